This is an optimization exercise on Yosys and OpenROAD, whose aim is small area and a short achievable clock period, not a production implementation. Only simulation tests tie the RTL to the original design; equivalence was not proved. Order is by start time. A run may have started before the one above it ended, and the first run may already hold edits. The series may have gaps, and a smaller design here may also do less where the tests do not look.

--- flow/run.sh ---
#!/bin/bash
# synth_recipe.tcl (not shown) runs the flow's synth.tcl, then flattens the netlist and writes it again
# the make line also repeats each setting of config.mk as NAME=value (left out here)
make -C /OpenROAD-flow-scripts/flow DESIGN_CONFIG=/design/flow/config.mk WORK_HOME=/design/flow/orfs CLKGATE_MAP_FILE= SYNTH_SCRIPT=/design/flow/synth_recipe.tcl finish
--- flow/config.mk ---
export PLATFORM = sky130hd
export DESIGN_NAME = apb_acc_top
export DESIGN_NICKNAME = apb_acc_top
export VERILOG_FILES = /design/flow/design.v
export SDC_FILE = /design/flow/constraint.sdc
export NUM_CORES = 4
export LEC_CHECK = 0
export CAP_MARGIN = 20
export CORE_MARGIN = 2
export CORE_UTILIZATION = 40
export SLEW_MARGIN = 20
--- flow/constraint.sdc ---
create_clock -name core_clock -period 7.0 [get_ports {i_clk}]
set_input_delay 1.4000 -clock core_clock [delete_from_list [all_inputs] [get_ports {i_clk}]]
set_output_delay 1.4000 -clock core_clock [all_outputs]
set_load 0.01 [all_outputs]
--- flow/design.v ---
`timescale 1ns/100ps
`default_nettype none
module apb_regs #(
  parameter int NTAPS = 8,
  parameter int IW    = 12,
  parameter int OW    = 31
) (
  input  wire logic                  i_clk,
  input  wire logic                  i_reset,
  input  wire logic [11:0]           i_paddr,
  input  wire logic [31:0]           i_pwdata,
  input  wire logic                  i_pwrite,
  input  wire logic                  i_psel,
  input  wire logic                  i_penable,
  output logic      [31:0]           o_prdata,
  output logic      [NTAPS*IW-1:0]   o_taps,
  output logic      [$clog2(NTAPS+1)-1:0] o_ntaps,
  output logic      [IW-1:0]         o_sample,
  output logic                       o_sample_stb,
  output logic                       o_filter_clear,
  output logic                       o_pop,
  output logic                       o_fifo_clear,
  output logic                       o_fifo_en,
  input  wire logic [OW-1:0]         i_head,
  input  wire logic                  i_empty,
  input  wire logic                  i_full,
  input  wire logic                  i_overflow
);
  localparam int AW = 12;
  localparam int DW = 32;
  localparam int NW = $clog2(NTAPS + 1);
  localparam logic [9:0] REG_ACC_IN  = 10'd1;
  localparam logic [9:0] REG_ACC_OUT = 10'd2;
  localparam logic [9:0] REG_CONFIG  = 10'd3;
  localparam logic [9:0] REG_STATUS  = 10'd5;
  localparam logic [9:0] REG_NTAPS   = 10'd6;
  localparam logic [9:0] REG_TAP_0   = 10'd7;
  localparam int CFG_FILTER_CLEAR = 0;
  localparam int CFG_FIFO_CLEAR   = 1;
  localparam int CFG_FIFO_EN      = 2;
  localparam int STAT_EMPTY    = 0;
  localparam int STAT_FULL     = 1;
  localparam int STAT_OVERFLOW = 2;
  localparam logic [DW-1:0] READ_UNMAPPED = '1;
  logic [2:0]           cfg_q;
  logic [NW-1:0]        ntaps_q;
  logic [NTAPS*IW-1:0]  tap_q;
  logic [AW-3:0]        word_idx;
  logic                 wr_acc;
  logic                 rd_acc;
  logic                 ntaps_ok;
  assign word_idx = i_paddr[AW-1:2];
  assign wr_acc = i_psel & i_penable & i_pwrite;
  assign rd_acc = i_psel & i_penable & ~i_pwrite;
  assign ntaps_ok = (i_pwdata >= DW'(1)) && (i_pwdata <= DW'(NTAPS));
  always_ff @(posedge i_clk or posedge i_reset)
  begin
    if (i_reset)
    begin
      cfg_q   <= '0;
      ntaps_q <= NW'(NTAPS);
      tap_q   <= '0;
    end
    else if (wr_acc)
    begin
      case (word_idx)
        REG_CONFIG:
        begin
          cfg_q[CFG_FILTER_CLEAR] <= i_pwdata[CFG_FILTER_CLEAR];
          cfg_q[CFG_FIFO_CLEAR]   <= i_pwdata[CFG_FIFO_CLEAR];
          cfg_q[CFG_FIFO_EN]      <= i_pwdata[CFG_FIFO_EN];
        end
        REG_NTAPS:
        begin
          if (ntaps_ok)
            ntaps_q <= i_pwdata[NW-1:0];
        end
        default:
        begin
          for (int k = 0; k < NTAPS; k++)
            if (word_idx == REG_TAP_0 + 10'(k))
              tap_q[k*IW +: IW] <= i_pwdata[IW-1:0];
        end
      endcase
    end
  end
  assign o_taps         = tap_q;
  assign o_ntaps        = ntaps_q;
  assign o_sample       = i_pwdata[IW-1:0];
  assign o_sample_stb   = wr_acc && (word_idx == REG_ACC_IN);
  assign o_filter_clear = cfg_q[CFG_FILTER_CLEAR];
  assign o_pop        = rd_acc && (word_idx == REG_ACC_OUT);
  assign o_fifo_clear = cfg_q[CFG_FIFO_CLEAR];
  assign o_fifo_en    = cfg_q[CFG_FIFO_EN];
  always_comb
  begin
    o_prdata = READ_UNMAPPED;
    case (word_idx)
      REG_ACC_OUT:
        o_prdata = DW'($signed(i_head));
      REG_CONFIG:
        o_prdata = DW'(cfg_q);
      REG_STATUS:
      begin
        o_prdata = '0;
        o_prdata[STAT_EMPTY]    = i_empty;
        o_prdata[STAT_FULL]     = i_full;
        o_prdata[STAT_OVERFLOW] = i_overflow;
      end
      REG_NTAPS:
        o_prdata = DW'(ntaps_q);
      default:
      begin
        for (int k = 0; k < NTAPS; k++)
          if (word_idx == REG_TAP_0 + 10'(k))
            o_prdata = DW'($signed(tap_q[k*IW +: IW]));
      end
    endcase
  end
endmodule
`default_nettype wire
`timescale 1ns/100ps
`default_nettype none
module fir_filter #(
  parameter int NTAPS = 8,
  parameter int IW    = 12
) (
  input  wire logic                        i_clk,
  input  wire logic                        i_reset,
  input  wire logic [NTAPS*IW-1:0]         i_taps,
  input  wire logic [$clog2(NTAPS+1)-1:0]  i_ntaps,
  input  wire logic [IW-1:0]               i_sample,
  input  wire logic                        i_sample_stb,
  input  wire logic                        i_filter_clear,
  output logic                             o_push,
  output logic      [2*IW+6:0]             o_data
);
  localparam int PW = 2 * IW;
  localparam int OW = 2 * IW + 7;
  logic signed [IW-1:0] dly   [NTAPS];
  logic signed [IW-1:0] x_in  [NTAPS];
  logic signed [PW-1:0] prod  [NTAPS];
  logic signed [OW-1:0] sum_d;
  logic signed [OW-1:0] sum_q;
  logic [1:0]           vld;
  always_comb
  begin
    x_in[0] = i_sample;
    for (int k = 1; k < NTAPS; k++)
      x_in[k] = dly[k-1];
  end
  always_ff @(posedge i_clk or posedge i_reset)
  begin
    if (i_reset)
    begin
      vld <= '0;
      for (int k = 0; k < NTAPS; k++)
        dly[k] <= '0;
    end
    else if (i_filter_clear)
    begin
      vld <= '0;
      for (int k = 0; k < NTAPS; k++)
        dly[k] <= '0;
    end
    else
    begin
      vld <= {vld[0], i_sample_stb};
      if (i_sample_stb)
        for (int k = 0; k < NTAPS; k++)
          dly[k] <= x_in[k];
    end
  end
  always_ff @(posedge i_clk)
  begin
    if (i_sample_stb)
    begin
      for (int k = 0; k < NTAPS; k++)
      begin
        if (k < i_ntaps)
          prod[k] <= $signed(i_taps[k*IW +: IW]) * x_in[k];
        else
          prod[k] <= '0;
      end
    end
  end
  always_comb
  begin
    sum_d = '0;
    for (int k = 0; k < NTAPS; k++)
      sum_d = sum_d + OW'(prod[k]);
  end
  always_ff @(posedge i_clk)
  begin
    if (vld[0])
      sum_q <= sum_d;
  end
  assign o_push = vld[1];
  assign o_data = sum_q;
endmodule
`default_nettype wire
`timescale 1ns/100ps
`default_nettype none
module result_fifo #(
  parameter int DEPTH = 16,
  parameter int WIDTH = 31
) (
  input  wire logic             i_clk,
  input  wire logic             i_reset,
  input  wire logic             i_push,
  input  wire logic [WIDTH-1:0] i_data,
  input  wire logic             i_pop,
  input  wire logic             i_clear,
  input  wire logic             i_en,
  output logic      [WIDTH-1:0] o_head,
  output logic                  o_empty,
  output logic                  o_full,
  output logic                  o_overflow
);
  localparam int AW = $clog2(DEPTH);
  logic [WIDTH-1:0] mem [DEPTH];
  logic [AW-1:0]    wr_ptr;
  logic [AW-1:0]    rd_ptr;
  logic [AW:0]      count;
  logic             overflow_q;
  logic             do_push;
  logic             do_pop;
  assign o_empty    = (count == '0);
  assign o_full     = (count == (AW+1)'(DEPTH));
  assign o_overflow = overflow_q;
  assign o_head     = o_empty ? '0 : mem[rd_ptr];
  assign do_push = i_push & i_en & ~o_full & ~i_clear;
  assign do_pop  = i_pop & ~o_empty & ~i_clear;
  always_ff @(posedge i_clk or posedge i_reset)
  begin
    if (i_reset)
    begin
      wr_ptr     <= '0;
      rd_ptr     <= '0;
      count      <= '0;
      overflow_q <= 1'b0;
    end
    else if (i_clear)
    begin
      wr_ptr     <= '0;
      rd_ptr     <= '0;
      count      <= '0;
      overflow_q <= 1'b0;
    end
    else
    begin
      if (do_push)
        wr_ptr <= (wr_ptr == AW'(DEPTH - 1)) ? '0 : wr_ptr + 1'b1;
      if (do_pop)
        rd_ptr <= (rd_ptr == AW'(DEPTH - 1)) ? '0 : rd_ptr + 1'b1;
      count <= count + (AW+1)'(do_push) - (AW+1)'(do_pop);
      if (i_push && i_en && o_full)
        overflow_q <= 1'b1;
    end
  end
  always_ff @(posedge i_clk)
  begin
    if (do_push)
      mem[wr_ptr] <= i_data;
  end
endmodule
`default_nettype wire
`timescale 1ns/100ps
`default_nettype none
module apb_acc_top #(
  parameter int NTAPS      = 8,
  parameter int IW         = 12,
  parameter int FIFO_DEPTH = 16
) (
  input  wire logic         i_clk,
  input  wire logic         i_reset,
  input  wire logic [11:0]  i_paddr,
  input  wire logic [31:0]  i_pwdata,
  input  wire logic         i_pwrite,
  input  wire logic         i_psel,
  input  wire logic         i_penable,
  output logic      [31:0]  o_prdata,
  output logic              o_pready,
  output logic              o_pslverr
);
  localparam int OW = 2 * IW + 7;
  localparam int NW = $clog2(NTAPS + 1);
  logic [NTAPS*IW-1:0] taps;
  logic [NW-1:0]       ntaps;
  logic [IW-1:0]       sample;
  logic                sample_stb;
  logic                filter_clear;
  logic                push;
  logic [OW-1:0]       data;
  logic                pop;
  logic                fifo_clear;
  logic                fifo_en;
  logic [OW-1:0]       head;
  logic                empty;
  logic                full;
  logic                overflow;
  assign o_pready  = 1'b1;
  assign o_pslverr = 1'b0;
  apb_regs #(
    .NTAPS (NTAPS),
    .IW    (IW),
    .OW    (OW)
  ) u_regs (
    .i_clk          (i_clk),
    .i_reset        (i_reset),
    .i_paddr        (i_paddr),
    .i_pwdata       (i_pwdata),
    .i_pwrite       (i_pwrite),
    .i_psel         (i_psel),
    .i_penable      (i_penable),
    .o_prdata       (o_prdata),
    .o_taps         (taps),
    .o_ntaps        (ntaps),
    .o_sample       (sample),
    .o_sample_stb   (sample_stb),
    .o_filter_clear (filter_clear),
    .o_pop          (pop),
    .o_fifo_clear   (fifo_clear),
    .o_fifo_en      (fifo_en),
    .i_head         (head),
    .i_empty        (empty),
    .i_full         (full),
    .i_overflow     (overflow)
  );
  fir_filter #(
    .NTAPS (NTAPS),
    .IW    (IW)
  ) u_filter (
    .i_clk          (i_clk),
    .i_reset        (i_reset),
    .i_taps         (taps),
    .i_ntaps        (ntaps),
    .i_sample       (sample),
    .i_sample_stb   (sample_stb),
    .i_filter_clear (filter_clear),
    .o_push         (push),
    .o_data         (data)
  );
  result_fifo #(
    .DEPTH (FIFO_DEPTH),
    .WIDTH (OW)
  ) u_fifo (
    .i_clk      (i_clk),
    .i_reset    (i_reset),
    .i_push     (push),
    .i_data     (data),
    .i_pop      (pop),
    .i_clear    (fifo_clear),
    .i_en       (fifo_en),
    .o_head     (head),
    .o_empty    (empty),
    .o_full     (full),
    .o_overflow (overflow)
  );
endmodule
`default_nettype wire
==> flow_summary.yaml, run 1 <==
logic_synthesis:
  synth_fa_ha_area_frac: 0.365
  synth_compound_area_frac: 0.0464
  yosys-mux-area-fraction: 0.0556
  ys.flop_type: "edfxtp_1"
  ys_seq_area_frac: 0.318
  synth_edf_count: 719
  synth-seq-cells: 922
  yosys.area_share.simple: 0.116
  synthesis.instances: 7439
  synth_comb_area_leader: "adder cells"
  synth_area_mm2: 0.0838
  synth-xor-area-share: 0.0223
  async_reset_ff_frac: 0.220
  synth_nets: 9193
  synth.avg_cell_area_um2: 11.3
  ys_types: 78
  yosysWarningCount: 6
clock_tree:
  h-tree-depth: 3
  cts_made_buffers: 99
  cts_hold_buf: 0
  postCtsSetupBuffers: 0
  cts_resized: 0
  cts-root-buf: "clkbuf_16"
  clk_pin_slew_ps: 60
  cts.sinks: 922
  tritoncts: "done"
  clk_path_buf_depth: 3
  clkLatencyLatePin_ps: 750
place:
  gp_congestion: 0.910
  pre_cts_slack_ps: -184
  portBuffers: 78
  dp.final_hpwl_um: 167000
floorplan:
  floorplan.die.width_um: 462
  num_io_pins: 83
  die_y_um: 462
  initial_core_util: 0.403
  dieArea_mm2: 0.213
  core-area_mm2: 0.208
  core.rowCount: 167
sta:
  drv_slew: 0
  skew_ps: 50.4
  grt_setup_unrepaired: "no"
  worst_pin_slew_ps: 1080
  clock.fmax_ghz: 0.148
  fin_ws_ps: 255
  setup_viol: 0
  slew_headroom: 0.278
  fin_crit_ps: 6750
  hold_violations: 0
  period_share: 0.964
finish:
  area_delta_synth_final_pct: 9.86
  layout-drive-gt1-share: 0.0913
  finalNetCount: 9246
routing:
  post_drt_via_cell_ratio: 5.23
  drc: 0
  wirelength_um: 221000
  ant_nets: 0
  drtIter0Drc: 4257
  vias: 54140
  wire_per_inst_um: 21.3
  dr.pass1.iters: 8
critical_path:
  cp.arrival_ps: 5350
  critPathKind: "in2out"
  critPathRequiredTime_ps: 5600
  critPathCaptureType: "primary output"
  crit_fanout: 13
  worstSetupStartpointType: "input port"
global_route:
  grt_pass1_wl_um: 344000
  antenna_found_initial: 9
  grt_use_total: 0.212
  grt_max_degree: 122
  grt-ovfl-total: 0
  grt_pass1_vias: 57210
run_status:
  status: "complete, no violations"
worst_hold_path:
  hold_class: "reg2reg"
flow_run:
  cap_violations: 0
## layer usage
layer  vias up  wire (µm)  global-route usage
met4         6       8840              0.0767
met1     28327      94800               0.295
met5         -         44                   0
met2      1620     103000               0.340
met3       330      14300              0.0305
li1      23857          -                   -
## cell families after synthesis
kind of cell | after synthesis
compound gates | 622
xor+xnor | 213
fa+ha+maj | 1705
buf+inv | 1686
flops | 922
mux | 259
other cells | 2
simple gates | 2030
## cell usage in the layout, fill, tap and decap left out, types with 16 or more instances in the layout
cell type / count
a31oi_1: 20
nand3_1: 56
xnor2_1: 136
o21a_1: 31
nor2_1: 211
and2_1: 438
a21oi_1: 217
and3_1: 28
xor2_1: 77
inv_1: 1356
o211ai_1: 16
or3_1: 24
mux2_2: 97
a21o_1: 43
clkbuf_16: 99
a211oi_1: 32
ha_1: 469
buf_4: 203
nor2b_1: 62
edfxtp_1: 719
dfrtp_1: 197
nor3_1: 55
a22oi_1: 18
fa_1: 1232
o21ai_0: 121
clkdlybuf4s50_1: 73
mux4_2: 155
nand2b_1: 120
nand2_1: 944
## synth_stat cells (56+ instances only)
library cell | count | share of area
edfxtp_1 | 719 | 0.26
inv_1 | 1357 | 0.061
nand3_1 | 56 | 0.0033
fa_1 | 1234 | 0.29
nand2b_1 | 120 | 0.0090
mux4_2 | 155 | 0.042
xor2_1 | 77 | 0.0081
nor2b_1 | 64 | 0.0048
xnor2_1 | 136 | 0.014
nor3_1 | 61 | 0.0036
and2_1 | 438 | 0.033
o21ai_0 | 124 | 0.0074
dfrtp_1 | 202 | 0.060
clkbuf_1 | 289 | 0.013
nand2_1 | 944 | 0.042
ha_1 | 471 | 0.070
mux2_2 | 97 | 0.013
a21oi_1 | 220 | 0.013
nor2_1 | 228 | 0.010
## critical path: stages
cell and delay [ps]:
clkdlybuf4s50_1 450, nor4_4 510, nand2_1 250, or4_1 760
o22ai_1 300, nor2_1 70, o21ai_0 150, a31oi_1 360
a221o_1 410, buf_4 190, clkdlybuf4s50_1 480
## area by class of cell
cell class	instances	area, µm²
tap	2788	3490
clock inverter	69	847
timing repair buffer	281	2350
clock buffer	111	2530
antenna	2	5.00
fill	19252	116000
inverter	1357	5100
sequential	922	26700
multi-input combinational	4831	51000
## flip-flops by register name (all words and copies together), names as in the netlist
name	flops
u_fifo.mem	496
u_filter.prod	192
u_regs.tap_q	96
u_filter.dly	84
u_filter.sum_q	31
u_fifo.count	5
u_fifo.rd_ptr	4
u_fifo.wr_ptr	4
u_regs.ntaps_q	4
u_regs.cfg_q	3
u_filter.vld	2
u_fifo.overflow_q	1
## metrics by stage
| stage | utilization | TNS [ps] | hold WS, ps | instance area (µm²) | cells |
|---|---|---|---|---|---|
| after floorplan | - | -295180 | 463 | 83800 | 7439 |
| after global placement | 0.426 | -277 | 488 | 88500 | 10179 |
| after detailed placement | 0.426 | -336 | 491 | 88500 | 10179 |
| after CTS | 0.443 | 0 | 508 | 91900 | 10359 |
| after global routing | 0.443 | 0 | 556 | 92000 | 10359 |
| final | 0.443 | 0 | 499 | 92000 | 10361 |
## worst paths after layout
path,cells past startpoint,slack [ps],from,to
setup / recovery,11,250,i_paddr[7],o_prdata[6]
hold / removal,1,500,u_filter.vld[0],u_filter.vld[1]
setup reg to reg,25,290,u_filter.prod[2][2],u_filter.sum_q[28]
hold reg to reg,1,500,u_filter.vld[0],u_filter.vld[1]
max in group asynchronous,3,4550,i_reset,u_regs.cfg_q[0]
min in group asynchronous,2,1210,i_reset,u_filter.dly[3][8]
Power of run 1 is not shown: the default activity estimate is doubtful for this run.
## Run 2: large edit since run 1, in outline
flow/design.v: 361 -> 2741 lines; modules unchanged: 0
  apb_regs: edited, 118 -> 110 lines
  fir_filter: edited, 77 -> 2469 lines, shown in part
  result_fifo: edited, 63 -> 77 lines
  apb_acc_top: edited, 91 -> 73 lines
==> module apb_regs as of run 2 <==
module apb_regs (
  input  wire logic         i_clk,
  input  wire logic         i_reset,
  input  wire logic [11:0]  i_paddr,
  input  wire logic [31:0]  i_pwdata,
  input  wire logic         i_pwrite,
  input  wire logic         i_psel,
  input  wire logic         i_penable,
  output logic      [31:0]  o_prdata,
  output logic      [95:0]  o_taps,
  output logic      [3:0]   o_ntaps_n,
  output logic              o_setup,
  output logic              o_access,
  output logic              o_sample_wr,
  output logic              o_filter_clear,
  output logic              o_pop,
  output logic              o_fifo_clear,
  output logic              o_fifo_en,
  input  wire logic [31:0]  i_head_n,       
  input  wire logic [2:0]   i_status_n      
);
  logic [9:0]  word;
  logic        setup;
  logic        ntaps_ok;
  logic        acc_q;
  logic        we_in_q;
  logic        we_cfg_q;
  logic        we_nt_q;
  logic [7:0]  we_tap_q;
  logic        rd_out_q;
  logic [2:0]  cfg_q;
  logic [3:0]  ntaps_q;
  logic [11:0] tap_q [8];
  assign word  = i_paddr[11:2];
  assign setup = i_psel & ~i_penable;
  assign ntaps_ok = (i_pwdata[31:4] == '0) && (i_pwdata[3:0] != 4'd0) &&
                    (i_pwdata[3:0] <= 4'd8);
  always_ff @(posedge i_clk or posedge i_reset)
  begin
    if (i_reset)
    begin
      acc_q    <= 1'b0;
      we_in_q  <= 1'b0;
      we_cfg_q <= 1'b0;
      we_nt_q  <= 1'b0;
      we_tap_q <= '0;
      rd_out_q <= 1'b0;
    end
    else
    begin
      acc_q    <= setup;
      we_in_q  <= setup & i_pwrite & (word == 10'd1);
      we_cfg_q <= setup & i_pwrite & (word == 10'd3);
      we_nt_q  <= setup & i_pwrite & (word == 10'd6) & ntaps_ok;
      for (int k = 0; k < 8; k++)
        we_tap_q[k] <= setup & i_pwrite & (word == 10'(7 + k));
      rd_out_q <= setup & ~i_pwrite & (word == 10'd2);
    end
  end
  always_ff @(posedge i_clk or posedge i_reset)
  begin
    if (i_reset)
    begin
      cfg_q   <= '0;
      ntaps_q <= 4'd8;
      for (int k = 0; k < 8; k++)
        tap_q[k] <= '0;
    end
    else
    begin
      if (we_cfg_q)
        cfg_q <= i_pwdata[2:0];
      if (we_nt_q)
        ntaps_q <= i_pwdata[3:0];
      for (int k = 0; k < 8; k++)
        if (we_tap_q[k])
          tap_q[k] <= i_pwdata[11:0];
    end
  end
  always_comb
    for (int k = 0; k < 8; k++)
      o_taps[12*k +: 12] = tap_q[k];
  assign o_ntaps_n      = we_nt_q ? i_pwdata[3:0] : ntaps_q;
  assign o_setup        = setup;
  assign o_access       = acc_q;
  assign o_sample_wr    = we_in_q;
  assign o_filter_clear = cfg_q[0];
  assign o_pop          = rd_out_q;
  assign o_fifo_clear   = cfg_q[1];
  assign o_fifo_en      = cfg_q[2];
  logic [31:0] rd_d;
  logic [26:0] rd_q;
  always_comb
  begin
    rd_d = '1;
    case (word)
      10'd2:   rd_d = i_head_n;
      10'd3:   rd_d = {29'd0, cfg_q};
      10'd5:   rd_d = {29'd0, i_status_n};
      10'd6:   rd_d = {28'd0, ntaps_q};
      default:
        for (int k = 0; k < 8; k++)
          if (word == 10'(7 + k))
            rd_d = {{20{tap_q[k][11]}}, tap_q[k]};
    endcase
  end
  always_ff @(posedge i_clk)
    rd_q <= rd_d[26:0];
  assign o_prdata = {{5{rd_q[26]}}, rd_q};
endmodule
==> module fir_filter, changes in run 2, first 53 of 2521 lines <==
@@ -1,28 +1,25 @@
-module fir_filter #(
-  parameter int NTAPS = 8,
-  parameter int IW    = 12
-) (
-  input  wire logic                        i_clk,
-  input  wire logic                        i_reset,
-  input  wire logic [NTAPS*IW-1:0]         i_taps,
-  input  wire logic [$clog2(NTAPS+1)-1:0]  i_ntaps,
-  input  wire logic [IW-1:0]               i_sample,
-  input  wire logic                        i_sample_stb,
-  input  wire logic                        i_filter_clear,
-  output logic                             o_push,
-  output logic      [2*IW+6:0]             o_data
+module fir_filter (
+  input  wire logic        i_clk,
+  input  wire logic        i_reset,
+  input  wire logic [95:0] i_taps,          
+  input  wire logic [3:0]  i_ntaps_n,       
+  input  wire logic [11:0] i_pwdata,        
+  input  wire logic        i_setup,         
+  input  wire logic        i_access,        
+  input  wire logic        i_sample_wr,     
+  input  wire logic        i_filter_clear,
+  output logic             o_push,          
+  output logic      [26:0] o_data
 );
-  localparam int PW = 2 * IW;
-  localparam int OW = 2 * IW + 7;
-  logic signed [IW-1:0] dly   [NTAPS];
-  logic signed [IW-1:0] x_in  [NTAPS];
-  logic signed [PW-1:0] prod  [NTAPS];
-  logic signed [OW-1:0] sum_d;
-  logic signed [OW-1:0] sum_q;
-  logic [1:0]           vld;
+  logic [11:0] dly   [7];
+  logic [11:0] dly_n [7];
   always_comb
   begin
-    x_in[0] = i_sample;
-    for (int k = 1; k < NTAPS; k++)
-      x_in[k] = dly[k-1];
+    for (int k = 0; k < 7; k++)
+      if (i_filter_clear)
+        dly_n[k] = '0;
+      else if (i_sample_wr)
+        dly_n[k] = (k == 0) ? i_pwdata : dly[k-1];
+      else
+        dly_n[k] = dly[k];
   end
@@ -31,31 +28,39 @@
     if (i_reset)
-    begin
==> module result_fifo as of run 2 <==
module result_fifo (
  input  wire logic         i_clk,
  input  wire logic         i_reset,
  input  wire logic         i_push,
  input  wire logic [26:0]  i_data,
  input  wire logic         i_pop,
  input  wire logic         i_clear,
  input  wire logic         i_en,
  output logic      [31:0]  o_head_n,     
  output logic      [2:0]   o_status_n    
);
  logic [25:0] mem [16];
  logic [3:0]  wr_ptr;
  logic [3:0]  rd_ptr;
  logic [4:0]  count;
  logic        overflow_q;
  logic        empty;
  logic        full;
  logic        do_push;
  logic        do_pop;
  logic [4:0]  count_n;
  logic        ovf_n;
  assign empty   = (count == 5'd0);
  assign full    = count[4];
  assign do_push = i_push & i_en & ~full & ~i_clear;
  assign do_pop  = i_pop & ~empty & ~i_clear;
  assign count_n = i_clear ? 5'd0 : count + 5'(do_push) - 5'(do_pop);
  assign ovf_n   = ~i_clear & (overflow_q | (i_push & i_en & full));
  always_ff @(posedge i_clk or posedge i_reset)
  begin
    if (i_reset)
    begin
      wr_ptr     <= '0;
      rd_ptr     <= '0;
      count      <= '0;
      overflow_q <= 1'b0;
    end
    else
    begin
      count      <= count_n;
      overflow_q <= ovf_n;
      if (i_clear)
      begin
        wr_ptr <= '0;
        rd_ptr <= '0;
      end
      else
      begin
        if (do_push)
          wr_ptr <= wr_ptr + 4'd1;
        if (do_pop)
          rd_ptr <= rd_ptr + 4'd1;
      end
    end
  end
  always_ff @(posedge i_clk)
  begin
    if (do_push)
      mem[wr_ptr] <= i_data[25:0];
  end
  logic [25:0] h;
  logic        h_neg;
  assign h     = mem[rd_ptr];
  assign h_neg = h[25] & (h[24:0] != '0);
  always_comb
  begin
    if (i_clear)
      o_head_n = '0;
    else if (!empty)
      o_head_n = {{6{h_neg}}, h};
    else if (do_push)
      o_head_n = {{5{i_data[26]}}, i_data};
    else
      o_head_n = '0;
  end
  assign o_status_n = {ovf_n, count_n[4], count_n == 5'd0};
endmodule
==> module apb_acc_top as of run 2 <==
module apb_acc_top (
  input  wire logic         i_clk,
  input  wire logic         i_reset,
  input  wire logic [11:0]  i_paddr,
  input  wire logic [31:0]  i_pwdata,
  input  wire logic         i_pwrite,
  input  wire logic         i_psel,
  input  wire logic         i_penable,
  output logic      [31:0]  o_prdata,
  output logic              o_pready,
  output logic              o_pslverr
);
  logic [95:0] taps;
  logic [3:0]  ntaps_n;
  logic        setup;
  logic        access;
  logic        sample_wr;
  logic        filter_clear;
  logic        push;
  logic [26:0] data;
  logic        pop;
  logic        fifo_clear;
  logic        fifo_en;
  logic [31:0] head_n;
  logic [2:0]  status_n;
  assign o_pready  = 1'b1;
  assign o_pslverr = 1'b0;
  apb_regs u_regs (
    .i_clk          (i_clk),
    .i_reset        (i_reset),
    .i_paddr        (i_paddr),
    .i_pwdata       (i_pwdata),
    .i_pwrite       (i_pwrite),
    .i_psel         (i_psel),
    .i_penable      (i_penable),
    .o_prdata       (o_prdata),
    .o_taps         (taps),
    .o_ntaps_n      (ntaps_n),
    .o_setup        (setup),
    .o_access       (access),
    .o_sample_wr    (sample_wr),
    .o_filter_clear (filter_clear),
    .o_pop          (pop),
    .o_fifo_clear   (fifo_clear),
    .o_fifo_en      (fifo_en),
    .i_head_n       (head_n),
    .i_status_n     (status_n)
  );
  fir_filter u_filter (
    .i_clk          (i_clk),
    .i_reset        (i_reset),
    .i_taps         (taps),
    .i_ntaps_n      (ntaps_n),
    .i_pwdata       (i_pwdata[11:0]),
    .i_setup        (setup),
    .i_access       (access),
    .i_sample_wr    (sample_wr),
    .i_filter_clear (filter_clear),
    .o_push         (push),
    .o_data         (data)
  );
  result_fifo u_fifo (
    .i_clk      (i_clk),
    .i_reset    (i_reset),
    .i_push     (push),
    .i_data     (data),
    .i_pop      (pop),
    .i_clear    (fifo_clear),
    .i_en       (fifo_en),
    .o_head_n   (head_n),
    .o_status_n (status_n)
  );
endmodule
==> run 2 against run 1 <==
  * Via count down 42%
  * Flip-flop and latch count up 37
  * Utilization up 0.51 points
  * Hold slack worse by 150 ps
  * Non-clock buffer count down 129
  * Cell count down 45%
  * Register-to-register slack better by 2400 ps
  * Critical endpoint is now u_filter.ng_q[4][1]
  * Largest cell class is now sequential cells
==> flow_summary.yaml, run 2 <==
run_status:
  status: "complete, no violations"
clock_tree:
  cts_made_buffers: 100
  clkLatencyLatePin_ps: 740
  cts-root-buf: "clkbuf_16"
  h-tree-depth: 3
  cts.sinks: 959
  cts_resized: 0
  postCtsSetupBuffers: 0
  cts_hold_buf: 0
  tritoncts: "done"
  clk_pin_slew_ps: 60
  clk_path_buf_depth: 3
global_route:
  grt-ovfl-total: 0
  grt_pass1_wl_um: 223000
  grt_use_total: 0.242
  grt_max_degree: 142
  grt_pass1_vias: 31358
  antenna_found_initial: 13
floorplan:
  num_io_pins: 83
  core-area_mm2: 0.123
  core.rowCount: 129
  die_y_um: 357
  floorplan.die.width_um: 357
  initial_core_util: 0.403
  dieArea_mm2: 0.127
logic_synthesis:
  yosys-top-cells-area: "edfxtp_1 (25%), fa_1 (14%), dfxtp_1 (13%)"
  synth_area_mm2: 0.0497
  yosysMostFrequentCell: "edfxtp_1"
  synthesis.instances: 3986
  synth_fa_ha_area_frac: 0.157
  synth_common_cells: "edfxtp_1 (416), fa_1 (343), inv_1 (331)"
  async_reset_ff_frac: 0.225
  ys_types: 70
  yosys-mux-area-fraction: 0.0911
  synth_top_area_frac: 0.251
  yosysWarningCount: 12
  synth_nets: 4452
  synth_edf_count: 416
  yosys.area_share.simple: 0.0563
  synth_compound_area_frac: 0.0908
  yosys.area.top_type: "edfxtp_1"
  synth.avg_cell_area_um2: 12.5
  ys_seq_area_frac: 0.492
  ys.flop_type: "edfxtp_1"
  synth-seq-cells: 959
  synth_comb_area_leader: "adder cells"
  synth-xor-area-share: 0.0617
finish:
  layout-drive-gt1-share: 0.119
  finalNetCount: 4387
  mostFrequentLayoutCell: "edfxtp_1"
  regMostFlops: "u_fifo.mem"
  area_delta_synth_final_pct: 11.3
  layout_common_cells: "edfxtp_1 (416), fa_1 (343), inv_1 (330), dfxtp_1 (327)"
  largest_register_ffs: 416
  top_regs: "u_fifo.mem x416, u_regs.tap_q x96, u_filter.dly x84"
  utilization: 0.448
critical_path:
  crit_fanout: 10
  worstSetupStartpointType: "input port"
  critPathKind: "in2reg"
  cpPeakStageDelay_ps: 1050
  critPathRequiredTime_ps: 7560
  critPathCaptureType: "register"
  crit_chain: "clkdlybuf4s50_1 > mux2i_1 > inv_2 > a21oi_1 > nor2b_1 > nor2_1"
  r2r_slack_ps: 2710
  critPathSlowestCell: "mux2i_1"
  cp.arrival_ps: 4910
  r2r_cells: 16
sta:
  slew_headroom: 0.246
  hold_violations: 0
  fin_crit_ps: 4350
  grt_setup_unrepaired: "no"
  tns_ps: 0
  setup_viol: 0
  drv_slew: 0
  worst_pin_slew_ps: 1120
  skew_ps: 68.6
  clock.fmax_ghz: 0.230
  period_share: 0.621
routing:
  dr.pass1.iters: 6
  drc: 0
  wirelength_um: 153000
  drtIter0Drc: 3634
  wire_per_inst_um: 27.1
  post_drt_via_cell_ratio: 5.57
  ant_nets: 0
  vias: 31458
worst_hold_path:
  whs_path_depth: 0
  hold_class: "reg2reg"
place:
  dp.final_hpwl_um: 109000
  gp_congestion: 1.01
  portBuffers: 78
flow_run:
  cap_violations: 0
-- run 2: worst paths after layout --
| kind | startpoint | end |
|---|---|---|
| worst max-delay path | i_pwdata[3] | u_filter.ng_q[4][1] |
| worst min-delay path | u_filter.vld[0] | u_filter.vld[1] |
| worst max register to register | u_fifo.count[2] | u_regs.rd_q[0] |
| worst min register to register | u_filter.vld[0] | u_filter.vld[1] |
| max in group asynchronous | i_reset | u_filter.dly[0][11] |
| min in group asynchronous | i_reset | u_fifo.wr_ptr[3] |
-- run 2: cell type report --
type                       instances  area (µm²)
antenna                            5        12.5
clock buffer                     150        2890
clock inverter                    40         422
fill                           11220       68100
inverter                         344        1290
multi-input combinational       2364       22900
sequential                       959       24500
tap                             1637        2050
timing repair buffer             152        1350
-- run 2: cell families (layout without fill, tap and decap cells) --
logic type	after synthesis	in the layout
mux	358	358
xor+xnor	350	350
buf+inv	663	686
flops	959	959
simple gates	595	595
other cells	2	7
compound gates	641	641
fa+ha+maj	418	418
-- run 2: critical path, delay by kind of cell --
kind	cells	cell delay (ps)
buffers and inverters	2	1120
muxes	1	1050
AOI/OAI and AO/OA	1	570
and+or+nand+nor	2	740
-- run 2: metrics by stage --
stage / std cells / area [µm²] / setup slack, ps / hold WS (ps)
after floorplan: 3986 / 49700 / 2730 / 331
final: 5651 / 55300 / 2650 / 349
after detailed placement: 5456 / 52000 / 1980 / 338
after global placement: 5455 / 52000 / 2060 / 336
after global routing: 5646 / 55300 / 2350 / 365
after CTS: 5646 / 55300 / 2420 / 352
-- run 2: metal layers --
| layer | routed length [µm] | vias up | part of all wire | GRT usage |
|---|---|---|---|---|
| met4 | 6930 | 2 | 0.045 | 0.101 |
| met5 | 14 | - | 0.000091 | 0 |
| met1 | 65000 | 16128 | 0.42 | 0.337 |
| li1 | - | 13716 | - | - |
| met2 | 68900 | 1350 | 0.45 | 0.370 |
| met3 | 12200 | 262 | 0.080 | 0.0458 |
Power of run 2 is not shown: the default activity estimate is doubtful for this run.
==> run 3, diff against run 2 <==
--- a/flow/config.mk
+++ b/flow/config.mk
@@ -10,2 +10,3 @@
 export CORE_UTILIZATION = 40
+export SETUP_SLACK_MARGIN = 4.4
 export SLEW_MARGIN = 20
==> run 3 against run 2 <==
  * Still clean on timing, DRC and antenna
  * Final area grew 13%
  * Cell count grew 6.2%
  * Global-route usage grew 1.5 points
  * Utilization grew 5.8 points
  * Die area is the same
  * Register-to-register slack gained 720 ps
  * Flip-flop and latch count is the same
  * Critical path depth grew 7
  * Non-clock buffer count grew 344
  * Maximum frequency grew 22%
  * Clock skew shrank 11 ps
  * Routed wire length grew 8.7%
  * Critical endpoint is now u_regs.rd_q[24]
==> flow_summary.yaml, run 3 <==
place:
  portBuffers: 78
  gp_congestion: 0.963
  dp.final_hpwl_um: 110000
  pre_cts_slack_ps: 2350
routing:
  drc: 0
  wire_per_inst_um: 27.7
  dr.pass1.iters: 6
  vias: 33494
  wirelength_um: 166000
  ant_nets: 0
  post_drt_via_cell_ratio: 5.58
  drtIter0Drc: 3400
sta:
  period_share: 0.509
  skew_ps: 58.0
  fin_ws_ps: 3430
  grt_setup_unrepaired: "yes"
  tns_ps: 0
  hold_violations: 0
  clock.fmax_ghz: 0.280
  setup_viol: 0
  fin_crit_ps: 3570
  slew_headroom: 0.326
  worst_pin_slew_ps: 1010
  drv_slew: 0
finish:
  fillCellCount: 10561
  regArea_mm2: 0.0248
  mostFrequentLayoutCell: "edfxtp_1"
  area_delta_synth_final_pct: 25.7
  largest_register_ffs: 416
  regMostFlops: "u_fifo.mem"
  finalNetCount: 4741
  layout-drive-gt1-share: 0.349
  layout_common_cells: "edfxtp_1 (416), inv_1 (295), buf_4 (273), fa_1 (260), dfxtp_1 (247)"
  top_regs: "u_fifo.mem x416, u_regs.tap_q x96, u_filter.dly x84"
  multi_input_area_mm2: 0.0259
critical_path:
  worstSetupStartpointType: "register"
  cp_num_cells: 13
  cpPeakStageDelay_ps: 490
  critPathSlowestCell: "fa_2"
  crit_chain: "fa_2 > ha_4 > buf_4 > nor3_2 > nor2_1 > o22a_2 > o41ai_4 > o211ai_4 > a221oi_4 > o211ai_1 > xor2_4 > buf_12 > a221o_1"
  critPathKind: "reg2reg"
  crit_fanout: 7
  critPathCaptureType: "register"
  cp.arrival_ps: 4160
  path_buf_inv: 2
  crit_family: "compound AO/OA/AOI/OAI gates"
  r2r_cells: 13
  critPathRequiredTime_ps: 7600
clock_tree:
  clkLatencyLatePin_ps: 720
  cts_made_buffers: 98
  clk_pin_slew_ps: 70
  cts_hold_buf: 0
  cts-root-buf: "clkbuf_16"
  clk_path_buf_depth: 3
  tritoncts: "done"
  cts.sinks: 959
  h-tree-depth: 3
worst_hold_path:
  hold_class: "reg2reg"
  whs_path_depth: 0
logic_synthesis:
  synth_fa_ha_area_frac: 0.157
  yosys.area_share.simple: 0.0563
  yosys-mux-area-fraction: 0.0911
  synth_nets: 4452
  synth_compound_area_frac: 0.0908
  ys_types: 70
  synth_area_mm2: 0.0497
  synth_comb_area_leader: "adder cells"
  synth_common_cells: "edfxtp_1 (416), fa_1 (343), inv_1 (331)"
  yosysMostFrequentCell: "edfxtp_1"
  ys.flop_type: "edfxtp_1"
  synth-seq-cells: 959
  yosysWarningCount: 12
  yosys-top-cells-area: "edfxtp_1 (25%), fa_1 (14%), dfxtp_1 (13%)"
  synth-xor-area-share: 0.0617
  yosys.area.top_type: "edfxtp_1"
  synthesis.instances: 3986
  synth_top_area_frac: 0.251
  synth_edf_count: 416
  synth.avg_cell_area_um2: 12.5
  ys_seq_area_frac: 0.492
  async_reset_ff_frac: 0.225
floorplan:
  floorplan.die.width_um: 357
  die_y_um: 357
  core.rowCount: 129
  dieArea_mm2: 0.127
  core-area_mm2: 0.123
  num_io_pins: 83
  initial_core_util: 0.403
run_status:
  status: "complete, no violations"
global_route:
  grt-ovfl-total: 0
  grt_use_total: 0.257
  antenna_found_initial: 8
  grt_max_degree: 144
  grt_pass1_vias: 33592
  grt_pass1_wl_um: 236000
flow_run:
  cap_violations: 0
==> run 3: cell type report <==
type                            instances  area share
Multi-Input combinational cell       2375       0.415
Clock inverter                         54     0.00823
Clock buffer                          131      0.0457
Antenna cell                            3    0.000120
Timing Repair inverter                  1    0.000180
Inverter                              344      0.0216
Timing Repair Buffer                  496      0.0797
Sequential cell                       959       0.397
Tap cell                             1637      0.0328
==> run 3: cells by family after synthesis <==
group,after synthesis
adder cells (fa/ha/maj),418
buffers and inverters,663
AO/OA/AOI/OAI,641
AND/OR/NAND/NOR,595
XOR/XNOR,350
multiplexers,358
other,2
flip-flops,959
==> run 3: worst register-to-register path: cells and delay by family, from the launching register on <==
kind | cells | cell delay [ps]
xor+xnor | 1 | 220
compound gates | 6 | 1500
flops | 1 | 370
fa+ha+maj | 2 | 680
simple gates | 2 | 340
buf+inv | 2 | 340
==> run 3: worst paths after layout <==
path,start,endpoint,slack (ps)
setup / recovery,u_filter.r2_5_1,u_regs.rd_q[24],3430
hold / removal,u_filter.vld[0],u_filter.vld[1],360
setup reg to reg,u_filter.r2_5_1,u_regs.rd_q[24],3430
hold reg to reg,u_filter.vld[0],u_filter.vld[1],360
max in group asynchronous,i_reset,u_fifo.rd_ptr[2],4830
min in group asynchronous,i_reset,u_filter.dly[5][7],1230
==> run 3: timing repair <==
item                       4_1_cts  5_1_grt
setup endpoints to repair      585      622
pin swaps                      116      154
resized for setup              735      318
cloned                          21        6
setup buffers                  246      108
==> run 3: stage by stage <==
step                      cells  hold slack (ps)   util  cell area [µm²]
after floorplan            3986              331      -            50700
after detailed placement   5431              345  0.425            52500
final                      6000              357  0.506            62500
after global routing       5997              364  0.506            62500
after global placement     5431              335  0.425            52500
after CTS                  5883              358  0.488            60300
==> run 3: routing by layer <==
metal | routed length, µm | up-vias | part of all wire | GRT usage
met5 | 43 | - | 0.00026 | 0
met4 | 9940 | 6 | 0.060 | 0.126
met3 | 11600 | 390 | 0.070 | 0.0493
met2 | 77700 | 1429 | 0.47 | 0.415
met1 | 67000 | 17224 | 0.40 | 0.332
li1 | - | 14445 | - | -
Power of run 3 is not shown: the default activity estimate is doubtful for this run.
==> run 4, diff against run 3 <==
--- a/flow/config.mk
+++ b/flow/config.mk
@@ -9,3 +9,3 @@
 export CORE_MARGIN = 2
-export CORE_UTILIZATION = 40
+export CORE_UTILIZATION = 60
 export SETUP_SLACK_MARGIN = 4.4
==> run 4 against run 3 <==
  * Register-to-register slack got worse by 90 ps
  * Sequential share of layout area increased by 0.40 points
  * Routed wire length is 2.0% higher
  * Highest routed layer unchanged
==> flow_summary.yaml, run 4 <==
clock_tree:
  cts_made_buffers: 98
  tritoncts: "done"
  cts-root-buf: "clkbuf_16"
  clk_path_buf_depth: 3
  h-tree-depth: 3
  clk_pin_slew_ps: 60
  clkLatencyLatePin_ps: 700
  cts_hold_buf: 0
  cts.sinks: 959
place:
  gp_congestion: 1.04
  portBuffers: 78
  dp.final_hpwl_um: 109000
global_route:
  grt_use_total: 0.393
  grt-ovfl-total: 0
  antenna_found_initial: 11
  grt_pass1_wl_um: 240000
  grt_max_degree: 141
  grt_pass1_vias: 34697
logic_synthesis:
  synth_compound_area_frac: 0.0908
  synth_top_area_frac: 0.251
  yosys.area_share.simple: 0.0563
  synth_common_cells: "edfxtp_1 (416), fa_1 (343), inv_1 (331)"
  synth.avg_cell_area_um2: 12.5
  ys.flop_type: "edfxtp_1"
  yosysMostFrequentCell: "edfxtp_1"
  ys_types: 70
  yosys.area.top_type: "edfxtp_1"
  synth_edf_count: 416
  yosysWarningCount: 12
  synth-xor-area-share: 0.0617
  yosys-top-cells-area: "edfxtp_1 (25%), fa_1 (14%), dfxtp_1 (13%)"
  synth_fa_ha_area_frac: 0.157
  async_reset_ff_frac: 0.225
  synth_area_mm2: 0.0497
  yosys-mux-area-fraction: 0.0911
  synth-seq-cells: 959
  ys_seq_area_frac: 0.492
  synth_comb_area_leader: "adder cells"
  synthesis.instances: 3986
  synth_nets: 4452
routing:
  post_drt_via_cell_ratio: 6.42
  dr.pass1.iters: 6
  wirelength_um: 170000
  vias: 34790
  wire_per_inst_um: 31.3
  drc: 0
  drtIter0Drc: 3886
  ant_nets: 0
worst_hold_path:
  hold_start: "u_filter.vld[0]"
  hold_class: "reg2reg"
  worst_hold_path.endpoint: "u_filter.vld[1]"
  whs_path_depth: 0
sta:
  drv_slew: 0
  slew_headroom: 0.353
  tns_ps: 0
  setup_viol: 0
  skew_ps: 64.4
  hold_violations: 0
  worst_pin_slew_ps: 967
  grt_setup_unrepaired: "yes"
  fin_crit_ps: 3660
  period_share: 0.523
  clock.fmax_ghz: 0.273
critical_path:
  cp.arrival_ps: 4230
  crit_fanout: 4
  worstSetupStartpointType: "register"
  r2r-end: "u_regs.rd_q[24]"
  critPathRequiredTime_ps: 7570
  critPathCaptureType: "register"
  r2r_cells: 13
  regToRegStartpoint: "u_filter.r2_1_2"
  r2r_slack_ps: 3340
  critPathKind: "reg2reg"
finish:
  largest_register_ffs: 416
  layout-drive-gt1-share: 0.333
  regMostFlops: "u_fifo.mem"
  finalNetCount: 4723
  layout_common_cells: "edfxtp_1 (416), inv_1 (292), fa_1 (264), buf_4 (263), dfxtp_1 (256)"
  area_delta_synth_final_pct: 24.3
  fillCellCount: 5017
  mostFrequentLayoutCell: "edfxtp_1"
  top_regs: "u_fifo.mem x416, u_regs.tap_q x96, u_filter.dly x84"
floorplan:
  die_y_um: 292
  num_io_pins: 83
  floorplan.die.width_um: 292
  core-area_mm2: 0.0821
  core.rowCount: 105
  initial_core_util: 0.605
  dieArea_mm2: 0.0852
run_status:
  status: "complete, no violations"
flow_run:
  cap_violations: 0
## run 4: logic make-up after synthesis
logic type,Yosys count
DFF,959
buffers and inverters,663
AOI/OAI and AO/OA,641
and+or+nand+nor,595
adders and majority gates,418
muxes,358
xor gates and xnor gates,350
other,2
## run 4: worst max-delay path by stage
stage	to	slack [ps]	from
floorplan	u_fifo.count[0]	2790	i_reset
global placement	u_filter.r1_12_8	2070	i_pwdata[3]
detailed placement	u_filter.r1_12_8	2050	i_pwdata[3]
CTS	u_regs.rd_q[24]	3340	u_filter.r2_1_2
global route	u_regs.rd_q[24]	3270	u_filter.r2_1_2
finish	u_regs.rd_q[24]	3340	u_filter.r2_1_2
## run 4: metal layers
metal,vias up,share of wire,GRT usage
met5,-,0.000077,0
met4,2,0.089,0.262
met3,602,0.091,0.0798
met2,2149,0.46,0.626
met1,17603,0.36,0.491
li1,14434,-,-
## run 4: repair_timing
action                     CTS  global route
cloned                      27             4
gates resized for setup    741           273
setup endpoints to repair  633           549
pin swaps                  113           161
setup buffers              239            86
## run 4: worst max-delay path, cell delays in order (launching register included)
cell and delay [ps]:
dfxtp_2 330, inv_2 40, fa_1 560, fa_2 270, nor2b_4 50, o31a_1 340
o22a_2 250, o41ai_4 340, o211ai_4 140, a221oi_4 300, o211ai_1 250, xor2_4 220
buf_12 170, a221o_1 280
## run 4: area by class of cell
| type | count | area [µm²] | share of cell area |
|---|---|---|---|
| multi-input cells | 2378 | 26000 | 0.421 |
| flip-flops and latches | 959 | 24800 | 0.401 |
| repair buffers | 475 | 4860 | 0.0787 |
| clock buffers | 141 | 2900 | 0.0470 |
| inverters | 344 | 1340 | 0.0217 |
| well taps | 1070 | 1340 | 0.0217 |
| clock inverters | 45 | 568 | 0.00919 |
| diodes | 5 | 12.5 | 0.000202 |
| repair inverters | 1 | 6.26 | 0.000101 |
## run 4: through the flow
stage	hold WS (ps)	instances	cell area [µm²]	utilization	worst slack [ps]
global placement	334	4868	51800	0.631	2070
floorplan	331	3986	50700	-	2790
CTS	359	5323	59800	0.729	3340
detailed placement	345	4871	51900	0.632	2050
global route	364	5413	61800	0.753	3270
finish	355	5418	61800	0.753	3340
Power of run 4 is not shown: the default activity estimate is doubtful for this run.
## Run 5: large edit since run 4, in outline
flow/design.v: 2741 -> 3132 lines; modules unchanged: 1
  apb_regs: edited, 110 -> 126 lines
  fir_filter: edited, 2469 -> 2825 lines, shown in part
  result_fifo: edited, 77 -> 96 lines
==> module apb_regs, changes in run 5 <==
@@ -92,15 +92,31 @@
   logic [26:0] rd_q;
+  logic [26:0] rd_lo;
+  logic        hit_out;
+  logic        miss;
   always_comb
   begin
-    rd_d = '1;
-    case (word)
-      10'd2:   rd_d = i_head_n;
-      10'd3:   rd_d = {29'd0, cfg_q};
-      10'd5:   rd_d = {29'd0, i_status_n};
-      10'd6:   rd_d = {28'd0, ntaps_q};
-      default:
-        for (int k = 0; k < 8; k++)
-          if (word == 10'(7 + k))
-            rd_d = {{20{tap_q[k][11]}}, tap_q[k]};
+    rd_lo = '1;
+    case (word[3:0])
+      4'd3:    rd_lo = {24'd0, cfg_q};
+      4'd5:    rd_lo = {24'd0, i_status_n};
+      4'd6:    rd_lo = {23'd0, ntaps_q};
+      4'd7:    rd_lo = {{15{tap_q[0][11]}}, tap_q[0]};
+      4'd8:    rd_lo = {{15{tap_q[1][11]}}, tap_q[1]};
+      4'd9:    rd_lo = {{15{tap_q[2][11]}}, tap_q[2]};
+      4'd10:   rd_lo = {{15{tap_q[3][11]}}, tap_q[3]};
+      4'd11:   rd_lo = {{15{tap_q[4][11]}}, tap_q[4]};
+      4'd12:   rd_lo = {{15{tap_q[5][11]}}, tap_q[5]};
+      4'd13:   rd_lo = {{15{tap_q[6][11]}}, tap_q[6]};
+      4'd14:   rd_lo = {{15{tap_q[7][11]}}, tap_q[7]};
+      default: rd_lo = '1;
     endcase
+  end
+  assign miss    = (word[9:4] != '0);
+  assign hit_out = ~miss & (word[3:0] == 4'd2);
+  always_comb
+  begin
+    if (hit_out)
+      rd_d = i_head_n;
+    else
+      rd_d = {5'h1f, rd_lo | {27{miss}}};
   end
==> module fir_filter, changes in run 5, first 41 of 2522 lines <==
@@ -43,5 +43,5 @@
   assign o_push = vld[1];
-  logic [2:0] ng [8];
-  logic [2:0] on [8];
-  logic [2:0] tw [8];
+  logic [2:0] ng [1:7];
+  logic [2:0] on [1:7];
+  logic [2:0] tw [1:7];
   logic [2:0] ng_q [1:7];
@@ -68,12 +68,8 @@
   end
-  logic [6:0] b0;
-  assign b0 = half(i_pwdata, i_access);
+  logic [5:0] b0;
+  logic       n5;
+  assign b0 = i_access ? i_pwdata[5:0] : i_pwdata[11:6];
+  assign n5 = b0[5] & ~i_access;
   always_comb
   begin
-    for (int d = 0; d < 3; d++)
-    begin
-      ng[0][d] = b0[2*d+2];
-      on[0][d] = b0[2*d+1] ^ b0[2*d];
-      tw[0][d] = (b0[2*d+2] & ~b0[2*d+1] & ~b0[2*d]) | (~b0[2*d+2] & b0[2*d+1] & b0[2*d]);
-    end
     for (int k = 1; k < 8; k++)
@@ -85,41 +81,75 @@
   end
-  wire pp_0_0_0 = ((on[0][0] & i_taps[0]) | (tw[0][0] & 1'b0)) ^ ng[0][0];
-  wire pp_0_0_1 = ((on[0][0] & i_taps[1]) | (tw[0][0] & i_taps[0])) ^ ng[0][0];
-  wire pp_0_0_2 = ((on[0][0] & i_taps[2]) | (tw[0][0] & i_taps[1])) ^ ng[0][0];
-  wire pp_0_0_3 = ((on[0][0] & i_taps[3]) | (tw[0][0] & i_taps[2])) ^ ng[0][0];
-  wire pp_0_0_4 = ((on[0][0] & i_taps[4]) | (tw[0][0] & i_taps[3])) ^ ng[0][0];
-  wire pp_0_0_5 = ((on[0][0] & i_taps[5]) | (tw[0][0] & i_taps[4])) ^ ng[0][0];
-  wire pp_0_0_6 = ((on[0][0] & i_taps[6]) | (tw[0][0] & i_taps[5])) ^ ng[0][0];
-  wire pp_0_0_7 = ((on[0][0] & i_taps[7]) | (tw[0][0] & i_taps[6])) ^ ng[0][0];
-  wire pp_0_0_8 = ((on[0][0] & i_taps[8]) | (tw[0][0] & i_taps[7])) ^ ng[0][0];
-  wire pp_0_0_9 = ((on[0][0] & i_taps[9]) | (tw[0][0] & i_taps[8])) ^ ng[0][0];
-  wire pp_0_0_10 = ((on[0][0] & i_taps[10]) | (tw[0][0] & i_taps[9])) ^ ng[0][0];
-  wire pp_0_0_11 = ((on[0][0] & i_taps[11]) | (tw[0][0] & i_taps[10])) ^ ng[0][0];
-  wire pp_0_0_12 = ((on[0][0] & i_taps[11]) | (tw[0][0] & i_taps[11])) ^ ng[0][0];
==> module result_fifo as of run 5 <==
module result_fifo (
  input  wire logic         i_clk,
  input  wire logic         i_reset,
  input  wire logic         i_push,
  input  wire logic [26:0]  i_data,
  input  wire logic         i_pop,
  input  wire logic         i_clear,
  input  wire logic         i_en,
  output logic      [31:0]  o_head_n,     
  output logic      [2:0]   o_status_n    
);
  logic [25:0] mem [16];
  logic [3:0]  wr_ptr;
  logic [3:0]  rd_ptr;
  logic        empty_q;
  logic        full_q;
  logic        overflow_q;
  logic        do_push;
  logic        do_pop;
  logic        empty_n;
  logic        full_n;
  logic        ovf_n;
  assign do_push = i_push & i_en & ~full_q & ~i_clear;
  assign do_pop  = i_pop & ~empty_q & ~i_clear;
  assign ovf_n   = ~i_clear & (overflow_q | (i_push & i_en & full_q));
  always_comb
  begin
    empty_n = empty_q;
    full_n  = full_q;
    if (i_clear)
    begin
      empty_n = 1'b1;
      full_n  = 1'b0;
    end
    else if (do_push & ~do_pop)
    begin
      empty_n = 1'b0;
      full_n  = (wr_ptr + 4'd1 == rd_ptr);
    end
    else if (do_pop & ~do_push)
    begin
      empty_n = (rd_ptr + 4'd1 == wr_ptr);
      full_n  = 1'b0;
    end
  end
  always_ff @(posedge i_clk or posedge i_reset)
  begin
    if (i_reset)
    begin
      wr_ptr     <= '0;
      rd_ptr     <= '0;
      empty_q    <= 1'b1;
      full_q     <= 1'b0;
      overflow_q <= 1'b0;
    end
    else
    begin
      empty_q    <= empty_n;
      full_q     <= full_n;
      overflow_q <= ovf_n;
      if (i_clear)
      begin
        wr_ptr <= '0;
        rd_ptr <= '0;
      end
      else
      begin
        if (do_push)
          wr_ptr <= wr_ptr + 4'd1;
        if (do_pop)
          rd_ptr <= rd_ptr + 4'd1;
      end
    end
  end
  always_ff @(posedge i_clk)
  begin
    if (do_push)
      mem[wr_ptr] <= i_data[25:0];
  end
  logic [25:0] h;
  logic        h_neg;
  assign h     = mem[rd_ptr];
  assign h_neg = h[25] & (h[24:0] != '0);
  always_comb
  begin
    if (i_clear)
      o_head_n = '0;
    else if (!empty_q)
      o_head_n = {{6{h_neg}}, h};
    else if (do_push)
      o_head_n = {{5{i_data[26]}}, i_data};
    else
      o_head_n = '0;
  end
  assign o_status_n = {ovf_n, full_n, empty_n};
endmodule
--- a/flow/config.mk
+++ b/flow/config.mk
@@ -9,4 +9,4 @@
 export CORE_MARGIN = 2
-export CORE_UTILIZATION = 60
-export SETUP_SLACK_MARGIN = 4.4
+export CORE_UTILIZATION = 40
+export SETUP_SLACK_MARGIN = 4.3
 export SLEW_MARGIN = 20
==> run 5 against run 4 <==
  * Via count is 1.5% lower
  * Register-to-register slack improved by 380 ps
  * First-iteration DRC count down 7.2%
  * Cell count is 12% higher
  * Maximum frequency increased by 12%
  * Die area increased by 51%
  * Final area increased by 1.7%
  * Routed wire length decreased by 0.81%
  * Sequential share of layout area is 0.70 points lower
  * Critical path depth shrank 4
  * Synthesized cell count rose by 1.5%
  * Highest routed layer unchanged
==> flow_summary.yaml, run 5 <==
routing:
  ant_nets: 0
  drtIter0Drc: 3606
  drc: 0
  vias: 34256
  post_drt_via_cell_ratio: 5.64
  wire_per_inst_um: 27.7
  dr.pass1.iters: 6
  wirelength_um: 168000
logic_synthesis:
  yosys.area.top_type: "edfxtp_1"
  synth_edf_count: 416
  ys_seq_area_frac: 0.485
  ys.flop_type: "edfxtp_1"
  ys_types: 79
  yosys.area_share.simple: 0.0603
  synth_common_cells: "edfxtp_1 (416), fa_1 (374), inv_1 (371)"
  synth_top_area_frac: 0.248
  synth-seq-cells: 958
  synth_comb_area_leader: "adder cells"
  synth.avg_cell_area_um2: 12.4
  yosys-mux-area-fraction: 0.0865
  synth_fa_ha_area_frac: 0.165
  synth-xor-area-share: 0.0592
  yosysWarningCount: 12
  yosysMostFrequentCell: "edfxtp_1"
  async_reset_ff_frac: 0.222
  yosys-top-cells-area: "edfxtp_1 (25%), fa_1 (15%), dfxtp_1 (13%)"
  synthesis.instances: 4045
  synth_nets: 4532
  synth_compound_area_frac: 0.0890
  synth_area_mm2: 0.0503
finish:
  finalNetCount: 4817
  layout_common_cells: "edfxtp_1 (416), inv_1 (320), fa_1 (247), dfxtp_1 (246), buf_4 (227)"
  layout-drive-gt1-share: 0.337
  area_delta_synth_final_pct: 25.0
  top_regs: "u_fifo.mem x416, u_regs.tap_q x96, u_filter.dly x84"
  regMostFlops: "u_fifo.mem"
  mostFrequentLayoutCell: "edfxtp_1"
  largest_register_ffs: 416
critical_path:
  r2r-end: "u_regs.rd_q[24]"
  cp.arrival_ps: 3900
  r2r_cells: 9
  regToRegStartpoint: "u_filter.r2_5_2"
  critPathRequiredTime_ps: 7620
  r2r_slack_ps: 3720
  critPathCaptureType: "register"
  critPathKind: "reg2reg"
  worstSetupStartpointType: "register"
  crit_fanout: 17
clock_tree:
  h-tree-depth: 3
  clk_path_buf_depth: 3
  clkLatencyLatePin_ps: 730
  clk_pin_slew_ps: 60
  cts_made_buffers: 101
  cts_hold_buf: 0
  cts.sinks: 958
  cts-root-buf: "clkbuf_16"
  tritoncts: "done"
place:
  portBuffers: 78
  gp_congestion: 0.955
  dp.final_hpwl_um: 111000
sta:
  grt_setup_unrepaired: "yes"
  slew_headroom: 0.343
  clock.fmax_ghz: 0.305
  setup_viol: 0
  drv_slew: 0
  period_share: 0.468
  worst_pin_slew_ps: 981
  hold_violations: 0
  fin_crit_ps: 3280
  skew_ps: 77.0
  tns_ps: 0
global_route:
  grt-ovfl-total: 0
  grt_use_total: 0.259
  grt_max_degree: 127
  grt_pass1_wl_um: 240000
  antenna_found_initial: 13
  grt_pass1_vias: 34488
flow_run:
  cap_violations: 0
run_status:
  status: "complete, no violations"
worst_hold_path:
  hold_start: "u_filter.vld[0]"
  hold_class: "reg2reg"
  worst_hold_path.endpoint: "u_filter.vld[1]"
  whs_path_depth: 0
floorplan:
  core.rowCount: 130
  dieArea_mm2: 0.129
  num_io_pins: 83
  core-area_mm2: 0.125
  initial_core_util: 0.402
  floorplan.die.width_um: 359
  die_y_um: 359
## run 5: cell types whose count changed after synthesis, sizes merged, moves of 13 or more
cell / delta
nand2: +29
inv: +37
xnor2: -108
nand2b: +13
fa: +31
nor2: -19
clkbuf: -14
o21a: +18
xor2: +98
and2: +21
## run 5: final cells by class
class / count / area [µm²]
Antenna cell: 3 / 7.51
Clock inverter: 54 / 621
Sequential cell: 958 / 24800
Tap cell: 1650 / 2060
Fill cell: 10771 / 62400
Timing Repair Buffer: 486 / 5270
Multi-Input combinational cell: 2403 / 25800
Inverter: 380 / 1450
Clock buffer: 138 / 2870
## run 5: worst max path at each step
stage                     slack (ps)            start              end  cells past startpoint
after detailed placement        1860       i_paddr[4]  u_regs.rd_q[26]                      8
final                           3720  u_filter.r2_5_2  u_regs.rd_q[24]                      9
after global placement          1900       i_paddr[4]  u_regs.rd_q[26]                      8
after global routing            3660  u_filter.r2_6_2  u_regs.rd_q[24]                      9
after floorplan                 2830          i_reset    u_fifo.full_q                      1
after CTS                       3710  u_filter.r2_2_2  u_regs.rd_q[24]                     10
## run 5: what timing repair did
item,in CTS,in global routing
gates resized for setup,799,258
endpoints found under the setup margin,812,462
setup buffers,261,60
pin swaps,169,158
gates cloned,16,11
## run 5: stage by stage
| stage | hold slack, ps | instance area (µm²) | util | setup WS [ps] | instances |
|---|---|---|---|---|---|
| 2_1_floorplan | 331 | 51200 | - | 2830 | 4045 |
| 3_3_place_gp | 336 | 53000 | 0.423 | 1900 | 5525 |
| 3_5_place_dp | 339 | 53100 | 0.424 | 1860 | 5529 |
| 4_1_cts | 352 | 61100 | 0.488 | 3710 | 5998 |
| 5_1_grt | 370 | 62900 | 0.502 | 3660 | 6069 |
| 6_report | 350 | 62900 | 0.502 | 3720 | 6072 |
## run 5: logic make-up (layout without fill, tap and decap cells)
| group | after synthesis | after routing |
|---|---|---|
| compound gates | 631 | 631 |
| buf+inv | 692 | 1058 |
| simple gates | 634 | 639 |
| mux | 349 | 351 |
| xor+xnor | 340 | 341 |
| fa+ha+maj | 439 | 439 |
| other cells | 2 | 5 |
| flops | 958 | 958 |
## run 5: critical path: stages (launching register included)
cell	delay [ps]
dfxtp_2	360
fa_1	490
ha_2	230
or3_1	430
o21a_2	260
a211o_4	370
a2111oi_4	390
a211oi_4	90
buf_12	180
a221o_1	350
## run 5: per-layer routing
layer  global-route usage  up-vias  routed length, µm
met5                    0        -                 28
met1                0.340    17551              66900
met2                0.418     1684              77700
met4                0.114        4               9700
li1                     -    14557                  -
met3               0.0503      460              14000
Power of run 5 is not shown: the default activity estimate is doubtful for this run.
==> run 6, diff against run 5 <==
--- a/flow/design.v
+++ b/flow/design.v
@@ -2976,2 +2976,5 @@
   logic        overflow_q;
+  logic [25:0] pend_data;
+  logic [3:0]  pend_ptr;
+  logic        pend_q;
   logic        do_push;
@@ -3033,6 +3036,15 @@
   end
+  always_ff @(posedge i_clk or posedge i_reset)
+  begin
+    if (i_reset)
+      pend_q <= 1'b0;
+    else
+      pend_q <= do_push;
+  end
   always_ff @(posedge i_clk)
   begin
-    if (do_push)
-      mem[wr_ptr] <= i_data[25:0];
+    pend_data <= i_data[25:0];
+    pend_ptr  <= wr_ptr;
+    if (pend_q)
+      mem[pend_ptr] <= pend_data;
   end
@@ -3040,3 +3052,3 @@
   logic        h_neg;
-  assign h     = mem[rd_ptr];
+  assign h     = (pend_q && pend_ptr == rd_ptr) ? pend_data : mem[rd_ptr];
   assign h_neg = h[25] & (h[24:0] != '0);
--- a/flow/config.mk
+++ b/flow/config.mk
@@ -12 +12,2 @@
 export SLEW_MARGIN = 20
+export SYNTH_HIERARCHICAL = 1
==> run 6 against run 5 <==
  * Utilization shrank 0.96 points
  * Flip-flop and latch count grew 31
  * Die area rose by 2.2%
  * Register-to-register slack got worse by 130 ps
  * Critical endpoint is now u_regs.rd_q[26]
  * Maximum frequency fell by 3.9%
  * Count of clock-buffer cells in the layout down 5
  * Via count hardly changed
  * Routed wire length shrank 0.76%
  * Synthesized cell count increased by 0.89%
==> flow_summary.yaml, run 6 <==
global_route:
  grt_pass1_wl_um: 242000
  antenna_found_initial: 12
  grt-ovfl-total: 0
  grt_use_total: 0.254
  grt_pass1_vias: 34758
  grt_max_degree: 85
critical_path:
  r2r-end: "u_regs.rd_q[26]"
  cp-endpoint: "u_regs.rd_q[26]"
  critPathRequiredTime_ps: 7660
  cp.arrival_ps: 4070
  r2r_slack_ps: 3590
  regToRegStartpoint: "u_fifo.rd_ptr[3]"
  critPathKind: "reg2reg"
  worstSetupStartpointType: "register"
  critPathCaptureType: "register"
  crit_fanout: 25
  critPathLaunch: "u_fifo.rd_ptr[3]"
  r2r_cells: 10
finish:
  largest_register_ffs: 416
  layout-drive-gt1-share: 0.315
  area_delta_synth_final_pct: 22.2
  top_regs: "u_fifo.mem x416, u_regs.tap_q x96, u_filter.dly x84"
  layout_common_cells: "edfxtp_1 (416), inv_1 (380), dfxtp_1 (287), fa_1 (250), buf_4 (233)"
  mostFrequentLayoutCell: "edfxtp_1"
  finalNetCount: 4853
  regMostFlops: "u_fifo.mem"
sta:
  slew_headroom: 0.421
  worst_pin_slew_ps: 868
  period_share: 0.488
  grt_setup_unrepaired: "yes"
  skew_ps: 76.7
  clock.fmax_ghz: 0.293
  setup_viol: 0
  hold_violations: 0
  drv_slew: 0
  tns_ps: 0
  fin_crit_ps: 3410
routing:
  vias: 34245
  drc: 0
  wire_per_inst_um: 27.3
  ant_nets: 0
  post_drt_via_cell_ratio: 5.59
  drtIter0Drc: 3661
  dr.pass1.iters: 8
  wirelength_um: 167000
floorplan:
  dieArea_mm2: 0.131
  core-area_mm2: 0.128
  initial_core_util: 0.403
  core.rowCount: 131
  die_y_um: 362
  num_io_pins: 83
  floorplan.die.width_um: 362
logic_synthesis:
  synth_nets: 4565
  synthesis.instances: 4081
  synth.avg_cell_area_um2: 12.6
  synth_area_mm2: 0.0514
  yosysWarningCount: 18
clock_tree:
  cts.sinks: 989
  cts-root-buf: "clkbuf_16"
  tritoncts: "done"
  clk_path_buf_depth: 3
  clkLatencyLatePin_ps: 760
  clk_pin_slew_ps: 70
  cts_made_buffers: 101
  h-tree-depth: 3
worst_hold_path:
  hold_class: "reg2reg"
run_status:
  status: "complete, no violations"
place:
  dp.final_hpwl_um: 112000
  portBuffers: 78
  gp_congestion: 0.999
flow_run:
  cap_violations: 0
## run 6: how the worst min path moves through the flow
stage / startpoint / end / depth (start not counted)
after global routing: u_filter.vld[0] / u_filter.vld[1] / 0
after CTS: u_filter.vld[0] / u_filter.vld[1] / 0
after global placement: u_filter.vld[0] / u_filter.vld[1] / 0
after detailed placement: u_filter.vld[0] / u_filter.vld[1] / 0
final: u_filter.vld[0] / u_filter.vld[1] / 0
after floorplan: u_filter.vld[0] / u_filter.vld[1] / 0
## run 6: repair_timing
item / 4_1_cts / 5_1_grt
hold buffers: 0 / 0
setup buffers: 206 / 50
endpoints found under the setup margin: 261 / 123
gates cloned: 11 / 2
pin swaps: 179 / 99
resized for setup: 732 / 164
## run 6: area by class of cell
class,instances,area (µm²)
fillers,11069,64700
multi-input cells,2438,26200
flip-flops and latches,989,25400
repair buffers,408,3980
clock buffers,133,2870
well taps,1662,2080
inverters,431,1660
clock inverters,57,624
diodes,3,7.51
## run 6: critical path, cell delays in order, from the launching register on
cell	delay, ps
dfrtp_1	400
buf_6	320
inv_1	190
buf_6	250
a2111oi_0	430
nor4_1	120
o31ai_1	560
nand4_1	280
nor4_2	410
a31oi_1	130
o21a_1	180
## run 6: stage by stage
step | instance area, µm² | util | std cells | setup WS, ps | hold slack (ps)
floorplan | 52000 | - | 4081 | 3900 | 331
global placement | 54100 | 0.424 | 5659 | 2640 | 341
detailed placement | 54100 | 0.424 | 5659 | 2590 | 353
CTS | 61600 | 0.483 | 6066 | 3510 | 368
global route | 62800 | 0.492 | 6119 | 3450 | 377
finish | 62800 | 0.492 | 6121 | 3590 | 364
## run 6: metal layers
metal / vias up / track usage / wire, µm
li1: 14643 / - / -
met1: 17486 / 0.329 / 66500
met2: 1659 / 0.407 / 77600
met3: 449 / 0.0538 / 13600
met4: 8 / 0.117 / 9410
met5: - / 0 / 51
Power of run 6 is not shown: the default activity estimate is doubtful for this run.
--- run 7: outline of the changes from run 6 ---
flow/design.v: 3144 -> 2793 lines; modules unchanged: 0
  apb_regs: edited, 126 -> 130 lines
  fir_filter: edited, 2825 -> 2466 lines, shown in part
  result_fifo: edited, 108 -> 108 lines
  apb_acc_top: edited, 73 -> 77 lines
==> module apb_regs, changes in run 7 <==
@@ -19,2 +19,4 @@
   input  wire logic [31:0]  i_head_n,       
+  input  wire logic         i_bypass,       
+  input  wire logic [26:0]  i_data,         
   input  wire logic [2:0]   i_status_n      
@@ -91,3 +93,3 @@
   logic [31:0] rd_d;
-  logic [26:0] rd_q;
+  logic [31:0] rd_q;
   logic [26:0] rd_lo;
@@ -117,10 +119,12 @@
   begin
-    if (hit_out)
+    if (hit_out & i_bypass)
+      rd_d = {{5{i_data[26]}}, i_data};
+    else if (hit_out)
       rd_d = i_head_n;
     else
-      rd_d = {5'h1f, rd_lo | {27{miss}}};
+      rd_d = {{5{rd_lo[26] | miss}}, rd_lo | {27{miss}}};
   end
   always_ff @(posedge i_clk)
-    rd_q <= rd_d[26:0];
-  assign o_prdata = {{5{rd_q[26]}}, rd_q};
+    rd_q <= rd_d;
+  assign o_prdata = rd_q;
 endmodule
==> module fir_filter, changes in run 7, first 66 of 2370 lines <==
@@ -863,2 +863,46 @@
   wire c436;
+  wire s437;
+  wire c438;
+  wire s439;
+  wire c440;
+  wire s441;
+  wire c442;
+  wire s443;
+  wire c444;
+  wire s445;
+  wire c446;
+  wire s447;
+  wire c448;
+  wire s449;
+  wire c450;
+  wire s451;
+  wire c452;
+  wire s453;
+  wire c454;
+  wire s455;
+  wire c456;
+  wire s457;
+  wire c458;
+  wire s459;
+  wire c460;
+  wire s461;
+  wire c462;
+  wire s463;
+  wire c464;
+  wire s465;
+  wire c466;
+  wire s467;
+  wire c468;
+  wire s469;
+  wire c470;
+  wire s471;
+  wire c472;
+  wire s473;
+  wire c474;
+  wire s475;
+  wire c476;
+  wire s477;
+  wire c478;
+  wire s479;
+  wire c480;
   assign s1 = ng[1][0] ^ ng[2][0] ^ ng[3][0];
@@ -869,450 +913,480 @@
   assign c6 = (ng[7][0] & pp_1_0_0) | (pp_2_0_0 & (ng[7][0] ^ pp_1_0_0));
-  assign s7 = c2 ^ c4 ^ pp_1_0_1;
-  assign c8 = (c2 & c4) | (pp_1_0_1 & (c2 ^ c4));
-  assign s9 = pp_2_0_1 ^ pp_3_0_1;
-  assign c10 = pp_2_0_1 & pp_3_0_1;
-  assign s11 = ng[1][1] ^ ng[2][1] ^ ng[3][1];
-  assign c12 = (ng[1][1] & ng[2][1]) | (ng[3][1] & (ng[1][1] ^ ng[2][1]));
-  assign s13 = ng[4][1] ^ ng[5][1] ^ ng[6][1];
-  assign c14 = (ng[4][1] & ng[5][1]) | (ng[6][1] & (ng[4][1] ^ ng[5][1]));
-  assign s15 = ng[7][1] ^ pp_1_0_2 ^ pp_1_1_0;
-  assign c16 = (ng[7][1] & pp_1_0_2) | (pp_1_1_0 & (ng[7][1] ^ pp_1_0_2));
-  assign s17 = pp_2_0_2 ^ pp_2_1_0 ^ pp_3_0_2;
-  assign c18 = (pp_2_0_2 & pp_2_1_0) | (pp_3_0_2 & (pp_2_0_2 ^ pp_2_1_0));
-  assign s19 = pp_3_1_0 ^ pp_4_0_2 ^ pp_4_1_0;
-  assign c20 = (pp_3_1_0 & pp_4_0_2) | (pp_4_1_0 & (pp_3_1_0 ^ pp_4_0_2));
-  assign s21 = pp_5_0_2 ^ pp_5_1_0 ^ pp_6_0_2;
-  assign c22 = (pp_5_0_2 & pp_5_1_0) | (pp_6_0_2 & (pp_5_0_2 ^ pp_5_1_0));
-  assign s23 = pp_6_1_0 ^ pp_7_0_2 ^ pp_7_1_0;
==> module result_fifo, changes in run 7 <==
@@ -9,2 +9,3 @@
   output logic      [31:0]  o_head_n,     
+  output logic              o_bypass,     
   output logic      [2:0]   o_status_n    
@@ -101,4 +102,2 @@
       o_head_n = {{6{h_neg}}, h};
-    else if (do_push)
-      o_head_n = {{5{i_data[26]}}, i_data};
     else
@@ -106,2 +105,3 @@
   end
+  assign o_bypass = empty_q & do_push;
   assign o_status_n = {ovf_n, full_n, empty_n};
==> module apb_acc_top, changes in run 7 <==
@@ -25,2 +25,3 @@
   logic [2:0]  status_n;
+  logic        bypass;
   assign o_pready  = 1'b1;
@@ -46,3 +47,5 @@
     .i_head_n       (head_n),
-    .i_status_n     (status_n)
+    .i_status_n     (status_n),
+    .i_bypass       (bypass),
+    .i_data         (data)
   );
@@ -70,3 +73,4 @@
     .o_head_n   (head_n),
-    .o_status_n (status_n)
+    .o_status_n (status_n),
+    .o_bypass   (bypass)
   );
--- a/flow/config.mk
+++ b/flow/config.mk
@@ -10,3 +10,3 @@
 export CORE_UTILIZATION = 40
-export SETUP_SLACK_MARGIN = 4.3
+export SETUP_SLACK_MARGIN = 4.2
 export SLEW_MARGIN = 20
==> run 7 against run 6 <==
  * Routed wire length fell by 9.4%
  * Utilization is 1.7 points lower
  * First-iteration DRC count fell by 6.1%
  * Synthesized area fell by 3.0%
  * Largest cell class is now sequential cells
  * Highest routed layer unchanged
==> flow_summary.yaml, run 7 <==
sta:
  worst_pin_slew_ps: 941
  setup_viol: 0
  clock.fmax_ghz: 0.293
  period_share: 0.487
  tns_ps: 0
  hold_violations: 0
  fin_crit_ps: 3410
  fin_ws_ps: 3590
  slew_headroom: 0.366
  drv_slew: 0
  skew_ps: 56.3
  grt_setup_unrepaired: "yes"
logic_synthesis:
  synth-seq-cells: 946
  yosys.area.top_type: "edfxtp_1"
  synth_area_mm2: 0.0499
  synth_nets: 4415
  ys.flop_type: "edfxtp_1"
  yosysMostFrequentCell: "inv_1"
  yosys-top-cells-area: "edfxtp_1 (25%), fa_1 (14%), dfxtp_1 (13%)"
  yosysWarningCount: 18
  synth_edf_count: 416
  synth_top_area_frac: 0.250
  synth.avg_cell_area_um2: 12.5
  ys_seq_area_frac: 0.485
  ys_types: 97
  synthesis.instances: 3980
  async_reset_ff_frac: 0.226
  synth_common_cells: "inv_1 (428), edfxtp_1 (416), fa_1 (341)"
critical_path:
  critPathRequiredTime_ps: 7580
  critPathKind: "reg2reg"
  crit_chain: "buf_12 > buf_12 > buf_6 > mux4_2 > nor2_2 > o22ai_2 > o22a_1 > or4_1 > or4_1 > o31a_1 > nand2_1 > a21oi_1"
  critPathCaptureType: "register"
  crit_fanout: 7
  worstSetupStartpointType: "register"
  path_buf_inv: 3
  crit_family: "simple AND/OR/NAND/NOR gates"
  critPathSlowestCell: "or4_1"
  cp.arrival_ps: 3980
  cpPeakStageDelay_ps: 530
finish:
  multi_input_area_mm2: 0.0243
  layout-drive-gt1-share: 0.228
  regArea_mm2: 0.0244
  fillCellCount: 11035
  regMostFlops: "u_fifo.mem"
  largest_register_ffs: 416
  area_delta_synth_final_pct: 17.7
  layout_common_cells: "edfxtp_1 (416), inv_1 (414), fa_1 (295), dfxtp_1 (245), a22oi_1 (221)"
  mostFrequentLayoutCell: "edfxtp_1"
  top_regs: "u_fifo.mem x416, u_regs.tap_q x96, u_filter.dly x84"
  finalNetCount: 4560
clock_tree:
  cts-root-buf: "clkbuf_16"
  clkLatencyLatePin_ps: 720
  cts_made_buffers: 98
  clk_path_buf_depth: 3
  cts_hold_buf: 0
  cts.sinks: 946
  h-tree-depth: 3
  clk_pin_slew_ps: 60
  tritoncts: "done"
global_route:
  grt_max_degree: 73
  grt_pass1_wl_um: 222000
  grt-ovfl-total: 0
  grt_use_total: 0.237
  grt_pass1_vias: 33346
  antenna_found_initial: 10
routing:
  vias: 32647
  wirelength_um: 151000
  drtIter0Drc: 3437
  wire_per_inst_um: 25.9
  drc: 0
  post_drt_via_cell_ratio: 5.58
  ant_nets: 0
  dr.pass1.iters: 7
flow_run:
  cap_violations: 0
floorplan:
  dieArea_mm2: 0.128
  floorplan.die.width_um: 357
  die_y_um: 357
  initial_core_util: 0.403
  core-area_mm2: 0.124
  core.rowCount: 129
  num_io_pins: 83
place:
  pre_cts_slack_ps: 2620
  dp.final_hpwl_um: 104000
  portBuffers: 78
  gp_congestion: 0.973
worst_hold_path:
  hold_class: "reg2reg"
run_status:
  status: "complete, no violations"
[run 7: cell types whose count changed in the layout (fill, tap and decap cells not counted), moves of 32 or more]
cell     delta
a21oi_1    +34
a22oi_2    -58
xnor2_1    -44
fa_2       -78
buf_4      -98
a22oi_1    +59
inv_1      +34
nand2_1    -32
fa_1       +45
dfxtp_1    -42
xor2_1     +71
[run 7: kinds of logic (layout without fill, tap and decap cells)]
| group | after synthesis | count (layout) | synth area share |
|---|---|---|---|
| simple gates | 677 | 678 | 0.0667 |
| other cells | 2 | 3 | 0.000151 |
| xor+xnor | 348 | 348 | 0.0611 |
| compound gates | 572 | 572 | 0.0793 |
| fa+ha+maj | 387 | 387 | 0.148 |
| buf+inv | 662 | 887 | 0.0557 |
| flops | 946 | 946 | 0.485 |
| mux | 386 | 391 | 0.104 |
[run 7: routing by layer]
metal / global-route usage / share of wire / up-vias
met2: 0.381 / 0.46 / 1458
met1: 0.315 / 0.41 / 16747
met5: 0 / 0.00071 / -
met3: 0.0512 / 0.085 / 402
met4: 0.0902 / 0.041 / 10
li1: - / - / 14030
[run 7: per-stage QoR]
step            util  hold WS, ps  cell area (µm²)  cells
2_1_floorplan      -          310            50200   3980
3_3_place_gp   0.422          312            52200   5517
3_5_place_dp   0.422          315            52200   5517
4_1_cts        0.466          311            57700   5794
5_1_grt        0.475          320            58700   5848
6_report       0.475          309            58700   5849
[run 7: timing repair]
action                                  4_1_cts  5_1_grt
gates resized for setup                     361      161
endpoints found under the hold margin         0        0
pin swaps                                    45       69
cloned                                        8        2
setup buffers                                83       50
endpoints found under the setup margin      255       83
[run 7: worst paths after layout]
check                                endpoint  slack [ps]  depth (start not counted)        startpoint
setup / recovery              u_regs.rd_q[26]        3590                         12  u_fifo.rd_ptr[0]
max in group asynchronous  u_regs.tap_q[1][8]        4450                          3           i_reset
min in group asynchronous    u_fifo.wr_ptr[1]        1200                          2           i_reset
hold reg to reg               u_filter.r2_0_1         310                          0   u_filter.r1_0_1
hold / removal                u_filter.r2_0_1         310                          0   u_filter.r1_0_1
setup reg to reg              u_regs.rd_q[26]        3590                         12  u_fifo.rd_ptr[0]
[run 7: worst reg2reg max path, delay by kind of cell, from the launching register on]
kind,cells,cell delay (ps)
multiplexers,1,420
AND/OR/NAND/NOR,4,1250
buffers and inverters,3,460
flip-flops,1,490
AO/OA/AOI/OAI,4,660
[run 7: per-module statistics from Yosys, one instance, submodules excluded]
module       cell area, µm²  flip-flops and latches
apb_acc_top            22.5                       0
apb_regs               6700                     148
fir_filter            25400                     340
result_fifo           17800                     458
[run 7: final cells by class]
class	instances	share of cell area
multi-input combinational	2378	0.414
timing repair buffer	270	0.0473
inverter	431	0.0280
clock buffer	132	0.0485
clock inverter	54	0.0111
antenna	1	0.0000426
tap	1637	0.0349
sequential	946	0.416
Power of run 7 is not shown: the default activity estimate is doubtful for this run.
==> run 8, diff against run 7 <==
--- a/flow/design.v
+++ b/flow/design.v
@@ -1042,2 +1042,18 @@
   wire c480;
+  wire s481;
+  wire c482;
+  wire s483;
+  wire c484;
+  wire s485;
+  wire c486;
+  wire s487;
+  wire c488;
+  wire s489;
+  wire c490;
+  wire s491;
+  wire c492;
+  wire s493;
+  wire c494;
+  wire s495;
+  wire c496;
   assign s1 = ng[1][0] ^ ng[2][0] ^ ng[3][0];
@@ -1234,290 +1250,306 @@
   assign c192 = (s177 & s179) | (s181 & (s177 ^ s179));
-  assign s193 = pp_1_0_7 ^ pp_1_1_5 ^ pp_1_2_3;
-  assign c194 = (pp_1_0_7 & pp_1_1_5) | (pp_1_2_3 & (pp_1_0_7 ^ pp_1_1_5));
-  assign s195 = pp_2_0_7 ^ pp_2_1_5 ^ pp_2_2_3;
-  assign c196 = (pp_2_0_7 & pp_2_1_5) | (pp_2_2_3 & (pp_2_0_7 ^ pp_2_1_5));
-  assign s197 = pp_3_0_7 ^ pp_3_1_5 ^ pp_3_2_3;
-  assign c198 = (pp_3_0_7 & pp_3_1_5) | (pp_3_2_3 & (pp_3_0_7 ^ pp_3_1_5));
-  assign s199 = pp_4_0_7 ^ pp_4_1_5 ^ pp_4_2_3;
-  assign c200 = (pp_4_0_7 & pp_4_1_5) | (pp_4_2_3 & (pp_4_0_7 ^ pp_4_1_5));
-  assign s201 = pp_5_0_7 ^ pp_5_1_5 ^ pp_5_2_3;
-  assign c202 = (pp_5_0_7 & pp_5_1_5) | (pp_5_2_3 & (pp_5_0_7 ^ pp_5_1_5));
-  assign s203 = pp_6_0_7 ^ pp_6_1_5 ^ pp_6_2_3;
-  assign c204 = (pp_6_0_7 & pp_6_1_5) | (pp_6_2_3 & (pp_6_0_7 ^ pp_6_1_5));
-  assign s205 = pp_7_0_7 ^ pp_7_1_5 ^ pp_7_2_3;
-  assign c206 = (pp_7_0_7 & pp_7_1_5) | (pp_7_2_3 & (pp_7_0_7 ^ pp_7_1_5));
-  assign s207 = c158 ^ c160 ^ c162;
-  assign c208 = (c158 & c160) | (c162 & (c158 ^ c160));
-  assign s209 = c164 ^ c166 ^ c168;
-  assign c210 = (c164 & c166) | (c168 & (c164 ^ c166));
-  assign s211 = c170 ^ s193 ^ s195;
-  assign c212 = (c170 & s193) | (s195 & (c170 ^ s193));
-  assign s213 = s197 ^ s199 ^ s201;
-  assign c214 = (s197 & s199) | (s201 & (s197 ^ s199));
-  assign s215 = s203 ^ s205 ^ ap_0_7;
-  assign c216 = (s203 & s205) | (ap_0_7 & (s203 ^ s205));
-  assign s217 = ap_1_6 ^ ap_2_5 ^ ap_3_4;
-  assign c218 = (ap_1_6 & ap_2_5) | (ap_3_4 & (ap_1_6 ^ ap_2_5));
-  assign s219 = ap_4_3 ^ ap_5_2 ^ c172;
-  assign c220 = (ap_4_3 & ap_5_2) | (c172 & (ap_4_3 ^ ap_5_2));
-  assign s221 = c174 ^ c176 ^ c178;
-  assign c222 = (c174 & c176) | (c178 & (c174 ^ c176));
-  assign s223 = s207 ^ s209 ^ c180;
-  assign c224 = (s207 & s209) | (c180 & (s207 ^ s209));
-  assign s225 = c182 ^ s211 ^ s213;
-  assign c226 = (c182 & s211) | (s213 & (c182 ^ s211));
-  assign s227 = s215 ^ s217 ^ c184;
-  assign c228 = (s215 & s217) | (c184 & (s215 ^ s217));
-  assign s229 = pp_1_0_8 ^ pp_1_1_6 ^ pp_1_2_4;
-  assign c230 = (pp_1_0_8 & pp_1_1_6) | (pp_1_2_4 & (pp_1_0_8 ^ pp_1_1_6));
-  assign s231 = pp_2_0_8 ^ pp_2_1_6 ^ pp_2_2_4;
-  assign c232 = (pp_2_0_8 & pp_2_1_6) | (pp_2_2_4 & (pp_2_0_8 ^ pp_2_1_6));
-  assign s233 = pp_3_0_8 ^ pp_3_1_6 ^ pp_3_2_4;
-  assign c234 = (pp_3_0_8 & pp_3_1_6) | (pp_3_2_4 & (pp_3_0_8 ^ pp_3_1_6));
-  assign s235 = pp_4_0_8 ^ pp_4_1_6 ^ pp_4_2_4;
-  assign c236 = (pp_4_0_8 & pp_4_1_6) | (pp_4_2_4 & (pp_4_0_8 ^ pp_4_1_6));
-  assign s237 = pp_5_0_8 ^ pp_5_1_6 ^ pp_5_2_4;
-  assign c238 = (pp_5_0_8 & pp_5_1_6) | (pp_5_2_4 & (pp_5_0_8 ^ pp_5_1_6));
-  assign s239 = pp_6_0_8 ^ pp_6_1_6 ^ pp_6_2_4;
-  assign c240 = (pp_6_0_8 & pp_6_1_6) | (pp_6_2_4 & (pp_6_0_8 ^ pp_6_1_6));
-  assign s241 = pp_7_0_8 ^ pp_7_1_6 ^ pp_7_2_4;
-  assign c242 = (pp_7_0_8 & pp_7_1_6) | (pp_7_2_4 & (pp_7_0_8 ^ pp_7_1_6));
-  assign s243 = c194 ^ c196 ^ c198;
-  assign c244 = (c194 & c196) | (c198 & (c194 ^ c196));
-  assign s245 = c200 ^ c202 ^ c204;
-  assign c246 = (c200 & c202) | (c204 & (c200 ^ c202));
-  assign s247 = c206 ^ s229 ^ s231;
-  assign c248 = (c206 & s229) | (s231 & (c206 ^ s229));
-  assign s249 = s233 ^ s235 ^ s237;
-  assign c250 = (s233 & s235) | (s237 & (s233 ^ s235));
-  assign s251 = s239 ^ s241 ^ ap_0_8;
-  assign c252 = (s239 & s241) | (ap_0_8 & (s239 ^ s241));
-  assign s253 = ap_1_7 ^ ap_2_6 ^ ap_3_5;
-  assign c254 = (ap_1_7 & ap_2_6) | (ap_3_5 & (ap_1_7 ^ ap_2_6));
-  assign s255 = ap_4_4 ^ ap_5_3 ^ c208;
-  assign c256 = (ap_4_4 & ap_5_3) | (c208 & (ap_4_4 ^ ap_5_3));
-  assign s257 = c210 ^ c212 ^ c214;
-  assign c258 = (c210 & c212) | (c214 & (c210 ^ c212));
-  assign s259 = s243 ^ s245 ^ c216;
-  assign c260 = (s243 & s245) | (c216 & (s243 ^ s245));
-  assign s261 = c218 ^ s247 ^ s249;
-  assign c262 = (c218 & s247) | (s249 & (c218 ^ s247));
-  assign s263 = s251 ^ s253 ^ c220;
-  assign c264 = (s251 & s253) | (c220 & (s251 ^ s253));
-  assign s265 = pp_1_0_9 ^ pp_1_1_7 ^ pp_1_2_5;
-  assign c266 = (pp_1_0_9 & pp_1_1_7) | (pp_1_2_5 & (pp_1_0_9 ^ pp_1_1_7));
-  assign s267 = pp_2_0_9 ^ pp_2_1_7 ^ pp_2_2_5;
-  assign c268 = (pp_2_0_9 & pp_2_1_7) | (pp_2_2_5 & (pp_2_0_9 ^ pp_2_1_7));
-  assign s269 = pp_3_0_9 ^ pp_3_1_7 ^ pp_3_2_5;
-  assign c270 = (pp_3_0_9 & pp_3_1_7) | (pp_3_2_5 & (pp_3_0_9 ^ pp_3_1_7));
-  assign s271 = pp_4_0_9 ^ pp_4_1_7 ^ pp_4_2_5;
-  assign c272 = (pp_4_0_9 & pp_4_1_7) | (pp_4_2_5 & (pp_4_0_9 ^ pp_4_1_7));
-  assign s273 = pp_5_0_9 ^ pp_5_1_7 ^ pp_5_2_5;
-  assign c274 = (pp_5_0_9 & pp_5_1_7) | (pp_5_2_5 & (pp_5_0_9 ^ pp_5_1_7));
-  assign s275 = pp_6_0_9 ^ pp_6_1_7 ^ pp_6_2_5;
-  assign c276 = (pp_6_0_9 & pp_6_1_7) | (pp_6_2_5 & (pp_6_0_9 ^ pp_6_1_7));
-  assign s277 = pp_7_0_9 ^ pp_7_1_7 ^ pp_7_2_5;
-  assign c278 = (pp_7_0_9 & pp_7_1_7) | (pp_7_2_5 & (pp_7_0_9 ^ pp_7_1_7));
-  assign s279 = c230 ^ c232 ^ c234;
-  assign c280 = (c230 & c232) | (c234 & (c230 ^ c232));
-  assign s281 = c236 ^ c238 ^ c240;
-  assign c282 = (c236 & c238) | (c240 & (c236 ^ c238));
-  assign s283 = c242 ^ s265 ^ s267;
-  assign c284 = (c242 & s265) | (s267 & (c242 ^ s265));
-  assign s285 = s269 ^ s271 ^ s273;
-  assign c286 = (s269 & s271) | (s273 & (s269 ^ s271));
-  assign s287 = s275 ^ s277 ^ ap_0_9;
-  assign c288 = (s275 & s277) | (ap_0_9 & (s275 ^ s277));
-  assign s289 = ap_1_8 ^ ap_2_7 ^ ap_3_6;
-  assign c290 = (ap_1_8 & ap_2_7) | (ap_3_6 & (ap_1_8 ^ ap_2_7));
-  assign s291 = ap_4_5 ^ ap_5_4 ^ c244;
-  assign c292 = (ap_4_5 & ap_5_4) | (c244 & (ap_4_5 ^ ap_5_4));
-  assign s293 = c246 ^ c248 ^ c250;
-  assign c294 = (c246 & c248) | (c250 & (c246 ^ c248));
-  assign s295 = s279 ^ s281 ^ c252;
-  assign c296 = (s279 & s281) | (c252 & (s279 ^ s281));
-  assign s297 = c254 ^ s283 ^ s285;
-  assign c298 = (c254 & s283) | (s285 & (c254 ^ s283));
-  assign s299 = s287 ^ s289 ^ c256;
-  assign c300 = (s287 & s289) | (c256 & (s287 ^ s289));
-  assign s301 = pp_1_0_10 ^ pp_1_1_8 ^ pp_1_2_6;
-  assign c302 = (pp_1_0_10 & pp_1_1_8) | (pp_1_2_6 & (pp_1_0_10 ^ pp_1_1_8));
-  assign s303 = pp_2_0_10 ^ pp_2_1_8 ^ pp_2_2_6;
-  assign c304 = (pp_2_0_10 & pp_2_1_8) | (pp_2_2_6 & (pp_2_0_10 ^ pp_2_1_8));
-  assign s305 = pp_3_0_10 ^ pp_3_1_8 ^ pp_3_2_6;
-  assign c306 = (pp_3_0_10 & pp_3_1_8) | (pp_3_2_6 & (pp_3_0_10 ^ pp_3_1_8));
-  assign s307 = pp_4_0_10 ^ pp_4_1_8 ^ pp_4_2_6;
-  assign c308 = (pp_4_0_10 & pp_4_1_8) | (pp_4_2_6 & (pp_4_0_10 ^ pp_4_1_8));
-  assign s309 = pp_5_0_10 ^ pp_5_1_8 ^ pp_5_2_6;
-  assign c310 = (pp_5_0_10 & pp_5_1_8) | (pp_5_2_6 & (pp_5_0_10 ^ pp_5_1_8));
-  assign s311 = pp_6_0_10 ^ pp_6_1_8 ^ pp_6_2_6;
-  assign c312 = (pp_6_0_10 & pp_6_1_8) | (pp_6_2_6 & (pp_6_0_10 ^ pp_6_1_8));
-  assign s313 = pp_7_0_10 ^ pp_7_1_8 ^ pp_7_2_6;
-  assign c314 = (pp_7_0_10 & pp_7_1_8) | (pp_7_2_6 & (pp_7_0_10 ^ pp_7_1_8));
-  assign s315 = c266 ^ c268 ^ c270;
-  assign c316 = (c266 & c268) | (c270 & (c266 ^ c268));
-  assign s317 = c272 ^ c274 ^ c276;
-  assign c318 = (c272 & c274) | (c276 & (c272 ^ c274));
-  assign s319 = c278 ^ s301 ^ s303;
-  assign c320 = (c278 & s301) | (s303 & (c278 ^ s301));
-  assign s321 = s305 ^ s307 ^ s309;
-  assign c322 = (s305 & s307) | (s309 & (s305 ^ s307));
-  assign s323 = s311 ^ s313 ^ ap_0_10;
-  assign c324 = (s311 & s313) | (ap_0_10 & (s311 ^ s313));
-  assign s325 = ap_1_9 ^ ap_2_8 ^ ap_3_7;
-  assign c326 = (ap_1_9 & ap_2_8) | (ap_3_7 & (ap_1_9 ^ ap_2_8));
-  assign s327 = ap_4_6 ^ ap_5_5 ^ c280;
-  assign c328 = (ap_4_6 & ap_5_5) | (c280 & (ap_4_6 ^ ap_5_5));
-  assign s329 = c282 ^ c284 ^ c286;
-  assign c330 = (c282 & c284) | (c286 & (c282 ^ c284));
-  assign s331 = s315 ^ s317 ^ c288;
-  assign c332 = (s315 & s317) | (c288 & (s315 ^ s317));
-  assign s333 = c290 ^ s319 ^ s321;
-  assign c334 = (c290 & s319) | (s321 & (c290 ^ s319));
-  assign s335 = s323 ^ s325 ^ c292;
-  assign c336 = (s323 & s325) | (c292 & (s323 ^ s325));
-  assign s337 = pp_1_0_11 ^ pp_1_1_9 ^ pp_1_2_7;
-  assign c338 = (pp_1_0_11 & pp_1_1_9) | (pp_1_2_7 & (pp_1_0_11 ^ pp_1_1_9));
-  assign s339 = pp_2_0_11 ^ pp_2_1_9 ^ pp_2_2_7;
-  assign c340 = (pp_2_0_11 & pp_2_1_9) | (pp_2_2_7 & (pp_2_0_11 ^ pp_2_1_9));
-  assign s341 = pp_3_0_11 ^ pp_3_1_9 ^ pp_3_2_7;
-  assign c342 = (pp_3_0_11 & pp_3_1_9) | (pp_3_2_7 & (pp_3_0_11 ^ pp_3_1_9));
-  assign s343 = pp_4_0_11 ^ pp_4_1_9 ^ pp_4_2_7;
-  assign c344 = (pp_4_0_11 & pp_4_1_9) | (pp_4_2_7 & (pp_4_0_11 ^ pp_4_1_9));
-  assign s345 = pp_5_0_11 ^ pp_5_1_9 ^ pp_5_2_7;
-  assign c346 = (pp_5_0_11 & pp_5_1_9) | (pp_5_2_7 & (pp_5_0_11 ^ pp_5_1_9));
-  assign s347 = pp_6_0_11 ^ pp_6_1_9 ^ pp_6_2_7;
-  assign c348 = (pp_6_0_11 & pp_6_1_9) | (pp_6_2_7 & (pp_6_0_11 ^ pp_6_1_9));
-  assign s349 = pp_7_0_11 ^ pp_7_1_9 ^ pp_7_2_7;
-  assign c350 = (pp_7_0_11 & pp_7_1_9) | (pp_7_2_7 & (pp_7_0_11 ^ pp_7_1_9));
-  assign s351 = c302 ^ c304 ^ c306;
-  assign c352 = (c302 & c304) | (c306 & (c302 ^ c304));
-  assign s353 = c308 ^ c310 ^ c312;
-  assign c354 = (c308 & c310) | (c312 & (c308 ^ c310));
-  assign s355 = c314 ^ s337 ^ s339;
-  assign c356 = (c314 & s337) | (s339 & (c314 ^ s337));
-  assign s357 = s341 ^ s343 ^ s345;
-  assign c358 = (s341 & s343) | (s345 & (s341 ^ s343));
-  assign s359 = s347 ^ s349 ^ ap_1_10;
-  assign c360 = (s347 & s349) | (ap_1_10 & (s347 ^ s349));
-  assign s361 = ap_2_9 ^ ap_3_8 ^ ap_4_7;
-  assign c362 = (ap_2_9 & ap_3_8) | (ap_4_7 & (ap_2_9 ^ ap_3_8));
-  assign s363 = ~ap_0_11 ^ ap_5_6 ^ c316;
-  assign c364 = (~ap_0_11 & ap_5_6) | (c316 & (~ap_0_11 ^ ap_5_6));
-  assign s365 = c318 ^ c320 ^ c322;
-  assign c366 = (c318 & c320) | (c322 & (c318 ^ c320));
-  assign s367 = s351 ^ s353 ^ c324;
-  assign c368 = (s351 & s353) | (c324 & (s351 ^ s353));
-  assign s369 = c326 ^ s355 ^ s357;
-  assign c370 = (c326 & s355) | (s357 & (c326 ^ s355));
-  assign s371 = s359 ^ s361 ^ c328;
-  assign c372 = (s359 & s361) | (c328 & (s359 ^ s361));
-  assign s373 = pp_1_1_10 ^ pp_1_2_8 ^ pp_2_1_10;
-  assign c374 = (pp_1_1_10 & pp_1_2_8) | (pp_2_1_10 & (pp_1_1_10 ^ pp_1_2_8));
-  assign s375 = pp_2_2_8 ^ pp_3_1_10 ^ pp_3_2_8;
-  assign c376 = (pp_2_2_8 & pp_3_1_10) | (pp_3_2_8 & (pp_2_2_8 ^ pp_3_1_10));
-  assign s377 = pp_4_1_10 ^ pp_4_2_8 ^ pp_5_1_10;
-  assign c378 = (pp_4_1_10 & pp_4_2_8) | (pp_5_1_10 & (pp_4_1_10 ^ pp_4_2_8));
-  assign s379 = pp_5_2_8 ^ pp_6_1_10 ^ pp_6_2_8;
-  assign c380 = (pp_5_2_8 & pp_6_1_10) | (pp_6_2_8 & (pp_5_2_8 ^ pp_6_1_10));
-  assign s381 = pp_7_1_10 ^ pp_7_2_8 ^ ~pp_1_0_12;
-  assign c382 = (pp_7_1_10 & pp_7_2_8) | (~pp_1_0_12 & (pp_7_1_10 ^ pp_7_2_8));
-  assign s383 = ~pp_2_0_12 ^ ~pp_3_0_12 ^ ~pp_4_0_12;
-  assign c384 = (~pp_2_0_12 & ~pp_3_0_12) | (~pp_4_0_12 & (~pp_2_0_12 ^ ~pp_3_0_12));
-  assign s385 = ~pp_5_0_12 ^ ~pp_6_0_12 ^ ~pp_7_0_12;
-  assign c386 = (~pp_5_0_12 & ~pp_6_0_12) | (~pp_7_0_12 & (~pp_5_0_12 ^ ~pp_6_0_12));
-  assign s387 = c338 ^ c340 ^ c342;
-  assign c388 = (c338 & c340) | (c342 & (c338 ^ c340));
-  assign s389 = c344 ^ c346 ^ c348;
-  assign c390 = (c344 & c346) | (c348 & (c344 ^ c346));
-  assign s391 = c350 ^ s373 ^ s375;
-  assign c392 = (c350 & s373) | (s375 & (c350 ^ s373));
-  assign s393 = s377 ^ s379 ^ s381;
-  assign c394 = (s377 & s379) | (s381 & (s377 ^ s379));
-  assign s395 = s383 ^ s385 ^ ap_2_10;
-  assign c396 = (s383 & s385) | (ap_2_10 & (s383 ^ s385));
-  assign s397 = ap_3_9 ^ ap_4_8 ^ ~ap_1_11;
-  assign c398 = (ap_3_9 & ap_4_8) | (~ap_1_11 & (ap_3_9 ^ ap_4_8));
-  assign s399 = ap_5_7 ^ c352 ^ c354;
-  assign c400 = (ap_5_7 & c352) | (c354 & (ap_5_7 ^ c352));
-  assign s401 = c356 ^ c358 ^ s387;
-  assign c402 = (c356 & c358) | (s387 & (c356 ^ c358));
-  assign s403 = s389 ^ c360 ^ c362;
-  assign c404 = (s389 & c360) | (c362 & (s389 ^ c360));
-  assign s405 = s391 ^ s393 ^ s395;
-  assign c406 = (s391 & s393) | (s395 & (s391 ^ s393));
-  assign s407 = pp_1_1_11 ^ pp_1_2_9 ^ pp_2_1_11;
-  assign c408 = (pp_1_1_11 & pp_1_2_9) | (pp_2_1_11 & (pp_1_1_11 ^ pp_1_2_9));
-  assign s409 = pp_2_2_9 ^ pp_3_1_11 ^ pp_3_2_9;
-  assign c410 = (pp_2_2_9 & pp_3_1_11) | (pp_3_2_9 & (pp_2_2_9 ^ pp_3_1_11));
-  assign s411 = pp_4_1_11 ^ pp_4_2_9 ^ pp_5_1_11;
-  assign c412 = (pp_4_1_11 & pp_4_2_9) | (pp_5_1_11 & (pp_4_1_11 ^ pp_4_2_9));
-  assign s413 = pp_5_2_9 ^ pp_6_1_11 ^ pp_6_2_9;
-  assign c414 = (pp_5_2_9 & pp_6_1_11) | (pp_6_2_9 & (pp_5_2_9 ^ pp_6_1_11));
-  assign s415 = pp_7_1_11 ^ pp_7_2_9 ^ c374;
-  assign c416 = (pp_7_1_11 & pp_7_2_9) | (c374 & (pp_7_1_11 ^ pp_7_2_9));
-  assign s417 = c376 ^ c378 ^ c380;
-  assign c418 = (c376 & c378) | (c380 & (c376 ^ c378));
-  assign s419 = c382 ^ c384 ^ c386;
-  assign c420 = (c382 & c384) | (c386 & (c382 ^ c384));
-  assign s421 = s407 ^ s409 ^ s411;
-  assign c422 = (s407 & s409) | (s411 & (s407 ^ s409));
-  assign s423 = s413 ^ ap_3_10 ^ ap_4_9;
-  assign c424 = (s413 & ap_3_10) | (ap_4_9 & (s413 ^ ap_3_10));
-  assign s425 = ~ap_2_11 ^ ap_5_8 ^ c388;
-  assign c426 = (~ap_2_11 & ap_5_8) | (c388 & (~ap_2_11 ^ ap_5_8));
-  assign s427 = c390 ^ c392 ^ s415;
-  assign c428 = (c390 & c392) | (s415 & (c390 ^ c392));
-  assign s429 = s417 ^ c394 ^ s419;
-  assign c430 = (s417 & c394) | (s419 & (s417 ^ c394));
-  assign s431 = c396 ^ s421 ^ c398;
-  assign c432 = (c396 & s421) | (c398 & (c396 ^ s421));
-  assign s433 = pp_1_2_10 ^ pp_2_2_10 ^ pp_3_2_10;
-  assign c434 = (pp_1_2_10 & pp_2_2_10) | (pp_3_2_10 & (pp_1_2_10 ^ pp_2_2_10));
-  assign s435 = pp_4_2_10 ^ pp_5_2_10 ^ pp_6_2_10;
-  assign c436 = (pp_4_2_10 & pp_5_2_10) | (pp_6_2_10 & (pp_4_2_10 ^ pp_5_2_10));
-  assign s437 = pp_7_2_10 ^ ~pp_1_1_12 ^ ~pp_2_1_12;
-  assign c438 = (pp_7_2_10 & ~pp_1_1_12) | (~pp_2_1_12 & (pp_7_2_10 ^ ~pp_1_1_12));
-  assign s439 = ~pp_3_1_12 ^ ~pp_4_1_12 ^ ~pp_5_1_12;
-  assign c440 = (~pp_3_1_12 & ~pp_4_1_12) | (~pp_5_1_12 & (~pp_3_1_12 ^ ~pp_4_1_12));
-  assign s441 = ~pp_6_1_12 ^ ~pp_7_1_12 ^ c408;
-  assign c442 = (~pp_6_1_12 & ~pp_7_1_12) | (c408 & (~pp_6_1_12 ^ ~pp_7_1_12));
-  assign s443 = c410 ^ c412 ^ c414;
-  assign c444 = (c410 & c412) | (c414 & (c410 ^ c412));
-  assign s445 = s433 ^ s435 ^ s437;
-  assign c446 = (s433 & s435) | (s437 & (s433 ^ s435));
-  assign s447 = s439 ^ ap_4_10 ^ ~ap_3_11;
-  assign c448 = (s439 & ap_4_10) | (~ap_3_11 & (s439 ^ ap_4_10));
-  assign s449 = ap_5_9 ^ c416 ^ c418;
-  assign c450 = (ap_5_9 & c416) | (c418 & (ap_5_9 ^ c416));
-  assign s451 = c420 ^ c422 ^ s441;
-  assign c452 = (c420 & c422) | (s441 & (c420 ^ c422));
-  assign s453 = s443 ^ c424 ^ s445;
-  assign c454 = (s443 & c424) | (s445 & (s443 ^ c424));
-  assign s455 = pp_1_2_11 ^ pp_2_2_11 ^ pp_3_2_11;
-  assign c456 = (pp_1_2_11 & pp_2_2_11) | (pp_3_2_11 & (pp_1_2_11 ^ pp_2_2_11));
-  assign s457 = pp_4_2_11 ^ pp_5_2_11 ^ pp_6_2_11;
-  assign c458 = (pp_4_2_11 & pp_5_2_11) | (pp_6_2_11 & (pp_4_2_11 ^ pp_5_2_11));
-  assign s459 = pp_7_2_11 ^ c434 ^ c436;
-  assign c460 = (pp_7_2_11 & c434) | (c436 & (pp_7_2_11 ^ c434));
-  assign s461 = c438 ^ c440 ^ s455;
-  assign c462 = (c438 & c440) | (s455 & (c438 ^ c440));
-  assign s463 = s457 ^ ~ap_4_11 ^ ap_5_10;
-  assign c464 = (s457 & ~ap_4_11) | (ap_5_10 & (s457 ^ ~ap_4_11));
-  assign s465 = c442 ^ c444 ^ s459;
-  assign c466 = (c442 & c444) | (s459 & (c442 ^ c444));
-  assign s467 = c446 ^ s461 ^ c448;
-  assign c468 = (c446 & s461) | (c448 & (c446 ^ s461));
-  assign s469 = ~pp_1_2_12 ^ ~pp_2_2_12 ^ ~pp_3_2_12;
-  assign c470 = (~pp_1_2_12 & ~pp_2_2_12) | (~pp_3_2_12 & (~pp_1_2_12 ^ ~pp_2_2_12));
-  assign s471 = ~pp_4_2_12 ^ ~pp_5_2_12 ^ ~pp_6_2_12;
-  assign c472 = (~pp_4_2_12 & ~pp_5_2_12) | (~pp_6_2_12 & (~pp_4_2_12 ^ ~pp_5_2_12));
-  assign s473 = ~pp_7_2_12 ^ c456 ^ c458;
-  assign c474 = (~pp_7_2_12 & c456) | (c458 & (~pp_7_2_12 ^ c456));
-  assign s475 = s469 ^ s471 ^ ap_5_11;
-  assign c476 = (s469 & s471) | (ap_5_11 & (s469 ^ s471));
-  assign s477 = c460 ^ c462 ^ s473;
-  assign c478 = (c460 & c462) | (s473 & (c460 ^ c462));
-  assign s479 = c470 ^ c472 ^ ~ap_5_12;
-  assign c480 = (c470 & c472) | (~ap_5_12 & (c470 ^ c472));
+  assign s193 = c148 ^ c150 ^ c152;
+  assign c194 = (c148 & c150) | (c152 & (c148 ^ c150));
+  assign s195 = pp_1_0_7 ^ pp_1_1_5 ^ pp_1_2_3;
+  assign c196 = (pp_1_0_7 & pp_1_1_5) | (pp_1_2_3 & (pp_1_0_7 ^ pp_1_1_5));
+  assign s197 = pp_2_0_7 ^ pp_2_1_5 ^ pp_2_2_3;
+  assign c198 = (pp_2_0_7 & pp_2_1_5) | (pp_2_2_3 & (pp_2_0_7 ^ pp_2_1_5));
+  assign s199 = pp_3_0_7 ^ pp_3_1_5 ^ pp_3_2_3;
+  assign c200 = (pp_3_0_7 & pp_3_1_5) | (pp_3_2_3 & (pp_3_0_7 ^ pp_3_1_5));
+  assign s201 = pp_4_0_7 ^ pp_4_1_5 ^ pp_4_2_3;
+  assign c202 = (pp_4_0_7 & pp_4_1_5) | (pp_4_2_3 & (pp_4_0_7 ^ pp_4_1_5));
+  assign s203 = pp_5_0_7 ^ pp_5_1_5 ^ pp_5_2_3;
+  assign c204 = (pp_5_0_7 & pp_5_1_5) | (pp_5_2_3 & (pp_5_0_7 ^ pp_5_1_5));
+  assign s205 = pp_6_0_7 ^ pp_6_1_5 ^ pp_6_2_3;
+  assign c206 = (pp_6_0_7 & pp_6_1_5) | (pp_6_2_3 & (pp_6_0_7 ^ pp_6_1_5));
+  assign s207 = pp_7_0_7 ^ pp_7_1_5 ^ pp_7_2_3;
+  assign c208 = (pp_7_0_7 & pp_7_1_5) | (pp_7_2_3 & (pp_7_0_7 ^ pp_7_1_5));
+  assign s209 = c158 ^ c160 ^ c162;
+  assign c210 = (c158 & c160) | (c162 & (c158 ^ c160));
+  assign s211 = c164 ^ c166 ^ c168;
+  assign c212 = (c164 & c166) | (c168 & (c164 ^ c166));
+  assign s213 = c170 ^ s195 ^ s197;
+  assign c214 = (c170 & s195) | (s197 & (c170 ^ s195));
+  assign s215 = s199 ^ s201 ^ s203;
+  assign c216 = (s199 & s201) | (s203 & (s199 ^ s201));
+  assign s217 = s205 ^ s207 ^ ap_0_7;
+  assign c218 = (s205 & s207) | (ap_0_7 & (s205 ^ s207));
+  assign s219 = ap_1_6 ^ ap_2_5 ^ ap_3_4;
+  assign c220 = (ap_1_6 & ap_2_5) | (ap_3_4 & (ap_1_6 ^ ap_2_5));
+  assign s221 = ap_4_3 ^ ap_5_2 ^ c172;
+  assign c222 = (ap_4_3 & ap_5_2) | (c172 & (ap_4_3 ^ ap_5_2));
+  assign s223 = c174 ^ c176 ^ c178;
+  assign c224 = (c174 & c176) | (c178 & (c174 ^ c176));
+  assign s225 = s209 ^ s211 ^ c180;
+  assign c226 = (s209 & s211) | (c180 & (s209 ^ s211));
+  assign s227 = c182 ^ s213 ^ s215;
+  assign c228 = (c182 & s213) | (s215 & (c182 ^ s213));
+  assign s229 = s217 ^ s219 ^ c184;
+  assign c230 = (s217 & s219) | (c184 & (s217 ^ s219));
+  assign s231 = c186 ^ c188 ^ s221;
+  assign c232 = (c186 & c188) | (s221 & (c186 ^ c188));
+  assign s233 = pp_1_0_8 ^ pp_1_1_6 ^ pp_1_2_4;
+  assign c234 = (pp_1_0_8 & pp_1_1_6) | (pp_1_2_4 & (pp_1_0_8 ^ pp_1_1_6));
+  assign s235 = pp_2_0_8 ^ pp_2_1_6 ^ pp_2_2_4;
+  assign c236 = (pp_2_0_8 & pp_2_1_6) | (pp_2_2_4 & (pp_2_0_8 ^ pp_2_1_6));
+  assign s237 = pp_3_0_8 ^ pp_3_1_6 ^ pp_3_2_4;
+  assign c238 = (pp_3_0_8 & pp_3_1_6) | (pp_3_2_4 & (pp_3_0_8 ^ pp_3_1_6));
+  assign s239 = pp_4_0_8 ^ pp_4_1_6 ^ pp_4_2_4;
+  assign c240 = (pp_4_0_8 & pp_4_1_6) | (pp_4_2_4 & (pp_4_0_8 ^ pp_4_1_6));
+  assign s241 = pp_5_0_8 ^ pp_5_1_6 ^ pp_5_2_4;
+  assign c242 = (pp_5_0_8 & pp_5_1_6) | (pp_5_2_4 & (pp_5_0_8 ^ pp_5_1_6));
+  assign s243 = pp_6_0_8 ^ pp_6_1_6 ^ pp_6_2_4;
+  assign c244 = (pp_6_0_8 & pp_6_1_6) | (pp_6_2_4 & (pp_6_0_8 ^ pp_6_1_6));
+  assign s245 = pp_7_0_8 ^ pp_7_1_6 ^ pp_7_2_4;
+  assign c246 = (pp_7_0_8 & pp_7_1_6) | (pp_7_2_4 & (pp_7_0_8 ^ pp_7_1_6));
+  assign s247 = c196 ^ c198 ^ c200;
+  assign c248 = (c196 & c198) | (c200 & (c196 ^ c198));
+  assign s249 = c202 ^ c204 ^ c206;
+  assign c250 = (c202 & c204) | (c206 & (c202 ^ c204));
+  assign s251 = c208 ^ s233 ^ s235;
+  assign c252 = (c208 & s233) | (s235 & (c208 ^ s233));
+  assign s253 = s237 ^ s239 ^ s241;
+  assign c254 = (s237 & s239) | (s241 & (s237 ^ s239));
+  assign s255 = s243 ^ s245 ^ ap_0_8;
+  assign c256 = (s243 & s245) | (ap_0_8 & (s243 ^ s245));
+  assign s257 = ap_1_7 ^ ap_2_6 ^ ap_3_5;
+  assign c258 = (ap_1_7 & ap_2_6) | (ap_3_5 & (ap_1_7 ^ ap_2_6));
+  assign s259 = ap_4_4 ^ ap_5_3 ^ c210;
+  assign c260 = (ap_4_4 & ap_5_3) | (c210 & (ap_4_4 ^ ap_5_3));
+  assign s261 = c212 ^ c214 ^ c216;
+  assign c262 = (c212 & c214) | (c216 & (c212 ^ c214));
+  assign s263 = s247 ^ s249 ^ c218;
+  assign c264 = (s247 & s249) | (c218 & (s247 ^ s249));
+  assign s265 = c220 ^ s251 ^ s253;
+  assign c266 = (c220 & s251) | (s253 & (c220 ^ s251));
+  assign s267 = s255 ^ s257 ^ c222;
+  assign c268 = (s255 & s257) | (c222 & (s255 ^ s257));
+  assign s269 = c224 ^ s259 ^ c226;
+  assign c270 = (c224 & s259) | (c226 & (c224 ^ s259));
+  assign s271 = pp_1_0_9 ^ pp_1_1_7 ^ pp_1_2_5;
+  assign c272 = (pp_1_0_9 & pp_1_1_7) | (pp_1_2_5 & (pp_1_0_9 ^ pp_1_1_7));
+  assign s273 = pp_2_0_9 ^ pp_2_1_7 ^ pp_2_2_5;
+  assign c274 = (pp_2_0_9 & pp_2_1_7) | (pp_2_2_5 & (pp_2_0_9 ^ pp_2_1_7));
+  assign s275 = pp_3_0_9 ^ pp_3_1_7 ^ pp_3_2_5;
+  assign c276 = (pp_3_0_9 & pp_3_1_7) | (pp_3_2_5 & (pp_3_0_9 ^ pp_3_1_7));
+  assign s277 = pp_4_0_9 ^ pp_4_1_7 ^ pp_4_2_5;
+  assign c278 = (pp_4_0_9 & pp_4_1_7) | (pp_4_2_5 & (pp_4_0_9 ^ pp_4_1_7));
+  assign s279 = pp_5_0_9 ^ pp_5_1_7 ^ pp_5_2_5;
+  assign c280 = (pp_5_0_9 & pp_5_1_7) | (pp_5_2_5 & (pp_5_0_9 ^ pp_5_1_7));
+  assign s281 = pp_6_0_9 ^ pp_6_1_7 ^ pp_6_2_5;
+  assign c282 = (pp_6_0_9 & pp_6_1_7) | (pp_6_2_5 & (pp_6_0_9 ^ pp_6_1_7));
+  assign s283 = pp_7_0_9 ^ pp_7_1_7 ^ pp_7_2_5;
+  assign c284 = (pp_7_0_9 & pp_7_1_7) | (pp_7_2_5 & (pp_7_0_9 ^ pp_7_1_7));
+  assign s285 = c234 ^ c236 ^ c238;
+  assign c286 = (c234 & c236) | (c238 & (c234 ^ c236));
+  assign s287 = c240 ^ c242 ^ c244;
+  assign c288 = (c240 & c242) | (c244 & (c240 ^ c242));
+  assign s289 = c246 ^ s271 ^ s273;
+  assign c290 = (c246 & s271) | (s273 & (c246 ^ s271));
+  assign s291 = s275 ^ s277 ^ s279;
+  assign c292 = (s275 & s277) | (s279 & (s275 ^ s277));
+  assign s293 = s281 ^ s283 ^ ap_0_9;
+  assign c294 = (s281 & s283) | (ap_0_9 & (s281 ^ s283));
+  assign s295 = ap_1_8 ^ ap_2_7 ^ ap_3_6;
+  assign c296 = (ap_1_8 & ap_2_7) | (ap_3_6 & (ap_1_8 ^ ap_2_7));
+  assign s297 = ap_4_5 ^ ap_5_4 ^ c248;
+  assign c298 = (ap_4_5 & ap_5_4) | (c248 & (ap_4_5 ^ ap_5_4));
+  assign s299 = c250 ^ c252 ^ c254;
+  assign c300 = (c250 & c252) | (c254 & (c250 ^ c252));
+  assign s301 = s285 ^ s287 ^ c256;
+  assign c302 = (s285 & s287) | (c256 & (s285 ^ s287));
+  assign s303 = c258 ^ s289 ^ s291;
+  assign c304 = (c258 & s289) | (s291 & (c258 ^ s289));
+  assign s305 = s293 ^ s295 ^ c260;
+  assign c306 = (s293 & s295) | (c260 & (s293 ^ s295));
+  assign s307 = c262 ^ s297 ^ c264;
+  assign c308 = (c262 & s297) | (c264 & (c262 ^ s297));
+  assign s309 = pp_1_0_10 ^ pp_1_1_8 ^ pp_1_2_6;
+  assign c310 = (pp_1_0_10 & pp_1_1_8) | (pp_1_2_6 & (pp_1_0_10 ^ pp_1_1_8));
+  assign s311 = pp_2_0_10 ^ pp_2_1_8 ^ pp_2_2_6;
+  assign c312 = (pp_2_0_10 & pp_2_1_8) | (pp_2_2_6 & (pp_2_0_10 ^ pp_2_1_8));
+  assign s313 = pp_3_0_10 ^ pp_3_1_8 ^ pp_3_2_6;
+  assign c314 = (pp_3_0_10 & pp_3_1_8) | (pp_3_2_6 & (pp_3_0_10 ^ pp_3_1_8));
+  assign s315 = pp_4_0_10 ^ pp_4_1_8 ^ pp_4_2_6;
+  assign c316 = (pp_4_0_10 & pp_4_1_8) | (pp_4_2_6 & (pp_4_0_10 ^ pp_4_1_8));
+  assign s317 = pp_5_0_10 ^ pp_5_1_8 ^ pp_5_2_6;
+  assign c318 = (pp_5_0_10 & pp_5_1_8) | (pp_5_2_6 & (pp_5_0_10 ^ pp_5_1_8));
+  assign s319 = pp_6_0_10 ^ pp_6_1_8 ^ pp_6_2_6;
+  assign c320 = (pp_6_0_10 & pp_6_1_8) | (pp_6_2_6 & (pp_6_0_10 ^ pp_6_1_8));
+  assign s321 = pp_7_0_10 ^ pp_7_1_8 ^ pp_7_2_6;
+  assign c322 = (pp_7_0_10 & pp_7_1_8) | (pp_7_2_6 & (pp_7_0_10 ^ pp_7_1_8));
+  assign s323 = c272 ^ c274 ^ c276;
+  assign c324 = (c272 & c274) | (c276 & (c272 ^ c274));
+  assign s325 = c278 ^ c280 ^ c282;
+  assign c326 = (c278 & c280) | (c282 & (c278 ^ c280));
+  assign s327 = c284 ^ s309 ^ s311;
+  assign c328 = (c284 & s309) | (s311 & (c284 ^ s309));
+  assign s329 = s313 ^ s315 ^ s317;
+  assign c330 = (s313 & s315) | (s317 & (s313 ^ s315));
+  assign s331 = s319 ^ s321 ^ ap_0_10;
+  assign c332 = (s319 & s321) | (ap_0_10 & (s319 ^ s321));
+  assign s333 = ap_1_9 ^ ap_2_8 ^ ap_3_7;
+  assign c334 = (ap_1_9 & ap_2_8) | (ap_3_7 & (ap_1_9 ^ ap_2_8));
+  assign s335 = ap_4_6 ^ ap_5_5 ^ c286;
+  assign c336 = (ap_4_6 & ap_5_5) | (c286 & (ap_4_6 ^ ap_5_5));
+  assign s337 = c288 ^ c290 ^ c292;
+  assign c338 = (c288 & c290) | (c292 & (c288 ^ c290));
+  assign s339 = s323 ^ s325 ^ c294;
+  assign c340 = (s323 & s325) | (c294 & (s323 ^ s325));
+  assign s341 = c296 ^ s327 ^ s329;
+  assign c342 = (c296 & s327) | (s329 & (c296 ^ s327));
+  assign s343 = s331 ^ s333 ^ c298;
+  assign c344 = (s331 & s333) | (c298 & (s331 ^ s333));
+  assign s345 = c300 ^ s335 ^ c302;
+  assign c346 = (c300 & s335) | (c302 & (c300 ^ s335));
+  assign s347 = pp_1_0_11 ^ pp_1_1_9 ^ pp_1_2_7;
+  assign c348 = (pp_1_0_11 & pp_1_1_9) | (pp_1_2_7 & (pp_1_0_11 ^ pp_1_1_9));
+  assign s349 = pp_2_0_11 ^ pp_2_1_9 ^ pp_2_2_7;
+  assign c350 = (pp_2_0_11 & pp_2_1_9) | (pp_2_2_7 & (pp_2_0_11 ^ pp_2_1_9));
+  assign s351 = pp_3_0_11 ^ pp_3_1_9 ^ pp_3_2_7;
+  assign c352 = (pp_3_0_11 & pp_3_1_9) | (pp_3_2_7 & (pp_3_0_11 ^ pp_3_1_9));
+  assign s353 = pp_4_0_11 ^ pp_4_1_9 ^ pp_4_2_7;
+  assign c354 = (pp_4_0_11 & pp_4_1_9) | (pp_4_2_7 & (pp_4_0_11 ^ pp_4_1_9));
+  assign s355 = pp_5_0_11 ^ pp_5_1_9 ^ pp_5_2_7;
+  assign c356 = (pp_5_0_11 & pp_5_1_9) | (pp_5_2_7 & (pp_5_0_11 ^ pp_5_1_9));
+  assign s357 = pp_6_0_11 ^ pp_6_1_9 ^ pp_6_2_7;
+  assign c358 = (pp_6_0_11 & pp_6_1_9) | (pp_6_2_7 & (pp_6_0_11 ^ pp_6_1_9));
+  assign s359 = pp_7_0_11 ^ pp_7_1_9 ^ pp_7_2_7;
+  assign c360 = (pp_7_0_11 & pp_7_1_9) | (pp_7_2_7 & (pp_7_0_11 ^ pp_7_1_9));
+  assign s361 = c310 ^ c312 ^ c314;
+  assign c362 = (c310 & c312) | (c314 & (c310 ^ c312));
+  assign s363 = c316 ^ c318 ^ c320;
+  assign c364 = (c316 & c318) | (c320 & (c316 ^ c318));
+  assign s365 = c322 ^ s347 ^ s349;
+  assign c366 = (c322 & s347) | (s349 & (c322 ^ s347));
+  assign s367 = s351 ^ s353 ^ s355;
+  assign c368 = (s351 & s353) | (s355 & (s351 ^ s353));
+  assign s369 = s357 ^ s359 ^ ap_1_10;
+  assign c370 = (s357 & s359) | (ap_1_10 & (s357 ^ s359));
+  assign s371 = ap_2_9 ^ ap_3_8 ^ ap_4_7;
+  assign c372 = (ap_2_9 & ap_3_8) | (ap_4_7 & (ap_2_9 ^ ap_3_8));
+  assign s373 = ~ap_0_11 ^ ap_5_6 ^ c324;
+  assign c374 = (~ap_0_11 & ap_5_6) | (c324 & (~ap_0_11 ^ ap_5_6));
+  assign s375 = c326 ^ c328 ^ c330;
+  assign c376 = (c326 & c328) | (c330 & (c326 ^ c328));
+  assign s377 = s361 ^ s363 ^ c332;
+  assign c378 = (s361 & s363) | (c332 & (s361 ^ s363));
+  assign s379 = c334 ^ s365 ^ s367;
+  assign c380 = (c334 & s365) | (s367 & (c334 ^ s365));
+  assign s381 = s369 ^ s371 ^ c336;
+  assign c382 = (s369 & s371) | (c336 & (s369 ^ s371));
+  assign s383 = c338 ^ s373 ^ c340;
+  assign c384 = (c338 & s373) | (c340 & (c338 ^ s373));
+  assign s385 = pp_1_1_10 ^ pp_1_2_8 ^ pp_2_1_10;
+  assign c386 = (pp_1_1_10 & pp_1_2_8) | (pp_2_1_10 & (pp_1_1_10 ^ pp_1_2_8));
+  assign s387 = pp_2_2_8 ^ pp_3_1_10 ^ pp_3_2_8;
+  assign c388 = (pp_2_2_8 & pp_3_1_10) | (pp_3_2_8 & (pp_2_2_8 ^ pp_3_1_10));
+  assign s389 = pp_4_1_10 ^ pp_4_2_8 ^ pp_5_1_10;
+  assign c390 = (pp_4_1_10 & pp_4_2_8) | (pp_5_1_10 & (pp_4_1_10 ^ pp_4_2_8));
+  assign s391 = pp_5_2_8 ^ pp_6_1_10 ^ pp_6_2_8;
+  assign c392 = (pp_5_2_8 & pp_6_1_10) | (pp_6_2_8 & (pp_5_2_8 ^ pp_6_1_10));
+  assign s393 = pp_7_1_10 ^ pp_7_2_8 ^ ~pp_1_0_12;
+  assign c394 = (pp_7_1_10 & pp_7_2_8) | (~pp_1_0_12 & (pp_7_1_10 ^ pp_7_2_8));
+  assign s395 = ~pp_2_0_12 ^ ~pp_3_0_12 ^ ~pp_4_0_12;
+  assign c396 = (~pp_2_0_12 & ~pp_3_0_12) | (~pp_4_0_12 & (~pp_2_0_12 ^ ~pp_3_0_12));
+  assign s397 = ~pp_5_0_12 ^ ~pp_6_0_12 ^ ~pp_7_0_12;
+  assign c398 = (~pp_5_0_12 & ~pp_6_0_12) | (~pp_7_0_12 & (~pp_5_0_12 ^ ~pp_6_0_12));
+  assign s399 = c348 ^ c350 ^ c352;
+  assign c400 = (c348 & c350) | (c352 & (c348 ^ c350));
+  assign s401 = c354 ^ c356 ^ c358;
+  assign c402 = (c354 & c356) | (c358 & (c354 ^ c356));
+  assign s403 = c360 ^ s385 ^ s387;
+  assign c404 = (c360 & s385) | (s387 & (c360 ^ s385));
+  assign s405 = s389 ^ s391 ^ s393;
+  assign c406 = (s389 & s391) | (s393 & (s389 ^ s391));
+  assign s407 = s395 ^ s397 ^ ap_2_10;
+  assign c408 = (s395 & s397) | (ap_2_10 & (s395 ^ s397));
+  assign s409 = ap_3_9 ^ ap_4_8 ^ ~ap_1_11;
+  assign c410 = (ap_3_9 & ap_4_8) | (~ap_1_11 & (ap_3_9 ^ ap_4_8));
+  assign s411 = ap_5_7 ^ c362 ^ c364;
+  assign c412 = (ap_5_7 & c362) | (c364 & (ap_5_7 ^ c362));
+  assign s413 = c366 ^ c368 ^ s399;
+  assign c414 = (c366 & c368) | (s399 & (c366 ^ c368));
+  assign s415 = s401 ^ c370 ^ c372;
+  assign c416 = (s401 & c370) | (c372 & (s401 ^ c370));
+  assign s417 = s403 ^ s405 ^ s407;
+  assign c418 = (s403 & s405) | (s407 & (s403 ^ s405));
+  assign s419 = s409 ^ c374 ^ c376;
+  assign c420 = (s409 & c374) | (c376 & (s409 ^ c374));
+  assign s421 = pp_1_1_11 ^ pp_1_2_9 ^ pp_2_1_11;
+  assign c422 = (pp_1_1_11 & pp_1_2_9) | (pp_2_1_11 & (pp_1_1_11 ^ pp_1_2_9));
+  assign s423 = pp_2_2_9 ^ pp_3_1_11 ^ pp_3_2_9;
+  assign c424 = (pp_2_2_9 & pp_3_1_11) | (pp_3_2_9 & (pp_2_2_9 ^ pp_3_1_11));
+  assign s425 = pp_4_1_11 ^ pp_4_2_9 ^ pp_5_1_11;
+  assign c426 = (pp_4_1_11 & pp_4_2_9) | (pp_5_1_11 & (pp_4_1_11 ^ pp_4_2_9));
+  assign s427 = pp_5_2_9 ^ pp_6_1_11 ^ pp_6_2_9;
+  assign c428 = (pp_5_2_9 & pp_6_1_11) | (pp_6_2_9 & (pp_5_2_9 ^ pp_6_1_11));
+  assign s429 = pp_7_1_11 ^ pp_7_2_9 ^ c386;
+  assign c430 = (pp_7_1_11 & pp_7_2_9) | (c386 & (pp_7_1_11 ^ pp_7_2_9));
+  assign s431 = c388 ^ c390 ^ c392;
+  assign c432 = (c388 & c390) | (c392 & (c388 ^ c390));
+  assign s433 = c394 ^ c396 ^ c398;
+  assign c434 = (c394 & c396) | (c398 & (c394 ^ c396));
+  assign s435 = s421 ^ s423 ^ s425;
+  assign c436 = (s421 & s423) | (s425 & (s421 ^ s423));
+  assign s437 = s427 ^ ap_3_10 ^ ap_4_9;
+  assign c438 = (s427 & ap_3_10) | (ap_4_9 & (s427 ^ ap_3_10));
+  assign s439 = ~ap_2_11 ^ ap_5_8 ^ c400;
+  assign c440 = (~ap_2_11 & ap_5_8) | (c400 & (~ap_2_11 ^ ap_5_8));
+  assign s441 = c402 ^ c404 ^ s429;
+  assign c442 = (c402 & c404) | (s429 & (c402 ^ c404));
+  assign s443 = s431 ^ c406 ^ s433;
+  assign c444 = (s431 & c406) | (s433 & (s431 ^ c406));
+  assign s445 = c408 ^ s435 ^ c410;
+  assign c446 = (c408 & s435) | (c410 & (c408 ^ s435));
+  assign s447 = s437 ^ c412 ^ c414;
+  assign c448 = (s437 & c412) | (c414 & (s437 ^ c412));
+  assign s449 = pp_1_2_10 ^ pp_2_2_10 ^ pp_3_2_10;
+  assign c450 = (pp_1_2_10 & pp_2_2_10) | (pp_3_2_10 & (pp_1_2_10 ^ pp_2_2_10));
+  assign s451 = pp_4_2_10 ^ pp_5_2_10 ^ pp_6_2_10;
+  assign c452 = (pp_4_2_10 & pp_5_2_10) | (pp_6_2_10 & (pp_4_2_10 ^ pp_5_2_10));
+  assign s453 = pp_7_2_10 ^ ~pp_1_1_12 ^ ~pp_2_1_12;
+  assign c454 = (pp_7_2_10 & ~pp_1_1_12) | (~pp_2_1_12 & (pp_7_2_10 ^ ~pp_1_1_12));
+  assign s455 = ~pp_3_1_12 ^ ~pp_4_1_12 ^ ~pp_5_1_12;
+  assign c456 = (~pp_3_1_12 & ~pp_4_1_12) | (~pp_5_1_12 & (~pp_3_1_12 ^ ~pp_4_1_12));
+  assign s457 = ~pp_6_1_12 ^ ~pp_7_1_12 ^ c422;
+  assign c458 = (~pp_6_1_12 & ~pp_7_1_12) | (c422 & (~pp_6_1_12 ^ ~pp_7_1_12));
+  assign s459 = c424 ^ c426 ^ c428;
+  assign c460 = (c424 & c426) | (c428 & (c424 ^ c426));
+  assign s461 = s449 ^ s451 ^ s453;
+  assign c462 = (s449 & s451) | (s453 & (s449 ^ s451));
+  assign s463 = s455 ^ ap_4_10 ^ ~ap_3_11;
+  assign c464 = (s455 & ap_4_10) | (~ap_3_11 & (s455 ^ ap_4_10));
+  assign s465 = ap_5_9 ^ c430 ^ c432;
+  assign c466 = (ap_5_9 & c430) | (c432 & (ap_5_9 ^ c430));
+  assign s467 = c434 ^ c436 ^ s457;
+  assign c468 = (c434 & c436) | (s457 & (c434 ^ c436));
+  assign s469 = s459 ^ c438 ^ s461;
+  assign c470 = (s459 & c438) | (s461 & (s459 ^ c438));
+  assign s471 = pp_1_2_11 ^ pp_2_2_11 ^ pp_3_2_11;
+  assign c472 = (pp_1_2_11 & pp_2_2_11) | (pp_3_2_11 & (pp_1_2_11 ^ pp_2_2_11));
+  assign s473 = pp_4_2_11 ^ pp_5_2_11 ^ pp_6_2_11;
+  assign c474 = (pp_4_2_11 & pp_5_2_11) | (pp_6_2_11 & (pp_4_2_11 ^ pp_5_2_11));
+  assign s475 = pp_7_2_11 ^ c450 ^ c452;
+  assign c476 = (pp_7_2_11 & c450) | (c452 & (pp_7_2_11 ^ c450));
+  assign s477 = c454 ^ c456 ^ s471;
+  assign c478 = (c454 & c456) | (s471 & (c454 ^ c456));
+  assign s479 = s473 ^ ~ap_4_11 ^ ap_5_10;
+  assign c480 = (s473 & ~ap_4_11) | (ap_5_10 & (s473 ^ ~ap_4_11));
+  assign s481 = c458 ^ c460 ^ s475;
+  assign c482 = (c458 & c460) | (s475 & (c458 ^ c460));
+  assign s483 = c462 ^ s477 ^ c464;
+  assign c484 = (c462 & s477) | (c464 & (c462 ^ s477));
+  assign s485 = ~pp_1_2_12 ^ ~pp_2_2_12 ^ ~pp_3_2_12;
+  assign c486 = (~pp_1_2_12 & ~pp_2_2_12) | (~pp_3_2_12 & (~pp_1_2_12 ^ ~pp_2_2_12));
+  assign s487 = ~pp_4_2_12 ^ ~pp_5_2_12 ^ ~pp_6_2_12;
+  assign c488 = (~pp_4_2_12 & ~pp_5_2_12) | (~pp_6_2_12 & (~pp_4_2_12 ^ ~pp_5_2_12));
+  assign s489 = ~pp_7_2_12 ^ c472 ^ c474;
+  assign c490 = (~pp_7_2_12 & c472) | (c474 & (~pp_7_2_12 ^ c472));
+  assign s491 = s485 ^ s487 ^ ap_5_11;
+  assign c492 = (s485 & s487) | (ap_5_11 & (s485 ^ s487));
+  assign s493 = c476 ^ c478 ^ s489;
+  assign c494 = (c476 & c478) | (s489 & (c476 ^ c478));
+  assign s495 = c486 ^ c488 ^ ~ap_5_12;
+  assign c496 = (c486 & c488) | (~ap_5_12 & (c486 ^ c488));
   logic r1_0_0;
@@ -1561,4 +1593,2 @@
   logic r1_6_7;
-  logic r1_6_8;
-  logic r1_6_9;
   logic r1_7_0;
@@ -1571,3 +1601,2 @@
   logic r1_7_7;
-  logic r1_7_8;
   logic r1_8_0;
@@ -1580,3 +1609,2 @@
   logic r1_8_7;
-  logic r1_8_8;
   logic r1_9_0;
@@ -1589,3 +1617,2 @@
   logic r1_9_7;
-  logic r1_9_8;
   logic r1_10_0;
@@ -1598,3 +1625,2 @@
   logic r1_10_7;
-  logic r1_10_8;
   logic r1_11_0;
@@ -1607,3 +1633,2 @@
   logic r1_11_7;
-  logic r1_11_8;
   logic r1_12_0;
@@ -1617,3 +1642,2 @@
   logic r1_12_8;
-  logic r1_12_9;
   logic r1_13_0;
@@ -1626,3 +1650,2 @@
   logic r1_13_7;
-  logic r1_13_8;
   logic r1_14_0;
@@ -1635,2 +1658,3 @@
   logic r1_14_7;
+  logic r1_14_8;
   logic r1_15_0;
@@ -1684,100 +1708,92 @@
     r1_5_8 <= s155;
-    r1_6_0 <= c148;
-    r1_6_1 <= c150;
-    r1_6_2 <= c152;
-    r1_6_3 <= s183;
-    r1_6_4 <= c154;
-    r1_6_5 <= s185;
-    r1_6_6 <= s187;
-    r1_6_7 <= c156;
-    r1_6_8 <= s189;
-    r1_6_9 <= s191;
-    r1_7_0 <= c186;
-    r1_7_1 <= c188;
-    r1_7_2 <= s219;
-    r1_7_3 <= c190;
-    r1_7_4 <= s221;
-    r1_7_5 <= c192;
-    r1_7_6 <= s223;
-    r1_7_7 <= s225;
-    r1_7_8 <= s227;
-    r1_8_0 <= c222;
-    r1_8_1 <= s255;
-    r1_8_2 <= c224;
-    r1_8_3 <= c226;
-    r1_8_4 <= s257;
-    r1_8_5 <= s259;
-    r1_8_6 <= s261;
-    r1_8_7 <= c228;
-    r1_8_8 <= s263;
-    r1_9_0 <= c258;
-    r1_9_1 <= s291;
-    r1_9_2 <= c260;
-    r1_9_3 <= c262;
-    r1_9_4 <= s293;
-    r1_9_5 <= s295;
-    r1_9_6 <= s297;
-    r1_9_7 <= c264;
-    r1_9_8 <= s299;
-    r1_10_0 <= c294;
-    r1_10_1 <= s327;
-    r1_10_2 <= c296;
-    r1_10_3 <= c298;
-    r1_10_4 <= s329;
-    r1_10_5 <= s331;
-    r1_10_6 <= s333;
-    r1_10_7 <= c300;
-    r1_10_8 <= s335;
-    r1_11_0 <= c330;
-    r1_11_1 <= s363;
-    r1_11_2 <= c332;
-    r1_11_3 <= c334;
-    r1_11_4 <= s365;
-    r1_11_5 <= s367;
-    r1_11_6 <= s369;
-    r1_11_7 <= c336;
-    r1_11_8 <= s371;
-    r1_12_0 <= s397;
-    r1_12_1 <= c364;
-    r1_12_2 <= c366;
-    r1_12_3 <= s399;
-    r1_12_4 <= c368;
-    r1_12_5 <= c370;
-    r1_12_6 <= s401;
-    r1_12_7 <= s403;
-    r1_12_8 <= s405;
-    r1_12_9 <= c372;
-    r1_13_0 <= s423;
-    r1_13_1 <= c400;
-    r1_13_2 <= c402;
-    r1_13_3 <= s425;
-    r1_13_4 <= c404;
-    r1_13_5 <= s427;
-    r1_13_6 <= s429;
-    r1_13_7 <= c406;
-    r1_13_8 <= s431;
-    r1_14_0 <= s447;
-    r1_14_1 <= c426;
-    r1_14_2 <= c428;
-    r1_14_3 <= s449;
-    r1_14_4 <= c430;
-    r1_14_5 <= s451;
-    r1_14_6 <= c432;
-    r1_14_7 <= s453;
-    r1_15_0 <= c450;
-    r1_15_1 <= s463;
-    r1_15_2 <= c452;
-    r1_15_3 <= s465;
-    r1_15_4 <= c454;
-    r1_15_5 <= s467;
-    r1_16_0 <= c464;
-    r1_16_1 <= s475;
-    r1_16_2 <= c466;
-    r1_16_3 <= s477;
-    r1_16_4 <= c468;
-    r1_17_0 <= c474;
-    r1_17_1 <= c476;
-    r1_17_2 <= s479;
-    r1_17_3 <= c478;
-    r1_18_0 <= c480;
+    r1_6_0 <= s183;
+    r1_6_1 <= c154;
+    r1_6_2 <= s185;
+    r1_6_3 <= s187;
+    r1_6_4 <= c156;
+    r1_6_5 <= s189;
+    r1_6_6 <= s191;
+    r1_6_7 <= s193;
+    r1_7_0 <= c190;
+    r1_7_1 <= s223;
+    r1_7_2 <= c192;
+    r1_7_3 <= s225;
+    r1_7_4 <= s227;
+    r1_7_5 <= s229;
+    r1_7_6 <= c194;
+    r1_7_7 <= s231;
+    r1_8_0 <= c228;
+    r1_8_1 <= s261;
+    r1_8_2 <= s263;
+    r1_8_3 <= s265;
+    r1_8_4 <= c230;
+    r1_8_5 <= s267;
+    r1_8_6 <= c232;
+    r1_8_7 <= s269;
+    r1_9_0 <= c266;
+    r1_9_1 <= s299;
+    r1_9_2 <= s301;
+    r1_9_3 <= s303;
+    r1_9_4 <= c268;
+    r1_9_5 <= s305;
+    r1_9_6 <= c270;
+    r1_9_7 <= s307;
+    r1_10_0 <= c304;
+    r1_10_1 <= s337;
+    r1_10_2 <= s339;
+    r1_10_3 <= s341;
+    r1_10_4 <= c306;
+    r1_10_5 <= s343;
+    r1_10_6 <= c308;
+    r1_10_7 <= s345;
+    r1_11_0 <= c342;
+    r1_11_1 <= s375;
+    r1_11_2 <= s377;
+    r1_11_3 <= s379;
+    r1_11_4 <= c344;
+    r1_11_5 <= s381;
+    r1_11_6 <= c346;
+    r1_11_7 <= s383;
+    r1_12_0 <= s411;
+    r1_12_1 <= c378;
+    r1_12_2 <= c380;
+    r1_12_3 <= s413;
+    r1_12_4 <= s415;
+    r1_12_5 <= s417;
+    r1_12_6 <= c382;
+    r1_12_7 <= c384;
+    r1_12_8 <= s419;
+    r1_13_0 <= s439;
+    r1_13_1 <= c416;
+    r1_13_2 <= s441;
+    r1_13_3 <= s443;
+    r1_13_4 <= c418;
+    r1_13_5 <= s445;
+    r1_13_6 <= c420;
+    r1_13_7 <= s447;
+    r1_14_0 <= s463;
+    r1_14_1 <= c440;
+    r1_14_2 <= c442;
+    r1_14_3 <= s465;
+    r1_14_4 <= c444;
+    r1_14_5 <= s467;
+    r1_14_6 <= c446;
+    r1_14_7 <= s469;
+    r1_14_8 <= c448;
+    r1_15_0 <= c466;
+    r1_15_1 <= s479;
+    r1_15_2 <= c468;
+    r1_15_3 <= s481;
+    r1_15_4 <= c470;
+    r1_15_5 <= s483;
+    r1_16_0 <= c480;
+    r1_16_1 <= s491;
+    r1_16_2 <= c482;
+    r1_16_3 <= s493;
+    r1_16_4 <= c484;
+    r1_17_0 <= c490;
+    r1_17_1 <= c492;
+    r1_17_2 <= s495;
+    r1_17_3 <= c494;
+    r1_18_0 <= c496;
   end
@@ -1830,18 +1846,2 @@
   logic r2_26_0;
-  wire s481;
-  wire c482;
-  wire s483;
-  wire c484;
-  wire s485;
-  wire c486;
-  wire s487;
-  wire c488;
-  wire s489;
-  wire c490;
-  wire s491;
-  wire c492;
-  wire s493;
-  wire c494;
-  wire s495;
-  wire c496;
   wire s497;
@@ -2038,154 +2038,138 @@
   wire c688;
-  assign s481 = r1_2_0 ^ r1_2_1 ^ r1_2_2;
-  assign c482 = (r1_2_0 & r1_2_1) | (r1_2_2 & (r1_2_0 ^ r1_2_1));
-  assign s483 = r1_2_3 ^ r1_2_4;
-  assign c484 = r1_2_3 & r1_2_4;
-  assign s485 = r1_3_0 ^ r1_3_1 ^ r1_3_2;
-  assign c486 = (r1_3_0 & r1_3_1) | (r1_3_2 & (r1_3_0 ^ r1_3_1));
-  assign s487 = r1_3_3 ^ r1_3_4 ^ c484;
-  assign c488 = (r1_3_3 & r1_3_4) | (c484 & (r1_3_3 ^ r1_3_4));
-  assign s489 = c482 ^ s485;
-  assign c490 = c482 & s485;
-  assign s491 = r1_4_0 ^ r1_4_1 ^ r1_4_2;
-  assign c492 = (r1_4_0 & r1_4_1) | (r1_4_2 & (r1_4_0 ^ r1_4_1));
-  assign s493 = r1_4_3 ^ r1_4_4 ^ r1_4_5;
-  assign c494 = (r1_4_3 & r1_4_4) | (r1_4_5 & (r1_4_3 ^ r1_4_4));
-  assign s495 = r1_4_6 ^ r1_4_7 ^ c486;
-  assign c496 = (r1_4_6 & r1_4_7) | (c486 & (r1_4_6 ^ r1_4_7));
-  assign s497 = s491 ^ s493 ^ c488;
-  assign c498 = (s491 & s493) | (c488 & (s491 ^ s493));
-  assign s499 = c490 ^ s495;
-  assign c500 = c490 & s495;
-  assign s501 = r1_5_0 ^ r1_5_1 ^ r1_5_2;
-  assign c502 = (r1_5_0 & r1_5_1) | (r1_5_2 & (r1_5_0 ^ r1_5_1));
-  assign s503 = r1_5_3 ^ r1_5_4 ^ r1_5_5;
-  assign c504 = (r1_5_3 & r1_5_4) | (r1_5_5 & (r1_5_3 ^ r1_5_4));
-  assign s505 = r1_5_6 ^ r1_5_7 ^ r1_5_8;
-  assign c506 = (r1_5_6 & r1_5_7) | (r1_5_8 & (r1_5_6 ^ r1_5_7));
-  assign s507 = c492 ^ c494 ^ s501;
-  assign c508 = (c492 & c494) | (s501 & (c492 ^ c494));
-  assign s509 = s503 ^ s505 ^ c496;
-  assign c510 = (s503 & s505) | (c496 & (s503 ^ s505));
-  assign s511 = s507 ^ c498 ^ c500;
-  assign c512 = (s507 & c498) | (c500 & (s507 ^ c498));
-  assign s513 = r1_6_0 ^ r1_6_1 ^ r1_6_2;
-  assign c514 = (r1_6_0 & r1_6_1) | (r1_6_2 & (r1_6_0 ^ r1_6_1));
-  assign s515 = r1_6_3 ^ r1_6_4 ^ r1_6_5;
-  assign c516 = (r1_6_3 & r1_6_4) | (r1_6_5 & (r1_6_3 ^ r1_6_4));
-  assign s517 = r1_6_6 ^ r1_6_7 ^ r1_6_8;
-  assign c518 = (r1_6_6 & r1_6_7) | (r1_6_8 & (r1_6_6 ^ r1_6_7));
-  assign s519 = r1_6_9 ^ c502 ^ c504;
-  assign c520 = (r1_6_9 & c502) | (c504 & (r1_6_9 ^ c502));
-  assign s521 = c506 ^ s513 ^ s515;
-  assign c522 = (c506 & s513) | (s515 & (c506 ^ s513));
-  assign s523 = s517 ^ c508 ^ s519;
-  assign c524 = (s517 & c508) | (s519 & (s517 ^ c508));
-  assign s525 = s521 ^ c510 ^ s523;
-  assign c526 = (s521 & c510) | (s523 & (s521 ^ c510));
-  assign s527 = r1_7_0 ^ r1_7_1 ^ r1_7_2;
-  assign c528 = (r1_7_0 & r1_7_1) | (r1_7_2 & (r1_7_0 ^ r1_7_1));
-  assign s529 = r1_7_3 ^ r1_7_4 ^ r1_7_5;
-  assign c530 = (r1_7_3 & r1_7_4) | (r1_7_5 & (r1_7_3 ^ r1_7_4));
-  assign s531 = r1_7_6 ^ r1_7_7 ^ r1_7_8;
-  assign c532 = (r1_7_6 & r1_7_7) | (r1_7_8 & (r1_7_6 ^ r1_7_7));
-  assign s533 = c514 ^ c516 ^ c518;
-  assign c534 = (c514 & c516) | (c518 & (c514 ^ c516));
-  assign s535 = s527 ^ s529 ^ s531;
-  assign c536 = (s527 & s529) | (s531 & (s527 ^ s529));
-  assign s537 = c520 ^ c522 ^ s533;
-  assign c538 = (c520 & c522) | (s533 & (c520 ^ c522));
-  assign s539 = s535 ^ c524 ^ s537;
-  assign c540 = (s535 & c524) | (s537 & (s535 ^ c524));
-  assign s541 = r1_8_0 ^ r1_8_1 ^ r1_8_2;
-  assign c542 = (r1_8_0 & r1_8_1) | (r1_8_2 & (r1_8_0 ^ r1_8_1));
-  assign s543 = r1_8_3 ^ r1_8_4 ^ r1_8_5;
-  assign c544 = (r1_8_3 & r1_8_4) | (r1_8_5 & (r1_8_3 ^ r1_8_4));
-  assign s545 = r1_8_6 ^ r1_8_7 ^ r1_8_8;
-  assign c546 = (r1_8_6 & r1_8_7) | (r1_8_8 & (r1_8_6 ^ r1_8_7));
-  assign s547 = c528 ^ c530 ^ c532;
-  assign c548 = (c528 & c530) | (c532 & (c528 ^ c530));
-  assign s549 = s541 ^ s543 ^ s545;
-  assign c550 = (s541 & s543) | (s545 & (s541 ^ s543));
-  assign s551 = c534 ^ c536 ^ s547;
-  assign c552 = (c534 & c536) | (s547 & (c534 ^ c536));
-  assign s553 = s549 ^ c538 ^ s551;
-  assign c554 = (s549 & c538) | (s551 & (s549 ^ c538));
-  assign s555 = r1_9_0 ^ r1_9_1 ^ r1_9_2;
-  assign c556 = (r1_9_0 & r1_9_1) | (r1_9_2 & (r1_9_0 ^ r1_9_1));
-  assign s557 = r1_9_3 ^ r1_9_4 ^ r1_9_5;
-  assign c558 = (r1_9_3 & r1_9_4) | (r1_9_5 & (r1_9_3 ^ r1_9_4));
-  assign s559 = r1_9_6 ^ r1_9_7 ^ r1_9_8;
-  assign c560 = (r1_9_6 & r1_9_7) | (r1_9_8 & (r1_9_6 ^ r1_9_7));
-  assign s561 = c542 ^ c544 ^ c546;
-  assign c562 = (c542 & c544) | (c546 & (c542 ^ c544));
-  assign s563 = s555 ^ s557 ^ s559;
-  assign c564 = (s555 & s557) | (s559 & (s555 ^ s557));
-  assign s565 = c548 ^ c550 ^ s561;
-  assign c566 = (c548 & c550) | (s561 & (c548 ^ c550));
-  assign s567 = s563 ^ c552 ^ s565;
-  assign c568 = (s563 & c552) | (s565 & (s563 ^ c552));
-  assign s569 = r1_10_0 ^ r1_10_1 ^ r1_10_2;
-  assign c570 = (r1_10_0 & r1_10_1) | (r1_10_2 & (r1_10_0 ^ r1_10_1));
-  assign s571 = r1_10_3 ^ r1_10_4 ^ r1_10_5;
-  assign c572 = (r1_10_3 & r1_10_4) | (r1_10_5 & (r1_10_3 ^ r1_10_4));
-  assign s573 = r1_10_6 ^ r1_10_7 ^ r1_10_8;
-  assign c574 = (r1_10_6 & r1_10_7) | (r1_10_8 & (r1_10_6 ^ r1_10_7));
-  assign s575 = c556 ^ c558 ^ c560;
-  assign c576 = (c556 & c558) | (c560 & (c556 ^ c558));
-  assign s577 = s569 ^ s571 ^ s573;
-  assign c578 = (s569 & s571) | (s573 & (s569 ^ s571));
-  assign s579 = c562 ^ c564 ^ s575;
-  assign c580 = (c562 & c564) | (s575 & (c562 ^ c564));
-  assign s581 = s577 ^ c566 ^ s579;
-  assign c582 = (s577 & c566) | (s579 & (s577 ^ c566));
-  assign s583 = 1'b1 ^ r1_11_0 ^ r1_11_1;
-  assign c584 = (1'b1 & r1_11_0) | (r1_11_1 & (1'b1 ^ r1_11_0));
-  assign s585 = r1_11_2 ^ r1_11_3 ^ r1_11_4;
-  assign c586 = (r1_11_2 & r1_11_3) | (r1_11_4 & (r1_11_2 ^ r1_11_3));
-  assign s587 = r1_11_5 ^ r1_11_6 ^ r1_11_7;
-  assign c588 = (r1_11_5 & r1_11_6) | (r1_11_7 & (r1_11_5 ^ r1_11_6));
-  assign s589 = r1_11_8 ^ c570 ^ c572;
-  assign c590 = (r1_11_8 & c570) | (c572 & (r1_11_8 ^ c570));
-  assign s591 = c574 ^ s583 ^ s585;
-  assign c592 = (c574 & s583) | (s585 & (c574 ^ s583));
-  assign s593 = s587 ^ c576 ^ c578;
-  assign c594 = (s587 & c576) | (c578 & (s587 ^ c576));
-  assign s595 = s589 ^ s591 ^ c580;
-  assign c596 = (s589 & s591) | (c580 & (s589 ^ s591));
-  assign s597 = s593 ^ c582;
-  assign c598 = s593 & c582;
-  assign s599 = 1'b1 ^ r1_12_0 ^ r1_12_1;
-  assign c600 = (1'b1 & r1_12_0) | (r1_12_1 & (1'b1 ^ r1_12_0));
-  assign s601 = r1_12_2 ^ r1_12_3 ^ r1_12_4;
-  assign c602 = (r1_12_2 & r1_12_3) | (r1_12_4 & (r1_12_2 ^ r1_12_3));
-  assign s603 = r1_12_5 ^ r1_12_6 ^ r1_12_7;
-  assign c604 = (r1_12_5 & r1_12_6) | (r1_12_7 & (r1_12_5 ^ r1_12_6));
-  assign s605 = r1_12_8 ^ r1_12_9 ^ c584;
-  assign c606 = (r1_12_8 & r1_12_9) | (c584 & (r1_12_8 ^ r1_12_9));
-  assign s607 = c586 ^ c588 ^ s599;
-  assign c608 = (c586 & c588) | (s599 & (c586 ^ c588));
-  assign s609 = s601 ^ s603 ^ c590;
-  assign c610 = (s601 & s603) | (c590 & (s601 ^ s603));
-  assign s611 = c592 ^ s605 ^ s607;
-  assign c612 = (c592 & s605) | (s607 & (c592 ^ s605));
-  assign s613 = c594 ^ s609 ^ s611;
-  assign c614 = (c594 & s609) | (s611 & (c594 ^ s609));
-  assign s615 = c596 ^ s613;
-  assign c616 = c596 & s613;
-  assign s617 = r1_13_0 ^ r1_13_1 ^ r1_13_2;
-  assign c618 = (r1_13_0 & r1_13_1) | (r1_13_2 & (r1_13_0 ^ r1_13_1));
-  assign s619 = r1_13_3 ^ r1_13_4 ^ r1_13_5;
-  assign c620 = (r1_13_3 & r1_13_4) | (r1_13_5 & (r1_13_3 ^ r1_13_4));
-  assign s621 = r1_13_6 ^ r1_13_7 ^ r1_13_8;
-  assign c622 = (r1_13_6 & r1_13_7) | (r1_13_8 & (r1_13_6 ^ r1_13_7));
-  assign s623 = c600 ^ c602 ^ c604;
-  assign c624 = (c600 & c602) | (c604 & (c600 ^ c602));
-  assign s625 = s617 ^ s619 ^ s621;
-  assign c626 = (s617 & s619) | (s621 & (s617 ^ s619));
-  assign s627 = c606 ^ c608 ^ s623;
-  assign c628 = (c606 & c608) | (s623 & (c606 ^ c608));
-  assign s629 = s625 ^ c610 ^ c612;
-  assign c630 = (s625 & c610) | (c612 & (s625 ^ c610));
-  assign s631 = s627 ^ s629 ^ c614;
-  assign c632 = (s627 & s629) | (c614 & (s627 ^ s629));
+  assign s497 = r1_2_0 ^ r1_2_1 ^ r1_2_2;
+  assign c498 = (r1_2_0 & r1_2_1) | (r1_2_2 & (r1_2_0 ^ r1_2_1));
+  assign s499 = r1_2_3 ^ r1_2_4;
+  assign c500 = r1_2_3 & r1_2_4;
+  assign s501 = r1_3_0 ^ r1_3_1 ^ r1_3_2;
+  assign c502 = (r1_3_0 & r1_3_1) | (r1_3_2 & (r1_3_0 ^ r1_3_1));
+  assign s503 = r1_3_3 ^ r1_3_4 ^ c500;
+  assign c504 = (r1_3_3 & r1_3_4) | (c500 & (r1_3_3 ^ r1_3_4));
+  assign s505 = c498 ^ s501;
+  assign c506 = c498 & s501;
+  assign s507 = r1_4_0 ^ r1_4_1 ^ r1_4_2;
+  assign c508 = (r1_4_0 & r1_4_1) | (r1_4_2 & (r1_4_0 ^ r1_4_1));
+  assign s509 = r1_4_3 ^ r1_4_4 ^ r1_4_5;
+  assign c510 = (r1_4_3 & r1_4_4) | (r1_4_5 & (r1_4_3 ^ r1_4_4));
+  assign s511 = r1_4_6 ^ r1_4_7 ^ c502;
+  assign c512 = (r1_4_6 & r1_4_7) | (c502 & (r1_4_6 ^ r1_4_7));
+  assign s513 = s507 ^ s509 ^ c504;
+  assign c514 = (s507 & s509) | (c504 & (s507 ^ s509));
+  assign s515 = c506 ^ s511;
+  assign c516 = c506 & s511;
+  assign s517 = r1_5_0 ^ r1_5_1 ^ r1_5_2;
+  assign c518 = (r1_5_0 & r1_5_1) | (r1_5_2 & (r1_5_0 ^ r1_5_1));
+  assign s519 = r1_5_3 ^ r1_5_4 ^ r1_5_5;
+  assign c520 = (r1_5_3 & r1_5_4) | (r1_5_5 & (r1_5_3 ^ r1_5_4));
+  assign s521 = r1_5_6 ^ r1_5_7 ^ r1_5_8;
+  assign c522 = (r1_5_6 & r1_5_7) | (r1_5_8 & (r1_5_6 ^ r1_5_7));
+  assign s523 = c508 ^ c510 ^ s517;
+  assign c524 = (c508 & c510) | (s517 & (c508 ^ c510));
+  assign s525 = s519 ^ s521 ^ c512;
+  assign c526 = (s519 & s521) | (c512 & (s519 ^ s521));
+  assign s527 = s523 ^ c514 ^ c516;
+  assign c528 = (s523 & c514) | (c516 & (s523 ^ c514));
+  assign s529 = r1_6_0 ^ r1_6_1 ^ r1_6_2;
+  assign c530 = (r1_6_0 & r1_6_1) | (r1_6_2 & (r1_6_0 ^ r1_6_1));
+  assign s531 = r1_6_3 ^ r1_6_4 ^ r1_6_5;
+  assign c532 = (r1_6_3 & r1_6_4) | (r1_6_5 & (r1_6_3 ^ r1_6_4));
+  assign s533 = r1_6_6 ^ r1_6_7 ^ c518;
+  assign c534 = (r1_6_6 & r1_6_7) | (c518 & (r1_6_6 ^ r1_6_7));
+  assign s535 = c520 ^ c522 ^ s529;
+  assign c536 = (c520 & c522) | (s529 & (c520 ^ c522));
+  assign s537 = s531 ^ c524 ^ s533;
+  assign c538 = (s531 & c524) | (s533 & (s531 ^ c524));
+  assign s539 = s535 ^ c526 ^ s537;
+  assign c540 = (s535 & c526) | (s537 & (s535 ^ c526));
+  assign s541 = r1_7_0 ^ r1_7_1 ^ r1_7_2;
+  assign c542 = (r1_7_0 & r1_7_1) | (r1_7_2 & (r1_7_0 ^ r1_7_1));
+  assign s543 = r1_7_3 ^ r1_7_4 ^ r1_7_5;
+  assign c544 = (r1_7_3 & r1_7_4) | (r1_7_5 & (r1_7_3 ^ r1_7_4));
+  assign s545 = r1_7_6 ^ r1_7_7 ^ c530;
+  assign c546 = (r1_7_6 & r1_7_7) | (c530 & (r1_7_6 ^ r1_7_7));
+  assign s547 = c532 ^ s541 ^ s543;
+  assign c548 = (c532 & s541) | (s543 & (c532 ^ s541));
+  assign s549 = c534 ^ c536 ^ s545;
+  assign c550 = (c534 & c536) | (s545 & (c534 ^ c536));
+  assign s551 = s547 ^ c538 ^ s549;
+  assign c552 = (s547 & c538) | (s549 & (s547 ^ c538));
+  assign s553 = r1_8_0 ^ r1_8_1 ^ r1_8_2;
+  assign c554 = (r1_8_0 & r1_8_1) | (r1_8_2 & (r1_8_0 ^ r1_8_1));
+  assign s555 = r1_8_3 ^ r1_8_4 ^ r1_8_5;
+  assign c556 = (r1_8_3 & r1_8_4) | (r1_8_5 & (r1_8_3 ^ r1_8_4));
+  assign s557 = r1_8_6 ^ r1_8_7 ^ c542;
+  assign c558 = (r1_8_6 & r1_8_7) | (c542 & (r1_8_6 ^ r1_8_7));
+  assign s559 = c544 ^ s553 ^ s555;
+  assign c560 = (c544 & s553) | (s555 & (c544 ^ s553));
+  assign s561 = c546 ^ c548 ^ s557;
+  assign c562 = (c546 & c548) | (s557 & (c546 ^ c548));
+  assign s563 = s559 ^ c550 ^ s561;
+  assign c564 = (s559 & c550) | (s561 & (s559 ^ c550));
+  assign s565 = r1_9_0 ^ r1_9_1 ^ r1_9_2;
+  assign c566 = (r1_9_0 & r1_9_1) | (r1_9_2 & (r1_9_0 ^ r1_9_1));
+  assign s567 = r1_9_3 ^ r1_9_4 ^ r1_9_5;
+  assign c568 = (r1_9_3 & r1_9_4) | (r1_9_5 & (r1_9_3 ^ r1_9_4));
+  assign s569 = r1_9_6 ^ r1_9_7 ^ c554;
+  assign c570 = (r1_9_6 & r1_9_7) | (c554 & (r1_9_6 ^ r1_9_7));
+  assign s571 = c556 ^ s565 ^ s567;
+  assign c572 = (c556 & s565) | (s567 & (c556 ^ s565));
+  assign s573 = c558 ^ c560 ^ s569;
+  assign c574 = (c558 & c560) | (s569 & (c558 ^ c560));
+  assign s575 = s571 ^ c562 ^ s573;
+  assign c576 = (s571 & c562) | (s573 & (s571 ^ c562));
+  assign s577 = r1_10_0 ^ r1_10_1 ^ r1_10_2;
+  assign c578 = (r1_10_0 & r1_10_1) | (r1_10_2 & (r1_10_0 ^ r1_10_1));
+  assign s579 = r1_10_3 ^ r1_10_4 ^ r1_10_5;
+  assign c580 = (r1_10_3 & r1_10_4) | (r1_10_5 & (r1_10_3 ^ r1_10_4));
+  assign s581 = r1_10_6 ^ r1_10_7 ^ c566;
+  assign c582 = (r1_10_6 & r1_10_7) | (c566 & (r1_10_6 ^ r1_10_7));
+  assign s583 = c568 ^ s577 ^ s579;
+  assign c584 = (c568 & s577) | (s579 & (c568 ^ s577));
+  assign s585 = c570 ^ c572 ^ s581;
+  assign c586 = (c570 & c572) | (s581 & (c570 ^ c572));
+  assign s587 = s583 ^ c574 ^ s585;
+  assign c588 = (s583 & c574) | (s585 & (s583 ^ c574));
+  assign s589 = 1'b1 ^ r1_11_0 ^ r1_11_1;
+  assign c590 = (1'b1 & r1_11_0) | (r1_11_1 & (1'b1 ^ r1_11_0));
+  assign s591 = r1_11_2 ^ r1_11_3 ^ r1_11_4;
+  assign c592 = (r1_11_2 & r1_11_3) | (r1_11_4 & (r1_11_2 ^ r1_11_3));
+  assign s593 = r1_11_5 ^ r1_11_6 ^ r1_11_7;
+  assign c594 = (r1_11_5 & r1_11_6) | (r1_11_7 & (r1_11_5 ^ r1_11_6));
+  assign s595 = c578 ^ c580 ^ s589;
+  assign c596 = (c578 & c580) | (s589 & (c578 ^ c580));
+  assign s597 = s591 ^ s593 ^ c582;
+  assign c598 = (s591 & s593) | (c582 & (s591 ^ s593));
+  assign s599 = c584 ^ s595 ^ c586;
+  assign c600 = (c584 & s595) | (c586 & (c584 ^ s595));
+  assign s601 = s597 ^ c588;
+  assign c602 = s597 & c588;
+  assign s603 = 1'b1 ^ r1_12_0 ^ r1_12_1;
+  assign c604 = (1'b1 & r1_12_0) | (r1_12_1 & (1'b1 ^ r1_12_0));
+  assign s605 = r1_12_2 ^ r1_12_3 ^ r1_12_4;
+  assign c606 = (r1_12_2 & r1_12_3) | (r1_12_4 & (r1_12_2 ^ r1_12_3));
+  assign s607 = r1_12_5 ^ r1_12_6 ^ r1_12_7;
+  assign c608 = (r1_12_5 & r1_12_6) | (r1_12_7 & (r1_12_5 ^ r1_12_6));
+  assign s609 = r1_12_8 ^ c590 ^ c592;
+  assign c610 = (r1_12_8 & c590) | (c592 & (r1_12_8 ^ c590));
+  assign s611 = c594 ^ s603 ^ s605;
+  assign c612 = (c594 & s603) | (s605 & (c594 ^ s603));
+  assign s613 = s607 ^ c596 ^ s609;
+  assign c614 = (s607 & c596) | (s609 & (s607 ^ c596));
+  assign s615 = s611 ^ c598 ^ s613;
+  assign c616 = (s611 & c598) | (s613 & (s611 ^ c598));
+  assign s617 = c600 ^ s615;
+  assign c618 = c600 & s615;
+  assign s619 = r1_13_0 ^ r1_13_1 ^ r1_13_2;
+  assign c620 = (r1_13_0 & r1_13_1) | (r1_13_2 & (r1_13_0 ^ r1_13_1));
+  assign s621 = r1_13_3 ^ r1_13_4 ^ r1_13_5;
+  assign c622 = (r1_13_3 & r1_13_4) | (r1_13_5 & (r1_13_3 ^ r1_13_4));
+  assign s623 = r1_13_6 ^ r1_13_7 ^ c604;
+  assign c624 = (r1_13_6 & r1_13_7) | (c604 & (r1_13_6 ^ r1_13_7));
+  assign s625 = c606 ^ c608 ^ s619;
+  assign c626 = (c606 & c608) | (s619 & (c606 ^ c608));
+  assign s627 = s621 ^ c610 ^ c612;
+  assign c628 = (s621 & c610) | (c612 & (s621 ^ c610));
+  assign s629 = s623 ^ s625 ^ c614;
+  assign c630 = (s623 & s625) | (c614 & (s623 ^ s625));
+  assign s631 = s627 ^ c616 ^ s629;
+  assign c632 = (s627 & c616) | (s629 & (s627 ^ c616));
   assign s633 = 1'b1 ^ r1_14_0 ^ r1_14_1;
@@ -2196,4 +2180,4 @@
   assign c638 = (r1_14_5 & r1_14_6) | (r1_14_7 & (r1_14_5 ^ r1_14_6));
-  assign s639 = c618 ^ c620 ^ c622;
-  assign c640 = (c618 & c620) | (c622 & (c618 ^ c620));
+  assign s639 = r1_14_8 ^ c620 ^ c622;
+  assign c640 = (r1_14_8 & c620) | (c622 & (r1_14_8 ^ c620));
   assign s641 = s633 ^ s635 ^ s637;
@@ -2252,25 +2236,25 @@
     r2_1_1 <= r1_1_1;
-    r2_2_0 <= s483;
-    r2_2_1 <= s481;
-    r2_3_0 <= s487;
-    r2_3_1 <= s489;
-    r2_4_0 <= s497;
-    r2_4_1 <= s499;
-    r2_5_0 <= s509;
-    r2_5_1 <= s511;
-    r2_6_0 <= c512;
-    r2_6_1 <= s525;
-    r2_7_0 <= c526;
-    r2_7_1 <= s539;
-    r2_8_0 <= c540;
-    r2_8_1 <= s553;
-    r2_9_0 <= c554;
-    r2_9_1 <= s567;
-    r2_10_0 <= c568;
-    r2_10_1 <= s581;
-    r2_11_0 <= s595;
-    r2_11_1 <= s597;
-    r2_12_0 <= c598;
-    r2_12_1 <= s615;
-    r2_13_0 <= c616;
+    r2_2_0 <= s499;
+    r2_2_1 <= s497;
+    r2_3_0 <= s503;
+    r2_3_1 <= s505;
+    r2_4_0 <= s513;
+    r2_4_1 <= s515;
+    r2_5_0 <= s525;
+    r2_5_1 <= s527;
+    r2_6_0 <= c528;
+    r2_6_1 <= s539;
+    r2_7_0 <= c540;
+    r2_7_1 <= s551;
+    r2_8_0 <= c552;
+    r2_8_1 <= s563;
+    r2_9_0 <= c564;
+    r2_9_1 <= s575;
+    r2_10_0 <= c576;
+    r2_10_1 <= s587;
+    r2_11_0 <= s599;
+    r2_11_1 <= s601;
+    r2_12_0 <= c602;
+    r2_12_1 <= s617;
+    r2_13_0 <= c618;
     r2_13_1 <= s631;
==> run 8 against run 7 <==
  * Routed wire length increased by 2.8%
  * Maximum frequency decreased by 1.3%
  * Synthesized cell count decreased by 2.2%
  * Count of clock-buffer cells in the layout unchanged
  * Final area increased by 3.2%
  * Critical path depth decreased by 1
  * Cell count increased by 0.67%
  * Hold slack improved by 18 ps
  * Critical path type unchanged
  * First-iteration DRC count about the same
  * Highest routed layer unchanged
==> flow_summary.yaml, run 8 <==
logic_synthesis:
  ys_types: 95
  ys.flop_type: "edfxtp_1"
  async_reset_ff_frac: 0.228
  yosys.area.top_type: "edfxtp_1"
  yosysWarningCount: 18
  synth_common_cells: "edfxtp_1 (416), inv_1 (377), fa_1 (341)"
  yosysMostFrequentCell: "edfxtp_1"
  synthesis.instances: 3892
  synth_top_area_frac: 0.252
  ys_seq_area_frac: 0.485
  synth_edf_count: 416
  synth.avg_cell_area_um2: 12.7
  synth_nets: 4327
  yosys-top-cells-area: "edfxtp_1 (25%), fa_1 (14%), dfxtp_1 (12%)"
  synth_area_mm2: 0.0495
  synth-seq-cells: 938
finish:
  regMostFlops: "u_fifo.mem"
  top_regs: "u_fifo.mem x416, u_regs.tap_q x96, u_filter.dly x84"
  largest_register_ffs: 416
  area_delta_synth_final_pct: 22.5
  fillCellCount: 10571
  instances_no_fill: 5888
  finalNetCount: 4601
  mostFrequentLayoutCell: "edfxtp_1"
  layout-drive-gt1-share: 0.320
  layout_common_cells: "edfxtp_1 (416), inv_1 (334), fa_1 (240), dfxtp_1 (235), buf_4 (226)"
place:
  portBuffers: 78
  dpl.cell_count: 5433
  gp_congestion: 0.963
  dp.final_hpwl_um: 102000
  pre_cts_slack_ps: 2530
global_route:
  grt_max_degree: 61
  grt_pass1_wl_um: 226000
  grt-ovfl-total: 0
  antenna_found_initial: 9
  grt_pass1_vias: 33708
  grt_use_total: 0.244
routing:
  ant_nets: 0
  drtIter0Drc: 3436
  post_drt_via_cell_ratio: 5.63
  wire_per_inst_um: 26.4
  vias: 33140
  drc: 0
  wirelength_um: 156000
  dr.pass1.iters: 7
clock_tree:
  clk_path_buf_depth: 3
  cts.sinks: 938
  tritoncts: "done"
  cts-root-buf: "clkbuf_16"
  clkLatencyLatePin_ps: 720
  clk_pin_slew_ps: 60
  cts_made_buffers: 98
  h-tree-depth: 3
sta:
  period_share: 0.493
  worst_pin_slew_ps: 890
  tns_ps: 0
  fin_crit_ps: 3450
  fin_ws_ps: 3550
  slew_headroom: 0.406
  hold_violations: 0
  clock.fmax_ghz: 0.290
  grt_setup_unrepaired: "yes"
  holdWs_ps: 327
  skew_ps: 45.3
  setup_viol: 0
  drv_slew: 0
floorplan:
  die_y_um: 356
  initial_core_util: 0.402
  core.rowCount: 129
  dieArea_mm2: 0.127
  num_io_pins: 83
  core-area_mm2: 0.123
  floorplan.die.width_um: 356
critical_path:
  critPathSlowestCell: "or4_1"
  critPathKind: "reg2reg"
  crit_fanout: 6
  worstSetupStartpointType: "register"
  cpPeakStageDelay_ps: 520
  critPathRequiredTime_ps: 7590
  cp.arrival_ps: 4040
  critPathCaptureType: "register"
  crit_chain: "buf_12 > buf_16 > mux4_2 > mux2_4 > o22ai_2 > mux2i_1 > or4_1 > or4_4 > o31a_1 > nand2_1 > a21oi_1"
worst_hold_path:
  hold_class: "reg2reg"
flow_run:
  cap_violations: 0
run_status:
  status: "complete, no violations"
## run 8: cell types whose count changed in the layout (fill, tap and decap cells not counted), sizes merged, moves of 5 or more
cell / change
a21oi: -9
a31oi: +12
buf: +126
dfxtp: -8
inv: -53
nand2: -15
nand3: -5
nor2: -14
nor2b: +15
o21a: -8
## run 8: worst max-delay path, delay by kind of cell, from the launching register on
| kind | cells | cell delay (ps) |
|---|---|---|
| simple gates | 3 | 1100 |
| mux | 3 | 890 |
| compound gates | 3 | 530 |
| flops | 1 | 430 |
| buf+inv | 2 | 340 |
## run 8: final timing paths
| check | from | end | slack, ps | cells after the start |
|---|---|---|---|---|
| setup reg to reg | u_fifo.rd_ptr[0] | u_regs.rd_q[29] | 3550 | 11 |
| hold reg to reg | u_filter.r1_1_0 | u_filter.r2_1_0 | 330 | 0 |
| hold / removal | u_filter.r1_1_0 | u_filter.r2_1_0 | 330 | 0 |
| min in group asynchronous | i_reset | u_fifo.wr_ptr[3] | 1210 | 2 |
| max in group asynchronous | i_reset | u_filter.dly[2][10] | 4500 | 3 |
| setup / recovery | u_fifo.rd_ptr[0] | u_regs.rd_q[29] | 3550 | 11 |
## run 8: repair_timing
item	4_1_cts	5_1_grt
endpoints found under the setup margin	267	164
pin swaps	119	158
resized for setup	599	220
setup buffers	188	68
hold buffers	0	0
gates cloned	12	2
## run 8: cell type report
type | instances | area, µm² | area share
clock buffers | 132 | 2830 | 0.0466
flip-flops and latches | 938 | 24400 | 0.402
inverters | 379 | 1460 | 0.0240
repair buffers | 398 | 4010 | 0.0661
well taps | 1637 | 2050 | 0.0338
diodes | 1 | 2.50 | 0.0000413
clock inverters | 52 | 607 | 0.0100
multi-input cells | 2351 | 25300 | 0.417
## run 8: Yosys stat by module (local to each module, per instance)
| module | area [µm²] | flip-flops and latches |
|---|---|---|
| apb_regs | 6700 | 148 |
| apb_acc_top | 22.5 | 0 |
| result_fifo | 17800 | 458 |
| fir_filter | 25000 | 332 |
## run 8: stage by stage
step | util | instance area (µm²)
after CTS | 0.480 | 59100
final | 0.492 | 60600
after global routing | 0.492 | 60600
after detailed placement | 0.423 | 52000
after floorplan | - | 50000
after global placement | 0.422 | 52000
## run 8: logic make-up (layout without fill, tap and decap cells)
group	Yosys count	count (layout)	synth area share
AND/OR/NAND/NOR	660	660	0.0676
adder cells (fa/ha/maj)	387	387	0.150
AO/OA/AOI/OAI	563	563	0.0792
flip-flops	938	938	0.485
multiplexers	386	390	0.105
buffers and inverters	607	961	0.0515
XOR/XNOR	349	349	0.0618
other	2	3	0.000152
## run 8: metal layers
layer / global-route usage / share of wire / vias to the layer above
met5: 0 / 0.00040 / -
met4: 0.0933 / 0.045 / 8
met1: 0.327 / 0.41 / 17021
met3: 0.0472 / 0.082 / 422
li1: - / - / 14054
met2: 0.391 / 0.46 / 1635
Power of run 8 is not shown: the default activity estimate is doubtful for this run.
==> run 9: too many edits to list; what changed since run 8 <==
flow/design.v: 2777 -> 2805 lines; modules unchanged: 2
  apb_regs: edited, 130 -> 133 lines
  fir_filter: edited, 2450 -> 2475 lines, shown in part
==> module apb_regs, changes in run 9 <==
@@ -30,2 +30,3 @@
   logic        we_nt_q;
+  logic        nt_ok_q;
   logic [7:0]  we_tap_q;
@@ -55,3 +56,3 @@
       we_cfg_q <= setup & i_pwrite & (word == 10'd3);
-      we_nt_q  <= setup & i_pwrite & (word == 10'd6) & ntaps_ok;
+      we_nt_q  <= setup & i_pwrite & (word == 10'd6);
       for (int k = 0; k < 8; k++)
@@ -61,2 +62,4 @@
   end
+  always_ff @(posedge i_clk)
+    nt_ok_q <= ntaps_ok;
   always_ff @(posedge i_clk or posedge i_reset)
@@ -74,3 +77,3 @@
         cfg_q <= i_pwdata[2:0];
-      if (we_nt_q)
+      if (we_nt_q & nt_ok_q)
         ntaps_q <= i_pwdata[3:0];
@@ -84,3 +87,3 @@
       o_taps[12*k +: 12] = tap_q[k];
-  assign o_ntaps_n      = we_nt_q ? i_pwdata[3:0] : ntaps_q;
+  assign o_ntaps_n      = (we_nt_q & nt_ok_q) ? i_pwdata[3:0] : ntaps_q;
   assign o_setup        = setup;
@@ -93,3 +96,2 @@
   logic [31:0] rd_d;
-  logic [31:0] rd_q;
   logic [26:0] rd_lo;
@@ -126,5 +128,6 @@
   end
+  logic [28:0] rd_q;
   always_ff @(posedge i_clk)
-    rd_q <= rd_d;
-  assign o_prdata = rd_q;
+    rd_q <= rd_d[28:0];
+  assign o_prdata = {rd_q[28], rd_q[28:27], rd_q[27:26], rd_q[26:0]};
 endmodule
==> module fir_filter, changes in run 9, first 68 of 1249 lines <==
@@ -15,2 +15,4 @@
   logic [11:0] dly_n [7];
+  logic [6:0]  live;
+  logic [6:0]  live_n;
   always_comb
@@ -18,5 +20,3 @@
     for (int k = 0; k < 7; k++)
-      if (i_filter_clear)
-        dly_n[k] = '0;
-      else if (i_sample_wr)
+      if (i_sample_wr & ~i_filter_clear)
         dly_n[k] = (k == 0) ? i_pwdata : dly[k-1];
@@ -24,2 +24,13 @@
         dly_n[k] = dly[k];
+    if (i_filter_clear)
+      live_n = '0;
+    else if (i_sample_wr)
+      live_n = {live[5:0], 1'b1};
+    else
+      live_n = live;
+  end
+  always_ff @(posedge i_clk)
+  begin
+    for (int k = 0; k < 7; k++)
+      dly[k] <= dly_n[k];
   end
@@ -28,7 +39,5 @@
     if (i_reset)
-      for (int k = 0; k < 7; k++)
-        dly[k] <= '0;
+      live <= '0;
     else
-      for (int k = 0; k < 7; k++)
-        dly[k] <= dly_n[k];
+      live <= live_n;
   end
@@ -59,3 +68,3 @@
       b  = half(dly_n[k-1], i_setup);
-      en = (4'(k) < i_ntaps_n);
+      en = (4'(k) < i_ntaps_n) & live_n[k-1];
       for (int d = 0; d < 3; d++)
@@ -907,18 +916,2 @@
   wire c480;
-  wire s481;
-  wire c482;
-  wire s483;
-  wire c484;
-  wire s485;
-  wire c486;
-  wire s487;
-  wire c488;
-  wire s489;
-  wire c490;
-  wire s491;
-  wire c492;
-  wire s493;
-  wire c494;
-  wire s495;
-  wire c496;
   assign s1 = ng[1][0] ^ ng[2][0] ^ ng[3][0];
@@ -1115,306 +1108,290 @@
   assign c192 = (s177 & s179) | (s181 & (s177 ^ s179));
-  assign s193 = c148 ^ c150 ^ c152;
-  assign c194 = (c148 & c150) | (c152 & (c148 ^ c150));
-  assign s195 = pp_1_0_7 ^ pp_1_1_5 ^ pp_1_2_3;
-  assign c196 = (pp_1_0_7 & pp_1_1_5) | (pp_1_2_3 & (pp_1_0_7 ^ pp_1_1_5));
-  assign s197 = pp_2_0_7 ^ pp_2_1_5 ^ pp_2_2_3;
-  assign c198 = (pp_2_0_7 & pp_2_1_5) | (pp_2_2_3 & (pp_2_0_7 ^ pp_2_1_5));
==> run 9 against run 8 <==
  * Synthesized cell count about the same
  * Flip-flop and latch count increased by 13
  * First-iteration DRC count up 1.7%
  * Highest routed layer unchanged
==> flow_summary.yaml, run 9 <==
global_route:
  grt_pass1_wl_um: 231000
  grt-ovfl-total: 0
  grt_use_total: 0.253
  grt_pass1_vias: 32715
  antenna_found_initial: 10
  grt_max_degree: 117
finish:
  instances_no_fill: 5822
  mostFrequentLayoutCell: "inv_1"
  finalNetCount: 4544
  top_regs: "u_fifo.mem x416, u_regs.tap_q x96, u_filter.dly x84"
  regMostFlops: "u_fifo.mem"
  area_delta_synth_final_pct: 20.0
  largest_register_ffs: 416
  layout-drive-gt1-share: 0.285
  layout_common_cells: "inv_1 (431), edfxtp_1 (416), dfxtp_1 (321), fa_1 (272), xor2_1 (198)"
routing:
  ant_nets: 0
  drtIter0Drc: 3495
  vias: 32530
  drc: 0
  dr.pass1.iters: 8
  post_drt_via_cell_ratio: 5.59
  wire_per_inst_um: 27.6
  wirelength_um: 161000
critical_path:
  critPathKind: "reg2reg"
  worstSetupStartpointType: "register"
  critPathCaptureType: "register"
  crit_fanout: 24
  crit_top_cell: "or4_4"
  crit_chain: "xnor2_2 > nand2_4 > or2_4 > buf_8 > o22a_1 > or4_4 > or4_4 > o31a_1 > nand2_1 > a21oi_1"
  cp.arrival_ps: 4000
  cpPeakStageDelay_ps: 590
  critPathSlowestCell: "dfrtp_4"
  critPathRequiredTime_ps: 7570
clock_tree:
  clkLatencyLatePin_ps: 710
  clk_path_buf_depth: 3
  cts_made_buffers: 96
  clk_pin_slew_ps: 60
  cts-root-buf: "clkbuf_16"
  cts.sinks: 951
  tritoncts: "done"
  h-tree-depth: 3
logic_synthesis:
  yosysWarningCount: 18
  synth_nets: 4329
  synthesis.instances: 3894
  synth_area_mm2: 0.0492
  synth.avg_cell_area_um2: 12.6
sta:
  fin_ws_ps: 3570
  clock.fmax_ghz: 0.291
  tns_ps: 0
  setup_viol: 0
  skew_ps: 60.0
  worst_pin_slew_ps: 882
  drv_slew: 0
  grt_setup_unrepaired: "yes"
  hold_violations: 0
  holdWs_ps: 325
  period_share: 0.490
  fin_crit_ps: 3430
  slew_headroom: 0.412
place:
  pre_cts_slack_ps: 2470
  dpl.cell_count: 5436
  gp_congestion: 0.994
  portBuffers: 78
  dp.final_hpwl_um: 108000
floorplan:
  initial_core_util: 0.404
  dieArea_mm2: 0.126
  num_io_pins: 83
  core-area_mm2: 0.122
  core.rowCount: 128
  die_y_um: 355
  floorplan.die.width_um: 355
run_status:
  status: "complete, no violations"
worst_hold_path:
  hold_class: "reg2reg"
flow_run:
  cap_violations: 0
-- run 9: per-stage QoR --
step           cell area [µm²]   util
6_report                 59100  0.485
5_1_grt                  59100  0.485
4_1_cts                  57800  0.474
3_5_place_dp             51700  0.425
3_3_place_gp             51700  0.425
2_1_floorplan            49600      -
-- run 9: area by class of cell --
type | count | area (µm²)
fillers | 10753 | 62800
flip-flops and latches | 951 | 24200
inverters | 461 | 1750
diodes | 4 | 10.0
repair buffers | 326 | 3430
clock buffers | 131 | 2710
well taps | 1625 | 2030
clock inverters | 51 | 541
multi-input cells | 2273 | 24400
-- run 9: timing repair --
action,4_1_cts,5_1_grt
resized for setup,472,251
cloned,12,3
hold endpoints to repair,0,0
hold buffers,0,0
setup buffers,131,54
endpoints found under the setup margin,270,104
pin swaps,64,97
-- run 9: worst paths after layout --
check | start | slack [ps] | end | cells after the start
setup / recovery | u_fifo.rd_ptr[1] | 3570 | u_regs.rd_q[28] | 10
hold / removal | u_filter.r1_1_0 | 320 | u_filter.r2_1_0 | 0
setup reg to reg | u_fifo.rd_ptr[1] | 3570 | u_regs.rd_q[28] | 10
hold reg to reg | u_filter.r1_1_0 | 320 | u_filter.r2_1_0 | 0
max in group asynchronous | i_reset | 5000 | u_regs.tap_q[2][7] | 3
min in group asynchronous | i_reset | 1150 | u_filter.vld[0] | 2
-- run 9: critical path, delay by kind of cell (launching register included) --
kind,cells,cell delay [ps]
AOI/OAI and AO/OA,3,610
buffers and inverters,1,210
DFF,1,590
xor gates and xnor gates,1,240
and+or+nand+nor,5,1630
-- run 9: routing by layer --
metal	track usage	up-vias	wire length (µm)
met1	0.341	16762	65800
met3	0.0524	367	13800
met2	0.399	1565	73200
li1	-	13832	-
met4	0.108	4	7750
met5	0	-	26
Power of run 9 is not shown: the default activity estimate is doubtful for this run.
==> run 10, diff against run 9 <==
--- a/flow/config.mk
+++ b/flow/config.mk
@@ -10,2 +10,3 @@
 export CORE_UTILIZATION = 40
+export CTS_BUF_LIST = sky130_fd_sc_hd__clkbuf_4 sky130_fd_sc_hd__clkbuf_8
 export SETUP_SLACK_MARGIN = 4.2
@@ -13 +14,2 @@
 export SYNTH_HIERARCHICAL = 1
+export TNS_END_PERCENT = 20
==> run 10 against run 9 <==
  * Maximum frequency grew 0.73%
  * Routed wire length decreased by 1.5%
  * Utilization decreased by 0.98 points
  * Largest cell class is now sequential cells
  * Sequential share of layout area up 0.77 points
  * First-iteration DRC count is 9.5% lower
  * Register-to-register slack gained 20 ps
  * Synthesized cell count unchanged
  * Via count fell by 1.5%
  * Critical path depth is the same
  * Count of clock-buffer cells in the layout is 110 higher
  * Cell count is 1.1% higher
  * Global-route usage fell by 0.11 points
==> flow_summary.yaml, run 10 <==
run_status:
  status: "complete, no violations"
place:
  gp_congestion: 1.02
  portBuffers: 78
  dpl.cell_count: 5444
  dp.final_hpwl_um: 109000
sta:
  clock.fmax_ghz: 0.293
  skew_ps: 42.0
  drv_slew: 0
  holdWs_ps: 328
  worst_pin_slew_ps: 1070
  hold_violations: 0
  period_share: 0.487
  setup_viol: 0
  slew_headroom: 0.284
  tns_ps: 0
  fin_crit_ps: 3410
  grt_setup_unrepaired: "yes"
flow_run:
  cap_violations: 0
critical_path:
  critPathLaunch: "u_fifo.rd_ptr[0]"
  critPathRequiredTime_ps: 7760
  cpPeakStageDelay_ps: 600
  crit_top_cell: "or4_1"
  regToRegStartpoint: "u_fifo.rd_ptr[0]"
  critPathKind: "reg2reg"
  critPathCaptureType: "register"
  crit_fanout: 7
  critPathSlowestCell: "dfrtp_4"
  crit_chain: "buf_16 > mux4_2 > mux2_4 > o22ai_4 > mux2i_1 > or4_1 > or4_1 > o31a_1 > nand2_1 > a21oi_1"
  cp.arrival_ps: 4160
  worstSetupStartpointType: "register"
clock_tree:
  clkLatencyLatePin_ps: 900
  clk_pin_slew_ps: 60
  tritoncts: "done"
  clk_path_buf_depth: 3
  cts-root-buf: "clkbuf_8"
  cts_hold_buf: 0
  cts.sinks: 951
  h-tree-depth: 4
  cts_made_buffers: 157
finish:
  instances_no_fill: 5886
  layout-drive-gt1-share: 0.260
  mostFrequentLayoutCell: "inv_1"
  layout_common_cells: "inv_1 (450), edfxtp_1 (416), dfxtp_1 (322), fa_1 (319), a22oi_1 (225)"
  fillCellCount: 10865
  top_regs: "u_fifo.mem x416, u_regs.tap_q x96, u_filter.dly x84"
  largest_register_ffs: 416
  utilization: 0.475
  area_delta_synth_final_pct: 17.6
  regMostFlops: "u_fifo.mem"
  finalNetCount: 4560
floorplan:
  num_io_pins: 83
  dieArea_mm2: 0.126
  core-area_mm2: 0.122
  core.rowCount: 128
  floorplan.die.width_um: 355
  initial_core_util: 0.404
  die_y_um: 355
logic_synthesis:
  synth.avg_cell_area_um2: 12.6
  yosysWarningCount: 18
  synth_area_mm2: 0.0492
  synth_nets: 4329
  synthesis.instances: 3894
routing:
  post_drt_via_cell_ratio: 5.44
  wire_per_inst_um: 26.9
  drc: 0
  drtIter0Drc: 3162
  wirelength_um: 158000
  dr.pass1.iters: 6
  ant_nets: 0
  vias: 32041
global_route:
  grt_use_total: 0.252
  grt-ovfl-total: 0
  grt_pass1_wl_um: 230000
  grt_pass1_vias: 33006
  grt_max_degree: 59
  antenna_found_initial: 5
worst_hold_path:
  hold_class: "reg2reg"
  hold_start: "u_filter.r1_0_1"
run 10: per-layer routing:
metal | routed length (µm) | track usage | vias up
li1 | - | - | 13893
met1 | 65200 | 0.337 | 16308
met2 | 71500 | 0.393 | 1499
met3 | 13400 | 0.0532 | 339
met4 | 8060 | 0.122 | 2
met5 | 11 | 0 | -
run 10: cell type report:
type,count,area (µm²),area share
Antenna cell,4,10.0,0.000173
Clock buffer,241,2950,0.0510
Clock inverter,50,484,0.00837
Inverter,461,1750,0.0302
Multi-Input combinational cell,2271,23600,0.407
Sequential cell,951,24200,0.418
Tap cell,1625,2030,0.0351
Timing Repair Buffer,283,2880,0.0497
run 10: worst max-delay path: cells and delay by family, from the launching register on:
family                 cells  cell delay, ps
multiplexers               3             890
AO/OA/AOI/OAI              3             520
flip-flops                 1             600
buffers and inverters      1             170
AND/OR/NAND/NOR            3            1070
run 10: timing repair:
item / in CTS / in global routing
resized for setup: 325 / 222
gates cloned: 11 / 0
pin swaps: 31 / 35
endpoints found under the setup margin: 252 / 190
setup buffers: 77 / 59
run 10: through the flow:
step                instance area [µm²]  setup WS [ps]
floorplan                         49300           3890
global placement                  51600           2290
detailed placement                51600           2220
CTS                               56900           3600
global route                      57900           3450
finish                            57900           3590
run 10: path summary, 6_finish.rpt:
kind	to	cells past startpoint	slack, ps
min in group asynchronous	u_filter.live[2]	2	930
hold reg to reg	u_filter.r2_0_1	0	330
hold / removal	u_filter.r2_0_1	0	330
max in group asynchronous	u_regs.tap_q[2][6]	3	4790
setup reg to reg	u_regs.rd_q[26]	10	3590
setup / recovery	u_regs.rd_q[26]	10	3590
Power of run 10 is not shown: the default activity estimate is doubtful for this run.
==> run 11, diff against run 10 <==
--- a/flow/design.v
+++ b/flow/design.v
@@ -1795,2 +1795,5 @@
   end
+  logic fb_en;
+  always_ff @(posedge i_clk)
+    fb_en <= i_access;
   logic r2_0_0;
@@ -1836,8 +1839,57 @@
   logic r2_20_0;
+  logic r2_20_1;
   logic r2_21_0;
+  logic r2_21_1;
   logic r2_22_0;
+  logic r2_22_1;
   logic r2_23_0;
+  logic r2_23_1;
   logic r2_24_0;
+  logic r2_24_1;
   logic r2_25_0;
+  logic r2_25_1;
   logic r2_26_0;
+  logic r2_26_1;
+  wire fb_0_0 = fb_en & r2_0_0;
+  wire fb_0_1 = fb_en & r2_0_1;
+  wire fb_1_0 = fb_en & r2_1_0;
+  wire fb_1_1 = fb_en & r2_1_1;
+  wire fb_2_0 = fb_en & r2_2_0;
+  wire fb_2_1 = fb_en & r2_2_1;
+  wire fb_3_0 = fb_en & r2_3_0;
+  wire fb_3_1 = fb_en & r2_3_1;
+  wire fb_4_0 = fb_en & r2_4_0;
+  wire fb_4_1 = fb_en & r2_4_1;
+  wire fb_5_0 = fb_en & r2_5_0;
+  wire fb_5_1 = fb_en & r2_5_1;
+  wire fb_6_0 = fb_en & r2_6_0;
+  wire fb_6_1 = fb_en & r2_6_1;
+  wire fb_7_0 = fb_en & r2_7_0;
+  wire fb_7_1 = fb_en & r2_7_1;
+  wire fb_8_0 = fb_en & r2_8_0;
+  wire fb_8_1 = fb_en & r2_8_1;
+  wire fb_9_0 = fb_en & r2_9_0;
+  wire fb_9_1 = fb_en & r2_9_1;
+  wire fb_10_0 = fb_en & r2_10_0;
+  wire fb_10_1 = fb_en & r2_10_1;
+  wire fb_11_0 = fb_en & r2_11_0;
+  wire fb_11_1 = fb_en & r2_11_1;
+  wire fb_12_0 = fb_en & r2_12_0;
+  wire fb_12_1 = fb_en & r2_12_1;
+  wire fb_13_0 = fb_en & r2_13_0;
+  wire fb_13_1 = fb_en & r2_13_1;
+  wire fb_14_0 = fb_en & r2_14_0;
+  wire fb_14_1 = fb_en & r2_14_1;
+  wire fb_15_0 = fb_en & r2_15_0;
+  wire fb_15_1 = fb_en & r2_15_1;
+  wire fb_16_0 = fb_en & r2_16_0;
+  wire fb_16_1 = fb_en & r2_16_1;
+  wire fb_17_0 = fb_en & r2_17_0;
+  wire fb_17_1 = fb_en & r2_17_1;
+  wire fb_18_0 = fb_en & r2_18_0;
+  wire fb_18_1 = fb_en & r2_18_1;
+  wire fb_19_0 = fb_en & r2_19_0;
+  wire fb_19_1 = fb_en & r2_19_1;
+  wire fb_20_0 = fb_en & r2_20_0;
+  wire fb_20_1 = fb_en & r2_20_1;
   wire s481;
@@ -2050,2 +2102,84 @@
   wire c688;
+  wire s689;
+  wire c690;
+  wire s691;
+  wire c692;
+  wire s693;
+  wire c694;
+  wire s695;
+  wire c696;
+  wire s697;
+  wire c698;
+  wire s699;
+  wire c700;
+  wire s701;
+  wire c702;
+  wire s703;
+  wire c704;
+  wire s705;
+  wire c706;
+  wire s707;
+  wire c708;
+  wire s709;
+  wire c710;
+  wire s711;
+  wire c712;
+  wire s713;
+  wire c714;
+  wire s715;
+  wire c716;
+  wire s717;
+  wire c718;
+  wire s719;
+  wire c720;
+  wire s721;
+  wire c722;
+  wire s723;
+  wire c724;
+  wire s725;
+  wire c726;
+  wire s727;
+  wire c728;
+  wire s729;
+  wire c730;
+  wire s731;
+  wire c732;
+  wire s733;
+  wire c734;
+  wire s735;
+  wire c736;
+  wire s737;
+  wire c738;
+  wire s739;
+  wire c740;
+  wire s741;
+  wire c742;
+  wire s743;
+  wire c744;
+  wire s745;
+  wire c746;
+  wire s747;
+  wire c748;
+  wire s749;
+  wire c750;
+  wire s751;
+  wire c752;
+  wire s753;
+  wire c754;
+  wire s755;
+  wire c756;
+  wire s757;
+  wire c758;
+  wire s759;
+  wire c760;
+  wire s761;
+  wire c762;
+  wire s763;
+  wire c764;
+  wire s765;
+  wire c766;
+  wire s767;
+  wire c768;
+  wire s769;
+  wire c770;
   assign s481 = r1_2_0 ^ r1_2_1 ^ r1_2_2;
@@ -2088,172 +2222,254 @@
   assign c518 = (r1_6_6 & r1_6_7) | (r1_6_8 & (r1_6_6 ^ r1_6_7));
-  assign s519 = r1_6_9 ^ c502 ^ c504;
-  assign c520 = (r1_6_9 & c502) | (c504 & (r1_6_9 ^ c502));
-  assign s521 = c506 ^ s513 ^ s515;
-  assign c522 = (c506 & s513) | (s515 & (c506 ^ s513));
-  assign s523 = s517 ^ c508 ^ s519;
-  assign c524 = (s517 & c508) | (s519 & (s517 ^ c508));
-  assign s525 = s521 ^ c510 ^ s523;
-  assign c526 = (s521 & c510) | (s523 & (s521 ^ c510));
-  assign s527 = r1_7_0 ^ r1_7_1 ^ r1_7_2;
-  assign c528 = (r1_7_0 & r1_7_1) | (r1_7_2 & (r1_7_0 ^ r1_7_1));
-  assign s529 = r1_7_3 ^ r1_7_4 ^ r1_7_5;
-  assign c530 = (r1_7_3 & r1_7_4) | (r1_7_5 & (r1_7_3 ^ r1_7_4));
-  assign s531 = r1_7_6 ^ r1_7_7 ^ r1_7_8;
-  assign c532 = (r1_7_6 & r1_7_7) | (r1_7_8 & (r1_7_6 ^ r1_7_7));
-  assign s533 = c514 ^ c516 ^ c518;
-  assign c534 = (c514 & c516) | (c518 & (c514 ^ c516));
-  assign s535 = s527 ^ s529 ^ s531;
-  assign c536 = (s527 & s529) | (s531 & (s527 ^ s529));
-  assign s537 = c520 ^ c522 ^ s533;
-  assign c538 = (c520 & c522) | (s533 & (c520 ^ c522));
-  assign s539 = s535 ^ c524 ^ s537;
-  assign c540 = (s535 & c524) | (s537 & (s535 ^ c524));
-  assign s541 = r1_8_0 ^ r1_8_1 ^ r1_8_2;
-  assign c542 = (r1_8_0 & r1_8_1) | (r1_8_2 & (r1_8_0 ^ r1_8_1));
-  assign s543 = r1_8_3 ^ r1_8_4 ^ r1_8_5;
-  assign c544 = (r1_8_3 & r1_8_4) | (r1_8_5 & (r1_8_3 ^ r1_8_4));
-  assign s545 = r1_8_6 ^ r1_8_7 ^ r1_8_8;
-  assign c546 = (r1_8_6 & r1_8_7) | (r1_8_8 & (r1_8_6 ^ r1_8_7));
-  assign s547 = c528 ^ c530 ^ c532;
-  assign c548 = (c528 & c530) | (c532 & (c528 ^ c530));
-  assign s549 = s541 ^ s543 ^ s545;
-  assign c550 = (s541 & s543) | (s545 & (s541 ^ s543));
-  assign s551 = c534 ^ c536 ^ s547;
-  assign c552 = (c534 & c536) | (s547 & (c534 ^ c536));
-  assign s553 = s549 ^ c538 ^ s551;
-  assign c554 = (s549 & c538) | (s551 & (s549 ^ c538));
-  assign s555 = r1_9_0 ^ r1_9_1 ^ r1_9_2;
-  assign c556 = (r1_9_0 & r1_9_1) | (r1_9_2 & (r1_9_0 ^ r1_9_1));
-  assign s557 = r1_9_3 ^ r1_9_4 ^ r1_9_5;
-  assign c558 = (r1_9_3 & r1_9_4) | (r1_9_5 & (r1_9_3 ^ r1_9_4));
-  assign s559 = r1_9_6 ^ r1_9_7 ^ r1_9_8;
-  assign c560 = (r1_9_6 & r1_9_7) | (r1_9_8 & (r1_9_6 ^ r1_9_7));
-  assign s561 = c542 ^ c544 ^ c546;
-  assign c562 = (c542 & c544) | (c546 & (c542 ^ c544));
-  assign s563 = s555 ^ s557 ^ s559;
-  assign c564 = (s555 & s557) | (s559 & (s555 ^ s557));
-  assign s565 = c548 ^ c550 ^ s561;
-  assign c566 = (c548 & c550) | (s561 & (c548 ^ c550));
-  assign s567 = s563 ^ c552 ^ s565;
-  assign c568 = (s563 & c552) | (s565 & (s563 ^ c552));
-  assign s569 = r1_10_0 ^ r1_10_1 ^ r1_10_2;
-  assign c570 = (r1_10_0 & r1_10_1) | (r1_10_2 & (r1_10_0 ^ r1_10_1));
-  assign s571 = r1_10_3 ^ r1_10_4 ^ r1_10_5;
-  assign c572 = (r1_10_3 & r1_10_4) | (r1_10_5 & (r1_10_3 ^ r1_10_4));
-  assign s573 = r1_10_6 ^ r1_10_7 ^ r1_10_8;
-  assign c574 = (r1_10_6 & r1_10_7) | (r1_10_8 & (r1_10_6 ^ r1_10_7));
-  assign s575 = c556 ^ c558 ^ c560;
-  assign c576 = (c556 & c558) | (c560 & (c556 ^ c558));
-  assign s577 = s569 ^ s571 ^ s573;
-  assign c578 = (s569 & s571) | (s573 & (s569 ^ s571));
-  assign s579 = c562 ^ c564 ^ s575;
-  assign c580 = (c562 & c564) | (s575 & (c562 ^ c564));
-  assign s581 = s577 ^ c566 ^ s579;
-  assign c582 = (s577 & c566) | (s579 & (s577 ^ c566));
-  assign s583 = 1'b1 ^ r1_11_0 ^ r1_11_1;
-  assign c584 = (1'b1 & r1_11_0) | (r1_11_1 & (1'b1 ^ r1_11_0));
-  assign s585 = r1_11_2 ^ r1_11_3 ^ r1_11_4;
-  assign c586 = (r1_11_2 & r1_11_3) | (r1_11_4 & (r1_11_2 ^ r1_11_3));
-  assign s587 = r1_11_5 ^ r1_11_6 ^ r1_11_7;
-  assign c588 = (r1_11_5 & r1_11_6) | (r1_11_7 & (r1_11_5 ^ r1_11_6));
-  assign s589 = r1_11_8 ^ c570 ^ c572;
-  assign c590 = (r1_11_8 & c570) | (c572 & (r1_11_8 ^ c570));
-  assign s591 = c574 ^ s583 ^ s585;
-  assign c592 = (c574 & s583) | (s585 & (c574 ^ s583));
-  assign s593 = s587 ^ c576 ^ c578;
-  assign c594 = (s587 & c576) | (c578 & (s587 ^ c576));
-  assign s595 = s589 ^ s591 ^ c580;
-  assign c596 = (s589 & s591) | (c580 & (s589 ^ s591));
-  assign s597 = s593 ^ c582;
-  assign c598 = s593 & c582;
-  assign s599 = 1'b1 ^ r1_12_0 ^ r1_12_1;
-  assign c600 = (1'b1 & r1_12_0) | (r1_12_1 & (1'b1 ^ r1_12_0));
-  assign s601 = r1_12_2 ^ r1_12_3 ^ r1_12_4;
-  assign c602 = (r1_12_2 & r1_12_3) | (r1_12_4 & (r1_12_2 ^ r1_12_3));
-  assign s603 = r1_12_5 ^ r1_12_6 ^ r1_12_7;
-  assign c604 = (r1_12_5 & r1_12_6) | (r1_12_7 & (r1_12_5 ^ r1_12_6));
-  assign s605 = r1_12_8 ^ r1_12_9 ^ c584;
-  assign c606 = (r1_12_8 & r1_12_9) | (c584 & (r1_12_8 ^ r1_12_9));
-  assign s607 = c586 ^ c588 ^ s599;
-  assign c608 = (c586 & c588) | (s599 & (c586 ^ c588));
-  assign s609 = s601 ^ s603 ^ c590;
-  assign c610 = (s601 & s603) | (c590 & (s601 ^ s603));
-  assign s611 = c592 ^ s605 ^ s607;
-  assign c612 = (c592 & s605) | (s607 & (c592 ^ s605));
-  assign s613 = c594 ^ s609 ^ s611;
-  assign c614 = (c594 & s609) | (s611 & (c594 ^ s609));
-  assign s615 = c596 ^ s613;
-  assign c616 = c596 & s613;
-  assign s617 = r1_13_0 ^ r1_13_1 ^ r1_13_2;
-  assign c618 = (r1_13_0 & r1_13_1) | (r1_13_2 & (r1_13_0 ^ r1_13_1));
-  assign s619 = r1_13_3 ^ r1_13_4 ^ r1_13_5;
-  assign c620 = (r1_13_3 & r1_13_4) | (r1_13_5 & (r1_13_3 ^ r1_13_4));
-  assign s621 = r1_13_6 ^ r1_13_7 ^ r1_13_8;
-  assign c622 = (r1_13_6 & r1_13_7) | (r1_13_8 & (r1_13_6 ^ r1_13_7));
-  assign s623 = c600 ^ c602 ^ c604;
-  assign c624 = (c600 & c602) | (c604 & (c600 ^ c602));
-  assign s625 = s617 ^ s619 ^ s621;
-  assign c626 = (s617 & s619) | (s621 & (s617 ^ s619));
-  assign s627 = c606 ^ c608 ^ s623;
-  assign c628 = (c606 & c608) | (s623 & (c606 ^ c608));
-  assign s629 = s625 ^ c610 ^ c612;
-  assign c630 = (s625 & c610) | (c612 & (s625 ^ c610));
-  assign s631 = s627 ^ s629 ^ c614;
-  assign c632 = (s627 & s629) | (c614 & (s627 ^ s629));
-  assign s633 = 1'b1 ^ r1_14_0 ^ r1_14_1;
-  assign c634 = (1'b1 & r1_14_0) | (r1_14_1 & (1'b1 ^ r1_14_0));
-  assign s635 = r1_14_2 ^ r1_14_3 ^ r1_14_4;
-  assign c636 = (r1_14_2 & r1_14_3) | (r1_14_4 & (r1_14_2 ^ r1_14_3));
-  assign s637 = r1_14_5 ^ r1_14_6 ^ r1_14_7;
-  assign c638 = (r1_14_5 & r1_14_6) | (r1_14_7 & (r1_14_5 ^ r1_14_6));
-  assign s639 = c618 ^ c620 ^ c622;
-  assign c640 = (c618 & c620) | (c622 & (c618 ^ c620));
-  assign s641 = s633 ^ s635 ^ s637;
-  assign c642 = (s633 & s635) | (s637 & (s633 ^ s635));
-  assign s643 = c624 ^ c626 ^ s639;
-  assign c644 = (c624 & c626) | (s639 & (c624 ^ c626));
-  assign s645 = s641 ^ c628 ^ s643;
-  assign c646 = (s641 & c628) | (s643 & (s641 ^ c628));
-  assign s647 = c630 ^ s645;
-  assign c648 = c630 & s645;
-  assign s649 = 1'b1 ^ r1_15_0 ^ r1_15_1;
-  assign c650 = (1'b1 & r1_15_0) | (r1_15_1 & (1'b1 ^ r1_15_0));
-  assign s651 = r1_15_2 ^ r1_15_3 ^ r1_15_4;
-  assign c652 = (r1_15_2 & r1_15_3) | (r1_15_4 & (r1_15_2 ^ r1_15_3));
-  assign s653 = r1_15_5 ^ c634 ^ c636;
-  assign c654 = (r1_15_5 & c634) | (c636 & (r1_15_5 ^ c634));
-  assign s655 = c638 ^ s649 ^ s651;
-  assign c656 = (c638 & s649) | (s651 & (c638 ^ s649));
-  assign s657 = c640 ^ c642 ^ s653;
-  assign c658 = (c640 & c642) | (s653 & (c640 ^ c642));
-  assign s659 = s655 ^ c644 ^ s657;
-  assign c660 = (s655 & c644) | (s657 & (s655 ^ c644));
-  assign s661 = c646 ^ s659;
-  assign c662 = c646 & s659;
-  assign s663 = 1'b1 ^ r1_16_0 ^ r1_16_1;
-  assign c664 = (1'b1 & r1_16_0) | (r1_16_1 & (1'b1 ^ r1_16_0));
-  assign s665 = r1_16_2 ^ r1_16_3 ^ r1_16_4;
-  assign c666 = (r1_16_2 & r1_16_3) | (r1_16_4 & (r1_16_2 ^ r1_16_3));
-  assign s667 = c650 ^ c652 ^ s663;
-  assign c668 = (c650 & c652) | (s663 & (c650 ^ c652));
-  assign s669 = s665 ^ c654 ^ c656;
-  assign c670 = (s665 & c654) | (c656 & (s665 ^ c654));
-  assign s671 = s667 ^ c658 ^ s669;
-  assign c672 = (s667 & c658) | (s669 & (s667 ^ c658));
-  assign s673 = c660 ^ s671;
-  assign c674 = c660 & s671;
-  assign s675 = 1'b1 ^ r1_17_0 ^ r1_17_1;
-  assign c676 = (1'b1 & r1_17_0) | (r1_17_1 & (1'b1 ^ r1_17_0));
-  assign s677 = r1_17_2 ^ r1_17_3 ^ c664;
-  assign c678 = (r1_17_2 & r1_17_3) | (c664 & (r1_17_2 ^ r1_17_3));
-  assign s679 = c666 ^ s675 ^ c668;
-  assign c680 = (c666 & s675) | (c668 & (c666 ^ s675));
-  assign s681 = s677 ^ c670 ^ s679;
-  assign c682 = (s677 & c670) | (s679 & (s677 ^ c670));
-  assign s683 = c672 ^ s681;
-  assign c684 = c672 & s681;
-  assign s685 = r1_18_0 ^ c676 ^ c678;
-  assign c686 = (r1_18_0 & c676) | (c678 & (r1_18_0 ^ c676));
-  assign s687 = c680 ^ s685 ^ c682;
-  assign c688 = (c680 & s685) | (c682 & (c680 ^ s685));
+  assign s519 = r1_6_9 ^ fb_0_0 ^ fb_0_1;
+  assign c520 = (r1_6_9 & fb_0_0) | (fb_0_1 & (r1_6_9 ^ fb_0_0));
+  assign s521 = c502 ^ c504 ^ c506;
+  assign c522 = (c502 & c504) | (c506 & (c502 ^ c504));
+  assign s523 = s513 ^ s515 ^ s517;
+  assign c524 = (s513 & s515) | (s517 & (s513 ^ s515));
+  assign s525 = s519 ^ c508 ^ s521;
+  assign c526 = (s519 & c508) | (s521 & (s519 ^ c508));
+  assign s527 = s523 ^ c510 ^ s525;
+  assign c528 = (s523 & c510) | (s525 & (s523 ^ c510));
+  assign s529 = r1_7_0 ^ r1_7_1 ^ r1_7_2;
+  assign c530 = (r1_7_0 & r1_7_1) | (r1_7_2 & (r1_7_0 ^ r1_7_1));
+  assign s531 = r1_7_3 ^ r1_7_4 ^ r1_7_5;
+  assign c532 = (r1_7_3 & r1_7_4) | (r1_7_5 & (r1_7_3 ^ r1_7_4));
+  assign s533 = r1_7_6 ^ r1_7_7 ^ r1_7_8;
+  assign c534 = (r1_7_6 & r1_7_7) | (r1_7_8 & (r1_7_6 ^ r1_7_7));
+  assign s535 = fb_1_0 ^ fb_1_1 ^ c514;
+  assign c536 = (fb_1_0 & fb_1_1) | (c514 & (fb_1_0 ^ fb_1_1));
+  assign s537 = c516 ^ c518 ^ s529;
+  assign c538 = (c516 & c518) | (s529 & (c516 ^ c518));
+  assign s539 = s531 ^ s533 ^ c520;
+  assign c540 = (s531 & s533) | (c520 & (s531 ^ s533));
+  assign s541 = c522 ^ c524 ^ s535;
+  assign c542 = (c522 & c524) | (s535 & (c522 ^ c524));
+  assign s543 = s537 ^ s539 ^ c526;
+  assign c544 = (s537 & s539) | (c526 & (s537 ^ s539));
+  assign s545 = s541 ^ c528;
+  assign c546 = s541 & c528;
+  assign s547 = r1_8_0 ^ r1_8_1 ^ r1_8_2;
+  assign c548 = (r1_8_0 & r1_8_1) | (r1_8_2 & (r1_8_0 ^ r1_8_1));
+  assign s549 = r1_8_3 ^ r1_8_4 ^ r1_8_5;
+  assign c550 = (r1_8_3 & r1_8_4) | (r1_8_5 & (r1_8_3 ^ r1_8_4));
+  assign s551 = r1_8_6 ^ r1_8_7 ^ r1_8_8;
+  assign c552 = (r1_8_6 & r1_8_7) | (r1_8_8 & (r1_8_6 ^ r1_8_7));
+  assign s553 = fb_2_0 ^ fb_2_1 ^ c530;
+  assign c554 = (fb_2_0 & fb_2_1) | (c530 & (fb_2_0 ^ fb_2_1));
+  assign s555 = c532 ^ c534 ^ s547;
+  assign c556 = (c532 & c534) | (s547 & (c532 ^ c534));
+  assign s557 = s549 ^ s551 ^ c536;
+  assign c558 = (s549 & s551) | (c536 & (s549 ^ s551));
+  assign s559 = c538 ^ s553 ^ s555;
+  assign c560 = (c538 & s553) | (s555 & (c538 ^ s553));
+  assign s561 = c540 ^ c542 ^ s557;
+  assign c562 = (c540 & c542) | (s557 & (c540 ^ c542));
+  assign s563 = s559 ^ c544 ^ s561;
+  assign c564 = (s559 & c544) | (s561 & (s559 ^ c544));
+  assign s565 = r1_9_0 ^ r1_9_1 ^ r1_9_2;
+  assign c566 = (r1_9_0 & r1_9_1) | (r1_9_2 & (r1_9_0 ^ r1_9_1));
+  assign s567 = r1_9_3 ^ r1_9_4 ^ r1_9_5;
+  assign c568 = (r1_9_3 & r1_9_4) | (r1_9_5 & (r1_9_3 ^ r1_9_4));
+  assign s569 = r1_9_6 ^ r1_9_7 ^ r1_9_8;
+  assign c570 = (r1_9_6 & r1_9_7) | (r1_9_8 & (r1_9_6 ^ r1_9_7));
+  assign s571 = fb_3_0 ^ fb_3_1 ^ c548;
+  assign c572 = (fb_3_0 & fb_3_1) | (c548 & (fb_3_0 ^ fb_3_1));
+  assign s573 = c550 ^ c552 ^ s565;
+  assign c574 = (c550 & c552) | (s565 & (c550 ^ c552));
+  assign s575 = s567 ^ s569 ^ c554;
+  assign c576 = (s567 & s569) | (c554 & (s567 ^ s569));
+  assign s577 = c556 ^ s571 ^ s573;
+  assign c578 = (c556 & s571) | (s573 & (c556 ^ s571));
+  assign s579 = c558 ^ s575 ^ c560;
+  assign c580 = (c558 & s575) | (c560 & (c558 ^ s575));
+  assign s581 = s577 ^ c562 ^ s579;
+  assign c582 = (s577 & c562) | (s579 & (s577 ^ c562));
+  assign s583 = r1_10_0 ^ r1_10_1 ^ r1_10_2;
+  assign c584 = (r1_10_0 & r1_10_1) | (r1_10_2 & (r1_10_0 ^ r1_10_1));
+  assign s585 = r1_10_3 ^ r1_10_4 ^ r1_10_5;
+  assign c586 = (r1_10_3 & r1_10_4) | (r1_10_5 & (r1_10_3 ^ r1_10_4));
+  assign s587 = r1_10_6 ^ r1_10_7 ^ r1_10_8;
+  assign c588 = (r1_10_6 & r1_10_7) | (r1_10_8 & (r1_10_6 ^ r1_10_7));
+  assign s589 = fb_4_0 ^ fb_4_1 ^ c566;
+  assign c590 = (fb_4_0 & fb_4_1) | (c566 & (fb_4_0 ^ fb_4_1));
+  assign s591 = c568 ^ c570 ^ s583;
+  assign c592 = (c568 & c570) | (s583 & (c568 ^ c570));
+  assign s593 = s585 ^ s587 ^ c572;
+  assign c594 = (s585 & s587) | (c572 & (s585 ^ s587));
+  assign s595 = c574 ^ s589 ^ s591;
+  assign c596 = (c574 & s589) | (s591 & (c574 ^ s589));
+  assign s597 = c576 ^ s593 ^ c578;
+  assign c598 = (c576 & s593) | (c578 & (c576 ^ s593));
+  assign s599 = s595 ^ c580 ^ s597;
+  assign c600 = (s595 & c580) | (s597 & (s595 ^ c580));
+  assign s601 = 1'b1 ^ r1_11_0 ^ r1_11_1;
+  assign c602 = (1'b1 & r1_11_0) | (r1_11_1 & (1'b1 ^ r1_11_0));
+  assign s603 = r1_11_2 ^ r1_11_3 ^ r1_11_4;
+  assign c604 = (r1_11_2 & r1_11_3) | (r1_11_4 & (r1_11_2 ^ r1_11_3));
+  assign s605 = r1_11_5 ^ r1_11_6 ^ r1_11_7;
+  assign c606 = (r1_11_5 & r1_11_6) | (r1_11_7 & (r1_11_5 ^ r1_11_6));
+  assign s607 = r1_11_8 ^ fb_5_0 ^ fb_5_1;
+  assign c608 = (r1_11_8 & fb_5_0) | (fb_5_1 & (r1_11_8 ^ fb_5_0));
+  assign s609 = c584 ^ c586 ^ c588;
+  assign c610 = (c584 & c586) | (c588 & (c584 ^ c586));
+  assign s611 = s601 ^ s603 ^ s605;
+  assign c612 = (s601 & s603) | (s605 & (s601 ^ s603));
+  assign s613 = s607 ^ c590 ^ c592;
+  assign c614 = (s607 & c590) | (c592 & (s607 ^ c590));
+  assign s615 = s609 ^ s611 ^ c594;
+  assign c616 = (s609 & s611) | (c594 & (s609 ^ s611));
+  assign s617 = c596 ^ s613 ^ s615;
+  assign c618 = (c596 & s613) | (s615 & (c596 ^ s613));
+  assign s619 = c598 ^ s617;
+  assign c620 = c598 & s617;
+  assign s621 = 1'b1 ^ r1_12_0 ^ r1_12_1;
+  assign c622 = (1'b1 & r1_12_0) | (r1_12_1 & (1'b1 ^ r1_12_0));
+  assign s623 = r1_12_2 ^ r1_12_3 ^ r1_12_4;
+  assign c624 = (r1_12_2 & r1_12_3) | (r1_12_4 & (r1_12_2 ^ r1_12_3));
+  assign s625 = r1_12_5 ^ r1_12_6 ^ r1_12_7;
+  assign c626 = (r1_12_5 & r1_12_6) | (r1_12_7 & (r1_12_5 ^ r1_12_6));
+  assign s627 = r1_12_8 ^ r1_12_9 ^ fb_6_0;
+  assign c628 = (r1_12_8 & r1_12_9) | (fb_6_0 & (r1_12_8 ^ r1_12_9));
+  assign s629 = fb_6_1 ^ c602 ^ c604;
+  assign c630 = (fb_6_1 & c602) | (c604 & (fb_6_1 ^ c602));
+  assign s631 = c606 ^ s621 ^ s623;
+  assign c632 = (c606 & s621) | (s623 & (c606 ^ s621));
+  assign s633 = s625 ^ c608 ^ s627;
+  assign c634 = (s625 & c608) | (s627 & (s625 ^ c608));
+  assign s635 = c610 ^ c612 ^ s629;
+  assign c636 = (c610 & c612) | (s629 & (c610 ^ c612));
+  assign s637 = s631 ^ s633 ^ c614;
+  assign c638 = (s631 & s633) | (c614 & (s631 ^ s633));
+  assign s639 = s635 ^ c616 ^ s637;
+  assign c640 = (s635 & c616) | (s637 & (s635 ^ c616));
+  assign s641 = c618 ^ s639;
+  assign c642 = c618 & s639;
+  assign s643 = r1_13_0 ^ r1_13_1 ^ r1_13_2;
+  assign c644 = (r1_13_0 & r1_13_1) | (r1_13_2 & (r1_13_0 ^ r1_13_1));
+  assign s645 = r1_13_3 ^ r1_13_4 ^ r1_13_5;
+  assign c646 = (r1_13_3 & r1_13_4) | (r1_13_5 & (r1_13_3 ^ r1_13_4));
+  assign s647 = r1_13_6 ^ r1_13_7 ^ r1_13_8;
+  assign c648 = (r1_13_6 & r1_13_7) | (r1_13_8 & (r1_13_6 ^ r1_13_7));
+  assign s649 = fb_7_0 ^ fb_7_1 ^ c622;
+  assign c650 = (fb_7_0 & fb_7_1) | (c622 & (fb_7_0 ^ fb_7_1));
+  assign s651 = c624 ^ c626 ^ s643;
+  assign c652 = (c624 & c626) | (s643 & (c624 ^ c626));
+  assign s653 = s645 ^ s647 ^ c628;
+  assign c654 = (s645 & s647) | (c628 & (s645 ^ s647));
+  assign s655 = c630 ^ c632 ^ s649;
+  assign c656 = (c630 & c632) | (s649 & (c630 ^ c632));
+  assign s657 = s651 ^ c634 ^ s653;
+  assign c658 = (s651 & c634) | (s653 & (s651 ^ c634));
+  assign s659 = c636 ^ s655 ^ s657;
+  assign c660 = (c636 & s655) | (s657 & (c636 ^ s655));
+  assign s661 = c638 ^ s659 ^ c640;
+  assign c662 = (c638 & s659) | (c640 & (c638 ^ s659));
+  assign s663 = 1'b1 ^ r1_14_0 ^ r1_14_1;
+  assign c664 = (1'b1 & r1_14_0) | (r1_14_1 & (1'b1 ^ r1_14_0));
+  assign s665 = r1_14_2 ^ r1_14_3 ^ r1_14_4;
+  assign c666 = (r1_14_2 & r1_14_3) | (r1_14_4 & (r1_14_2 ^ r1_14_3));
+  assign s667 = r1_14_5 ^ r1_14_6 ^ r1_14_7;
+  assign c668 = (r1_14_5 & r1_14_6) | (r1_14_7 & (r1_14_5 ^ r1_14_6));
+  assign s669 = fb_8_0 ^ fb_8_1 ^ c644;
+  assign c670 = (fb_8_0 & fb_8_1) | (c644 & (fb_8_0 ^ fb_8_1));
+  assign s671 = c646 ^ c648 ^ s663;
+  assign c672 = (c646 & c648) | (s663 & (c646 ^ c648));
+  assign s673 = s665 ^ s667 ^ c650;
+  assign c674 = (s665 & s667) | (c650 & (s665 ^ s667));
+  assign s675 = c652 ^ s669 ^ s671;
+  assign c676 = (c652 & s669) | (s671 & (c652 ^ s669));
+  assign s677 = c654 ^ c656 ^ s673;
+  assign c678 = (c654 & c656) | (s673 & (c654 ^ c656));
+  assign s679 = s675 ^ c658 ^ s677;
+  assign c680 = (s675 & c658) | (s677 & (s675 ^ c658));
+  assign s681 = c660 ^ s679;
+  assign c682 = c660 & s679;
+  assign s683 = 1'b1 ^ r1_15_0 ^ r1_15_1;
+  assign c684 = (1'b1 & r1_15_0) | (r1_15_1 & (1'b1 ^ r1_15_0));
+  assign s685 = r1_15_2 ^ r1_15_3 ^ r1_15_4;
+  assign c686 = (r1_15_2 & r1_15_3) | (r1_15_4 & (r1_15_2 ^ r1_15_3));
+  assign s687 = r1_15_5 ^ fb_9_0 ^ fb_9_1;
+  assign c688 = (r1_15_5 & fb_9_0) | (fb_9_1 & (r1_15_5 ^ fb_9_0));
+  assign s689 = c664 ^ c666 ^ c668;
+  assign c690 = (c664 & c666) | (c668 & (c664 ^ c666));
+  assign s691 = s683 ^ s685 ^ s687;
+  assign c692 = (s683 & s685) | (s687 & (s683 ^ s685));
+  assign s693 = c670 ^ c672 ^ s689;
+  assign c694 = (c670 & c672) | (s689 & (c670 ^ c672));
+  assign s695 = c674 ^ s691 ^ c676;
+  assign c696 = (c674 & s691) | (c676 & (c674 ^ s691));
+  assign s697 = s693 ^ c678 ^ s695;
+  assign c698 = (s693 & c678) | (s695 & (s693 ^ c678));
+  assign s699 = c680 ^ s697;
+  assign c700 = c680 & s697;
+  assign s701 = 1'b1 ^ r1_16_0 ^ r1_16_1;
+  assign c702 = (1'b1 & r1_16_0) | (r1_16_1 & (1'b1 ^ r1_16_0));
+  assign s703 = r1_16_2 ^ r1_16_3 ^ r1_16_4;
+  assign c704 = (r1_16_2 & r1_16_3) | (r1_16_4 & (r1_16_2 ^ r1_16_3));
+  assign s705 = fb_10_0 ^ fb_10_1 ^ c684;
+  assign c706 = (fb_10_0 & fb_10_1) | (c684 & (fb_10_0 ^ fb_10_1));
+  assign s707 = c686 ^ s701 ^ s703;
+  assign c708 = (c686 & s701) | (s703 & (c686 ^ s701));
+  assign s709 = c688 ^ c690 ^ s705;
+  assign c710 = (c688 & c690) | (s705 & (c688 ^ c690));
+  assign s711 = s707 ^ c692 ^ c694;
+  assign c712 = (s707 & c692) | (c694 & (s707 ^ c692));
+  assign s713 = s709 ^ c696 ^ s711;
+  assign c714 = (s709 & c696) | (s711 & (s709 ^ c696));
+  assign s715 = s713 ^ c698;
+  assign c716 = s713 & c698;
+  assign s717 = 1'b1 ^ r1_17_0 ^ r1_17_1;
+  assign c718 = (1'b1 & r1_17_0) | (r1_17_1 & (1'b1 ^ r1_17_0));
+  assign s719 = r1_17_2 ^ r1_17_3 ^ fb_11_0;
+  assign c720 = (r1_17_2 & r1_17_3) | (fb_11_0 & (r1_17_2 ^ r1_17_3));
+  assign s721 = fb_11_1 ^ c702 ^ c704;
+  assign c722 = (fb_11_1 & c702) | (c704 & (fb_11_1 ^ c702));
+  assign s723 = s717 ^ s719 ^ c706;
+  assign c724 = (s717 & s719) | (c706 & (s717 ^ s719));
+  assign s725 = c708 ^ s721 ^ c710;
+  assign c726 = (c708 & s721) | (c710 & (c708 ^ s721));
+  assign s727 = s723 ^ c712 ^ s725;
+  assign c728 = (s723 & c712) | (s725 & (s723 ^ c712));
+  assign s729 = c714 ^ s727;
+  assign c730 = c714 & s727;
+  assign s731 = r1_18_0 ^ fb_12_0 ^ fb_12_1;
+  assign c732 = (r1_18_0 & fb_12_0) | (fb_12_1 & (r1_18_0 ^ fb_12_0));
+  assign s733 = c718 ^ c720 ^ s731;
+  assign c734 = (c718 & c720) | (s731 & (c718 ^ c720));
+  assign s735 = c722 ^ c724 ^ s733;
+  assign c736 = (c722 & c724) | (s733 & (c722 ^ c724));
+  assign s737 = c726 ^ s735 ^ c728;
+  assign c738 = (c726 & s735) | (c728 & (c726 ^ s735));
+  assign s739 = fb_13_0 ^ fb_13_1 ^ c732;
+  assign c740 = (fb_13_0 & fb_13_1) | (c732 & (fb_13_0 ^ fb_13_1));
+  assign s741 = c734 ^ s739 ^ c736;
+  assign c742 = (c734 & s739) | (c736 & (c734 ^ s739));
+  assign s743 = 1'b1 ^ fb_14_0 ^ fb_14_1;
+  assign c744 = (1'b1 & fb_14_0) | (fb_14_1 & (1'b1 ^ fb_14_0));
+  assign s745 = s743 ^ c740;
+  assign c746 = s743 & c740;
+  assign s747 = 1'b1 ^ fb_15_0 ^ fb_15_1;
+  assign c748 = (1'b1 & fb_15_0) | (fb_15_1 & (1'b1 ^ fb_15_0));
+  assign s749 = c744 ^ s747;
+  assign c750 = c744 & s747;
+  assign s751 = 1'b1 ^ fb_16_0 ^ fb_16_1;
+  assign c752 = (1'b1 & fb_16_0) | (fb_16_1 & (1'b1 ^ fb_16_0));
+  assign s753 = c748 ^ s751;
+  assign c754 = c748 & s751;
+  assign s755 = 1'b1 ^ fb_17_0 ^ fb_17_1;
+  assign c756 = (1'b1 & fb_17_0) | (fb_17_1 & (1'b1 ^ fb_17_0));
+  assign s757 = c752 ^ s755;
+  assign c758 = c752 & s755;
+  assign s759 = 1'b1 ^ fb_18_0 ^ fb_18_1;
+  assign c760 = (1'b1 & fb_18_0) | (fb_18_1 & (1'b1 ^ fb_18_0));
+  assign s761 = c756 ^ s759;
+  assign c762 = c756 & s759;
+  assign s763 = 1'b1 ^ fb_19_0 ^ fb_19_1;
+  assign c764 = (1'b1 & fb_19_0) | (fb_19_1 & (1'b1 ^ fb_19_0));
+  assign s765 = c760 ^ s763;
+  assign c766 = c760 & s763;
+  assign s767 = 1'b1 ^ fb_20_0 ^ fb_20_1;
+  assign c768 = (1'b1 & fb_20_0) | (fb_20_1 & (1'b1 ^ fb_20_0));
+  assign s769 = c764 ^ s767;
+  assign c770 = c764 & s767;
   always_ff @(posedge i_clk)
@@ -2273,130 +2489,46 @@
     r2_6_0 <= c512;
-    r2_6_1 <= s525;
-    r2_7_0 <= c526;
-    r2_7_1 <= s539;
-    r2_8_0 <= c540;
-    r2_8_1 <= s553;
-    r2_9_0 <= c554;
-    r2_9_1 <= s567;
-    r2_10_0 <= c568;
-    r2_10_1 <= s581;
-    r2_11_0 <= s595;
-    r2_11_1 <= s597;
-    r2_12_0 <= c598;
-    r2_12_1 <= s615;
-    r2_13_0 <= c616;
-    r2_13_1 <= s631;
-    r2_14_0 <= s647;
-    r2_14_1 <= c632;
-    r2_15_0 <= c648;
-    r2_15_1 <= s661;
-    r2_16_0 <= c662;
-    r2_16_1 <= s673;
-    r2_17_0 <= c674;
-    r2_17_1 <= s683;
-    r2_18_0 <= c684;
-    r2_18_1 <= s687;
-    r2_19_0 <= c686;
-    r2_19_1 <= c688;
-    r2_20_0 <= 1'b1;
-    r2_21_0 <= 1'b1;
-    r2_22_0 <= 1'b1;
-    r2_23_0 <= 1'b1;
-    r2_24_0 <= 1'b1;
-    r2_25_0 <= 1'b1;
-    r2_26_0 <= 1'b1;
-  end
-  logic h_en;
-  logic [20:0] hq;
-  always_ff @(posedge i_clk)
-  begin
-    h_en <= i_access;
-    hq   <= h_en ? o_data[20:0] : '0;
+    r2_6_1 <= s527;
+    r2_7_0 <= s543;
+    r2_7_1 <= s545;
+    r2_8_0 <= c546;
+    r2_8_1 <= s563;
+    r2_9_0 <= c564;
+    r2_9_1 <= s581;
+    r2_10_0 <= c582;
+    r2_10_1 <= s599;
+    r2_11_0 <= c600;
+    r2_11_1 <= s619;
+    r2_12_0 <= c620;
+    r2_12_1 <= s641;
+    r2_13_0 <= c642;
+    r2_13_1 <= s661;
+    r2_14_0 <= s681;
+    r2_14_1 <= c662;
+    r2_15_0 <= c682;
+    r2_15_1 <= s699;
+    r2_16_0 <= s715;
+    r2_16_1 <= c700;
+    r2_17_0 <= c716;
+    r2_17_1 <= s729;
+    r2_18_0 <= c730;
+    r2_18_1 <= s737;
+    r2_19_0 <= s741;
+    r2_19_1 <= c738;
+    r2_20_0 <= s745;
+    r2_20_1 <= c742;
+    r2_21_0 <= s749;
+    r2_21_1 <= c746;
+    r2_22_0 <= c750;
+    r2_22_1 <= s753;
+    r2_23_0 <= c754;
+    r2_23_1 <= s757;
+    r2_24_0 <= c758;
+    r2_24_1 <= s761;
+    r2_25_0 <= c762;
+    r2_25_1 <= s765;
+    r2_26_0 <= c766;
+    r2_26_1 <= s769;
   end
-  wire s689;
-  wire c690;
-  wire s691;
-  wire c692;
-  wire s693;
-  wire c694;
-  wire s695;
-  wire c696;
-  wire s697;
-  wire c698;
-  wire s699;
-  wire c700;
-  wire s701;
-  wire c702;
-  wire s703;
-  wire c704;
-  wire s705;
-  wire c706;
-  wire s707;
-  wire c708;
-  wire s709;
-  wire c710;
-  wire s711;
-  wire c712;
-  wire s713;
-  wire c714;
-  wire s715;
-  wire c716;
-  wire s717;
-  wire c718;
-  wire s719;
-  wire c720;
-  wire s721;
-  wire c722;
-  wire s723;
-  wire c724;
-  wire s725;
-  wire c726;
-  wire s727;
-  wire c728;
-  wire s729;
-  wire c730;
-  assign s689 = r2_6_0 ^ r2_6_1;
-  assign c690 = r2_6_0 & r2_6_1;
-  assign s691 = r2_7_0 ^ r2_7_1 ^ hq[1];
-  assign c692 = (r2_7_0 & r2_7_1) | (hq[1] & (r2_7_0 ^ r2_7_1));
-  assign s693 = r2_8_0 ^ r2_8_1 ^ hq[2];
-  assign c694 = (r2_8_0 & r2_8_1) | (hq[2] & (r2_8_0 ^ r2_8_1));
-  assign s695 = r2_9_0 ^ r2_9_1 ^ hq[3];
-  assign c696 = (r2_9_0 & r2_9_1) | (hq[3] & (r2_9_0 ^ r2_9_1));
-  assign s697 = r2_10_0 ^ r2_10_1 ^ hq[4];
-  assign c698 = (r2_10_0 & r2_10_1) | (hq[4] & (r2_10_0 ^ r2_10_1));
-  assign s699 = r2_11_0 ^ r2_11_1 ^ hq[5];
-  assign c700 = (r2_11_0 & r2_11_1) | (hq[5] & (r2_11_0 ^ r2_11_1));
-  assign s701 = r2_12_0 ^ r2_12_1 ^ hq[6];
-  assign c702 = (r2_12_0 & r2_12_1) | (hq[6] & (r2_12_0 ^ r2_12_1));
-  assign s703 = r2_13_0 ^ r2_13_1 ^ hq[7];
-  assign c704 = (r2_13_0 & r2_13_1) | (hq[7] & (r2_13_0 ^ r2_13_1));
-  assign s705 = r2_14_0 ^ r2_14_1 ^ hq[8];
-  assign c706 = (r2_14_0 & r2_14_1) | (hq[8] & (r2_14_0 ^ r2_14_1));
-  assign s707 = r2_15_0 ^ r2_15_1 ^ hq[9];
-  assign c708 = (r2_15_0 & r2_15_1) | (hq[9] & (r2_15_0 ^ r2_15_1));
-  assign s709 = r2_16_0 ^ r2_16_1 ^ hq[10];
-  assign c710 = (r2_16_0 & r2_16_1) | (hq[10] & (r2_16_0 ^ r2_16_1));
-  assign s711 = r2_17_0 ^ r2_17_1 ^ hq[11];
-  assign c712 = (r2_17_0 & r2_17_1) | (hq[11] & (r2_17_0 ^ r2_17_1));
-  assign s713 = r2_18_0 ^ r2_18_1 ^ hq[12];
-  assign c714 = (r2_18_0 & r2_18_1) | (hq[12] & (r2_18_0 ^ r2_18_1));
-  assign s715 = r2_19_0 ^ r2_19_1 ^ hq[13];
-  assign c716 = (r2_19_0 & r2_19_1) | (hq[13] & (r2_19_0 ^ r2_19_1));
-  assign s717 = r2_20_0 ^ hq[14];
-  assign c718 = r2_20_0 & hq[14];
-  assign s719 = r2_21_0 ^ hq[15];
-  assign c720 = r2_21_0 & hq[15];
-  assign s721 = r2_22_0 ^ hq[16];
-  assign c722 = r2_22_0 & hq[16];
-  assign s723 = r2_23_0 ^ hq[17];
-  assign c724 = r2_23_0 & hq[17];
-  assign s725 = r2_24_0 ^ hq[18];
-  assign c726 = r2_24_0 & hq[18];
-  assign s727 = r2_25_0 ^ hq[19];
-  assign c728 = r2_25_0 & hq[19];
-  assign s729 = r2_26_0 ^ hq[20];
-  assign c730 = r2_26_0 & hq[20];
-  wire [26:0] sa = { c728 , c726 , c724 , c722 , c720 , c718 , s717 , c714 , c712 , c710 , c708 , c706 , c704 , c702 , c700 , c698 , c696 , c694 , c692 , c690 , hq[0] , r2_5_0 , r2_4_0 , r2_3_0 , r2_2_0 , r2_1_0 , r2_0_0 };
-  wire [26:0] sb = { s729 , s727 , s725 , s723 , s721 , s719 , c716 , s715 , s713 , s711 , s709 , s707 , s705 , s703 , s701 , s699 , s697 , s695 , s693 , s691 , s689 , r2_5_1 , r2_4_1 , r2_3_1 , r2_2_1 , r2_1_1 , r2_0_1 };
+  wire [26:0] sa = { r2_26_0 , r2_25_0 , r2_24_0 , r2_23_0 , r2_22_0 , r2_21_0 , r2_20_0 , r2_19_0 , r2_18_0 , r2_17_0 , r2_16_0 , r2_15_0 , r2_14_0 , r2_13_0 , r2_12_0 , r2_11_0 , r2_10_0 , r2_9_0 , r2_8_0 , r2_7_0 , r2_6_0 , r2_5_0 , r2_4_0 , r2_3_0 , r2_2_0 , r2_1_0 , r2_0_0 };
+  wire [26:0] sb = { r2_26_1 , r2_25_1 , r2_24_1 , r2_23_1 , r2_22_1 , r2_21_1 , r2_20_1 , r2_19_1 , r2_18_1 , r2_17_1 , r2_16_1 , r2_15_1 , r2_14_1 , r2_13_1 , r2_12_1 , r2_11_1 , r2_10_1 , r2_9_1 , r2_8_1 , r2_7_1 , r2_6_1 , r2_5_1 , r2_4_1 , r2_3_1 , r2_2_1 , r2_1_1 , r2_0_1 };
   wire [26:0] pg_g0 = sa & sb;
==> run 11 against run 10 <==
  * Largest cell class is now multi-input gates
  * First-iteration DRC count rose by 15%
  * Cell count rose by 0.51%
  * Synthesized cell count rose by 1.0%
  * Hold slack got worse by 1.7 ps
  * Count of clock-buffer cells in the layout fell by 10
  * Non-clock buffer count fell by 11
  * Utilization fell by 0.12 points
  * Maximum frequency fell by 0.56%
  * Register-to-register slack got worse by 20 ps
  * Routed wire length rose by 2.1%
==> flow_summary.yaml, run 11 <==
worst_hold_path:
  hold_class: "reg2reg"
place:
  gp_congestion: 1.01
  dp.final_hpwl_um: 112000
  portBuffers: 78
routing:
  drc: 0
  post_drt_via_cell_ratio: 5.55
  drtIter0Drc: 3639
  wire_per_inst_um: 27.3
  ant_nets: 0
  wirelength_um: 161000
  dr.pass1.iters: 8
  vias: 32815
critical_path:
  critPathRequiredTime_ps: 7770
  critPathCaptureType: "register"
  crit_fanout: 6
  cp.arrival_ps: 4200
  critPathKind: "reg2reg"
  worstSetupStartpointType: "register"
clock_tree:
  h-tree-depth: 4
  cts_made_buffers: 156
  cts.sinks: 944
  clk_path_buf_depth: 3
  cts-root-buf: "clkbuf_8"
  clk_pin_slew_ps: 70
  cts_hold_buf: 0
  clkLatencyLatePin_ps: 910
  tritoncts: "done"
floorplan:
  core-area_mm2: 0.123
  die_y_um: 356
  num_io_pins: 83
  dieArea_mm2: 0.127
  core.rowCount: 129
  floorplan.die.width_um: 356
  initial_core_util: 0.402
sta:
  period_share: 0.490
  tns_ps: 0
  skew_ps: 59.3
  hold_violations: 0
  slew_headroom: 0.287
  grt_setup_unrepaired: "yes"
  setup_viol: 0
  drv_slew: 0
  holdWs_ps: 326
  fin_crit_ps: 3430
  worst_pin_slew_ps: 1060
  clock.fmax_ghz: 0.292
run_status:
  status: "complete, no violations"
finish:
  finalNetCount: 4605
  top_regs: "u_fifo.mem x416, u_regs.tap_q x96, u_filter.dly x84"
  fillCellCount: 10991
  layout_common_cells: "edfxtp_1 (416), inv_1 (402), dfxtp_1 (305), fa_1 (293), xor2_1 (231)"
  mostFrequentLayoutCell: "edfxtp_1"
  area_delta_synth_final_pct: 17.8
  regMostFlops: "u_fifo.mem"
  layout-drive-gt1-share: 0.274
  regArea_mm2: 0.0241
  largest_register_ffs: 416
  multi_input_area_mm2: 0.0243
logic_synthesis:
  synth.avg_cell_area_um2: 12.6
  yosysWarningCount: 18
  synth_nets: 4394
  synthesis.instances: 3934
  synth_area_mm2: 0.0496
flow_run:
  cap_violations: 0
global_route:
  grt_pass1_wl_um: 230000
  grt_pass1_vias: 32853
  grt_max_degree: 94
  grt_use_total: 0.252
  grt-ovfl-total: 0
  antenna_found_initial: 6
## run 11: changes by cell type in the layout (fill, tap and decap cells not counted), sizes merged, moves of 13 or more
cell           previous run  this run
xor2                    216       245
and2                     47        25
clkdlybuf4s50            36        52
nand2                   162       199
fa                      341       354
inv                     463       440
clkbuf                  251       237
xnor2                   134       104
## run 11: what timing repair did
item                       in CTS  in global routing
setup buffers                  33                 94
gates cloned                    7                  9
gates resized for setup       209                394
pin swaps                      26                 83
setup endpoints to repair     203                229
## run 11: final cells by class
cell class / instances / area share
Multi-Input combinational cell: 2339 / 0.416
Sequential cell: 944 / 0.412
Timing Repair Buffer: 272 / 0.0499
Clock buffer: 231 / 0.0485
Tap cell: 1637 / 0.0351
Inverter: 432 / 0.0280
Clock inverter: 56 / 0.0102
Antenna cell: 5 / 0.000214
## run 11: critical path, stage by stage, from the launching register on
cell and delay (ps):
dfrtp_4 530, buf_12 160, buf_16 140, mux4_2 500, o21ai_1 140, o22ai_1 100, o22a_1 190, or4_1 530
or4_4 530, o31a_1 310, nand2_1 90, a21oi_1 70
## run 11: worst paths after layout
check                      depth (start not counted)                   to             start  slack [ps]
max                                               11      u_regs.rd_q[28]  u_fifo.rd_ptr[0]        3570
min reg2reg                                        0      u_filter.r2_0_1   u_filter.r1_0_1         330
max in group asynchronous                          3  u_regs.tap_q[7][10]           i_reset        4970
min in group asynchronous                          2     u_filter.live[0]           i_reset         920
max reg2reg                                       11      u_regs.rd_q[28]  u_fifo.rd_ptr[0]        3570
min                                                0      u_filter.r2_0_1   u_filter.r1_0_1         330
## run 11: metrics by stage
step	utilization	worst slack [ps]	area [µm²]	instances
after global routing	0.474	3510	58400	5912
final	0.474	3570	58400	5916
after CTS	0.458	3610	56400	5808
after detailed placement	0.422	2370	52000	5481
after global placement	0.422	2460	52000	5481
after floorplan	-	3890	49700	3934
## run 11: layer usage
metal / GRT usage / up-vias / part of all wire
li1: - / 14031 / -
met1: 0.342 / 16855 / 0.41
met3: 0.0399 / 353 / 0.077
met2: 0.393 / 1574 / 0.46
met5: 0 / - / 0.000043
met4: 0.127 / 2 / 0.053
Power of run 11 is not shown: the default activity estimate is doubtful for this run.
==> run 12, diff against run 11 <==
--- a/flow/design.v
+++ b/flow/design.v
@@ -2766,5 +2766,2 @@
   logic        overflow_q;
-  logic [25:0] pend_data;
-  logic [3:0]  pend_ptr;
-  logic        pend_q;
   logic        do_push;
@@ -2826,15 +2823,6 @@
   end
-  always_ff @(posedge i_clk or posedge i_reset)
-  begin
-    if (i_reset)
-      pend_q <= 1'b0;
-    else
-      pend_q <= do_push;
-  end
   always_ff @(posedge i_clk)
   begin
-    pend_data <= i_data[25:0];
-    pend_ptr  <= wr_ptr;
-    if (pend_q)
-      mem[pend_ptr] <= pend_data;
+    if (do_push)
+      mem[wr_ptr] <= i_data[25:0];
   end
@@ -2842,3 +2830,3 @@
   logic        h_neg;
-  assign h     = (pend_q && pend_ptr == rd_ptr) ? pend_data : mem[rd_ptr];
+  assign h     = mem[rd_ptr];
   assign h_neg = h[25] & (h[24:0] != '0);
==> run 12 against run 11 <==
  * Setup slack improved by 300 ps
  * Die area decreased by 2.7%
  * Final area decreased by 1.4%
  * First-iteration DRC count decreased by 18%
  * Critical path depth unchanged
  * Synthesized cell count decreased by 4.8%
  * Via count decreased by 4.3%
  * Routed wire length decreased by 3.2%
  * Synthesized area decreased by 2.7%
  * Largest cell class unchanged
==> flow_summary.yaml, run 12 <==
critical_path:
  cp.arrival_ps: 3870
  crit_chain: "buf_12 > buf_12 > nand2_8 > fa_2 > fa_1 > inv_1 > fa_1 > inv_2 > fa_1 > inv_1 > fa_1"
  r2r_cells: 11
  regToRegStartpoint: "u_filter.fb_en"
  crit_top_cell: "fa_1"
  critPathKind: "reg2reg"
  cpPeakStageDelay_ps: 490
  r2r_slack_ps: 3880
  crit_fanout: 6
  critPathCaptureType: "register"
  critPathSlowestCell: "fa_1"
  critPathRequiredTime_ps: 7740
  worstSetupStartpointType: "register"
  r2r-end: "u_filter.r2_13_1"
global_route:
  grt-ovfl-total: 0
  met1_usage: 0.327
  grt_max_degree: 79
  grt_pass1_wl_um: 223000
  grtUsageMet3: 0.0565
  grt-busiest-layer: "met2"
  grt_use_total: 0.253
  antenna_found_initial: 8
  grt_util_met2: 0.397
  grt_pass1_vias: 31984
routing:
  wirelength_um: 156000
  vias: 31419
  ant_nets: 0
  post_drt_via_cell_ratio: 5.47
  drtIter0Drc: 2998
  dr.pass1.iters: 6
  drc: 0
  wire_per_inst_um: 27.2
logic_synthesis:
  synth_area_mm2: 0.0483
  synth_nets: 4210
  yosysWarningCount: 18
  synth.avg_cell_area_um2: 12.9
  synthesis.instances: 3747
place:
  dpl.cell_count: 5301
  portBuffers: 78
  dp.final_hpwl_um: 107000
  gp_congestion: 1.02
finish:
  largest_register_ffs: 416
  regArea_mm2: 0.0234
  layout_common_cells: "edfxtp_1 (416), inv_1 (401), fa_1 (280), dfxtp_1 (264), xor2_1 (234)"
  top_regs: "u_fifo.mem x416, u_regs.tap_q x96, u_filter.dly x84"
  regMostFlops: "u_fifo.mem"
  fillCellCount: 10668
  utilization: 0.481
  layout-drive-gt1-share: 0.308
  instances_no_fill: 5744
  area_delta_synth_final_pct: 19.3
  mostFrequentLayoutCell: "edfxtp_1"
  finalNetCount: 4467
  multi_input_area_mm2: 0.0239
worst_hold_path:
  whs_path_depth: 0
  hold_start: "u_filter.r1_1_0"
  hold_class: "reg2reg"
  worst_hold_path.endpoint: "u_filter.r2_1_0"
clock_tree:
  tritoncts: "done"
  cts_made_buffers: 152
  clk_path_buf_depth: 3
  cts-root-buf: "clkbuf_8"
  clk_pin_slew_ps: 60
  clkLatencyLatePin_ps: 890
  h-tree-depth: 4
  cts_hold_buf: 0
  cts.sinks: 913
sta:
  drv_slew: 0
  period_share: 0.446
  tns_ps: 0
  grt_setup_unrepaired: "yes"
  worst_pin_slew_ps: 937
  setup_viol: 0
  skew_ps: 67.1
  hold_violations: 0
  clock.fmax_ghz: 0.320
  slew_headroom: 0.369
  fin_crit_ps: 3120
floorplan:
  initial_core_util: 0.403
  num_io_pins: 83
  floorplan.die.width_um: 351
  core.rowCount: 127
  core-area_mm2: 0.120
  die_y_um: 351
  dieArea_mm2: 0.123
flow_run:
  cap_violations: 0
run_status:
  status: "complete, no violations"
==> run 12: worst max path at each step <==
stage                           from  slack [ps]  cells past startpoint               end
floorplan              u_fifo.full_q        3670                      4  u_fifo.mem[3][0]
global placement          i_paddr[4]        2410                      6   u_regs.rd_q[27]
detailed placement        i_paddr[4]        2370                      6   u_regs.rd_q[13]
CTS                 u_filter.r1_13_1        3890                      8  u_filter.r2_15_1
global route          u_filter.fb_en        3800                     11  u_filter.r2_13_1
finish                u_filter.fb_en        3880                     11  u_filter.r2_13_1
==> run 12: area by class of cell <==
| cell class | count | share of cell area |
|---|---|---|
| antenna | 4 | 0.000174 |
| clock buffer | 237 | 0.0507 |
| clock inverter | 41 | 0.00776 |
| tap | 1612 | 0.0350 |
| timing repair buffer | 310 | 0.0561 |
| sequential | 913 | 0.407 |
| inverter | 434 | 0.0286 |
| multi-input combinational | 2193 | 0.415 |
==> run 12: through the flow <==
stage / hold WS [ps] / worst slack, ps / instance area (µm²)
detailed placement: 312 / 2370 / 50700
floorplan: 310 / 3670 / 48300
CTS: 322 / 3890 / 55800
global route: 328 / 3800 / 57600
global placement: 310 / 2410 / 50700
finish: 319 / 3880 / 57600
==> run 12: metal layers <==
metal | vias to the layer above | share of wire
met3 | 362 | 0.078
li1 | 13508 | -
met4 | 8 | 0.056
met1 | 16075 | 0.40
met5 | - | 0.00035
met2 | 1466 | 0.46
==> run 12: critical path: cells and delay by family (launching register included) <==
| family | cells | cell delay (ps) |
|---|---|---|
| adders and majority gates | 5 | 2240 |
| DFF | 1 | 360 |
| buffers and inverters | 5 | 360 |
| and+or+nand+nor | 1 | 50 |
==> run 12: what timing repair did <==
action,in CTS,in global routing
setup buffers,64,81
cloned,11,3
pin swaps,70,91
endpoints found under the setup margin,454,404
gates resized for setup,381,302
Power of run 12 is not shown: the default activity estimate is doubtful for this run.
==> run 13, diff against run 12 <==
--- a/flow/design.v
+++ b/flow/design.v
@@ -2766,2 +2766,5 @@
   logic        overflow_q;
+  logic [25:0] pend_data;
+  logic [3:0]  pend_ptr;
+  logic        pend_q;
   logic        do_push;
@@ -2823,6 +2826,15 @@
   end
+  always_ff @(posedge i_clk or posedge i_reset)
+  begin
+    if (i_reset)
+      pend_q <= 1'b0;
+    else
+      pend_q <= do_push;
+  end
   always_ff @(posedge i_clk)
   begin
-    if (do_push)
-      mem[wr_ptr] <= i_data[25:0];
+    pend_data <= i_data[25:0];
+    pend_ptr  <= wr_ptr;
+    if (pend_q)
+      mem[pend_ptr] <= pend_data;
   end
@@ -2830,3 +2842,3 @@
   logic        h_neg;
-  assign h     = mem[rd_ptr];
+  assign h     = (pend_q && pend_ptr == rd_ptr) ? pend_data : mem[rd_ptr];
   assign h_neg = h[25] & (h[24:0] != '0);
--- a/flow/config.mk
+++ b/flow/config.mk
@@ -9,4 +9,4 @@
 export CORE_MARGIN = 2
-export CORE_UTILIZATION = 40
-export CTS_BUF_LIST = sky130_fd_sc_hd__clkbuf_4 sky130_fd_sc_hd__clkbuf_8
+export CORE_UTILIZATION = 65
+export PLACE_DENSITY = 0.85
 export SETUP_SLACK_MARGIN = 4.2
==> run 13 against run 12 <==
  * Clock skew fell by 18 ps
  * Die area fell by 36%
  * Count of clock-buffer cells in the layout fell by 108
  * Hold slack improved by 5.1 ps
  * Final area fell by 0.22%
  * Still clean on timing, DRC and antenna
  * Critical endpoint is now u_regs.rd_q[28]
  * Synthesized area rose by 2.8%
  * Largest cell class unchanged
  * Synthesized cell count rose by 5.0%
  * Maximum frequency fell by 16%
  * Non-clock buffer count fell by 36
  * Critical path depth rose by 1
  * Register-to-register slack got worse by 580 ps
==> flow_summary.yaml, run 13 <==
critical_path:
  crit_fanout: 7
  worstSetupStartpointType: "register"
  critPathCaptureType: "register"
  cpPeakStageDelay_ps: 560
  r2r_slack_ps: 3290
  crit_chain: "buf_16 > buf_4 > buf_4 > mux4_2 > mux2_2 > nand2_1 > a31oi_1 > nor4b_2 > nand4b_1 > o31a_1 > nand2_2 > a21oi_1"
  crit_top_cell: "buf_4"
  critPathKind: "reg2reg"
  regToRegStartpoint: "u_fifo.rd_ptr[0]"
  critPathRequiredTime_ps: 7550
  cp.arrival_ps: 4260
  critPathSlowestCell: "dfrtp_4"
  r2r-end: "u_regs.rd_q[28]"
  r2r_cells: 12
finish:
  layout_common_cells: "edfxtp_1 (416), inv_1 (400), dfxtp_1 (318), fa_1 (291), xor2_1 (232)"
  mostFrequentLayoutCell: "edfxtp_1"
  finalNetCount: 4544
  largest_register_ffs: 416
  layout-drive-gt1-share: 0.252
  instances_no_fill: 5144
  area_delta_synth_final_pct: 15.8
  regMostFlops: "u_fifo.mem"
  top_regs: "u_fifo.mem x416, u_regs.tap_q x96, u_filter.dly x84"
worst_hold_path:
  hold_start: "u_filter.r1_1_0"
  whs_path_depth: 0
  worst_hold_path.endpoint: "u_filter.r2_1_0"
  hold_class: "reg2reg"
floorplan:
  floorplan.die.width_um: 280
  dieArea_mm2: 0.0785
  core-area_mm2: 0.0757
  core.rowCount: 101
  die_y_um: 280
  num_io_pins: 83
  initial_core_util: 0.655
global_route:
  grt_use_total: 0.443
  grt_pass1_vias: 35641
  grt_max_degree: 67
  grt-ovfl-total: 0
  antenna_found_initial: 7
  grt_pass1_wl_um: 245000
sta:
  skew_ps: 49.0
  worst_pin_slew_ps: 1170
  slew_headroom: 0.217
  clock.fmax_ghz: 0.270
  tns_ps: 0
  fin_ws_ps: 3290
  period_share: 0.529
  hold_violations: 0
  fin_crit_ps: 3710
  drv_slew: 0
  setup_viol: 0
  grt_setup_unrepaired: "yes"
clock_tree:
  clk_pin_slew_ps: 70
  cts_hold_buf: 0
  cts.sinks: 944
  h-tree-depth: 3
  cts-root-buf: "clkbuf_16"
  clk_path_buf_depth: 3
  clkLatencyLatePin_ps: 710
  cts_made_buffers: 93
  tritoncts: "done"
logic_synthesis:
  synth_nets: 4394
  yosysWarningCount: 18
  synth_area_mm2: 0.0496
  synthesis.instances: 3934
  synth.avg_cell_area_um2: 12.6
place:
  portBuffers: 78
  gp_congestion: 1.08
  pre_cts_slack_ps: 2380
  dpl.cell_count: 4816
  dp.final_hpwl_um: 110000
flow_run:
  cap_violations: 0
routing:
  ant_nets: 0
  wirelength_um: 177000
  drc: 0
  post_drt_via_cell_ratio: 6.93
  drtIter0Drc: 5720
  vias: 35670
  wire_per_inst_um: 34.3
  dr.pass1.iters: 9
run_status:
  status: "complete, no violations"
-- run 13: layout make-up --
type | instances | area, µm²
Tap cell | 978 | 1220
Sequential cell | 944 | 24000
Antenna cell | 3 | 7.51
Multi-Input combinational cell | 2339 | 24500
Clock inverter | 45 | 551
Clock buffer | 129 | 2610
Timing Repair Buffer | 274 | 2920
Fill cell | 4270 | 18200
Inverter | 432 | 1640
-- run 13: how the worst max path moves through the flow --
stage	startpoint	endpoint	slack (ps)	depth (start not counted)
CTS	u_fifo.rd_ptr[0]	u_regs.rd_q[28]	3430	11
finish	u_fifo.rd_ptr[0]	u_regs.rd_q[28]	3290	12
detailed placement	i_paddr[3]	u_regs.rd_q[14]	2380	6
global route	u_fifo.rd_ptr[0]	u_regs.rd_q[27]	3320	10
global placement	i_paddr[3]	u_regs.rd_q[28]	2380	6
floorplan	u_filter.r1_14_2	u_filter.r2_16_0	3890	8
-- run 13: what timing repair did --
item,in CTS,in global routing
setup buffers,84,50
pin swaps,30,81
resized for setup,307,261
cloned,12,2
endpoints found under the hold margin,0,0
endpoints found under the setup margin,278,207
-- run 13: routing by layer --
metal | global-route usage | vias to the layer above | wire (µm)
li1 | - | 13863 | -
met1 | 0.525 | 17622 | 56500
met2 | 0.689 | 3201 | 80000
met3 | 0.119 | 982 | 21900
met4 | 0.348 | 2 | 18100
met5 | 0 | - | 15
-- run 13: critical path, delay by kind of cell (launching register included) --
| kind | cells | cell delay, ps |
|---|---|---|
| muxes | 2 | 790 |
| DFF | 1 | 560 |
| and+or+nand+nor | 4 | 1000 |
| buffers and inverters | 3 | 510 |
| AOI/OAI and AO/OA | 3 | 710 |
-- run 13: metrics by stage --
stage                     instance area, µm²   util  hold slack, ps
after floorplan                        49700      -             310
after global placement                 51100  0.675             313
after detailed placement               51100  0.675             315
after CTS                              56200  0.743             327
after global routing                   57500  0.759             331
final                                  57500  0.759             324
Power of run 13 is not shown: the default activity estimate is doubtful for this run.
--- run 14: outline of the changes from run 13 ---
flow/design.v: 2937 -> 2200 lines; modules unchanged: 2
  fir_filter: edited, 2607 -> 1863 lines, shown in part
  fa_add: new, 10 lines
  ha_add: new, 9 lines
  result_fifo: edited, 108 -> 96 lines
==> module fir_filter as of run 14, first 68 of 1863 lines <==
module fir_filter (
  input  wire logic        i_clk,
  input  wire logic        i_reset,
  input  wire logic [95:0] i_taps,          
  input  wire logic [3:0]  i_ntaps_n,       
  input  wire logic [11:0] i_pwdata,        
  input  wire logic        i_setup,         
  input  wire logic        i_access,        
  input  wire logic        i_sample_wr,     
  input  wire logic        i_filter_clear,
  output logic             o_push,          
  output logic      [26:0] o_data
);
  logic [11:0] dly   [7];
  logic [11:0] dly_n [7];
  logic [6:0]  live;
  logic [6:0]  live_n;
  always_comb
  begin
    for (int k = 0; k < 7; k++)
      if (i_sample_wr & ~i_filter_clear)
        dly_n[k] = (k == 0) ? i_pwdata : dly[k-1];
      else
        dly_n[k] = dly[k];
    if (i_filter_clear)
      live_n = '0;
    else if (i_sample_wr)
      live_n = {live[5:0], 1'b1};
    else
      live_n = live;
  end
  always_ff @(posedge i_clk)
  begin
    for (int k = 0; k < 7; k++)
      dly[k] <= dly_n[k];
  end
  always_ff @(posedge i_clk or posedge i_reset)
  begin
    if (i_reset)
      live <= '0;
    else
      live <= live_n;
  end
  logic [1:0] vld;
  always_ff @(posedge i_clk or posedge i_reset)
  begin
    if (i_reset)
      vld <= '0;
    else
      vld <= {vld[0], i_sample_wr & ~i_filter_clear};
  end
  assign o_push = vld[1];
  logic [2:0] ng [1:7];
  logic [2:0] on [1:7];
  logic [2:0] tw [1:7];
  logic [2:0] ng_q [1:7];
  logic [2:0] on_q [1:7];
  logic [2:0] tw_q [1:7];
  function automatic logic [6:0] half(input logic [11:0] x, input logic low);
    half = low ? {x[5:0], 1'b0} : x[11:5];
  endfunction
  always_ff @(posedge i_clk)
  begin
    for (int k = 1; k < 8; k++)
    begin
      logic [6:0] b;
      logic       en;
      b  = half(dly_n[k-1], i_setup);
==> module fa_add as of run 14 <==
module fa_add (
  input  wire logic a,
  input  wire logic b,
  input  wire logic c,
  output logic      s,
  output logic      co
);
  assign s  = a ^ b ^ c;
  assign co = (a & b) | (c & (a ^ b));
endmodule
==> module ha_add as of run 14 <==
module ha_add (
  input  wire logic a,
  input  wire logic b,
  output logic      s,
  output logic      co
);
  assign s  = a ^ b;
  assign co = a & b;
endmodule
==> module result_fifo, changes in run 14 <==
@@ -18,5 +18,2 @@
   logic        overflow_q;
-  logic [25:0] pend_data;
-  logic [3:0]  pend_ptr;
-  logic        pend_q;
   logic        do_push;
@@ -78,15 +75,6 @@
   end
-  always_ff @(posedge i_clk or posedge i_reset)
-  begin
-    if (i_reset)
-      pend_q <= 1'b0;
-    else
-      pend_q <= do_push;
-  end
   always_ff @(posedge i_clk)
   begin
-    pend_data <= i_data[25:0];
-    pend_ptr  <= wr_ptr;
-    if (pend_q)
-      mem[pend_ptr] <= pend_data;
+    if (do_push)
+      mem[wr_ptr] <= i_data[25:0];
   end
@@ -94,3 +82,3 @@
   logic        h_neg;
-  assign h     = (pend_q && pend_ptr == rd_ptr) ? pend_data : mem[rd_ptr];
+  assign h     = mem[rd_ptr];
   assign h_neg = h[25] & (h[24:0] != '0);
--- a/flow/config.mk
+++ b/flow/config.mk
@@ -9,4 +9,4 @@
 export CORE_MARGIN = 2
-export CORE_UTILIZATION = 65
-export PLACE_DENSITY = 0.85
+export CORE_UTILIZATION = 40
+export CTS_BUF_LIST = sky130_fd_sc_hd__clkbuf_4 sky130_fd_sc_hd__clkbuf_8
 export SETUP_SLACK_MARGIN = 4.2
==> run 14 against run 13 <==
  * Register-to-register slack better by 650 ps
  * Non-clock buffer count decreased by 34
  * Still clean on timing, DRC and antenna
  * Cell count up 3.4%
  * Hold slack hardly changed
  * Count of clock-buffer cells in the layout grew 107
  * First-iteration DRC count is 47% lower
  * Global-route usage shrank 20 points
  * Maximum frequency grew 20%
  * Flip-flop and latch count shrank 31
==> flow_summary.yaml, run 14 <==
global_route:
  grt_pass1_vias: 30602
  antenna_found_initial: 6
  grt_pass1_wl_um: 213000
  grt_max_degree: 58
  grt-ovfl-total: 0
  grt_use_total: 0.242
clock_tree:
  h-tree-depth: 4
  clkLatencyLatePin_ps: 860
  cts-root-buf: "clkbuf_8"
  cts_hold_buf: 0
  cts_made_buffers: 155
  cts.sinks: 913
  clk_path_buf_depth: 3
  clk_pin_slew_ps: 60
  tritoncts: "done"
routing:
  wire_per_inst_um: 27.7
  drtIter0Drc: 3060
  wirelength_um: 147000
  ant_nets: 0
  dr.pass1.iters: 6
  drc: 0
  post_drt_via_cell_ratio: 5.68
  vias: 30186
sta:
  fin_crit_ps: 3090
  clock.fmax_ghz: 0.324
  tns_ps: 0
  slew_headroom: 0.416
  setup_viol: 0
  drv_slew: 0
  grt_setup_unrepaired: "yes"
  skew_ps: 56.3
  period_share: 0.441
  worst_pin_slew_ps: 874
  hold_violations: 0
  fin_ws_ps: 3910
critical_path:
  critPathCaptureType: "register"
  critPathRequiredTime_ps: 7740
  critPathKind: "in2reg"
  crit_chain: "clkdlybuf4s50_1 > buf_8 > nor2b_1 > a222oi_1 > nor2_1 > nor3_2 > o21ai_0"
  path_buf_inv: 2
  cpPeakStageDelay_ps: 710
  crit_fanout: 33
  critPathSlowestCell: "nor2b_1"
  r2r_slack_ps: 3940
  worstSetupStartpointType: "input port"
  cp.arrival_ps: 3830
  crit_family: "simple AND/OR/NAND/NOR gates"
floorplan:
  core.rowCount: 126
  floorplan.die.width_um: 349
  num_io_pins: 83
  die_y_um: 349
  dieArea_mm2: 0.122
  initial_core_util: 0.403
  core-area_mm2: 0.118
flow_run:
  cap_violations: 0
place:
  portBuffers: 78
  gp_congestion: 1.00
  dpl.cell_count: 4943
  pre_cts_slack_ps: 2500
  dp.final_hpwl_um: 104000
finish:
  top_regs: "u_fifo.mem x416, u_regs.tap_q x96, u_filter.dly x84"
  regMostFlops: "u_fifo.mem"
  largest_register_ffs: 416
  finalNetCount: 4114
  instances_no_fill: 5319
  layout-drive-gt1-share: 0.272
  layout_common_cells: "edfxtp_1 (416), fa_1 (308), dfxtp_1 (289), xnor2_1 (286), a22oi_1 (246)"
  area_delta_synth_final_pct: 17.1
  mostFrequentLayoutCell: "edfxtp_1"
worst_hold_path:
  hold_class: "reg2reg"
logic_synthesis:
  synth_area_mm2: 0.0476
  synth.avg_cell_area_um2: 13.8
  synthesis.instances: 3456
  synth_nets: 3921
  yosysWarningCount: 26
run_status:
  status: "complete, no violations"
==> run 14: cell type report <==
| type | count | area [µm²] |
|---|---|---|
| multi-input combinational | 2227 | 23900 |
| timing repair buffer | 240 | 2600 |
| antenna | 2 | 5.00 |
| sequential | 913 | 23300 |
| clock buffer | 236 | 2940 |
| inverter | 112 | 427 |
| fill | 10372 | 62200 |
| tap | 1536 | 1920 |
| clock inverter | 53 | 549 |
==> run 14: what timing repair did <==
item | 4_1_cts | 5_1_grt
pin swaps | 36 | 28
resized for setup | 284 | 137
endpoints found under the setup margin | 430 | 321
gates cloned | 13 | 1
endpoints found under the hold margin | 0 | 0
setup buffers | 52 | 19
==> run 14: worst register-to-register path, cell delays in order, from the launching register on <==
cell     delay, ps
dfxtp_4        370
buf_12         140
and2_4         140
fa_2           530
fa_2           440
fa_1           490
fa_2           350
fa_1           440
==> run 14: path summary, 6_finish.rpt <==
| path | start | endpoint | depth (start not counted) |
|---|---|---|---|
| worst max-delay path | i_paddr[2] | u_regs.rd_q[4] | 7 |
| worst min-delay path | u_filter.r1_0_0 | u_filter.r2_0_0 | 0 |
| worst max register to register | u_filter.fb_en | u_filter.r2_13_1 | 7 |
| worst min register to register | u_filter.r1_0_0 | u_filter.r2_0_0 | 0 |
| max in group asynchronous | i_reset | u_regs.tap_q[1][4] | 3 |
| min in group asynchronous | i_reset | u_filter.live[4] | 2 |
==> run 14: routing by layer <==
metal,GRT usage,up-vias,part of all wire,routed length (µm)
met1,0.331,15518,0.42,62000
met3,0.0584,268,0.094,13900
li1,-,12859,-,-
met4,0.0797,2,0.031,4610
met2,0.378,1539,0.45,66900
met5,0,-,0.000081,12
==> run 14: per-stage QoR <==
step / hold WS [ps] / util / cell area (µm²)
finish: 324 / 0.472 / 55700
CTS: 324 / 0.467 / 55100
global route: 342 / 0.472 / 55700
global placement: 313 / 0.424 / 50000
floorplan: 310 / - / 47600
detailed placement: 313 / 0.424 / 50000
Power of run 14 is not shown: the default activity estimate is doubtful for this run.
==> run 15, diff against run 14 <==
--- a/flow/design.v
+++ b/flow/design.v
@@ -203,5 +203,8 @@
     begin
-      logic [6:0] b;
+      logic [6:0] bh;
+      logic [6:0] bl;
       logic       en;
-      b  = half(dly_n[k-1], i_setup);
+      logic [2:0] nh, oh, th, nl, ol, tl;
+      bh = half(dly_n[k-1], 1'b0);
+      bl = half(dly_n[k-1], 1'b1);
       en = (4'(k) < i_ntaps_n) & live_n[k-1];
@@ -209,6 +212,12 @@
       begin
-        ng_q[k][d] <= en & b[2*d+2];
-        on_q[k][d] <= en & (b[2*d+1] ^ b[2*d]);
-        tw_q[k][d] <= en & ((b[2*d+2] & ~b[2*d+1] & ~b[2*d]) | (~b[2*d+2] & b[2*d+1] & b[2*d]));
+        nh[d] = en & bh[2*d+2];
+        oh[d] = en & (bh[2*d+1] ^ bh[2*d]);
+        th[d] = en & ((bh[2*d+2] & ~bh[2*d+1] & ~bh[2*d]) | (~bh[2*d+2] & bh[2*d+1] & bh[2*d]));
+        nl[d] = en & bl[2*d+2];
+        ol[d] = en & (bl[2*d+1] ^ bl[2*d]);
+        tl[d] = en & ((bl[2*d+2] & ~bl[2*d+1] & ~bl[2*d]) | (~bl[2*d+2] & bl[2*d+1] & bl[2*d]));
       end
+      ng_q[k] <= i_setup ? nl : nh;
+      on_q[k] <= i_setup ? ol : oh;
+      tw_q[k] <= i_setup ? tl : th;
     end
==> run 15 against run 14 <==
  * Synthesized area up 0.55%
  * Setup slack better by 5.1 ps
  * Cell count up 3.8%
  * Via count up 4.0%
==> flow_summary.yaml, run 15 <==
floorplan:
  die_y_um: 350
  dieArea_mm2: 0.122
  initial_core_util: 0.404
  core.rowCount: 126
  num_io_pins: 83
  floorplan.die.width_um: 350
  core-area_mm2: 0.118
finish:
  largest_register_ffs: 416
  layout-drive-gt1-share: 0.243
  finalNetCount: 4264
  mostFrequentLayoutCell: "edfxtp_1"
  fillCellCount: 10472
  layout_common_cells: "edfxtp_1 (416), fa_1 (311), dfxtp_1 (293), xnor2_1 (283), a22oi_1 (267)"
  regMostFlops: "u_fifo.mem"
  top_regs: "u_fifo.mem x416, u_regs.tap_q x96, u_filter.dly x84"
  area_delta_synth_final_pct: 16.7
routing:
  ant_nets: 0
  dr.pass1.iters: 7
  wirelength_um: 149000
  vias: 31394
  drc: 0
  drtIter0Drc: 3215
  post_drt_via_cell_ratio: 5.69
  wire_per_inst_um: 26.9
sta:
  skew_ps: 58.5
  slew_headroom: 0.345
  period_share: 0.440
  hold_violations: 0
  fin_crit_ps: 3080
  tns_ps: 0
  setup_viol: 0
  clock.fmax_ghz: 0.325
  grt_setup_unrepaired: "yes"
  worst_pin_slew_ps: 978
  drv_slew: 0
clock_tree:
  h-tree-depth: 4
  clkLatencyLatePin_ps: 860
  clk_pin_slew_ps: 70
  cts_made_buffers: 156
  tritoncts: "done"
  cts-root-buf: "clkbuf_8"
  clk_path_buf_depth: 3
  cts.sinks: 913
worst_hold_path:
  hold_class: "reg2reg"
logic_synthesis:
  yosysWarningCount: 26
  synth_area_mm2: 0.0478
  synth_nets: 4079
  synthesis.instances: 3614
  synth.avg_cell_area_um2: 13.2
critical_path:
  cpPeakStageDelay_ps: 550
  critPathRequiredTime_ps: 7720
  crit_chain: "buf_12 > and2_4 > fa_2 > fa_2 > fa_2 > fa_2 > ha_2"
  cp.arrival_ps: 3800
  crit_fanout: 6
  crit_top_cell: "fa_2"
  critPathSlowestCell: "fa_2"
  critPathKind: "reg2reg"
  critPathCaptureType: "register"
  worstSetupStartpointType: "register"
global_route:
  grt_max_degree: 102
  grt-ovfl-total: 0
  antenna_found_initial: 8
  grt_pass1_wl_um: 215000
  grt_use_total: 0.241
  grt_pass1_vias: 31764
flow_run:
  cap_violations: 0
place:
  dp.final_hpwl_um: 104000
  gp_congestion: 1.02
  portBuffers: 78
run_status:
  status: "complete, no violations"
run 15: cell types whose count changed in the layout (fill, tap and decap cells not counted), moves of 14 or more:
cell	before	now
clkbuf_4	50	64
nand3b_1	18	4
a211oi_1	13	56
nor2_1	108	152
a22oi_1	246	267
a21oi_1	102	78
nor3_1	13	40
nand2_1	118	219
mux2_4	34	5
a22oi_2	30	9
nor2b_1	86	71
run 15: final timing paths:
path | from | to | slack, ps | cells after the start
max | u_filter.fb_en | u_filter.r2_15_1 | 3920 | 7
min reg2reg | u_filter.r1_0_1 | u_filter.r2_0_1 | 330 | 0
min in group asynchronous | i_reset | u_regs.tap_q[0][10] | 1170 | 2
max in group asynchronous | i_reset | u_regs.tap_q[2][4] | 4620 | 3
max reg2reg | u_filter.fb_en | u_filter.r2_15_1 | 3920 | 7
min | u_filter.r1_0_1 | u_filter.r2_0_1 | 330 | 0
run 15: worst max-delay path: cells and delay by family, from the launching register on:
kind | cells | cell delay [ps]
DFF | 1 | 410
adders and majority gates | 5 | 2260
and+or+nand+nor | 1 | 140
buffers and inverters | 1 | 130
run 15: cell type report:
| class | count | area, µm² | area share |
|---|---|---|---|
| Multi-Input combinational cell | 2378 | 24100 | 0.431 |
| Timing Repair Buffer | 246 | 2700 | 0.0484 |
| Clock inverter | 42 | 469 | 0.00841 |
| Inverter | 104 | 410 | 0.00735 |
| Tap cell | 1600 | 2000 | 0.0359 |
| Sequential cell | 913 | 23300 | 0.417 |
| Clock buffer | 237 | 2870 | 0.0515 |
| Antenna cell | 2 | 5.00 | 0.0000897 |
run 15: repair_timing:
item / CTS / global route
resized for setup: 231 / 140
pin swaps: 17 / 36
setup endpoints to repair: 490 / 353
cloned: 9 / 5
setup buffers: 22 / 62
hold buffers: 0 / 0
run 15: stage by stage:
step	hold slack, ps	utilization	instances	cell area [µm²]	worst slack (ps)
CTS	324	0.462	5453	54700	3870
detailed placement	315	0.426	5143	50400	2330
global placement	312	0.424	5136	50200	2240
finish	325	0.471	5522	55800	3920
floorplan	310	-	3614	47800	3670
global route	336	0.471	5522	55800	3880
run 15: per-layer routing:
layer  part of all wire  vias up  wire (µm)  GRT usage
met3              0.092      310      13700     0.0607
met5            0.00027        -         40          0
met1               0.42    16228      62400      0.328
met4              0.028        6       4160     0.0724
li1                   -    13408          -          -
met2               0.46     1442      68500      0.381
Power of run 15 is not shown: the default activity estimate is doubtful for this run.
==> run 16, diff against run 15 <==
--- a/flow/config.mk
+++ b/flow/config.mk
@@ -14,2 +14,2 @@
 export SYNTH_HIERARCHICAL = 1
-export TNS_END_PERCENT = 20
+export TNS_END_PERCENT = 100
==> run 16 against run 15 <==
  * Utilization increased by 0.70 points
  * Hold slack about the same
  * Routed wire length increased by 3.0%
  * Count of clock-buffer cells in the layout decreased by 4
  * Setup slack improved by 26 ps
  * Critical endpoint is now u_filter.r2_13_1
  * Synthesized cell count unchanged
  * Critical path type unchanged
  * Sequential share of layout area decreased by 0.45 points
  * Cell count increased by 0.58%
==> flow_summary.yaml, run 16 <==
floorplan:
  core.rowCount: 126
  core-area_mm2: 0.118
  die_y_um: 350
  initial_core_util: 0.404
  dieArea_mm2: 0.122
  num_io_pins: 83
  floorplan.die.width_um: 350
critical_path:
  path_buf_inv: 0
  crit_fanout: 1
  crit_top_cell: "fa_2"
  cp.arrival_ps: 3830
  critPathKind: "reg2reg"
  critPathRequiredTime_ps: 7780
  cp_num_cells: 6
  critPathCaptureType: "register"
  critPathLaunch: "u_filter.r1_10_0"
  regToRegStartpoint: "u_filter.r1_10_0"
  critPathSlowestCell: "fa_2"
  r2r_cells: 6
  worstSetupStartpointType: "register"
  crit_chain: "fa_1 > fa_2 > fa_2 > fa_1 > fa_2 > fa_2"
  r2r_slack_ps: 3950
  r2r-end: "u_filter.r2_13_1"
  cpPeakStageDelay_ps: 530
  crit_family: "adder cells"
run_status:
  status: "complete, no violations"
sta:
  tns_ps: 0
  hold_violations: 0
  setup_viol: 0
  slew_headroom: 0.352
  worst_pin_slew_ps: 965
  fin_crit_ps: 3050
  period_share: 0.436
  clock.fmax_ghz: 0.327
  grt_setup_unrepaired: "yes"
  holdWs_ps: 325
  skew_ps: 62.6
  drv_slew: 0
routing:
  ant_nets: 0
  wirelength_um: 153000
  dr.pass1.iters: 7
  post_drt_via_cell_ratio: 5.72
  drtIter0Drc: 3660
  vias: 31759
  drc: 0
  wire_per_inst_um: 27.6
global_route:
  grt-ovfl-total: 0
  grt_pass1_wl_um: 220000
  antenna_found_initial: 11
  grt_pass1_vias: 31348
  grt_use_total: 0.249
  grt_max_degree: 104
clock_tree:
  clkLatencyLatePin_ps: 870
  cts-root-buf: "clkbuf_8"
  tritoncts: "done"
  cts_made_buffers: 155
  clk_path_buf_depth: 3
  h-tree-depth: 4
  cts.sinks: 913
  clk_pin_slew_ps: 60
finish:
  fillCellCount: 10447
  top_regs: "u_fifo.mem x416, u_regs.tap_q x96, u_filter.dly x84"
  layout-drive-gt1-share: 0.284
  finalNetCount: 4289
  mostFrequentLayoutCell: "edfxtp_1"
  layout_common_cells: "edfxtp_1 (416), xnor2_1 (284), fa_1 (282), dfxtp_1 (278), a22oi_1 (242)"
  regMostFlops: "u_fifo.mem"
  regArea_mm2: 0.0234
  utilization: 0.478
  instances_no_fill: 5554
  multi_input_area_mm2: 0.0245
  largest_register_ffs: 416
  area_delta_synth_final_pct: 18.5
flow_run:
  cap_violations: 0
logic_synthesis:
  synthesis.instances: 3614
  synth.avg_cell_area_um2: 13.2
  yosysWarningCount: 26
  synth_nets: 4079
  synth_area_mm2: 0.0478
place:
  portBuffers: 78
  gp_congestion: 0.984
  dp.final_hpwl_um: 105000
  dpl.cell_count: 5136
worst_hold_path:
  whs_path_depth: 0
  hold_class: "reg2reg"
  hold_start: "u_filter.r1_0_0"
  worst_hold_path.endpoint: "u_filter.r2_0_0"
## run 16: area by class of cell
cell class | instances | share of cell area
multi-input cells | 2381 | 0.433
flip-flops and latches | 913 | 0.413
repair buffers | 269 | 0.0509
clock buffers | 233 | 0.0501
well taps | 1600 | 0.0353
clock inverters | 53 | 0.0110
inverters | 104 | 0.00713
diodes | 1 | 0.0000442
## run 16: stage by stage
| stage | worst slack (ps) | area (µm²) |
|---|---|---|
| 2_1_floorplan | 4060 | 48200 |
| 3_3_place_gp | 2410 | 50400 |
| 3_5_place_dp | 2750 | 50500 |
| 4_1_cts | 3950 | 55500 |
| 5_1_grt | 3910 | 56600 |
| 6_report | 3950 | 56600 |
## run 16: repair_timing
| action | in CTS | in global routing |
|---|---|---|
| gates cloned | 10 | 5 |
| pin swaps | 53 | 49 |
| hold buffers | 0 | 0 |
| setup buffers | 58 | 58 |
| resized for setup | 410 | 148 |
| setup endpoints to repair | 460 | 175 |
## run 16: worst register-to-register path, delay by kind of cell, from the launching register on
kind | cells | cell delay, ps
adder cells (fa/ha/maj) | 6 | 2680
flip-flops | 1 | 320
## run 16: worst max path at each step
stage                        to  slack (ps)
3_5_place_dp     u_regs.rd_q[7]        2750
5_1_grt        u_filter.r2_13_1        3910
6_report       u_filter.r2_13_1        3950
4_1_cts        u_filter.r2_13_1        3950
3_3_place_gp     u_regs.rd_q[7]        2410
2_1_floorplan  u_filter.r2_13_1        4060
## run 16: metal layers
layer	GRT usage	part of all wire	vias up	wire, µm
li1	-	-	13477	-
met1	0.351	0.42	16266	64600
met2	0.381	0.45	1710	68600
met3	0.0554	0.098	298	15000
met4	0.0821	0.032	8	4870
met5	0	0.00033	-	50
Power of run 16 is not shown: the default activity estimate is doubtful for this run.
==> run 17, diff against run 16 <==
--- a/flow/design.v
+++ b/flow/design.v
@@ -1423,98 +1423,98 @@
   wire fb_20_1 = fb_en & r2_20_1;
-  wire s601;
-  wire c602;
-  wire s621;
-  wire c622;
-  wire s663;
-  wire c664;
-  wire s683;
-  wire c684;
-  wire s701;
-  wire c702;
+  wire s501;
+  wire c502;
+  wire s507;
+  wire c508;
+  wire s521;
+  wire c522;
+  wire s527;
+  wire c528;
+  wire s531;
+  wire c532;
+  wire s605;
+  wire c606;
+  wire s711;
+  wire c712;
+  wire s713;
+  wire c714;
+  wire s715;
+  wire c716;
   wire s717;
   wire c718;
-  wire s743;
-  wire c744;
-  wire s747;
-  wire c748;
-  wire s751;
-  wire c752;
-  wire s755;
-  wire c756;
-  wire s759;
-  wire c760;
-  wire s763;
-  wire c764;
-  wire s767;
-  wire c768;
+  wire s719;
+  wire c720;
+  wire s721;
+  wire c722;
+  wire s723;
+  wire c724;
   wire s481, c482;
-  fa_add u_s481 (.a(r1_2_0), .b(r1_2_1), .c(r1_2_2), .s(s481), .co(c482));
+  fa_add u_s481 (.a(r1_6_0), .b(r1_6_1), .c(r1_6_2), .s(s481), .co(c482));
   wire s483, c484;
-  ha_add u_s483 (.a(r1_2_3), .b(r1_2_4), .s(s483), .co(c484));
+  ha_add u_s483 (.a(r1_6_3), .b(r1_6_4), .s(s483), .co(c484));
   wire s485, c486;
-  fa_add u_s485 (.a(r1_3_0), .b(r1_3_1), .c(r1_3_2), .s(s485), .co(c486));
+  fa_add u_s485 (.a(r1_7_0), .b(r1_7_1), .c(r1_7_2), .s(s485), .co(c486));
   wire s487, c488;
-  fa_add u_s487 (.a(r1_3_3), .b(r1_3_4), .c(c484), .s(s487), .co(c488));
+  fa_add u_s487 (.a(r1_7_3), .b(r1_7_4), .c(r1_7_5), .s(s487), .co(c488));
   wire s489, c490;
-  ha_add u_s489 (.a(c482), .b(s485), .s(s489), .co(c490));
+  fa_add u_s489 (.a(r1_8_0), .b(r1_8_1), .c(r1_8_2), .s(s489), .co(c490));
   wire s491, c492;
-  fa_add u_s491 (.a(r1_4_0), .b(r1_4_1), .c(r1_4_2), .s(s491), .co(c492));
+  fa_add u_s491 (.a(r1_8_3), .b(r1_8_4), .c(r1_8_5), .s(s491), .co(c492));
   wire s493, c494;
-  fa_add u_s493 (.a(r1_4_3), .b(r1_4_4), .c(r1_4_5), .s(s493), .co(c494));
+  fa_add u_s493 (.a(r1_9_0), .b(r1_9_1), .c(r1_9_2), .s(s493), .co(c494));
   wire s495, c496;
-  fa_add u_s495 (.a(r1_4_6), .b(r1_4_7), .c(c486), .s(s495), .co(c496));
+  fa_add u_s495 (.a(r1_9_3), .b(r1_9_4), .c(r1_9_5), .s(s495), .co(c496));
   wire s497, c498;
-  fa_add u_s497 (.a(s491), .b(s493), .c(c488), .s(s497), .co(c498));
+  fa_add u_s497 (.a(r1_10_0), .b(r1_10_1), .c(r1_10_2), .s(s497), .co(c498));
   wire s499, c500;
-  ha_add u_s499 (.a(c490), .b(s495), .s(s499), .co(c500));
-  wire s501, c502;
-  fa_add u_s501 (.a(r1_5_0), .b(r1_5_1), .c(r1_5_2), .s(s501), .co(c502));
+  fa_add u_s499 (.a(r1_10_3), .b(r1_10_4), .c(r1_10_5), .s(s499), .co(c500));
+  assign s501 = 1'b1 ^ r1_11_0 ^ r1_11_1;
+  assign c502 = (1'b1 & r1_11_0) | (r1_11_1 & (1'b1 ^ r1_11_0));
   wire s503, c504;
-  fa_add u_s503 (.a(r1_5_3), .b(r1_5_4), .c(r1_5_5), .s(s503), .co(c504));
+  fa_add u_s503 (.a(r1_11_2), .b(r1_11_3), .c(r1_11_4), .s(s503), .co(c504));
   wire s505, c506;
-  fa_add u_s505 (.a(r1_5_6), .b(r1_5_7), .c(r1_5_8), .s(s505), .co(c506));
-  wire s507, c508;
-  fa_add u_s507 (.a(c492), .b(c494), .c(s501), .s(s507), .co(c508));
+  ha_add u_s505 (.a(r1_11_5), .b(r1_11_6), .s(s505), .co(c506));
+  assign s507 = 1'b1 ^ r1_12_0 ^ r1_12_1;
+  assign c508 = (1'b1 & r1_12_0) | (r1_12_1 & (1'b1 ^ r1_12_0));
   wire s509, c510;
-  fa_add u_s509 (.a(s503), .b(s505), .c(c496), .s(s509), .co(c510));
+  fa_add u_s509 (.a(r1_12_2), .b(r1_12_3), .c(r1_12_4), .s(s509), .co(c510));
   wire s511, c512;
-  fa_add u_s511 (.a(s507), .b(c498), .c(c500), .s(s511), .co(c512));
+  fa_add u_s511 (.a(r1_12_5), .b(r1_12_6), .c(r1_12_7), .s(s511), .co(c512));
   wire s513, c514;
-  fa_add u_s513 (.a(r1_6_0), .b(r1_6_1), .c(r1_6_2), .s(s513), .co(c514));
+  ha_add u_s513 (.a(r1_12_8), .b(r1_12_9), .s(s513), .co(c514));
   wire s515, c516;
-  fa_add u_s515 (.a(r1_6_3), .b(r1_6_4), .c(r1_6_5), .s(s515), .co(c516));
+  fa_add u_s515 (.a(r1_13_0), .b(r1_13_1), .c(r1_13_2), .s(s515), .co(c516));
   wire s517, c518;
-  fa_add u_s517 (.a(r1_6_6), .b(r1_6_7), .c(r1_6_8), .s(s517), .co(c518));
+  fa_add u_s517 (.a(r1_13_3), .b(r1_13_4), .c(r1_13_5), .s(s517), .co(c518));
   wire s519, c520;
-  fa_add u_s519 (.a(r1_6_9), .b(fb_0_0), .c(fb_0_1), .s(s519), .co(c520));
-  wire s521, c522;
-  fa_add u_s521 (.a(c502), .b(c504), .c(c506), .s(s521), .co(c522));
+  fa_add u_s519 (.a(r1_13_6), .b(r1_13_7), .c(r1_13_8), .s(s519), .co(c520));
+  assign s521 = 1'b1 ^ r1_14_0 ^ r1_14_1;
+  assign c522 = (1'b1 & r1_14_0) | (r1_14_1 & (1'b1 ^ r1_14_0));
   wire s523, c524;
-  fa_add u_s523 (.a(s513), .b(s515), .c(s517), .s(s523), .co(c524));
+  fa_add u_s523 (.a(r1_14_2), .b(r1_14_3), .c(r1_14_4), .s(s523), .co(c524));
   wire s525, c526;
-  fa_add u_s525 (.a(s519), .b(c508), .c(s521), .s(s525), .co(c526));
-  wire s527, c528;
-  fa_add u_s527 (.a(s523), .b(c510), .c(s525), .s(s527), .co(c528));
+  ha_add u_s525 (.a(r1_14_5), .b(r1_14_6), .s(s525), .co(c526));
+  assign s527 = 1'b1 ^ r1_15_0 ^ r1_15_1;
+  assign c528 = (1'b1 & r1_15_0) | (r1_15_1 & (1'b1 ^ r1_15_0));
   wire s529, c530;
-  fa_add u_s529 (.a(r1_7_0), .b(r1_7_1), .c(r1_7_2), .s(s529), .co(c530));
-  wire s531, c532;
-  fa_add u_s531 (.a(r1_7_3), .b(r1_7_4), .c(r1_7_5), .s(s531), .co(c532));
+  ha_add u_s529 (.a(r1_15_2), .b(r1_15_3), .s(s529), .co(c530));
+  assign s531 = 1'b1 ^ r1_16_0;
+  assign c532 = 1'b1 & r1_16_0;
   wire s533, c534;
-  fa_add u_s533 (.a(r1_7_6), .b(r1_7_7), .c(r1_7_8), .s(s533), .co(c534));
+  fa_add u_s533 (.a(r1_4_0), .b(r1_4_1), .c(r1_4_2), .s(s533), .co(c534));
   wire s535, c536;
-  fa_add u_s535 (.a(fb_1_0), .b(fb_1_1), .c(c514), .s(s535), .co(c536));
+  fa_add u_s535 (.a(r1_5_0), .b(r1_5_1), .c(r1_5_2), .s(s535), .co(c536));
   wire s537, c538;
-  fa_add u_s537 (.a(c516), .b(c518), .c(s529), .s(s537), .co(c538));
+  fa_add u_s537 (.a(r1_5_3), .b(r1_5_4), .c(r1_5_5), .s(s537), .co(c538));
   wire s539, c540;
-  fa_add u_s539 (.a(s531), .b(s533), .c(c520), .s(s539), .co(c540));
+  fa_add u_s539 (.a(r1_6_5), .b(r1_6_6), .c(r1_6_7), .s(s539), .co(c540));
   wire s541, c542;
-  fa_add u_s541 (.a(c522), .b(c524), .c(s535), .s(s541), .co(c542));
+  fa_add u_s541 (.a(r1_6_8), .b(r1_6_9), .c(s483), .s(s541), .co(c542));
   wire s543, c544;
-  fa_add u_s543 (.a(s537), .b(s539), .c(c526), .s(s543), .co(c544));
+  ha_add u_s543 (.a(fb_0_0), .b(fb_0_1), .s(s543), .co(c544));
   wire s545, c546;
-  ha_add u_s545 (.a(s541), .b(c528), .s(s545), .co(c546));
+  fa_add u_s545 (.a(r1_7_6), .b(r1_7_7), .c(r1_7_8), .s(s545), .co(c546));
   wire s547, c548;
-  fa_add u_s547 (.a(r1_8_0), .b(r1_8_1), .c(r1_8_2), .s(s547), .co(c548));
+  fa_add u_s547 (.a(c484), .b(fb_1_0), .c(fb_1_1), .s(s547), .co(c548));
   wire s549, c550;
-  fa_add u_s549 (.a(r1_8_3), .b(r1_8_4), .c(r1_8_5), .s(s549), .co(c550));
+  fa_add u_s549 (.a(c482), .b(s485), .c(s487), .s(s549), .co(c550));
   wire s551, c552;
@@ -1522,219 +1522,223 @@
   wire s553, c554;
-  fa_add u_s553 (.a(fb_2_0), .b(fb_2_1), .c(c530), .s(s553), .co(c554));
+  fa_add u_s553 (.a(fb_2_0), .b(fb_2_1), .c(c486), .s(s553), .co(c554));
   wire s555, c556;
-  fa_add u_s555 (.a(c532), .b(c534), .c(s547), .s(s555), .co(c556));
+  fa_add u_s555 (.a(c488), .b(s489), .c(s491), .s(s555), .co(c556));
   wire s557, c558;
-  fa_add u_s557 (.a(s549), .b(s551), .c(c536), .s(s557), .co(c558));
+  fa_add u_s557 (.a(r1_9_6), .b(r1_9_7), .c(r1_9_8), .s(s557), .co(c558));
   wire s559, c560;
-  fa_add u_s559 (.a(c538), .b(s553), .c(s555), .s(s559), .co(c560));
+  fa_add u_s559 (.a(fb_3_0), .b(fb_3_1), .c(c490), .s(s559), .co(c560));
   wire s561, c562;
-  fa_add u_s561 (.a(c540), .b(c542), .c(s557), .s(s561), .co(c562));
+  fa_add u_s561 (.a(c492), .b(s493), .c(s495), .s(s561), .co(c562));
   wire s563, c564;
-  fa_add u_s563 (.a(s559), .b(c544), .c(s561), .s(s563), .co(c564));
+  fa_add u_s563 (.a(r1_10_6), .b(r1_10_7), .c(r1_10_8), .s(s563), .co(c564));
   wire s565, c566;
-  fa_add u_s565 (.a(r1_9_0), .b(r1_9_1), .c(r1_9_2), .s(s565), .co(c566));
+  fa_add u_s565 (.a(fb_4_0), .b(fb_4_1), .c(c494), .s(s565), .co(c566));
   wire s567, c568;
-  fa_add u_s567 (.a(r1_9_3), .b(r1_9_4), .c(r1_9_5), .s(s567), .co(c568));
+  fa_add u_s567 (.a(c496), .b(s497), .c(s499), .s(s567), .co(c568));
   wire s569, c570;
-  fa_add u_s569 (.a(r1_9_6), .b(r1_9_7), .c(r1_9_8), .s(s569), .co(c570));
+  fa_add u_s569 (.a(r1_11_7), .b(r1_11_8), .c(s505), .s(s569), .co(c570));
   wire s571, c572;
-  fa_add u_s571 (.a(fb_3_0), .b(fb_3_1), .c(c548), .s(s571), .co(c572));
+  fa_add u_s571 (.a(fb_5_0), .b(fb_5_1), .c(c498), .s(s571), .co(c572));
   wire s573, c574;
-  fa_add u_s573 (.a(c550), .b(c552), .c(s565), .s(s573), .co(c574));
+  fa_add u_s573 (.a(c500), .b(s501), .c(s503), .s(s573), .co(c574));
   wire s575, c576;
-  fa_add u_s575 (.a(s567), .b(s569), .c(c554), .s(s575), .co(c576));
+  fa_add u_s575 (.a(c506), .b(s513), .c(fb_6_0), .s(s575), .co(c576));
   wire s577, c578;
-  fa_add u_s577 (.a(c556), .b(s571), .c(s573), .s(s577), .co(c578));
+  fa_add u_s577 (.a(fb_6_1), .b(c502), .c(c504), .s(s577), .co(c578));
   wire s579, c580;
-  fa_add u_s579 (.a(c558), .b(s575), .c(c560), .s(s579), .co(c580));
+  fa_add u_s579 (.a(s507), .b(s509), .c(s511), .s(s579), .co(c580));
   wire s581, c582;
-  fa_add u_s581 (.a(s577), .b(c562), .c(s579), .s(s581), .co(c582));
+  fa_add u_s581 (.a(c514), .b(fb_7_0), .c(fb_7_1), .s(s581), .co(c582));
   wire s583, c584;
-  fa_add u_s583 (.a(r1_10_0), .b(r1_10_1), .c(r1_10_2), .s(s583), .co(c584));
+  fa_add u_s583 (.a(c508), .b(c510), .c(c512), .s(s583), .co(c584));
   wire s585, c586;
-  fa_add u_s585 (.a(r1_10_3), .b(r1_10_4), .c(r1_10_5), .s(s585), .co(c586));
+  fa_add u_s585 (.a(s515), .b(s517), .c(s519), .s(s585), .co(c586));
   wire s587, c588;
-  fa_add u_s587 (.a(r1_10_6), .b(r1_10_7), .c(r1_10_8), .s(s587), .co(c588));
+  fa_add u_s587 (.a(r1_14_7), .b(s525), .c(fb_8_0), .s(s587), .co(c588));
   wire s589, c590;
-  fa_add u_s589 (.a(fb_4_0), .b(fb_4_1), .c(c566), .s(s589), .co(c590));
+  fa_add u_s589 (.a(fb_8_1), .b(c516), .c(c518), .s(s589), .co(c590));
   wire s591, c592;
-  fa_add u_s591 (.a(c568), .b(c570), .c(s583), .s(s591), .co(c592));
+  fa_add u_s591 (.a(c520), .b(s521), .c(s523), .s(s591), .co(c592));
   wire s593, c594;
-  fa_add u_s593 (.a(s585), .b(s587), .c(c572), .s(s593), .co(c594));
+  fa_add u_s593 (.a(r1_15_4), .b(r1_15_5), .c(c526), .s(s593), .co(c594));
   wire s595, c596;
-  fa_add u_s595 (.a(c574), .b(s589), .c(s591), .s(s595), .co(c596));
+  fa_add u_s595 (.a(s529), .b(fb_9_0), .c(fb_9_1), .s(s595), .co(c596));
   wire s597, c598;
-  fa_add u_s597 (.a(c576), .b(s593), .c(c578), .s(s597), .co(c598));
+  fa_add u_s597 (.a(c522), .b(c524), .c(s527), .s(s597), .co(c598));
   wire s599, c600;
-  fa_add u_s599 (.a(s595), .b(c580), .c(s597), .s(s599), .co(c600));
-  assign s601 = 1'b1 ^ r1_11_0 ^ r1_11_1;
-  assign c602 = (1'b1 & r1_11_0) | (r1_11_1 & (1'b1 ^ r1_11_0));
+  fa_add u_s599 (.a(r1_16_1), .b(r1_16_2), .c(r1_16_3), .s(s599), .co(c600));
+  wire s601, c602;
+  fa_add u_s601 (.a(r1_16_4), .b(c530), .c(s531), .s(s601), .co(c602));
   wire s603, c604;
-  fa_add u_s603 (.a(r1_11_2), .b(r1_11_3), .c(r1_11_4), .s(s603), .co(c604));
-  wire s605, c606;
-  fa_add u_s605 (.a(r1_11_5), .b(r1_11_6), .c(r1_11_7), .s(s605), .co(c606));
+  fa_add u_s603 (.a(fb_10_0), .b(fb_10_1), .c(c528), .s(s603), .co(c604));
+  assign s605 = 1'b1 ^ r1_17_0 ^ r1_17_1;
+  assign c606 = (1'b1 & r1_17_0) | (r1_17_1 & (1'b1 ^ r1_17_0));
   wire s607, c608;
-  fa_add u_s607 (.a(r1_11_8), .b(fb_5_0), .c(fb_5_1), .s(s607), .co(c608));
+  fa_add u_s607 (.a(r1_17_2), .b(r1_17_3), .c(c532), .s(s607), .co(c608));
   wire s609, c610;
-  fa_add u_s609 (.a(c584), .b(c586), .c(c588), .s(s609), .co(c610));
+  ha_add u_s609 (.a(fb_11_0), .b(fb_11_1), .s(s609), .co(c610));
   wire s611, c612;
-  fa_add u_s611 (.a(s601), .b(s603), .c(s605), .s(s611), .co(c612));
+  ha_add u_s611 (.a(r1_2_0), .b(r1_2_1), .s(s611), .co(c612));
   wire s613, c614;
-  fa_add u_s613 (.a(s607), .b(c590), .c(c592), .s(s613), .co(c614));
+  fa_add u_s613 (.a(r1_3_0), .b(r1_3_1), .c(r1_3_2), .s(s613), .co(c614));
   wire s615, c616;
-  fa_add u_s615 (.a(s609), .b(s611), .c(c594), .s(s615), .co(c616));
+  fa_add u_s615 (.a(r1_4_3), .b(r1_4_4), .c(r1_4_5), .s(s615), .co(c616));
   wire s617, c618;
-  fa_add u_s617 (.a(c596), .b(s613), .c(s615), .s(s617), .co(c618));
+  ha_add u_s617 (.a(r1_4_6), .b(r1_4_7), .s(s617), .co(c618));
   wire s619, c620;
-  ha_add u_s619 (.a(c598), .b(s617), .s(s619), .co(c620));
-  assign s621 = 1'b1 ^ r1_12_0 ^ r1_12_1;
-  assign c622 = (1'b1 & r1_12_0) | (r1_12_1 & (1'b1 ^ r1_12_0));
+  fa_add u_s619 (.a(r1_5_6), .b(r1_5_7), .c(r1_5_8), .s(s619), .co(c620));
+  wire s621, c622;
+  fa_add u_s621 (.a(c534), .b(s535), .c(s537), .s(s621), .co(c622));
   wire s623, c624;
-  fa_add u_s623 (.a(r1_12_2), .b(r1_12_3), .c(r1_12_4), .s(s623), .co(c624));
+  fa_add u_s623 (.a(c536), .b(c538), .c(s539), .s(s623), .co(c624));
   wire s625, c626;
-  fa_add u_s625 (.a(r1_12_5), .b(r1_12_6), .c(r1_12_7), .s(s625), .co(c626));
+  fa_add u_s625 (.a(s481), .b(s543), .c(s541), .s(s625), .co(c626));
   wire s627, c628;
-  fa_add u_s627 (.a(r1_12_8), .b(r1_12_9), .c(fb_6_0), .s(s627), .co(c628));
+  fa_add u_s627 (.a(c540), .b(c544), .c(s545), .s(s627), .co(c628));
   wire s629, c630;
-  fa_add u_s629 (.a(fb_6_1), .b(c602), .c(c604), .s(s629), .co(c630));
+  fa_add u_s629 (.a(c542), .b(s547), .c(s549), .s(s629), .co(c630));
   wire s631, c632;
-  fa_add u_s631 (.a(c606), .b(s621), .c(s623), .s(s631), .co(c632));
+  fa_add u_s631 (.a(c546), .b(s551), .c(c548), .s(s631), .co(c632));
   wire s633, c634;
-  fa_add u_s633 (.a(s625), .b(c608), .c(s627), .s(s633), .co(c634));
+  fa_add u_s633 (.a(c550), .b(s553), .c(s555), .s(s633), .co(c634));
   wire s635, c636;
-  fa_add u_s635 (.a(c610), .b(c612), .c(s629), .s(s635), .co(c636));
+  fa_add u_s635 (.a(c552), .b(s557), .c(c554), .s(s635), .co(c636));
   wire s637, c638;
-  fa_add u_s637 (.a(s631), .b(s633), .c(c614), .s(s637), .co(c638));
+  fa_add u_s637 (.a(c556), .b(s559), .c(s561), .s(s637), .co(c638));
   wire s639, c640;
-  fa_add u_s639 (.a(s635), .b(c616), .c(s637), .s(s639), .co(c640));
+  fa_add u_s639 (.a(c558), .b(s563), .c(c560), .s(s639), .co(c640));
   wire s641, c642;
-  ha_add u_s641 (.a(c618), .b(s639), .s(s641), .co(c642));
+  fa_add u_s641 (.a(c562), .b(s565), .c(s567), .s(s641), .co(c642));
   wire s643, c644;
-  fa_add u_s643 (.a(r1_13_0), .b(r1_13_1), .c(r1_13_2), .s(s643), .co(c644));
+  fa_add u_s643 (.a(c564), .b(s569), .c(c566), .s(s643), .co(c644));
   wire s645, c646;
-  fa_add u_s645 (.a(r1_13_3), .b(r1_13_4), .c(r1_13_5), .s(s645), .co(c646));
+  fa_add u_s645 (.a(c568), .b(s571), .c(s573), .s(s645), .co(c646));
   wire s647, c648;
-  fa_add u_s647 (.a(r1_13_6), .b(r1_13_7), .c(r1_13_8), .s(s647), .co(c648));
+  fa_add u_s647 (.a(c570), .b(s575), .c(c572), .s(s647), .co(c648));
   wire s649, c650;
-  fa_add u_s649 (.a(fb_7_0), .b(fb_7_1), .c(c622), .s(s649), .co(c650));
+  fa_add u_s649 (.a(c574), .b(s577), .c(s579), .s(s649), .co(c650));
   wire s651, c652;
-  fa_add u_s651 (.a(c624), .b(c626), .c(s643), .s(s651), .co(c652));
+  fa_add u_s651 (.a(c576), .b(s581), .c(c578), .s(s651), .co(c652));
   wire s653, c654;
-  fa_add u_s653 (.a(s645), .b(s647), .c(c628), .s(s653), .co(c654));
+  fa_add u_s653 (.a(c580), .b(s583), .c(s585), .s(s653), .co(c654));
   wire s655, c656;
-  fa_add u_s655 (.a(c630), .b(c632), .c(s649), .s(s655), .co(c656));
+  fa_add u_s655 (.a(c582), .b(s587), .c(c584), .s(s655), .co(c656));
   wire s657, c658;
-  fa_add u_s657 (.a(s651), .b(c634), .c(s653), .s(s657), .co(c658));
+  fa_add u_s657 (.a(c586), .b(s589), .c(s591), .s(s657), .co(c658));
   wire s659, c660;
-  fa_add u_s659 (.a(c636), .b(s655), .c(s657), .s(s659), .co(c660));
+  fa_add u_s659 (.a(c588), .b(s593), .c(s595), .s(s659), .co(c660));
   wire s661, c662;
-  fa_add u_s661 (.a(c638), .b(s659), .c(c640), .s(s661), .co(c662));
-  assign s663 = 1'b1 ^ r1_14_0 ^ r1_14_1;
-  assign c664 = (1'b1 & r1_14_0) | (r1_14_1 & (1'b1 ^ r1_14_0));
+  fa_add u_s661 (.a(c590), .b(c592), .c(s597), .s(s661), .co(c662));
+  wire s663, c664;
+  fa_add u_s663 (.a(s599), .b(c594), .c(c596), .s(s663), .co(c664));
   wire s665, c666;
-  fa_add u_s665 (.a(r1_14_2), .b(r1_14_3), .c(r1_14_4), .s(s665), .co(c666));
+  fa_add u_s665 (.a(s601), .b(c598), .c(s603), .s(s665), .co(c666));
   wire s667, c668;
-  fa_add u_s667 (.a(r1_14_5), .b(r1_14_6), .c(r1_14_7), .s(s667), .co(c668));
+  fa_add u_s667 (.a(c600), .b(s605), .c(s609), .s(s667), .co(c668));
   wire s669, c670;
-  fa_add u_s669 (.a(fb_8_0), .b(fb_8_1), .c(c644), .s(s669), .co(c670));
+  fa_add u_s669 (.a(c602), .b(s607), .c(c604), .s(s669), .co(c670));
   wire s671, c672;
-  fa_add u_s671 (.a(c646), .b(c648), .c(s663), .s(s671), .co(c672));
+  fa_add u_s671 (.a(r1_18_0), .b(fb_12_0), .c(fb_12_1), .s(s671), .co(c672));
   wire s673, c674;
-  fa_add u_s673 (.a(s665), .b(s667), .c(c650), .s(s673), .co(c674));
+  fa_add u_s673 (.a(c606), .b(c610), .c(c608), .s(s673), .co(c674));
   wire s675, c676;
-  fa_add u_s675 (.a(c652), .b(s669), .c(s671), .s(s675), .co(c676));
+  ha_add u_s675 (.a(r1_2_2), .b(r1_2_3), .s(s675), .co(c676));
   wire s677, c678;
-  fa_add u_s677 (.a(c654), .b(c656), .c(s673), .s(s677), .co(c678));
+  fa_add u_s677 (.a(r1_3_3), .b(r1_3_4), .c(c612), .s(s677), .co(c678));
   wire s679, c680;
-  fa_add u_s679 (.a(s675), .b(c658), .c(s677), .s(s679), .co(c680));
+  fa_add u_s679 (.a(s617), .b(c614), .c(s615), .s(s679), .co(c680));
   wire s681, c682;
-  ha_add u_s681 (.a(c660), .b(s679), .s(s681), .co(c682));
-  assign s683 = 1'b1 ^ r1_15_0 ^ r1_15_1;
-  assign c684 = (1'b1 & r1_15_0) | (r1_15_1 & (1'b1 ^ r1_15_0));
+  fa_add u_s681 (.a(c618), .b(c616), .c(s619), .s(s681), .co(c682));
+  wire s683, c684;
+  fa_add u_s683 (.a(c620), .b(c622), .c(s623), .s(s683), .co(c684));
   wire s685, c686;
-  fa_add u_s685 (.a(r1_15_2), .b(r1_15_3), .c(r1_15_4), .s(s685), .co(c686));
+  fa_add u_s685 (.a(c624), .b(s627), .c(c626), .s(s685), .co(c686));
   wire s687, c688;
-  fa_add u_s687 (.a(r1_15_5), .b(fb_9_0), .c(fb_9_1), .s(s687), .co(c688));
+  fa_add u_s687 (.a(c628), .b(s631), .c(c630), .s(s687), .co(c688));
   wire s689, c690;
-  fa_add u_s689 (.a(c664), .b(c666), .c(c668), .s(s689), .co(c690));
+  fa_add u_s689 (.a(c632), .b(s635), .c(c634), .s(s689), .co(c690));
   wire s691, c692;
-  fa_add u_s691 (.a(s683), .b(s685), .c(s687), .s(s691), .co(c692));
+  fa_add u_s691 (.a(c636), .b(s639), .c(c638), .s(s691), .co(c692));
   wire s693, c694;
-  fa_add u_s693 (.a(c670), .b(c672), .c(s689), .s(s693), .co(c694));
+  fa_add u_s693 (.a(c640), .b(s643), .c(c642), .s(s693), .co(c694));
   wire s695, c696;
-  fa_add u_s695 (.a(c674), .b(s691), .c(c676), .s(s695), .co(c696));
+  fa_add u_s695 (.a(c644), .b(s647), .c(c646), .s(s695), .co(c696));
   wire s697, c698;
-  fa_add u_s697 (.a(s693), .b(c678), .c(s695), .s(s697), .co(c698));
+  fa_add u_s697 (.a(c648), .b(s651), .c(c650), .s(s697), .co(c698));
   wire s699, c700;
-  ha_add u_s699 (.a(c680), .b(s697), .s(s699), .co(c700));
-  assign s701 = 1'b1 ^ r1_16_0 ^ r1_16_1;
-  assign c702 = (1'b1 & r1_16_0) | (r1_16_1 & (1'b1 ^ r1_16_0));
+  fa_add u_s699 (.a(c652), .b(s655), .c(c654), .s(s699), .co(c700));
+  wire s701, c702;
+  fa_add u_s701 (.a(c656), .b(s659), .c(c658), .s(s701), .co(c702));
   wire s703, c704;
-  fa_add u_s703 (.a(r1_16_2), .b(r1_16_3), .c(r1_16_4), .s(s703), .co(c704));
+  fa_add u_s703 (.a(c660), .b(s663), .c(c662), .s(s703), .co(c704));
   wire s705, c706;
-  fa_add u_s705 (.a(fb_10_0), .b(fb_10_1), .c(c684), .s(s705), .co(c706));
+  fa_add u_s705 (.a(s667), .b(c664), .c(c666), .s(s705), .co(c706));
   wire s707, c708;
-  fa_add u_s707 (.a(c686), .b(s701), .c(s703), .s(s707), .co(c708));
+  fa_add u_s707 (.a(s671), .b(c668), .c(s673), .s(s707), .co(c708));
   wire s709, c710;
-  fa_add u_s709 (.a(c688), .b(c690), .c(s705), .s(s709), .co(c710));
-  wire s711, c712;
-  fa_add u_s711 (.a(s707), .b(c692), .c(c694), .s(s711), .co(c712));
-  wire s713, c714;
-  fa_add u_s713 (.a(s709), .b(c696), .c(s711), .s(s713), .co(c714));
-  wire s715, c716;
-  ha_add u_s715 (.a(s713), .b(c698), .s(s715), .co(c716));
-  assign s717 = 1'b1 ^ r1_17_0 ^ r1_17_1;
-  assign c718 = (1'b1 & r1_17_0) | (r1_17_1 & (1'b1 ^ r1_17_0));
-  wire s719, c720;
-  fa_add u_s719 (.a(r1_17_2), .b(r1_17_3), .c(fb_11_0), .s(s719), .co(c720));
-  wire s721, c722;
-  fa_add u_s721 (.a(fb_11_1), .b(c702), .c(c704), .s(s721), .co(c722));
-  wire s723, c724;
-  fa_add u_s723 (.a(s717), .b(s719), .c(c706), .s(s723), .co(c724));
+  fa_add u_s709 (.a(fb_13_0), .b(fb_13_1), .c(c672), .s(s709), .co(c710));
+  assign s711 = 1'b1 ^ fb_14_0;
+  assign c712 = 1'b1 & fb_14_0;
+  assign s713 = 1'b1 ^ fb_15_0;
+  assign c714 = 1'b1 & fb_15_0;
+  assign s715 = 1'b1 ^ fb_16_0;
+  assign c716 = 1'b1 & fb_16_0;
+  assign s717 = 1'b1 ^ fb_17_0;
+  assign c718 = 1'b1 & fb_17_0;
+  assign s719 = 1'b1 ^ fb_18_0;
+  assign c720 = 1'b1 & fb_18_0;
+  assign s721 = 1'b1 ^ fb_19_0;
+  assign c722 = 1'b1 & fb_19_0;
+  assign s723 = 1'b1 ^ fb_20_0;
+  assign c724 = 1'b1 & fb_20_0;
   wire s725, c726;
-  fa_add u_s725 (.a(c708), .b(s721), .c(c710), .s(s725), .co(c726));
+  ha_add u_s725 (.a(r1_2_4), .b(s675), .s(s725), .co(c726));
   wire s727, c728;
-  fa_add u_s727 (.a(s723), .b(c712), .c(s725), .s(s727), .co(c728));
+  fa_add u_s727 (.a(c676), .b(s613), .c(s677), .s(s727), .co(c728));
   wire s729, c730;
-  ha_add u_s729 (.a(c714), .b(s727), .s(s729), .co(c730));
+  fa_add u_s729 (.a(s533), .b(c678), .c(s679), .s(s729), .co(c730));
   wire s731, c732;
-  fa_add u_s731 (.a(r1_18_0), .b(fb_12_0), .c(fb_12_1), .s(s731), .co(c732));
+  fa_add u_s731 (.a(c680), .b(s681), .c(s621), .s(s731), .co(c732));
   wire s733, c734;
-  fa_add u_s733 (.a(c718), .b(c720), .c(s731), .s(s733), .co(c734));
+  fa_add u_s733 (.a(c682), .b(s625), .c(s683), .s(s733), .co(c734));
   wire s735, c736;
-  fa_add u_s735 (.a(c722), .b(c724), .c(s733), .s(s735), .co(c736));
+  fa_add u_s735 (.a(c684), .b(s629), .c(s685), .s(s735), .co(c736));
   wire s737, c738;
-  fa_add u_s737 (.a(c726), .b(s735), .c(c728), .s(s737), .co(c738));
+  fa_add u_s737 (.a(s633), .b(c686), .c(s687), .s(s737), .co(c738));
   wire s739, c740;
-  fa_add u_s739 (.a(fb_13_0), .b(fb_13_1), .c(c732), .s(s739), .co(c740));
+  fa_add u_s739 (.a(s637), .b(c688), .c(s689), .s(s739), .co(c740));
   wire s741, c742;
-  fa_add u_s741 (.a(c734), .b(s739), .c(c736), .s(s741), .co(c742));
-  assign s743 = 1'b1 ^ fb_14_0 ^ fb_14_1;
-  assign c744 = (1'b1 & fb_14_0) | (fb_14_1 & (1'b1 ^ fb_14_0));
+  fa_add u_s741 (.a(s641), .b(c690), .c(s691), .s(s741), .co(c742));
+  wire s743, c744;
+  fa_add u_s743 (.a(s645), .b(c692), .c(s693), .s(s743), .co(c744));
   wire s745, c746;
-  ha_add u_s745 (.a(s743), .b(c740), .s(s745), .co(c746));
-  assign s747 = 1'b1 ^ fb_15_0 ^ fb_15_1;
-  assign c748 = (1'b1 & fb_15_0) | (fb_15_1 & (1'b1 ^ fb_15_0));
+  fa_add u_s745 (.a(s649), .b(c694), .c(s695), .s(s745), .co(c746));
+  wire s747, c748;
+  fa_add u_s747 (.a(s653), .b(c696), .c(s697), .s(s747), .co(c748));
   wire s749, c750;
-  ha_add u_s749 (.a(c744), .b(s747), .s(s749), .co(c750));
-  assign s751 = 1'b1 ^ fb_16_0 ^ fb_16_1;
-  assign c752 = (1'b1 & fb_16_0) | (fb_16_1 & (1'b1 ^ fb_16_0));
+  fa_add u_s749 (.a(s657), .b(c698), .c(s699), .s(s749), .co(c750));
+  wire s751, c752;
+  fa_add u_s751 (.a(s661), .b(c700), .c(s701), .s(s751), .co(c752));
   wire s753, c754;
-  ha_add u_s753 (.a(c748), .b(s751), .s(s753), .co(c754));
-  assign s755 = 1'b1 ^ fb_17_0 ^ fb_17_1;
-  assign c756 = (1'b1 & fb_17_0) | (fb_17_1 & (1'b1 ^ fb_17_0));
+  fa_add u_s753 (.a(s665), .b(c702), .c(s703), .s(s753), .co(c754));
+  wire s755, c756;
+  fa_add u_s755 (.a(s669), .b(c704), .c(s705), .s(s755), .co(c756));
   wire s757, c758;
-  ha_add u_s757 (.a(c752), .b(s755), .s(s757), .co(c758));
-  assign s759 = 1'b1 ^ fb_18_0 ^ fb_18_1;
-  assign c760 = (1'b1 & fb_18_0) | (fb_18_1 & (1'b1 ^ fb_18_0));
+  fa_add u_s757 (.a(c670), .b(s707), .c(c706), .s(s757), .co(c758));
+  wire s759, c760;
+  fa_add u_s759 (.a(c674), .b(s709), .c(c708), .s(s759), .co(c760));
   wire s761, c762;
-  ha_add u_s761 (.a(c756), .b(s759), .s(s761), .co(c762));
-  assign s763 = 1'b1 ^ fb_19_0 ^ fb_19_1;
-  assign c764 = (1'b1 & fb_19_0) | (fb_19_1 & (1'b1 ^ fb_19_0));
+  fa_add u_s761 (.a(fb_14_1), .b(s711), .c(c710), .s(s761), .co(c762));
+  wire s763, c764;
+  fa_add u_s763 (.a(fb_15_1), .b(c712), .c(s713), .s(s763), .co(c764));
   wire s765, c766;
-  ha_add u_s765 (.a(c760), .b(s763), .s(s765), .co(c766));
-  assign s767 = 1'b1 ^ fb_20_0 ^ fb_20_1;
-  assign c768 = (1'b1 & fb_20_0) | (fb_20_1 & (1'b1 ^ fb_20_0));
+  fa_add u_s765 (.a(fb_16_1), .b(c714), .c(s715), .s(s765), .co(c766));
+  wire s767, c768;
+  fa_add u_s767 (.a(fb_17_1), .b(c716), .c(s717), .s(s767), .co(c768));
   wire s769, c770;
-  ha_add u_s769 (.a(c764), .b(s767), .s(s769), .co(c770));
+  fa_add u_s769 (.a(fb_18_1), .b(c718), .c(s719), .s(s769), .co(c770));
+  wire s771, c772;
+  fa_add u_s771 (.a(fb_19_1), .b(c720), .c(s721), .s(s771), .co(c772));
+  wire s773, c774;
+  fa_add u_s773 (.a(fb_20_1), .b(c722), .c(s723), .s(s773), .co(c774));
   always_ff @(posedge i_clk)
@@ -1745,52 +1749,52 @@
     r2_1_1 <= r1_1_1;
-    r2_2_0 <= s483;
-    r2_2_1 <= s481;
-    r2_3_0 <= s487;
-    r2_3_1 <= s489;
-    r2_4_0 <= s497;
-    r2_4_1 <= s499;
-    r2_5_0 <= s509;
-    r2_5_1 <= s511;
-    r2_6_0 <= c512;
-    r2_6_1 <= s527;
-    r2_7_0 <= s543;
-    r2_7_1 <= s545;
-    r2_8_0 <= c546;
-    r2_8_1 <= s563;
-    r2_9_0 <= c564;
-    r2_9_1 <= s581;
-    r2_10_0 <= c582;
-    r2_10_1 <= s599;
-    r2_11_0 <= c600;
-    r2_11_1 <= s619;
-    r2_12_0 <= c620;
-    r2_12_1 <= s641;
-    r2_13_0 <= c642;
-    r2_13_1 <= s661;
-    r2_14_0 <= s681;
-    r2_14_1 <= c662;
-    r2_15_0 <= c682;
-    r2_15_1 <= s699;
-    r2_16_0 <= s715;
-    r2_16_1 <= c700;
-    r2_17_0 <= c716;
-    r2_17_1 <= s729;
-    r2_18_0 <= c730;
-    r2_18_1 <= s737;
-    r2_19_0 <= s741;
-    r2_19_1 <= c738;
-    r2_20_0 <= s745;
-    r2_20_1 <= c742;
-    r2_21_0 <= s749;
-    r2_21_1 <= c746;
-    r2_22_0 <= c750;
-    r2_22_1 <= s753;
-    r2_23_0 <= c754;
-    r2_23_1 <= s757;
-    r2_24_0 <= c758;
-    r2_24_1 <= s761;
-    r2_25_0 <= c762;
-    r2_25_1 <= s765;
-    r2_26_0 <= c766;
-    r2_26_1 <= s769;
+    r2_2_0 <= s725;
+    r2_2_1 <= s611;
+    r2_3_0 <= c726;
+    r2_3_1 <= s727;
+    r2_4_0 <= c728;
+    r2_4_1 <= s729;
+    r2_5_0 <= c730;
+    r2_5_1 <= s731;
+    r2_6_0 <= c732;
+    r2_6_1 <= s733;
+    r2_7_0 <= c734;
+    r2_7_1 <= s735;
+    r2_8_0 <= c736;
+    r2_8_1 <= s737;
+    r2_9_0 <= c738;
+    r2_9_1 <= s739;
+    r2_10_0 <= c740;
+    r2_10_1 <= s741;
+    r2_11_0 <= c742;
+    r2_11_1 <= s743;
+    r2_12_0 <= c744;
+    r2_12_1 <= s745;
+    r2_13_0 <= c746;
+    r2_13_1 <= s747;
+    r2_14_0 <= c748;
+    r2_14_1 <= s749;
+    r2_15_0 <= c750;
+    r2_15_1 <= s751;
+    r2_16_0 <= c752;
+    r2_16_1 <= s753;
+    r2_17_0 <= c754;
+    r2_17_1 <= s755;
+    r2_18_0 <= c756;
+    r2_18_1 <= s757;
+    r2_19_0 <= c758;
+    r2_19_1 <= s759;
+    r2_20_0 <= c760;
+    r2_20_1 <= s761;
+    r2_21_0 <= c762;
+    r2_21_1 <= s763;
+    r2_22_0 <= c764;
+    r2_22_1 <= s765;
+    r2_23_0 <= c766;
+    r2_23_1 <= s767;
+    r2_24_0 <= c768;
+    r2_24_1 <= s769;
+    r2_25_0 <= c770;
+    r2_25_1 <= s771;
+    r2_26_0 <= c772;
+    r2_26_1 <= s773;
   end
--- a/flow/config.mk
+++ b/flow/config.mk
@@ -14,2 +14,2 @@
 export SYNTH_HIERARCHICAL = 1
-export TNS_END_PERCENT = 100
+export TNS_END_PERCENT = 20
==> run 17 against run 16 <==
  * Still clean
  * Final area down 2.2%
  * Utilization down 1.0 points
  * Global-route usage is 1.3 points lower
  * Largest cell class unchanged
==> flow_summary.yaml, run 17 <==
run_status:
  status: "complete, no violations"
sta:
  setup_viol: 0
  worst_pin_slew_ps: 962
  tns_ps: 0
  clock.fmax_ghz: 0.346
  slew_headroom: 0.356
  fin_crit_ps: 2890
  grt_setup_unrepaired: "yes"
  drv_slew: 0
  period_share: 0.412
  skew_ps: 44.6
  hold_violations: 0
clock_tree:
  clk_path_buf_depth: 3
  clk_pin_slew_ps: 60
  cts_hold_buf: 0
  h-tree-depth: 4
  cts-root-buf: "clkbuf_8"
  tritoncts: "done"
  clkLatencyLatePin_ps: 850
  cts.sinks: 913
  cts_made_buffers: 151
finish:
  regMostFlops: "u_fifo.mem"
  finalNetCount: 4212
  area_delta_synth_final_pct: 16.0
  layout-drive-gt1-share: 0.243
  utilization: 0.468
  layout_common_cells: "edfxtp_1 (416), fa_1 (350), dfxtp_1 (288), xnor2_1 (284), a22oi_1 (257)"
  fillCellCount: 10557
  top_regs: "u_fifo.mem x416, u_regs.tap_q x96, u_filter.dly x84"
  mostFrequentLayoutCell: "edfxtp_1"
  largest_register_ffs: 416
critical_path:
  r2r-end: "u_fifo.mem[7][18]"
  crit_fanout: 1
  critPathRequiredTime_ps: 5600
  r2r_slack_ps: 4190
  cpPeakStageDelay_ps: 370
  critPathKind: "reg2out"
  worstSetupStartpointType: "register"
  critPathCaptureType: "primary output"
  r2r_cells: 10
  critPathLaunch: "u_regs.rd_q[4]"
  critPathSlowestCell: "dfxtp_2"
  cp.arrival_ps: 1490
  crit_family: "flip-flops"
  path_buf_inv: 1
  cp-endpoint: "o_prdata[4]"
  regToRegStartpoint: "u_filter.r2_5_0"
  crit_chain: "dlygate4sd2_1"
  cp_num_cells: 1
global_route:
  grt_pass1_vias: 31697
  grt_pass1_wl_um: 210000
  grt_use_total: 0.235
  grt_max_degree: 117
  grt-ovfl-total: 0
  antenna_found_initial: 6
floorplan:
  core.rowCount: 126
  initial_core_util: 0.404
  die_y_um: 349
  dieArea_mm2: 0.122
  floorplan.die.width_um: 349
  num_io_pins: 83
  core-area_mm2: 0.118
routing:
  wirelength_met1_um: 59300
  wire_per_inst_um: 26.9
  post_drt_via_cell_ratio: 5.73
  routed.top_layer: "met5"
  drtIter0Drc: 3450
  wirelength_um: 145000
  dr_wl_met3_um: 13500
  dr.pass1.iters: 6
  wl_met2_um: 67900
  vias: 31025
  drc: 0
  ant_nets: 0
place:
  gp_congestion: 0.996
  dp.final_hpwl_um: 98800
  portBuffers: 78
logic_synthesis:
  yosysWarningCount: 26
  synth.avg_cell_area_um2: 13.4
  synth_nets: 4034
  synthesis.instances: 3574
  synth_area_mm2: 0.0477
worst_hold_path:
  hold_class: "reg2reg"
flow_run:
  cap_violations: 0
[run 17: cell types whose count changed in the layout (fill, tap and decap cells not counted), sizes merged, moves of 10 or more]
cell         change
buf             -50
nor2            -13
dlygate4sd2     +20
nand3           -10
nand2           -11
ha              -13
[run 17: area by class of cell]
cell class	count	area [µm²]	share of cell area
clock buffers	230	2810	0.0507
multi-input cells	2346	24000	0.432
repair buffers	243	2480	0.0447
diodes	2	5.00	0.0000904
well taps	1536	1920	0.0347
clock inverters	45	518	0.00935
flip-flops and latches	913	23300	0.421
inverters	97	383	0.00691
[run 17: how the worst min path moves through the flow]
stage	start	to	slack, ps	depth (start not counted)
finish	u_filter.r1_0_1	u_filter.r2_0_1	330	0
global route	u_filter.r1_0_1	u_filter.r2_0_1	330	0
CTS	u_filter.r1_1_0	u_filter.r2_1_0	330	0
detailed placement	u_filter.r1_1_1	u_filter.r2_1_1	310	0
global placement	u_filter.r1_1_1	u_filter.r2_1_1	310	0
floorplan	u_filter.r1_0_0	u_filter.r2_0_0	310	0
[run 17: timing repair]
item	CTS	global route
gates cloned	8	6
resized for setup	174	219
setup buffers	34	47
pin swaps	15	23
setup endpoints to repair	367	361
[run 17: stage by stage]
step / worst slack (ps) / area [µm²] / hold WS (ps) / cells
3_3_place_gp: 2450 / 50100 / 314 / 5040
2_1_floorplan: 3670 / 47700 / 310 / 3574
6_report: 4110 / 55400 / 327 / 5412
4_1_cts: 3990 / 54300 / 331 / 5357
3_5_place_dp: 2430 / 50100 / 312 / 5040
5_1_grt: 4080 / 55400 / 330 / 5412
[run 17: routing by layer]
layer / up-vias / GRT usage
met5: - / 0
met4: 6 / 0.0757
met3: 313 / 0.0571
met2: 1492 / 0.378
met1: 15939 / 0.314
li1: 13275 / -
Power of run 17 is not shown: the default activity estimate is doubtful for this run.
==> run 18, diff against run 17 <==
==> flow/flow/run.sh (new file) <==
#!/bin/bash
set -e
set -o pipefail
echo 'export BUFFER_PORTS_ARGS = -buffer_cell sky130_fd_sc_hd__buf_4' >> config.mk
bash standard.sh > standard.log 2>&1
==> flow/standard.sh (new file) <==
#!/bin/bash
# synth_recipe.tcl (not shown) runs the flow's synth.tcl, then flattens the netlist and writes it again
# the make line also repeats each setting of config.mk as NAME=value (left out here)
make -C /OpenROAD-flow-scripts/flow DESIGN_CONFIG=/design/flow/config.mk WORK_HOME=/design/flow/orfs CLKGATE_MAP_FILE= SYNTH_SCRIPT=/design/flow/synth_recipe.tcl "${@:-finish}"
--- a/flow/config.mk
+++ b/flow/config.mk
@@ -15 +15,2 @@
 export TNS_END_PERCENT = 20
+export BUFFER_PORTS_ARGS = -buffer_cell sky130_fd_sc_hd__buf_4
removed: flow/run.sh
==> run 18 against run 17 <==
  * Highest routed layer is now met4
  * Global-route usage up 0.076 points
  * Maximum frequency down 3.9%
  * Via count down 1.4%
  * Setup slack worse by 120 ps
  * Flip-flop and latch count unchanged
  * Hold slack worse by 1.0 ps
  * Synthesized area unchanged
==> flow_summary.yaml, run 18 <==
clock_tree:
  clk_pin_slew_ps: 70
  clkLatencyLatePin_ps: 840
  h-tree-depth: 4
  cts_made_buffers: 149
  cts-root-buf: "clkbuf_8"
  tritoncts: "done"
  clk_path_buf_depth: 3
  cts.sinks: 913
critical_path:
  critPathKind: "reg2reg"
  critPathRequiredTime_ps: 7630
  crit_top_cell: "nor3_1"
  crit_chain: "inv_1 > ha_1 > xor2_1 > nor3_1 > a31oi_1 > nor3_1 > mux2i_1 > o22ai_1 > nor3_2 > o211ai_1"
  r2r_cells: 10
  r2r_slack_ps: 4000
  regToRegStartpoint: "u_fifo.wr_ptr[1]"
  cp.arrival_ps: 3630
  r2r-end: "u_regs.rd_q[1]"
  crit_fanout: 6
  cpPeakStageDelay_ps: 480
  critPathCaptureType: "register"
  worstSetupStartpointType: "register"
  critPathSlowestCell: "nor3_2"
global_route:
  grt_pass1_wl_um: 210000
  grt_use_total: 0.236
  antenna_found_initial: 4
  grt-ovfl-total: 0
  grt_max_degree: 73
  grt_pass1_vias: 31576
floorplan:
  die_y_um: 349
  core.rowCount: 126
  dieArea_mm2: 0.122
  num_io_pins: 83
  core-area_mm2: 0.118
  floorplan.die.width_um: 349
  initial_core_util: 0.404
routing:
  dr.pass1.iters: 7
  ant_nets: 0
  drc: 0
  wire_per_inst_um: 26.9
  wirelength_um: 144000
  vias: 30590
  drtIter0Drc: 3375
  post_drt_via_cell_ratio: 5.71
logic_synthesis:
  synth_area_mm2: 0.0477
  synth.avg_cell_area_um2: 13.4
  yosysWarningCount: 26
  synthesis.instances: 3574
  synth_nets: 4034
sta:
  hold_violations: 0
  fin_crit_ps: 3000
  period_share: 0.429
  tns_ps: 0
  clock.fmax_ghz: 0.333
  setup_viol: 0
  worst_pin_slew_ps: 942
  fin_ws_ps: 4000
  drv_slew: 0
  grt_setup_unrepaired: "yes"
  slew_headroom: 0.371
  skew_ps: 53.5
finish:
  layout-drive-gt1-share: 0.242
  area_delta_synth_final_pct: 14.4
  mostFrequentLayoutCell: "edfxtp_1"
  top_regs: "u_fifo.mem x416, u_regs.tap_q x96, u_filter.dly x84"
  regMostFlops: "u_fifo.mem"
  largest_register_ffs: 416
  finalNetCount: 4152
  utilization: 0.462
  fin_area_mm2: 0.0546
  layout_common_cells: "edfxtp_1 (416), fa_1 (352), dfxtp_1 (295), xnor2_1 (286), a22oi_1 (253)"
worst_hold_path:
  whs_path_depth: 0
  hold_start: "u_filter.r1_0_0"
  worst_hold_path.endpoint: "u_filter.r2_0_0"
  hold_class: "reg2reg"
place:
  place_area_mm2: 0.0498
  dp.final_hpwl_um: 100000
  gp_congestion: 0.954
  pre_cts_slack_ps: 2770
  portBuffers: 78
flow_run:
  cap_violations: 0
run_status:
  status: "complete, no violations"
run 18: critical path, delay by kind of cell (launching register included):
| kind | cells | cell delay (ps) |
|---|---|---|
| and+or+nand+nor | 3 | 690 |
| AOI/OAI and AO/OA | 3 | 690 |
| DFF | 1 | 460 |
| muxes | 1 | 380 |
| adders and majority gates | 1 | 310 |
| xor gates and xnor gates | 1 | 160 |
| buffers and inverters | 1 | 100 |
run 18: worst max path at each step:
stage,end,from,cells past startpoint
after floorplan,u_fifo.mem[3][0],u_fifo.full_q,4
after global placement,u_regs.rd_q[7],i_paddr[7],6
after detailed placement,u_regs.rd_q[7],i_paddr[7],6
after CTS,u_filter.r1_11_6,u_filter.on_q[7][0],5
after global routing,u_regs.rd_q[1],u_fifo.wr_ptr[1],10
final,u_regs.rd_q[1],u_fifo.wr_ptr[1],10
run 18: through the flow:
stage | std cells | hold slack (ps)
4_1_cts | 5334 | 329
3_3_place_gp | 5029 | 316
3_5_place_dp | 5029 | 316
5_1_grt | 5358 | 329
6_report | 5359 | 326
2_1_floorplan | 3574 | 310
run 18: area by class of cell:
class                           instances  area [µm²]
Fill cell                           10566       63600
Clock buffer                          219        2750
Timing Repair Buffer                  184        1740
Multi-Input combinational cell       2347       24000
Clock inverter                         59         567
Sequential cell                       913       23300
Tap cell                             1536        1920
Inverter                               97         375
Antenna cell                            4        10.0
run 18: routing by layer:
layer,GRT usage,share of wire,vias up
li1,-,-,13135
met1,0.313,0.42,15714
met2,0.377,0.46,1432
met3,0.0619,0.090,309
met4,0.0783,0.033,0
met5,0,0,-
run 18: timing repair:
| item | in CTS | in global routing |
|---|---|---|
| hold buffers | 0 | 0 |
| endpoints found under the setup margin | 303 | 183 |
| setup buffers | 21 | 19 |
| pin swaps | 22 | 17 |
| gates resized for setup | 176 | 71 |
| cloned | 6 | 2 |
Power of run 18 is not shown: the default activity estimate is doubtful for this run.
==> run 19: too many edits to list; what changed since run 18 <==
flow/design.v: 2213 -> 2227 lines; modules unchanged: 5
  fir_filter: edited, 1876 -> 1890 lines, shown in part
==> module fir_filter, changes in run 19, first 32 of 1468 lines <==
@@ -524,403 +524,391 @@
   wire s79, c80;
-  fa_add u_s79 (.a(s69), .b(s71), .c(s73), .s(s79), .co(c80));
+  fa_add u_s79 (.a(ng[1][2]), .b(ng[2][2]), .c(ng[3][2]), .s(s79), .co(c80));
   wire s81, c82;
-  fa_add u_s81 (.a(ng[1][2]), .b(ng[2][2]), .c(ng[3][2]), .s(s81), .co(c82));
+  fa_add u_s81 (.a(ng[4][2]), .b(ng[5][2]), .c(ng[6][2]), .s(s81), .co(c82));
   wire s83, c84;
-  fa_add u_s83 (.a(ng[4][2]), .b(ng[5][2]), .c(ng[6][2]), .s(s83), .co(c84));
+  fa_add u_s83 (.a(ng[7][2]), .b(pp_1_0_4), .c(pp_1_1_2), .s(s83), .co(c84));
   wire s85, c86;
-  fa_add u_s85 (.a(ng[7][2]), .b(pp_1_0_4), .c(pp_1_1_2), .s(s85), .co(c86));
+  fa_add u_s85 (.a(pp_1_2_0), .b(pp_2_0_4), .c(pp_2_1_2), .s(s85), .co(c86));
   wire s87, c88;
-  fa_add u_s87 (.a(pp_1_2_0), .b(pp_2_0_4), .c(pp_2_1_2), .s(s87), .co(c88));
+  fa_add u_s87 (.a(pp_2_2_0), .b(pp_3_0_4), .c(pp_3_1_2), .s(s87), .co(c88));
   wire s89, c90;
-  fa_add u_s89 (.a(pp_2_2_0), .b(pp_3_0_4), .c(pp_3_1_2), .s(s89), .co(c90));
+  fa_add u_s89 (.a(pp_3_2_0), .b(pp_4_0_4), .c(pp_4_1_2), .s(s89), .co(c90));
   wire s91, c92;
-  fa_add u_s91 (.a(pp_3_2_0), .b(pp_4_0_4), .c(pp_4_1_2), .s(s91), .co(c92));
+  fa_add u_s91 (.a(pp_4_2_0), .b(pp_5_0_4), .c(pp_5_1_2), .s(s91), .co(c92));
   wire s93, c94;
-  fa_add u_s93 (.a(pp_4_2_0), .b(pp_5_0_4), .c(pp_5_1_2), .s(s93), .co(c94));
+  fa_add u_s93 (.a(pp_5_2_0), .b(pp_6_0_4), .c(pp_6_1_2), .s(s93), .co(c94));
   wire s95, c96;
-  fa_add u_s95 (.a(pp_5_2_0), .b(pp_6_0_4), .c(pp_6_1_2), .s(s95), .co(c96));
+  fa_add u_s95 (.a(pp_6_2_0), .b(pp_7_0_4), .c(pp_7_1_2), .s(s95), .co(c96));
   wire s97, c98;
-  fa_add u_s97 (.a(pp_6_2_0), .b(pp_7_0_4), .c(pp_7_1_2), .s(s97), .co(c98));
+  fa_add u_s97 (.a(pp_7_2_0), .b(s79), .c(s81), .s(s97), .co(c98));
   wire s99, c100;
removed: flow/flow/run.sh
removed: flow/standard.sh
==> flow/run.sh (new file) <==
#!/bin/bash
# synth_recipe.tcl (not shown) runs the flow's synth.tcl, then flattens the netlist and writes it again
# the make line also repeats each setting of config.mk as NAME=value (left out here)
make -C /OpenROAD-flow-scripts/flow DESIGN_CONFIG=/design/flow/config.mk WORK_HOME=/design/flow/orfs CLKGATE_MAP_FILE= SYNTH_SCRIPT=/design/flow/synth_recipe.tcl finish
--- a/flow/config.mk
+++ b/flow/config.mk
@@ -15,2 +15 @@
 export TNS_END_PERCENT = 20
-export BUFFER_PORTS_ARGS = -buffer_cell sky130_fd_sc_hd__buf_4
==> run 19 against run 18 <==
  * Critical path depth down 5
  * Maximum frequency up 1.5%
  * Die area up 0.28%
  * Hold slack worse by 2.7 ps
  * Cell count up 2.1%
  * Synthesized area up 0.28%
  * Count of clock-buffer cells in the layout up 12
  * Utilization up 0.61 points
  * Flip-flop and latch count up 6
  * Non-clock buffer count up 34
  * Synthesized cell count up 0.20%
  * First-iteration DRC count down 3.2%
==> flow_summary.yaml, run 19 <==
run_status:
  status: "complete, no violations"
critical_path:
  critPathRequiredTime_ps: 7700
  crit_chain: "a22oi_1 > xnor2_2 > fa_1 > fa_1 > fa_1"
  cp.arrival_ps: 3660
  critPathSlowestCell: "dfrtp_1"
  critPathKind: "reg2reg"
  crit_top_cell: "fa_1"
  critPathCaptureType: "register"
  crit_fanout: 8
  critPathLaunch: "u_regs.tap_q[7][9]"
  regToRegStartpoint: "u_regs.tap_q[7][9]"
  crit_family: "adder cells"
  cpPeakStageDelay_ps: 610
  path_buf_inv: 0
  worstSetupStartpointType: "register"
finish:
  top_regs: "u_fifo.mem x416, u_regs.tap_q x96, u_filter.dly x84"
  layout-drive-gt1-share: 0.239
  layout_common_cells: "edfxtp_1 (416), fa_1 (348), dfxtp_1 (288), xnor2_1 (284), a22oi_1 (257)"
  largest_register_ffs: 416
  area_delta_synth_final_pct: 15.7
  finalNetCount: 4202
  mostFrequentLayoutCell: "edfxtp_1"
  regMostFlops: "u_fifo.mem"
sta:
  worst_pin_slew_ps: 1120
  drv_slew: 0
  clock.fmax_ghz: 0.338
  skew_ps: 58.2
  hold_violations: 0
  setup_viol: 0
  fin_crit_ps: 2960
  slew_headroom: 0.251
  grt_setup_unrepaired: "yes"
  period_share: 0.423
  tns_ps: 0
global_route:
  grt_pass1_wl_um: 215000
  grt-ovfl-total: 0
  grt_pass1_vias: 31478
  antenna_found_initial: 3
  grt_max_degree: 84
  grt_use_total: 0.242
logic_synthesis:
  synth_area_mm2: 0.0479
  synthesis.instances: 3581
  yosysWarningCount: 26
  synth_nets: 4042
  synth.avg_cell_area_um2: 13.4
routing:
  drc: 0
  wirelength_um: 150000
  vias: 31459
  wire_per_inst_um: 27.4
  dr.pass1.iters: 9
  drtIter0Drc: 3266
  post_drt_via_cell_ratio: 5.75
  ant_nets: 0
clock_tree:
  tritoncts: "done"
  clkLatencyLatePin_ps: 870
  cts-root-buf: "clkbuf_8"
  cts_made_buffers: 155
  clk_path_buf_depth: 3
  cts.sinks: 919
  cts_hold_buf: 0
  h-tree-depth: 4
  clk_pin_slew_ps: 60
floorplan:
  dieArea_mm2: 0.122
  floorplan.die.width_um: 350
  initial_core_util: 0.404
  core-area_mm2: 0.118
  core.rowCount: 126
  num_io_pins: 83
  die_y_um: 350
worst_hold_path:
  hold_class: "reg2reg"
  hold_start: "u_filter.r1_0_0"
flow_run:
  cap_violations: 0
place:
  dp.final_hpwl_um: 103000
  gp_congestion: 0.999
  portBuffers: 78
==> run 19: final cells by class <==
class                   instances  area (µm²)
diodes                          3        7.51
clock buffers                 231        2850
clock inverters                55         523
fillers                     10575       63000
inverters                      97         379
multi-input cells            2350       24000
flip-flops and latches        919       23400
well taps                    1600        2000
repair buffers                218        2260
==> run 19: path summary, 6_finish.rpt <==
path | end | slack (ps) | depth (start not counted)
min in group asynchronous | u_filter.vld[1] | 1220 | 2
setup reg to reg | u_filter.r1_14_7 | 4040 | 5
max in group asynchronous | u_regs.tap_q[1][4] | 4520 | 3
setup / recovery | u_filter.r1_14_7 | 4040 | 5
hold / removal | u_filter.r2_0_0 | 320 | 0
hold reg to reg | u_filter.r2_0_0 | 320 | 0
==> run 19: layer usage <==
| metal | vias to the layer above | wire [µm] | track usage |
|---|---|---|---|
| met3 | 346 | 13200 | 0.0507 |
| li1 | 13259 | - | - |
| met5 | - | 13 | 0 |
| met1 | 16294 | 64000 | 0.337 |
| met2 | 1558 | 68000 | 0.375 |
| met4 | 2 | 4810 | 0.0858 |
==> run 19: per-stage QoR <==
stage	util	instances	hold slack [ps]	setup slack [ps]	instance area [µm²]
floorplan	-	3581	310	3670	47900
global placement	0.424	5105	314	2370	50200
detailed placement	0.424	5105	313	2350	50200
CTS	0.460	5425	328	4050	54400
global route	0.468	5472	326	3990	55400
finish	0.468	5473	324	4040	55400
==> run 19: worst reg2reg max path, delay by kind of cell (launching register included) <==
family / cells / cell delay (ps)
fa+ha+maj: 3 / 1640
compound gates: 1 / 210
flops: 1 / 610
xor+xnor: 1 / 370
==> run 19: timing repair <==
action                     4_1_cts  5_1_grt
resized for setup              311      111
pin swaps                       13       27
setup buffers                   29       33
setup endpoints to repair      559      378
cloned                           5        7
Power of run 19 is not shown: the default activity estimate is doubtful for this run.
==> run 20, diff against run 19 <==
--- a/flow/config.mk
+++ b/flow/config.mk
@@ -11,3 +11,3 @@
 export CTS_BUF_LIST = sky130_fd_sc_hd__clkbuf_4 sky130_fd_sc_hd__clkbuf_8
-export SETUP_SLACK_MARGIN = 4.2
+export SETUP_SLACK_MARGIN = 4.4
 export SLEW_MARGIN = 20
==> run 20 against run 19 <==
  * Flip-flop and latch count unchanged
  * Global-route usage up 1.0 points
  * Cell count up 2.4%
  * Critical path depth up 7
  * Hold slack worse by 0.90 ps
  * Final area up 4.4%
  * Register-to-register slack better by 40 ps
  * Routed wire length up 3.8%
  * Clock skew up 6.1 ps
  * Setup slack better by 41 ps
  * Critical path type unchanged
  * Largest cell class unchanged
==> flow_summary.yaml, run 20 <==
critical_path:
  regToRegStartpoint: "u_fifo.rd_ptr[0]"
  crit_chain: "buf_12 > buf_12 > buf_16 > buf_6 > mux4_2 > a22o_1 > nor2_2 > and4_4 > nand3_4 > o31a_1 > nand2_1 > a21oi_2"
  r2r-end: "u_regs.rd_q[26]"
  worstSetupStartpointType: "register"
  cpPeakStageDelay_ps: 520
  r2r_cells: 12
  crit_family: "compound AO/OA/AOI/OAI gates"
  critPathSlowestCell: "dfrtp_4"
  critPathKind: "reg2reg"
  crit_fanout: 7
  r2r_slack_ps: 4080
  crit_top_cell: "buf_12"
  cp.arrival_ps: 3670
  critPathCaptureType: "register"
  critPathRequiredTime_ps: 7750
  critPathLaunch: "u_fifo.rd_ptr[0]"
  path_buf_inv: 4
worst_hold_path:
  hold_class: "reg2reg"
  whs_path_depth: 0
  worst_hold_path.endpoint: "u_filter.r2_0_0"
  hold_start: "u_filter.r1_0_0"
clock_tree:
  h-tree-depth: 4
  clk_path_buf_depth: 3
  cts-root-buf: "clkbuf_8"
  clk_pin_slew_ps: 60
  tritoncts: "done"
  cts.sinks: 919
  cts_made_buffers: 157
  cts_hold_buf: 0
  clkLatencyLatePin_ps: 880
sta:
  worst_pin_slew_ps: 1030
  grt_setup_unrepaired: "yes"
  clock.fmax_ghz: 0.343
  period_share: 0.417
  slew_headroom: 0.308
  holdWs_ps: 323
  drv_slew: 0
  fin_crit_ps: 2920
  skew_ps: 64.3
  tns_ps: 0
  setup_viol: 0
  hold_violations: 0
routing:
  drtIter0Drc: 3713
  dr.pass1.iters: 7
  post_drt_via_cell_ratio: 5.74
  drc: 0
  wirelength_um: 156000
  vias: 32197
  ant_nets: 0
  wire_per_inst_um: 27.8
place:
  dp.final_hpwl_um: 105000
  gp_congestion: 0.993
  portBuffers: 78
  place_area_mm2: 0.0503
logic_synthesis:
  synth.avg_cell_area_um2: 13.4
  synth_area_mm2: 0.0479
  synth_nets: 4042
  yosysWarningCount: 26
  synthesis.instances: 3581
finish:
  fin_area_mm2: 0.0578
  fillCellCount: 10245
  regMostFlops: "u_fifo.mem"
  layout-drive-gt1-share: 0.322
  top_regs: "u_fifo.mem x416, u_regs.tap_q x96, u_filter.dly x84"
  finalNetCount: 4333
  regArea_mm2: 0.0236
  multi_input_area_mm2: 0.0247
  largest_register_ffs: 416
  layout_common_cells: "edfxtp_1 (416), fa_1 (285), xnor2_1 (272), dfxtp_1 (271), a22oi_1 (217)"
  mostFrequentLayoutCell: "edfxtp_1"
  area_delta_synth_final_pct: 20.8
global_route:
  grt-ovfl-total: 0
  grt_pass1_wl_um: 222000
  grt_use_total: 0.252
  grt_pass1_vias: 32227
  grt_max_degree: 84
  antenna_found_initial: 9
floorplan:
  floorplan.die.width_um: 350
  core.rowCount: 126
  dieArea_mm2: 0.122
  core-area_mm2: 0.118
  die_y_um: 350
  initial_core_util: 0.404
  num_io_pins: 83
flow_run:
  cap_violations: 0
run_status:
  status: "complete, no violations"
## run 20: cell count changes in the layout (fill, tap and decap cells not counted), moves of 33 or more
cell     previous run  this run
dfrtp_1           119        57
a22oi_2            19        59
fa_2               15        78
dfrtp_2            13        73
dfxtp_4            19        69
dfxtp_2            60        27
buf_4              96       178
a22oi_1           257       217
fa_1              348       285
## run 20: how the worst max path moves through the flow
| stage | end | depth (start not counted) |
|---|---|---|
| floorplan | u_fifo.mem[1][0] | 4 |
| global placement | u_regs.rd_q[28] | 8 |
| detailed placement | u_regs.rd_q[7] | 6 |
| CTS | u_regs.rd_q[26] | 9 |
| global route | u_regs.rd_q[28] | 12 |
| finish | u_regs.rd_q[26] | 12 |
## run 20: through the flow
stage / cells / setup WS, ps / util
6_report: 5605 / 4080 / 0.488
2_1_floorplan: 3581 / 3680 / -
5_1_grt: 5603 / 3980 / 0.488
3_3_place_gp: 5110 / 2570 / 0.425
4_1_cts: 5563 / 4080 / 0.481
3_5_place_dp: 5112 / 2470 / 0.425
## run 20: final cells by class
cell class	count	share of cell area
sequential	919	0.409
timing repair buffer	346	0.0633
multi-input combinational	2351	0.428
tap	1600	0.0346
clock inverter	58	0.00900
clock buffer	231	0.0500
inverter	97	0.00645
antenna	3	0.000130
## run 20: per-layer routing
| metal | vias up | wire, µm | track usage |
|---|---|---|---|
| met4 | 6 | 5910 | 0.0899 |
| met2 | 1812 | 69900 | 0.387 |
| met5 | - | 42 | 0 |
| met3 | 379 | 16200 | 0.0617 |
| met1 | 16483 | 63700 | 0.348 |
| li1 | 13517 | - | - |
## run 20: timing repair
action | in CTS | in global routing
setup endpoints to repair | 752 | 482
resized for setup | 679 | 114
cloned | 16 | 5
pin swaps | 126 | 39
setup buffers | 146 | 28
Power of run 20 is not shown: the default activity estimate is doubtful for this run.
==> run 21, diff against run 20 <==
==> flow/design.v: back to that of run 17 <==
--- a/flow/config.mk
+++ b/flow/config.mk
@@ -11,3 +11,3 @@
 export CTS_BUF_LIST = sky130_fd_sc_hd__clkbuf_4 sky130_fd_sc_hd__clkbuf_8
-export SETUP_SLACK_MARGIN = 4.4
+export SETUP_SLACK_MARGIN = 4.1
 export SLEW_MARGIN = 20
==> run 21 against run 20 <==
  * Hold slack improved by 4.6 ps
  * Synthesized cell count decreased by 0.20%
  * Critical path type is now in2reg
  * Cell count decreased by 3.9%
  * Count of clock-buffer cells in the layout decreased by 7
  * Clock skew decreased by 14 ps
  * Non-clock buffer count decreased by 130
  * Via count decreased by 4.1%
  * Global-route usage decreased by 1.2 points
  * Flip-flop and latch count decreased by 6
  * Synthesized area decreased by 0.28%
  * Die area decreased by 0.27%
  * Maximum frequency decreased by 4.2%
==> flow_summary.yaml, run 21 <==
sta:
  skew_ps: 50.8
  period_share: 0.435
  fin_crit_ps: 3040
  hold_violations: 0
  grt_setup_unrepaired: "yes"
  tns_ps: 0
  drv_slew: 0
  setup_viol: 0
  clock.fmax_ghz: 0.329
  slew_headroom: 0.410
  worst_pin_slew_ps: 879
floorplan:
  core-area_mm2: 0.118
  floorplan.die.width_um: 349
  core.rowCount: 126
  num_io_pins: 83
  die_y_um: 349
  dieArea_mm2: 0.122
  initial_core_util: 0.404
clock_tree:
  cts_made_buffers: 152
  clk_path_buf_depth: 3
  clk_pin_slew_ps: 60
  cts_hold_buf: 0
  cts.sinks: 913
  h-tree-depth: 4
  tritoncts: "done"
  cts-root-buf: "clkbuf_8"
  clkLatencyLatePin_ps: 860
routing:
  wire_per_inst_um: 27.4
  drtIter0Drc: 3178
  routed.top_layer: "met5"
  ant_nets: 0
  wirelength_met1_um: 61500
  drc: 0
  wl_met2_um: 68300
  dr_wl_met3_um: 13200
  wirelength_um: 147000
  post_drt_via_cell_ratio: 5.73
  vias: 30872
  dr.pass1.iters: 6
critical_path:
  critPathRequiredTime_ps: 7670
  critPathSlowestCell: "nor3_1"
  path_buf_inv: 2
  crit_family: "simple AND/OR/NAND/NOR gates"
  crit_fanout: 17
  cp.arrival_ps: 3710
  critPathKind: "in2reg"
  crit_chain: "clkdlybuf4s15_2 > buf_4 > nor2_1 > nand2_1 > o21ai_0 > nor3_1 > o211ai_1"
  cpPeakStageDelay_ps: 720
  critPathCaptureType: "register"
  worstSetupStartpointType: "input port"
finish:
  fillCellCount: 10586
  layout_common_cells: "edfxtp_1 (416), fa_1 (358), dfxtp_1 (301), xnor2_1 (285), a22oi_1 (254)"
  layout-drive-gt1-share: 0.222
  multi_input_area_mm2: 0.0239
  finalNetCount: 4189
  top_regs: "u_fifo.mem x416, u_regs.tap_q x96, u_filter.dly x84"
  area_delta_synth_final_pct: 15.3
  regMostFlops: "u_fifo.mem"
  largest_register_ffs: 416
  regArea_mm2: 0.0232
  mostFrequentLayoutCell: "edfxtp_1"
global_route:
  grt-ovfl-total: 0
  grt_pass1_vias: 31462
  grt_pass1_wl_um: 214000
  grt_max_degree: 79
  antenna_found_initial: 11
  grt_use_total: 0.240
logic_synthesis:
  yosysWarningCount: 26
  synth_area_mm2: 0.0477
  synth_nets: 4034
  synth.avg_cell_area_um2: 13.4
  synthesis.instances: 3574
flow_run:
  cap_violations: 0
place:
  gp_congestion: 0.989
  portBuffers: 78
  dp.final_hpwl_um: 102000
worst_hold_path:
  hold_class: "reg2reg"
run_status:
  status: "complete, no violations"
==> run 21: routing by layer <==
layer	vias to the layer above	track usage
met5	-	0
met4	6	0.0748
met3	287	0.0604
met2	1445	0.384
met1	15918	0.322
li1	13216	-
==> run 21: worst paths after layout <==
path	from	to	slack [ps]	cells past startpoint
worst max-delay path	i_paddr[2]	u_regs.rd_q[1]	3960	7
worst min-delay path	u_filter.r1_0_1	u_filter.r2_0_1	330	0
worst max register to register	u_filter.tw_q[6][2]	u_filter.r1_7_8	3970	5
worst min register to register	u_filter.r1_0_1	u_filter.r2_0_1	330	0
max in group asynchronous	i_reset	u_regs.tap_q[2][7]	4730	3
min in group asynchronous	i_reset	u_filter.vld[0]	980	2
==> run 21: layout make-up <==
class | count | area share
clock inverters | 45 | 0.00976
diodes | 4 | 0.000182
clock buffers | 224 | 0.0511
inverters | 97 | 0.00678
multi-input cells | 2349 | 0.434
well taps | 1536 | 0.0349
repair buffers | 216 | 0.0413
flip-flops and latches | 913 | 0.422
==> run 21: worst register-to-register path, cell delays in order, from the launching register on <==
cell     delay [ps]
dfxtp_1         750
a22oi_1         240
xnor2_1         380
fa_1            530
fa_1            540
fa_1            480
==> run 21: repair_timing <==
action                                  4_1_cts  5_1_grt
gates resized for setup                     167       94
gates cloned                                  9        3
endpoints found under the hold margin         0        0
endpoints found under the setup margin      297      181
pin swaps                                    16       17
setup buffers                                23       31
==> run 21: per-stage QoR <==
step           worst slack (ps)  cells  hold slack [ps]  area, µm²  utilization
2_1_floorplan              3670   3574              310      47700            -
3_3_place_gp               2380   5044              314      50100        0.423
3_5_place_dp               2350   5044              312      50100        0.424
4_1_cts                    3850   5345              332      54400        0.460
5_1_grt                    3880   5381              333      55000        0.465
6_report                   3960   5384              327      55000        0.465
Power of run 21 is not shown: the default activity estimate is doubtful for this run.
==> run 22, diff against run 21 <==
--- a/flow/design.v
+++ b/flow/design.v
@@ -1324,5 +1324,44 @@
   end
-  logic fb_en;
-  always_ff @(posedge i_clk)
-    fb_en <= i_access;
+  logic fb_0_0;
+  logic fb_0_1;
+  logic fb_1_0;
+  logic fb_1_1;
+  logic fb_2_0;
+  logic fb_2_1;
+  logic fb_3_0;
+  logic fb_3_1;
+  logic fb_4_0;
+  logic fb_4_1;
+  logic fb_5_0;
+  logic fb_5_1;
+  logic fb_6_0;
+  logic fb_6_1;
+  logic fb_7_0;
+  logic fb_7_1;
+  logic fb_8_0;
+  logic fb_8_1;
+  logic fb_9_0;
+  logic fb_9_1;
+  logic fb_10_0;
+  logic fb_10_1;
+  logic fb_11_0;
+  logic fb_11_1;
+  logic fb_12_0;
+  logic fb_12_1;
+  logic fb_13_0;
+  logic fb_13_1;
+  logic fb_14_0;
+  logic fb_14_1;
+  logic fb_15_0;
+  logic fb_15_1;
+  logic fb_16_0;
+  logic fb_16_1;
+  logic fb_17_0;
+  logic fb_17_1;
+  logic fb_18_0;
+  logic fb_18_1;
+  logic fb_19_0;
+  logic fb_19_1;
+  logic fb_20_0;
+  logic fb_20_1;
   logic r2_0_0;
@@ -1381,44 +1420,2 @@
   logic r2_26_1;
-  wire fb_0_0 = fb_en & r2_0_0;
-  wire fb_0_1 = fb_en & r2_0_1;
-  wire fb_1_0 = fb_en & r2_1_0;
-  wire fb_1_1 = fb_en & r2_1_1;
-  wire fb_2_0 = fb_en & r2_2_0;
-  wire fb_2_1 = fb_en & r2_2_1;
-  wire fb_3_0 = fb_en & r2_3_0;
-  wire fb_3_1 = fb_en & r2_3_1;
-  wire fb_4_0 = fb_en & r2_4_0;
-  wire fb_4_1 = fb_en & r2_4_1;
-  wire fb_5_0 = fb_en & r2_5_0;
-  wire fb_5_1 = fb_en & r2_5_1;
-  wire fb_6_0 = fb_en & r2_6_0;
-  wire fb_6_1 = fb_en & r2_6_1;
-  wire fb_7_0 = fb_en & r2_7_0;
-  wire fb_7_1 = fb_en & r2_7_1;
-  wire fb_8_0 = fb_en & r2_8_0;
-  wire fb_8_1 = fb_en & r2_8_1;
-  wire fb_9_0 = fb_en & r2_9_0;
-  wire fb_9_1 = fb_en & r2_9_1;
-  wire fb_10_0 = fb_en & r2_10_0;
-  wire fb_10_1 = fb_en & r2_10_1;
-  wire fb_11_0 = fb_en & r2_11_0;
-  wire fb_11_1 = fb_en & r2_11_1;
-  wire fb_12_0 = fb_en & r2_12_0;
-  wire fb_12_1 = fb_en & r2_12_1;
-  wire fb_13_0 = fb_en & r2_13_0;
-  wire fb_13_1 = fb_en & r2_13_1;
-  wire fb_14_0 = fb_en & r2_14_0;
-  wire fb_14_1 = fb_en & r2_14_1;
-  wire fb_15_0 = fb_en & r2_15_0;
-  wire fb_15_1 = fb_en & r2_15_1;
-  wire fb_16_0 = fb_en & r2_16_0;
-  wire fb_16_1 = fb_en & r2_16_1;
-  wire fb_17_0 = fb_en & r2_17_0;
-  wire fb_17_1 = fb_en & r2_17_1;
-  wire fb_18_0 = fb_en & r2_18_0;
-  wire fb_18_1 = fb_en & r2_18_1;
-  wire fb_19_0 = fb_en & r2_19_0;
-  wire fb_19_1 = fb_en & r2_19_1;
-  wire fb_20_0 = fb_en & r2_20_0;
-  wire fb_20_1 = fb_en & r2_20_1;
   wire s501;
@@ -1510,5 +1507,5 @@
   wire s541, c542;
-  fa_add u_s541 (.a(r1_6_8), .b(r1_6_9), .c(s483), .s(s541), .co(c542));
+  fa_add u_s541 (.a(r1_6_8), .b(r1_6_9), .c(fb_0_0), .s(s541), .co(c542));
   wire s543, c544;
-  ha_add u_s543 (.a(fb_0_0), .b(fb_0_1), .s(s543), .co(c544));
+  ha_add u_s543 (.a(fb_0_1), .b(s483), .s(s543), .co(c544));
   wire s545, c546;
@@ -1516,3 +1513,3 @@
   wire s547, c548;
-  fa_add u_s547 (.a(c484), .b(fb_1_0), .c(fb_1_1), .s(s547), .co(c548));
+  fa_add u_s547 (.a(fb_1_0), .b(fb_1_1), .c(c484), .s(s547), .co(c548));
   wire s549, c550;
@@ -1538,5 +1535,5 @@
   wire s569, c570;
-  fa_add u_s569 (.a(r1_11_7), .b(r1_11_8), .c(s505), .s(s569), .co(c570));
+  fa_add u_s569 (.a(r1_11_7), .b(r1_11_8), .c(fb_5_0), .s(s569), .co(c570));
   wire s571, c572;
-  fa_add u_s571 (.a(fb_5_0), .b(fb_5_1), .c(c498), .s(s571), .co(c572));
+  fa_add u_s571 (.a(fb_5_1), .b(s505), .c(c498), .s(s571), .co(c572));
   wire s573, c574;
@@ -1544,5 +1541,5 @@
   wire s575, c576;
-  fa_add u_s575 (.a(c506), .b(s513), .c(fb_6_0), .s(s575), .co(c576));
+  fa_add u_s575 (.a(fb_6_0), .b(fb_6_1), .c(c506), .s(s575), .co(c576));
   wire s577, c578;
-  fa_add u_s577 (.a(fb_6_1), .b(c502), .c(c504), .s(s577), .co(c578));
+  fa_add u_s577 (.a(s513), .b(c502), .c(c504), .s(s577), .co(c578));
   wire s579, c580;
@@ -1550,3 +1547,3 @@
   wire s581, c582;
-  fa_add u_s581 (.a(c514), .b(fb_7_0), .c(fb_7_1), .s(s581), .co(c582));
+  fa_add u_s581 (.a(fb_7_0), .b(fb_7_1), .c(c514), .s(s581), .co(c582));
   wire s583, c584;
@@ -1556,5 +1553,5 @@
   wire s587, c588;
-  fa_add u_s587 (.a(r1_14_7), .b(s525), .c(fb_8_0), .s(s587), .co(c588));
+  fa_add u_s587 (.a(r1_14_7), .b(fb_8_0), .c(fb_8_1), .s(s587), .co(c588));
   wire s589, c590;
-  fa_add u_s589 (.a(fb_8_1), .b(c516), .c(c518), .s(s589), .co(c590));
+  fa_add u_s589 (.a(s525), .b(c516), .c(c518), .s(s589), .co(c590));
   wire s591, c592;
@@ -1562,5 +1559,5 @@
   wire s593, c594;
-  fa_add u_s593 (.a(r1_15_4), .b(r1_15_5), .c(c526), .s(s593), .co(c594));
+  fa_add u_s593 (.a(r1_15_4), .b(r1_15_5), .c(fb_9_0), .s(s593), .co(c594));
   wire s595, c596;
-  fa_add u_s595 (.a(s529), .b(fb_9_0), .c(fb_9_1), .s(s595), .co(c596));
+  fa_add u_s595 (.a(fb_9_1), .b(c526), .c(s529), .s(s595), .co(c596));
   wire s597, c598;
@@ -1570,5 +1567,5 @@
   wire s601, c602;
-  fa_add u_s601 (.a(r1_16_4), .b(c530), .c(s531), .s(s601), .co(c602));
+  fa_add u_s601 (.a(r1_16_4), .b(fb_10_0), .c(fb_10_1), .s(s601), .co(c602));
   wire s603, c604;
-  fa_add u_s603 (.a(fb_10_0), .b(fb_10_1), .c(c528), .s(s603), .co(c604));
+  fa_add u_s603 (.a(c530), .b(s531), .c(c528), .s(s603), .co(c604));
   assign s605 = 1'b1 ^ r1_17_0 ^ r1_17_1;
@@ -1576,5 +1573,5 @@
   wire s607, c608;
-  fa_add u_s607 (.a(r1_17_2), .b(r1_17_3), .c(c532), .s(s607), .co(c608));
+  fa_add u_s607 (.a(r1_17_2), .b(r1_17_3), .c(fb_11_0), .s(s607), .co(c608));
   wire s609, c610;
-  ha_add u_s609 (.a(fb_11_0), .b(fb_11_1), .s(s609), .co(c610));
+  ha_add u_s609 (.a(fb_11_1), .b(c532), .s(s609), .co(c610));
   wire s611, c612;
@@ -1594,7 +1591,7 @@
   wire s625, c626;
-  fa_add u_s625 (.a(s481), .b(s543), .c(s541), .s(s625), .co(c626));
+  fa_add u_s625 (.a(s541), .b(s481), .c(s543), .s(s625), .co(c626));
   wire s627, c628;
-  fa_add u_s627 (.a(c540), .b(c544), .c(s545), .s(s627), .co(c628));
+  fa_add u_s627 (.a(c540), .b(c542), .c(c544), .s(s627), .co(c628));
   wire s629, c630;
-  fa_add u_s629 (.a(c542), .b(s547), .c(s549), .s(s629), .co(c630));
+  fa_add u_s629 (.a(s545), .b(s547), .c(s549), .s(s629), .co(c630));
   wire s631, c632;
@@ -1624,3 +1621,3 @@
   wire s655, c656;
-  fa_add u_s655 (.a(c582), .b(s587), .c(c584), .s(s655), .co(c656));
+  fa_add u_s655 (.a(s587), .b(c582), .c(c584), .s(s655), .co(c656));
   wire s657, c658;
@@ -1632,9 +1629,9 @@
   wire s663, c664;
-  fa_add u_s663 (.a(s599), .b(c594), .c(c596), .s(s663), .co(c664));
+  fa_add u_s663 (.a(c594), .b(s599), .c(s601), .s(s663), .co(c664));
   wire s665, c666;
-  fa_add u_s665 (.a(s601), .b(c598), .c(s603), .s(s665), .co(c666));
+  fa_add u_s665 (.a(c596), .b(c598), .c(s603), .s(s665), .co(c666));
   wire s667, c668;
-  fa_add u_s667 (.a(c600), .b(s605), .c(s609), .s(s667), .co(c668));
+  fa_add u_s667 (.a(c600), .b(c602), .c(s609), .s(s667), .co(c668));
   wire s669, c670;
-  fa_add u_s669 (.a(c602), .b(s607), .c(c604), .s(s669), .co(c670));
+  fa_add u_s669 (.a(s605), .b(s607), .c(c604), .s(s669), .co(c670));
   wire s671, c672;
@@ -1642,3 +1639,3 @@
   wire s673, c674;
-  fa_add u_s673 (.a(c606), .b(c610), .c(c608), .s(s673), .co(c674));
+  fa_add u_s673 (.a(c610), .b(c606), .c(c608), .s(s673), .co(c674));
   wire s675, c676;
@@ -1654,3 +1651,3 @@
   wire s685, c686;
-  fa_add u_s685 (.a(c624), .b(s627), .c(c626), .s(s685), .co(c686));
+  fa_add u_s685 (.a(c624), .b(c626), .c(s627), .s(s685), .co(c686));
   wire s687, c688;
@@ -1672,5 +1669,5 @@
   wire s703, c704;
-  fa_add u_s703 (.a(c660), .b(s663), .c(c662), .s(s703), .co(c704));
+  fa_add u_s703 (.a(s663), .b(c660), .c(c662), .s(s703), .co(c704));
   wire s705, c706;
-  fa_add u_s705 (.a(s667), .b(c664), .c(c666), .s(s705), .co(c706));
+  fa_add u_s705 (.a(c664), .b(s667), .c(c666), .s(s705), .co(c706));
   wire s707, c708;
@@ -1704,5 +1701,5 @@
   wire s735, c736;
-  fa_add u_s735 (.a(c684), .b(s629), .c(s685), .s(s735), .co(c736));
+  fa_add u_s735 (.a(c684), .b(s685), .c(s629), .s(s735), .co(c736));
   wire s737, c738;
-  fa_add u_s737 (.a(s633), .b(c686), .c(s687), .s(s737), .co(c738));
+  fa_add u_s737 (.a(c686), .b(s633), .c(s687), .s(s737), .co(c738));
   wire s739, c740;
@@ -1746,43 +1743,85 @@
     r2_0_0 <= r1_0_0;
+    fb_0_0 <= i_access & r1_0_0;
     r2_0_1 <= r1_0_1;
+    fb_0_1 <= i_access & r1_0_1;
     r2_1_0 <= r1_1_0;
+    fb_1_0 <= i_access & r1_1_0;
     r2_1_1 <= r1_1_1;
+    fb_1_1 <= i_access & r1_1_1;
     r2_2_0 <= s725;
+    fb_2_0 <= i_access & s725;
     r2_2_1 <= s611;
+    fb_2_1 <= i_access & s611;
     r2_3_0 <= c726;
+    fb_3_0 <= i_access & c726;
     r2_3_1 <= s727;
+    fb_3_1 <= i_access & s727;
     r2_4_0 <= c728;
+    fb_4_0 <= i_access & c728;
     r2_4_1 <= s729;
+    fb_4_1 <= i_access & s729;
     r2_5_0 <= c730;
+    fb_5_0 <= i_access & c730;
     r2_5_1 <= s731;
+    fb_5_1 <= i_access & s731;
     r2_6_0 <= c732;
+    fb_6_0 <= i_access & c732;
     r2_6_1 <= s733;
+    fb_6_1 <= i_access & s733;
     r2_7_0 <= c734;
+    fb_7_0 <= i_access & c734;
     r2_7_1 <= s735;
+    fb_7_1 <= i_access & s735;
     r2_8_0 <= c736;
+    fb_8_0 <= i_access & c736;
     r2_8_1 <= s737;
+    fb_8_1 <= i_access & s737;
     r2_9_0 <= c738;
+    fb_9_0 <= i_access & c738;
     r2_9_1 <= s739;
+    fb_9_1 <= i_access & s739;
     r2_10_0 <= c740;
+    fb_10_0 <= i_access & c740;
     r2_10_1 <= s741;
+    fb_10_1 <= i_access & s741;
     r2_11_0 <= c742;
+    fb_11_0 <= i_access & c742;
     r2_11_1 <= s743;
+    fb_11_1 <= i_access & s743;
     r2_12_0 <= c744;
+    fb_12_0 <= i_access & c744;
     r2_12_1 <= s745;
+    fb_12_1 <= i_access & s745;
     r2_13_0 <= c746;
+    fb_13_0 <= i_access & c746;
     r2_13_1 <= s747;
+    fb_13_1 <= i_access & s747;
     r2_14_0 <= c748;
+    fb_14_0 <= i_access & c748;
     r2_14_1 <= s749;
+    fb_14_1 <= i_access & s749;
     r2_15_0 <= c750;
+    fb_15_0 <= i_access & c750;
     r2_15_1 <= s751;
+    fb_15_1 <= i_access & s751;
     r2_16_0 <= c752;
+    fb_16_0 <= i_access & c752;
     r2_16_1 <= s753;
+    fb_16_1 <= i_access & s753;
     r2_17_0 <= c754;
+    fb_17_0 <= i_access & c754;
     r2_17_1 <= s755;
+    fb_17_1 <= i_access & s755;
     r2_18_0 <= c756;
+    fb_18_0 <= i_access & c756;
     r2_18_1 <= s757;
+    fb_18_1 <= i_access & s757;
     r2_19_0 <= c758;
+    fb_19_0 <= i_access & c758;
     r2_19_1 <= s759;
+    fb_19_1 <= i_access & s759;
     r2_20_0 <= c760;
+    fb_20_0 <= i_access & c760;
     r2_20_1 <= s761;
+    fb_20_1 <= i_access & s761;
     r2_21_0 <= c762;
@@ -2048,3 +2087,3 @@
 );
-  logic [25:0] mem [16];
+  logic [26:0] mem [16];
   logic [3:0]  wr_ptr;
@@ -2114,8 +2153,6 @@
     if (do_push)
-      mem[wr_ptr] <= i_data[25:0];
+      mem[wr_ptr] <= i_data;
   end
-  logic [25:0] h;
-  logic        h_neg;
-  assign h     = mem[rd_ptr];
-  assign h_neg = h[25] & (h[24:0] != '0);
+  logic [26:0] h;
+  assign h = mem[rd_ptr];
   always_comb
@@ -2125,3 +2162,3 @@
     else if (!empty_q)
-      o_head_n = {{6{h_neg}}, h};
+      o_head_n = {{5{h[26]}}, h};
     else
--- a/flow/config.mk
+++ b/flow/config.mk
@@ -11,3 +11,3 @@
 export CTS_BUF_LIST = sky130_fd_sc_hd__clkbuf_4 sky130_fd_sc_hd__clkbuf_8
-export SETUP_SLACK_MARGIN = 4.1
+export SETUP_SLACK_MARGIN = 4.2
 export SLEW_MARGIN = 20
==> run 22 against run 21 <==
  * Largest cell class is now sequential cells
  * Utilization is 0.17 points lower
  * Non-clock buffer count is 7 lower
  * Global-route usage decreased by 1.2 points
  * Still clean
  * Synthesized area up 3.4%
  * Die area up 3.3%
==> flow_summary.yaml, run 22 <==
global_route:
  antenna_found_initial: 4
  grt_max_degree: 83
  grt_pass1_wl_um: 212000
  grt_use_total: 0.228
  grt_pass1_vias: 31916
  grt-ovfl-total: 0
clock_tree:
  cts_hold_buf: 0
  cts_made_buffers: 161
  h-tree-depth: 4
  cts-root-buf: "clkbuf_8"
  clkLatencyLatePin_ps: 880
  cts.sinks: 970
  tritoncts: "done"
  clk_pin_slew_ps: 60
  clk_path_buf_depth: 3
critical_path:
  cpPeakStageDelay_ps: 590
  crit_chain: "fa_1 > fa_1 > fa_2 > fa_1 > fa_2 > and2_4"
  regToRegStartpoint: "u_filter.r1_7_0"
  crit_top_cell: "fa_1"
  worstSetupStartpointType: "register"
  critPathRequiredTime_ps: 7750
  cp.arrival_ps: 3830
  critPathLaunch: "u_filter.r1_7_0"
  critPathCaptureType: "register"
  critPathSlowestCell: "fa_1"
  critPathKind: "reg2reg"
  crit_fanout: 2
place:
  portBuffers: 78
  dp.final_hpwl_um: 100000
  gp_congestion: 0.977
logic_synthesis:
  synth_area_mm2: 0.0493
  synthesis.instances: 3718
  synth.avg_cell_area_um2: 13.3
  synth_nets: 4178
  yosysWarningCount: 26
finish:
  layout_common_cells: "edfxtp_1 (432), dfxtp_1 (333), fa_1 (327), xnor2_1 (281), a22oi_1 (280)"
  mostFrequentLayoutCell: "edfxtp_1"
  area_delta_synth_final_pct: 14.7
  layout-drive-gt1-share: 0.227
  top_regs: "u_fifo.mem x432, u_regs.tap_q x96, u_filter.dly x84"
  finalNetCount: 4327
  largest_register_ffs: 432
  regArea_mm2: 0.0246
  regMostFlops: "u_fifo.mem"
  fillCellCount: 10961
  multi_input_area_mm2: 0.0241
sta:
  setup_viol: 0
  slew_headroom: 0.307
  grt_setup_unrepaired: "yes"
  tns_ps: 0
  period_share: 0.440
  clock.fmax_ghz: 0.325
  fin_crit_ps: 3080
  skew_ps: 49.9
  hold_violations: 0
  drv_slew: 0
  worst_pin_slew_ps: 1030
routing:
  drc: 0
  wire_per_inst_um: 25.7
  ant_nets: 0
  post_drt_via_cell_ratio: 5.57
  drtIter0Drc: 3077
  wirelength_um: 145000
  vias: 31294
  dr.pass1.iters: 6
flow_run:
  cap_violations: 0
floorplan:
  floorplan.die.width_um: 355
  core-area_mm2: 0.122
  num_io_pins: 83
  initial_core_util: 0.404
  die_y_um: 355
  dieArea_mm2: 0.126
  core.rowCount: 128
worst_hold_path:
  hold_start: "u_filter.r1_0_1"
  hold_class: "reg2reg"
run_status:
  status: "complete, no violations"
[run 22: final cells by class]
class	count	share of cell area
flip-flops and latches	970	0.435
inverters	97	0.00670
repair buffers	209	0.0344
well taps	1625	0.0359
multi-input cells	2428	0.426
clock inverters	31	0.00522
clock buffers	259	0.0565
diodes	2	0.0000885
[run 22: metal layers]
layer  vias to the layer above  part of all wire  track usage
li1                      13664                 -            -
met4                         4             0.024       0.0658
met2                      1296              0.47        0.365
met5                         -           0.00017            0
met1                     16043              0.43        0.309
met3                       287             0.082       0.0550
[run 22: stage by stage]
stage               cells  setup WS, ps   util  hold WS, ps  area, µm²
floorplan            3718          3610      -          324      49400
global placement     5271          2510  0.424          334      51700
detailed placement   5271          2500  0.424          337      51800
CTS                  5581          3910  0.457          345      55800
global route         5620          3920  0.464          347      56600
finish               5621          3920  0.464          342      56600
[run 22: critical path: cells and delay by family, from the launching register on]
family        cells  cell delay (ps)
fa+ha+maj         5             2450
flops             1              320
simple gates      1              190
[run 22: path summary, 6_finish.rpt]
check	to	slack (ps)	cells after the start
max	u_filter.fb_8_1	3920	6
min	u_filter.r2_0_1	340	0
max reg2reg	u_filter.fb_8_1	3920	6
min reg2reg	u_filter.r2_0_1	340	0
max in group asynchronous	u_regs.tap_q[1][2]	4750	3
min in group asynchronous	u_filter.live[0]	940	2
[run 22: repair_timing]
item	in CTS	in global routing
hold endpoints to repair	0	0
setup buffers	18	35
pin swaps	7	21
gates cloned	2	3
endpoints found under the setup margin	374	386
gates resized for setup	148	194
Power of run 22 is not shown: the default activity estimate is doubtful for this run.
==> run 23, diff against run 22 <==
--- a/flow/config.mk
+++ b/flow/config.mk
@@ -11,3 +11,3 @@
 export CTS_BUF_LIST = sky130_fd_sc_hd__clkbuf_4 sky130_fd_sc_hd__clkbuf_8
-export SETUP_SLACK_MARGIN = 4.2
+export SETUP_SLACK_MARGIN = 4.3
 export SLEW_MARGIN = 20
==> run 23 against run 22 <==
  * Still clean on timing, DRC and antenna
  * Cell count is 1.0% higher
  * Clock skew is 1.5 ps higher
  * Final area is 1.9% higher
  * Synthesized area stayed put
  * Critical path depth stayed put
  * Hold slack worse by 8.8 ps
  * Setup slack better by 2.5 ps
  * First-iteration DRC count is 5.5% higher
  * Via count is 1.5% higher
  * Sequential share of layout area is 0.69 points lower
  * Count of clock-buffer cells in the layout stayed put
  * Maximum frequency hardly changed
  * Largest cell class unchanged
==> flow_summary.yaml, run 23 <==
routing:
  wirelength_um: 147000
  post_drt_via_cell_ratio: 5.60
  drc: 0
  vias: 31769
  drtIter0Drc: 3245
  wire_per_inst_um: 25.9
  ant_nets: 0
  dr.pass1.iters: 6
sta:
  grt_setup_unrepaired: "yes"
  period_share: 0.439
  slew_headroom: 0.342
  drv_slew: 0
  hold_violations: 0
  fin_ws_ps: 3930
  setup_viol: 0
  fin_crit_ps: 3070
  tns_ps: 0
  skew_ps: 51.4
  clock.fmax_ghz: 0.325
  worst_pin_slew_ps: 981
  holdWs_ps: 333
finish:
  top_regs: "u_fifo.mem x432, u_regs.tap_q x96, u_filter.dly x84"
  finalNetCount: 4381
  area_delta_synth_final_pct: 16.8
  layout-drive-gt1-share: 0.269
  layout_common_cells: "edfxtp_1 (432), dfxtp_1 (313), fa_1 (290), xnor2_1 (276), a22oi_1 (265)"
  largest_register_ffs: 432
  utilization: 0.472
  regMostFlops: "u_fifo.mem"
  mostFrequentLayoutCell: "edfxtp_1"
critical_path:
  crit_family: "adder cells"
  path_buf_inv: 0
  cpPeakStageDelay_ps: 580
  crit_chain: "fa_1 > fa_1 > fa_2 > fa_1 > fa_2 > and2_4"
  critPathCaptureType: "register"
  r2r_slack_ps: 3930
  crit_top_cell: "fa_1"
  regToRegStartpoint: "u_filter.r1_7_0"
  r2r_cells: 6
  worstSetupStartpointType: "register"
  critPathKind: "reg2reg"
  cp.arrival_ps: 3840
  r2r-end: "u_filter.fb_8_1"
  crit_fanout: 2
  critPathRequiredTime_ps: 7760
  critPathLaunch: "u_filter.r1_7_0"
  critPathSlowestCell: "fa_1"
clock_tree:
  cts_hold_buf: 0
  cts-root-buf: "clkbuf_8"
  cts.sinks: 970
  cts_made_buffers: 161
  clkLatencyLatePin_ps: 880
  h-tree-depth: 4
  clk_path_buf_depth: 3
  tritoncts: "done"
  clk_pin_slew_ps: 60
worst_hold_path:
  worst_hold_path.endpoint: "u_filter.r2_0_1"
  hold_start: "u_filter.r1_0_1"
  whs_path_depth: 0
  hold_class: "reg2reg"
global_route:
  grtUsageMet3: 0.0553
  grt-ovfl-total: 0
  grt-busiest-layer: "met2"
  grt_pass1_vias: 31922
  grt_max_degree: 83
  met1_usage: 0.310
  antenna_found_initial: 6
  grt_use_total: 0.229
  grt_pass1_wl_um: 212000
  grt_util_met2: 0.366
place:
  portBuffers: 78
  pre_cts_slack_ps: 2500
  gp_congestion: 0.977
  dp.final_hpwl_um: 100000
run_status:
  status: "complete, no violations"
logic_synthesis:
  synthesis.instances: 3718
  synth_area_mm2: 0.0493
  synth.avg_cell_area_um2: 13.3
  synth_nets: 4178
  yosysWarningCount: 26
floorplan:
  core.rowCount: 128
  floorplan.die.width_um: 355
  dieArea_mm2: 0.126
  num_io_pins: 83
  die_y_um: 355
  initial_core_util: 0.404
  core-area_mm2: 0.122
flow_run:
  cap_violations: 0
run 23: per-stage QoR:
stage	std cells	area, µm²
after global placement	5271	51700
after detailed placement	5271	51800
after floorplan	3718	49400
final	5677	57600
after CTS	5591	56100
after global routing	5677	57600
run 23: worst max-delay path by stage:
stage | endpoint | slack, ps | depth (start not counted)
after floorplan | u_fifo.mem[3][0] | 3610 | 4
after global placement | u_regs.rd_q[0] | 2510 | 7
after detailed placement | u_regs.rd_q[0] | 2500 | 7
after CTS | u_filter.fb_11_1 | 3910 | 6
after global routing | u_regs.rd_q[9] | 3910 | 9
final | u_filter.fb_8_1 | 3930 | 6
run 23: area by class of cell:
type | count | area, µm²
diodes | 4 | 10.0
clock buffers | 259 | 3200
clock inverters | 31 | 295
fillers | 10820 | 64400
inverters | 97 | 379
multi-input cells | 2428 | 24500
flip-flops and latches | 970 | 24700
well taps | 1625 | 2030
repair buffers | 262 | 2550
repair inverters | 1 | 7.51
run 23: repair_timing:
action,in CTS,in global routing
setup endpoints to repair,477,441
setup buffers,28,74
endpoints found under the hold margin,0,0
gates resized for setup,239,339
gates cloned,2,8
pin swaps,10,69
run 23: routing by layer:
metal | vias to the layer above | routed length [µm] | part of all wire
met4 | 4 | 3080 | 0.021
met2 | 1317 | 68900 | 0.47
met5 | - | 26 | 0.00018
met3 | 274 | 12500 | 0.085
met1 | 16383 | 62400 | 0.42
li1 | 13791 | - | -
Power of run 23 is not shown: the default activity estimate is doubtful for this run.
==> run 24, diff against run 23 <==
==> flow/design.v: back to that of run 17 <==
--- a/flow/config.mk
+++ b/flow/config.mk
@@ -9,5 +9,5 @@
 export CORE_MARGIN = 2
-export CORE_UTILIZATION = 40
+export CORE_UTILIZATION = 50
 export CTS_BUF_LIST = sky130_fd_sc_hd__clkbuf_4 sky130_fd_sc_hd__clkbuf_8
-export SETUP_SLACK_MARGIN = 4.3
+export SETUP_SLACK_MARGIN = 4.2
 export SLEW_MARGIN = 20
==> run 24 against run 23 <==
  * Largest cell class is now multi-input gates
  * Sequential share of layout area down 0.81 points
  * Routed wire length up 10%
  * Still clean
  * Final area down 3.7%
  * Synthesized cell count down 3.9%
  * First-iteration DRC count up 16%
  * Register-to-register slack better by 130 ps
  * Critical endpoint is now u_regs.rd_q[28]
==> flow_summary.yaml, run 24 <==
sta:
  fin_crit_ps: 2940
  hold_violations: 0
  holdWs_ps: 328
  tns_ps: 0
  period_share: 0.420
  grt_setup_unrepaired: "yes"
  worst_pin_slew_ps: 1230
  setup_viol: 0
  skew_ps: 41.8
  slew_headroom: 0.173
  clock.fmax_ghz: 0.340
  drv_slew: 0
critical_path:
  cp.arrival_ps: 3660
  critPathRequiredTime_ps: 7720
  crit_fanout: 6
  critPathKind: "reg2reg"
  worstSetupStartpointType: "register"
  critPathCaptureType: "register"
global_route:
  grt_max_degree: 88
  grt_pass1_vias: 32752
  grt-busiest-layer: "met2"
  grt_use_total: 0.331
  met1_usage: 0.431
  grtUsageMet3: 0.0662
  antenna_found_initial: 5
  grt_util_met2: 0.527
  grt-ovfl-total: 0
  grt_pass1_wl_um: 231000
finish:
  largest_register_ffs: 416
  regArea_mm2: 0.0233
  fin_area_mm2: 0.0555
  top_regs: "u_fifo.mem x416, u_regs.tap_q x96, u_filter.dly x84"
  layout_common_cells: "edfxtp_1 (416), fa_1 (327), dfxtp_1 (289), xnor2_1 (282), a22oi_1 (252)"
  instances_no_fill: 5161
  multi_input_area_mm2: 0.0241
  finalNetCount: 4223
  fillCellCount: 7614
  layout-drive-gt1-share: 0.258
  area_delta_synth_final_pct: 16.3
  regMostFlops: "u_fifo.mem"
  mostFrequentLayoutCell: "edfxtp_1"
clock_tree:
  cts_made_buffers: 155
  clk_pin_slew_ps: 70
  cts_hold_buf: 0
  clk_path_buf_depth: 3
  h-tree-depth: 4
  cts.sinks: 913
  cts-root-buf: "clkbuf_8"
  tritoncts: "done"
  clkLatencyLatePin_ps: 870
run_status:
  status: "complete, no violations"
floorplan:
  die_y_um: 313
  dieArea_mm2: 0.0980
  core.rowCount: 113
  num_io_pins: 83
  initial_core_util: 0.503
  floorplan.die.width_um: 313
  core-area_mm2: 0.0949
logic_synthesis:
  yosysWarningCount: 26
  synthesis.instances: 3574
  synth_nets: 4034
  synth.avg_cell_area_um2: 13.4
  synth_area_mm2: 0.0477
flow_run:
  cap_violations: 0
place:
  gp_congestion: 1.07
  place_area_mm2: 0.0497
  dpl.cell_count: 4761
  portBuffers: 78
  dp.final_hpwl_um: 112000
worst_hold_path:
  hold_class: "reg2reg"
routing:
  dr.pass1.iters: 6
  wirelength_um: 161000
  drc: 0
  wire_per_inst_um: 31.3
  post_drt_via_cell_ratio: 6.20
  vias: 31977
  ant_nets: 0
  drtIter0Drc: 3768
-- run 24: cell types whose count changed in the layout (fill, tap and decap cells not counted), moves of 19 or more --
cell     change
fa_2        -37
nand3_1     -27
buf_4       -31
mux2i_1     -57
a21oi_1     +30
buf_6       -19
fa_1        +37
mux4_2      +34
dfxtp_1     -24
nand2_1     -32
-- run 24: final cells by class --
type | count | share of cell area
clock inverter | 37 | 0.00665
timing repair buffer | 247 | 0.0483
multi-input combinational | 2349 | 0.435
inverter | 97 | 0.00683
tap | 1265 | 0.0285
clock buffer | 248 | 0.0549
sequential | 913 | 0.420
antenna | 5 | 0.000225
-- run 24: timing repair --
item	CTS	global route
endpoints found under the setup margin	431	362
gates resized for setup	285	138
gates cloned	10	4
pin swaps	28	17
setup buffers	51	43
-- run 24: through the flow --
step | setup slack, ps | utilization
finish | 4060 | 0.585
global route | 4030 | 0.585
CTS | 3940 | 0.575
detailed placement | 2790 | 0.524
global placement | 2650 | 0.523
floorplan | 3670 | -
-- run 24: critical path: stages (launching register included) --
cell	delay, ps
dfrtp_4	490
buf_12	180
buf_16	160
mux4_2	530
a22oi_2	220
nand2_2	110
nor4_4	400
nand3_2	180
o31a_1	350
nand2_1	80
a21oi_1	80
-- run 24: path summary, 6_finish.rpt --
| path | from | endpoint | slack [ps] | cells past startpoint |
|---|---|---|---|---|
| worst max register to register | u_fifo.rd_ptr[0] | u_regs.rd_q[28] | 4060 | 10 |
| min in group asynchronous | i_reset | u_filter.live[2] | 980 | 2 |
| max in group asynchronous | i_reset | u_regs.tap_q[1][7] | 4610 | 3 |
| worst min register to register | u_filter.r1_1_0 | u_filter.r2_1_0 | 330 | 0 |
| worst min-delay path | u_filter.r1_1_0 | u_filter.r2_1_0 | 330 | 0 |
| worst max-delay path | u_fifo.rd_ptr[0] | u_regs.rd_q[28] | 4060 | 10 |
-- run 24: routing by layer --
| layer | vias up | wire [µm] | share of wire |
|---|---|---|---|
| met2 | 1751 | 75600 | 0.47 |
| met5 | - | 8 | 0.000050 |
| met1 | 16503 | 62600 | 0.39 |
| met3 | 440 | 13000 | 0.081 |
| met4 | 2 | 10100 | 0.063 |
| li1 | 13281 | - | - |
Power of run 24 is not shown: the default activity estimate is doubtful for this run.
==> run 25, diff against run 24 <==
--- a/flow/config.mk
+++ b/flow/config.mk
@@ -9,4 +9,5 @@
 export CORE_MARGIN = 2
-export CORE_UTILIZATION = 50
+export CORE_UTILIZATION = 40
 export CTS_BUF_LIST = sky130_fd_sc_hd__clkbuf_4 sky130_fd_sc_hd__clkbuf_8
+export PLACE_DENSITY = 0.7
 export SETUP_SLACK_MARGIN = 4.2
==> run 25 against run 24 <==
  * Still clean
  * Setup slack got worse by 11 ps
  * Flip-flop and latch count unchanged
  * Final area down 0.79%
  * Synthesized cell count did not move
  * Clock skew up 7.1 ps
  * Global-route usage shrank 9.4 points
  * First-iteration DRC count shrank 2.0%
  * Via count fell by 2.4%
  * Routed wire length shrank 9.4%
  * Register-to-register slack about the same
  * Non-clock buffer count is 28 lower
==> flow_summary.yaml, run 25 <==
sta:
  period_share: 0.422
  holdWs_ps: 326
  worst_pin_slew_ps: 1080
  tns_ps: 0
  slew_headroom: 0.281
  setup_viol: 0
  fin_crit_ps: 2950
  clock.fmax_ghz: 0.339
  grt_setup_unrepaired: "yes"
  skew_ps: 48.9
  hold_violations: 0
  drv_slew: 0
finish:
  fillCellCount: 10161
  regMostFlops: "u_fifo.mem"
  fin_area_mm2: 0.0551
  area_delta_synth_final_pct: 15.4
  utilization: 0.466
  top_regs: "u_fifo.mem x416, u_regs.tap_q x96, u_filter.dly x84"
  mostFrequentLayoutCell: "edfxtp_1"
  finalNetCount: 4184
  largest_register_ffs: 416
  layout-drive-gt1-share: 0.234
  layout_common_cells: "edfxtp_1 (416), fa_1 (353), dfxtp_1 (290), xnor2_1 (279), a22oi_1 (255)"
critical_path:
  r2r_cells: 12
  crit_fanout: 7
  critPathRequiredTime_ps: 7720
  worstSetupStartpointType: "register"
  cp.arrival_ps: 3670
  critPathCaptureType: "register"
  critPathKind: "reg2reg"
clock_tree:
  h-tree-depth: 4
  cts_made_buffers: 147
  tritoncts: "done"
  clk_path_buf_depth: 3
  clk_pin_slew_ps: 60
  clkLatencyLatePin_ps: 870
  cts.sinks: 913
  cts-root-buf: "clkbuf_8"
  cts_hold_buf: 0
place:
  gp_congestion: 0.993
  portBuffers: 78
  place_area_mm2: 0.0501
  dp.final_hpwl_um: 101000
logic_synthesis:
  synthesis.instances: 3574
  synth_nets: 4034
  synth_area_mm2: 0.0477
  synth.avg_cell_area_um2: 13.4
  yosysWarningCount: 26
floorplan:
  die_y_um: 349
  initial_core_util: 0.404
  dieArea_mm2: 0.122
  core-area_mm2: 0.118
  num_io_pins: 83
  core.rowCount: 126
  floorplan.die.width_um: 349
routing:
  post_drt_via_cell_ratio: 5.79
  ant_nets: 0
  wirelength_um: 146000
  dr.pass1.iters: 9
  vias: 31205
  wire_per_inst_um: 27.1
  drc: 0
  drtIter0Drc: 3691
flow_run:
  cap_violations: 0
worst_hold_path:
  hold_class: "reg2reg"
  whs_path_depth: 0
global_route:
  grt-ovfl-total: 0
  grt_pass1_wl_um: 212000
  grt_pass1_vias: 31411
  grt_max_degree: 103
  antenna_found_initial: 5
  grt_use_total: 0.238
run_status:
  status: "complete, no violations"
==> run 25: per-layer routing <==
layer,global-route usage,part of all wire
met1,0.325,0.40
met2,0.350,0.44
met3,0.0569,0.10
met4,0.129,0.057
met5,0,0
==> run 25: path summary, 6_finish.rpt <==
| check | slack (ps) | endpoint | startpoint |
|---|---|---|---|
| worst min-delay path | 330 | u_filter.r2_1_1 | u_filter.r1_1_1 |
| worst max-delay path | 4050 | u_regs.rd_q[26] | u_fifo.rd_ptr[0] |
| max in group asynchronous | 4900 | u_regs.tap_q[2][0] | i_reset |
| min in group asynchronous | 1000 | u_filter.vld[1] | i_reset |
| worst max register to register | 4050 | u_regs.rd_q[26] | u_fifo.rd_ptr[0] |
| worst min register to register | 330 | u_filter.r2_1_1 | u_filter.r1_1_1 |
==> run 25: stage by stage <==
| step | instances | setup slack [ps] |
|---|---|---|
| after floorplan | 3574 | 3670 |
| after global placement | 5030 | 2270 |
| after detailed placement | 5036 | 2140 |
| after CTS | 5365 | 4090 |
| after global routing | 5386 | 3970 |
| final | 5391 | 4050 |
==> run 25: cell type report <==
type / count / area [µm²] / share of cell area
Clock inverter: 53 / 480 / 0.00872
Antenna cell: 7 / 17.5 / 0.000318
Tap cell: 1536 / 1920 / 0.0349
Clock buffer: 220 / 2670 / 0.0484
Sequential cell: 913 / 23300 / 0.423
Multi-Input combinational cell: 2346 / 23900 / 0.434
Timing Repair Buffer: 219 / 2430 / 0.0441
Inverter: 97 / 373 / 0.00677
==> run 25: timing repair <==
item                       in CTS  in global routing
setup buffers                  51                 13
pin swaps                      15                 24
setup endpoints to repair     529                325
resized for setup             290                 91
gates cloned                    5                  0
==> run 25: critical path: stages, from the launching register on <==
cell	delay (ps)
dfrtp_4	490
buf_6	140
buf_12	140
buf_12	140
buf_4	130
mux4_2	440
a22oi_2	200
nand2_1	110
nor4_2	310
nand3_2	150
o31a_1	380
nand2_1	100
a21oi_2	60
Power of run 25 is not shown: the default activity estimate is doubtful for this run.
==> run 26, diff against run 25 <==
--- a/flow/config.mk
+++ b/flow/config.mk
@@ -11,3 +11,3 @@
 export CTS_BUF_LIST = sky130_fd_sc_hd__clkbuf_4 sky130_fd_sc_hd__clkbuf_8
-export PLACE_DENSITY = 0.7
+export PLACE_DENSITY = 0.8
 export SETUP_SLACK_MARGIN = 4.2
==> run 26 against run 25 <==
  * Still clean on timing, DRC and antenna
  * Global-route usage down 0.064 points
  * Utilization about the same
  * Sequential share of layout area down 0.058 points
  * Count of clock-buffer cells in the layout down 11
  * Die area unchanged
  * Synthesized cell count unchanged
  * Non-clock buffer count down 6
  * Critical path type is now in2reg
==> flow_summary.yaml, run 26 <==
finish:
  finalNetCount: 4177
  regArea_mm2: 0.0233
  largest_register_ffs: 416
  fillCellCount: 9986
  top_regs: "u_fifo.mem x416, u_regs.tap_q x96, u_filter.dly x84"
  instances_no_fill: 5370
  area_delta_synth_final_pct: 15.5
  regMostFlops: "u_fifo.mem"
  mostFrequentLayoutCell: "edfxtp_1"
  layout_common_cells: "edfxtp_1 (416), fa_1 (356), dfxtp_1 (285), xnor2_1 (281), a22oi_1 (247)"
  layout-drive-gt1-share: 0.234
  multi_input_area_mm2: 0.0241
sta:
  slew_headroom: 0.232
  period_share: 0.424
  grt_setup_unrepaired: "yes"
  tns_ps: 0
  skew_ps: 49.7
  hold_violations: 0
  worst_pin_slew_ps: 1150
  setup_viol: 0
  drv_slew: 0
  fin_crit_ps: 2970
  fin_ws_ps: 4030
  clock.fmax_ghz: 0.337
critical_path:
  critPathKind: "in2reg"
  crit_fanout: 14
  critPathRequiredTime_ps: 7750
  cp.arrival_ps: 3720
  worstSetupStartpointType: "input port"
  crit_top_cell: "fa_1"
  critPathSlowestCell: "fa_1"
  cpPeakStageDelay_ps: 500
  crit_chain: "clkdlybuf4s50_1 > buf_6 > mux2i_4 > buf_4 > nor2b_1 > fa_1 > fa_1"
  critPathCaptureType: "register"
routing:
  dr.pass1.iters: 8
  drc: 0
  drtIter0Drc: 3822
  vias: 32054
  ant_nets: 0
  wire_per_inst_um: 27.5
  wirelength_um: 147000
  post_drt_via_cell_ratio: 5.97
worst_hold_path:
  hold_class: "reg2reg"
floorplan:
  core-area_mm2: 0.118
  floorplan.die.width_um: 349
  core.rowCount: 126
  num_io_pins: 83
  initial_core_util: 0.404
  die_y_um: 349
  dieArea_mm2: 0.122
place:
  portBuffers: 78
  pre_cts_slack_ps: 2540
  dp.final_hpwl_um: 98300
  gp_congestion: 1.02
  dpl.cell_count: 5027
clock_tree:
  tritoncts: "done"
  cts.sinks: 913
  clk_pin_slew_ps: 60
  clkLatencyLatePin_ps: 880
  cts-root-buf: "clkbuf_8"
  h-tree-depth: 4
  cts_hold_buf: 0
  cts_made_buffers: 142
  clk_path_buf_depth: 3
logic_synthesis:
  synth.avg_cell_area_um2: 13.4
  yosysWarningCount: 26
  synthesis.instances: 3574
  synth_nets: 4034
  synth_area_mm2: 0.0477
global_route:
  grt_use_total: 0.237
  grt_max_degree: 102
  grt_pass1_wl_um: 213000
  antenna_found_initial: 5
  grt_pass1_vias: 32542
  grt-ovfl-total: 0
run_status:
  status: "complete, no violations"
flow_run:
  cap_violations: 0
## run 26: repair_timing
item / 4_1_cts / 5_1_grt
setup buffers: 44 / 20
pin swaps: 24 / 29
setup endpoints to repair: 572 / 401
resized for setup: 235 / 144
gates cloned: 10 / 2
## run 26: final cells by class
type | count | share of cell area
multi-input combinational | 2350 | 0.436
clock buffer | 209 | 0.0472
timing repair buffer | 213 | 0.0420
tap | 1536 | 0.0348
sequential | 913 | 0.422
antenna | 2 | 0.0000907
clock inverter | 50 | 0.0105
inverter | 97 | 0.00690
## run 26: layer usage
layer  vias up  part of all wire  wire (µm)  global-route usage
met3       459              0.12      17000              0.0703
li1      13179                 -          -                   -
met1     16203              0.38      56000               0.304
met5         -           0.00031         46                   0
met4         8             0.041       6090              0.0981
met2      2205              0.46      68300               0.376
## run 26: path summary, 6_finish.rpt
path,from,endpoint,slack (ps),cells past startpoint
max,i_pwdata[2],u_filter.r1_7_8,4030,7
min,u_filter.r1_1_0,u_filter.r2_1_0,330,0
max reg2reg,u_fifo.rd_ptr[0],u_regs.rd_q[28],4050,11
min reg2reg,u_filter.r1_1_0,u_filter.r2_1_0,330,0
max in group asynchronous,i_reset,u_regs.acc_q,4690,3
min in group asynchronous,i_reset,u_filter.live[0],1090,2
## run 26: metrics by stage
stage | utilization | hold slack [ps] | cell area, µm²
floorplan | - | 310 | 47700
global placement | 0.422 | 313 | 49900
finish | 0.466 | 327 | 55200
global route | 0.466 | 332 | 55100
detailed placement | 0.423 | 313 | 50000
CTS | 0.461 | 327 | 54500
## run 26: critical path: cells and delay by family
| family | cells | cell delay, ps |
|---|---|---|
| AND/OR/NAND/NOR | 1 | 200 |
| multiplexers | 1 | 190 |
| buffers and inverters | 3 | 930 |
| adder cells (fa/ha/maj) | 2 | 970 |
Power of run 26 is not shown: the default activity estimate is doubtful for this run.
==> run 27, diff against run 26 <==
--- a/flow/config.mk
+++ b/flow/config.mk
@@ -11,4 +11,4 @@
 export CTS_BUF_LIST = sky130_fd_sc_hd__clkbuf_4 sky130_fd_sc_hd__clkbuf_8
-export PLACE_DENSITY = 0.8
-export SETUP_SLACK_MARGIN = 4.2
+export PLACE_DENSITY = 0.7
+export SETUP_SLACK_MARGIN = 4.3
 export SLEW_MARGIN = 20
==> run 27 against run 26 <==
  * Critical path depth increased by 6
  * Critical endpoint is now u_regs.rd_q[26]
  * Still clean
  * Non-clock buffer count increased by 69
  * Register-to-register slack improved by 30 ps
  * Via count decreased by 1.0%
  * Routed wire length increased by 1.7%
  * Utilization increased by 0.86 points
  * Clock skew increased by 0.55 ps
==> flow_summary.yaml, run 27 <==
finish:
  regMostFlops: "u_fifo.mem"
  finalNetCount: 4247
  layout_common_cells: "edfxtp_1 (416), fa_1 (318), xnor2_1 (279), dfxtp_1 (278), a22oi_1 (242)"
  area_delta_synth_final_pct: 17.7
  top_regs: "u_fifo.mem x416, u_regs.tap_q x96, u_filter.dly x84"
  layout-drive-gt1-share: 0.278
  largest_register_ffs: 416
  instances_no_fill: 5450
  fin_area_mm2: 0.0562
  mostFrequentLayoutCell: "edfxtp_1"
floorplan:
  num_io_pins: 83
  core-area_mm2: 0.118
  core.rowCount: 126
  initial_core_util: 0.404
  die_y_um: 349
  dieArea_mm2: 0.122
  floorplan.die.width_um: 349
routing:
  wire_per_inst_um: 27.5
  vias: 31733
  post_drt_via_cell_ratio: 5.82
  ant_nets: 0
  dr.pass1.iters: 7
  drc: 0
  wirelength_um: 150000
  drtIter0Drc: 3976
sta:
  period_share: 0.417
  setup_viol: 0
  holdWs_ps: 326
  skew_ps: 50.2
  tns_ps: 0
  drv_slew: 0
  worst_pin_slew_ps: 1050
  grt_setup_unrepaired: "yes"
  clock.fmax_ghz: 0.343
  fin_crit_ps: 2920
  hold_violations: 0
  slew_headroom: 0.298
global_route:
  grtUsageMet3: 0.0633
  grt-ovfl-total: 0
  grt_pass1_vias: 31624
  antenna_found_initial: 5
  grt_pass1_wl_um: 215000
  met1_usage: 0.328
  grt_use_total: 0.242
  grt_util_met2: 0.358
  grt-busiest-layer: "met2"
  grt_max_degree: 103
critical_path:
  regToRegStartpoint: "u_fifo.rd_ptr[0]"
  crit_chain: "buf_6 > buf_6 > buf_12 > buf_12 > buf_6 > mux4_2 > a22o_1 > nor2_2 > and4_1 > nand3_2 > o31a_1 > nand2_1 > a21oi_2"
  crit_family: "buffers and inverters"
  cp.arrival_ps: 3630
  path_buf_inv: 5
  worstSetupStartpointType: "register"
  critPathCaptureType: "register"
  critPathRequiredTime_ps: 7710
  critPathLaunch: "u_fifo.rd_ptr[0]"
  crit_top_cell: "buf_6"
  critPathKind: "reg2reg"
  cpPeakStageDelay_ps: 530
  crit_fanout: 8
  critPathSlowestCell: "dfrtp_4"
clock_tree:
  cts.sinks: 913
  tritoncts: "done"
  h-tree-depth: 4
  clk_path_buf_depth: 3
  cts-root-buf: "clkbuf_8"
  cts_made_buffers: 147
  clk_pin_slew_ps: 60
  clkLatencyLatePin_ps: 870
place:
  portBuffers: 78
  place_area_mm2: 0.0501
  dp.final_hpwl_um: 101000
  dpl.cell_count: 5036
  gp_congestion: 0.993
logic_synthesis:
  synth_area_mm2: 0.0477
  synthesis.instances: 3574
  yosysWarningCount: 26
  synth.avg_cell_area_um2: 13.4
  synth_nets: 4034
worst_hold_path:
  hold_class: "reg2reg"
  hold_start: "u_filter.r1_1_1"
flow_run:
  cap_violations: 0
run_status:
  status: "complete, no violations"
## run 27: repair_timing
item / in CTS / in global routing
gates cloned: 7 / 5
pin swaps: 42 / 36
endpoints found under the setup margin: 698 / 302
gates resized for setup: 478 / 152
setup buffers: 85 / 34
hold buffers: 0 / 0
## run 27: metal layers
metal	up-vias	share of wire
met2	1970	0.44
li1	13313	-
met3	323	0.11
met1	16127	0.40
met5	-	0
met4	0	0.053
## run 27: cell type report
class                      instances  area, µm²
fill                           10068      62100
multi-input combinational       2346      24300
sequential                       913      23400
timing repair buffer             282       3060
clock buffer                     220       2670
tap                             1536       1920
clock inverter                    53        480
inverter                          97        374
antenna                            3       7.51
## run 27: worst paths after layout
path | end | slack [ps] | cells past startpoint
worst max-delay path | u_regs.rd_q[26] | 4080 | 13
worst min-delay path | u_filter.r2_1_1 | 330 | 0
worst max register to register | u_regs.rd_q[26] | 4080 | 13
worst min register to register | u_filter.r2_1_1 | 330 | 0
max in group asynchronous | u_regs.tap_q[2][0] | 4920 | 3
min in group asynchronous | u_filter.vld[1] | 970 | 2
## run 27: stage by stage
stage                      util  setup WS [ps]
final                     0.475           4080
after detailed placement  0.424           2140
after global placement    0.422           2270
after floorplan               -           3670
after CTS                 0.466           4120
after global routing      0.475           4020
Power of run 27 is not shown: the default activity estimate is doubtful for this run.
==> run 28, diff against run 27 <==
--- a/flow/design.v
+++ b/flow/design.v
@@ -2048,3 +2048,3 @@
 );
-  logic [25:0] mem [16];
+  logic [26:0] mem [16];
   logic [3:0]  wr_ptr;
@@ -2114,8 +2114,6 @@
     if (do_push)
-      mem[wr_ptr] <= i_data[25:0];
+      mem[wr_ptr] <= i_data;
   end
-  logic [25:0] h;
-  logic        h_neg;
-  assign h     = mem[rd_ptr];
-  assign h_neg = h[25] & (h[24:0] != '0);
+  logic [26:0] h;
+  assign h = mem[rd_ptr];
   always_comb
@@ -2125,3 +2123,3 @@
     else if (!empty_q)
-      o_head_n = {{6{h_neg}}, h};
+      o_head_n = {{5{h[26]}}, h};
     else
--- a/flow/config.mk
+++ b/flow/config.mk
@@ -12,3 +12,3 @@
 export PLACE_DENSITY = 0.7
-export SETUP_SLACK_MARGIN = 4.3
+export SETUP_SLACK_MARGIN = 4.2
 export SLEW_MARGIN = 20
==> run 28 against run 27 <==
  * Cell count increased by 2.2%
  * Sequential share of layout area rose by 1.1 points
  * Flip-flop and latch count increased by 16
  * Maximum frequency hardly changed
  * Count of clock-buffer cells in the layout rose by 3
  * Register-to-register slack better by 20 ps
  * Clock skew rose by 11 ps
  * Non-clock buffer count is 67 lower
  * Utilization down 1.2 points
  * Global-route usage is 1.1 points lower
  * Final area is 0.93% lower
  * Routed wire length fell by 2.6%
==> flow_summary.yaml, run 28 <==
sta:
  slew_headroom: 0.244
  skew_ps: 61.5
  worst_pin_slew_ps: 1130
  fin_crit_ps: 2910
  clock.fmax_ghz: 0.343
  period_share: 0.416
  hold_violations: 0
  grt_setup_unrepaired: "yes"
  setup_viol: 0
  tns_ps: 0
  drv_slew: 0
place:
  dp.final_hpwl_um: 103000
  portBuffers: 78
  gp_congestion: 0.997
critical_path:
  r2r_slack_ps: 4100
  crit_family: "buffers and inverters"
  regToRegStartpoint: "u_filter.r2_6_0"
  cp-endpoint: "u_regs.rd_q[7]"
  cpPeakStageDelay_ps: 500
  critPathSlowestCell: "nor4_2"
  r2r-end: "u_fifo.mem[8][18]"
  crit_fanout: 33
  cp_num_cells: 8
  critPathRequiredTime_ps: 7700
  crit_chain: "clkdlybuf4s50_1 > buf_8 > a21oi_1 > o21bai_2 > o211ai_4 > buf_4 > nor4_2 > o21ai_0"
  worstSetupStartpointType: "input port"
  cp.arrival_ps: 3610
  r2r_cells: 9
  critPathKind: "in2reg"
  critPathLaunch: "i_paddr[2]"
  path_buf_inv: 3
  critPathCaptureType: "register"
clock_tree:
  h-tree-depth: 4
  clk_path_buf_depth: 3
  cts.sinks: 929
  tritoncts: "done"
  clk_pin_slew_ps: 60
  cts-root-buf: "clkbuf_8"
  clkLatencyLatePin_ps: 850
  cts_made_buffers: 152
finish:
  layout_common_cells: "edfxtp_1 (432), fa_1 (348), dfxtp_1 (287), xnor2_1 (283), a22oi_1 (282)"
  largest_register_ffs: 432
  top_regs: "u_fifo.mem x432, u_regs.tap_q x96, u_filter.dly x84"
  layout-drive-gt1-share: 0.218
  finalNetCount: 4287
  fillCellCount: 10584
  multi_input_area_mm2: 0.0240
  area_delta_synth_final_pct: 14.7
  regMostFlops: "u_fifo.mem"
  mostFrequentLayoutCell: "edfxtp_1"
  regArea_mm2: 0.0238
worst_hold_path:
  hold_class: "reg2reg"
routing:
  wire_per_inst_um: 26.2
  wirelength_um: 146000
  dr.pass1.iters: 6
  drc: 0
  ant_nets: 0
  drtIter0Drc: 3552
  post_drt_via_cell_ratio: 5.72
  vias: 31847
floorplan:
  core.rowCount: 127
  floorplan.die.width_um: 352
  core-area_mm2: 0.120
  dieArea_mm2: 0.124
  num_io_pins: 83
  die_y_um: 352
  initial_core_util: 0.404
logic_synthesis:
  synthesis.instances: 3683
  yosysWarningCount: 26
  synth.avg_cell_area_um2: 13.2
  synth_nets: 4143
  synth_area_mm2: 0.0485
global_route:
  antenna_found_initial: 9
  grt_pass1_wl_um: 213000
  grt_pass1_vias: 32067
  grt_use_total: 0.231
  grt_max_degree: 76
  grt-ovfl-total: 0
flow_run:
  cap_violations: 0
run_status:
  status: "complete, no violations"
## run 28: worst min-delay path by stage
stage	start	to	slack [ps]	cells past startpoint
final	u_filter.r1_0_1	u_filter.r2_0_1	310	0
after global routing	u_filter.r1_0_1	u_filter.r2_0_1	330	0
after CTS	u_filter.r1_0_1	u_filter.r2_0_1	310	0
after detailed placement	u_filter.r1_1_1	u_filter.r2_1_1	310	0
after global placement	u_filter.r1_0_1	u_filter.r2_0_1	310	0
after floorplan	u_filter.r1_0_0	u_filter.r2_0_0	310	0
## run 28: cell type report
type	count	area share
Multi-Input combinational cell	2431	0.431
Sequential cell	929	0.428
Clock buffer	223	0.0502
Timing Repair Buffer	215	0.0393
Tap cell	1612	0.0362
Clock inverter	56	0.00843
Inverter	98	0.00677
Antenna cell	4	0.000180
## run 28: repair_timing
| action | in CTS | in global routing |
|---|---|---|
| pin swaps | 7 | 10 |
| hold buffers | 0 | 0 |
| cloned | 2 | 6 |
| setup buffers | 14 | 44 |
| resized for setup | 204 | 164 |
| endpoints found under the setup margin | 472 | 359 |
## run 28: metal layers
| metal | vias up | track usage | share of wire |
|---|---|---|---|
| li1 | 13557 | - | - |
| met1 | 16225 | 0.307 | 0.41 |
| met2 | 1713 | 0.358 | 0.46 |
| met3 | 340 | 0.0610 | 0.096 |
| met4 | 12 | 0.0937 | 0.040 |
| met5 | - | 0 | 0.00049 |
## run 28: worst reg2reg max path, cell delays in order, from the launching register on
cell      delay (ps)
dfxtp_1          340
ha_1             410
or3_1            400
a21oi_1          230
a211oi_2         110
or3_4            440
a31oi_1          310
xnor2_2          150
buf_6            160
buf_4            150
## run 28: through the flow
stage | cells | utilization | worst slack (ps) | hold WS (ps) | cell area, µm²
after floorplan | 3683 | - | 3610 | 310 | 48500
final | 5568 | 0.463 | 4090 | 312 | 55600
after global placement | 5213 | 0.423 | 2620 | 313 | 50800
after detailed placement | 5216 | 0.424 | 2540 | 312 | 50900
after CTS | 5511 | 0.455 | 3970 | 314 | 54700
after global routing | 5566 | 0.463 | 4020 | 331 | 55600
Power of run 28 is not shown: the default activity estimate is doubtful for this run.
==> run 29, diff against run 28 <==
--- a/flow/config.mk
+++ b/flow/config.mk
@@ -11,3 +11,2 @@
 export CTS_BUF_LIST = sky130_fd_sc_hd__clkbuf_4 sky130_fd_sc_hd__clkbuf_8
-export PLACE_DENSITY = 0.7
 export SETUP_SLACK_MARGIN = 4.2
==> run 29 against run 28 <==
  * Still clean on timing, DRC and antenna
  * Clock skew is essentially flat
  * Utilization is essentially flat
  * Maximum frequency shrank 0.36%
  * Global-route usage grew 1.1 points
  * Setup slack lost 11 ps
  * Count of clock-buffer cells in the layout grew 24
  * Routed wire length grew 3.8%
  * Critical path depth shrank 2
  * Cell count grew 0.27%
  * Hold slack gained 18 ps
==> flow_summary.yaml, run 29 <==
run_status:
  status: "complete, no violations"
global_route:
  grt_use_total: 0.242
  antenna_found_initial: 7
  grt_max_degree: 102
  grt_pass1_wl_um: 220000
  grt-ovfl-total: 0
  grt_pass1_vias: 32160
finish:
  regMostFlops: "u_fifo.mem"
  layout-drive-gt1-share: 0.219
  layout_common_cells: "edfxtp_1 (432), fa_1 (339), dfxtp_1 (287), a22oi_1 (285), xnor2_1 (284)"
  fin_area_mm2: 0.0556
  instances_no_fill: 5583
  fillCellCount: 10874
  largest_register_ffs: 432
  area_delta_synth_final_pct: 14.6
  top_regs: "u_fifo.mem x432, u_regs.tap_q x96, u_filter.dly x84"
  mostFrequentLayoutCell: "edfxtp_1"
  finalNetCount: 4294
clock_tree:
  h-tree-depth: 4
  cts_made_buffers: 159
  clk_path_buf_depth: 3
  tritoncts: "done"
  cts.sinks: 929
  clk_pin_slew_ps: 60
  clkLatencyLatePin_ps: 890
  cts-root-buf: "clkbuf_8"
routing:
  vias: 31836
  drc: 0
  post_drt_via_cell_ratio: 5.70
  dr.pass1.iters: 6
  wirelength_um: 152000
  wire_per_inst_um: 27.2
  ant_nets: 0
  drtIter0Drc: 3500
sta:
  period_share: 0.418
  clock.fmax_ghz: 0.342
  grt_setup_unrepaired: "yes"
  worst_pin_slew_ps: 1060
  setup_viol: 0
  tns_ps: 0
  drv_slew: 0
  slew_headroom: 0.292
  skew_ps: 61.0
  hold_violations: 0
  fin_crit_ps: 2920
  holdWs_ps: 329
logic_synthesis:
  synth_area_mm2: 0.0485
  synthesis.instances: 3683
  yosysWarningCount: 26
  synth_nets: 4143
  synth.avg_cell_area_um2: 13.2
critical_path:
  critPathCaptureType: "register"
  r2r_cells: 6
  cp.arrival_ps: 3650
  critPathRequiredTime_ps: 7720
  critPathKind: "in2reg"
  crit_fanout: 12
  worstSetupStartpointType: "input port"
floorplan:
  die_y_um: 352
  core-area_mm2: 0.120
  num_io_pins: 83
  floorplan.die.width_um: 352
  core.rowCount: 127
  dieArea_mm2: 0.124
  initial_core_util: 0.404
worst_hold_path:
  hold_class: "reg2reg"
  whs_path_depth: 0
place:
  dp.final_hpwl_um: 105000
  portBuffers: 78
  gp_congestion: 0.977
  place_area_mm2: 0.0509
  dpl.cell_count: 5228
flow_run:
  cap_violations: 0
run 29: changes by cell type in the layout (fill, tap and decap cells not counted), moves of 5 or more:
cell and change:
nor2b_2 -5, fa_2 +9, clkbuf_4 +22, dfrtp_1 +10, dfrtp_2 -11, dfxtp_4 +6, dfxtp_2 -6, clkinv_1 -10
buf_4 +17, nor2b_1 +5, fa_1 -9
run 29: worst paths after layout:
kind	end	startpoint	slack (ps)
setup / recovery	u_filter.r1_11_8	i_pwdata[1]	4080
hold / removal	u_filter.r2_0_1	u_filter.r1_0_1	330
setup reg to reg	u_filter.r1_11_8	u_regs.tap_q[2][7]	4140
hold reg to reg	u_filter.r2_0_1	u_filter.r1_0_1	330
max in group asynchronous	u_regs.tap_q[3][6]	i_reset	4930
min in group asynchronous	u_regs.tap_q[6][1]	i_reset	970
run 29: metrics by stage:
stage	setup slack [ps]	util
floorplan	3610	-
global placement	2390	0.424
detailed placement	2440	0.424
CTS	3970	0.460
global route	4030	0.463
finish	4080	0.463
run 29: per-layer routing:
layer	GRT usage	share of wire	up-vias
met2	0.379	0.46	1549
met3	0.0581	0.088	345
li1	-	-	13599
met4	0.0985	0.041	6
met1	0.322	0.41	16337
met5	0	0.00025	-
run 29: repair_timing:
| item | 4_1_cts | 5_1_grt |
|---|---|---|
| gates cloned | 2 | 0 |
| hold buffers | 0 | 0 |
| pin swaps | 20 | 16 |
| setup buffers | 50 | 5 |
| setup endpoints to repair | 404 | 450 |
| resized for setup | 264 | 90 |
run 29: layout make-up:
| class | instances | area, µm² | area share |
|---|---|---|---|
| diodes | 2 | 5.00 | 0.0000900 |
| clock buffers | 247 | 2970 | 0.0535 |
| clock inverters | 49 | 483 | 0.00869 |
| inverters | 98 | 377 | 0.00677 |
| multi-input cells | 2430 | 23900 | 0.430 |
| flip-flops and latches | 929 | 23800 | 0.428 |
| well taps | 1612 | 2020 | 0.0363 |
| repair buffers | 216 | 2050 | 0.0368 |
run 29: worst max-delay path, stage by stage:
cell,delay (ps)
dlygate4sd2_1,650
mux2i_1,190
buf_4,250
nor2b_1,160
fa_1,480
fa_1,500
Power of run 29 is not shown: the default activity estimate is doubtful for this run.

[afterwards: timing with drivers on the ports]
The results above use ideal ports. As a check the final layouts listed here were re-extracted and re-timed, cells and wires unchanged. Step 1 (the two cells are an assumption about what drives the block):
set clk [get_ports {i_clk}]
set_driving_cell -lib_cell sky130_fd_sc_hd__clkbuf_16 $clk
set_driving_cell -lib_cell sky130_fd_sc_hd__buf_2 [delete_from_list [all_inputs] $clk]
Step 2, shift: input delay + t, output delay - t, t = (earliest + latest rising clock arrival at the registers) / 2. This alone moves slack from input paths to output paths. a / b / c = no drivers / after step 1 / after step 2; a / b = the first two.
run | t (ns) | setup WS [ns] | worst setup path after step 2
run 1 | 0.819 | 0.255 / 0.233 / -0.207 | input to register
run 2 | 0.779 | 2.651 / 2.703 / 1.924 | input to register
run 3 | 0.768 | 3.435 / 3.435 / 3.430 | input to register
run 4 | 0.734 | 3.341 / 3.341 / 3.341 | register to register
run 5 | 0.764 | 3.721 / 3.721 / 3.367 | input to register
run 6 | 0.790 | 3.587 / 3.587 / 3.202 | input to register
run 7 | 0.762 | 3.592 / 3.592 / 3.315 | input to register
run 8 | 0.772 | 3.547 / 3.547 / 3.339 | input to register
run 9 | 0.748 | 3.567 / 3.567 / 3.454 | input to register
run 10 | 0.951 | 3.592 / 3.592 / 3.000 | input to register
run 11 | 0.956 | 3.573 / 3.573 / 2.969 | input to register
run 12 | 0.927 | 3.876 / 3.876 / 3.217 | input to register
run 13 | 0.752 | 3.295 / 3.295 / 3.139 | input to register
run 14 | 0.904 | 3.915 / 3.936 / 3.062 | input to register
run 15 | 0.907 | 3.920 / 3.920 / 3.184 | input to register
run 16 | 0.910 | 3.946 / 3.946 / 3.291 | input to register
run 17 | 0.907 | 4.113 / 4.039 / 3.273 | input to register
run 18 | 0.885 | 3.997 / 3.997 / 3.305 | input to register
run 19 | 0.922 | 4.042 / 4.042 / 3.215 | input to register
run 20 | 0.913 | 4.083 / 4.083 / 3.356 | input to register
run 21 | 0.905 | 3.956 / 3.968 / 3.106 | input to register
run 22 | 0.925 | 3.923 / 3.923 / 3.157 | input to register
run 23 | 0.931 | 3.926 / 3.926 / 3.281 | input to register
run 24 | 0.910 | 4.060 / 4.026 / 3.203 | input to register
run 25 | 0.917 | 4.049 / 4.049 / 3.261 | input to register
run 26 | 0.927 | 4.032 / 4.052 / 3.145 | input to register
run 27 | 0.915 | 4.084 / 4.084 / 3.307 | input to register
run 28 | 0.897 | 4.087 / 4.072 / 3.240 | input to register
run 29 | 0.935 | 4.076 / 4.059 / 3.137 | input to register
With both steps, setup timing fails in run 1, where it was met with ideal ports. The setup slack of run 29, which loses most, moves by -0.017 ns with the drivers and by -0.939 ns with both steps.
